What follows belongs to an exercise in optimizing a design on an open flow for small area and a short achievable clock period; a production flow would make more cautious choices. Where RTL was checked, it was by simulation tests only, not by an equivalence proof against the original. Order is by start time. A run may have started before the one above it ended, and the first run may already hold edits. The series may have gaps, and a smaller design here may also do less where the tests do not look. For runs 4, 5, 10, 19, 20, 22 and 26, only the layout was checked, not whether the RTL still works. Power and IR drop assume default switching activity.

$ cat flow/run.sh
#!/bin/bash
# synth_recipe.tcl (not shown) runs the flow's synth.tcl, then flattens the netlist and writes it again
# the make line also repeats each setting of config.mk as NAME=value (left out here)
make -C /OpenROAD-flow-scripts/flow DESIGN_CONFIG=/design/flow/config.mk WORK_HOME=/design/flow/orfs CLKGATE_MAP_FILE= SYNTH_SCRIPT=/design/flow/synth_recipe.tcl finish
$ cat flow/design.v
package alignPkg;
  localparam int SCORE_W = 11;
  typedef logic signed [SCORE_W-1:0] score_t;
  typedef logic [1:0] base_t;
  typedef struct packed {
    score_t m;
    score_t ix;
    score_t iy;
    score_t iz;
    score_t ixy;
    score_t iyz;
    score_t ixz;
  } scoreVec_t;
  typedef struct packed {
    scoreVec_t n1;
    scoreVec_t n2;
    scoreVec_t n3;
    base_t     a;
    base_t     b;
    base_t     c;
    logic      en;
  } cellIn_t;
endpackage
`timescale 1ns/1ps
module max7Tree (
  input  logic [7*alignPkg::SCORE_W-1:0] cand_i,
  output logic [alignPkg::SCORE_W-1:0]   max_o
);
  localparam int SW = alignPkg::SCORE_W;
  logic signed [SW-1:0] lvl1A;
  logic signed [SW-1:0] lvl1B;
  logic signed [SW-1:0] lvl1C;
  logic signed [SW-1:0] lvl2A;
  logic signed [SW-1:0] lvl2B;
  function automatic logic signed [SW-1:0] max2(input logic signed [SW-1:0] x,
                                                input logic signed [SW-1:0] y);
    max2 = (x > y) ? x : y;
  endfunction
  assign lvl1A = max2(cand_i[6*SW +: SW], cand_i[5*SW +: SW]);
  assign lvl1B = max2(cand_i[4*SW +: SW], cand_i[3*SW +: SW]);
  assign lvl1C = max2(cand_i[2*SW +: SW], cand_i[1*SW +: SW]);
  assign lvl2A = max2(lvl1A, lvl1B);
  assign lvl2B = max2(lvl1C, cand_i[0*SW +: SW]);
  assign max_o = max2(lvl2A, lvl2B);
endmodule
`timescale 1ns/1ps
module neighborDelay (
  input  logic      clk,
  input  logic      rst,
  input  alignPkg::cellIn_t   cellIn_i,
  output alignPkg::scoreVec_t n1D1_o,
  output alignPkg::scoreVec_t n1D2_o,
  output alignPkg::scoreVec_t n2Live_o,
  output alignPkg::scoreVec_t n2D1_o,
  output alignPkg::scoreVec_t n3Live_o,
  output alignPkg::scoreVec_t n3D1_o,
  output alignPkg::base_t     a_o,
  output alignPkg::base_t     b_o,
  output alignPkg::base_t     c_o,
  output logic      en_o,
  output logic      start_o
);
  always_ff @(posedge clk or posedge rst) begin
    if (rst) begin
      n1D1_o <= '0;
      n1D2_o <= '0;
      n2D1_o <= '0;
      n3D1_o <= '0;
    end else begin
      n1D1_o <= cellIn_i.n1;
      n1D2_o <= n1D1_o;
      n2D1_o <= cellIn_i.n2;
      n3D1_o <= cellIn_i.n3;
    end
  end
  always_ff @(posedge clk or posedge rst) begin
    if (rst) begin
      a_o  <= '0;
      b_o  <= '0;
      c_o  <= '0;
      en_o <= 1'b0;
    end else begin
      a_o  <= cellIn_i.a;
      b_o  <= cellIn_i.b;
      c_o  <= cellIn_i.c;
      en_o <= cellIn_i.en;
    end
  end
  assign n2Live_o = cellIn_i.n2;
  assign n3Live_o = cellIn_i.n3;
  assign start_o = cellIn_i.en & ~en_o;
endmodule
`timescale 1ns/1ps
module cellUpdate #(
  parameter int MATCH      = 1,
  parameter int MISMATCH   = -1,
  parameter int GAP_OPEN   = 2,
  parameter int GAP_EXTEND = 1
) (
  input  logic      clk,
  input  logic      rst,
  input  alignPkg::scoreVec_t n1D1_i,
  input  alignPkg::scoreVec_t n1D2_i,
  input  alignPkg::scoreVec_t n2Live_i,
  input  alignPkg::scoreVec_t n2D1_i,
  input  alignPkg::scoreVec_t n3Live_i,
  input  alignPkg::scoreVec_t n3D1_i,
  input  alignPkg::base_t     a_i,
  input  alignPkg::base_t     b_i,
  input  alignPkg::base_t     c_i,
  input  logic      en_i,
  input  logic      start_i,
  output alignPkg::scoreVec_t state_o,
  output alignPkg::base_t     baseA_o,
  output logic      en_o
);
  localparam int SW = alignPkg::SCORE_W;
  localparam logic [SW-1:0] GO   = SW'(GAP_OPEN);
  localparam logic [SW-1:0] GE   = SW'(GAP_EXTEND);
  localparam logic [SW-1:0] GO2  = SW'(2 * GAP_OPEN);
  localparam logic [SW-1:0] GE2  = SW'(2 * GAP_EXTEND);
  localparam logic [SW-1:0] GOGE = SW'(GAP_OPEN + GAP_EXTEND);
  localparam logic [7*SW-1:0] NO_COST  = '0;
  localparam logic [7*SW-1:0] IX_COST  = {GO2, GE2, GOGE, GOGE, GOGE, GO2, GOGE};
  localparam logic [7*SW-1:0] IY_COST  = {GO2, GOGE, GE2, GOGE, GOGE, GOGE, GO2};
  localparam logic [7*SW-1:0] IZ_COST  = {GO2, GOGE, GOGE, GE2, GO2, GOGE, GOGE};
  localparam logic [7*SW-1:0] IXY_COST = {GO, GE, GE, GO, GE, GO, GO};
  localparam logic [7*SW-1:0] IYZ_COST = {GO, GO, GE, GE, GO, GE, GO};
  localparam logic [7*SW-1:0] IXZ_COST = {GO, GE, GO, GE, GO, GO, GE};
  localparam logic [49*SW-1:0] COST = {IXZ_COST, IYZ_COST, IXY_COST, IZ_COST,
                                       IY_COST, IX_COST, NO_COST};
  logic [SW-1:0]         pairAB;
  logic [SW-1:0]         pairBC;
  logic [SW-1:0]         pairAC;
  logic [SW-1:0]         triple;
  logic [7*SW-1:0]       srcM;
  logic [7*SW-1:0]       srcIx;
  logic [7*SW-1:0]       srcIxy;
  logic [7*SW-1:0]       srcIxz;
  logic [49*SW-1:0]      src;
  logic [7*SW-1:0]       bonus;
  logic [49*SW-1:0]      cand;
  logic [7*SW-1:0]       best;
  logic [7*SW-1:0]       nextState;
  assign pairAB = (a_i == b_i) ? SW'(MATCH) : SW'(MISMATCH);
  assign pairBC = (b_i == c_i) ? SW'(MATCH) : SW'(MISMATCH);
  assign pairAC = (a_i == c_i) ? SW'(MATCH) : SW'(MISMATCH);
  assign triple = pairAB + pairBC + pairAC;
  assign srcM   = start_i ? '0 : n1D2_i;
  assign srcIx  = start_i ? '0 : state_o;
  assign srcIxy = start_i ? '0 : n2D1_i;
  assign srcIxz = start_i ? '0 : n3D1_i;
  assign src   = {srcIxz, n1D1_i, srcIxy, n3Live_i, n2Live_i, srcIx, srcM};
  assign bonus = {pairAC, pairBC, pairAB, SW'(0), SW'(0), SW'(0), triple};
  for (genvar t = 0; t < 7; t++) begin : gCand
    for (genvar f = 0; f < 7; f++) begin : gField
      assign cand[(7*t+f)*SW +: SW] = src[(7*t+f)*SW +: SW] - COST[(7*t+f)*SW +: SW]
                                     + bonus[t*SW +: SW];
    end
  end
  for (genvar i = 0; i < 7; i++) begin : gMax
    max7Tree max7Tree_inst (
      .cand_i (cand[7*i*SW +: 7*SW]),
      .max_o  (best[i*SW +: SW])
    );
  end
  assign nextState = {best[0*SW +: SW], best[1*SW +: SW], best[2*SW +: SW], best[3*SW +: SW],
                       best[4*SW +: SW], best[5*SW +: SW], best[6*SW +: SW]};
  always_ff @(posedge clk or posedge rst) begin
    if (rst) begin
      state_o <= '0;
    end else begin
      state_o <= nextState;
    end
  end
  assign baseA_o = a_i;
  assign en_o    = en_i;
endmodule
`timescale 1ns/1ps
module alignCell #(
  parameter int MATCH      = 1,
  parameter int MISMATCH   = -1,
  parameter int GAP_OPEN   = 2,
  parameter int GAP_EXTEND = 1
) (
  input  logic      clk,
  input  logic      rst,
  input  alignPkg::cellIn_t   cellIn_i,
  output alignPkg::scoreVec_t state_o,
  output alignPkg::base_t     baseA_o,
  output logic      en_o
);
  alignPkg::scoreVec_t n1D1;
  alignPkg::scoreVec_t n1D2;
  alignPkg::scoreVec_t n2Live;
  alignPkg::scoreVec_t n2D1;
  alignPkg::scoreVec_t n3Live;
  alignPkg::scoreVec_t n3D1;
  alignPkg::base_t     baseA;
  alignPkg::base_t     baseB;
  alignPkg::base_t     baseC;
  logic      enReg;
  logic      start;
  neighborDelay neighborDelay_inst (
    .clk      (clk),
    .rst      (rst),
    .cellIn_i (cellIn_i),
    .n1D1_o   (n1D1),
    .n1D2_o   (n1D2),
    .n2Live_o (n2Live),
    .n2D1_o   (n2D1),
    .n3Live_o (n3Live),
    .n3D1_o   (n3D1),
    .a_o      (baseA),
    .b_o      (baseB),
    .c_o      (baseC),
    .en_o     (enReg),
    .start_o  (start)
  );
  cellUpdate #(
    .MATCH      (MATCH),
    .MISMATCH   (MISMATCH),
    .GAP_OPEN   (GAP_OPEN),
    .GAP_EXTEND (GAP_EXTEND)
  ) cellUpdate_inst (
    .clk      (clk),
    .rst      (rst),
    .n1D1_i   (n1D1),
    .n1D2_i   (n1D2),
    .n2Live_i (n2Live),
    .n2D1_i   (n2D1),
    .n3Live_i (n3Live),
    .n3D1_i   (n3D1),
    .a_i      (baseA),
    .b_i      (baseB),
    .c_i      (baseC),
    .en_i     (enReg),
    .start_i  (start),
    .state_o  (state_o),
    .baseA_o  (baseA_o),
    .en_o     (en_o)
  );
endmodule
`timescale 1ns/1ps
module alignCellTop (
  input  logic        clk,
  input  logic        rst,
  input  logic [76:0] n1_i,
  input  logic [76:0] n2_i,
  input  logic [76:0] n3_i,
  input  logic [1:0]  a_i,
  input  logic [1:0]  b_i,
  input  logic [1:0]  c_i,
  input  logic        en_i,
  output logic [76:0] state_o,
  output logic [1:0]  baseA_o,
  output logic        en_o
);
  alignCell #(
    .MATCH      (1),
    .MISMATCH   (-1),
    .GAP_OPEN   (2),
    .GAP_EXTEND (1)
  ) alignCell_inst (
    .clk      (clk),
    .rst      (rst),
    .cellIn_i ({n1_i, n2_i, n3_i, a_i, b_i, c_i, en_i}),
    .state_o  (state_o),
    .baseA_o  (baseA_o),
    .en_o     (en_o)
  );
endmodule
$ cat flow/config.mk
export PLATFORM = sky130hd
export DESIGN_NAME = alignCellTop
export DESIGN_NICKNAME = alignCellTop
export VERILOG_FILES = /design/flow/design.v
export SDC_FILE = /design/flow/constraint.sdc
export NUM_CORES = 4
export LEC_CHECK = 0
export CAP_MARGIN = 20
export CORE_MARGIN = 2
export CORE_UTILIZATION = 45
export SLEW_MARGIN = 20
$ cat flow/constraint.sdc
create_clock -name core_clock -period 11.0 [get_ports {clk}]
set_input_delay 2.2000 -clock core_clock [delete_from_list [all_inputs] [get_ports {clk}]]
set_output_delay 2.2000 -clock core_clock [all_outputs]
set_load 0.01 [all_outputs]
==> tab_implementation.tex, run 1 <==
\begin{tabular}{lr}
\hline
Metric & Value \\
\hline
\multicolumn{2}{l}{\textbf{Worst setup path}} \\
\quad Cell with the largest stage delay on the worst path & fa\_1 \\
\quad Worst Reg2Reg Path Length in Cells & 53 \\
\quad Maximum fanout count along the critical path & 13 \\
\quad Number of gates on the worst path with buffers counted & 53 \\
\quad Slowest cell delay on critical path & 0.55 ns \\
\quad Most prevalent standard cell on the critical path & ha\_1 \\
\quad Critical Path Sink Type & register \\
\quad Delay-heaviest family, CP & compound AO/OA/AOI/OAI gates \\
\quad Combined buffer and inverter count along the critical path & 7 \\
\quad Arrival time of data at the critical path endpoint & 10.91 ns \\
\quad Critical setup path kind & register to register \\
\quad Worst path required time & 11.50 ns \\
\quad Worst setup SP type & register \\
\multicolumn{2}{l}{\textbf{Placed design}} \\
\quad Total instance count after detailed placement & 6648 \\
\quad Detailed placement HPWL & 104000 um \\
\quad Number of I/O port buffers & 319 \\
\quad Final weighted congestion of routability-driven global placement & 0.920 \\
\multicolumn{2}{l}{\textbf{CTS}} \\
\quad Largest buffer count on any clock path & 3 \\
\quad Clock slew at reported path FFs & 0.06 ns \\
\quad Clock root cell & clkbuf\_16 \\
\quad Number of hold-repair buffers added at the cts stage & 0 \\
\quad CTS tree & done \\
\quad Clock latency of the later-clocked register in the worst-skew pair & 0.63 ns \\
\quad Inserted Clock Buffers & 49 \\
\quad \# H-tree levels & 2 \\
\quad CTS sink cnt & 392 \\
\multicolumn{2}{l}{\textbf{Yosys}} \\
\quad Number of synthesis warnings & 3 \\
\quad Post-synth EDFFs & 0 \\
\quad Fraction of registers with async set/reset & 1.00 \\
\quad Share of the synthesized area in the top cell type & 0.226 \\
\quad Nets in the synthesized netlist & 6059 \\
\quad Post-synthesis cell area & 0.0435 mm\^{}2 \\
\quad Library cells used by synthesis & 104 \\
\quad Cells taking the most area after synthesis & ha\_1 23\%, dfrtp\_1 23\%, xnor2\_1 6.5\% \\
\quad Fraction of the yosys area taken by sequential cells & 0.226 \\
\quad Register bit total from synthesis & 392 \\
\quad Synthesized instance count & 5007 \\
\quad Cell type with the highest aggregate area in the netlist & ha\_1 \\
\quad Top flip-flop cell by instance count after synthesis & dfrtp\_1 \\
\quad Average footprint of a synthesized cell & 8.68 um\^{}2 \\
\multicolumn{2}{l}{\textbf{Drt}} \\
\quad Number of design-rule violations left by the first detailed-router iteration & 2108 \\
\quad Average detailed-routed wire length per instance & 18.6 um \\
\quad Aggregate routed wire length & 125000 um \\
\quad Number of vias in the routed layout & 36200 \\
\quad DRC violation count after routing & 0 \\
\quad Remaining antenna violation count & 0 \\
\quad Average vias per placed instance & 5.36 \\
\quad Iteration count of the initial detailed-routing pass & 5 \\
\multicolumn{2}{l}{\textbf{Floorplanning}} \\
\quad Number of top-level design ports & 320 \\
\quad Die Area & 0.0991 mm\^{}2 \\
\quad Chip height & 315 um \\
\quad Total core area & 0.0953 mm\^{}2 \\
\quad Number of standard-cell rows in the floorplan & 113 \\
\quad Die width & 315 um \\
\quad Starting density of the core & 0.456 \\
\multicolumn{2}{l}{\textbf{STA}} \\
\quad Final worst clock skew & 0.0299 ns \\
\quad Final critical-path share of the clock period & 0.946 \\
\quad Final-report max-slew violation count & 0 \\
\quad Setup violation total in the final timing report & 0 \\
\quad Worst rel slew slack & 0.359 \\
\quad Maximum achievable frequency & 96.1 MHz \\
\quad Final hold violation count & 0 \\
\quad Measured slew at the worst slew-check pin & 0.958 ns \\
\quad Post-layout min period & 10.40 ns \\
\multicolumn{2}{l}{\textbf{Global routing}} \\
\quad Global routing usage summed across all routing layers & 0.250 \\
\quad Wire length of the first global-routing pass & 195000 um \\
\quad Total congestion overflow after global routing & 0 \\
\quad Number of global-route vias before repair & 35600 \\
\quad Maximum number of pins on one net before global-route repair & 156 \\
\quad Number of antenna violations at the first check in global routing & 4 \\
\multicolumn{2}{l}{\textbf{Outcome}} \\
\quad Run status & finished clean \\
\multicolumn{2}{l}{\textbf{Finish}} \\
\quad Storage cell area & 0.00981 mm\^{}2 \\
\quad Fill cell instance count of the final layout & 8932 \\
\quad Area occupied by multi-input gates & 0.0311 mm\^{}2 \\
\quad Final standard cell count with taps included and fillers excluded & 6751 \\
\quad Final Util & 0.538 \\
\quad Synth-to-layout area growth & 18.0\% \\
\quad Total Nets Final & 6506 \\
\quad Fraction of final layout cells with drive strength greater than 1 & 0.0797 \\
\quad Commonest non-fill, non-tap cells in the layout & 779 x ha\_1, 651 x inv\_1, 392 x dfrtp\_1 \\
\quad Most common library cell in the layout ignoring fill and taps & ha\_1 \\
\multicolumn{2}{l}{\textbf{Hold path}} \\
\quad Number of cells traversed by the worst hold path & 0 \\
\quad Tightest Hold Check Type & register to register \\
\multicolumn{2}{l}{\textbf{Job}} \\
\quad Max-Cap Viols & 0 \\
\hline
\end{tabular}
==> cells by family (layout without fill, tap and decap cells) <==
kind of cell,Yosys count,count (layout),share of synthesized area
adder cells (fa/ha/maj),815,815,0.239
multiplexers,334,334,0.0789
flip-flops,392,392,0.226
AND/OR/NAND/NOR,1248,1249,0.144
XOR/XNOR,445,445,0.0902
AO/OA/AOI/OAI,1012,1012,0.156
other,0,1,0
buffers and inverters,761,1238,0.0666
==> worst paths after layout <==
path / end / start / slack (ns)
worst min-delay path: alignCell_inst.neighborDelay_inst.n1D2_o[18] / alignCell_inst.neighborDelay_inst.n1D1_o[18] / 0.39
max in group asynchronous: alignCell_inst.neighborDelay_inst.n3D1_o[28] / rst / 6.95
worst max register to register: alignCell_inst.cellUpdate_inst.state_o[68] / alignCell_inst.neighborDelay_inst.c_o[1] / 0.60
worst min register to register: alignCell_inst.neighborDelay_inst.n1D2_o[18] / alignCell_inst.neighborDelay_inst.n1D1_o[18] / 0.39
worst max-delay path: alignCell_inst.cellUpdate_inst.state_o[68] / alignCell_inst.neighborDelay_inst.c_o[1] / 0.60
min in group asynchronous: alignCell_inst.neighborDelay_inst.en_o / rst / 2.05
==> synth_stat cells, types with 21 or more instances <==
cell and n:
and2_1 132, nand3_1 64, nor3_1 82, nor2b_1 83
fa_1 27, a21oi_1 274, nand4_1 84, or3_1 67
nand2b_1 52, ha_1 785, o21ai_0 156, inv_1 654
mux2_2 69, xor2_1 120, a31oi_1 31, o32ai_1 21
dfrtp_1 392, mux2i_1 264, xnor2_1 322, clkbuf_1 73
nor2_1 239, a21o_1 68, o21bai_1 81, buf_1 21
nand2_1 350, nor4_1 24, o21a_1 233
==> sequential cells by signal, indices dropped and copies added, names as in the netlist <==
signal                                    cells
alignCell_inst.neighborDelay_inst.n1D1_o     77
alignCell_inst.neighborDelay_inst.n1D2_o     77
alignCell_inst.cellUpdate_inst.state_o       77
alignCell_inst.neighborDelay_inst.c_o         2
alignCell_inst.neighborDelay_inst.n2D1_o     77
alignCell_inst.neighborDelay_inst.en_o        1
alignCell_inst.neighborDelay_inst.b_o         2
alignCell_inst.neighborDelay_inst.a_o         2
alignCell_inst.neighborDelay_inst.n3D1_o     77
==> per-stage QoR <==
step	worst slack (ns)	instance area, um^2	setup TNS, ns	hold slack (ns)
floorplan	-0.0995	43800	-0.0995	0.354
CTS	0.227	50900	0	0.394
global placement	-0.0440	49300	-0.332	0.390
detailed placement	-0.184	49300	-3.16	0.381
global route	-0.112	51300	-0.707	0.412
finish	0.596	51300	0	0.387
==> metal layers <==
| layer | up-vias | GRT usage | wire, um |
|---|---|---|---|
| met5 | - | 0 | 27 |
| met4 | 4 | 0.0614 | 2900 |
| met3 | 141 | 0.0339 | 6300 |
| met2 | 665 | 0.415 | 57600 |
| met1 | 17100 | 0.342 | 58500 |
| li1 | 18300 | - | - |
==> cell type report <==
cell class,count,share of cell area
diodes,1,0.0000488
clock buffers,55,0.0247
clock inverters,27,0.00768
inverters,656,0.0482
multi-input cells,3855,0.606
flip-flops and latches,392,0.191
well taps,1265,0.0308
repair buffers,500,0.0910
==> repair_timing <==
action,4_1_cts,5_1_grt
setup buffers,0,19
resized for setup,0,34
setup endpoints to repair,0,42
Power of run 1 is left out: the tool's default activity adds up to more than one toggle a clock period on the data nets, which glitch-free logic cannot reach.
==> run 2: changes to the inputs <==
==> flow/design.v (replaced) <==
package alignPkg;
  localparam int SCORE_W = 11;
  typedef logic signed [SCORE_W-1:0] score_t;
  typedef logic [1:0] base_t;
  typedef struct packed {
    score_t m;
    score_t ix;
    score_t iy;
    score_t iz;
    score_t ixy;
    score_t iyz;
    score_t ixz;
  } scoreVec_t;
  typedef struct packed {
    scoreVec_t n1;
    scoreVec_t n2;
    scoreVec_t n3;
    base_t     a;
    base_t     b;
    base_t     c;
    logic      en;
  } cellIn_t;
endpackage
`timescale 1ns/1ps
module max7Tree (
  input  logic [7*alignPkg::SCORE_W-1:0] cand_i,
  output logic [alignPkg::SCORE_W-1:0]   max_o
);
  localparam int SW = alignPkg::SCORE_W;
  logic signed [SW-1:0] lvl1A;
  logic signed [SW-1:0] lvl1B;
  logic signed [SW-1:0] lvl1C;
  logic signed [SW-1:0] lvl2A;
  logic signed [SW-1:0] lvl2B;
  function automatic logic signed [SW-1:0] max2(input logic signed [SW-1:0] x,
                                                input logic signed [SW-1:0] y);
    max2 = (x > y) ? x : y;
  endfunction
  assign lvl1A = max2(cand_i[6*SW +: SW], cand_i[5*SW +: SW]);
  assign lvl1B = max2(cand_i[4*SW +: SW], cand_i[3*SW +: SW]);
  assign lvl1C = max2(cand_i[2*SW +: SW], cand_i[1*SW +: SW]);
  assign lvl2A = max2(lvl1A, lvl1B);
  assign lvl2B = max2(lvl1C, cand_i[0*SW +: SW]);
  assign max_o = max2(lvl2A, lvl2B);
endmodule
`timescale 1ns/1ps
module neighborDelay;
endmodule
`timescale 1ns/1ps
module cellUpdate #(
  parameter logic [76:0] COST = '0
) (
  input  logic [76:0] src_i,
  input  logic [10:0] bonus_i,
  output logic [10:0] max_o
);
  logic [76:0] cand;
  for (genvar f = 0; f < 7; f++) begin : gField
    assign cand[f*11 +: 11] = src_i[f*11 +: 11] - COST[f*11 +: 11] + bonus_i;
  end
  max7Tree max7Tree_inst (
    .cand_i (cand),
    .max_o  (max_o)
  );
endmodule
`timescale 1ns/1ps
module alignCell (
  input  logic        clk,
  input  logic        rst,
  input  logic [76:0] n1_i,
  input  logic [76:0] n2_i,
  input  logic [76:0] n3_i,
  input  logic [1:0]  a_i,
  input  logic [1:0]  b_i,
  input  logic [1:0]  c_i,
  input  logic        en_i,
  output logic [76:0] state_o,
  output logic [1:0]  baseA_o,
  output logic        en_o
);
  localparam logic [76:0] M_COST   = '0;
  localparam logic [76:0] IX_COST  = {11'd4, 11'd2, 11'd3, 11'd3, 11'd3, 11'd4, 11'd3};
  localparam logic [76:0] IY_COST  = {11'd4, 11'd3, 11'd2, 11'd3, 11'd3, 11'd3, 11'd4};
  localparam logic [76:0] IZ_COST  = {11'd4, 11'd3, 11'd3, 11'd2, 11'd4, 11'd3, 11'd3};
  localparam logic [76:0] IXY_COST = {11'd2, 11'd1, 11'd1, 11'd2, 11'd1, 11'd2, 11'd2};
  localparam logic [76:0] IYZ_COST = {11'd2, 11'd2, 11'd1, 11'd1, 11'd2, 11'd1, 11'd2};
  localparam logic [76:0] IXZ_COST = {11'd2, 11'd1, 11'd2, 11'd1, 11'd2, 11'd2, 11'd1};
  logic [76:0] S;
  logic [76:0] N1a;
  logic [1:0]  A, B, C;
  logic        E;
  logic [10:0] mPre, ixyPre, ixzPre;
  logic        start;
  logic        eqAB, eqBC, eqAC;
  logic        eqABn, eqBCn, eqACn;
  logic [10:0] tripleN, pBC, pABn, pACn;
  logic [10:0] ixMax, iyMax, izMax, iyzMax;
  logic [10:0] mPreD, ixyPreD, ixzPreD;
  logic [10:0] mN, ixN, ixyN, ixzN;
  assign start = en_i & ~E;
  assign eqAB  = (A == B);
  assign eqBC  = (B == C);
  assign eqAC  = (A == C);
  assign eqABn = (a_i == b_i);
  assign eqBCn = (b_i == c_i);
  assign eqACn = (a_i == c_i);
  assign pBC  = eqBC ? 11'd1 : -11'd1;
  assign pABn = eqABn ? 11'd1 : -11'd1;
  assign pACn = eqACn ? 11'd1 : -11'd1;
  assign tripleN = (eqABn & eqBCn) ? 11'd3 : (eqABn | eqBCn | eqACn) ? -11'd1 : -11'd3;
  cellUpdate #(.COST(IX_COST))  uIx  (.src_i(S),    .bonus_i(11'd0),   .max_o(ixMax));
  cellUpdate #(.COST(IY_COST))  uIy  (.src_i(n2_i), .bonus_i(11'd0),   .max_o(iyMax));
  cellUpdate #(.COST(IZ_COST))  uIz  (.src_i(n3_i), .bonus_i(11'd0),   .max_o(izMax));
  cellUpdate #(.COST(IYZ_COST)) uIyz (.src_i(N1a),  .bonus_i(pBC),     .max_o(iyzMax));
  cellUpdate #(.COST(M_COST))   uM   (.src_i(N1a),  .bonus_i(tripleN), .max_o(mPreD));
  cellUpdate #(.COST(IXY_COST)) uIxy (.src_i(n2_i), .bonus_i(pABn),    .max_o(ixyPreD));
  cellUpdate #(.COST(IXZ_COST)) uIxz (.src_i(n3_i), .bonus_i(pACn),    .max_o(ixzPreD));
  assign ixN  = start ? -11'd2 : ixMax;
  assign mN   = start ? ((eqAB & eqBC) ? 11'd3 : (eqAB | eqBC | eqAC) ? -11'd1 : -11'd3) : mPre;
  assign ixyN = start ? (eqAB ? 11'd0 : -11'd2) : ixyPre;
  assign ixzN = start ? (eqAC ? 11'd0 : -11'd2) : ixzPre;
  always_ff @(posedge clk or posedge rst) begin
    if (rst) begin
      S      <= '0;
      N1a    <= '0;
      A      <= '0;
      B      <= '0;
      C      <= '0;
      E      <= 1'b0;
      mPre   <= 11'd3;    
      ixyPre <= '0;
      ixzPre <= '0;
    end else begin
      S      <= {mN, ixN, iyMax, izMax, ixyN, iyzMax, ixzN};
      N1a    <= n1_i;
      A      <= a_i;
      B      <= b_i;
      C      <= c_i;
      E      <= en_i;
      mPre   <= mPreD;
      ixyPre <= ixyPreD;
      ixzPre <= ixzPreD;
    end
  end
  assign state_o = S;
  assign baseA_o = A;
  assign en_o    = E;
endmodule
`timescale 1ns/1ps
module alignCellTop (
  input  logic        clk,
  input  logic        rst,
  input  logic [76:0] n1_i,
  input  logic [76:0] n2_i,
  input  logic [76:0] n3_i,
  input  logic [1:0]  a_i,
  input  logic [1:0]  b_i,
  input  logic [1:0]  c_i,
  input  logic        en_i,
  output logic [76:0] state_o,
  output logic [1:0]  baseA_o,
  output logic        en_o
);
  alignCell alignCell_inst (
    .clk     (clk),
    .rst     (rst),
    .n1_i    (n1_i),
    .n2_i    (n2_i),
    .n3_i    (n3_i),
    .a_i     (a_i),
    .b_i     (b_i),
    .c_i     (c_i),
    .en_i    (en_i),
    .state_o (state_o),
    .baseA_o (baseA_o),
    .en_o    (en_o)
  );
endmodule
==> run 2 against run 1 <==
Still clean; synthesized cell count down 9.1%; worst setup slack worse by 0.057 ns; utilization up 1.3 points; register-to-register slack better by 0.08 ns; wire length down 9.2%; flip-flop and latch count down 198; critical path depth down 1; cell count down 7.4%; critical path type is now input pin to register; highest routed layer is now met4.
==> tab_implementation.tex, run 2 <==
\begin{tabular}{lr}
\hline
Metric & Value \\
\hline
\multicolumn{2}{l}{\textbf{Global routing}} \\
\quad Wire length of the first global-routing pass & 180000 um \\
\quad Number of antenna violations at the first check in global routing & 4 \\
\quad Number of global-route vias before repair & 33000 \\
\quad Maximum number of pins on one net before global-route repair & 127 \\
\quad Global routing usage summed across all routing layers & 0.268 \\
\quad Total congestion overflow after global routing & 0 \\
\multicolumn{2}{l}{\textbf{STA}} \\
\quad Setup violation total in the final timing report & 0 \\
\quad Maximum achievable frequency & 95.6 MHz \\
\quad Final hold violation count & 0 \\
\quad Post-layout min period & 10.46 ns \\
\quad Final-report max-slew violation count & 0 \\
\quad Worst rel slew slack & 0.297 \\
\quad Measured slew at the worst slew-check pin & 1.04 ns \\
\quad Final critical-path share of the clock period & 0.951 \\
\quad Setup WS post-layout & 0.539 ns \\
\quad Summed negative setup slack over all endpoints & 0 ns \\
\quad Final worst clock skew & 0.0178 ns \\
\multicolumn{2}{l}{\textbf{Job}} \\
\quad Max-Cap Viols & 0 \\
\multicolumn{2}{l}{\textbf{CTS}} \\
\quad CTS tree & done \\
\quad \# H-tree levels & 4 \\
\quad Clock latency of the later-clocked register in the worst-skew pair & 0.50 ns \\
\quad Inserted Clock Buffers & 17 \\
\quad Number of hold-repair buffers added at the cts stage & 0 \\
\quad CTS sink cnt & 194 \\
\quad Clock slew at reported path FFs & 0.08 ns \\
\quad Clock root cell & clkbuf\_16 \\
\quad Largest buffer count on any clock path & 2 \\
\multicolumn{2}{l}{\textbf{Finish}} \\
\quad Synth-to-layout area growth & 21.8\% \\
\quad Final standard cell count with taps included and fillers excluded & 6253 \\
\quad Storage cell area & 0.00486 mm\^{}2 \\
\quad Fraction of final layout cells with drive strength greater than 1 & 0.107 \\
\quad Area occupied by multi-input gates & 0.0295 mm\^{}2 \\
\quad Most common library cell in the layout ignoring fill and taps & ha\_1 \\
\quad Fill cell instance count of the final layout & 7788 \\
\quad Commonest non-fill, non-tap cells in the layout & 791 x ha\_1, 737 x inv\_1, 345 x buf\_4 \\
\quad Top Registers & alignCell\_inst.N1a: 77 flops, alignCell\_inst.S: 77 flops \\
\quad Total Nets Final & 6235 \\
\quad Area of all placed cells without fillers & 0.0451 mm\^{}2 \\
\multicolumn{2}{l}{\textbf{Yosys}} \\
\quad Number of synthesis warnings & 2 \\
\quad Cells taking the most area after synthesis & ha\_1 27\%, dfrtp\_1 13\%, mux2i\_1 7.6\% \\
\quad Simple-gate portion of the synthesized area & 0.130 \\
\quad Cell type with the highest aggregate area in the netlist & ha\_1 \\
\quad Post-synth EDFFs & 0 \\
\quad Share of the synthesized area in the top cell type & 0.269 \\
\quad Average footprint of a synthesized cell & 8.14 um\^{}2 \\
\quad Fraction of the yosys area taken by sequential cells & 0.131 \\
\quad Fraction of registers with async set/reset & 1.00 \\
\quad Post-synthesis cell area & 0.0370 mm\^{}2 \\
\quad Register bit total from synthesis & 194 \\
\quad Arithmetic-cell share of the synthesized area counting full adders, half adders and majority gates & 0.285 \\
\quad Library cells used by synthesis & 83 \\
\quad Most used standard cells in the synthesized netlist & 797 x ha\_1, 740 x inv\_1, 305 x xnor2\_1 \\
\quad Nets in the synthesized netlist & 5614 \\
\quad Multiplexer fraction of the synthesized cell area & 0.0942 \\
\quad Xor and xnor fraction of the mapped netlist area & 0.106 \\
\quad Area fraction in compound gates after synthesis & 0.171 \\
\quad Dominant cell by count in the synthesized netlist & ha\_1 \\
\quad Largest family of logic cells by synthesized area & adder cells \\
\quad Synthesized instance count & 4549 \\
\quad Top flip-flop cell by instance count after synthesis & dfrtp\_1 \\
\multicolumn{2}{l}{\textbf{Drt}} \\
\quad DRC violation count after routing & 0 \\
\quad Average vias per placed instance & 5.35 \\
\quad Iteration count of the initial detailed-routing pass & 6 \\
\quad Number of design-rule violations left by the first detailed-router iteration & 1695 \\
\quad Aggregate routed wire length & 114000 um \\
\quad Remaining antenna violation count & 0 \\
\quad Number of vias in the routed layout & 33500 \\
\quad Average detailed-routed wire length per instance & 18.2 um \\
\multicolumn{2}{l}{\textbf{Floorplanning}} \\
\quad Starting density of the core & 0.453 \\
\quad Number of top-level design ports & 320 \\
\quad Chip height & 291 um \\
\quad Die width & 291 um \\
\quad Number of standard-cell rows in the floorplan & 105 \\
\quad Die Area & 0.0846 mm\^{}2 \\
\quad Total core area & 0.0817 mm\^{}2 \\
\multicolumn{2}{l}{\textbf{Hold path}} \\
\quad Tightest Hold Check Type & register to register \\
\multicolumn{2}{l}{\textbf{Worst setup path}} \\
\quad Delay-heaviest family, CP & compound AO/OA/AOI/OAI gates \\
\quad Critical Path Sink Type & register \\
\quad Worst path required time & 11.37 ns \\
\quad Most prevalent standard cell on the critical path & o21a\_1 \\
\quad Combined buffer and inverter count along the critical path & 9 \\
\quad Arrival time of data at the critical path endpoint & 10.83 ns \\
\quad Slowest cell delay on critical path & 0.53 ns \\
\quad Maximum fanout count along the critical path & 10 \\
\quad Critical setup path kind & input pin to register \\
\quad Cell with the largest stage delay on the worst path & clkdlybuf4s50\_1 \\
\quad Worst setup SP type & input pin \\
\multicolumn{2}{l}{\textbf{Placed design}} \\
\quad Final weighted congestion of routability-driven global placement & 0.957 \\
\quad Total instance count after detailed placement & 6209 \\
\quad Cell area after placement & 0.0442 mm\^{}2 \\
\quad Number of I/O port buffers & 319 \\
\quad Detailed placement HPWL & 99400 um \\
\quad Worst Setup Slack post-DPL & -0.0167 ns \\
\multicolumn{2}{l}{\textbf{Outcome}} \\
\quad Run status & finished clean \\
\hline
\end{tabular}
## run 2: changes by cell type in the layout (fill, tap and decap cells not counted), moves of 13 or more
cell / change
inv_1: +86
a21oi_1: +14
o32ai_1: -14
clkbuf_16: -32
o221ai_1: +16
buf_4: +174
o21a_1: -64
or3_1: -13
nor2_1: -29
xnor2_1: -16
and2_1: -120
dfrtp_1: -200
nand2_1: -144
xor2_1: +15
## run 2: through the flow
stage,hold slack [ns],utilization
finish,0.467,0.552
global placement,0.447,0.541
floorplan,0.423,-
CTS,0.466,0.548
global route,0.482,0.552
detailed placement,0.446,0.541
## run 2: path summary, 6_finish.rpt
kind                                           from                         to  slack, ns  cells past startpoint
max                                          a_i[0]  alignCell_inst.ixyPre[10]       0.54                     52
min                        alignCell_inst.ixyPre[9]       alignCell_inst.S[31]       0.47                      2
max reg2reg                     alignCell_inst.B[1]       alignCell_inst.S[13]       0.68                     48
min reg2reg                alignCell_inst.ixyPre[9]       alignCell_inst.S[31]       0.47                      2
max in group asynchronous                       rst     alignCell_inst.N1a[13]       7.21                      4
min in group asynchronous                       rst     alignCell_inst.N1a[41]       2.06                      2
## run 2: repair_timing
action                     CTS  global route
setup endpoints to repair    0            41
gates resized for setup      0            55
setup buffers                0            11
## run 2: area by class of cell
type                            count  share of cell area
Multi-Input combinational cell   3541               0.655
Timing Repair Buffer              674               0.133
Sequential cell                   194               0.108
Inverter                          742              0.0622
Tap cell                         1070              0.0297
Clock buffer                       20              0.0101
Clock inverter                     10             0.00222
Antenna cell                        2            0.000111
## run 2: routing by layer
layer,track usage,vias up,wire [um]
met3,0.0362,108,5060
met4,0.0743,0,2900
met1,0.351,15600,52600
met5,0,-,0
li1,-,17200,-
met2,0.459,615,53300
## run 2: cell families (layout without fill, tap and decap cells)
logic type               count (synthesis)  after routing
AO/OA/AOI/OAI                          977            977
AND/OR/NAND/NOR                        951            951
adder cells (fa/ha/maj)                825            825
buffers and inverters                  814           1446
XOR/XNOR                               447            447
multiplexers                           341            341
flip-flops                             194            194
other                                    0              2
## run 2: worst register-to-register path, delay by kind of cell (launching register included)
family | cells | cell delay (ns)
compound gates | 24 | 4.98
buf+inv | 5 | 1.26
simple gates | 11 | 1.22
fa+ha+maj | 4 | 1.11
mux | 2 | 0.78
flops | 1 | 0.43
xor+xnor | 2 | 0.39
Power of run 2 is not shown: the default activity estimate is doubtful for this run.
==> run 3: changes to the inputs <==
==> flow/design.v (replaced) <==
package alignPkg;
  localparam int SCORE_W = 11;
  typedef logic signed [SCORE_W-1:0] score_t;
  typedef logic [1:0] base_t;
  typedef struct packed {
    score_t m;
    score_t ix;
    score_t iy;
    score_t iz;
    score_t ixy;
    score_t iyz;
    score_t ixz;
  } scoreVec_t;
  typedef struct packed {
    scoreVec_t n1;
    scoreVec_t n2;
    scoreVec_t n3;
    base_t     a;
    base_t     b;
    base_t     c;
    logic      en;
  } cellIn_t;
endpackage
`timescale 1ns/1ps
module max7Tree (
  input  logic [76:0] x_i,      
  input  logic [20:0] thr_i,    
  input  logic [10:0] r_i,      
  output logic [10:0] max_o
);
  logic       anyW;
  logic [1:0] q;
  logic [6:0] wrapped;
  logic [1:0] qf [7];
  always_comb begin
    for (int f = 0; f < 7; f++) begin
      wrapped[f] = ~|x_i[f*11+3 +: 8] & (x_i[f*11 +: 3] < thr_i[f*3 +: 3]);
      qf[f]      = x_i[f*11 +: 2] - thr_i[f*3 +: 2];
    end
    anyW = |wrapped;
    q[1] = 1'b0;
    for (int f = 0; f < 7; f++) q[1] = q[1] | (wrapped[f] & qf[f][1]);
    q[0] = 1'b0;
    for (int f = 0; f < 7; f++) q[0] = q[0] | (wrapped[f] & qf[f][0] & (qf[f][1] | ~q[1]));
  end
  assign max_o = (anyW && (~&r_i[10:2] || r_i[1:0] < q)) ? {9'h1ff, q} : r_i;
endmodule
`timescale 1ns/1ps
module neighborDelay;
endmodule
`timescale 1ns/1ps
module cellUpdate #(
  parameter int P0 = 6, parameter int P1 = 0,
  parameter int Q0 = 5, parameter int Q1 = 2,
  parameter int R0 = 3, parameter int R1 = 1,
  parameter int S0 = 4
) (
  input  logic [76:0] src_i,      
  input  logic        bonus_i,    
  output logic [10:0] t1_o,       
  output logic [10:0] t2_o
);
  function automatic logic ge12(input logic [11:0] a, input logic [11:0] b, input logic cin);
    logic o;
    o = cin;
    for (int i = 0; i < 12; i++) o = (a[i] & ~b[i]) | ((a[i] | ~b[i]) & o);
    ge12 = o;
  endfunction
  logic [10:0] X [7];
  logic [76:0] xAll;
  for (genvar f = 0; f < 7; f++) begin : gX
    assign X[f] = {~src_i[f*11+10], src_i[f*11 +: 10]};
    assign xAll[f*11 +: 11] = X[f];
  end
  logic        selP, selQ, selR, aP, bR, gtAB, geAB;
  logic [10:0] xP, xQ, xR;
  logic [11:0] yA, yB, yS, yQ, y1, y2;
  logic [10:0] r1, r2, f1, f2;
  assign selP = ge12({1'b0, X[P0]}, {1'b0, X[P1]}, 1'b1);
  assign xP   = selP ? X[P0] : X[P1];
  assign selQ = ge12({1'b0, X[Q0]}, {1'b0, X[Q1]}, 1'b1);
  assign xQ   = selQ ? X[Q0] : X[Q1];
  assign selR = ge12({1'b0, X[R0]}, {1'b0, X[R1]}, 1'b1);
  assign xR   = selR ? X[R0] : X[R1];
  assign yS   = {1'b0, X[S0]} + 12'd1;
  assign yQ   = {1'b0, xQ} + 12'd1;
  assign aP = ge12({1'b0, xP}, {1'b0, xQ}, 1'b0);
  assign yA = aP ? {1'b0, xP} : yQ;
  assign bR = ge12({1'b0, xR}, {1'b0, X[S0]}, 1'b0);
  assign yB = bR ? {1'b0, xR} : yS;
  assign gtAB = ge12(yA, yB, 1'b0);
  assign geAB = ge12(yA, yB, 1'b1);
  assign y1 = gtAB ? yA : yB;
  assign y2 = geAB ? yA : yB;
  assign r1 = y1[10:0] - (gtAB ? 11'd4 : 11'd3);
  assign r2 = y2[10:0] - (bonus_i ? 11'd1 : 11'd3);
  logic [20:0] thr1, thr2;
  always_comb begin
    thr1 = '0;
    thr2 = '0;
    thr1[P0*3 +: 3] = 3'd4;  thr1[P1*3 +: 3] = 3'd4;
    thr1[Q0*3 +: 3] = 3'd3;  thr1[Q1*3 +: 3] = 3'd3;
    thr1[R0*3 +: 3] = 3'd3;  thr1[R1*3 +: 3] = 3'd3;
    thr1[S0*3 +: 3] = 3'd2;
    thr2[P0*3 +: 3] = bonus_i ? 3'd1 : 3'd3;  thr2[P1*3 +: 3] = bonus_i ? 3'd1 : 3'd3;
    thr2[Q0*3 +: 3] = bonus_i ? 3'd0 : 3'd2;  thr2[Q1*3 +: 3] = bonus_i ? 3'd0 : 3'd2;
    thr2[R0*3 +: 3] = bonus_i ? 3'd1 : 3'd3;  thr2[R1*3 +: 3] = bonus_i ? 3'd1 : 3'd3;
    thr2[S0*3 +: 3] = bonus_i ? 3'd0 : 3'd2;
  end
  max7Tree fix1 (.x_i(xAll), .thr_i(thr1), .r_i(r1), .max_o(f1));
  max7Tree fix2 (.x_i(xAll), .thr_i(thr2), .r_i(r2), .max_o(f2));
  assign t1_o = {~f1[10], f1[9:0]};
  assign t2_o = {~f2[10], f2[9:0]};
endmodule
`timescale 1ns/1ps
module alignCell (
  input  logic        clk,
  input  logic        rst,
  input  logic [76:0] n1_i,
  input  logic [76:0] n2_i,
  input  logic [76:0] n3_i,
  input  logic [1:0]  a_i,
  input  logic [1:0]  b_i,
  input  logic [1:0]  c_i,
  input  logic        en_i,
  output logic [76:0] state_o,
  output logic [1:0]  baseA_o,
  output logic        en_o
);
  function automatic logic ge12(input logic [11:0] a, input logic [11:0] b, input logic cin);
    logic o;
    o = cin;
    for (int i = 0; i < 12; i++) o = (a[i] & ~b[i]) | ((a[i] | ~b[i]) & o);
    ge12 = o;
  endfunction
  localparam int FM = 6, FIX = 5, FIY = 4, FIZ = 3, FIXY = 2, FIYZ = 1, FIXZ = 0;
  logic [76:0] S;
  logic [76:0] N1a;
  logic [1:0]  A, B, C;
  logic        E;
  logic [10:0] mPre, ixyPre, ixzPre;
  logic        start;
  logic        eqAB, eqBC, eqAC, eqABn, eqBCn, eqACn;
  assign start = en_i & ~E;
  assign eqAB  = (A == B);
  assign eqBC  = (B == C);
  assign eqAC  = (A == C);
  assign eqABn = (a_i == b_i);
  assign eqBCn = (b_i == c_i);
  assign eqACn = (a_i == c_i);
  logic [10:0] iyN, ixyPreD, izN, ixzPreD;
  cellUpdate #(.P0(FM), .P1(FIXZ), .Q0(FIX), .Q1(FIXY), .R0(FIZ), .R1(FIYZ), .S0(FIY)) uN2 (
    .src_i(n2_i), .bonus_i(eqABn), .t1_o(iyN), .t2_o(ixyPreD));
  cellUpdate #(.P0(FM), .P1(FIXY), .Q0(FIX), .Q1(FIXZ), .R0(FIY), .R1(FIYZ), .S0(FIZ)) uN3 (
    .src_i(n3_i), .bonus_i(eqACn), .t1_o(izN), .t2_o(ixzPreD));
  logic [10:0] xs [7];
  logic [10:0] xn [7];
  logic [76:0] xsAll, xnAll;
  for (genvar f = 0; f < 7; f++) begin : gX
    assign xs[f] = {~S[f*11+10], S[f*11 +: 10]};
    assign xn[f] = {~N1a[f*11+10], N1a[f*11 +: 10]};
    assign xsAll[f*11 +: 11] = xs[f];
    assign xnAll[f*11 +: 11] = xn[f];
  end
  logic [10:0] s1a, s1b, s2, s4, ixR, ixF;
  logic [11:0] sIx1, s4d, sZ, sW;
  logic        c1a, c1b, c2, c4, cz, cw;
  assign c1a = ge12({1'b0, xs[FIY]},  {1'b0, xs[FIZ]},  1'b1);
  assign s1a = c1a ? xs[FIY] : xs[FIZ];
  assign c1b = ge12({1'b0, xs[FIXY]}, {1'b0, xs[FIXZ]}, 1'b1);
  assign s1b = c1b ? xs[FIXY] : xs[FIXZ];
  assign c2  = ge12({1'b0, s1a}, {1'b0, s1b}, 1'b1);
  assign s2  = c2 ? s1a : s1b;                        
  assign c4  = ge12({1'b0, xs[FM]}, {1'b0, xs[FIYZ]}, 1'b1);
  assign s4  = c4 ? xs[FM] : xs[FIYZ];                
  assign sIx1 = {1'b0, xs[FIX]} + 12'd1;              
  assign s4d  = {1'b0, s4} + 12'hfff;                 
  assign cz = ge12({1'b0, s4}, sIx1, 1'b0);
  assign sZ = cz ? s4d + 12'd1 : sIx1 + 12'd1;
  assign cw = ge12({1'b0, s2} + 12'd1, sZ, 1'b1);
  assign sW = cw ? {1'b0, s2} + 12'd1 : sZ;
  assign ixR = sW[10:0] - 11'd4;
  max7Tree fixIx (.x_i(xsAll),
                  .thr_i({3'd4, 3'd2, 3'd3, 3'd3, 3'd3, 3'd4, 3'd3}),
                  .r_i(ixR), .max_o(ixF));
  logic [10:0] na1, na2, nA, nb1, nB, iyzR, iyzF;
  logic        ka1, ka2, kA, kb1, kAB;
  assign ka1 = ge12({1'b0, xn[FM]},   {1'b0, xn[FIX]},  1'b1);
  assign na1 = ka1 ? xn[FM] : xn[FIX];
  assign ka2 = ge12({1'b0, xn[FIXY]}, {1'b0, xn[FIXZ]}, 1'b1);
  assign na2 = ka2 ? xn[FIXY] : xn[FIXZ];
  assign kA  = ge12({1'b0, na1}, {1'b0, na2}, 1'b1);
  assign nA  = kA ? na1 : na2;
  assign kb1 = ge12({1'b0, xn[FIY]},  {1'b0, xn[FIZ]},  1'b1);
  assign nb1 = kb1 ? xn[FIY] : xn[FIZ];
  logic        kB;
  assign kB  = ge12({1'b0, nb1}, {1'b0, xn[FIYZ]}, 1'b1);
  assign nB  = kB ? nb1 : xn[FIYZ];
  assign kAB = ge12({1'b0, nA}, {1'b0, nB}, 1'b0);
  assign iyzR = kAB ? nA - (eqBC ? 11'd1 : 11'd3) : nB - (eqBC ? 11'd0 : 11'd2);
  logic [2:0] tA, tB;
  assign tA = eqBC ? 3'd1 : 3'd3;
  assign tB = eqBC ? 3'd0 : 3'd2;
  max7Tree fixIyz (.x_i(xnAll), .thr_i({tA, tA, tB, tB, tA, tB, tA}), .r_i(iyzR), .max_o(iyzF));
  logic t3, tm1;
  assign t3  = eqABn & eqBCn;
  assign tm1 = ~t3 & (eqABn | eqBCn | eqACn);
  logic [11:0] km [7];
  for (genvar f = 0; f < 7; f++) begin : gKm
    logic hi, lo;
    assign hi = &xn[f][10:2] & |xn[f][1:0];             
    assign lo = ~|xn[f][10:2] & (tm1 ? ~|xn[f][1:0] : ~&xn[f][1:0]);   
    assign km[f] = {t3 ? ~hi : lo, xn[f]};
  end
  logic [11:0] m1a, m1b, m1c, m2a, m2b, m3;
  assign m1a = ge12(km[FM],   km[FIX],  1'b1) ? km[FM]   : km[FIX];
  assign m1b = ge12(km[FIY],  km[FIZ],  1'b1) ? km[FIY]  : km[FIZ];
  assign m1c = ge12(km[FIXY], km[FIYZ], 1'b1) ? km[FIXY] : km[FIYZ];
  assign m2a = ge12(m1a, m1b, 1'b1) ? m1a : m1b;
  assign m2b = ge12(m1c, km[FIXZ], 1'b1) ? m1c : km[FIXZ];
  assign m3  = ge12(m2a, m2b, 1'b1) ? m2a : m2b;
  logic [10:0] mPreX;
  assign mPreX = m3[10:0] + (t3 ? 11'd3 : tm1 ? 11'h7ff : 11'h7fd);
  logic [10:0] mN, ixN, ixyN, ixzN;
  assign ixN  = start ? 11'h7fe : {~ixF[10], ixF[9:0]};
  assign mN   = start ? ((eqAB & eqBC) ? 11'd3 : (eqAB | eqBC | eqAC) ? 11'h7ff : 11'h7fd) : mPre;
  assign ixyN = start ? (eqAB ? 11'd0 : 11'h7fe) : ixyPre;
  assign ixzN = start ? (eqAC ? 11'd0 : 11'h7fe) : ixzPre;
  always_ff @(posedge clk or posedge rst) begin
    if (rst) begin
      S      <= '0;
      N1a    <= '0;
      A      <= '0;
      B      <= '0;
      C      <= '0;
      E      <= 1'b0;
      mPre   <= 11'd3;    
      ixyPre <= '0;
      ixzPre <= '0;
    end else begin
      S      <= {mN, ixN, iyN, izN, ixyN, {~iyzF[10], iyzF[9:0]}, ixzN};
      N1a    <= n1_i;
      A      <= a_i;
      B      <= b_i;
      C      <= c_i;
      E      <= en_i;
      mPre   <= {~mPreX[10], mPreX[9:0]};
      ixyPre <= ixyPreD;
      ixzPre <= ixzPreD;
    end
  end
  assign state_o = S;
  assign baseA_o = A;
  assign en_o    = E;
endmodule
`timescale 1ns/1ps
module alignCellTop (
  input  logic        clk,
  input  logic        rst,
  input  logic [76:0] n1_i,
  input  logic [76:0] n2_i,
  input  logic [76:0] n3_i,
  input  logic [1:0]  a_i,
  input  logic [1:0]  b_i,
  input  logic [1:0]  c_i,
  input  logic        en_i,
  output logic [76:0] state_o,
  output logic [1:0]  baseA_o,
  output logic        en_o
);
  alignCell alignCell_inst (
    .clk     (clk),
    .rst     (rst),
    .n1_i    (n1_i),
    .n2_i    (n2_i),
    .n3_i    (n3_i),
    .a_i     (a_i),
    .b_i     (b_i),
    .c_i     (c_i),
    .en_i    (en_i),
    .state_o (state_o),
    .baseA_o (baseA_o),
    .en_o    (en_o)
  );
endmodule
==> run 3 against run 2 <==
Clock-buffer cell count down 2; wire length is 27% lower; critical path depth is 18 lower; worst setup slack improved by 0.18 ns; first-iteration DRC count increased by 27%; clock skew fell by 0.0058 ns; critical path type unchanged; highest routed layer unchanged; global-route usage grew 3.5 points; design area decreased by 39%; fmax grew 1.8%.
==> tab_implementation.tex, run 3 <==
\begin{tabular}{lr}
\hline
Metric & Value \\
\hline
\multicolumn{2}{l}{\textbf{Yosys}} \\
\quad Post-synth EDFFs & 0 \\
\quad Fraction of the yosys area taken by sequential cells & 0.211 \\
\quad Library cells used by synthesis & 121 \\
\quad Nets in the synthesized netlist & 3321 \\
\quad Number of synthesis warnings & 10 \\
\quad Register bit total from synthesis & 194 \\
\quad Share of the synthesized area in the top cell type & 0.208 \\
\quad Top flip-flop cell by instance count after synthesis & dfrtp\_1 \\
\quad Synthesized instance count & 3023 \\
\quad Fraction of registers with async set/reset & 1.00 \\
\quad Dominant cell by count in the synthesized netlist & nor2\_1 \\
\quad Cells taking the most area after synthesis & dfrtp\_1 21\%, mux2i\_1 6.5\%, nor2\_1 5.0\% \\
\quad Post-synthesis cell area & 0.0231 mm\^{}2 \\
\quad Average footprint of a synthesized cell & 7.63 um\^{}2 \\
\quad Most used standard cells in the synthesized netlist & 307 x nor2\_1, 263 x nand2\_1, 218 x inv\_1 \\
\quad Cell type with the highest aggregate area in the netlist & dfrtp\_1 \\
\multicolumn{2}{l}{\textbf{Power}} \\
\quad Total power divided by cell area & 279 mW/mm\^{}2 \\
\quad Worst vdd rail ir drop & 0.000285 V \\
\quad Leak pwr & 11.4 nW \\
\quad Total power draw & 7.72 mW \\
\multicolumn{2}{l}{\textbf{Drt}} \\
\quad Average detailed-routed wire length per instance & 20.8 um \\
\quad Remaining antenna violation count & 0 \\
\quad DRC violation count after routing & 0 \\
\quad Average vias per placed instance & 6.22 \\
\quad Aggregate routed wire length & 83400 um \\
\quad Iteration count of the initial detailed-routing pass & 8 \\
\quad Number of design-rule violations left by the first detailed-router iteration & 2145 \\
\quad Number of vias in the routed layout & 25000 \\
\multicolumn{2}{l}{\textbf{Placed design}} \\
\quad Worst Setup Slack post-DPL & 0.402 ns \\
\quad Final weighted congestion of routability-driven global placement & 0.970 \\
\quad Number of I/O port buffers & 319 \\
\quad Cell area after placement & 0.0271 mm\^{}2 \\
\quad Detailed placement HPWL & 68600 um \\
\multicolumn{2}{l}{\textbf{STA}} \\
\quad Summed negative setup slack over all endpoints & 0 ns \\
\quad Worst rel slew slack & 0.215 \\
\quad Setup WS post-layout & 0.723 ns \\
\quad Maximum achievable frequency & 97.3 MHz \\
\quad Final hold violation count & 0 \\
\quad Post-layout min period & 10.28 ns \\
\quad Final critical-path share of the clock period & 0.934 \\
\quad Final worst clock skew & 0.0120 ns \\
\quad Final-report max-slew violation count & 0 \\
\quad Setup violation total in the final timing report & 0 \\
\quad RSZ-0062 raised after global routing & no \\
\quad Measured slew at the worst slew-check pin & 1.16 ns \\
\multicolumn{2}{l}{\textbf{CTS}} \\
\quad Clock latency of the later-clocked register in the worst-skew pair & 0.45 ns \\
\quad Clock slew at reported path FFs & 0.07 ns \\
\quad CTS tree & done \\
\quad Post-CTS setup buffers & 0 \\
\quad Cells resized by post-CTS repair & 0 \\
\quad \# H-tree levels & 4 \\
\quad Number of hold-repair buffers added at the cts stage & 0 \\
\quad Largest buffer count on any clock path & 2 \\
\quad CTS sink cnt & 194 \\
\quad Inserted Clock Buffers & 17 \\
\quad Clock root cell & clkbuf\_16 \\
\multicolumn{2}{l}{\textbf{Floorplanning}} \\
\quad Die width & 230 um \\
\quad Chip height & 230 um \\
\quad Number of top-level design ports & 320 \\
\quad Number of standard-cell rows in the floorplan & 82 \\
\quad Starting density of the core & 0.458 \\
\quad Die Area & 0.0531 mm\^{}2 \\
\quad Total core area & 0.0504 mm\^{}2 \\
\multicolumn{2}{l}{\textbf{Finish}} \\
\quad Top Registers & alignCell\_inst.N1a: 77 flops, alignCell\_inst.S: 77 flops \\
\quad Commonest non-fill, non-tap cells in the layout & 319 x clkdlybuf4s50\_1, 307 x nor2\_1, 263 x nand2\_1 \\
\quad Synth-to-layout area growth & 20.1\% \\
\quad Total Nets Final & 3629 \\
\quad Most common library cell in the layout ignoring fill and taps & clkdlybuf4s50\_1 \\
\quad Area of all placed cells without fillers & 0.0277 mm\^{}2 \\
\quad Fraction of final layout cells with drive strength greater than 1 & 0.0691 \\
\multicolumn{2}{l}{\textbf{Hold path}} \\
\quad Tightest Hold Check Type & register to register \\
\multicolumn{2}{l}{\textbf{Worst setup path}} \\
\quad Most prevalent standard cell on the critical path & a21oi\_1 \\
\quad Maximum fanout count along the critical path & 15 \\
\quad Critical setup path kind & input pin to register \\
\quad Arrival time of data at the critical path endpoint & 10.64 ns \\
\quad Cell with the largest stage delay on the worst path & maj3\_1 \\
\quad Worst setup SP type & input pin \\
\quad Slowest cell delay on critical path & 0.65 ns \\
\quad Critical Path Sink Type & register \\
\quad Worst path required time & 11.36 ns \\
\multicolumn{2}{l}{\textbf{Outcome}} \\
\quad Run status & finished clean \\
\multicolumn{2}{l}{\textbf{Global routing}} \\
\quad Total congestion overflow after global routing & 0 \\
\quad Number of antenna violations at the first check in global routing & 2 \\
\quad Global routing usage summed across all routing layers & 0.303 \\
\quad Maximum number of pins on one net before global-route repair & 78 \\
\quad Wire length of the first global-routing pass & 130000 um \\
\quad Number of global-route vias before repair & 23600 \\
\multicolumn{2}{l}{\textbf{Job}} \\
\quad Max-Cap Viols & 0 \\
\hline
\end{tabular}
run 3: power breakdown:
part	internal, mW	total [mW]	switching, mW
Clock	0.326	0.615	0.289
Sequential	0.948	1.28	0.331
Combinational	2.43	5.83	3.40
Total	3.70	7.72	4.02
run 3: worst max-delay path: cells and delay by family:
family | cells | cell delay (ns)
buf+inv | 3 | 0.90
fa+ha+maj | 3 | 1.47
xor+xnor | 2 | 0.30
simple gates | 4 | 1.05
mux | 2 | 0.47
compound gates | 20 | 4.19
run 3: layer usage:
| layer | global-route usage | up-vias | wire length (um) |
|---|---|---|---|
| li1 | - | 11800 | - |
| met2 | 0.519 | 993 | 40000 |
| met4 | 0.111 | 0 | 2890 |
| met3 | 0.0293 | 178 | 4650 |
| met5 | 0 | - | 0 |
| met1 | 0.395 | 12000 | 35900 |
run 3: cell type report:
cell class / instances / area [um^2]
repair buffers: 367 / 3550
inverters: 223 / 845
well taps: 672 / 841
multi-input cells: 2528 / 17000
fillers: 4724 / 22700
diodes: 1 / 2.50
flip-flops and latches: 194 / 4860
clock inverters: 12 / 143
clock buffers: 18 / 439
run 3: final timing paths:
check | startpoint | endpoint | slack (ns) | cells after the start
max | c_i[0] | alignCell_inst.mPre[10] | 0.72 | 34
min | alignCell_inst.mPre[2] | alignCell_inst.S[68] | 0.46 | 2
max reg2reg | alignCell_inst.S[7] | alignCell_inst.S[57] | 0.76 | 32
min reg2reg | alignCell_inst.mPre[2] | alignCell_inst.S[68] | 0.46 | 2
max in group asynchronous | rst | alignCell_inst.S[72] | 6.90 | 4
min in group asynchronous | rst | alignCell_inst.N1a[75] | 2.17 | 2
run 3: kinds of logic (layout without fill, tap and decap cells):
| family | Yosys count | after routing | synth area share |
|---|---|---|---|
| and+or+nand+nor | 1148 | 1148 | 0.245 |
| AOI/OAI and AO/OA | 875 | 875 | 0.268 |
| buffers and inverters | 301 | 620 | 0.0527 |
| muxes | 210 | 210 | 0.0960 |
| DFF | 194 | 194 | 0.211 |
| xor gates and xnor gates | 165 | 165 | 0.0627 |
| adders and majority gates | 130 | 130 | 0.0651 |
| other | 0 | 1 | 0 |
run 3: per-stage QoR:
stage | hold WS (ns) | utilization | std cells
after detailed placement | 0.441 | 0.538 | 3984
after floorplan | 0.423 | - | 3023
after CTS | 0.458 | 0.549 | 4014
final | 0.458 | 0.550 | 4015
after global routing | 0.485 | 0.550 | 4015
after global placement | 0.443 | 0.538 | 3984
==> run 4: changes to the inputs <==
--- a/flow/design.v
+++ b/flow/design.v
@@ -27,3 +27,5 @@
   input  logic [20:0] thr_i,    
-  input  logic [10:0] r_i,      
+  input  logic        sel_i,    
+  input  logic [10:0] ra_i,
+  input  logic [10:0] rb_i,
   output logic [10:0] max_o
@@ -45,3 +47,7 @@
   end
-  assign max_o = (anyW && (~&r_i[10:2] || r_i[1:0] < q)) ? {9'h1ff, q} : r_i;
+  logic ltA, ltB, lt;
+  assign ltA = ~&ra_i[10:2] | (ra_i[1:0] < q);
+  assign ltB = ~&rb_i[10:2] | (rb_i[1:0] < q);
+  assign lt  = sel_i ? ltA : ltB;
+  assign max_o = (anyW & lt) ? {9'h1ff, q} : (sel_i ? ra_i : rb_i);
 endmodule
@@ -76,4 +82,4 @@
   logic [10:0] xP, xQ, xR;
-  logic [11:0] yA, yB, yS, yQ, y1, y2;
-  logic [10:0] r1, r2, f1, f2;
+  logic [11:0] yA, yB, yS, yQ;
+  logic [10:0] f1, f2;
   assign selP = ge12({1'b0, X[P0]}, {1'b0, X[P1]}, 1'b1);
@@ -92,6 +98,7 @@
   assign geAB = ge12(yA, yB, 1'b1);
-  assign y1 = gtAB ? yA : yB;
-  assign y2 = geAB ? yA : yB;
-  assign r1 = y1[10:0] - (gtAB ? 11'd4 : 11'd3);
-  assign r2 = y2[10:0] - (bonus_i ? 11'd1 : 11'd3);
+  logic [10:0] rA1, rB1, rA2, rB2;
+  assign rA1 = yA[10:0] - 11'd4;
+  assign rB1 = yB[10:0] - 11'd3;
+  assign rA2 = bonus_i ? yA[10:0] - 11'd1 : yA[10:0] - 11'd3;
+  assign rB2 = bonus_i ? yB[10:0] - 11'd1 : yB[10:0] - 11'd3;
   logic [20:0] thr1, thr2;
@@ -109,4 +116,4 @@
   end
-  max7Tree fix1 (.x_i(xAll), .thr_i(thr1), .r_i(r1), .max_o(f1));
-  max7Tree fix2 (.x_i(xAll), .thr_i(thr2), .r_i(r2), .max_o(f2));
+  max7Tree fix1 (.x_i(xAll), .thr_i(thr1), .sel_i(gtAB), .ra_i(rA1), .rb_i(rB1), .max_o(f1));
+  max7Tree fix2 (.x_i(xAll), .thr_i(thr2), .sel_i(geAB), .ra_i(rA2), .rb_i(rB2), .max_o(f2));
   assign t1_o = {~f1[10], f1[9:0]};
@@ -134,2 +141,8 @@
     ge12 = o;
+  endfunction
+  function automatic logic ge13(input logic [12:0] a, input logic [12:0] b, input logic cin);
+    logic o;
+    o = cin;
+    for (int i = 0; i < 13; i++) o = (a[i] & ~b[i]) | ((a[i] | ~b[i]) & o);
+    ge13 = o;
   endfunction
@@ -157,3 +170,2 @@
   logic [10:0] xn [7];
-  logic [76:0] xsAll, xnAll;
   for (genvar f = 0; f < 7; f++) begin : gX
@@ -161,45 +173,58 @@
     assign xn[f] = {~N1a[f*11+10], N1a[f*11 +: 10]};
-    assign xsAll[f*11 +: 11] = xs[f];
-    assign xnAll[f*11 +: 11] = xn[f];
-  end
-  logic [10:0] s1a, s1b, s2, s4, ixR, ixF;
-  logic [11:0] sIx1, s4d, sZ, sW;
+  end
+  function automatic logic [11:0] wkey(input logic [10:0] x, input logic [2:0] c);
+    wkey = {~|x[10:3] & (x[2:0] < c), x};
+  endfunction
+  logic [11:0] s1a, s1b, s2, s4, ks [7];
+  logic [12:0] sIx1, s4d, sZ, sW;
+  logic [10:0] ixF;
   logic        c1a, c1b, c2, c4, cz, cw;
-  assign c1a = ge12({1'b0, xs[FIY]},  {1'b0, xs[FIZ]},  1'b1);
-  assign s1a = c1a ? xs[FIY] : xs[FIZ];
-  assign c1b = ge12({1'b0, xs[FIXY]}, {1'b0, xs[FIXZ]}, 1'b1);
-  assign s1b = c1b ? xs[FIXY] : xs[FIXZ];
-  assign c2  = ge12({1'b0, s1a}, {1'b0, s1b}, 1'b1);
+  assign ks[FM]   = wkey(xs[FM],   3'd4);
+  assign ks[FIX]  = wkey(xs[FIX],  3'd2);
+  assign ks[FIY]  = wkey(xs[FIY],  3'd3);
+  assign ks[FIZ]  = wkey(xs[FIZ],  3'd3);
+  assign ks[FIXY] = wkey(xs[FIXY], 3'd3);
+  assign ks[FIYZ] = wkey(xs[FIYZ], 3'd4);
+  assign ks[FIXZ] = wkey(xs[FIXZ], 3'd3);
+  assign c1a = ge12(ks[FIY],  ks[FIZ],  1'b1);
+  assign s1a = c1a ? ks[FIY] : ks[FIZ];
+  assign c1b = ge12(ks[FIXY], ks[FIXZ], 1'b1);
+  assign s1b = c1b ? ks[FIXY] : ks[FIXZ];
+  assign c2  = ge12(s1a, s1b, 1'b1);
   assign s2  = c2 ? s1a : s1b;                        
-  assign c4  = ge12({1'b0, xs[FM]}, {1'b0, xs[FIYZ]}, 1'b1);
-  assign s4  = c4 ? xs[FM] : xs[FIYZ];                
-  assign sIx1 = {1'b0, xs[FIX]} + 12'd1;              
-  assign s4d  = {1'b0, s4} + 12'hfff;                 
-  assign cz = ge12({1'b0, s4}, sIx1, 1'b0);
-  assign sZ = cz ? s4d + 12'd1 : sIx1 + 12'd1;
-  assign cw = ge12({1'b0, s2} + 12'd1, sZ, 1'b1);
-  assign sW = cw ? {1'b0, s2} + 12'd1 : sZ;
-  assign ixR = sW[10:0] - 11'd4;
-  max7Tree fixIx (.x_i(xsAll),
-                  .thr_i({3'd4, 3'd2, 3'd3, 3'd3, 3'd3, 3'd4, 3'd3}),
-                  .r_i(ixR), .max_o(ixF));
-  logic [10:0] na1, na2, nA, nb1, nB, iyzR, iyzF;
-  logic        ka1, ka2, kA, kb1, kAB;
-  assign ka1 = ge12({1'b0, xn[FM]},   {1'b0, xn[FIX]},  1'b1);
-  assign na1 = ka1 ? xn[FM] : xn[FIX];
-  assign ka2 = ge12({1'b0, xn[FIXY]}, {1'b0, xn[FIXZ]}, 1'b1);
-  assign na2 = ka2 ? xn[FIXY] : xn[FIXZ];
-  assign kA  = ge12({1'b0, na1}, {1'b0, na2}, 1'b1);
-  assign nA  = kA ? na1 : na2;
-  assign kb1 = ge12({1'b0, xn[FIY]},  {1'b0, xn[FIZ]},  1'b1);
-  assign nb1 = kb1 ? xn[FIY] : xn[FIZ];
-  logic        kB;
-  assign kB  = ge12({1'b0, nb1}, {1'b0, xn[FIYZ]}, 1'b1);
-  assign nB  = kB ? nb1 : xn[FIYZ];
-  assign kAB = ge12({1'b0, nA}, {1'b0, nB}, 1'b0);
-  assign iyzR = kAB ? nA - (eqBC ? 11'd1 : 11'd3) : nB - (eqBC ? 11'd0 : 11'd2);
-  logic [2:0] tA, tB;
+  assign c4  = ge12(ks[FM], ks[FIYZ], 1'b1);
+  assign s4  = c4 ? ks[FM] : ks[FIYZ];                
+  assign sIx1 = {1'b0, ks[FIX]} + 13'd1;              
+  assign cz = ge13({1'b0, s4}, sIx1, 1'b0);
+  assign sZ = cz ? {1'b0, s4} : sIx1 + 13'd1;
+  assign cw = ge13({1'b0, s2} + 13'd1, sZ, 1'b1);
+  assign sW = cw ? {1'b0, s2} + 13'd1 : sZ;
+  assign ixF = sW[10:0] - 11'd4;
+  logic [2:0]  tA, tB;
+  logic [11:0] kn [7];
+  logic [11:0] na1, na2, nA, nb1, nB;
+  logic [10:0] iyzF;
+  logic        ka1, ka2, kA, kb1, kB, kAB;
   assign tA = eqBC ? 3'd1 : 3'd3;
   assign tB = eqBC ? 3'd0 : 3'd2;
-  max7Tree fixIyz (.x_i(xnAll), .thr_i({tA, tA, tB, tB, tA, tB, tA}), .r_i(iyzR), .max_o(iyzF));
+  assign kn[FM]   = wkey(xn[FM],   tA);
+  assign kn[FIX]  = wkey(xn[FIX],  tA);
+  assign kn[FIXY] = wkey(xn[FIXY], tA);
+  assign kn[FIXZ] = wkey(xn[FIXZ], tA);
+  assign kn[FIY]  = wkey(xn[FIY],  tB);
+  assign kn[FIZ]  = wkey(xn[FIZ],  tB);
+  assign kn[FIYZ] = wkey(xn[FIYZ], tB);
+  assign ka1 = ge12(kn[FM],   kn[FIX],  1'b1);
+  assign na1 = ka1 ? kn[FM] : kn[FIX];
+  assign ka2 = ge12(kn[FIXY], kn[FIXZ], 1'b1);
+  assign na2 = ka2 ? kn[FIXY] : kn[FIXZ];
+  assign kA  = ge12(na1, na2, 1'b1);
+  assign nA  = kA ? na1 : na2;
+  assign kb1 = ge12(kn[FIY],  kn[FIZ],  1'b1);
+  assign nb1 = kb1 ? kn[FIY] : kn[FIZ];
+  assign kB  = ge12(nb1, kn[FIYZ], 1'b1);
+  assign nB  = kB ? nb1 : kn[FIYZ];
+  assign kAB  = ge12(nA, nB, 1'b0);
+  assign iyzF = kAB ? (eqBC ? nA[10:0] - 11'd1 : nA[10:0] - 11'd3)
+                     : (eqBC ? nB[10:0]          : nB[10:0] - 11'd2);
   logic t3, tm1;
@@ -222,3 +247,3 @@
   logic [10:0] mPreX;
-  assign mPreX = m3[10:0] + (t3 ? 11'd3 : tm1 ? 11'h7ff : 11'h7fd);
+  assign mPreX = t3 ? m3[10:0] + 11'd3 : tm1 ? m3[10:0] - 11'd1 : m3[10:0] - 11'd3;
   logic [10:0] mN, ixN, ixyN, ixzN;
--- a/flow/config.mk
+++ b/flow/config.mk
@@ -10,2 +10,3 @@
 export CORE_UTILIZATION = 45
+export SETUP_SLACK_MARGIN = 3
 export SLEW_MARGIN = 20
==> run 4 against run 3 <==
Still clean on timing, DRC and antenna; sequential share of layout area shrank 1.7 points; utilization is 3.4 points higher; fmax rose by 18%; critical endpoint unchanged; largest cell class unchanged; highest routed layer is now met5.
==> tab_implementation.tex, run 4 <==
\begin{tabular}{lr}
\hline
Metric & Value \\
\hline
\multicolumn{2}{l}{\textbf{Worst setup path}} \\
\quad Worst setup SP type & input pin \\
\quad Slowest cell delay on critical path & 0.50 ns \\
\quad Critical Path Sink Type & register \\
\quad Worst Reg2Reg Path Length in Cells & 33 \\
\quad Setup slack of the worst register-to-register path & 2.98 ns \\
\quad Combined buffer and inverter count along the critical path & 6 \\
\quad Critical setup path kind & input pin to register \\
\quad Worst path required time & 11.40 ns \\
\quad Cell with the largest stage delay on the worst path & o41a\_1 \\
\quad Delay-heaviest family, CP & compound AO/OA/AOI/OAI gates \\
\quad Worst reg2reg path startpoint & alignCell\_inst.N1a[14] \\
\quad Arrival time of data at the critical path endpoint & 9.13 ns \\
\quad Capture instance of the worst register-to-register path & alignCell\_inst.mPre[10] \\
\quad Most prevalent standard cell on the critical path & a21oi\_2 \\
\quad Critical Path Start & c\_i[0] \\
\quad Maximum fanout count along the critical path & 7 \\
\multicolumn{2}{l}{\textbf{Yosys}} \\
\quad Post-synth EDFFs & 0 \\
\quad Largest family of logic cells by synthesized area & simple AND/OR/NAND/NOR gates \\
\quad Cells taking the most area after synthesis & dfrtp\_1 20\%, mux2i\_1 7.5\%, nand2\_1 5.0\% \\
\quad Fraction of registers with async set/reset & 1.00 \\
\quad Share of the synthesized area in the top cell type & 0.202 \\
\quad Average footprint of a synthesized cell & 7.61 um\^{}2 \\
\quad Most used standard cells in the synthesized netlist & 315 x nand2\_1, 273 x nor2\_1, 193 x inv\_1 \\
\quad Simple-gate portion of the synthesized area & 0.255 \\
\quad Xor and xnor fraction of the mapped netlist area & 0.0718 \\
\quad Register bit total from synthesis & 194 \\
\quad Synthesized instance count & 3128 \\
\quad Fraction of the yosys area taken by sequential cells & 0.204 \\
\quad Post-synthesis cell area & 0.0238 mm\^{}2 \\
\quad Nets in the synthesized netlist & 3429 \\
\quad Number of synthesis warnings & 12 \\
\quad Library cells used by synthesis & 114 \\
\quad Dominant cell by count in the synthesized netlist & nand2\_1 \\
\quad Multiplexer fraction of the synthesized cell area & 0.107 \\
\quad Top flip-flop cell by instance count after synthesis & dfrtp\_1 \\
\quad Area fraction in compound gates after synthesis & 0.252 \\
\quad Cell type with the highest aggregate area in the netlist & dfrtp\_1 \\
\quad Arithmetic-cell share of the synthesized area counting full adders, half adders and majority gates & 0.0589 \\
\multicolumn{2}{l}{\textbf{CTS}} \\
\quad Clock slew at reported path FFs & 0.08 ns \\
\quad Clock latency of the later-clocked register in the worst-skew pair & 0.49 ns \\
\quad Inserted Clock Buffers & 17 \\
\quad \# H-tree levels & 4 \\
\quad Largest buffer count on any clock path & 2 \\
\quad CTS sink cnt & 194 \\
\quad Clock root cell & clkbuf\_16 \\
\quad CTS tree & done \\
\multicolumn{2}{l}{\textbf{Finish}} \\
\quad Fraction of final layout cells with drive strength greater than 1 & 0.150 \\
\quad Total Nets Final & 3814 \\
\quad Commonest non-fill, non-tap cells in the layout & 309 x nand2\_1, 302 x clkdlybuf4s50\_1, 263 x nor2\_1 \\
\quad Synth-to-layout area growth & 28.7\% \\
\quad Top Registers & alignCell\_inst.N1a: 77 flops, alignCell\_inst.S: 77 flops \\
\quad Most common library cell in the layout ignoring fill and taps & nand2\_1 \\
\quad Fill cell instance count of the final layout & 4798 \\
\quad Inserted Diodes & 0 \\
\multicolumn{2}{l}{\textbf{Floorplanning}} \\
\quad Number of standard-cell rows in the floorplan & 84 \\
\quad Die width & 234 um \\
\quad Starting density of the core & 0.454 \\
\quad Die Area & 0.0547 mm\^{}2 \\
\quad Total core area & 0.0524 mm\^{}2 \\
\quad Chip height & 234 um \\
\quad Number of top-level design ports & 320 \\
\multicolumn{2}{l}{\textbf{Hold path}} \\
\quad Min-Delay Endpoint & alignCell\_inst.S[23] \\
\quad Min-Delay Startpoint & alignCell\_inst.ixyPre[1] \\
\quad Number of cells traversed by the worst hold path & 2 \\
\quad Tightest Hold Check Type & register to register \\
\multicolumn{2}{l}{\textbf{STA}} \\
\quad RSZ-0062 raised after global routing & yes \\
\quad Summed negative setup slack over all endpoints & 0 ns \\
\quad Final worst clock skew & 0.0125 ns \\
\quad Worst rel slew slack & 0.263 \\
\quad Maximum achievable frequency & 115 MHz \\
\quad Worst hold slack after final layout & 0.465 ns \\
\quad Setup violation total in the final timing report & 0 \\
\quad Setup WS post-layout & 2.28 ns \\
\quad Final hold violation count & 0 \\
\quad Final critical-path share of the clock period & 0.793 \\
\quad Final-report max-slew violation count & 0 \\
\quad Measured slew at the worst slew-check pin & 1.07 ns \\
\quad Post-layout min period & 8.72 ns \\
\multicolumn{2}{l}{\textbf{Drt}} \\
\quad Number of design-rule violations left by the first detailed-router iteration & 2390 \\
\quad Average vias per placed instance & 6.29 \\
\quad Number of vias in the routed layout & 26500 \\
\quad Aggregate routed wire length & 91500 um \\
\quad Average detailed-routed wire length per instance & 21.7 um \\
\quad DRC violation count after routing & 0 \\
\quad Remaining antenna violation count & 0 \\
\quad Iteration count of the initial detailed-routing pass & 7 \\
\multicolumn{2}{l}{\textbf{Global routing}} \\
\quad Number of antenna violations at the first check in global routing & 2 \\
\quad Maximum number of pins on one net before global-route repair & 131 \\
\quad Wire length of the first global-routing pass & 137000 um \\
\quad Global routing usage summed across all routing layers & 0.317 \\
\quad Total congestion overflow after global routing & 0 \\
\quad Number of global-route vias before repair & 24600 \\
\multicolumn{2}{l}{\textbf{Job}} \\
\quad Max-Cap Viols & 0 \\
\multicolumn{2}{l}{\textbf{Placed design}} \\
\quad Number of I/O port buffers & 319 \\
\quad Detailed placement HPWL & 71900 um \\
\quad Final weighted congestion of routability-driven global placement & 0.993 \\
\quad Worst Setup Slack post-DPL & 0.342 ns \\
\multicolumn{2}{l}{\textbf{Power}} \\
\quad Total power draw & 7.80 mW \\
\quad Total power divided by cell area & 255 mW/mm\^{}2 \\
\quad Worst vdd rail ir drop & 0.000322 V \\
\quad Leak pwr & 12.4 nW \\
\multicolumn{2}{l}{\textbf{Outcome}} \\
\quad Run status & finished clean \\
\hline
\end{tabular}
run 4: cell types whose count changed in the layout (fill, tap and decap cells not counted), sizes merged, moves of 22 or more:
cell and delta:
xnor2 +24, nor2 -37, nand2 +53, mux2i +22
buf +107, nor2b +29, inv -27
run 4: per-stage QoR:
step                       util  instance area [um^2]  std cells
final                     0.584                 30600       4214
after CTS                 0.561                 29400       4145
after global routing      0.584                 30600       4214
after detailed placement  0.527                 27600       4050
after floorplan               -                 24000       3128
after global placement    0.527                 27600       4050
run 4: worst max path at each step:
stage	end	slack, ns	cells past startpoint
6_report	alignCell_inst.mPre[10]	2.28	36
5_1_grt	alignCell_inst.mPre[10]	2.02	36
4_1_cts	alignCell_inst.mPre[10]	2.49	35
3_5_place_dp	alignCell_inst.mPre[10]	0.34	32
3_3_place_gp	alignCell_inst.mPre[10]	0.45	32
2_1_floorplan	alignCell_inst.mPre[10]	2.56	35
run 4: layout make-up:
cell class              instances  area [um^2]  area share
flip-flops and latches        194         4860       0.159
well taps                     688          861      0.0281
multi-input cells            2636        19000       0.622
repair buffers                469         4490       0.147
clock inverters                14          178     0.00580
clock buffers                  18          429      0.0140
inverters                     195          743      0.0243
run 4: tightest hold or removal path, stage by stage, from the launching register on:
cell and delay [ns]:
dfrtp_1 0.33, nor2_1 0.04, nor2_1 0.07
run 4: report_power, final:
part	switching, mW	total [mW]	internal [mW]
sequential	0.330	1.28	0.950
clock	0.340	0.652	0.312
combinational	3.26	5.87	2.61
total	3.93	7.80	3.87
run 4: per-layer routing:
layer  up-vias  wire, um  global-route usage
li1      12400         -                   -
met1     12800     37300               0.390
met2      1130     44700               0.547
met3       240      4930              0.0362
met4         6      4580               0.162
met5         -        92             0.00893
run 4: kinds of logic after synthesis:
family	count (synthesis)
simple gates	1219
buf+inv	301
fa+ha+maj	120
compound gates	855
xor+xnor	195
flops	194
mux	244
run 4: repair_timing:
action / CTS / global route
pin swaps: 57 / 69
setup endpoints to repair: 71 / 66
hold buffers: 0 / 0
gates cloned: 2 / 4
resized for setup: 181 / 139
hold endpoints to repair: 0 / 0
setup buffers: 61 / 65
==> run 5: changes to the inputs <==
--- a/flow/config.mk
+++ b/flow/config.mk
@@ -10,3 +10,3 @@
 export CORE_UTILIZATION = 45
-export SETUP_SLACK_MARGIN = 3
+export SETUP_SLACK_MARGIN = 4
 export SLEW_MARGIN = 20
==> run 5 against run 4 <==
Fmax increased by 1.4%; clock power is 3% higher; wire length up 9.7%; synthesized cell count is the same; clock-buffer cell count shrank 1; first-iteration DRC count up 20%; sequential power about the same; utilization grew 6.0 points; worst setup slack better by 0.12 ns; register-to-register slack improved by 0.19 ns; flip-flop and latch count did not move; design area rose by 10%.
==> tab_implementation.tex, run 5 <==
\begin{tabular}{lr}
\hline
Metric & Value \\
\hline
\multicolumn{2}{l}{\textbf{Job}} \\
\quad Max-Cap Viols & 0 \\
\multicolumn{2}{l}{\textbf{Finish}} \\
\quad Top Registers & alignCell\_inst.N1a: 77 flops, alignCell\_inst.S: 77 flops \\
\quad Inserted Diodes & 0 \\
\quad Most common library cell in the layout ignoring fill and taps & nand2\_1 \\
\quad Commonest non-fill, non-tap cells in the layout & 280 x nand2\_1, 257 x nor2\_1, 243 x buf\_4 \\
\quad Synth-to-layout area growth & 41.8\% \\
\quad Fraction of final layout cells with drive strength greater than 1 & 0.268 \\
\quad Final Util & 0.643 \\
\quad Total Nets Final & 3974 \\
\multicolumn{2}{l}{\textbf{Drt}} \\
\quad Average detailed-routed wire length per instance & 23.0 um \\
\quad Aggregate routed wire length & 100000 um \\
\quad Iteration count of the initial detailed-routing pass & 6 \\
\quad Number of design-rule violations left by the first detailed-router iteration & 2862 \\
\quad DRT met1 WL & 40800 um \\
\quad DRC violation count after routing & 0 \\
\quad Routed wire length on met2 & 48000 um \\
\quad Average vias per placed instance & 6.36 \\
\quad Remaining antenna violation count & 0 \\
\quad Number of vias in the routed layout & 27800 \\
\quad Met3 layer wire length in the routed design & 7020 um \\
\quad Top routing layer used & met5 \\
\multicolumn{2}{l}{\textbf{Global routing}} \\
\quad Number of antenna violations at the first check in global routing & 2 \\
\quad Total congestion overflow after global routing & 0 \\
\quad Wire length of the first global-routing pass & 148000 um \\
\quad Global routing usage summed across all routing layers & 0.345 \\
\quad Maximum number of pins on one net before global-route repair & 70 \\
\quad Number of global-route vias before repair & 26300 \\
\multicolumn{2}{l}{\textbf{Worst setup path}} \\
\quad Capture instance of the worst register-to-register path & alignCell\_inst.mPre[10] \\
\quad Critical Path Sink Type & register \\
\quad Setup slack of the worst register-to-register path & 3.17 ns \\
\quad Worst reg2reg path startpoint & alignCell\_inst.N1a[14] \\
\quad Worst path required time & 11.36 ns \\
\quad Worst Reg2Reg Path Length in Cells & 33 \\
\quad Worst setup SP type & input pin \\
\quad Arrival time of data at the critical path endpoint & 8.96 ns \\
\quad Most prevalent standard cell on the critical path & buf\_12 \\
\quad Cell with the largest stage delay on the worst path & maj3\_4 \\
\quad Slowest cell delay on critical path & 0.41 ns \\
\quad Maximum fanout count along the critical path & 6 \\
\quad Critical setup path kind & input pin to register \\
\multicolumn{2}{l}{\textbf{Yosys}} \\
\quad Share of the synthesized area in the top cell type & 0.202 \\
\quad Top flip-flop cell by instance count after synthesis & dfrtp\_1 \\
\quad Average footprint of a synthesized cell & 7.61 um\^{}2 \\
\quad Cells taking the most area after synthesis & dfrtp\_1 20\%, mux2i\_1 7.5\%, nand2\_1 5.0\% \\
\quad Fraction of the yosys area taken by sequential cells & 0.204 \\
\quad Most used standard cells in the synthesized netlist & 315 x nand2\_1, 273 x nor2\_1, 193 x inv\_1 \\
\quad Nets in the synthesized netlist & 3429 \\
\quad Register bit total from synthesis & 194 \\
\quad Dominant cell by count in the synthesized netlist & nand2\_1 \\
\quad Library cells used by synthesis & 114 \\
\quad Post-synthesis cell area & 0.0238 mm\^{}2 \\
\quad Post-synth EDFFs & 0 \\
\quad Cell type with the highest aggregate area in the netlist & dfrtp\_1 \\
\quad Fraction of registers with async set/reset & 1.00 \\
\quad Synthesized instance count & 3128 \\
\quad Number of synthesis warnings & 12 \\
\multicolumn{2}{l}{\textbf{Power}} \\
\quad Total power draw & 9.08 mW \\
\quad Leak pwr & 13.8 nW \\
\quad Comb power frac & 0.784 \\
\quad Sw Pwr & 4.51 mW \\
\quad Power share of the sequential group & 0.142 \\
\quad Part of the total power dissipated in the clock network & 0.074 \\
\quad Total power divided by cell area & 269 mW/mm\^{}2 \\
\quad Internal cell power & 4.57 mW \\
\quad Worst vdd rail ir drop & 0.000367 V \\
\quad Share of total power consumed by net switching & 0.497 \\
\multicolumn{2}{l}{\textbf{STA}} \\
\quad Setup violation total in the final timing report & 0 \\
\quad Final critical-path share of the clock period & 0.782 \\
\quad Setup WS post-layout & 2.40 ns \\
\quad Summed negative setup slack over all endpoints & 0 ns \\
\quad RSZ-0062 raised after global routing & yes \\
\quad Maximum achievable frequency & 116 MHz \\
\quad Measured slew at the worst slew-check pin & 1.05 ns \\
\quad Final-report max-slew violation count & 0 \\
\quad Final worst clock skew & 0.0266 ns \\
\quad Post-layout min period & 8.60 ns \\
\quad Final hold violation count & 0 \\
\quad Worst rel slew slack & 0.278 \\
\multicolumn{2}{l}{\textbf{Hold path}} \\
\quad Tightest Hold Check Type & register to register \\
\quad Min-Delay Endpoint & alignCell\_inst.S[72] \\
\quad Number of cells traversed by the worst hold path & 2 \\
\quad Min-Delay Startpoint & alignCell\_inst.mPre[6] \\
\multicolumn{2}{l}{\textbf{Floorplanning}} \\
\quad Number of standard-cell rows in the floorplan & 84 \\
\quad Die width & 234 um \\
\quad Chip height & 234 um \\
\quad Total core area & 0.0524 mm\^{}2 \\
\quad Number of top-level design ports & 320 \\
\quad Starting density of the core & 0.454 \\
\quad Die Area & 0.0547 mm\^{}2 \\
\multicolumn{2}{l}{\textbf{CTS}} \\
\quad Inserted Clock Buffers & 17 \\
\quad Clock root cell & clkbuf\_16 \\
\quad CTS sink cnt & 194 \\
\quad Clock slew at reported path FFs & 0.09 ns \\
\quad \# H-tree levels & 4 \\
\quad Number of hold-repair buffers added at the cts stage & 0 \\
\quad CTS tree & done \\
\quad Clock latency of the later-clocked register in the worst-skew pair & 0.49 ns \\
\quad Largest buffer count on any clock path & 2 \\
\multicolumn{2}{l}{\textbf{Placed design}} \\
\quad Worst Setup Slack post-DPL & 0.444 ns \\
\quad Number of I/O port buffers & 319 \\
\quad Final weighted congestion of routability-driven global placement & 0.999 \\
\quad Detailed placement HPWL & 74700 um \\
\multicolumn{2}{l}{\textbf{Outcome}} \\
\quad Run status & finished clean \\
\hline
\end{tabular}
[run 5: worst max path at each step]
| stage | start | end | slack [ns] |
|---|---|---|---|
| finish | a_i[0] | alignCell_inst.mPre[10] | 2.40 |
| CTS | a_i[1] | alignCell_inst.mPre[10] | 2.63 |
| floorplan | c_i[0] | alignCell_inst.mPre[10] | 2.56 |
| detailed placement | c_i[0] | alignCell_inst.mPre[10] | 0.44 |
| global route | c_i[1] | alignCell_inst.mPre[10] | 2.12 |
| global placement | a_i[0] | alignCell_inst.mPre[10] | 0.57 |
[run 5: timing repair]
action | CTS | global route
pin swaps | 182 | 135
gates resized for setup | 636 | 288
setup buffers | 209 | 71
endpoints found under the setup margin | 77 | 69
gates cloned | 7 | 2
[run 5: final cells by class]
class / count / area (um^2)
Fill cell: 4447 / 18700
Clock inverter: 15 / 216
Clock buffer: 17 / 425
Tap cell: 688 / 861
Inverter: 195 / 744
Multi-Input combinational cell: 2640 / 20800
Sequential cell: 194 / 4860
Timing Repair Buffer: 625 / 5780
[run 5: kinds of logic (layout without fill, tap and decap cells)]
group | Yosys count | in the layout | synth area share
DFF | 194 | 194 | 0.204
adders and majority gates | 120 | 123 | 0.0589
and+or+nand+nor | 1219 | 1221 | 0.255
buffers and inverters | 301 | 852 | 0.0515
xor gates and xnor gates | 195 | 195 | 0.0718
AOI/OAI and AO/OA | 855 | 857 | 0.252
muxes | 244 | 244 | 0.107
[run 5: power by group through the flow]
stage               Sequential, mW  Clock [mW]  Combinational [mW]
floorplan                     1.18           0                3.90
global placement              1.29           0                5.20
detailed placement            1.29           0                5.30
CTS                           1.27       0.681                6.32
global route                  1.30       0.707                7.63
finish                        1.29       0.672                7.12
[run 5: metrics by stage]
| step | hold slack (ns) | std cells | cell area [um^2] |
|---|---|---|---|
| 5_1_grt | 0.478 | 4374 | 33700 |
| 2_1_floorplan | 0.423 | 3128 | 24300 |
| 3_3_place_gp | 0.439 | 4053 | 28000 |
| 6_report | 0.455 | 4374 | 33700 |
| 4_1_cts | 0.455 | 4301 | 32100 |
| 3_5_place_dp | 0.434 | 4053 | 28000 |
[run 5: metal layers]
metal | global-route usage | vias up
met5 | 0 | -
met1 | 0.438 | 13500
met3 | 0.0496 | 273
li1 | - | 12700
met4 | 0.161 | 4
met2 | 0.578 | 1348
[run 5: worst max-delay path: cells and delay by family]
kind | cells | cell delay, ns
multiplexers | 3 | 0.85
AND/OR/NAND/NOR | 2 | 0.44
buffers and inverters | 7 | 0.86
AO/OA/AOI/OAI | 18 | 2.77
adder cells (fa/ha/maj) | 4 | 1.38
XOR/XNOR | 3 | 0.47
==> run 6: changes to the inputs <==
--- a/flow/design.v
+++ b/flow/design.v
@@ -150,3 +150,3 @@
   logic [76:0] S;
-  logic [76:0] N1a;
+  logic [10:0] iyzPre;
   logic [1:0]  A, B, C;
@@ -172,3 +172,3 @@
     assign xs[f] = {~S[f*11+10], S[f*11 +: 10]};
-    assign xn[f] = {~N1a[f*11+10], N1a[f*11 +: 10]};
+    assign xn[f] = {~n1_i[f*11+10], n1_i[f*11 +: 10]};
   end
@@ -203,37 +203,53 @@
   logic [2:0]  tA, tB;
-  logic [11:0] kn [7];
-  logic [11:0] na1, na2, nA, nb1, nB;
+  logic [10:0] na1, na2, nA, nb1, nB;
+  logic [11:0] kyA, kyB;
   logic [10:0] iyzF;
-  logic        ka1, ka2, kA, kb1, kB, kAB;
-  assign tA = eqBC ? 3'd1 : 3'd3;
-  assign tB = eqBC ? 3'd0 : 3'd2;
-  assign kn[FM]   = wkey(xn[FM],   tA);
-  assign kn[FIX]  = wkey(xn[FIX],  tA);
-  assign kn[FIXY] = wkey(xn[FIXY], tA);
-  assign kn[FIXZ] = wkey(xn[FIXZ], tA);
-  assign kn[FIY]  = wkey(xn[FIY],  tB);
-  assign kn[FIZ]  = wkey(xn[FIZ],  tB);
-  assign kn[FIYZ] = wkey(xn[FIYZ], tB);
-  assign ka1 = ge12(kn[FM],   kn[FIX],  1'b1);
-  assign na1 = ka1 ? kn[FM] : kn[FIX];
-  assign ka2 = ge12(kn[FIXY], kn[FIXZ], 1'b1);
-  assign na2 = ka2 ? kn[FIXY] : kn[FIXZ];
-  assign kA  = ge12(na1, na2, 1'b1);
-  assign nA  = kA ? na1 : na2;
-  assign kb1 = ge12(kn[FIY],  kn[FIZ],  1'b1);
-  assign nb1 = kb1 ? kn[FIY] : kn[FIZ];
-  assign kB  = ge12(nb1, kn[FIYZ], 1'b1);
-  assign nB  = kB ? nb1 : kn[FIYZ];
-  assign kAB  = ge12(nA, nB, 1'b0);
-  assign iyzF = kAB ? (eqBC ? nA[10:0] - 11'd1 : nA[10:0] - 11'd3)
-                     : (eqBC ? nB[10:0]          : nB[10:0] - 11'd2);
-  logic t3, tm1;
-  assign t3  = eqABn & eqBCn;
-  assign tm1 = ~t3 & (eqABn | eqBCn | eqACn);
+  logic        kAB;
+  logic [6:0]  n0, n1, n2;
+  for (genvar f = 0; f < 7; f++) begin : gN
+    logic lo;
+    assign lo    = ~|xn[f][10:2];
+    assign n0[f] = lo & (xn[f][1:0] == 2'd0);
+    assign n1[f] = lo & (xn[f][1:0] == 2'd1);
+    assign n2[f] = lo & (xn[f][1:0] == 2'd2);
+  end
+  logic pA0, pA1, pA2, pB0, pB1;
+  assign pA0 = n0[FM] | n0[FIX] | n0[FIXY] | n0[FIXZ];
+  assign pA1 = n1[FM] | n1[FIX] | n1[FIXY] | n1[FIXZ];
+  assign pA2 = n2[FM] | n2[FIX] | n2[FIXY] | n2[FIXZ];
+  assign pB0 = n0[FIY] | n0[FIZ] | n0[FIYZ];
+  assign pB1 = n1[FIY] | n1[FIZ] | n1[FIYZ];
+  assign tA = eqBCn ? 3'd1 : 3'd3;
+  assign tB = eqBCn ? 3'd0 : 3'd2;
+  assign na1 = ge12({1'b0, xn[FM]},   {1'b0, xn[FIX]},  1'b1) ? xn[FM]   : xn[FIX];
+  assign na2 = ge12({1'b0, xn[FIXY]}, {1'b0, xn[FIXZ]}, 1'b1) ? xn[FIXY] : xn[FIXZ];
+  assign nA  = ge12({1'b0, na1}, {1'b0, na2}, 1'b1) ? na1 : na2;
+  assign nb1 = ge12({1'b0, xn[FIY]},  {1'b0, xn[FIZ]},  1'b1) ? xn[FIY]  : xn[FIZ];
+  assign nB  = ge12({1'b0, nb1}, {1'b0, xn[FIYZ]}, 1'b1) ? nb1 : xn[FIYZ];
+  always_comb begin
+    if (eqBCn)
+      kyA = pA0 ? 12'h800 : {1'b0, nA};
+    else
+      kyA = pA2 ? 12'h802 : pA1 ? 12'h801 : pA0 ? 12'h800 : {1'b0, nA};
+    if (eqBCn)
+      kyB = {1'b0, nB};
+    else
+      kyB = pB1 ? 12'h801 : pB0 ? 12'h800 : {1'b0, nB};
+  end
+  assign kAB  = ge12(kyA, kyB, 1'b0);
+  assign iyzF = kAB ? (eqBCn ? kyA[10:0] - 11'd1 : kyA[10:0] - 11'd3)
+                    : (eqBCn ? kyB[10:0]          : kyB[10:0] - 11'd2);
   logic [11:0] km [7];
+  logic [6:0]  is0, is1, is2, is5, is6, is7;
   for (genvar f = 0; f < 7; f++) begin : gKm
-    logic hi, lo;
-    assign hi = &xn[f][10:2] & |xn[f][1:0];             
-    assign lo = ~|xn[f][10:2] & (tm1 ? ~|xn[f][1:0] : ~&xn[f][1:0]);   
-    assign km[f] = {t3 ? ~hi : lo, xn[f]};
+    logic lo, hi;
+    assign lo = ~|xn[f][10:2];
+    assign hi = &xn[f][10:2];
+    assign is0[f] = lo & (xn[f][1:0] == 2'd0);
+    assign is1[f] = lo & (xn[f][1:0] == 2'd1);
+    assign is2[f] = lo & (xn[f][1:0] == 2'd2);
+    assign is5[f] = hi & (xn[f][1:0] == 2'd1);
+    assign is6[f] = hi & (xn[f][1:0] == 2'd2);
+    assign is7[f] = hi & (xn[f][1:0] == 2'd3);
+    assign km[f] = {~(hi & |xn[f][1:0]), xn[f]};
   end
@@ -246,4 +262,18 @@
   assign m3  = ge12(m2a, m2b, 1'b1) ? m2a : m2b;
+  logic [10:0] mK;        
+  logic [5:0]  mP;        
+  logic        t3, tm1;
   logic [10:0] mPreX;
-  assign mPreX = t3 ? m3[10:0] + 11'd3 : tm1 ? m3[10:0] - 11'd1 : m3[10:0] - 11'd3;
+  assign t3  = eqABn & eqBCn;
+  assign tm1 = ~t3 & (eqABn | eqBCn | eqACn);
+  always_comb begin
+    if (t3)
+      mPreX = mK + 11'd3;
+    else if (tm1)
+      mPreX = mP[0] ? 11'd2047 : mP[5] ? 11'd2046 : mP[4] ? 11'd2045 : mP[3] ? 11'd2044
+            : mK - 11'd1;
+    else
+      mPreX = mP[2] ? 11'd2047 : mP[1] ? 11'd2046 : mP[0] ? 11'd2045
+            : mP[5] ? 11'd2044 : mP[4] ? 11'd2043 : mP[3] ? 11'd2042 : mK - 11'd3;
+  end
   logic [10:0] mN, ixN, ixyN, ixzN;
@@ -256,3 +286,5 @@
       S      <= '0;
-      N1a    <= '0;
+      iyzPre <= '0;
+      mK     <= 11'h400;   
+      mP     <= '0;
       A      <= '0;
@@ -265,4 +297,6 @@
     end else begin
-      S      <= {mN, ixN, iyN, izN, ixyN, {~iyzF[10], iyzF[9:0]}, ixzN};
-      N1a    <= n1_i;
+      S      <= {mN, ixN, iyN, izN, ixyN, iyzPre, ixzN};
+      iyzPre <= {~iyzF[10], iyzF[9:0]};
+      mK     <= m3[10:0];
+      mP     <= {|is7, |is6, |is5, |is2, |is1, |is0};
       A      <= a_i;
--- a/flow/config.mk
+++ b/flow/config.mk
@@ -10,3 +10,2 @@
 export CORE_UTILIZATION = 45
-export SETUP_SLACK_MARGIN = 4
 export SLEW_MARGIN = 20
==> run 6 against run 5 <==
Critical endpoint is now alignCell_inst.ixyPre[7]; global-route usage fell by 2.1 points; sequential share of layout area fell by 1.0 points; area after synthesis shrank 4.1%; first-iteration DRC count rose by 0.73%.
==> tab_implementation.tex, run 6 <==
\begin{tabular}{lr}
\hline
Metric & Value \\
\hline
\multicolumn{2}{l}{\textbf{Power}} \\
\quad Worst vdd rail ir drop & 0.000281 V \\
\quad Total power divided by cell area & 237 mW/mm\^{}2 \\
\quad Leak pwr & 10.9 nW \\
\multicolumn{2}{l}{\textbf{Floorplanning}} \\
\quad Die Area & 0.0525 mm\^{}2 \\
\quad Number of top-level design ports & 320 \\
\quad Chip height & 229 um \\
\quad Total core area & 0.0501 mm\^{}2 \\
\quad Starting density of the core & 0.456 \\
\quad Number of standard-cell rows in the floorplan & 82 \\
\quad Die width & 229 um \\
\multicolumn{2}{l}{\textbf{STA}} \\
\quad Final-report max-slew violation count & 0 \\
\quad Setup violation total in the final timing report & 0 \\
\quad Setup WS post-layout & 2.10 ns \\
\quad Final worst clock skew & 0.0107 ns \\
\quad Final hold violation count & 0 \\
\quad Final critical-path share of the clock period & 0.809 \\
\quad RSZ-0062 raised after global routing & no \\
\quad Post-layout min period & 8.90 ns \\
\quad Summed negative setup slack over all endpoints & 0 ns \\
\quad Measured slew at the worst slew-check pin & 1.10 ns \\
\quad Maximum achievable frequency & 112 MHz \\
\quad Worst rel slew slack & 0.265 \\
\multicolumn{2}{l}{\textbf{Yosys}} \\
\quad Library cells used by synthesis & 122 \\
\quad Post-synth EDFFs & 0 \\
\quad Most used standard cells in the synthesized netlist & 370 x nand2\_1, 302 x nor2\_1, 192 x inv\_1 \\
\quad Fraction of registers with async set/reset & 1.00 \\
\quad Top flip-flop cell by instance count after synthesis & dfrtp\_1 \\
\quad Fraction of the yosys area taken by sequential cells & 0.159 \\
\quad Share of the synthesized area in the top cell type & 0.156 \\
\quad Synthesized instance count & 3179 \\
\quad Cells taking the most area after synthesis & dfrtp\_1 16\%, mux2i\_1 6.7\%, nand2\_1 6.1\% \\
\quad Nets in the synthesized netlist & 3465 \\
\quad Post-synthesis cell area & 0.0228 mm\^{}2 \\
\quad Cell type with the highest aggregate area in the netlist & dfrtp\_1 \\
\quad Average footprint of a synthesized cell & 7.17 um\^{}2 \\
\quad Register bit total from synthesis & 145 \\
\quad Number of synthesis warnings & 11 \\
\quad Dominant cell by count in the synthesized netlist & nand2\_1 \\
\multicolumn{2}{l}{\textbf{Worst setup path}} \\
\quad Worst Reg2Reg Path Length in Cells & 30 \\
\quad Critical setup path kind & input pin to register \\
\quad Critical Path Start & n2\_i[55] \\
\quad Most prevalent standard cell on the critical path & nand3\_1 \\
\quad Number of gates on the worst path with buffers counted & 23 \\
\quad Maximum fanout count along the critical path & 23 \\
\quad Worst setup SP type & input pin \\
\quad Slowest cell delay on critical path & 0.70 ns \\
\quad Cell with the largest stage delay on the worst path & a32oi\_4 \\
\quad Critical-path cell list & clkdlybuf4s50\_1, nand2b\_1, a21oi\_1, o41ai\_1, o21bai\_1, a31o\_2, nand2\_2, mux2\_4, o31ai\_1, nand4\_1, a32oi\_4, nor2\_1, a21oi\_1, ha\_1, nand3\_1, o21ai\_0, nand3\_1, xnor2\_1, nand3\_1, nor3b\_1, and4\_1, a211o\_1, o211ai\_1 \\
\quad Worst path required time & 11.29 ns \\
\quad Critical Path Sink Type & register \\
\quad Combined buffer and inverter count along the critical path & 1 \\
\quad Delay-heaviest family, CP & compound AO/OA/AOI/OAI gates \\
\quad Capture instance of the worst register-to-register path & alignCell\_inst.S[65] \\
\quad Worst reg2reg path startpoint & alignCell\_inst.S[27] \\
\quad Endpoint of the most critical setup path & alignCell\_inst.ixyPre[7] \\
\quad Arrival time of data at the critical path endpoint & 9.19 ns \\
\quad Setup slack of the worst register-to-register path & 2.22 ns \\
\multicolumn{2}{l}{\textbf{CTS}} \\
\quad \# H-tree levels & 4 \\
\quad Cells resized by post-CTS repair & 0 \\
\quad CTS tree & done \\
\quad Clock latency of the later-clocked register in the worst-skew pair & 0.44 ns \\
\quad CTS sink cnt & 145 \\
\quad Clock root cell & clkbuf\_16 \\
\quad Inserted Clock Buffers & 17 \\
\quad Clock slew at reported path FFs & 0.07 ns \\
\quad Largest buffer count on any clock path & 2 \\
\quad Number of hold-repair buffers added at the cts stage & 0 \\
\quad Post-CTS setup buffers & 0 \\
\multicolumn{2}{l}{\textbf{Drt}} \\
\quad DRC violation count after routing & 0 \\
\quad Top routing layer used & met4 \\
\quad Number of vias in the routed layout & 26400 \\
\quad Number of design-rule violations left by the first detailed-router iteration & 2883 \\
\quad Average detailed-routed wire length per instance & 21.6 um \\
\quad Average vias per placed instance & 6.42 \\
\quad DRT met1 WL & 37300 um \\
\quad Routed wire length on met2 & 40500 um \\
\quad Iteration count of the initial detailed-routing pass & 8 \\
\quad Met3 layer wire length in the routed design & 6800 um \\
\quad Aggregate routed wire length & 88900 um \\
\quad Remaining antenna violation count & 0 \\
\multicolumn{2}{l}{\textbf{Global routing}} \\
\quad Wire length of the first global-routing pass & 138000 um \\
\quad Number of global-route vias before repair & 25000 \\
\quad Global routing usage summed across all routing layers & 0.324 \\
\quad Total congestion overflow after global routing & 0 \\
\quad Maximum number of pins on one net before global-route repair & 79 \\
\quad Number of antenna violations at the first check in global routing & 3 \\
\multicolumn{2}{l}{\textbf{Finish}} \\
\quad Top register by number of flip-flops & alignCell\_inst.S \\
\quad Fraction of final layout cells with drive strength greater than 1 & 0.0699 \\
\quad Final Util & 0.541 \\
\quad Commonest non-fill, non-tap cells in the layout & 370 x nand2\_1, 319 x clkdlybuf4s50\_1, 302 x nor2\_1 \\
\quad Synth-to-layout area growth & 18.7\% \\
\quad Total Nets Final & 3707 \\
\quad Number of flip-flops in the largest register & 77 \\
\quad Most common library cell in the layout ignoring fill and taps & nand2\_1 \\
\multicolumn{2}{l}{\textbf{Placed design}} \\
\quad Number of I/O port buffers & 319 \\
\quad Final weighted congestion of routability-driven global placement & 1.08 \\
\quad Detailed placement HPWL & 71300 um \\
\quad Worst Setup Slack post-DPL & 1.80 ns \\
\multicolumn{2}{l}{\textbf{Hold path}} \\
\quad Tightest Hold Check Type & register to register \\
\multicolumn{2}{l}{\textbf{Outcome}} \\
\quad Run status & finished clean \\
\multicolumn{2}{l}{\textbf{Job}} \\
\quad Max-Cap Viols & 0 \\
\hline
\end{tabular}
[run 6: cell count changes after synthesis, moves of 13 or more]
cell,previous run,this run
ha_1,57,44
maj3_1,45,32
a211o_1,24,11
mux2i_1,179,152
nand2b_1,68,84
dfrtp_1,192,142
nand2_1,315,370
nor2_1,273,302
nor2b_1,78,60
mux2_2,59,45
nand4_1,45,60
nand3_1,97,116
o21ai_0,134,161
o22ai_1,60,38
[run 6: worst min path at each step]
stage                             start                   end  slack (ns)  depth (start not counted)
2_1_floorplan  alignCell_inst.iyzPre[0]  alignCell_inst.S[11]        0.33                          0
3_3_place_gp   alignCell_inst.iyzPre[1]  alignCell_inst.S[12]        0.33                          0
3_5_place_dp   alignCell_inst.iyzPre[0]  alignCell_inst.S[11]        0.33                          0
4_1_cts        alignCell_inst.iyzPre[0]  alignCell_inst.S[11]        0.34                          0
5_1_grt        alignCell_inst.iyzPre[0]  alignCell_inst.S[11]        0.35                          0
6_report       alignCell_inst.iyzPre[0]  alignCell_inst.S[11]        0.34                          0
[run 6: cell families (layout without fill, tap and decap cells)]
logic type      count (synthesis)  after routing  synth area share
simple gates                 1334           1334             0.288
compound gates                903            903             0.282
buf+inv                       311            566            0.0575
mux                           204            204            0.0930
xor+xnor                      186            186            0.0714
flops                         145            145             0.159
fa+ha+maj                      96             96            0.0488
other cells                     0              3                 0
[run 6: routing by layer]
| metal | track usage | up-vias |
|---|---|---|
| met3 | 0.0479 | 250 |
| met5 | 0 | - |
| met1 | 0.417 | 12500 |
| li1 | - | 12300 |
| met2 | 0.532 | 1329 |
| met4 | 0.156 | 0 |
[run 6: power by group]
| part | leakage, nW | internal (mW) | switching [mW] |
|---|---|---|---|
| logic | 8.85 | 1.94 | 2.73 |
| registers | 1.70 | 0.785 | 0.335 |
| clock network | 0.300 | 0.345 | 0.265 |
[run 6: worst register-to-register path, delay by kind of cell (launching register included)]
kind	cells	cell delay, ns
AOI/OAI and AO/OA	11	3.08
adders and majority gates	2	0.78
buffers and inverters	1	0.11
DFF	1	0.52
muxes	4	1.78
and+or+nand+nor	10	2.11
xor gates and xnor gates	2	0.30
[run 6: stage by stage]
stage	cell area (um^2)	hold WS [ns]	cells	power [mW]
floorplan	22800	0.331	3179	4.36
global placement	26400	0.333	4074	5.60
detailed placement	26400	0.335	4074	5.68
CTS	27000	0.342	4106	6.34
global route	27100	0.352	4109	6.90
finish	27100	0.338	4109	6.41
[run 6: area by class of cell]
type                    count  area, um^2
inverters                 196         742
well taps                 672         841
flip-flops and latches    145        3630
fillers                  4920       23000
repair buffers            338        3340
clock buffers              17         425
clock inverters            15         186
diodes                      3        7.51
multi-input cells        2723       17900
==> run 7: changes to the inputs <==
--- a/flow/config.mk
+++ b/flow/config.mk
@@ -10,2 +10,3 @@
 export CORE_UTILIZATION = 45
+export SETUP_SLACK_MARGIN = 2
 export SLEW_MARGIN = 20
==> run 7 against run 6 <==
Via count increased by 0.17%; synthesized cell count unchanged; die area stayed put; critical path type unchanged; largest power group unchanged; highest routed layer unchanged.
==> tab_implementation.tex, run 7 <==
\begin{tabular}{lr}
\hline
Metric & Value \\
\hline
\multicolumn{2}{l}{\textbf{Finish}} \\
\quad Fraction of final layout cells with drive strength greater than 1 & 0.0727 \\
\quad Most common library cell in the layout ignoring fill and taps & nand2\_1 \\
\quad Commonest non-fill, non-tap cells in the layout & 369 x nand2\_1, 319 x clkdlybuf4s50\_1, 302 x nor2\_1 \\
\quad Final standard cell count with taps included and fillers excluded & 4114 \\
\quad Top register by number of flip-flops & alignCell\_inst.S \\
\quad Synth-to-layout area growth & 19.0\% \\
\quad Total Nets Final & 3712 \\
\quad Fill cell instance count of the final layout & 4919 \\
\quad Final Util & 0.542 \\
\quad Number of flip-flops in the largest register & 77 \\
\quad Area of all placed cells without fillers & 0.0271 mm\^{}2 \\
\multicolumn{2}{l}{\textbf{Yosys}} \\
\quad Most used standard cells in the synthesized netlist & 370 x nand2\_1, 302 x nor2\_1, 192 x inv\_1 \\
\quad Number of synthesis warnings & 11 \\
\quad Synthesized instance count & 3179 \\
\quad Post-synth EDFFs & 0 \\
\quad Cell type with the highest aggregate area in the netlist & dfrtp\_1 \\
\quad Average footprint of a synthesized cell & 7.17 um\^{}2 \\
\quad Dominant cell by count in the synthesized netlist & nand2\_1 \\
\quad Library cells used by synthesis & 122 \\
\quad Share of the synthesized area in the top cell type & 0.156 \\
\quad Fraction of the yosys area taken by sequential cells & 0.159 \\
\quad Post-synthesis cell area & 0.0228 mm\^{}2 \\
\quad Cells taking the most area after synthesis & dfrtp\_1 16\%, mux2i\_1 6.7\%, nand2\_1 6.1\% \\
\quad Fraction of registers with async set/reset & 1.00 \\
\quad Top flip-flop cell by instance count after synthesis & dfrtp\_1 \\
\quad Nets in the synthesized netlist & 3465 \\
\quad Register bit total from synthesis & 145 \\
\multicolumn{2}{l}{\textbf{Placed design}} \\
\quad Detailed placement HPWL & 71300 um \\
\quad Worst Setup Slack post-DPL & 1.80 ns \\
\quad Total instance count after detailed placement & 4074 \\
\quad Cell area after placement & 0.0264 mm\^{}2 \\
\quad Number of I/O port buffers & 319 \\
\quad Final weighted congestion of routability-driven global placement & 1.08 \\
\multicolumn{2}{l}{\textbf{Hold path}} \\
\quad Min-Delay Startpoint & alignCell\_inst.iyzPre[0] \\
\quad Number of cells traversed by the worst hold path & 0 \\
\quad Min-Delay Endpoint & alignCell\_inst.S[11] \\
\quad Tightest Hold Check Type & register to register \\
\multicolumn{2}{l}{\textbf{STA}} \\
\quad Maximum achievable frequency & 114 MHz \\
\quad Setup violation total in the final timing report & 0 \\
\quad Measured slew at the worst slew-check pin & 1.12 ns \\
\quad Worst rel slew slack & 0.249 \\
\quad Final worst clock skew & 0.00875 ns \\
\quad Summed negative setup slack over all endpoints & 0 ns \\
\quad Final-report max-slew violation count & 0 \\
\quad Final critical-path share of the clock period & 0.797 \\
\quad Post-layout min period & 8.76 ns \\
\quad Final hold violation count & 0 \\
\quad RSZ-0062 raised after global routing & yes \\
\quad Setup WS post-layout & 2.24 ns \\
\multicolumn{2}{l}{\textbf{Drt}} \\
\quad Average detailed-routed wire length per instance & 21.7 um \\
\quad Average vias per placed instance & 6.42 \\
\quad Iteration count of the initial detailed-routing pass & 6 \\
\quad DRC violation count after routing & 0 \\
\quad Number of design-rule violations left by the first detailed-router iteration & 2762 \\
\quad Aggregate routed wire length & 89100 um \\
\quad Remaining antenna violation count & 0 \\
\quad Number of vias in the routed layout & 26400 \\
\multicolumn{2}{l}{\textbf{Global routing}} \\
\quad Total congestion overflow after global routing & 0 \\
\quad Number of global-route vias before repair & 25000 \\
\quad Wire length of the first global-routing pass & 138000 um \\
\quad Global routing usage summed across all routing layers & 0.324 \\
\quad Maximum number of pins on one net before global-route repair & 79 \\
\quad Number of antenna violations at the first check in global routing & 3 \\
\multicolumn{2}{l}{\textbf{Worst setup path}} \\
\quad Worst Reg2Reg Path Length in Cells & 30 \\
\quad Slowest cell delay on critical path & 0.88 ns \\
\quad Setup slack of the worst register-to-register path & 2.55 ns \\
\quad Capture instance of the worst register-to-register path & alignCell\_inst.S[65] \\
\quad Critical setup path kind & input pin to register \\
\quad Worst reg2reg path startpoint & alignCell\_inst.S[27] \\
\quad Delay-heaviest family, CP & compound AO/OA/AOI/OAI gates \\
\quad Critical-path cell list & clkdlybuf4s50\_1, nand4b\_1, nor4\_2, o21ai\_0, nor2b\_1, a311oi\_2, buf\_4, mux2\_2, or2\_2, a31o\_2, maj3\_2, o21ai\_0, nand3\_1, a41oi\_1, nor3\_1, maj3\_1, o32ai\_2, buf\_4, mux2\_2 \\
\quad Maximum fanout count along the critical path & 20 \\
\quad Worst setup SP type & input pin \\
\quad Worst path required time & 11.33 ns \\
\quad Critical Path Sink Type & register \\
\quad Cell with the largest stage delay on the worst path & o21ai\_0 \\
\quad Combined buffer and inverter count along the critical path & 3 \\
\quad Arrival time of data at the critical path endpoint & 9.09 ns \\
\multicolumn{2}{l}{\textbf{Floorplanning}} \\
\quad Chip height & 229 um \\
\quad Number of top-level design ports & 320 \\
\quad Die width & 229 um \\
\quad Total core area & 0.0501 mm\^{}2 \\
\quad Die Area & 0.0525 mm\^{}2 \\
\quad Number of standard-cell rows in the floorplan & 82 \\
\quad Starting density of the core & 0.456 \\
\multicolumn{2}{l}{\textbf{CTS}} \\
\quad Clock root cell & clkbuf\_16 \\
\quad \# H-tree levels & 4 \\
\quad CTS sink cnt & 145 \\
\quad Number of hold-repair buffers added at the cts stage & 0 \\
\quad Clock latency of the later-clocked register in the worst-skew pair & 0.44 ns \\
\quad Inserted Clock Buffers & 17 \\
\quad Largest buffer count on any clock path & 2 \\
\quad Clock slew at reported path FFs & 0.07 ns \\
\quad CTS tree & done \\
\multicolumn{2}{l}{\textbf{Power}} \\
\quad Worst vdd rail ir drop & 0.000291 V \\
\quad Total power divided by cell area & 238 mW/mm\^{}2 \\
\quad Leak pwr & 10.9 nW \\
\multicolumn{2}{l}{\textbf{Job}} \\
\quad Max-Cap Viols & 0 \\
\multicolumn{2}{l}{\textbf{Outcome}} \\
\quad Run status & finished clean \\
\hline
\end{tabular}
## run 7: cell types whose count changed in the layout (fill, tap and decap cells not counted), moves of 2 or more
| cell | change |
|---|---|
| o21ai_1 | +3 |
| o21ai_0 | -3 |
| a21oi_1 | -2 |
| buf_4 | +4 |
## run 7: timing repair
action                                  CTS  global route
endpoints found under the setup margin    0            32
setup buffers                             0             4
gates resized for setup                   0            10
## run 7: metal layers
metal / vias to the layer above / GRT usage / part of all wire
li1: 12300 / - / -
met1: 12500 / 0.417 / 0.42
met2: 1360 / 0.532 / 0.46
met3: 245 / 0.0479 / 0.079
met4: 0 / 0.156 / 0.047
met5: - / 0 / 0
## run 7: report_power, final
group	total, mW	internal (mW)	switching (mW)
sequential	1.12	0.785	0.336
combinational	4.72	1.96	2.77
clock	0.609	0.345	0.264
## run 7: stage by stage
stage / power [mW] / hold slack, ns
detailed placement: 5.68 / 0.335
global placement: 5.60 / 0.333
finish: 6.45 / 0.341
CTS: 6.34 / 0.342
global route: 6.95 / 0.352
floorplan: 4.36 / 0.331
## run 7: how the worst max path moves through the flow
stage / startpoint / endpoint / slack [ns] / depth (start not counted)
2_1_floorplan: n3_i[11] / alignCell_inst.ixzPre[0] / 3.47 / 25
3_3_place_gp: n1_i[32] / alignCell_inst.mK[2] / 1.55 / 19
3_5_place_dp: n2_i[55] / alignCell_inst.ixyPre[7] / 1.80 / 23
4_1_cts: n2_i[55] / alignCell_inst.ixyPre[7] / 2.27 / 23
5_1_grt: alignCell_inst.S[27] / alignCell_inst.S[65] / 1.81 / 30
6_report: n1_i[32] / alignCell_inst.mK[2] / 2.24 / 19
## run 7: cell type report
cell class	count	area [um^2]	share of cell area
Clock inverter	15	186	0.00687
Sequential cell	145	3630	0.134
Inverter	196	742	0.0273
Clock buffer	17	425	0.0157
Multi-Input combinational cell	2724	17900	0.661
Timing Repair Buffer	342	3370	0.124
Tap cell	672	841	0.0310
Antenna cell	3	7.51	0.000277
## run 7: kinds of logic after synthesis
kind of cell             Yosys count  synth area share
AO/OA/AOI/OAI                    903             0.282
flip-flops                       145             0.159
multiplexers                     204            0.0930
XOR/XNOR                         186            0.0714
AND/OR/NAND/NOR                 1334             0.288
adder cells (fa/ha/maj)           96            0.0488
buffers and inverters            311            0.0575
## run 7: worst register-to-register path, delay by kind of cell, from the launching register on
kind            cells  cell delay, ns
compound gates     11            3.04
mux                 4            1.74
flops               1            0.53
buf+inv             1            0.11
xor+xnor            2            0.30
simple gates       10            1.87
fa+ha+maj           2            0.78
==> run 8: changes to the inputs <==
--- a/flow/config.mk
+++ b/flow/config.mk
@@ -7,2 +7,3 @@
 export LEC_CHECK = 0
+export ABC_AREA = 1
 export CAP_MARGIN = 20
==> run 8 against run 7 <==
Sequential share of layout area rose by 0.52 points; area after synthesis decreased by 4.1%; highest routed layer is now met5; flip-flop and latch count did not move; critical path type unchanged; largest cell class unchanged; worst setup slack better by 0.99 ns; register-to-register slack better by 2.8 ns; design area down 3.7%; combinational power is about 10% higher; clock-buffer cell count grew 2; hold slack gained 0.0031 ns.
==> tab_implementation.tex, run 8 <==
\begin{tabular}{lr}
\hline
Metric & Value \\
\hline
\multicolumn{2}{l}{\textbf{Worst setup path}} \\
\quad Combined buffer and inverter count along the critical path & 6 \\
\quad Cell with the largest stage delay on the worst path & o21ai\_0 \\
\quad Worst path required time & 11.29 ns \\
\quad Delay-heaviest family, CP & simple AND/OR/NAND/NOR gates \\
\quad Most prevalent standard cell on the critical path & nand2\_1 \\
\quad Critical Path Sink Type & register \\
\quad Critical setup path kind & input pin to register \\
\quad Worst setup SP type & input pin \\
\quad Arrival time of data at the critical path endpoint & 8.06 ns \\
\quad Maximum fanout count along the critical path & 18 \\
\quad Slowest cell delay on critical path & 0.69 ns \\
\multicolumn{2}{l}{\textbf{CTS}} \\
\quad Largest buffer count on any clock path & 2 \\
\quad CTS tree & done \\
\quad Clock root cell & clkbuf\_16 \\
\quad Post-CTS setup buffers & 0 \\
\quad \# H-tree levels & 4 \\
\quad Inserted Clock Buffers & 17 \\
\quad Clock latency of the later-clocked register in the worst-skew pair & 0.42 ns \\
\quad Number of hold-repair buffers added at the cts stage & 0 \\
\quad CTS sink cnt & 145 \\
\quad Clock slew at reported path FFs & 0.06 ns \\
\quad Cells resized by post-CTS repair & 0 \\
\multicolumn{2}{l}{\textbf{Drt}} \\
\quad DRC violation count after routing & 0 \\
\quad Average detailed-routed wire length per instance & 15.7 um \\
\quad Routed wire length on met2 & 34400 um \\
\quad Top routing layer used & met5 \\
\quad Met3 layer wire length in the routed design & 5450 um \\
\quad Number of design-rule violations left by the first detailed-router iteration & 2297 \\
\quad DRT met1 WL & 35800 um \\
\quad Iteration count of the initial detailed-routing pass & 5 \\
\quad Number of vias in the routed layout & 26100 \\
\quad Average vias per placed instance & 5.31 \\
\quad Remaining antenna violation count & 0 \\
\quad Aggregate routed wire length & 77400 um \\
\multicolumn{2}{l}{\textbf{Finish}} \\
\quad Number of flip-flops in the largest register & 77 \\
\quad Fill cell instance count of the final layout & 5085 \\
\quad Final standard cell count with taps included and fillers excluded & 4917 \\
\quad Synth-to-layout area growth & 19.5\% \\
\quad Commonest non-fill, non-tap cells in the layout & 1380 x nand2\_1, 665 x inv\_1, 351 x nand3\_1 \\
\quad Total Nets Final & 4575 \\
\quad Inserted Diodes & 0 \\
\quad Area of all placed cells without fillers & 0.0261 mm\^{}2 \\
\quad Top register by number of flip-flops & alignCell\_inst.S \\
\quad Fraction of final layout cells with drive strength greater than 1 & 0.0435 \\
\quad Most common library cell in the layout ignoring fill and taps & nand2\_1 \\
\multicolumn{2}{l}{\textbf{Yosys}} \\
\quad Dominant cell by count in the synthesized netlist & nand2\_1 \\
\quad Fraction of registers with async set/reset & 1.00 \\
\quad Most used standard cells in the synthesized netlist & 1380 x nand2\_1, 666 x inv\_1, 351 x nand3\_1 \\
\quad Synthesized instance count & 4005 \\
\quad Average footprint of a synthesized cell & 5.46 um\^{}2 \\
\quad Nets in the synthesized netlist & 4291 \\
\quad Share of the synthesized area in the top cell type & 0.237 \\
\quad Top flip-flop cell by instance count after synthesis & dfrtp\_1 \\
\quad Cells taking the most area after synthesis & nand2\_1 24\%, dfrtp\_1 16\%, inv\_1 11\% \\
\quad Post-synthesis cell area & 0.0219 mm\^{}2 \\
\quad Register bit total from synthesis & 145 \\
\quad Library cells used by synthesis & 65 \\
\quad Post-synth EDFFs & 0 \\
\quad Cell type with the highest aggregate area in the netlist & nand2\_1 \\
\quad Number of synthesis warnings & 11 \\
\quad Fraction of the yosys area taken by sequential cells & 0.166 \\
\multicolumn{2}{l}{\textbf{Power}} \\
\quad Total power divided by cell area & 264 mW/mm\^{}2 \\
\quad Worst vdd rail ir drop & 0.000342 V \\
\quad Leak pwr & 13.7 nW \\
\multicolumn{2}{l}{\textbf{Global routing}} \\
\quad Wire length of the first global-routing pass & 124000 um \\
\quad Number of global-route vias before repair & 23700 \\
\quad Maximum number of pins on one net before global-route repair & 74 \\
\quad Total congestion overflow after global routing & 0 \\
\quad Number of antenna violations at the first check in global routing & 1 \\
\quad Global routing usage summed across all routing layers & 0.301 \\
\multicolumn{2}{l}{\textbf{STA}} \\
\quad Maximum achievable frequency & 129 MHz \\
\quad Post-layout min period & 7.77 ns \\
\quad Setup WS post-layout & 3.23 ns \\
\quad Worst hold slack after final layout & 0.344 ns \\
\quad RSZ-0062 raised after global routing & no \\
\quad Measured slew at the worst slew-check pin & 1.01 ns \\
\quad Final worst clock skew & 0.0124 ns \\
\quad Worst rel slew slack & 0.322 \\
\quad Final-report max-slew violation count & 0 \\
\quad Summed negative setup slack over all endpoints & 0 ns \\
\quad Final critical-path share of the clock period & 0.706 \\
\quad Final hold violation count & 0 \\
\quad Setup violation total in the final timing report & 0 \\
\multicolumn{2}{l}{\textbf{Floorplanning}} \\
\quad Chip height & 224 um \\
\quad Starting density of the core & 0.457 \\
\quad Number of standard-cell rows in the floorplan & 80 \\
\quad Die Area & 0.0504 mm\^{}2 \\
\quad Total core area & 0.0478 mm\^{}2 \\
\quad Number of top-level design ports & 320 \\
\quad Die width & 224 um \\
\multicolumn{2}{l}{\textbf{Placed design}} \\
\quad Worst Setup Slack post-DPL & 2.85 ns \\
\quad Cell area after placement & 0.0255 mm\^{}2 \\
\quad Total instance count after detailed placement & 4885 \\
\quad Number of I/O port buffers & 319 \\
\quad Final weighted congestion of routability-driven global placement & 1.00 \\
\quad Detailed placement HPWL & 64700 um \\
\multicolumn{2}{l}{\textbf{Job}} \\
\quad Max-Cap Viols & 0 \\
\multicolumn{2}{l}{\textbf{Hold path}} \\
\quad Tightest Hold Check Type & register to register \\
\multicolumn{2}{l}{\textbf{Outcome}} \\
\quad Run status & finished clean \\
\hline
\end{tabular}
[run 8: through the flow]
stage          utilization  total power, mW
4_1_cts              0.546             6.87
3_5_place_dp         0.533             6.25
6_report             0.546             6.90
3_3_place_gp         0.533             6.24
2_1_floorplan            -             4.97
5_1_grt              0.546             7.71
[run 8: area by class of cell]
type	count	area, um^2	area share
sequential	145	3630	0.139
inverter	700	2630	0.101
tap	615	769	0.0294
clock buffer	19	443	0.0169
multi-input combinational	3100	15200	0.583
timing repair buffer	325	3240	0.124
clock inverter	13	175	0.00670
[run 8: worst paths after layout]
path / slack (ns) / cells past startpoint / endpoint / from
setup reg to reg: 5.31 / 53 / alignCell_inst.S[65] / alignCell_inst.S[67]
min in group asynchronous: 2.25 / 2 / alignCell_inst.E / rst
hold reg to reg: 0.34 / 0 / alignCell_inst.S[19] / alignCell_inst.iyzPre[8]
max in group asynchronous: 7.42 / 3 / alignCell_inst.S[35] / rst
hold / removal: 0.34 / 0 / alignCell_inst.S[19] / alignCell_inst.iyzPre[8]
setup / recovery: 3.23 / 40 / alignCell_inst.ixyPre[3] / n2_i[1]
[run 8: cells by family after synthesis]
| family | share of synthesized area |
|---|---|
| simple gates | 0.467 |
| flops | 0.166 |
| compound gates | 0.155 |
| fa+ha+maj | 0.0270 |
| buf+inv | 0.137 |
| xor+xnor | 0.0468 |
[run 8: worst register-to-register path, delay by kind of cell, from the launching register on]
| kind | cells | cell delay, ns |
|---|---|---|
| buffers and inverters | 5 | 0.35 |
| flip-flops | 1 | 0.45 |
| AO/OA/AOI/OAI | 2 | 0.57 |
| AND/OR/NAND/NOR | 45 | 3.95 |
| adder cells (fa/ha/maj) | 1 | 0.23 |
[run 8: metal layers]
layer | GRT usage | vias to the layer above
met2 | 0.491 | 982
met3 | 0.0383 | 122
met5 | 0 | -
li1 | - | 13500
met4 | 0.0741 | 2
met1 | 0.420 | 11500
[run 8: power by group]
group	switching (mW)	internal [mW]
sequential	0.293	0.792
clock	0.234	0.368
combinational	3.40	1.81
==> run 9: changes to the inputs <==
==> flow/flow/run.sh (new file) <==
#!/bin/bash
# The standard layout, with plain sky130_fd_sc_hd__buf_1 cells as the port
# buffers (the resizer's timing repair sizes them up where a path needs it).
# make's full output goes to flow.log here; each ORFS step keeps its own log
# under orfs/logs/.
set -euo pipefail
bash standard.sh "BUFFER_PORTS_ARGS=-buffer_cell sky130_fd_sc_hd__buf_1" finish > flow.log 2>&1
==> flow/standard.sh (new file) <==
#!/bin/bash
# synth_recipe.tcl (not shown) runs the flow's synth.tcl, then flattens the netlist and writes it again
# the make line also repeats each setting of config.mk as NAME=value (left out here)
make -C /OpenROAD-flow-scripts/flow DESIGN_CONFIG=/design/flow/config.mk WORK_HOME=/design/flow/orfs CLKGATE_MAP_FILE= SYNTH_SCRIPT=/design/flow/synth_recipe.tcl "${@:-finish}"
--- a/flow/config.mk
+++ b/flow/config.mk
@@ -7,3 +7,2 @@
 export LEC_CHECK = 0
-export ABC_AREA = 1
 export CAP_MARGIN = 20
removed: flow/run.sh
==> run 9 against run 8 <==
Still clean; hold slack better by 0.0017 ns; fmax shrank 10%; worst setup slack lost 0.90 ns; sequential share of layout area increased by 0.57 points; largest cell class unchanged; largest power group unchanged; highest routed layer is now met4.
==> tab_implementation.tex, run 9 <==
\begin{tabular}{lr}
\hline
Metric & Value \\
\hline
\multicolumn{2}{l}{\textbf{Outcome}} \\
\quad Run status & finished clean \\
\multicolumn{2}{l}{\textbf{Floorplanning}} \\
\quad Die width & 229 um \\
\quad Total core area & 0.0501 mm\^{}2 \\
\quad Number of top-level design ports & 320 \\
\quad Chip height & 229 um \\
\quad Starting density of the core & 0.456 \\
\quad Die Area & 0.0525 mm\^{}2 \\
\quad Number of standard-cell rows in the floorplan & 82 \\
\multicolumn{2}{l}{\textbf{Yosys}} \\
\quad Cells taking the most area after synthesis & dfrtp\_1 16\%, mux2i\_1 6.7\%, nand2\_1 6.1\% \\
\quad Average footprint of a synthesized cell & 7.17 um\^{}2 \\
\quad Register bit total from synthesis & 145 \\
\quad Share of the synthesized area in the top cell type & 0.156 \\
\quad Post-synth EDFFs & 0 \\
\quad Number of synthesis warnings & 11 \\
\quad Fraction of registers with async set/reset & 1.00 \\
\quad Most used standard cells in the synthesized netlist & 370 x nand2\_1, 302 x nor2\_1, 192 x inv\_1 \\
\quad Cell type with the highest aggregate area in the netlist & dfrtp\_1 \\
\quad Dominant cell by count in the synthesized netlist & nand2\_1 \\
\quad Fraction of the yosys area taken by sequential cells & 0.159 \\
\quad Top flip-flop cell by instance count after synthesis & dfrtp\_1 \\
\quad Library cells used by synthesis & 122 \\
\quad Synthesized instance count & 3179 \\
\quad Post-synthesis cell area & 0.0228 mm\^{}2 \\
\quad Nets in the synthesized netlist & 3465 \\
\multicolumn{2}{l}{\textbf{Worst setup path}} \\
\quad Most prevalent standard cell on the critical path & mux2\_2 \\
\quad Critical Path Start & n1\_i[31] \\
\quad Critical setup path kind & input pin to register \\
\quad Maximum fanout count along the critical path & 20 \\
\quad Worst Reg2Reg Path Length in Cells & 30 \\
\quad Worst path required time & 11.33 ns \\
\quad Slowest cell delay on critical path & 0.92 ns \\
\quad Endpoint of the most critical setup path & alignCell\_inst.mK[2] \\
\quad Capture instance of the worst register-to-register path & alignCell\_inst.S[65] \\
\quad Critical Path Sink Type & register \\
\quad Worst setup SP type & input pin \\
\quad Arrival time of data at the critical path endpoint & 9.00 ns \\
\quad Worst reg2reg path startpoint & alignCell\_inst.S[27] \\
\quad Combined buffer and inverter count along the critical path & 2 \\
\quad Number of gates on the worst path with buffers counted & 20 \\
\quad Delay-heaviest family, CP & compound AO/OA/AOI/OAI gates \\
\quad Cell with the largest stage delay on the worst path & nor4\_1 \\
\quad Setup slack of the worst register-to-register path & 2.69 ns \\
\quad Critical-path cell list & buf\_1, nand4b\_1, nor4\_1, o21ai\_0, nor2b\_1, a311oi\_2, buf\_4, mux2\_2, or2\_2, a31o\_2, maj3\_2, mux2i\_2, o21ba\_2, o22ai\_1, o2111a\_1, a41oi\_1, nor3\_1, maj3\_1, o32ai\_2, mux2\_2 \\
\multicolumn{2}{l}{\textbf{Global routing}} \\
\quad Global routing usage summed across all routing layers & 0.333 \\
\quad Number of antenna violations at the first check in global routing & 1 \\
\quad Maximum number of pins on one net before global-route repair & 80 \\
\quad Number of global-route vias before repair & 24600 \\
\quad Wire length of the first global-routing pass & 140000 um \\
\quad Total congestion overflow after global routing & 0 \\
\multicolumn{2}{l}{\textbf{CTS}} \\
\quad \# H-tree levels & 4 \\
\quad CTS sink cnt & 145 \\
\quad Clock latency of the later-clocked register in the worst-skew pair & 0.44 ns \\
\quad Clock root cell & clkbuf\_16 \\
\quad Inserted Clock Buffers & 17 \\
\quad Post-CTS setup buffers & 0 \\
\quad Largest buffer count on any clock path & 2 \\
\quad CTS tree & done \\
\quad Clock slew at reported path FFs & 0.07 ns \\
\multicolumn{2}{l}{\textbf{Power}} \\
\quad Total power divided by cell area & 247 mW/mm\^{}2 \\
\quad Leak pwr & 9.99 nW \\
\quad Worst vdd rail ir drop & 0.000288 V \\
\multicolumn{2}{l}{\textbf{Finish}} \\
\quad Final Util & 0.501 \\
\quad Top register by number of flip-flops & alignCell\_inst.S \\
\quad Most common library cell in the layout ignoring fill and taps & nand2\_1 \\
\quad Synth-to-layout area growth & 10.0\% \\
\quad Number of flip-flops in the largest register & 77 \\
\quad Fraction of final layout cells with drive strength greater than 1 & 0.0710 \\
\quad Total Nets Final & 3710 \\
\quad Fill cell instance count of the final layout & 5201 \\
\quad Commonest non-fill, non-tap cells in the layout & 369 x nand2\_1, 319 x buf\_1, 302 x nor2\_1 \\
\multicolumn{2}{l}{\textbf{STA}} \\
\quad Final worst clock skew & 0.0122 ns \\
\quad Measured slew at the worst slew-check pin & 1.20 ns \\
\quad Post-layout min period & 8.67 ns \\
\quad Final hold violation count & 0 \\
\quad Summed negative setup slack over all endpoints & 0 ns \\
\quad Setup violation total in the final timing report & 0 \\
\quad Worst rel slew slack & 0.191 \\
\quad Maximum achievable frequency & 115 MHz \\
\quad Final critical-path share of the clock period & 0.788 \\
\quad Final-report max-slew violation count & 0 \\
\quad RSZ-0062 raised after global routing & no \\
\multicolumn{2}{l}{\textbf{Drt}} \\
\quad Remaining antenna violation count & 0 \\
\quad Average detailed-routed wire length per instance & 22.1 um \\
\quad Iteration count of the initial detailed-routing pass & 8 \\
\quad Aggregate routed wire length & 90800 um \\
\quad DRC violation count after routing & 0 \\
\quad Average vias per placed instance & 6.42 \\
\quad Number of design-rule violations left by the first detailed-router iteration & 2532 \\
\quad Number of vias in the routed layout & 26400 \\
\multicolumn{2}{l}{\textbf{Placed design}} \\
\quad Final weighted congestion of routability-driven global placement & 1.11 \\
\quad Number of I/O port buffers & 319 \\
\quad Detailed placement HPWL & 72900 um \\
\multicolumn{2}{l}{\textbf{Hold path}} \\
\quad Tightest Hold Check Type & register to register \\
\multicolumn{2}{l}{\textbf{Job}} \\
\quad Max-Cap Viols & 0 \\
\hline
\end{tabular}
==> run 9: worst min path at each step <==
stage | slack [ns] | cells past startpoint | start | end
after floorplan | 0.33 | 0 | alignCell_inst.iyzPre[0] | alignCell_inst.S[11]
after global placement | 0.33 | 0 | alignCell_inst.iyzPre[0] | alignCell_inst.S[11]
after detailed placement | 0.34 | 0 | alignCell_inst.iyzPre[6] | alignCell_inst.S[17]
after CTS | 0.35 | 0 | alignCell_inst.iyzPre[0] | alignCell_inst.S[11]
after global routing | 0.36 | 0 | alignCell_inst.iyzPre[0] | alignCell_inst.S[11]
final | 0.35 | 0 | alignCell_inst.iyzPre[0] | alignCell_inst.S[11]
==> run 9: what timing repair did <==
item | in CTS | in global routing
gates resized for setup | 0 | 6
endpoints found under the setup margin | 0 | 21
hold buffers | 0 | 0
==> run 9: where the power goes <==
part           internal, mW  switching, mW  total (mW)
combinational          1.74           2.77        4.51
clock                 0.306          0.283       0.589
sequential            0.785          0.321        1.11
==> run 9: kinds of logic after synthesis <==
family / after synthesis / synth area share
AOI/OAI and AO/OA: 903 / 0.282
xor gates and xnor gates: 186 / 0.0714
adders and majority gates: 96 / 0.0488
buffers and inverters: 311 / 0.0575
DFF: 145 / 0.159
muxes: 204 / 0.0930
and+or+nand+nor: 1334 / 0.288
==> run 9: cell type report <==
cell class                 instances  area [um^2]  share of cell area
timing repair buffer             340         1360              0.0540
sequential                       145         3630               0.145
antenna                            1         2.50           0.0000997
clock inverter                    15          170             0.00678
inverter                         196          742              0.0296
tap                              672          841              0.0335
clock buffer                      17          425              0.0170
multi-input combinational       2724        17900               0.714
==> run 9: worst reg2reg max path: cells and delay by family, from the launching register on <==
family,cells,cell delay (ns)
xor gates and xnor gates,2,0.30
AOI/OAI and AO/OA,11,2.76
buffers and inverters,1,0.11
DFF,1,0.50
adders and majority gates,2,0.82
and+or+nand+nor,10,1.91
muxes,4,1.83
==> run 9: per-layer routing <==
metal	track usage	up-vias	wire length, um
met5	0	-	0
met4	0.159	0	4810
met3	0.0449	248	6130
met2	0.556	1200	41800
met1	0.423	12600	38000
li1	-	12300	-
==> run 9: through the flow <==
step	hold WS [ns]	std cells	setup slack (ns)	power [mW]	area, um^2
after floorplan	0.331	3179	3.47	4.36	22800
after global placement	0.334	4075	2.04	5.41	24400
after detailed placement	0.336	4075	1.99	5.47	24400
after CTS	0.348	4107	2.37	6.09	25000
after global routing	0.356	4110	1.99	6.70	25100
final	0.346	4110	2.33	6.20	25100
==> run 10: changes to the inputs <==
--- a/flow/design.v
+++ b/flow/design.v
@@ -202,11 +202,8 @@
   assign ixF = sW[10:0] - 11'd4;
-  logic [2:0]  tA, tB;
-  logic [10:0] na1, na2, nA, nb1, nB;
-  logic [11:0] kyA, kyB;
-  logic [10:0] iyzF;
-  logic        kAB;
-  logic [6:0]  n0, n1, n2;
+  logic [6:0]  n0, n1, n2, n5, n6, n7;
+  logic [11:0] km [7];
   for (genvar f = 0; f < 7; f++) begin : gN
-    logic lo;
+    logic lo, hi;
     assign lo    = ~|xn[f][10:2];
+    assign hi    = &xn[f][10:2];
     assign n0[f] = lo & (xn[f][1:0] == 2'd0);
@@ -214,4 +211,8 @@
     assign n2[f] = lo & (xn[f][1:0] == 2'd2);
+    assign n5[f] = hi & (xn[f][1:0] == 2'd1);
+    assign n6[f] = hi & (xn[f][1:0] == 2'd2);
+    assign n7[f] = hi & (xn[f][1:0] == 2'd3);
+    assign km[f] = {~(hi & |xn[f][1:0]), xn[f]};
   end
-  logic pA0, pA1, pA2, pB0, pB1;
+  logic pA0, pA1, pA2, pA5, pA6, pA7, pB0, pB1, pB2, pB5, pB6, pB7;
   assign pA0 = n0[FM] | n0[FIX] | n0[FIXY] | n0[FIXZ];
@@ -219,20 +220,29 @@
   assign pA2 = n2[FM] | n2[FIX] | n2[FIXY] | n2[FIXZ];
+  assign pA5 = n5[FM] | n5[FIX] | n5[FIXY] | n5[FIXZ];
+  assign pA6 = n6[FM] | n6[FIX] | n6[FIXY] | n6[FIXZ];
+  assign pA7 = n7[FM] | n7[FIX] | n7[FIXY] | n7[FIXZ];
   assign pB0 = n0[FIY] | n0[FIZ] | n0[FIYZ];
   assign pB1 = n1[FIY] | n1[FIZ] | n1[FIYZ];
-  assign tA = eqBCn ? 3'd1 : 3'd3;
-  assign tB = eqBCn ? 3'd0 : 3'd2;
-  assign na1 = ge12({1'b0, xn[FM]},   {1'b0, xn[FIX]},  1'b1) ? xn[FM]   : xn[FIX];
-  assign na2 = ge12({1'b0, xn[FIXY]}, {1'b0, xn[FIXZ]}, 1'b1) ? xn[FIXY] : xn[FIXZ];
-  assign nA  = ge12({1'b0, na1}, {1'b0, na2}, 1'b1) ? na1 : na2;
-  assign nb1 = ge12({1'b0, xn[FIY]},  {1'b0, xn[FIZ]},  1'b1) ? xn[FIY]  : xn[FIZ];
-  assign nB  = ge12({1'b0, nb1}, {1'b0, xn[FIYZ]}, 1'b1) ? nb1 : xn[FIYZ];
+  assign pB2 = n2[FIY] | n2[FIZ] | n2[FIYZ];
+  assign pB5 = n5[FIY] | n5[FIZ] | n5[FIYZ];
+  assign pB6 = n6[FIY] | n6[FIZ] | n6[FIYZ];
+  assign pB7 = n7[FIY] | n7[FIZ] | n7[FIYZ];
+  logic [11:0] na1, na2, nA, nb1, nB, kyA, kyB, m3;
+  logic [10:0] iyzF;
+  logic        kAB;
+  assign na1 = ge12(km[FM],   km[FIX],  1'b1) ? km[FM]   : km[FIX];
+  assign na2 = ge12(km[FIXY], km[FIXZ], 1'b1) ? km[FIXY] : km[FIXZ];
+  assign nA  = ge12(na1, na2, 1'b1) ? na1 : na2;
+  assign nb1 = ge12(km[FIY],  km[FIZ],  1'b1) ? km[FIY]  : km[FIZ];
+  assign nB  = ge12(nb1, km[FIYZ], 1'b1) ? nb1 : km[FIYZ];
+  assign m3  = ge12(nA, nB, 1'b1) ? nA : nB;
   always_comb begin
-    if (eqBCn)
-      kyA = pA0 ? 12'h800 : {1'b0, nA};
+    if (eqBCn ? pA0 : (pA0 | pA1 | pA2))
+      kyA = {1'b1, 9'd0, eqBCn ? 2'd0 : pA2 ? 2'd2 : pA1 ? 2'd1 : 2'd0};
     else
-      kyA = pA2 ? 12'h802 : pA1 ? 12'h801 : pA0 ? 12'h800 : {1'b0, nA};
-    if (eqBCn)
-      kyB = {1'b0, nB};
+      kyA = {1'b0, pA7 ? 11'd2047 : pA6 ? 11'd2046 : pA5 ? 11'd2045 : nA[10:0]};
+    if (~eqBCn & (pB0 | pB1))
+      kyB = {1'b1, 9'd0, pB1 ? 2'd1 : 2'd0};
     else
-      kyB = pB1 ? 12'h801 : pB0 ? 12'h800 : {1'b0, nB};
+      kyB = {1'b0, pB7 ? 11'd2047 : pB6 ? 11'd2046 : pB5 ? 11'd2045 : nB[10:0]};
   end
@@ -241,23 +251,2 @@
                     : (eqBCn ? kyB[10:0]          : kyB[10:0] - 11'd2);
-  logic [11:0] km [7];
-  logic [6:0]  is0, is1, is2, is5, is6, is7;
-  for (genvar f = 0; f < 7; f++) begin : gKm
-    logic lo, hi;
-    assign lo = ~|xn[f][10:2];
-    assign hi = &xn[f][10:2];
-    assign is0[f] = lo & (xn[f][1:0] == 2'd0);
-    assign is1[f] = lo & (xn[f][1:0] == 2'd1);
-    assign is2[f] = lo & (xn[f][1:0] == 2'd2);
-    assign is5[f] = hi & (xn[f][1:0] == 2'd1);
-    assign is6[f] = hi & (xn[f][1:0] == 2'd2);
-    assign is7[f] = hi & (xn[f][1:0] == 2'd3);
-    assign km[f] = {~(hi & |xn[f][1:0]), xn[f]};
-  end
-  logic [11:0] m1a, m1b, m1c, m2a, m2b, m3;
-  assign m1a = ge12(km[FM],   km[FIX],  1'b1) ? km[FM]   : km[FIX];
-  assign m1b = ge12(km[FIY],  km[FIZ],  1'b1) ? km[FIY]  : km[FIZ];
-  assign m1c = ge12(km[FIXY], km[FIYZ], 1'b1) ? km[FIXY] : km[FIYZ];
-  assign m2a = ge12(m1a, m1b, 1'b1) ? m1a : m1b;
-  assign m2b = ge12(m1c, km[FIXZ], 1'b1) ? m1c : km[FIXZ];
-  assign m3  = ge12(m2a, m2b, 1'b1) ? m2a : m2b;
   logic [10:0] mK;        
@@ -300,3 +289,3 @@
       mK     <= m3[10:0];
-      mP     <= {|is7, |is6, |is5, |is2, |is1, |is0};
+      mP     <= {pA7 | pB7, pA6 | pB6, pA5 | pB5, pA2 | pB2, pA1 | pB1, pA0 | pB0};
       A      <= a_i;
==> flow/run.sh (new file) <==
#!/bin/bash
# synth_recipe.tcl (not shown) runs the flow's synth.tcl, then flattens the netlist and writes it again
# the make line also repeats each setting of config.mk as NAME=value (left out here)
make -C /OpenROAD-flow-scripts/flow DESIGN_CONFIG=/design/flow/config.mk WORK_HOME=/design/flow/orfs CLKGATE_MAP_FILE= SYNTH_SCRIPT=/design/flow/synth_recipe.tcl finish
--- a/flow/config.mk
+++ b/flow/config.mk
@@ -7,2 +7,3 @@
 export LEC_CHECK = 0
+export ABC_AREA = 1
 export CAP_MARGIN = 20
removed: flow/flow/run.sh
removed: flow/standard.sh
==> run 10 against run 9 <==
Sequential power fell by 4%; synthesized cell count rose by 20%; still clean on timing, DRC and antenna; critical endpoint is now alignCell_inst.iyzPre[3]; utilization rose by 4.6 points; power rose by 10%; flip-flop and latch count did not move; clock-buffer cell count rose by 2; worst setup slack improved by 1.1 ns; first-iteration DRC count fell by 29%; sequential share of layout area fell by 0.24 points; largest power group unchanged; combinational power rose by 15%.
==> tab_implementation.tex, run 10 <==
\begin{tabular}{lr}
\hline
Metric & Value \\
\hline
\multicolumn{2}{l}{\textbf{Hold path}} \\
\quad Min-Delay Startpoint & alignCell\_inst.iyzPre[7] \\
\quad Tightest Hold Check Type & register to register \\
\quad Min-Delay Endpoint & alignCell\_inst.S[18] \\
\quad Number of cells traversed by the worst hold path & 0 \\
\multicolumn{2}{l}{\textbf{Worst setup path}} \\
\quad Combined buffer and inverter count along the critical path & 3 \\
\quad Arrival time of data at the critical path endpoint & 7.98 ns \\
\quad Critical Path Sink Type & register \\
\quad Maximum fanout count along the critical path & 20 \\
\quad Cell with the largest stage delay on the worst path & clkdlybuf4s50\_1 \\
\quad Worst reg2reg path startpoint & alignCell\_inst.S[45] \\
\quad Delay-heaviest family, CP & simple AND/OR/NAND/NOR gates \\
\quad Critical setup path kind & input pin to register \\
\quad Worst path required time & 11.36 ns \\
\quad Most prevalent standard cell on the critical path & nand2\_1 \\
\quad Setup slack of the worst register-to-register path & 5.26 ns \\
\quad Worst setup SP type & input pin \\
\quad Slowest cell delay on critical path & 0.57 ns \\
\quad Worst Reg2Reg Path Length in Cells & 58 \\
\quad Capture instance of the worst register-to-register path & alignCell\_inst.S[63] \\
\multicolumn{2}{l}{\textbf{Finish}} \\
\quad Synth-to-layout area growth & 19.9\% \\
\quad Commonest non-fill, non-tap cells in the layout & 1293 x nand2\_1, 620 x inv\_1, 323 x nand3\_1 \\
\quad Fraction of final layout cells with drive strength greater than 1 & 0.0598 \\
\quad Most common library cell in the layout ignoring fill and taps & nand2\_1 \\
\quad Total Nets Final & 4373 \\
\quad Top register by number of flip-flops & alignCell\_inst.S \\
\quad Number of flip-flops in the largest register & 77 \\
\quad Area of all placed cells without fillers & 0.0255 mm\^{}2 \\
\multicolumn{2}{l}{\textbf{STA}} \\
\quad Worst rel slew slack & 0.293 \\
\quad Final worst clock skew & 0.00909 ns \\
\quad Final-report max-slew violation count & 0 \\
\quad RSZ-0062 raised after global routing & no \\
\quad Setup violation total in the final timing report & 0 \\
\quad Final hold violation count & 0 \\
\quad Summed negative setup slack over all endpoints & 0 ns \\
\quad Final critical-path share of the clock period & 0.693 \\
\quad Post-layout min period & 7.62 ns \\
\quad Maximum achievable frequency & 131 MHz \\
\quad Measured slew at the worst slew-check pin & 1.06 ns \\
\multicolumn{2}{l}{\textbf{Yosys}} \\
\quad Post-synthesis cell area & 0.0213 mm\^{}2 \\
\quad Average footprint of a synthesized cell & 5.60 um\^{}2 \\
\quad Most used standard cells in the synthesized netlist & 1293 x nand2\_1, 621 x inv\_1, 323 x nand3\_1 \\
\quad Fraction of the yosys area taken by sequential cells & 0.171 \\
\quad Cells taking the most area after synthesis & nand2\_1 23\%, dfrtp\_1 17\%, inv\_1 11\% \\
\quad Share of the synthesized area in the top cell type & 0.228 \\
\quad Nets in the synthesized netlist & 4091 \\
\quad Top flip-flop cell by instance count after synthesis & dfrtp\_1 \\
\quad Synthesized instance count & 3802 \\
\quad Register bit total from synthesis & 145 \\
\quad Post-synth EDFFs & 0 \\
\quad Library cells used by synthesis & 72 \\
\quad Dominant cell by count in the synthesized netlist & nand2\_1 \\
\quad Number of synthesis warnings & 11 \\
\quad Fraction of registers with async set/reset & 1.00 \\
\quad Cell type with the highest aggregate area in the netlist & nand2\_1 \\
\multicolumn{2}{l}{\textbf{CTS}} \\
\quad CTS tree & done \\
\quad Post-CTS setup buffers & 0 \\
\quad Inserted Clock Buffers & 17 \\
\quad Number of hold-repair buffers added at the cts stage & 0 \\
\quad Clock root cell & clkbuf\_16 \\
\quad \# H-tree levels & 4 \\
\quad Cells resized by post-CTS repair & 0 \\
\quad Clock slew at reported path FFs & 0.06 ns \\
\quad Clock latency of the later-clocked register in the worst-skew pair & 0.42 ns \\
\quad CTS sink cnt & 145 \\
\quad Largest buffer count on any clock path & 2 \\
\multicolumn{2}{l}{\textbf{Drt}} \\
\quad DRT met1 WL & 33100 um \\
\quad Met3 layer wire length in the routed design & 4000 um \\
\quad Routed wire length on met2 & 32000 um \\
\quad Remaining antenna violation count & 0 \\
\quad DRC violation count after routing & 0 \\
\quad Number of design-rule violations left by the first detailed-router iteration & 1796 \\
\quad Top routing layer used & met5 \\
\quad Average detailed-routed wire length per instance & 15.0 um \\
\quad Iteration count of the initial detailed-routing pass & 16 \\
\quad Number of vias in the routed layout & 24400 \\
\quad Aggregate routed wire length & 70400 um \\
\quad Average vias per placed instance & 5.19 \\
\multicolumn{2}{l}{\textbf{Floorplanning}} \\
\quad Die Area & 0.0490 mm\^{}2 \\
\quad Number of standard-cell rows in the floorplan & 79 \\
\quad Chip height & 221 um \\
\quad Starting density of the core & 0.456 \\
\quad Number of top-level design ports & 320 \\
\quad Die width & 221 um \\
\quad Total core area & 0.0467 mm\^{}2 \\
\multicolumn{2}{l}{\textbf{Power}} \\
\quad Power share of the sequential group & 0.156 \\
\quad Total power divided by cell area & 268 mW/mm\^{}2 \\
\quad Part of the total power dissipated in the clock network & 0.087 \\
\quad Share of total power consumed by net switching & 0.565 \\
\quad Comb power frac & 0.757 \\
\quad Sw Pwr & 3.87 mW \\
\quad Worst vdd rail ir drop & 0.000318 V \\
\quad Leak pwr & 13.3 nW \\
\quad Internal cell power & 2.98 mW \\
\multicolumn{2}{l}{\textbf{Outcome}} \\
\quad Run status & finished clean \\
\multicolumn{2}{l}{\textbf{Global routing}} \\
\quad Number of antenna violations at the first check in global routing & 2 \\
\quad Maximum number of pins on one net before global-route repair & 77 \\
\quad Global routing usage summed across all routing layers & 0.285 \\
\quad Total congestion overflow after global routing & 0 \\
\quad Wire length of the first global-routing pass & 117000 um \\
\quad Number of global-route vias before repair & 22800 \\
\multicolumn{2}{l}{\textbf{Placed design}} \\
\quad Number of I/O port buffers & 319 \\
\quad Detailed placement HPWL & 59500 um \\
\quad Final weighted congestion of routability-driven global placement & 0.966 \\
\quad Cell area after placement & 0.0249 mm\^{}2 \\
\multicolumn{2}{l}{\textbf{Job}} \\
\quad Max-Cap Viols & 0 \\
\hline
\end{tabular}
[run 10: cell families after synthesis]
group / count (synthesis) / synth area share
compound gates: 531 / 0.153
xor+xnor: 123 / 0.0506
fa+ha+maj: 49 / 0.0299
buf+inv: 741 / 0.138
flops: 145 / 0.171
mux: 1 / 0.000470
simple gates: 2212 / 0.457
[run 10: worst max-delay path by stage]
stage,startpoint,end,cells past startpoint
after floorplan,n3_i[23],alignCell_inst.ixzPre[2],41
after global placement,n1_i[56],alignCell_inst.iyzPre[8],47
after detailed placement,n1_i[60],alignCell_inst.iyzPre[3],42
after CTS,n1_i[60],alignCell_inst.iyzPre[3],42
after global routing,n1_i[4],alignCell_inst.iyzPre[2],45
final,n1_i[29],alignCell_inst.iyzPre[3],42
[run 10: area by class of cell]
type | count | area, um^2
antenna | 1 | 2.50
clock buffer | 19 | 453
clock inverter | 13 | 166
fill | 5019 | 21100
inverter | 678 | 2550
multi-input combinational | 2916 | 14700
sequential | 145 | 3630
tap | 607 | 759
timing repair buffer | 326 | 3250
[run 10: routing by layer]
layer	GRT usage	up-vias
li1	-	12900
met1	0.392	10800
met2	0.479	657
met3	0.0327	85
met4	0.0647	4
met5	0	-
[run 10: worst register-to-register path: cells and delay by family (launching register included)]
| family | cells | cell delay [ns] |
|---|---|---|
| simple gates | 53 | 4.05 |
| fa+ha+maj | 2 | 0.52 |
| flops | 1 | 0.49 |
| compound gates | 1 | 0.45 |
| buf+inv | 2 | 0.15 |
[run 10: through the flow]
stage | util | worst slack (ns) | power [mW] | hold slack, ns | std cells
floorplan | - | 4.78 | 5.01 | 0.331 | 3802
global placement | 0.534 | 3.01 | 6.22 | 0.332 | 4672
detailed placement | 0.534 | 2.97 | 6.25 | 0.335 | 4672
CTS | 0.547 | 3.41 | 6.87 | 0.350 | 4704
global route | 0.547 | 2.40 | 7.74 | 0.358 | 4704
finish | 0.547 | 3.38 | 6.85 | 0.347 | 4705
[run 10: power groups by stage]
stage | registers [mW] | logic [mW] | clock network [mW]
finish | 1.07 | 5.18 | 0.595
global route | 1.10 | 6.00 | 0.636
CTS | 1.06 | 5.20 | 0.607
detailed placement | 1.07 | 5.18 | 0
global placement | 1.07 | 5.14 | 0
floorplan | 1.01 | 4.00 | 0
==> run 11: changes to the inputs <==
--- a/flow/design.v
+++ b/flow/design.v
@@ -47,7 +47,6 @@
   end
-  logic ltA, ltB, lt;
-  assign ltA = ~&ra_i[10:2] | (ra_i[1:0] < q);
-  assign ltB = ~&rb_i[10:2] | (rb_i[1:0] < q);
-  assign lt  = sel_i ? ltA : ltB;
-  assign max_o = (anyW & lt) ? {9'h1ff, q} : (sel_i ? ra_i : rb_i);
+  logic [10:0] fa, fb;
+  assign fa = (anyW & (~&ra_i[10:2] | (ra_i[1:0] < q))) ? {9'h1ff, q} : ra_i;
+  assign fb = (anyW & (~&rb_i[10:2] | (rb_i[1:0] < q))) ? {9'h1ff, q} : rb_i;
+  assign max_o = sel_i ? fa : fb;
 endmodule
==> flow/flow/run.sh (new file) <==
#!/bin/bash
# The standard layout, with plain sky130_fd_sc_hd__buf_1 cells as the port
# buffers (the resizer's timing repair sizes them up where a path needs it).
# make's full output goes to flow.log here; each ORFS step keeps its own log
# under orfs/logs/.
set -euo pipefail
bash standard.sh "BUFFER_PORTS_ARGS=-buffer_cell sky130_fd_sc_hd__buf_1" finish > flow.log 2>&1
==> flow/standard.sh (new file) <==
#!/bin/bash
# synth_recipe.tcl (not shown) runs the flow's synth.tcl, then flattens the netlist and writes it again
# the make line also repeats each setting of config.mk as NAME=value (left out here)
make -C /OpenROAD-flow-scripts/flow DESIGN_CONFIG=/design/flow/config.mk WORK_HOME=/design/flow/orfs CLKGATE_MAP_FILE= SYNTH_SCRIPT=/design/flow/synth_recipe.tcl "${@:-finish}"
removed: flow/run.sh
==> run 11 against run 10 <==
Global-route usage decreased by 1.2 points; design area decreased by 8.3%; first-iteration DRC count increased by 2.1%; utilization is 4.3 points lower; clock-buffer cell count unchanged; fmax rose by 3.1%; critical endpoint is now alignCell_inst.ixyPre[0].
==> tab_implementation.tex, run 11 <==
\begin{tabular}{lr}
\hline
Metric & Value \\
\hline
\multicolumn{2}{l}{\textbf{Outcome}} \\
\quad Run status & finished clean \\
\multicolumn{2}{l}{\textbf{Finish}} \\
\quad Fill cell instance count of the final layout & 5204 \\
\quad Most common library cell in the layout ignoring fill and taps & nand2\_1 \\
\quad Commonest non-fill, non-tap cells in the layout & 1362 x nand2\_1, 664 x inv\_1, 376 x nand3\_1 \\
\quad Synth-to-layout area growth & 10.6\% \\
\quad Top register by number of flip-flops & alignCell\_inst.S \\
\quad Inserted Diodes & 0 \\
\quad Area of all placed cells without fillers & 0.0234 mm\^{}2 \\
\quad Total Nets Final & 4437 \\
\quad Fraction of final layout cells with drive strength greater than 1 & 0.0397 \\
\quad Number of flip-flops in the largest register & 77 \\
\multicolumn{2}{l}{\textbf{Yosys}} \\
\quad Library cells used by synthesis & 68 \\
\quad Arithmetic-cell share of the synthesized area counting full adders, half adders and majority gates & 0.0300 \\
\quad Fraction of the yosys area taken by sequential cells & 0.172 \\
\quad Xor and xnor fraction of the mapped netlist area & 0.0468 \\
\quad Register bit total from synthesis & 145 \\
\quad Dominant cell by count in the synthesized netlist & nand2\_1 \\
\quad Most used standard cells in the synthesized netlist & 1362 x nand2\_1, 665 x inv\_1, 376 x nand3\_1 \\
\quad Area fraction in compound gates after synthesis & 0.144 \\
\quad Post-synthesis cell area & 0.0212 mm\^{}2 \\
\quad Nets in the synthesized netlist & 4160 \\
\quad Average footprint of a synthesized cell & 5.47 um\^{}2 \\
\quad Top flip-flop cell by instance count after synthesis & dfrtp\_1 \\
\quad Largest family of logic cells by synthesized area & simple AND/OR/NAND/NOR gates \\
\quad Cells taking the most area after synthesis & nand2\_1 24\%, dfrtp\_1 17\%, inv\_1 12\% \\
\quad Cell type with the highest aggregate area in the netlist & nand2\_1 \\
\quad Simple-gate portion of the synthesized area & 0.466 \\
\quad Post-synth EDFFs & 0 \\
\quad Fraction of registers with async set/reset & 1.00 \\
\quad Number of synthesis warnings & 11 \\
\quad Multiplexer fraction of the synthesized cell area & 0 \\
\quad Share of the synthesized area in the top cell type & 0.242 \\
\quad Synthesized instance count & 3871 \\
\multicolumn{2}{l}{\textbf{Drt}} \\
\quad Remaining antenna violation count & 0 \\
\quad DRT met1 WL & 33200 um \\
\quad Average vias per placed instance & 5.18 \\
\quad Met3 layer wire length in the routed design & 3620 um \\
\quad Routed wire length on met2 & 29800 um \\
\quad Number of design-rule violations left by the first detailed-router iteration & 1834 \\
\quad Aggregate routed wire length & 67900 um \\
\quad DRC violation count after routing & 0 \\
\quad Number of vias in the routed layout & 24700 \\
\quad Top routing layer used & met4 \\
\quad Iteration count of the initial detailed-routing pass & 5 \\
\quad Average detailed-routed wire length per instance & 14.2 um \\
\multicolumn{2}{l}{\textbf{STA}} \\
\quad Final critical-path share of the clock period & 0.672 \\
\quad Worst rel slew slack & 0.324 \\
\quad Final worst clock skew & 0.0162 ns \\
\quad Setup violation total in the final timing report & 0 \\
\quad Final-report max-slew violation count & 0 \\
\quad Final hold violation count & 0 \\
\quad Summed negative setup slack over all endpoints & 0 ns \\
\quad RSZ-0062 raised after global routing & no \\
\quad Maximum achievable frequency & 135 MHz \\
\quad Post-layout min period & 7.39 ns \\
\quad Measured slew at the worst slew-check pin & 1.01 ns \\
\multicolumn{2}{l}{\textbf{Floorplanning}} \\
\quad Starting density of the core & 0.455 \\
\quad Total core area & 0.0465 mm\^{}2 \\
\quad Die Area & 0.0488 mm\^{}2 \\
\quad Number of standard-cell rows in the floorplan & 79 \\
\quad Chip height & 221 um \\
\quad Number of top-level design ports & 320 \\
\quad Die width & 221 um \\
\multicolumn{2}{l}{\textbf{CTS}} \\
\quad Clock root cell & clkbuf\_16 \\
\quad Inserted Clock Buffers & 17 \\
\quad \# H-tree levels & 4 \\
\quad Clock slew at reported path FFs & 0.06 ns \\
\quad Post-CTS setup buffers & 0 \\
\quad Largest buffer count on any clock path & 2 \\
\quad Clock latency of the later-clocked register in the worst-skew pair & 0.42 ns \\
\quad CTS tree & done \\
\quad Cells resized by post-CTS repair & 0 \\
\quad Number of hold-repair buffers added at the cts stage & 0 \\
\quad CTS sink cnt & 145 \\
\multicolumn{2}{l}{\textbf{Global routing}} \\
\quad Number of antenna violations at the first check in global routing & 0 \\
\quad Number of global-route vias before repair & 22800 \\
\quad Wire length of the first global-routing pass & 113000 um \\
\quad Maximum number of pins on one net before global-route repair & 78 \\
\quad Global routing usage summed across all routing layers & 0.273 \\
\quad Total congestion overflow after global routing & 0 \\
\multicolumn{2}{l}{\textbf{Hold path}} \\
\quad Min-Delay Startpoint & alignCell\_inst.iyzPre[5] \\
\quad Tightest Hold Check Type & register to register \\
\quad Min-Delay Endpoint & alignCell\_inst.S[16] \\
\quad Number of cells traversed by the worst hold path & 0 \\
\multicolumn{2}{l}{\textbf{Worst setup path}} \\
\quad Cell with the largest stage delay on the worst path & fa\_1 \\
\quad Arrival time of data at the critical path endpoint & 7.70 ns \\
\quad Slowest cell delay on critical path & 0.52 ns \\
\quad Setup slack of the worst register-to-register path & 5.15 ns \\
\quad Worst path required time & 11.31 ns \\
\quad Worst setup SP type & input pin \\
\quad Critical Path Start & n2\_i[1] \\
\quad Capture instance of the worst register-to-register path & alignCell\_inst.S[65] \\
\quad Most prevalent standard cell on the critical path & nand2\_1 \\
\quad Maximum fanout count along the critical path & 22 \\
\quad Worst reg2reg path startpoint & alignCell\_inst.S[24] \\
\quad Critical setup path kind & input pin to register \\
\quad Critical Path Sink Type & register \\
\quad Worst Reg2Reg Path Length in Cells & 55 \\
\multicolumn{2}{l}{\textbf{Placed design}} \\
\quad Cell area after placement & 0.0228 mm\^{}2 \\
\quad Number of I/O port buffers & 319 \\
\quad Detailed placement HPWL & 56800 um \\
\quad Final weighted congestion of routability-driven global placement & 0.976 \\
\multicolumn{2}{l}{\textbf{Power}} \\
\quad Total power divided by cell area & 283 mW/mm\^{}2 \\
\quad Leak pwr & 12.8 nW \\
\quad Worst vdd rail ir drop & 0.000495 V \\
\multicolumn{2}{l}{\textbf{Job}} \\
\quad Max-Cap Viols & 0 \\
\hline
\end{tabular}
-- run 11: stage by stage --
| step | total power, mW | hold WS [ns] | utilization | setup WS (ns) | cells |
|---|---|---|---|---|---|
| 2_1_floorplan | 4.95 | 0.331 | - | 4.34 | 3871 |
| 3_3_place_gp | 5.97 | 0.333 | 0.490 | 3.30 | 4736 |
| 3_5_place_dp | 5.99 | 0.335 | 0.490 | 3.22 | 4736 |
| 4_1_cts | 6.62 | 0.347 | 0.504 | 3.66 | 4767 |
| 5_1_grt | 7.46 | 0.351 | 0.504 | 2.67 | 4767 |
| 6_report | 6.62 | 0.345 | 0.504 | 3.61 | 4767 |
-- run 11: cell type report --
class / instances / area (um^2) / share of cell area
clock buffer: 19 / 443 / 0.0189
clock inverter: 12 / 175 / 0.00749
inverter: 686 / 2580 / 0.110
multi-input combinational: 2971 / 14600 / 0.622
sequential: 145 / 3630 / 0.155
tap: 607 / 759 / 0.0325
timing repair buffer: 327 / 1260 / 0.0537
-- run 11: worst max-delay path: cells and delay by family --
| kind | cells | cell delay (ns) |
|---|---|---|
| and+or+nand+nor | 25 | 2.68 |
| AOI/OAI and AO/OA | 12 | 1.72 |
| xor gates and xnor gates | 1 | 0.21 |
| adders and majority gates | 1 | 0.52 |
| buffers and inverters | 3 | 0.38 |
-- run 11: worst max-delay path by stage --
stage	endpoint	slack, ns	cells after the start
floorplan	alignCell_inst.ixyPre[1]	4.34	40
global placement	alignCell_inst.ixyPre[1]	3.30	40
detailed placement	alignCell_inst.ixyPre[0]	3.22	40
CTS	alignCell_inst.ixyPre[0]	3.66	40
global route	alignCell_inst.ixyPre[0]	2.67	42
finish	alignCell_inst.ixyPre[0]	3.61	42
-- run 11: layer usage --
| metal | GRT usage | vias to the layer above |
|---|---|---|
| met5 | 0 | - |
| met4 | 0.0591 | 0 |
| met3 | 0.0287 | 88 |
| met2 | 0.444 | 692 |
| met1 | 0.391 | 10900 |
| li1 | - | 13000 |
-- run 11: kinds of logic after synthesis --
logic type / after synthesis
and+or+nand+nor: 2284
buffers and inverters: 755
AOI/OAI and AO/OA: 525
DFF: 145
xor gates and xnor gates: 113
adders and majority gates: 49
-- run 11: where the power goes --
part | total (mW) | internal [mW] | switching [mW] | leakage [nW]
Sequential | 1.07 | 0.792 | 0.280 | 1.72
Combinational | 4.94 | 1.59 | 3.35 | 10.7
Clock | 0.606 | 0.369 | 0.237 | 0.300
==> run 12: changes to the inputs <==
--- a/flow/config.mk
+++ b/flow/config.mk
@@ -11,3 +11,3 @@
 export CORE_UTILIZATION = 45
-export SETUP_SLACK_MARGIN = 2
+export SETUP_SLACK_MARGIN = 3
 export SLEW_MARGIN = 20
==> run 12 against run 11 <==
Largest power group unchanged; wire length about the same; largest cell class unchanged; clock-buffer cell count stayed put; design area about the same; synthesized cell count stayed put; still clean on timing, DRC and antenna; first-iteration DRC count decreased by 1.6%.
==> tab_implementation.tex, run 12 <==
\begin{tabular}{lr}
\hline
Metric & Value \\
\hline
\multicolumn{2}{l}{\textbf{Outcome}} \\
\quad Run status & finished clean \\
\multicolumn{2}{l}{\textbf{Hold path}} \\
\quad Min-Delay Startpoint & alignCell\_inst.iyzPre[5] \\
\quad Number of cells traversed by the worst hold path & 0 \\
\quad Tightest Hold Check Type & register to register \\
\quad Min-Delay Endpoint & alignCell\_inst.S[16] \\
\multicolumn{2}{l}{\textbf{CTS}} \\
\quad Largest buffer count on any clock path & 2 \\
\quad CTS sink cnt & 145 \\
\quad Clock root cell & clkbuf\_16 \\
\quad \# H-tree levels & 4 \\
\quad Cells resized by post-CTS repair & 0 \\
\quad Clock latency of the later-clocked register in the worst-skew pair & 0.42 ns \\
\quad Number of hold-repair buffers added at the cts stage & 0 \\
\quad Post-CTS setup buffers & 0 \\
\quad CTS tree & done \\
\quad Inserted Clock Buffers & 17 \\
\quad Clock slew at reported path FFs & 0.06 ns \\
\multicolumn{2}{l}{\textbf{Floorplanning}} \\
\quad Total core area & 0.0465 mm\^{}2 \\
\quad Die Area & 0.0488 mm\^{}2 \\
\quad Number of standard-cell rows in the floorplan & 79 \\
\quad Chip height & 221 um \\
\quad Number of top-level design ports & 320 \\
\quad Die width & 221 um \\
\quad Starting density of the core & 0.455 \\
\multicolumn{2}{l}{\textbf{Global routing}} \\
\quad Wire length of the first global-routing pass & 113000 um \\
\quad Global routing usage summed across all routing layers & 0.273 \\
\quad Maximum number of pins on one net before global-route repair & 78 \\
\quad Number of global-route vias before repair & 22800 \\
\quad Number of antenna violations at the first check in global routing & 0 \\
\quad Total congestion overflow after global routing & 0 \\
\multicolumn{2}{l}{\textbf{Placed design}} \\
\quad Worst Setup Slack post-DPL & 3.22 ns \\
\quad Total instance count after detailed placement & 4736 \\
\quad Number of I/O port buffers & 319 \\
\quad Final weighted congestion of routability-driven global placement & 0.976 \\
\quad Detailed placement HPWL & 56800 um \\
\multicolumn{2}{l}{\textbf{Yosys}} \\
\quad Register bit total from synthesis & 145 \\
\quad Most used standard cells in the synthesized netlist & 1362 x nand2\_1, 665 x inv\_1, 376 x nand3\_1 \\
\quad Cell type with the highest aggregate area in the netlist & nand2\_1 \\
\quad Synthesized instance count & 3871 \\
\quad Average footprint of a synthesized cell & 5.47 um\^{}2 \\
\quad Nets in the synthesized netlist & 4160 \\
\quad Post-synth EDFFs & 0 \\
\quad Cells taking the most area after synthesis & nand2\_1 24\%, dfrtp\_1 17\%, inv\_1 12\% \\
\quad Number of synthesis warnings & 11 \\
\quad Post-synthesis cell area & 0.0212 mm\^{}2 \\
\quad Fraction of the yosys area taken by sequential cells & 0.172 \\
\quad Fraction of registers with async set/reset & 1.00 \\
\quad Top flip-flop cell by instance count after synthesis & dfrtp\_1 \\
\quad Dominant cell by count in the synthesized netlist & nand2\_1 \\
\quad Library cells used by synthesis & 68 \\
\quad Share of the synthesized area in the top cell type & 0.242 \\
\multicolumn{2}{l}{\textbf{Finish}} \\
\quad Final standard cell count with taps included and fillers excluded & 4767 \\
\quad Most common library cell in the layout ignoring fill and taps & nand2\_1 \\
\quad Total Nets Final & 4437 \\
\quad Number of flip-flops in the largest register & 77 \\
\quad Fraction of final layout cells with drive strength greater than 1 & 0.0411 \\
\quad Commonest non-fill, non-tap cells in the layout & 1359 x nand2\_1, 664 x inv\_1, 376 x nand3\_1 \\
\quad Inserted Diodes & 0 \\
\quad Synth-to-layout area growth & 10.7\% \\
\quad Top register by number of flip-flops & alignCell\_inst.S \\
\quad Fill cell instance count of the final layout & 5201 \\
\multicolumn{2}{l}{\textbf{Worst setup path}} \\
\quad Cell with the largest stage delay on the worst path & o21ai\_0 \\
\quad Slowest cell delay on critical path & 0.57 ns \\
\quad Setup slack of the worst register-to-register path & 5.15 ns \\
\quad Most prevalent standard cell on the critical path & nand2\_1 \\
\quad Critical Path Sink Type & register \\
\quad Critical setup path kind & input pin to register \\
\quad Worst reg2reg path startpoint & alignCell\_inst.S[44] \\
\quad Arrival time of data at the critical path endpoint & 7.49 ns \\
\quad Capture instance of the worst register-to-register path & alignCell\_inst.S[65] \\
\quad Worst Reg2Reg Path Length in Cells & 52 \\
\quad Worst path required time & 11.29 ns \\
\quad Worst setup SP type & input pin \\
\quad Maximum fanout count along the critical path & 22 \\
\multicolumn{2}{l}{\textbf{Drt}} \\
\quad Remaining antenna violation count & 0 \\
\quad Number of vias in the routed layout & 24700 \\
\quad Iteration count of the initial detailed-routing pass & 5 \\
\quad Number of design-rule violations left by the first detailed-router iteration & 1805 \\
\quad Average vias per placed instance & 5.18 \\
\quad Aggregate routed wire length & 67900 um \\
\quad DRC violation count after routing & 0 \\
\quad Average detailed-routed wire length per instance & 14.2 um \\
\multicolumn{2}{l}{\textbf{Power}} \\
\quad Total power divided by cell area & 283 mW/mm\^{}2 \\
\quad Leak pwr & 12.8 nW \\
\quad Worst vdd rail ir drop & 0.000495 V \\
\multicolumn{2}{l}{\textbf{STA}} \\
\quad Final hold violation count & 0 \\
\quad Summed negative setup slack over all endpoints & 0 ns \\
\quad RSZ-0062 raised after global routing & no \\
\quad Setup violation total in the final timing report & 0 \\
\quad Final-report max-slew violation count & 0 \\
\quad Final critical-path share of the clock period & 0.654 \\
\quad Post-layout min period & 7.20 ns \\
\quad Final worst clock skew & 0.0161 ns \\
\quad Worst rel slew slack & 0.332 \\
\quad Setup WS post-layout & 3.80 ns \\
\quad Measured slew at the worst slew-check pin & 1.00 ns \\
\quad Maximum achievable frequency & 139 MHz \\
\multicolumn{2}{l}{\textbf{Job}} \\
\quad Max-Cap Viols & 0 \\
\hline
\end{tabular}
## run 12: cell counts after synthesis
Identical to the previous run, type by type.
## run 12: worst max-delay path: cells and delay by family
| family | cells | cell delay (ns) |
|---|---|---|
| buf+inv | 4 | 0.39 |
| compound gates | 6 | 1.65 |
| simple gates | 24 | 3.26 |
## run 12: where the power goes
group          internal (mW)  leakage [nW]  switching, mW  total (mW)
clock network          0.369         0.300          0.237       0.606
logic                   1.59          10.7           3.35        4.94
registers              0.792          1.72          0.280        1.07
total                   2.75          12.8           3.87        6.62
## run 12: cells by family (layout without fill, tap and decap cells)
logic type | Yosys count | in the layout | share of synthesized area
XOR/XNOR | 113 | 113 | 0.0468
flip-flops | 145 | 145 | 0.172
AO/OA/AOI/OAI | 525 | 525 | 0.144
AND/OR/NAND/NOR | 2284 | 2284 | 0.466
adder cells (fa/ha/maj) | 49 | 49 | 0.0300
buffers and inverters | 755 | 1044 | 0.141
## run 12: worst max-delay path by stage
stage | from | end | slack (ns) | depth (start not counted)
after floorplan | n2_i[22] | alignCell_inst.ixyPre[1] | 4.34 | 40
after global placement | n2_i[1] | alignCell_inst.ixyPre[1] | 3.30 | 40
after detailed placement | n2_i[1] | alignCell_inst.ixyPre[0] | 3.22 | 40
after CTS | n2_i[1] | alignCell_inst.ixyPre[0] | 3.66 | 40
after global routing | n1_i[30] | alignCell_inst.iyzPre[5] | 3.03 | 35
final | n1_i[30] | alignCell_inst.iyzPre[7] | 3.80 | 34
## run 12: layer usage
| layer | routed length [um] | track usage |
|---|---|---|
| met5 | 0 | 0 |
| met4 | 1190 | 0.0591 |
| met3 | 3860 | 0.0287 |
| met2 | 29800 | 0.444 |
| met1 | 33000 | 0.391 |
## run 12: final cells by class
cell class / count / area, um^2 / area share
multi-input cells: 2971 / 14600 / 0.622
flip-flops and latches: 145 / 3630 / 0.155
inverters: 686 / 2580 / 0.110
repair buffers: 327 / 1260 / 0.0537
well taps: 607 / 759 / 0.0324
clock buffers: 19 / 443 / 0.0189
clock inverters: 12 / 175 / 0.00748
## run 12: metrics by stage
step           utilization  instance area [um^2]  power (mW)  hold slack, ns
4_1_cts              0.504                 23400        6.62           0.347
6_report             0.504                 23400        6.62           0.345
3_3_place_gp         0.490                 22800        5.97           0.333
3_5_place_dp         0.490                 22800        5.99           0.335
5_1_grt              0.504                 23400        7.47           0.351
2_1_floorplan            -                 21200        4.95           0.331
==> run 13: changes to the inputs <==
--- a/flow/design.v
+++ b/flow/design.v
@@ -24,28 +24,50 @@
 `timescale 1ns/1ps
-module max7Tree (
+module max7Tree #(
+  parameter logic [20:0] THR1 = '0,    
+  parameter logic [20:0] THR0 = '0,
+  parameter int          CA1  = 0,
+  parameter int          CA0  = 0,
+  parameter int          CB1  = 0,
+  parameter int          CB0  = 0
+) (
   input  logic [76:0] x_i,      
-  input  logic [20:0] thr_i,    
+  input  logic        bonus_i,
   input  logic        sel_i,    
-  input  logic [10:0] ra_i,
-  input  logic [10:0] rb_i,
+  input  logic [11:0] ya_i,
+  input  logic [10:0] ra_i,     
+  input  logic [11:0] yb_i,
+  input  logic [10:0] rb_i,     
   output logic [10:0] max_o
 );
-  logic       anyW;
-  logic [1:0] q;
-  logic [6:0] wrapped;
-  logic [1:0] qf [7];
-  always_comb begin
+  function automatic logic [2:0] wrapBest(input logic [76:0] x, input logic [20:0] thr);
+    logic [6:0] w;
+    logic [1:0] qf [7];
+    logic [1:0] q;
     for (int f = 0; f < 7; f++) begin
-      wrapped[f] = ~|x_i[f*11+3 +: 8] & (x_i[f*11 +: 3] < thr_i[f*3 +: 3]);
-      qf[f]      = x_i[f*11 +: 2] - thr_i[f*3 +: 2];
+      w[f]  = ~|x[f*11+3 +: 8] & (x[f*11 +: 3] < thr[f*3 +: 3]);
+      qf[f] = x[f*11 +: 2] - thr[f*3 +: 2];
     end
-    anyW = |wrapped;
     q[1] = 1'b0;
-    for (int f = 0; f < 7; f++) q[1] = q[1] | (wrapped[f] & qf[f][1]);
+    for (int f = 0; f < 7; f++) q[1] = q[1] | (w[f] & qf[f][1]);
     q[0] = 1'b0;
-    for (int f = 0; f < 7; f++) q[0] = q[0] | (wrapped[f] & qf[f][0] & (qf[f][1] | ~q[1]));
-  end
+    for (int f = 0; f < 7; f++) q[0] = q[0] | (w[f] & qf[f][0] & (qf[f][1] | ~q[1]));
+    wrapBest = {|w, q};
+  endfunction
+  function automatic logic topKey(input logic [11:0] y, input int c, input logic [1:0] q);
+    logic [3:0] t;
+    for (int k = 0; k < 4; k++) t[k] = ({1'b0, y} >= 13'(2044 + c + k));
+    topKey = t[q];
+  endfunction
+  logic [2:0] wb1, wb0;
+  logic       anyW, hitA, hitB;
+  logic [1:0] q;
+  assign wb1  = wrapBest(x_i, THR1);
+  assign wb0  = wrapBest(x_i, THR0);
+  assign anyW = bonus_i ? wb1[2] : wb0[2];
+  assign q    = bonus_i ? wb1[1:0] : wb0[1:0];
+  assign hitA = bonus_i ? topKey(ya_i, CA1, wb1[1:0]) : topKey(ya_i, CA0, wb0[1:0]);
+  assign hitB = bonus_i ? topKey(yb_i, CB1, wb1[1:0]) : topKey(yb_i, CB0, wb0[1:0]);
   logic [10:0] fa, fb;
-  assign fa = (anyW & (~&ra_i[10:2] | (ra_i[1:0] < q))) ? {9'h1ff, q} : ra_i;
-  assign fb = (anyW & (~&rb_i[10:2] | (rb_i[1:0] < q))) ? {9'h1ff, q} : rb_i;
+  assign fa = (anyW & ~hitA) ? {9'h1ff, q} : ra_i;
+  assign fb = (anyW & ~hitB) ? {9'h1ff, q} : rb_i;
   assign max_o = sel_i ? fa : fb;
@@ -68,6 +90,25 @@
   function automatic logic ge12(input logic [11:0] a, input logic [11:0] b, input logic cin);
-    logic o;
-    o = cin;
-    for (int i = 0; i < 12; i++) o = (a[i] & ~b[i]) | ((a[i] | ~b[i]) & o);
-    ge12 = o;
+    logic [12:0] g0, t0;
+    logic [6:0]  g1, t1;
+    logic [3:0]  g2, t2;
+    logic [1:0]  g3, t3;
+    g0 = {a & ~b, cin};
+    t0 = {a | ~b, 1'b0};
+    for (int j = 0; j < 6; j++) begin
+      g1[j] = g0[2*j+1] | (t0[2*j+1] & g0[2*j]);
+      t1[j] = t0[2*j+1] & t0[2*j];
+    end
+    g1[6] = g0[12];
+    t1[6] = t0[12];
+    for (int j = 0; j < 3; j++) begin
+      g2[j] = g1[2*j+1] | (t1[2*j+1] & g1[2*j]);
+      t2[j] = t1[2*j+1] & t1[2*j];
+    end
+    g2[3] = g1[6];
+    t2[3] = t1[6];
+    for (int j = 0; j < 2; j++) begin
+      g3[j] = g2[2*j+1] | (t2[2*j+1] & g2[2*j]);
+      t3[j] = t2[2*j+1] & t2[2*j];
+    end
+    ge12 = g3[1] | (t3[1] & g3[0]);
   endfunction
@@ -79,20 +120,41 @@
   end
-  logic        selP, selQ, selR, aP, bR, gtAB, geAB;
-  logic [10:0] xP, xQ, xR;
-  logic [11:0] yA, yB, yS, yQ;
+  logic        gtAB, geAB;
   logic [10:0] f1, f2;
-  assign selP = ge12({1'b0, X[P0]}, {1'b0, X[P1]}, 1'b1);
-  assign xP   = selP ? X[P0] : X[P1];
-  assign selQ = ge12({1'b0, X[Q0]}, {1'b0, X[Q1]}, 1'b1);
-  assign xQ   = selQ ? X[Q0] : X[Q1];
-  assign selR = ge12({1'b0, X[R0]}, {1'b0, X[R1]}, 1'b1);
-  assign xR   = selR ? X[R0] : X[R1];
+  logic [11:0] yA, yB, yQ0, yQ1, yS;
+  logic cP, cQ, gP0Q0, gP0Q1, gP1Q0, gP1Q1, wP0, wP1, wQ0, wQ1;
+  assign cP    = ge12({1'b0, X[P0]}, {1'b0, X[P1]}, 1'b1);
+  assign cQ    = ge12({1'b0, X[Q0]}, {1'b0, X[Q1]}, 1'b1);
+  assign gP0Q0 = ge12({1'b0, X[P0]}, {1'b0, X[Q0]}, 1'b0);
+  assign gP0Q1 = ge12({1'b0, X[P0]}, {1'b0, X[Q1]}, 1'b0);
+  assign gP1Q0 = ge12({1'b0, X[P1]}, {1'b0, X[Q0]}, 1'b0);
+  assign gP1Q1 = ge12({1'b0, X[P1]}, {1'b0, X[Q1]}, 1'b0);
+  assign wP0 =  cP & gP0Q0 & gP0Q1;
+  assign wP1 = ~cP & gP1Q0 & gP1Q1;
+  assign wQ0 =  cQ & ~gP0Q0 & ~gP1Q0;
+  assign wQ1 = ~cQ & ~gP0Q1 & ~gP1Q1;
+  assign yQ0 = {1'b0, X[Q0]} + 12'd1;
+  assign yQ1 = {1'b0, X[Q1]} + 12'd1;
+  assign yA  = ({12{wP0}} & {1'b0, X[P0]}) | ({12{wP1}} & {1'b0, X[P1]})
+             | ({12{wQ0}} & yQ0) | ({12{wQ1}} & yQ1);
+  logic cR, gR0S, gR1S, wR0, wR1, wS;
+  assign cR   = ge12({1'b0, X[R0]}, {1'b0, X[R1]}, 1'b1);
+  assign gR0S = ge12({1'b0, X[R0]}, {1'b0, X[S0]}, 1'b0);
+  assign gR1S = ge12({1'b0, X[R1]}, {1'b0, X[S0]}, 1'b0);
+  assign wR0  =  cR & gR0S;
+  assign wR1  = ~cR & gR1S;
+  assign wS   = ~(wR0 | wR1);
   assign yS   = {1'b0, X[S0]} + 12'd1;
-  assign yQ   = {1'b0, xQ} + 12'd1;
-  assign aP = ge12({1'b0, xP}, {1'b0, xQ}, 1'b0);
-  assign yA = aP ? {1'b0, xP} : yQ;
-  assign bR = ge12({1'b0, xR}, {1'b0, X[S0]}, 1'b0);
-  assign yB = bR ? {1'b0, xR} : yS;
+  assign yB   = ({12{wR0}} & {1'b0, X[R0]}) | ({12{wR1}} & {1'b0, X[R1]}) | ({12{wS}} & yS);
   assign gtAB = ge12(yA, yB, 1'b0);
   assign geAB = ge12(yA, yB, 1'b1);
+  function automatic logic [20:0] thr(input int p, input int q, input int r, input int s1);
+    thr = '0;
+    thr[P0*3 +: 3] = 3'(p);  thr[P1*3 +: 3] = 3'(p);
+    thr[Q0*3 +: 3] = 3'(q);  thr[Q1*3 +: 3] = 3'(q);
+    thr[R0*3 +: 3] = 3'(r);  thr[R1*3 +: 3] = 3'(r);
+    thr[S0*3 +: 3] = 3'(s1);
+  endfunction
+  localparam logic [20:0] THR_T1  = thr(4, 3, 3, 2);
+  localparam logic [20:0] THR_T21 = thr(1, 0, 1, 0);    
+  localparam logic [20:0] THR_T20 = thr(3, 2, 3, 2);    
   logic [10:0] rA1, rB1, rA2, rB2;
@@ -102,17 +164,8 @@
   assign rB2 = bonus_i ? yB[10:0] - 11'd1 : yB[10:0] - 11'd3;
-  logic [20:0] thr1, thr2;
-  always_comb begin
-    thr1 = '0;
-    thr2 = '0;
-    thr1[P0*3 +: 3] = 3'd4;  thr1[P1*3 +: 3] = 3'd4;
-    thr1[Q0*3 +: 3] = 3'd3;  thr1[Q1*3 +: 3] = 3'd3;
-    thr1[R0*3 +: 3] = 3'd3;  thr1[R1*3 +: 3] = 3'd3;
-    thr1[S0*3 +: 3] = 3'd2;
-    thr2[P0*3 +: 3] = bonus_i ? 3'd1 : 3'd3;  thr2[P1*3 +: 3] = bonus_i ? 3'd1 : 3'd3;
-    thr2[Q0*3 +: 3] = bonus_i ? 3'd0 : 3'd2;  thr2[Q1*3 +: 3] = bonus_i ? 3'd0 : 3'd2;
-    thr2[R0*3 +: 3] = bonus_i ? 3'd1 : 3'd3;  thr2[R1*3 +: 3] = bonus_i ? 3'd1 : 3'd3;
-    thr2[S0*3 +: 3] = bonus_i ? 3'd0 : 3'd2;
-  end
-  max7Tree fix1 (.x_i(xAll), .thr_i(thr1), .sel_i(gtAB), .ra_i(rA1), .rb_i(rB1), .max_o(f1));
-  max7Tree fix2 (.x_i(xAll), .thr_i(thr2), .sel_i(geAB), .ra_i(rA2), .rb_i(rB2), .max_o(f2));
+  max7Tree #(.THR1(THR_T1), .THR0(THR_T1), .CA1(4), .CA0(4), .CB1(3), .CB0(3)) fix1 (
+    .x_i(xAll), .bonus_i(1'b1), .sel_i(gtAB),
+    .ya_i(yA), .ra_i(rA1), .yb_i(yB), .rb_i(rB1), .max_o(f1));
+  max7Tree #(.THR1(THR_T21), .THR0(THR_T20), .CA1(1), .CA0(3), .CB1(1), .CB0(3)) fix2 (
+    .x_i(xAll), .bonus_i(bonus_i), .sel_i(geAB),
+    .ya_i(yA), .ra_i(rA2), .yb_i(yB), .rb_i(rB2), .max_o(f2));
   assign t1_o = {~f1[10], f1[9:0]};
@@ -136,6 +189,25 @@
   function automatic logic ge12(input logic [11:0] a, input logic [11:0] b, input logic cin);
-    logic o;
-    o = cin;
-    for (int i = 0; i < 12; i++) o = (a[i] & ~b[i]) | ((a[i] | ~b[i]) & o);
-    ge12 = o;
+    logic [12:0] g0, t0;
+    logic [6:0]  g1, t1;
+    logic [3:0]  g2, t2;
+    logic [1:0]  g3, t3;
+    g0 = {a & ~b, cin};
+    t0 = {a | ~b, 1'b0};
+    for (int j = 0; j < 6; j++) begin
+      g1[j] = g0[2*j+1] | (t0[2*j+1] & g0[2*j]);
+      t1[j] = t0[2*j+1] & t0[2*j];
+    end
+    g1[6] = g0[12];
+    t1[6] = t0[12];
+    for (int j = 0; j < 3; j++) begin
+      g2[j] = g1[2*j+1] | (t1[2*j+1] & g1[2*j]);
+      t2[j] = t1[2*j+1] & t1[2*j];
+    end
+    g2[3] = g1[6];
+    t2[3] = t1[6];
+    for (int j = 0; j < 2; j++) begin
+      g3[j] = g2[2*j+1] | (t2[2*j+1] & g2[2*j]);
+      t3[j] = t2[2*j+1] & t2[2*j];
+    end
+    ge12 = g3[1] | (t3[1] & g3[0]);
   endfunction
@@ -228,10 +300,22 @@
   assign pB7 = n7[FIY] | n7[FIZ] | n7[FIYZ];
-  logic [11:0] na1, na2, nA, nb1, nB, kyA, kyB, m3;
+  logic [11:0] nA, nB, kyA, kyB, m3;
   logic [10:0] iyzF;
   logic        kAB;
-  assign na1 = ge12(km[FM],   km[FIX],  1'b1) ? km[FM]   : km[FIX];
-  assign na2 = ge12(km[FIXY], km[FIXZ], 1'b1) ? km[FIXY] : km[FIXZ];
-  assign nA  = ge12(na1, na2, 1'b1) ? na1 : na2;
-  assign nb1 = ge12(km[FIY],  km[FIZ],  1'b1) ? km[FIY]  : km[FIZ];
-  assign nB  = ge12(nb1, km[FIYZ], 1'b1) ? nb1 : km[FIYZ];
+  logic a01, a02, a03, a12, a13, a23, b01, b02, b12;
+  assign a01 = ge12(km[FM],   km[FIX],  1'b1);
+  assign a02 = ge12(km[FM],   km[FIXY], 1'b1);
+  assign a03 = ge12(km[FM],   km[FIXZ], 1'b1);
+  assign a12 = ge12(km[FIX],  km[FIXY], 1'b1);
+  assign a13 = ge12(km[FIX],  km[FIXZ], 1'b1);
+  assign a23 = ge12(km[FIXY], km[FIXZ], 1'b1);
+  assign nA  = ({12{ a01 &  a02 &  a03}} & km[FM])
+             | ({12{~a01 &  a12 &  a13}} & km[FIX])
+             | ({12{~a02 & ~a12 &  a23}} & km[FIXY])
+             | ({12{~a03 & ~a13 & ~a23}} & km[FIXZ]);
+  assign b01 = ge12(km[FIY],  km[FIZ],  1'b1);
+  assign b02 = ge12(km[FIY],  km[FIYZ], 1'b1);
+  assign b12 = ge12(km[FIZ],  km[FIYZ], 1'b1);
+  assign nB  = ({12{ b01 &  b02}} & km[FIY])
+             | ({12{~b01 &  b12}} & km[FIZ])
+             | ({12{~b02 & ~b12}} & km[FIYZ]);
   assign m3  = ge12(nA, nB, 1'b1) ? nA : nB;
==> run 13 against run 12 <==
Still clean on timing, DRC and antenna; area after synthesis up 2.1%; hold slack better by 0.0014 ns; die area up 2.0%; via count up 11%; sequential power about the same; clock-buffer cell count unchanged; synthesized cell count down 1.7%; combinational power down 2%; utilization down 0.16 points; sequential share of layout area down 0.31 points.
==> tab_implementation.tex, run 13 <==
\begin{tabular}{lr}
\hline
Metric & Value \\
\hline
\multicolumn{2}{l}{\textbf{Outcome}} \\
\quad Run status & finished clean \\
\multicolumn{2}{l}{\textbf{Worst setup path}} \\
\quad Critical Path Sink Type & register \\
\quad Worst path required time & 11.33 ns \\
\quad Worst setup SP type & input pin \\
\quad Maximum fanout count along the critical path & 10 \\
\quad Cell with the largest stage delay on the worst path & a21oi\_1 \\
\quad Critical setup path kind & input pin to register \\
\quad Combined buffer and inverter count along the critical path & 5 \\
\quad Most prevalent standard cell on the critical path & nor2\_1 \\
\quad Delay-heaviest family, CP & compound AO/OA/AOI/OAI gates \\
\quad Setup slack of the worst register-to-register path & 5.40 ns \\
\quad Arrival time of data at the critical path endpoint & 7.29 ns \\
\quad Slowest cell delay on critical path & 0.57 ns \\
\multicolumn{2}{l}{\textbf{Drt}} \\
\quad Number of design-rule violations left by the first detailed-router iteration & 3073 \\
\quad Met3 layer wire length in the routed design & 7340 um \\
\quad Aggregate routed wire length & 82300 um \\
\quad DRT met1 WL & 37000 um \\
\quad Routed wire length on met2 & 35600 um \\
\quad Remaining antenna violation count & 0 \\
\quad DRC violation count after routing & 0 \\
\quad Iteration count of the initial detailed-routing pass & 8 \\
\quad Average vias per placed instance & 5.86 \\
\quad Number of vias in the routed layout & 27500 \\
\quad Average detailed-routed wire length per instance & 17.5 um \\
\quad Top routing layer used & met4 \\
\multicolumn{2}{l}{\textbf{Yosys}} \\
\quad Post-synth EDFFs & 0 \\
\quad Nets in the synthesized netlist & 4077 \\
\quad Average footprint of a synthesized cell & 5.68 um\^{}2 \\
\quad Library cells used by synthesis & 71 \\
\quad Post-synthesis cell area & 0.0216 mm\^{}2 \\
\quad Most used standard cells in the synthesized netlist & 873 x nand2\_1, 620 x inv\_1, 447 x nor2\_1 \\
\quad Cell type with the highest aggregate area in the netlist & dfrtp\_1 \\
\quad Top flip-flop cell by instance count after synthesis & dfrtp\_1 \\
\quad Cells taking the most area after synthesis & dfrtp\_1 16\%, nand2\_1 15\%, inv\_1 11\% \\
\quad Fraction of the yosys area taken by sequential cells & 0.168 \\
\quad Number of synthesis warnings & 21 \\
\quad Share of the synthesized area in the top cell type & 0.165 \\
\quad Dominant cell by count in the synthesized netlist & nand2\_1 \\
\quad Register bit total from synthesis & 145 \\
\quad Synthesized instance count & 3805 \\
\quad Fraction of registers with async set/reset & 1.00 \\
\multicolumn{2}{l}{\textbf{Floorplanning}} \\
\quad Number of standard-cell rows in the floorplan & 80 \\
\quad Starting density of the core & 0.454 \\
\quad Chip height & 223 um \\
\quad Total core area & 0.0475 mm\^{}2 \\
\quad Die width & 223 um \\
\quad Number of top-level design ports & 320 \\
\quad Die Area & 0.0498 mm\^{}2 \\
\multicolumn{2}{l}{\textbf{CTS}} \\
\quad Inserted Clock Buffers & 17 \\
\quad Clock root cell & clkbuf\_16 \\
\quad Number of hold-repair buffers added at the cts stage & 0 \\
\quad \# H-tree levels & 4 \\
\quad Post-CTS setup buffers & 0 \\
\quad CTS tree & done \\
\quad Largest buffer count on any clock path & 2 \\
\quad CTS sink cnt & 145 \\
\quad Cells resized by post-CTS repair & 0 \\
\quad Clock slew at reported path FFs & 0.06 ns \\
\quad Clock latency of the later-clocked register in the worst-skew pair & 0.43 ns \\
\multicolumn{2}{l}{\textbf{Hold path}} \\
\quad Tightest Hold Check Type & register to register \\
\multicolumn{2}{l}{\textbf{Finish}} \\
\quad Total Nets Final & 4339 \\
\quad Final Util & 0.503 \\
\quad Synth-to-layout area growth & 10.6\% \\
\quad Fill cell instance count of the final layout & 5215 \\
\quad Most common library cell in the layout ignoring fill and taps & nand2\_1 \\
\quad Area occupied by multi-input gates & 0.0152 mm\^{}2 \\
\quad Top register by number of flip-flops & alignCell\_inst.S \\
\quad Inserted Diodes & 0 \\
\quad Storage cell area & 0.00363 mm\^{}2 \\
\quad Final standard cell count with taps included and fillers excluded & 4695 \\
\quad Fraction of final layout cells with drive strength greater than 1 & 0.0272 \\
\quad Number of flip-flops in the largest register & 77 \\
\quad Commonest non-fill, non-tap cells in the layout & 873 x nand2\_1, 619 x inv\_1, 447 x nor2\_1 \\
\multicolumn{2}{l}{\textbf{Global routing}} \\
\quad Total congestion overflow after global routing & 0 \\
\quad Global routing usage summed across all routing layers & 0.320 \\
\quad Wire length of the first global-routing pass & 131000 um \\
\quad Number of global-route vias before repair & 24900 \\
\quad Maximum number of pins on one net before global-route repair & 92 \\
\quad Number of antenna violations at the first check in global routing & 0 \\
\multicolumn{2}{l}{\textbf{Power}} \\
\quad Total power divided by cell area & 271 mW/mm\^{}2 \\
\quad Worst vdd rail ir drop & 0.000498 V \\
\quad Total power draw & 6.48 mW \\
\quad Leak pwr & 11.6 nW \\
\multicolumn{2}{l}{\textbf{STA}} \\
\quad Worst rel slew slack & 0.298 \\
\quad Summed negative setup slack over all endpoints & 0 ns \\
\quad Final worst clock skew & 0.0175 ns \\
\quad Final hold violation count & 0 \\
\quad Maximum achievable frequency & 144 MHz \\
\quad Measured slew at the worst slew-check pin & 1.04 ns \\
\quad Post-layout min period & 6.96 ns \\
\quad RSZ-0062 raised after global routing & no \\
\quad Final-report max-slew violation count & 0 \\
\quad Final critical-path share of the clock period & 0.633 \\
\quad Setup violation total in the final timing report & 0 \\
\multicolumn{2}{l}{\textbf{Placed design}} \\
\quad Detailed placement HPWL & 66800 um \\
\quad Final weighted congestion of routability-driven global placement & 1.01 \\
\quad Total instance count after detailed placement & 4663 \\
\quad Number of I/O port buffers & 319 \\
\multicolumn{2}{l}{\textbf{Job}} \\
\quad Max-Cap Viols & 0 \\
\hline
\end{tabular}
run 13: cell count changes in the layout (fill, tap and decap cells not counted), moves of 52 or more:
cell | before | now
nand2_1 | 1359 | 873
o22ai_1 | 97 | 150
nand3_1 | 376 | 233
a21oi_1 | 53 | 166
o221ai_1 | 8 | 60
nor2_1 | 231 | 447
run 13: per-stage QoR:
stage                     area [um^2]  worst slack [ns]  hold slack (ns)
after global routing            23900              3.64            0.359
after global placement          23300              3.78            0.333
after detailed placement        23300              3.81            0.335
final                           23900              4.04            0.346
after CTS                       23900              4.25            0.348
after floorplan                 21600              4.91            0.331
run 13: kinds of logic after synthesis:
group | synth area share
and+or+nand+nor | 0.371
AOI/OAI and AO/OA | 0.265
buffers and inverters | 0.129
DFF | 0.168
xor gates and xnor gates | 0.0450
adders and majority gates | 0.0196
muxes | 0.00284
run 13: final cells by class:
class                   instances  area share
multi-input cells            2927       0.636
flip-flops and latches        145       0.152
inverters                     645       0.102
repair buffers                331      0.0539
well taps                     615      0.0322
clock buffers                  19      0.0190
clock inverters                13     0.00545
run 13: final timing paths:
path                                                from                       end  cells past startpoint
worst max-delay path                            n3_i[67]  alignCell_inst.ixzPre[6]                     25
worst min-delay path            alignCell_inst.iyzPre[9]      alignCell_inst.S[20]                      0
worst max register to register      alignCell_inst.S[15]      alignCell_inst.S[65]                     43
worst min register to register  alignCell_inst.iyzPre[9]      alignCell_inst.S[20]                      0
max in group asynchronous                            rst      alignCell_inst.mP[5]                      3
min in group asynchronous                            rst          alignCell_inst.E                      2
run 13: metal layers:
layer	vias up	global-route usage
met5	-	0
met4	0	0.0870
met3	188	0.0494
met2	1433	0.505
met1	12400	0.453
li1	13500	-
run 13: power breakdown:
group	internal, mW	switching (mW)
combinational	1.57	3.26
clock	0.327	0.242
sequential	0.791	0.285
total	2.69	3.79
==> run 14: changes to the inputs <==
--- a/flow/config.mk
+++ b/flow/config.mk
@@ -11,3 +11,3 @@
 export CORE_UTILIZATION = 45
-export SETUP_SLACK_MARGIN = 3
+export SETUP_SLACK_MARGIN = 4
 export SLEW_MARGIN = 20
==> run 14 against run 13 <==
Register-to-register slack hardly changed; clock-buffer cell count stayed put; design area is 0.19% higher; via count is 0.18% lower; die area stayed put; global-route usage stayed put; fmax is 6.4% higher; combinational power hardly changed; power hardly changed; hold slack hardly changed; clock skew hardly changed; worst setup slack better by 0.42 ns; highest routed layer unchanged.
==> tab_implementation.tex, run 14 <==
\begin{tabular}{lr}
\hline
Metric & Value \\
\hline
\multicolumn{2}{l}{\textbf{Outcome}} \\
\quad Run status & finished clean \\
\multicolumn{2}{l}{\textbf{Job}} \\
\quad Max-Cap Viols & 0 \\
\multicolumn{2}{l}{\textbf{Drt}} \\
\quad Number of design-rule violations left by the first detailed-router iteration & 2953 \\
\quad Aggregate routed wire length & 82200 um \\
\quad Iteration count of the initial detailed-routing pass & 6 \\
\quad DRC violation count after routing & 0 \\
\quad Average vias per placed instance & 5.85 \\
\quad Remaining antenna violation count & 0 \\
\quad Average detailed-routed wire length per instance & 17.5 um \\
\quad Number of vias in the routed layout & 27400 \\
\multicolumn{2}{l}{\textbf{Finish}} \\
\quad Commonest non-fill, non-tap cells in the layout & 872 x nand2\_1, 619 x inv\_1, 443 x nor2\_1 \\
\quad Area of all placed cells without fillers & 0.0239 mm\^{}2 \\
\quad Inserted Diodes & 0 \\
\quad Total Nets Final & 4339 \\
\quad Synth-to-layout area growth & 10.8\% \\
\quad Final standard cell count with taps included and fillers excluded & 4695 \\
\quad Number of flip-flops in the largest register & 77 \\
\quad Fraction of final layout cells with drive strength greater than 1 & 0.0314 \\
\quad Final Util & 0.503 \\
\quad Fill cell instance count of the final layout & 5207 \\
\quad Most common library cell in the layout ignoring fill and taps & nand2\_1 \\
\quad Top register by number of flip-flops & alignCell\_inst.S \\
\multicolumn{2}{l}{\textbf{Yosys}} \\
\quad Dominant cell by count in the synthesized netlist & nand2\_1 \\
\quad Number of synthesis warnings & 21 \\
\quad Fraction of registers with async set/reset & 1.00 \\
\quad Cell type with the highest aggregate area in the netlist & dfrtp\_1 \\
\quad Average footprint of a synthesized cell & 5.68 um\^{}2 \\
\quad Post-synth EDFFs & 0 \\
\quad Share of the synthesized area in the top cell type & 0.165 \\
\quad Fraction of the yosys area taken by sequential cells & 0.168 \\
\quad Post-synthesis cell area & 0.0216 mm\^{}2 \\
\quad Cells taking the most area after synthesis & dfrtp\_1 16\%, nand2\_1 15\%, inv\_1 11\% \\
\quad Most used standard cells in the synthesized netlist & 873 x nand2\_1, 620 x inv\_1, 447 x nor2\_1 \\
\quad Nets in the synthesized netlist & 4077 \\
\quad Register bit total from synthesis & 145 \\
\quad Top flip-flop cell by instance count after synthesis & dfrtp\_1 \\
\quad Synthesized instance count & 3805 \\
\quad Library cells used by synthesis & 71 \\
\multicolumn{2}{l}{\textbf{Global routing}} \\
\quad Wire length of the first global-routing pass & 131000 um \\
\quad Number of global-route vias before repair & 24900 \\
\quad Global routing usage summed across all routing layers & 0.320 \\
\quad Number of antenna violations at the first check in global routing & 0 \\
\quad Maximum number of pins on one net before global-route repair & 92 \\
\quad Total congestion overflow after global routing & 0 \\
\multicolumn{2}{l}{\textbf{Placed design}} \\
\quad Cell area after placement & 0.0233 mm\^{}2 \\
\quad Detailed placement HPWL & 66800 um \\
\quad Final weighted congestion of routability-driven global placement & 1.01 \\
\quad Total instance count after detailed placement & 4663 \\
\quad Number of I/O port buffers & 319 \\
\multicolumn{2}{l}{\textbf{CTS}} \\
\quad Largest buffer count on any clock path & 2 \\
\quad Cells resized by post-CTS repair & 0 \\
\quad Clock slew at reported path FFs & 0.07 ns \\
\quad Clock root cell & clkbuf\_16 \\
\quad \# H-tree levels & 4 \\
\quad CTS tree & done \\
\quad Number of hold-repair buffers added at the cts stage & 0 \\
\quad CTS sink cnt & 145 \\
\quad Post-CTS setup buffers & 0 \\
\quad Inserted Clock Buffers & 17 \\
\quad Clock latency of the later-clocked register in the worst-skew pair & 0.42 ns \\
\multicolumn{2}{l}{\textbf{STA}} \\
\quad Final worst clock skew & 0.0178 ns \\
\quad Final critical-path share of the clock period & 0.595 \\
\quad Final-report max-slew violation count & 0 \\
\quad Worst rel slew slack & 0.250 \\
\quad Maximum achievable frequency & 153 MHz \\
\quad RSZ-0062 raised after global routing & no \\
\quad Final hold violation count & 0 \\
\quad Post-layout min period & 6.54 ns \\
\quad Summed negative setup slack over all endpoints & 0 ns \\
\quad Measured slew at the worst slew-check pin & 1.11 ns \\
\quad Setup violation total in the final timing report & 0 \\
\multicolumn{2}{l}{\textbf{Floorplanning}} \\
\quad Number of standard-cell rows in the floorplan & 80 \\
\quad Die Area & 0.0498 mm\^{}2 \\
\quad Starting density of the core & 0.454 \\
\quad Chip height & 223 um \\
\quad Total core area & 0.0475 mm\^{}2 \\
\quad Number of top-level design ports & 320 \\
\quad Die width & 223 um \\
\multicolumn{2}{l}{\textbf{Hold path}} \\
\quad Tightest Hold Check Type & register to register \\
\quad Min-Delay Endpoint & alignCell\_inst.S[20] \\
\quad Number of cells traversed by the worst hold path & 0 \\
\quad Min-Delay Startpoint & alignCell\_inst.iyzPre[9] \\
\multicolumn{2}{l}{\textbf{Worst setup path}} \\
\quad Critical Path Sink Type & register \\
\quad Worst path required time & 11.28 ns \\
\quad Critical setup path kind & input pin to register \\
\quad Worst setup SP type & input pin \\
\quad Worst Reg2Reg Path Length in Cells & 43 \\
\quad Setup slack of the worst register-to-register path & 5.40 ns \\
\quad Arrival time of data at the critical path endpoint & 6.83 ns \\
\quad Worst reg2reg path startpoint & alignCell\_inst.S[15] \\
\quad Maximum fanout count along the critical path & 12 \\
\quad Capture instance of the worst register-to-register path & alignCell\_inst.S[65] \\
\multicolumn{2}{l}{\textbf{Power}} \\
\quad Total power draw & 6.48 mW \\
\quad Leak pwr & 11.6 nW \\
\quad Worst vdd rail ir drop & 0.000499 V \\
\quad Total power divided by cell area & 271 mW/mm\^{}2 \\
\hline
\end{tabular}
==> run 14: changes by cell type in the layout (fill, tap and decap cells not counted), sizes merged <==
cell    before  now
clkbuf      19   23
buf        331  327
inv        631  632
clkinv      23   22
==> run 14: cells by family (layout without fill, tap and decap cells) <==
family | count (synthesis) | after routing | synth area share
buf+inv | 733 | 1008 | 0.129
compound gates | 914 | 914 | 0.265
simple gates | 1864 | 1864 | 0.371
xor+xnor | 111 | 111 | 0.0450
fa+ha+maj | 32 | 32 | 0.0196
mux | 6 | 6 | 0.00284
flops | 145 | 145 | 0.168
==> run 14: worst max-delay path by stage <==
stage,from,to,slack [ns],cells past startpoint
final,n3_i[23],alignCell_inst.S[39],4.46,19
after global routing,n2_i[46],alignCell_inst.ixyPre[4],4.01,28
after CTS,n3_i[67],alignCell_inst.ixzPre[6],4.25,25
after detailed placement,n3_i[67],alignCell_inst.ixzPre[6],3.81,25
after global placement,n3_i[67],alignCell_inst.ixzPre[9],3.78,25
after floorplan,rst,alignCell_inst.A[0],4.91,1
==> run 14: worst max-delay path, cell delays in order <==
cell and delay [ns]:
buf_1 0.25, inv_1 0.24, nor2_1 0.14, a31oi_1 0.06
o21ai_0 0.18, a21oi_1 0.10, o221ai_1 0.22, a31oi_1 0.14
o311ai_0 0.50, nand3_1 0.47, o22ai_1 0.41, nor2_2 0.16
ha_1 0.29, a31oi_1 0.37, a21oi_1 0.11, o211ai_1 0.34
nand2_1 0.21, inv_1 0.26, a32oi_1 0.16
==> run 14: area by class of cell <==
cell class,instances,area [um^2],area share
Inverter,645,2430,0.101
Multi-Input combinational cell,2927,15200,0.636
Clock buffer,19,453,0.0189
Clock inverter,13,130,0.00544
Sequential cell,145,3630,0.152
Tap cell,615,769,0.0321
Timing Repair Buffer,331,1290,0.0540
==> run 14: layer usage <==
metal,share of wire,GRT usage,routed length (um)
met5,0,0,0
met2,0.43,0.505,35500
met3,0.089,0.0494,7300
met1,0.45,0.453,37100
met4,0.028,0.0870,2300
==> run 14: report_power, final <==
part	internal, mW	switching [mW]	total, mW
logic	1.57	3.26	4.84
registers	0.791	0.285	1.08
clock network	0.327	0.241	0.568
total	2.69	3.79	6.48
==> run 14: through the flow <==
step | setup WS [ns] | hold WS [ns]
floorplan | 4.91 | 0.331
global placement | 3.78 | 0.333
detailed placement | 3.81 | 0.335
CTS | 4.25 | 0.348
global route | 4.01 | 0.359
finish | 4.46 | 0.346
==> run 15: changes to the inputs <==
--- a/flow/design.v
+++ b/flow/design.v
@@ -148,3 +148,3 @@
   assign gtAB = ge12(yA, yB, 1'b0);
-  assign geAB = ge12(yA, yB, 1'b1);
+  assign geAB = gtAB | &(yA | ~yB);
   function automatic logic [20:0] thr(input int p, input int q, input int r, input int s1);
==> run 15 against run 14 <==
Power grew 4.2%; clock power grew 5.8%; global-route usage shrank 0.78 points; clock-buffer cell count grew 3; worst setup slack is essentially flat; synthesized cell count shrank 0.45%; area after synthesis shrank 0.70%; combinational power grew 5.0%.
==> tab_implementation.tex, run 15 <==
\begin{tabular}{lr}
\hline
Metric & Value \\
\hline
\multicolumn{2}{l}{\textbf{Drt}} \\
\quad DRC violation count after routing & 0 \\
\quad Number of design-rule violations left by the first detailed-router iteration & 3304 \\
\quad Average detailed-routed wire length per instance & 17.2 um \\
\quad Remaining antenna violation count & 0 \\
\quad Aggregate routed wire length & 80400 um \\
\quad Number of vias in the routed layout & 27300 \\
\quad Iteration count of the initial detailed-routing pass & 6 \\
\quad Average vias per placed instance & 5.84 \\
\multicolumn{2}{l}{\textbf{CTS}} \\
\quad Clock latency of the later-clocked register in the worst-skew pair & 0.42 ns \\
\quad CTS sink cnt & 145 \\
\quad Clock root cell & clkbuf\_16 \\
\quad Cells resized by post-CTS repair & 0 \\
\quad Largest buffer count on any clock path & 2 \\
\quad \# H-tree levels & 4 \\
\quad Clock slew at reported path FFs & 0.06 ns \\
\quad Post-CTS setup buffers & 0 \\
\quad Inserted Clock Buffers & 17 \\
\quad Number of hold-repair buffers added at the cts stage & 0 \\
\quad CTS tree & done \\
\multicolumn{2}{l}{\textbf{Placed design}} \\
\quad Worst Setup Slack post-DPL & 3.64 ns \\
\quad Number of I/O port buffers & 319 \\
\quad Cell area after placement & 0.0231 mm\^{}2 \\
\quad Detailed placement HPWL & 65300 um \\
\quad Final weighted congestion of routability-driven global placement & 1.04 \\
\multicolumn{2}{l}{\textbf{STA}} \\
\quad Worst rel slew slack & 0.296 \\
\quad RSZ-0062 raised after global routing & no \\
\quad Setup violation total in the final timing report & 0 \\
\quad Setup WS post-layout & 4.46 ns \\
\quad Final-report max-slew violation count & 0 \\
\quad Final critical-path share of the clock period & 0.595 \\
\quad Final worst clock skew & 0.0114 ns \\
\quad Summed negative setup slack over all endpoints & 0 ns \\
\quad Maximum achievable frequency & 153 MHz \\
\quad Post-layout min period & 6.54 ns \\
\quad Measured slew at the worst slew-check pin & 1.05 ns \\
\quad Final hold violation count & 0 \\
\multicolumn{2}{l}{\textbf{Yosys}} \\
\quad Most used standard cells in the synthesized netlist & 891 x nand2\_1, 599 x inv\_1, 427 x nor2\_1 \\
\quad Dominant cell by count in the synthesized netlist & nand2\_1 \\
\quad Cell type with the highest aggregate area in the netlist & dfrtp\_1 \\
\quad Register bit total from synthesis & 145 \\
\quad Post-synthesis cell area & 0.0214 mm\^{}2 \\
\quad Fraction of the yosys area taken by sequential cells & 0.169 \\
\quad Average footprint of a synthesized cell & 5.66 um\^{}2 \\
\quad Synthesized instance count & 3788 \\
\quad Post-synth EDFFs & 0 \\
\quad Share of the synthesized area in the top cell type & 0.166 \\
\quad Nets in the synthesized netlist & 4060 \\
\quad Number of synthesis warnings & 21 \\
\quad Library cells used by synthesis & 73 \\
\quad Top flip-flop cell by instance count after synthesis & dfrtp\_1 \\
\quad Cells taking the most area after synthesis & dfrtp\_1 17\%, nand2\_1 16\%, inv\_1 10\% \\
\quad Fraction of registers with async set/reset & 1.00 \\
\multicolumn{2}{l}{\textbf{Global routing}} \\
\quad Global routing usage summed across all routing layers & 0.312 \\
\quad Total congestion overflow after global routing & 0 \\
\quad Number of antenna violations at the first check in global routing & 3 \\
\quad Number of global-route vias before repair & 24200 \\
\quad Wire length of the first global-routing pass & 128000 um \\
\quad Maximum number of pins on one net before global-route repair & 85 \\
\multicolumn{2}{l}{\textbf{Worst setup path}} \\
\quad Setup slack of the worst register-to-register path & 5.51 ns \\
\quad Maximum fanout count along the critical path & 13 \\
\quad Capture instance of the worst register-to-register path & alignCell\_inst.S[65] \\
\quad Cell with the largest stage delay on the worst path & o221ai\_1 \\
\quad Critical Path Sink Type & register \\
\quad Worst path required time & 11.36 ns \\
\quad Critical setup path kind & input pin to register \\
\quad Worst reg2reg path startpoint & alignCell\_inst.S[36] \\
\quad Slowest cell delay on critical path & 0.61 ns \\
\quad Worst Reg2Reg Path Length in Cells & 44 \\
\quad Most prevalent standard cell on the critical path & o21ai\_0 \\
\quad Arrival time of data at the critical path endpoint & 6.90 ns \\
\quad Worst setup SP type & input pin \\
\multicolumn{2}{l}{\textbf{Finish}} \\
\quad Top register by number of flip-flops & alignCell\_inst.S \\
\quad Commonest non-fill, non-tap cells in the layout & 889 x nand2\_1, 598 x inv\_1, 426 x nor2\_1 \\
\quad Synth-to-layout area growth & 10.8\% \\
\quad Number of flip-flops in the largest register & 77 \\
\quad Area of all placed cells without fillers & 0.0238 mm\^{}2 \\
\quad Most common library cell in the layout ignoring fill and taps & nand2\_1 \\
\quad Fraction of final layout cells with drive strength greater than 1 & 0.0347 \\
\quad Total Nets Final & 4320 \\
\multicolumn{2}{l}{\textbf{Power}} \\
\quad Comb power frac & 0.753 \\
\quad Total power divided by cell area & 284 mW/mm\^{}2 \\
\quad Leak pwr & 11.5 nW \\
\quad Internal cell power & 2.81 mW \\
\quad Part of the total power dissipated in the clock network & 0.089 \\
\quad Worst vdd rail ir drop & 0.000394 V \\
\quad Share of total power consumed by net switching & 0.583 \\
\quad Sw Pwr & 3.94 mW \\
\quad Power share of the sequential group & 0.158 \\
\multicolumn{2}{l}{\textbf{Hold path}} \\
\quad Min-Delay Startpoint & alignCell\_inst.iyzPre[9] \\
\quad Tightest Hold Check Type & register to register \\
\quad Number of cells traversed by the worst hold path & 0 \\
\quad Min-Delay Endpoint & alignCell\_inst.S[20] \\
\multicolumn{2}{l}{\textbf{Floorplanning}} \\
\quad Number of standard-cell rows in the floorplan & 79 \\
\quad Die Area & 0.0494 mm\^{}2 \\
\quad Number of top-level design ports & 320 \\
\quad Starting density of the core & 0.459 \\
\quad Chip height & 222 um \\
\quad Die width & 222 um \\
\quad Total core area & 0.0468 mm\^{}2 \\
\multicolumn{2}{l}{\textbf{Job}} \\
\quad Max-Cap Viols & 0 \\
\multicolumn{2}{l}{\textbf{Outcome}} \\
\quad Run status & finished clean \\
\hline
\end{tabular}
run 15: power by group through the flow:
stage	Combinational (mW)	Clock, mW	Sequential (mW)
2_1_floorplan	4.05	0	1.01
3_3_place_gp	5.00	0	1.07
3_5_place_dp	5.03	0	1.07
4_1_cts	5.05	0.612	1.06
5_1_grt	5.82	0.635	1.09
6_report	5.08	0.601	1.07
run 15: how the worst max path moves through the flow:
stage	slack, ns	from	depth (start not counted)	end
2_1_floorplan	4.91	rst	1	alignCell_inst.A[0]
3_3_place_gp	3.59	n3_i[67]	26	alignCell_inst.ixzPre[1]
3_5_place_dp	3.64	n3_i[1]	26	alignCell_inst.ixzPre[1]
4_1_cts	4.06	n3_i[1]	26	alignCell_inst.ixzPre[1]
5_1_grt	4.05	n3_i[1]	24	alignCell_inst.S[41]
6_report	4.46	n1_i[12]	26	alignCell_inst.iyzPre[1]
run 15: logic make-up (layout without fill, tap and decap cells):
logic type      Yosys count  in the layout  synth area share
compound gates          867            867             0.249
fa+ha+maj                32             32            0.0197
other cells               0              5                 0
flops                   145            145             0.169
xor+xnor                 95             95            0.0388
simple gates           1935           1935             0.394
mux                       2              2          0.000934
buf+inv                 712            985             0.128
run 15: metrics by stage:
stage,power [mW],std cells,hold WS [ns],util
final,6.75,4673,0.347,0.508
after global routing,7.55,4668,0.362,0.508
after CTS,6.72,4668,0.349,0.507
after detailed placement,6.09,4636,0.335,0.494
after global placement,6.07,4636,0.332,0.494
after floorplan,5.06,3788,0.331,-
run 15: worst max-delay path, delay by kind of cell:
kind | cells | cell delay, ns
compound gates | 12 | 2.13
buf+inv | 5 | 1.13
simple gates | 9 | 1.42
run 15: layout make-up:
class | count | area [um^2]
Multi-Input combinational cell | 2931 | 15100
Clock inverter | 10 | 150
Fill cell | 5142 | 23000
Timing Repair Buffer | 326 | 1250
Antenna cell | 5 | 12.5
Clock buffer | 22 | 464
Sequential cell | 145 | 3630
Inverter | 627 | 2360
Tap cell | 607 | 759
run 15: routing by layer:
layer  up-vias  part of all wire  GRT usage
met5         -                 0          0
met4         0             0.021     0.0759
met3       141             0.086     0.0435
met2      1310              0.43      0.486
met1     12400              0.46      0.454
li1      13400                 -          -
==> run 16: changes to the inputs <==
--- a/flow/config.mk
+++ b/flow/config.mk
@@ -10,4 +10,4 @@
 export CORE_MARGIN = 2
-export CORE_UTILIZATION = 45
-export SETUP_SLACK_MARGIN = 4
+export CORE_UTILIZATION = 60
+export SETUP_SLACK_MARGIN = 5
 export SLEW_MARGIN = 20
==> run 16 against run 15 <==
First-iteration DRC count up 15%; power is 2.4% higher; worst setup slack better by 0.59 ns.
==> tab_implementation.tex, run 16 <==
\begin{tabular}{lr}
\hline
Metric & Value \\
\hline
\multicolumn{2}{l}{\textbf{Finish}} \\
\quad Fill cell instance count of the final layout & 3250 \\
\quad Most common library cell in the layout ignoring fill and taps & nand2\_1 \\
\quad Inserted Diodes & 0 \\
\quad Total Nets Final & 4381 \\
\quad Top register by number of flip-flops & alignCell\_inst.S \\
\quad Commonest non-fill, non-tap cells in the layout & 870 x nand2\_1, 576 x inv\_1, 407 x nor2\_1 \\
\quad Fraction of final layout cells with drive strength greater than 1 & 0.0900 \\
\quad Synth-to-layout area growth & 15.4\% \\
\quad Number of flip-flops in the largest register & 77 \\
\multicolumn{2}{l}{\textbf{Power}} \\
\quad Worst vdd rail ir drop & 0.000985 V \\
\quad Power share of the sequential group & 0.152 \\
\quad Comb power frac & 0.763 \\
\quad Total power divided by cell area & 280 mW/mm\^{}2 \\
\quad Leak pwr & 12.0 nW \\
\quad Internal cell power & 2.85 mW \\
\quad Part of the total power dissipated in the clock network & 0.085 \\
\quad Sw Pwr & 4.07 mW \\
\quad Share of total power consumed by net switching & 0.589 \\
\multicolumn{2}{l}{\textbf{CTS}} \\
\quad Largest buffer count on any clock path & 2 \\
\quad Number of hold-repair buffers added at the cts stage & 0 \\
\quad CTS sink cnt & 145 \\
\quad Clock root cell & clkbuf\_16 \\
\quad CTS tree & done \\
\quad Inserted Clock Buffers & 17 \\
\quad Clock latency of the later-clocked register in the worst-skew pair & 0.43 ns \\
\quad \# H-tree levels & 4 \\
\quad Clock slew at reported path FFs & 0.07 ns \\
\multicolumn{2}{l}{\textbf{STA}} \\
\quad Setup violation total in the final timing report & 0 \\
\quad Final critical-path share of the clock period & 0.541 \\
\quad Setup WS post-layout & 5.05 ns \\
\quad Worst rel slew slack & 0.245 \\
\quad Final hold violation count & 0 \\
\quad Post-layout min period & 5.95 ns \\
\quad Measured slew at the worst slew-check pin & 1.10 ns \\
\quad Final-report max-slew violation count & 0 \\
\quad Maximum achievable frequency & 168 MHz \\
\quad Summed negative setup slack over all endpoints & 0 ns \\
\quad RSZ-0062 raised after global routing & yes \\
\quad Final worst clock skew & 0.00866 ns \\
\quad Worst hold slack after final layout & 0.350 ns \\
\multicolumn{2}{l}{\textbf{Floorplanning}} \\
\quad Number of top-level design ports & 320 \\
\quad Total core area & 0.0354 mm\^{}2 \\
\quad Die Area & 0.0373 mm\^{}2 \\
\quad Die width & 193 um \\
\quad Chip height & 193 um \\
\quad Number of standard-cell rows in the floorplan & 69 \\
\quad Starting density of the core & 0.606 \\
\multicolumn{2}{l}{\textbf{Drt}} \\
\quad Remaining antenna violation count & 0 \\
\quad Aggregate routed wire length & 79200 um \\
\quad Average vias per placed instance & 6.23 \\
\quad Number of vias in the routed layout & 28600 \\
\quad Number of design-rule violations left by the first detailed-router iteration & 3793 \\
\quad DRC violation count after routing & 0 \\
\quad Average detailed-routed wire length per instance & 17.3 um \\
\quad Iteration count of the initial detailed-routing pass & 10 \\
\multicolumn{2}{l}{\textbf{Hold path}} \\
\quad Min-Delay Startpoint & alignCell\_inst.iyzPre[5] \\
\quad Tightest Hold Check Type & register to register \\
\quad Number of cells traversed by the worst hold path & 0 \\
\multicolumn{2}{l}{\textbf{Worst setup path}} \\
\quad Worst Reg2Reg Path Length in Cells & 37 \\
\quad Critical Path Start & n1\_i[56] \\
\quad Critical Path Sink Type & register \\
\quad Critical setup path kind & input pin to register \\
\quad Worst path required time & 11.33 ns \\
\quad Setup slack of the worst register-to-register path & 5.63 ns \\
\quad Worst reg2reg path startpoint & alignCell\_inst.S[26] \\
\quad Maximum fanout count along the critical path & 13 \\
\quad Endpoint of the most critical setup path & alignCell\_inst.iyzPre[0] \\
\quad Arrival time of data at the critical path endpoint & 6.28 ns \\
\quad Capture instance of the worst register-to-register path & alignCell\_inst.S[65] \\
\quad Worst setup SP type & input pin \\
\multicolumn{2}{l}{\textbf{Yosys}} \\
\quad Cell type with the highest aggregate area in the netlist & dfrtp\_1 \\
\quad Nets in the synthesized netlist & 4060 \\
\quad Simple-gate portion of the synthesized area & 0.394 \\
\quad Xor and xnor fraction of the mapped netlist area & 0.0388 \\
\quad Register bit total from synthesis & 145 \\
\quad Library cells used by synthesis & 73 \\
\quad Multiplexer fraction of the synthesized cell area & 0.000934 \\
\quad Dominant cell by count in the synthesized netlist & nand2\_1 \\
\quad Share of the synthesized area in the top cell type & 0.166 \\
\quad Most used standard cells in the synthesized netlist & 891 x nand2\_1, 599 x inv\_1, 427 x nor2\_1 \\
\quad Fraction of registers with async set/reset & 1.00 \\
\quad Synthesized instance count & 3788 \\
\quad Top flip-flop cell by instance count after synthesis & dfrtp\_1 \\
\quad Number of synthesis warnings & 21 \\
\quad Post-synthesis cell area & 0.0214 mm\^{}2 \\
\quad Cells taking the most area after synthesis & dfrtp\_1 17\%, nand2\_1 16\%, inv\_1 10\% \\
\quad Average footprint of a synthesized cell & 5.66 um\^{}2 \\
\quad Fraction of the yosys area taken by sequential cells & 0.169 \\
\quad Area fraction in compound gates after synthesis & 0.249 \\
\quad Arithmetic-cell share of the synthesized area counting full adders, half adders and majority gates & 0.0197 \\
\quad Post-synth EDFFs & 0 \\
\quad Largest family of logic cells by synthesized area & simple AND/OR/NAND/NOR gates \\
\multicolumn{2}{l}{\textbf{Placed design}} \\
\quad Final weighted congestion of routability-driven global placement & 1.06 \\
\quad Detailed placement HPWL & 60800 um \\
\quad Number of I/O port buffers & 319 \\
\quad Worst Setup Slack post-DPL & 3.82 ns \\
\multicolumn{2}{l}{\textbf{Global routing}} \\
\quad Total congestion overflow after global routing & 0 \\
\quad Global routing usage summed across all routing layers & 0.400 \\
\quad Wire length of the first global-routing pass & 122000 um \\
\quad Number of antenna violations at the first check in global routing & 1 \\
\quad Maximum number of pins on one net before global-route repair & 75 \\
\quad Number of global-route vias before repair & 24700 \\
\multicolumn{2}{l}{\textbf{Job}} \\
\quad Max-Cap Viols & 0 \\
\multicolumn{2}{l}{\textbf{Outcome}} \\
\quad Run status & finished clean \\
\hline
\end{tabular}
run 16: cell counts after synthesis:
No cell type changed its count.
run 16: cells by family (layout without fill, tap and decap cells):
group	count (synthesis)	count (layout)
adders and majority gates	32	32
DFF	145	145
xor gates and xnor gates	95	95
and+or+nand+nor	1935	1939
buffers and inverters	712	1042
AOI/OAI and AO/OA	867	867
muxes	2	2
run 16: metal layers:
| layer | vias to the layer above | part of all wire | global-route usage | routed length [um] |
|---|---|---|---|---|
| met1 | 12700 | 0.40 | 0.535 | 31600 |
| met4 | 2 | 0.044 | 0.165 | 3470 |
| li1 | 13500 | - | - | - |
| met2 | 2007 | 0.44 | 0.636 | 34800 |
| met5 | - | 0.00015 | 0 | 12 |
| met3 | 380 | 0.12 | 0.0733 | 9310 |
run 16: critical path, cell delays in order:
cell        delay, ns
buf_2            0.20
clkinvlp_4       0.20
buf_4            0.18
o22ai_1          0.16
o221ai_1         0.14
o21ai_0          0.11
a21oi_1          0.06
o221ai_1         0.19
o211ai_1         0.17
a31oi_1          0.31
nor2_1           0.11
nand2_2          0.18
buf_4            0.15
nor2_1           0.06
nor4_4           0.38
nand2_1          0.13
nand2_1          0.20
nand2_1          0.11
nand3_1          0.12
o21ai_0          0.13
a31oi_1          0.15
nand2_1          0.08
nand3_1          0.13
nand2_4          0.13
clkinv_2         0.14
nand2_1          0.07
o21ai_0          0.11
run 16: metrics by stage:
stage / power [mW] / area, um^2 / utilization / instances
final: 6.92 / 24700 / 0.699 / 4583
after global routing: 7.63 / 24700 / 0.699 / 4583
after CTS: 6.69 / 23800 / 0.672 / 4533
after detailed placement: 6.01 / 22900 / 0.647 / 4491
after global placement: 5.93 / 22900 / 0.647 / 4491
after floorplan: 5.06 / 21400 / - / 3788
run 16: how the worst min path moves through the flow:
stage | endpoint | slack (ns)
after CTS | alignCell_inst.S[16] | 0.35
after detailed placement | alignCell_inst.S[14] | 0.33
after global routing | alignCell_inst.S[15] | 0.36
final | alignCell_inst.S[16] | 0.35
after floorplan | alignCell_inst.S[11] | 0.33
after global placement | alignCell_inst.S[13] | 0.33
run 16: final cells by class:
class | count | area (um^2) | area share
well taps | 461 | 577 | 0.0233
repair inverters | 1 | 7.51 | 0.000303
flip-flops and latches | 145 | 3630 | 0.147
multi-input cells | 2935 | 15800 | 0.639
inverters | 627 | 2380 | 0.0962
clock buffers | 17 | 425 | 0.0172
repair buffers | 382 | 1720 | 0.0695
clock inverters | 15 | 188 | 0.00758
run 16: power by group through the flow:
stage	registers [mW]	clock network, mW	logic [mW]
after floorplan	1.01	0	4.05
after global placement	1.04	0	4.89
after detailed placement	1.04	0	4.96
after CTS	1.04	0.594	5.06
after global routing	1.07	0.619	5.93
final	1.05	0.588	5.28
run 16: what timing repair did:
action | CTS | global route
gates resized for setup | 56 | 172
hold endpoints to repair | 0 | 0
pin swaps | 6 | 21
cloned | 0 | 5
setup buffers | 10 | 45
setup endpoints to repair | 60 | 73
==> run 17: changes to the inputs <==
--- a/flow/config.mk
+++ b/flow/config.mk
@@ -10,3 +10,3 @@
 export CORE_MARGIN = 2
-export CORE_UTILIZATION = 60
+export CORE_UTILIZATION = 45
 export SETUP_SLACK_MARGIN = 5
==> run 17 against run 16 <==
Utilization down 16 points; power down 0.88%; synthesized cell count unchanged; clock-buffer cell count up 3; register-to-register slack better by 0.14 ns; wire length up 5.3%; die area up 33%; non-clock buffer count up 10; sequential share of layout area down 0.16 points; area after synthesis unchanged; clock power down 6.8%; largest cell class unchanged.
==> tab_implementation.tex, run 17 <==
\begin{tabular}{lr}
\hline
Metric & Value \\
\hline
\multicolumn{2}{l}{\textbf{Finish}} \\
\quad Most common library cell in the layout ignoring fill and taps & nand2\_1 \\
\quad Fill cell instance count of the final layout & 5076 \\
\quad Synth-to-layout area growth & 16.7\% \\
\quad Storage cell area & 0.00363 mm\^{}2 \\
\quad Inserted Diodes & 0 \\
\quad Area occupied by multi-input gates & 0.0158 mm\^{}2 \\
\quad Fraction of final layout cells with drive strength greater than 1 & 0.100 \\
\quad Commonest non-fill, non-tap cells in the layout & 869 x nand2\_1, 568 x inv\_1, 400 x nor2\_1 \\
\quad Total Nets Final & 4390 \\
\quad Top register by number of flip-flops & alignCell\_inst.S \\
\quad Number of flip-flops in the largest register & 77 \\
\multicolumn{2}{l}{\textbf{CTS}} \\
\quad CTS sink cnt & 145 \\
\quad Clock slew at reported path FFs & 0.06 ns \\
\quad Number of hold-repair buffers added at the cts stage & 0 \\
\quad CTS tree & done \\
\quad Largest buffer count on any clock path & 2 \\
\quad \# H-tree levels & 4 \\
\quad Clock root cell & clkbuf\_16 \\
\quad Clock latency of the later-clocked register in the worst-skew pair & 0.42 ns \\
\quad Inserted Clock Buffers & 17 \\
\multicolumn{2}{l}{\textbf{Global routing}} \\
\quad Number of global-route vias before repair & 24800 \\
\quad Maximum number of pins on one net before global-route repair & 77 \\
\quad Number of antenna violations at the first check in global routing & 5 \\
\quad Total congestion overflow after global routing & 0 \\
\quad Global routing usage summed across all routing layers & 0.319 \\
\quad Wire length of the first global-routing pass & 131000 um \\
\multicolumn{2}{l}{\textbf{Yosys}} \\
\quad Register bit total from synthesis & 145 \\
\quad Average footprint of a synthesized cell & 5.66 um\^{}2 \\
\quad Synthesized instance count & 3788 \\
\quad Most used standard cells in the synthesized netlist & 891 x nand2\_1, 599 x inv\_1, 427 x nor2\_1 \\
\quad Nets in the synthesized netlist & 4060 \\
\quad Fraction of the yosys area taken by sequential cells & 0.169 \\
\quad Number of synthesis warnings & 21 \\
\quad Cells taking the most area after synthesis & dfrtp\_1 17\%, nand2\_1 16\%, inv\_1 10\% \\
\quad Share of the synthesized area in the top cell type & 0.166 \\
\quad Library cells used by synthesis & 73 \\
\quad Top flip-flop cell by instance count after synthesis & dfrtp\_1 \\
\quad Post-synth EDFFs & 0 \\
\quad Fraction of registers with async set/reset & 1.00 \\
\quad Dominant cell by count in the synthesized netlist & nand2\_1 \\
\quad Cell type with the highest aggregate area in the netlist & dfrtp\_1 \\
\quad Post-synthesis cell area & 0.0214 mm\^{}2 \\
\multicolumn{2}{l}{\textbf{Floorplanning}} \\
\quad Number of standard-cell rows in the floorplan & 79 \\
\quad Starting density of the core & 0.459 \\
\quad Total core area & 0.0468 mm\^{}2 \\
\quad Die width & 222 um \\
\quad Number of top-level design ports & 320 \\
\quad Chip height & 222 um \\
\quad Die Area & 0.0494 mm\^{}2 \\
\multicolumn{2}{l}{\textbf{Worst setup path}} \\
\quad Arrival time of data at the critical path endpoint & 6.19 ns \\
\quad Worst path required time & 11.36 ns \\
\quad Most prevalent standard cell on the critical path & nand2\_1 \\
\quad Critical setup path kind & input pin to register \\
\quad Critical Path Sink Type & register \\
\quad Worst setup SP type & input pin \\
\quad Cell with the largest stage delay on the worst path & fa\_2 \\
\quad Maximum fanout count along the critical path & 8 \\
\quad Slowest cell delay on critical path & 0.37 ns \\
\multicolumn{2}{l}{\textbf{Outcome}} \\
\quad Run status & finished clean \\
\multicolumn{2}{l}{\textbf{STA}} \\
\quad Final hold violation count & 0 \\
\quad Post-layout min period & 5.83 ns \\
\quad Measured slew at the worst slew-check pin & 1.03 ns \\
\quad Worst rel slew slack & 0.306 \\
\quad Final critical-path share of the clock period & 0.530 \\
\quad RSZ-0062 raised after global routing & no \\
\quad Final worst clock skew & 0.0109 ns \\
\quad Setup violation total in the final timing report & 0 \\
\quad Worst hold slack after final layout & 0.347 ns \\
\quad Summed negative setup slack over all endpoints & 0 ns \\
\quad Final-report max-slew violation count & 0 \\
\quad Maximum achievable frequency & 171 MHz \\
\multicolumn{2}{l}{\textbf{Hold path}} \\
\quad Tightest Hold Check Type & register to register \\
\multicolumn{2}{l}{\textbf{Drt}} \\
\quad Aggregate routed wire length & 83400 um \\
\quad Remaining antenna violation count & 0 \\
\quad Number of vias in the routed layout & 28100 \\
\quad Iteration count of the initial detailed-routing pass & 8 \\
\quad Average vias per placed instance & 5.94 \\
\quad Number of design-rule violations left by the first detailed-router iteration & 3037 \\
\quad DRC violation count after routing & 0 \\
\quad Average detailed-routed wire length per instance & 17.6 um \\
\multicolumn{2}{l}{\textbf{Power}} \\
\quad Leak pwr & 12.0 nW \\
\quad Total power divided by cell area & 274 mW/mm\^{}2 \\
\quad Worst vdd rail ir drop & 0.000408 V \\
\multicolumn{2}{l}{\textbf{Placed design}} \\
\quad Number of I/O port buffers & 319 \\
\quad Final weighted congestion of routability-driven global placement & 1.05 \\
\quad Detailed placement HPWL & 66000 um \\
\multicolumn{2}{l}{\textbf{Job}} \\
\quad Max-Cap Viols & 0 \\
\hline
\end{tabular}
[run 17: power breakdown]
group / internal (mW) / switching, mW / total (mW)
combinational: 1.74 / 3.51 / 5.25
sequential: 0.789 / 0.272 / 1.06
clock: 0.334 / 0.214 / 0.548
total: 2.86 / 3.99 / 6.86
[run 17: path summary, 6_finish.rpt]
| kind | start | to | slack, ns | cells after the start |
|---|---|---|---|---|
| hold / removal | alignCell_inst.iyzPre[10] | alignCell_inst.S[21] | 0.35 | 0 |
| setup reg to reg | alignCell_inst.S[40] | alignCell_inst.S[65] | 5.77 | 42 |
| hold reg to reg | alignCell_inst.iyzPre[10] | alignCell_inst.S[21] | 0.35 | 0 |
| min in group asynchronous | rst | alignCell_inst.iyzPre[9] | 2.09 | 3 |
| setup / recovery | n1_i[25] | alignCell_inst.iyzPre[10] | 5.17 | 25 |
| max in group asynchronous | rst | alignCell_inst.S[29] | 7.51 | 4 |
[run 17: cells by family (layout without fill, tap and decap cells)]
| group | count (synthesis) | in the layout | share of synthesized area |
|---|---|---|---|
| AOI/OAI and AO/OA | 867 | 867 | 0.249 |
| xor gates and xnor gates | 95 | 95 | 0.0388 |
| adders and majority gates | 32 | 32 | 0.0197 |
| buffers and inverters | 712 | 1051 | 0.128 |
| DFF | 145 | 145 | 0.169 |
| muxes | 2 | 2 | 0.000934 |
| and+or+nand+nor | 1935 | 1938 | 0.394 |
[run 17: metal layers]
layer  vias up  track usage  routed length (um)
met4        10       0.0874                2320
met2      1543        0.496               36300
met5         -            0                  66
li1      13500            -                   -
met1     12800        0.464               37100
met3       227       0.0377                7680
[run 17: critical path, delay by kind of cell]
| family | cells | cell delay (ns) |
|---|---|---|
| adder cells (fa/ha/maj) | 1 | 0.37 |
| XOR/XNOR | 1 | 0.18 |
| buffers and inverters | 5 | 0.80 |
| AO/OA/AOI/OAI | 5 | 0.89 |
| AND/OR/NAND/NOR | 13 | 1.74 |
[run 17: layout make-up]
cell class	instances	share of cell area
multi-input combinational	2934	0.633
clock inverter	11	0.00525
tap	607	0.0303
timing repair inverter	1	0.000300
timing repair buffer	392	0.0735
inverter	627	0.0952
clock buffer	20	0.0174
sequential	145	0.145
[run 17: repair_timing]
action / CTS / global route
setup endpoints to repair: 59 / 74
pin swaps: 7 / 29
resized for setup: 68 / 214
cloned: 0 / 5
setup buffers: 13 / 50
[run 17: metrics by stage]
step | worst slack (ns) | cell area [um^2] | cells | power (mW) | util
after global routing | 4.94 | 25000 | 4737 | 7.64 | 0.535
after floorplan | 5.22 | 21400 | 3788 | 5.06 | -
after detailed placement | 3.60 | 23100 | 4638 | 6.09 | 0.494
final | 5.17 | 25000 | 4737 | 6.86 | 0.535
after CTS | 5.00 | 24000 | 4682 | 6.70 | 0.513
after global placement | 3.56 | 23100 | 4638 | 6.06 | 0.494
==> run 18: changes to the inputs <==
--- a/flow/config.mk
+++ b/flow/config.mk
@@ -7,3 +7,2 @@
 export LEC_CHECK = 0
-export ABC_AREA = 1
 export CAP_MARGIN = 20
==> run 18 against run 17 <==
Critical path depth up 3; clock-buffer cell count down 3; hold slack better by 0.013 ns; global-route usage up 2.2 points; cell count down 11%; synthesized cell count down 18%; clock power up 12%; sequential power up 7%; sequential share of layout area down 2.0 points; highest routed layer is now met4.
==> tab_implementation.tex, run 18 <==
\begin{tabular}{lr}
\hline
Metric & Value \\
\hline
\multicolumn{2}{l}{\textbf{Outcome}} \\
\quad Run status & finished clean \\
\multicolumn{2}{l}{\textbf{Placed design}} \\
\quad Cell area after placement & 0.0239 mm\^{}2 \\
\quad Final weighted congestion of routability-driven global placement & 1.03 \\
\quad Total instance count after detailed placement & 3920 \\
\quad Detailed placement HPWL & 65500 um \\
\quad Number of I/O port buffers & 319 \\
\quad Worst Setup Slack post-DPL & 2.85 ns \\
\multicolumn{2}{l}{\textbf{Yosys}} \\
\quad Area fraction in compound gates after synthesis & 0.285 \\
\quad Average footprint of a synthesized cell & 6.97 um\^{}2 \\
\quad Post-synth EDFFs & 0 \\
\quad Library cells used by synthesis & 110 \\
\quad Fraction of the yosys area taken by sequential cells & 0.167 \\
\quad Share of the synthesized area in the top cell type & 0.163 \\
\quad Synthesized instance count & 3121 \\
\quad Number of synthesis warnings & 21 \\
\quad Register bit total from synthesis & 145 \\
\quad Multiplexer fraction of the synthesized cell area & 0.0506 \\
\quad Fraction of registers with async set/reset & 1.00 \\
\quad Most used standard cells in the synthesized netlist & 336 x nand2\_1, 312 x nor2\_1, 245 x inv\_1 \\
\quad Cell type with the highest aggregate area in the netlist & dfrtp\_1 \\
\quad Cells taking the most area after synthesis & dfrtp\_1 16\%, nand2\_1 5.8\%, nor2\_1 5.4\% \\
\quad Post-synthesis cell area & 0.0218 mm\^{}2 \\
\quad Top flip-flop cell by instance count after synthesis & dfrtp\_1 \\
\quad Arithmetic-cell share of the synthesized area counting full adders, half adders and majority gates & 0.0500 \\
\quad Xor and xnor fraction of the mapped netlist area & 0.0813 \\
\quad Dominant cell by count in the synthesized netlist & nand2\_1 \\
\quad Largest family of logic cells by synthesized area & simple AND/OR/NAND/NOR gates \\
\quad Nets in the synthesized netlist & 3393 \\
\quad Simple-gate portion of the synthesized area & 0.295 \\
\multicolumn{2}{l}{\textbf{Worst setup path}} \\
\quad Combined buffer and inverter count along the critical path & 2 \\
\quad Worst path required time & 11.29 ns \\
\quad Delay-heaviest family, CP & compound AO/OA/AOI/OAI gates \\
\quad Slowest cell delay on critical path & 0.45 ns \\
\quad Maximum fanout count along the critical path & 12 \\
\quad Worst setup SP type & register \\
\quad Worst reg2reg path startpoint & alignCell\_inst.S[43] \\
\quad Cell with the largest stage delay on the worst path & a222oi\_1 \\
\quad Critical Path Start & alignCell\_inst.S[43] \\
\quad Most prevalent standard cell on the critical path & a211o\_1 \\
\quad Critical setup path kind & register to register \\
\quad Critical Path Sink Type & register \\
\quad Arrival time of data at the critical path endpoint & 7.03 ns \\
\multicolumn{2}{l}{\textbf{Finish}} \\
\quad Commonest non-fill, non-tap cells in the layout & 325 x nand2\_1, 288 x nor2\_1, 244 x buf\_4 \\
\quad Top register by number of flip-flops & alignCell\_inst.S \\
\quad Fill cell instance count of the final layout & 4299 \\
\quad Total Nets Final & 3854 \\
\quad Final Util & 0.610 \\
\quad Number of flip-flops in the largest register & 77 \\
\quad Inserted Diodes & 0 \\
\quad Fraction of final layout cells with drive strength greater than 1 & 0.248 \\
\quad Final standard cell count with taps included and fillers excluded & 4210 \\
\quad Area of all placed cells without fillers & 0.0291 mm\^{}2 \\
\quad Most common library cell in the layout ignoring fill and taps & nand2\_1 \\
\quad Synth-to-layout area growth & 33.9\% \\
\multicolumn{2}{l}{\textbf{Floorplanning}} \\
\quad Number of top-level design ports & 320 \\
\quad Total core area & 0.0477 mm\^{}2 \\
\quad Starting density of the core & 0.456 \\
\quad Die width & 224 um \\
\quad Die Area & 0.0501 mm\^{}2 \\
\quad Number of standard-cell rows in the floorplan & 80 \\
\quad Chip height & 224 um \\
\multicolumn{2}{l}{\textbf{Job}} \\
\quad Max-Cap Viols & 0 \\
\multicolumn{2}{l}{\textbf{STA}} \\
\quad Worst hold slack after final layout & 0.360 ns \\
\quad Setup violation total in the final timing report & 0 \\
\quad Worst rel slew slack & 0.227 \\
\quad Final hold violation count & 0 \\
\quad Final worst clock skew & 0.0138 ns \\
\quad Post-layout min period & 6.74 ns \\
\quad Final-report max-slew violation count & 0 \\
\quad RSZ-0062 raised after global routing & yes \\
\quad Summed negative setup slack over all endpoints & 0 ns \\
\quad Measured slew at the worst slew-check pin & 1.13 ns \\
\quad Setup WS post-layout & 4.26 ns \\
\quad Maximum achievable frequency & 148 MHz \\
\quad Final critical-path share of the clock period & 0.613 \\
\multicolumn{2}{l}{\textbf{Hold path}} \\
\quad Tightest Hold Check Type & register to register \\
\quad Min-Delay Startpoint & alignCell\_inst.iyzPre[5] \\
\multicolumn{2}{l}{\textbf{CTS}} \\
\quad \# H-tree levels & 4 \\
\quad Inserted Clock Buffers & 17 \\
\quad Clock slew at reported path FFs & 0.07 ns \\
\quad Clock latency of the later-clocked register in the worst-skew pair & 0.43 ns \\
\quad Largest buffer count on any clock path & 2 \\
\quad CTS sink cnt & 145 \\
\quad CTS tree & done \\
\quad Number of hold-repair buffers added at the cts stage & 0 \\
\quad Clock root cell & clkbuf\_16 \\
\multicolumn{2}{l}{\textbf{Drt}} \\
\quad Aggregate routed wire length & 89600 um \\
\quad Number of vias in the routed layout & 27200 \\
\quad Average detailed-routed wire length per instance & 21.3 um \\
\quad Number of design-rule violations left by the first detailed-router iteration & 2971 \\
\quad Iteration count of the initial detailed-routing pass & 9 \\
\quad DRC violation count after routing & 0 \\
\quad Remaining antenna violation count & 0 \\
\quad Average vias per placed instance & 6.46 \\
\multicolumn{2}{l}{\textbf{Power}} \\
\quad Part of the total power dissipated in the clock network & 0.071 \\
\quad Leak pwr & 11.8 nW \\
\quad Sw Pwr & 4.39 mW \\
\quad Total power divided by cell area & 297 mW/mm\^{}2 \\
\quad Comb power frac & 0.798 \\
\quad Share of total power consumed by net switching & 0.508 \\
\quad Total power draw & 8.64 mW \\
\quad Internal cell power & 4.25 mW \\
\quad Power share of the sequential group & 0.131 \\
\quad Worst vdd rail ir drop & 0.000547 V \\
\multicolumn{2}{l}{\textbf{Global routing}} \\
\quad Maximum number of pins on one net before global-route repair & 75 \\
\quad Global routing usage summed across all routing layers & 0.341 \\
\quad Number of antenna violations at the first check in global routing & 0 \\
\quad Wire length of the first global-routing pass & 140000 um \\
\quad Number of global-route vias before repair & 26100 \\
\quad Total congestion overflow after global routing & 0 \\
\hline
\end{tabular}
run 18: cell count changes after synthesis, moves of 70 or more:
cell,delta
nor2_1,-115
o22ai_1,-77
o21ai_0,-105
nand2_1,-555
mux2i_1,+70
inv_1,-354
xnor2_1,+112
nand2b_1,+89
nand3_1,-143
run 18: path summary, 6_finish.rpt:
kind                                         to  slack [ns]  cells past startpoint
min reg2reg                alignCell_inst.S[16]        0.36                      0
min in group asynchronous  alignCell_inst.S[59]        2.04                      3
max reg2reg                alignCell_inst.S[65]        4.26                     28
max                        alignCell_inst.S[65]        4.26                     28
max in group asynchronous  alignCell_inst.S[43]        7.41                      4
min                        alignCell_inst.S[16]        0.36                      0
run 18: worst register-to-register path, delay by kind of cell (launching register included):
kind,cells,cell delay [ns]
simple gates,6,1.10
xor+xnor,1,0.15
compound gates,16,3.99
fa+ha+maj,2,0.43
buf+inv,2,0.23
flops,1,0.41
mux,1,0.32
run 18: power groups by stage:
stage          combinational [mW]  sequential, mW  clock, mW
6_report                     6.90            1.13      0.616
5_1_grt                      7.41            1.15      0.653
4_1_cts                      6.30            1.10      0.626
3_5_place_dp                 5.18            1.10          0
3_3_place_gp                 5.08            1.09          0
2_1_floorplan                4.13            1.01          0
run 18: cell families (layout without fill, tap and decap cells):
family | count (synthesis) | after routing
and+or+nand+nor | 1292 | 1294
AOI/OAI and AO/OA | 879 | 882
buffers and inverters | 400 | 869
DFF | 145 | 145
muxes | 105 | 105
adders and majority gates | 98 | 98
xor gates and xnor gates | 202 | 202
run 18: area by class of cell:
class	instances	area, um^2	share of cell area
clock buffer	17	425	0.0146
multi-input combinational	2581	19300	0.663
clock inverter	15	219	0.00752
timing repair buffer	588	3800	0.131
sequential	145	3650	0.125
tap	615	769	0.0264
inverter	249	947	0.0325
run 18: per-layer routing:
metal / GRT usage / vias to the layer above / routed length, um
met5: 0 / - / 0
met4: 0.101 / 0 / 2380
met3: 0.0429 / 208 / 7090
met2: 0.550 / 1479 / 41200
met1: 0.477 / 13100 / 39000
li1: - / 12400 / -
run 18: timing repair:
item | 4_1_cts | 5_1_grt
setup buffers | 182 | 69
gates resized for setup | 420 | 233
gates cloned | 6 | 1
pin swaps | 161 | 159
hold endpoints to repair | 0 | 0
setup endpoints to repair | 76 | 76
==> run 19: changes to the inputs <==
--- a/flow/design.v
+++ b/flow/design.v
@@ -221,3 +221,2 @@
   logic [76:0] S;
-  logic [10:0] iyzPre;
   logic [1:0]  A, B, C;
@@ -320,18 +319,22 @@
              | ({12{~b02 & ~b12}} & km[FIYZ]);
-  assign m3  = ge12(nA, nB, 1'b1) ? nA : nB;
+  logic [11:0] nAr, nBr;
+  logic [5:0]  pAr, pBr;      
   always_comb begin
-    if (eqBCn ? pA0 : (pA0 | pA1 | pA2))
-      kyA = {1'b1, 9'd0, eqBCn ? 2'd0 : pA2 ? 2'd2 : pA1 ? 2'd1 : 2'd0};
+    if (eqBC ? pAr[0] : |pAr[2:0])
+      kyA = {1'b1, 9'd0, eqBC ? 2'd0 : pAr[2] ? 2'd2 : pAr[1] ? 2'd1 : 2'd0};
     else
-      kyA = {1'b0, pA7 ? 11'd2047 : pA6 ? 11'd2046 : pA5 ? 11'd2045 : nA[10:0]};
-    if (~eqBCn & (pB0 | pB1))
-      kyB = {1'b1, 9'd0, pB1 ? 2'd1 : 2'd0};
+      kyA = {1'b0, pAr[5] ? 11'd2047 : pAr[4] ? 11'd2046 : pAr[3] ? 11'd2045 : nAr[10:0]};
+    if (~eqBC & |pBr[1:0])
+      kyB = {1'b1, 9'd0, pBr[1] ? 2'd1 : 2'd0};
     else
-      kyB = {1'b0, pB7 ? 11'd2047 : pB6 ? 11'd2046 : pB5 ? 11'd2045 : nB[10:0]};
+      kyB = {1'b0, pBr[5] ? 11'd2047 : pBr[4] ? 11'd2046 : pBr[3] ? 11'd2045 : nBr[10:0]};
   end
   assign kAB  = ge12(kyA, kyB, 1'b0);
-  assign iyzF = kAB ? (eqBCn ? kyA[10:0] - 11'd1 : kyA[10:0] - 11'd3)
-                    : (eqBCn ? kyB[10:0]          : kyB[10:0] - 11'd2);
+  assign iyzF = kAB ? (eqBC ? kyA[10:0] - 11'd1 : kyA[10:0] - 11'd3)
+                    : (eqBC ? kyB[10:0]          : kyB[10:0] - 11'd2);
+  assign m3   = ge12(nAr, nBr, 1'b1) ? nAr : nBr;
   logic [10:0] mK;        
   logic [5:0]  mP;        
+  assign mK = m3[10:0];
+  assign mP = pAr | pBr;
   logic        t3, tm1;
@@ -358,5 +361,6 @@
       S      <= '0;
-      iyzPre <= '0;
-      mK     <= 11'h400;   
-      mP     <= '0;
+      nAr    <= 12'hc00;   
+      nBr    <= 12'hc00;
+      pAr    <= '0;
+      pBr    <= '0;
       A      <= '0;
@@ -369,6 +373,7 @@
     end else begin
-      S      <= {mN, ixN, iyN, izN, ixyN, iyzPre, ixzN};
-      iyzPre <= {~iyzF[10], iyzF[9:0]};
-      mK     <= m3[10:0];
-      mP     <= {pA7 | pB7, pA6 | pB6, pA5 | pB5, pA2 | pB2, pA1 | pB1, pA0 | pB0};
+      S      <= {mN, ixN, iyN, izN, ixyN, {~iyzF[10], iyzF[9:0]}, ixzN};
+      nAr    <= nA;
+      nBr    <= nB;
+      pAr    <= {pA7, pA6, pA5, pA2, pA1, pA0};
+      pBr    <= {pB7, pB6, pB5, pB2, pB1, pB0};
       A      <= a_i;
--- a/flow/config.mk
+++ b/flow/config.mk
@@ -7,2 +7,3 @@
 export LEC_CHECK = 0
+export ABC_AREA = 1
 export CAP_MARGIN = 20
==> run 19 against run 18 <==
Register-to-register slack improved by 1.3 ns; still clean on timing, DRC and antenna; flip-flop and latch count rose by 8; design area fell by 14%; power fell by 20%; global-route usage fell by 2.7 points; hold slack improved by 0.086 ns; critical path type is now input pin to register; synthesized cell count rose by 19%; sequential share of layout area rose by 2.9 points; first-iteration DRC count fell by 2.6%; critical endpoint is now alignCell_inst.ixzPre[10]; utilization fell by 7.7 points; clock power fell by about 10%.
==> tab_implementation.tex, run 19 <==
\begin{tabular}{lr}
\hline
Metric & Value \\
\hline
\multicolumn{2}{l}{\textbf{Outcome}} \\
\quad Run status & finished clean \\
\multicolumn{2}{l}{\textbf{Finish}} \\
\quad Most common library cell in the layout ignoring fill and taps & nand2\_1 \\
\quad Fraction of final layout cells with drive strength greater than 1 & 0.0844 \\
\quad Total Nets Final & 4314 \\
\quad Commonest non-fill, non-tap cells in the layout & 829 x nand2\_1, 604 x inv\_1, 404 x nor2\_1 \\
\quad Number of flip-flops in the largest register & 77 \\
\quad Fill cell instance count of the final layout & 5045 \\
\quad Top register by number of flip-flops & alignCell\_inst.S \\
\quad Inserted Diodes & 0 \\
\quad Top Registers & alignCell\_inst.S: 77 flops, alignCell\_inst.nAr: 12 flops, alignCell\_inst.nBr: 12 flops \\
\quad Synth-to-layout area growth & 16.2\% \\
\multicolumn{2}{l}{\textbf{Hold path}} \\
\quad Min-Delay Endpoint & alignCell\_inst.S[73] \\
\quad Tightest Hold Check Type & register to register \\
\quad Number of cells traversed by the worst hold path & 2 \\
\quad Min-Delay Startpoint & alignCell\_inst.mPre[7] \\
\multicolumn{2}{l}{\textbf{Yosys}} \\
\quad Top flip-flop cell by instance count after synthesis & dfrtp\_1 \\
\quad Fraction of registers with async set/reset & 1.00 \\
\quad Post-synthesis cell area & 0.0214 mm\^{}2 \\
\quad Number of synthesis warnings & 21 \\
\quad Synthesized instance count & 3724 \\
\quad Dominant cell by count in the synthesized netlist & nand2\_1 \\
\quad Cell type with the highest aggregate area in the netlist & dfrtp\_1 \\
\quad Cells taking the most area after synthesis & dfrtp\_1 17\%, nand2\_1 15\%, inv\_1 11\% \\
\quad Share of the synthesized area in the top cell type & 0.172 \\
\quad Register bit total from synthesis & 153 \\
\quad Most used standard cells in the synthesized netlist & 851 x nand2\_1, 627 x inv\_1, 422 x nor2\_1 \\
\quad Average footprint of a synthesized cell & 5.75 um\^{}2 \\
\quad Nets in the synthesized netlist & 3997 \\
\quad Post-synth EDFFs & 0 \\
\quad Library cells used by synthesis & 71 \\
\quad Fraction of the yosys area taken by sequential cells & 0.179 \\
\multicolumn{2}{l}{\textbf{STA}} \\
\quad Worst rel slew slack & 0.300 \\
\quad Final worst clock skew & 0.0128 ns \\
\quad Worst hold slack after final layout & 0.446 ns \\
\quad Final-report max-slew violation count & 0 \\
\quad Maximum achievable frequency & 171 MHz \\
\quad RSZ-0062 raised after global routing & yes \\
\quad Summed negative setup slack over all endpoints & 0 ns \\
\quad Post-layout min period & 5.86 ns \\
\quad Final hold violation count & 0 \\
\quad Final critical-path share of the clock period & 0.533 \\
\quad Measured slew at the worst slew-check pin & 1.04 ns \\
\quad Setup violation total in the final timing report & 0 \\
\multicolumn{2}{l}{\textbf{Drt}} \\
\quad DRC violation count after routing & 0 \\
\quad Number of vias in the routed layout & 27200 \\
\quad Remaining antenna violation count & 0 \\
\quad Number of design-rule violations left by the first detailed-router iteration & 2894 \\
\quad Average vias per placed instance & 5.85 \\
\quad Iteration count of the initial detailed-routing pass & 6 \\
\quad Average detailed-routed wire length per instance & 17.5 um \\
\quad Aggregate routed wire length & 81500 um \\
\multicolumn{2}{l}{\textbf{Worst setup path}} \\
\quad Critical setup path kind & input pin to register \\
\quad Capture instance of the worst register-to-register path & alignCell\_inst.S[65] \\
\quad Critical Path Sink Type & register \\
\quad Slowest cell delay on critical path & 0.47 ns \\
\quad Worst reg2reg path startpoint & alignCell\_inst.S[10] \\
\quad Worst Reg2Reg Path Length in Cells & 43 \\
\quad Setup slack of the worst register-to-register path & 5.61 ns \\
\quad Maximum fanout count along the critical path & 8 \\
\quad Worst path required time & 11.29 ns \\
\quad Arrival time of data at the critical path endpoint & 6.15 ns \\
\quad Worst setup SP type & input pin \\
\quad Cell with the largest stage delay on the worst path & o41ai\_2 \\
\multicolumn{2}{l}{\textbf{Power}} \\
\quad Worst vdd rail ir drop & 0.000488 V \\
\quad Total power divided by cell area & 276 mW/mm\^{}2 \\
\quad Total power draw & 6.87 mW \\
\quad Leak pwr & 11.6 nW \\
\multicolumn{2}{l}{\textbf{Job}} \\
\quad Max-Cap Viols & 0 \\
\multicolumn{2}{l}{\textbf{Placed design}} \\
\quad Number of I/O port buffers & 319 \\
\quad Detailed placement HPWL & 64400 um \\
\quad Final weighted congestion of routability-driven global placement & 0.997 \\
\multicolumn{2}{l}{\textbf{Global routing}} \\
\quad Total congestion overflow after global routing & 0 \\
\quad Number of global-route vias before repair & 24600 \\
\quad Wire length of the first global-routing pass & 129000 um \\
\quad Global routing usage summed across all routing layers & 0.315 \\
\quad Number of antenna violations at the first check in global routing & 0 \\
\quad Maximum number of pins on one net before global-route repair & 73 \\
\multicolumn{2}{l}{\textbf{CTS}} \\
\quad Largest buffer count on any clock path & 2 \\
\quad Inserted Clock Buffers & 17 \\
\quad CTS tree & done \\
\quad \# H-tree levels & 4 \\
\quad Clock root cell & clkbuf\_16 \\
\quad Clock slew at reported path FFs & 0.06 ns \\
\quad Clock latency of the later-clocked register in the worst-skew pair & 0.43 ns \\
\quad CTS sink cnt & 153 \\
\multicolumn{2}{l}{\textbf{Floorplanning}} \\
\quad Chip height & 222 um \\
\quad Die Area & 0.0494 mm\^{}2 \\
\quad Die width & 222 um \\
\quad Number of standard-cell rows in the floorplan & 79 \\
\quad Number of top-level design ports & 320 \\
\quad Starting density of the core & 0.458 \\
\quad Total core area & 0.0468 mm\^{}2 \\
\hline
\end{tabular}
[run 19: cell types whose count changed in the layout (fill, tap and decap cells not counted), moves of 43 or more]
cell	before	now
buf_6	43	0
nand2_1	325	829
nand2b_1	79	0
mux2i_1	51	2
nor2b_1	55	0
buf_1	237	296
inv_1	228	604
nand3_1	89	235
o221ai_1	20	66
xnor2_1	131	19
o22ai_1	56	131
o21ai_0	109	215
buf_4	244	57
nor2_1	288	404
[run 19: layout make-up]
cell class              count  area, um^2  share of cell area
well taps                 607         759              0.0305
inverters                 652        2470              0.0994
clock buffers              20         447              0.0179
repair inverters            1        7.51            0.000301
multi-input cells        2838       15600               0.626
clock inverters            12         106             0.00427
repair buffers            378        1680              0.0674
flip-flops and latches    153        3840               0.154
[run 19: how the worst max path moves through the flow]
stage / startpoint / to / cells past startpoint
floorplan: n2_i[67] / alignCell_inst.S[44] / 23
global placement: n3_i[67] / alignCell_inst.ixzPre[1] / 22
detailed placement: n3_i[67] / alignCell_inst.ixzPre[7] / 22
CTS: n2_i[45] / alignCell_inst.ixyPre[7] / 27
global route: n2_i[57] / alignCell_inst.ixyPre[1] / 29
finish: n3_i[67] / alignCell_inst.ixzPre[10] / 27
[run 19: logic make-up (layout without fill, tap and decap cells)]
logic type | count (synthesis) | count (layout) | share of synthesized area
buffers and inverters | 736 | 1063 | 0.130
flip-flops | 153 | 153 | 0.179
XOR/XNOR | 88 | 88 | 0.0360
multiplexers | 4 | 4 | 0.00193
AO/OA/AOI/OAI | 868 | 868 | 0.259
AND/OR/NAND/NOR | 1842 | 1845 | 0.373
adder cells (fa/ha/maj) | 33 | 33 | 0.0203
[run 19: critical path, delay by kind of cell]
family / cells / cell delay (ns)
AO/OA/AOI/OAI: 12 / 1.99
AND/OR/NAND/NOR: 9 / 1.25
buffers and inverters: 6 / 0.70
[run 19: repair_timing]
action                                  in CTS  in global routing
setup buffers                                4                 45
endpoints found under the setup margin      44                 52
gates resized for setup                     94                148
hold buffers                                 0                  0
pin swaps                                    3                 30
cloned                                       2                  2
[run 19: power by group]
| group | switching [mW] | total (mW) | internal [mW] |
|---|---|---|---|
| clock | 0.251 | 0.552 | 0.301 |
| sequential | 0.278 | 1.08 | 0.799 |
| combinational | 3.51 | 5.24 | 1.73 |
| total | 4.04 | 6.87 | 2.83 |
[run 19: stage by stage]
| step | area, um^2 | util | cells | setup slack, ns |
|---|---|---|---|---|
| 6_report | 24900 | 0.533 | 4661 | 5.14 |
| 5_1_grt | 24900 | 0.533 | 4661 | 4.83 |
| 4_1_cts | 24100 | 0.515 | 4614 | 4.99 |
| 3_5_place_dp | 23100 | 0.495 | 4576 | 3.54 |
| 3_3_place_gp | 23100 | 0.495 | 4576 | 3.64 |
| 2_1_floorplan | 21400 | - | 3724 | 5.23 |
[run 19: routing by layer]
| metal | up-vias | global-route usage | wire length [um] |
|---|---|---|---|
| met4 | 0 | 0.0745 | 1660 |
| met1 | 12400 | 0.447 | 36800 |
| met5 | - | 0 | 0 |
| met2 | 1387 | 0.502 | 36000 |
| met3 | 139 | 0.0450 | 6940 |
| li1 | 13300 | - | - |
==> run 20: changes to the inputs <==
--- a/flow/design.v
+++ b/flow/design.v
@@ -213,2 +213,8 @@
   endfunction
+  function automatic logic ge12r(input logic [11:0] a, input logic [11:0] b, input logic cin);
+    logic o;
+    o = cin;
+    for (int i = 0; i < 12; i++) o = (a[i] & ~b[i]) | ((a[i] | ~b[i]) & o);
+    ge12r = o;
+  endfunction
   function automatic logic ge13(input logic [12:0] a, input logic [12:0] b, input logic cin);
@@ -258,9 +264,9 @@
   assign ks[FIXZ] = wkey(xs[FIXZ], 3'd3);
-  assign c1a = ge12(ks[FIY],  ks[FIZ],  1'b1);
+  assign c1a = ge12r(ks[FIY],  ks[FIZ],  1'b1);
   assign s1a = c1a ? ks[FIY] : ks[FIZ];
-  assign c1b = ge12(ks[FIXY], ks[FIXZ], 1'b1);
+  assign c1b = ge12r(ks[FIXY], ks[FIXZ], 1'b1);
   assign s1b = c1b ? ks[FIXY] : ks[FIXZ];
-  assign c2  = ge12(s1a, s1b, 1'b1);
+  assign c2  = ge12r(s1a, s1b, 1'b1);
   assign s2  = c2 ? s1a : s1b;                        
-  assign c4  = ge12(ks[FM], ks[FIYZ], 1'b1);
+  assign c4  = ge12r(ks[FM], ks[FIYZ], 1'b1);
   assign s4  = c4 ? ks[FM] : ks[FIYZ];                
@@ -302,19 +308,8 @@
   logic        kAB;
-  logic a01, a02, a03, a12, a13, a23, b01, b02, b12;
-  assign a01 = ge12(km[FM],   km[FIX],  1'b1);
-  assign a02 = ge12(km[FM],   km[FIXY], 1'b1);
-  assign a03 = ge12(km[FM],   km[FIXZ], 1'b1);
-  assign a12 = ge12(km[FIX],  km[FIXY], 1'b1);
-  assign a13 = ge12(km[FIX],  km[FIXZ], 1'b1);
-  assign a23 = ge12(km[FIXY], km[FIXZ], 1'b1);
-  assign nA  = ({12{ a01 &  a02 &  a03}} & km[FM])
-             | ({12{~a01 &  a12 &  a13}} & km[FIX])
-             | ({12{~a02 & ~a12 &  a23}} & km[FIXY])
-             | ({12{~a03 & ~a13 & ~a23}} & km[FIXZ]);
-  assign b01 = ge12(km[FIY],  km[FIZ],  1'b1);
-  assign b02 = ge12(km[FIY],  km[FIYZ], 1'b1);
-  assign b12 = ge12(km[FIZ],  km[FIYZ], 1'b1);
-  assign nB  = ({12{ b01 &  b02}} & km[FIY])
-             | ({12{~b01 &  b12}} & km[FIZ])
-             | ({12{~b02 & ~b12}} & km[FIYZ]);
+  logic [11:0] na1, na2, nb1;
+  assign na1 = ge12(km[FM],   km[FIX],  1'b1) ? km[FM]   : km[FIX];
+  assign na2 = ge12(km[FIXY], km[FIXZ], 1'b1) ? km[FIXY] : km[FIXZ];
+  assign nA  = ge12(na1, na2, 1'b1) ? na1 : na2;
+  assign nb1 = ge12(km[FIY],  km[FIZ],  1'b1) ? km[FIY]  : km[FIZ];
+  assign nB  = ge12(nb1, km[FIYZ], 1'b1) ? nb1 : km[FIYZ];
   logic [11:0] nAr, nBr;
@@ -331,6 +326,6 @@
   end
-  assign kAB  = ge12(kyA, kyB, 1'b0);
+  assign kAB  = ge12r(kyA, kyB, 1'b0);
   assign iyzF = kAB ? (eqBC ? kyA[10:0] - 11'd1 : kyA[10:0] - 11'd3)
                     : (eqBC ? kyB[10:0]          : kyB[10:0] - 11'd2);
-  assign m3   = ge12(nAr, nBr, 1'b1) ? nAr : nBr;
+  assign m3   = ge12r(nAr, nBr, 1'b1) ? nAr : nBr;
   logic [10:0] mK;        
==> run 20 against run 19 <==
Fmax is essentially flat; critical endpoint is now alignCell_inst.S[48]; first-iteration DRC count shrank 0.28%; non-clock buffer count grew 21; hold slack gained 0.0012 ns.
==> tab_implementation.tex, run 20 <==
\begin{tabular}{lr}
\hline
Metric & Value \\
\hline
\multicolumn{2}{l}{\textbf{CTS}} \\
\quad Number of hold-repair buffers added at the cts stage & 0 \\
\quad Largest buffer count on any clock path & 2 \\
\quad \# H-tree levels & 4 \\
\quad CTS tree & done \\
\quad Clock latency of the later-clocked register in the worst-skew pair & 0.43 ns \\
\quad CTS sink cnt & 153 \\
\quad Clock root cell & clkbuf\_16 \\
\quad Inserted Clock Buffers & 17 \\
\quad Clock slew at reported path FFs & 0.07 ns \\
\multicolumn{2}{l}{\textbf{Worst setup path}} \\
\quad Worst setup SP type & input pin \\
\quad Cell with the largest stage delay on the worst path & o41ai\_2 \\
\quad Arrival time of data at the critical path endpoint & 6.14 ns \\
\quad Critical Path Sink Type & register \\
\quad Most prevalent standard cell on the critical path & nand2\_1 \\
\quad Combined buffer and inverter count along the critical path & 7 \\
\quad Critical setup path kind & input pin to register \\
\quad Setup slack of the worst register-to-register path & 5.65 ns \\
\quad Slowest cell delay on critical path & 0.39 ns \\
\quad Delay-heaviest family, CP & compound AO/OA/AOI/OAI gates \\
\quad Worst path required time & 11.28 ns \\
\quad Maximum fanout count along the critical path & 6 \\
\multicolumn{2}{l}{\textbf{Yosys}} \\
\quad Register bit total from synthesis & 153 \\
\quad Post-synthesis cell area & 0.0208 mm\^{}2 \\
\quad Cell type with the highest aggregate area in the netlist & dfrtp\_1 \\
\quad Fraction of registers with async set/reset & 1.00 \\
\quad Dominant cell by count in the synthesized netlist & nand2\_1 \\
\quad Top flip-flop cell by instance count after synthesis & dfrtp\_1 \\
\quad Cells taking the most area after synthesis & dfrtp\_1 18\%, nand2\_1 15\%, inv\_1 11\% \\
\quad Library cells used by synthesis & 77 \\
\quad Fraction of the yosys area taken by sequential cells & 0.184 \\
\quad Number of synthesis warnings & 21 \\
\quad Share of the synthesized area in the top cell type & 0.176 \\
\quad Post-synth EDFFs & 0 \\
\quad Nets in the synthesized netlist & 3905 \\
\quad Average footprint of a synthesized cell & 5.73 um\^{}2 \\
\quad Synthesized instance count & 3635 \\
\quad Most used standard cells in the synthesized netlist & 830 x nand2\_1, 621 x inv\_1, 420 x nor2\_1 \\
\multicolumn{2}{l}{\textbf{Global routing}} \\
\quad Global routing usage summed across all routing layers & 0.313 \\
\quad Number of global-route vias before repair & 23400 \\
\quad Total congestion overflow after global routing & 0 \\
\quad Wire length of the first global-routing pass & 122000 um \\
\quad Number of antenna violations at the first check in global routing & 4 \\
\quad Maximum number of pins on one net before global-route repair & 87 \\
\multicolumn{2}{l}{\textbf{Finish}} \\
\quad Most common library cell in the layout ignoring fill and taps & nand2\_1 \\
\quad Final Util & 0.541 \\
\quad Storage cell area & 0.00384 mm\^{}2 \\
\quad Top Registers & alignCell\_inst.S: 77 flops, alignCell\_inst.nAr: 12 flops, alignCell\_inst.nBr: 12 flops \\
\quad Top register by number of flip-flops & alignCell\_inst.S \\
\quad Total Nets Final & 4248 \\
\quad Fill cell instance count of the final layout & 4821 \\
\quad Commonest non-fill, non-tap cells in the layout & 814 x nand2\_1, 587 x inv\_1, 375 x nor2\_1 \\
\quad Synth-to-layout area growth & 18.4\% \\
\quad Fraction of final layout cells with drive strength greater than 1 & 0.103 \\
\quad Number of flip-flops in the largest register & 77 \\
\quad Area occupied by multi-input gates & 0.0151 mm\^{}2 \\
\multicolumn{2}{l}{\textbf{Floorplanning}} \\
\quad Number of standard-cell rows in the floorplan & 78 \\
\quad Die width & 219 um \\
\quad Chip height & 219 um \\
\quad Starting density of the core & 0.457 \\
\quad Total core area & 0.0456 mm\^{}2 \\
\quad Number of top-level design ports & 320 \\
\quad Die Area & 0.0481 mm\^{}2 \\
\multicolumn{2}{l}{\textbf{Drt}} \\
\quad Number of vias in the routed layout & 26400 \\
\quad Number of design-rule violations left by the first detailed-router iteration & 2886 \\
\quad Iteration count of the initial detailed-routing pass & 7 \\
\quad Average vias per placed instance & 5.74 \\
\quad Average detailed-routed wire length per instance & 17.2 um \\
\quad Remaining antenna violation count & 0 \\
\quad DRC violation count after routing & 0 \\
\quad Aggregate routed wire length & 78800 um \\
\multicolumn{2}{l}{\textbf{STA}} \\
\quad RSZ-0062 raised after global routing & yes \\
\quad Post-layout min period & 5.86 ns \\
\quad Final hold violation count & 0 \\
\quad Final-report max-slew violation count & 0 \\
\quad Final critical-path share of the clock period & 0.532 \\
\quad Setup violation total in the final timing report & 0 \\
\quad Measured slew at the worst slew-check pin & 0.910 ns \\
\quad Maximum achievable frequency & 171 MHz \\
\quad Worst rel slew slack & 0.387 \\
\quad Summed negative setup slack over all endpoints & 0 ns \\
\quad Final worst clock skew & 0.0164 ns \\
\multicolumn{2}{l}{\textbf{Placed design}} \\
\quad Detailed placement HPWL & 62900 um \\
\quad Number of I/O port buffers & 319 \\
\quad Final weighted congestion of routability-driven global placement & 0.968 \\
\multicolumn{2}{l}{\textbf{Outcome}} \\
\quad Run status & finished clean \\
\multicolumn{2}{l}{\textbf{Hold path}} \\
\quad Tightest Hold Check Type & register to register \\
\multicolumn{2}{l}{\textbf{Power}} \\
\quad Worst vdd rail ir drop & 0.000579 V \\
\quad Leak pwr & 11.6 nW \\
\quad Total power divided by cell area & 288 mW/mm\^{}2 \\
\multicolumn{2}{l}{\textbf{Job}} \\
\quad Max-Cap Viols & 0 \\
\hline
\end{tabular}
==> run 20: power by group <==
part	total, mW	internal [mW]	switching, mW
combinational	5.45	1.82	3.62
clock	0.589	0.325	0.264
sequential	1.07	0.812	0.261
==> run 20: what timing repair did <==
action,in CTS,in global routing
setup buffers,9,51
endpoints found under the setup margin,46,69
gates resized for setup,77,216
pin swaps,6,42
cloned,1,9
==> run 20: final cells by class <==
class / count / area share
Sequential cell: 153 / 0.156
Timing Repair Buffer: 399 / 0.0764
Timing Repair inverter: 3 / 0.000811
Antenna cell: 1 / 0.000101
Inverter: 640 / 0.0984
Multi-Input combinational cell: 2764 / 0.614
Clock inverter: 15 / 0.00715
Clock buffer: 17 / 0.0172
Tap cell: 600 / 0.0304
==> run 20: metrics by stage <==
| stage | cell area (um^2) | hold WS [ns] | power (mW) | std cells | setup slack (ns) |
|---|---|---|---|---|---|
| after detailed placement | 22500 | 0.434 | 6.16 | 4489 | 3.71 |
| after floorplan | 20800 | 0.427 | 5.12 | 3635 | 5.12 |
| after global placement | 22500 | 0.432 | 6.15 | 4489 | 3.76 |
| after global routing | 24700 | 0.473 | 7.92 | 4592 | 4.86 |
| after CTS | 23500 | 0.450 | 6.81 | 4531 | 4.97 |
| final | 24700 | 0.447 | 7.11 | 4592 | 5.14 |
==> run 20: final timing paths <==
check	startpoint	endpoint	depth (start not counted)
worst max-delay path	n2_i[67]	alignCell_inst.S[48]	27
worst min-delay path	alignCell_inst.ixyPre[4]	alignCell_inst.S[26]	2
worst max register to register	alignCell_inst.S[46]	alignCell_inst.S[65]	52
worst min register to register	alignCell_inst.ixyPre[4]	alignCell_inst.S[26]	2
max in group asynchronous	rst	alignCell_inst.S[45]	4
min in group asynchronous	rst	alignCell_inst.nAr[10]	2
==> run 20: logic make-up (layout without fill, tap and decap cells) <==
family,after synthesis,count (layout),share of synthesized area
flip-flops,153,153,0.184
other,0,1,0
AO/OA/AOI/OAI,851,852,0.253
XOR/XNOR,85,85,0.0361
buffers and inverters,722,1074,0.134
adder cells (fa/ha/maj),32,32,0.0200
AND/OR/NAND/NOR,1792,1795,0.374
==> run 20: worst min-delay path: stages (launching register included) <==
cell and delay, ns:
dfrtp_1 0.32, nand2_1 0.05, nand2_1 0.05
==> run 20: routing by layer <==
metal	vias to the layer above	GRT usage	wire, um	part of all wire
met1	11900	0.449	36000	0.46
met4	6	0.0937	2300	0.029
met3	152	0.0301	5790	0.073
met5	-	0	40	0.00051
li1	13000	-	-	-
met2	1274	0.496	34600	0.44
==> run 21: changes to the inputs <==
--- a/flow/design.v
+++ b/flow/design.v
@@ -213,8 +213,2 @@
   endfunction
-  function automatic logic ge12r(input logic [11:0] a, input logic [11:0] b, input logic cin);
-    logic o;
-    o = cin;
-    for (int i = 0; i < 12; i++) o = (a[i] & ~b[i]) | ((a[i] | ~b[i]) & o);
-    ge12r = o;
-  endfunction
   function automatic logic ge13(input logic [12:0] a, input logic [12:0] b, input logic cin);
@@ -264,9 +258,9 @@
   assign ks[FIXZ] = wkey(xs[FIXZ], 3'd3);
-  assign c1a = ge12r(ks[FIY],  ks[FIZ],  1'b1);
+  assign c1a = ge12(ks[FIY],  ks[FIZ],  1'b1);
   assign s1a = c1a ? ks[FIY] : ks[FIZ];
-  assign c1b = ge12r(ks[FIXY], ks[FIXZ], 1'b1);
+  assign c1b = ge12(ks[FIXY], ks[FIXZ], 1'b1);
   assign s1b = c1b ? ks[FIXY] : ks[FIXZ];
-  assign c2  = ge12r(s1a, s1b, 1'b1);
+  assign c2  = ge12(s1a, s1b, 1'b1);
   assign s2  = c2 ? s1a : s1b;                        
-  assign c4  = ge12r(ks[FM], ks[FIYZ], 1'b1);
+  assign c4  = ge12(ks[FM], ks[FIYZ], 1'b1);
   assign s4  = c4 ? ks[FM] : ks[FIYZ];                
@@ -326,6 +320,6 @@
   end
-  assign kAB  = ge12r(kyA, kyB, 1'b0);
+  assign kAB  = ge12(kyA, kyB, 1'b0);
   assign iyzF = kAB ? (eqBC ? kyA[10:0] - 11'd1 : kyA[10:0] - 11'd3)
                     : (eqBC ? kyB[10:0]          : kyB[10:0] - 11'd2);
-  assign m3   = ge12r(nAr, nBr, 1'b1) ? nAr : nBr;
+  assign m3   = ge12(nAr, nBr, 1'b1) ? nAr : nBr;
   logic [10:0] mK;        
==> run 21 against run 20 <==
Sequential share of layout area increased by 0.39 points; clock-buffer cell count did not move; global-route usage down 0.59 points; clock skew shrank 0.0066 ns; sequential power is essentially flat; critical path type unchanged; largest cell class unchanged.
==> tab_implementation.tex, run 21 <==
\begin{tabular}{lr}
\hline
Metric & Value \\
\hline
\multicolumn{2}{l}{\textbf{Drt}} \\
\quad Iteration count of the initial detailed-routing pass & 8 \\
\quad Average detailed-routed wire length per instance & 16.6 um \\
\quad Average vias per placed instance & 5.68 \\
\quad Number of vias in the routed layout & 26000 \\
\quad Number of design-rule violations left by the first detailed-router iteration & 2672 \\
\quad Aggregate routed wire length & 76100 um \\
\quad DRC violation count after routing & 0 \\
\quad Remaining antenna violation count & 0 \\
\multicolumn{2}{l}{\textbf{STA}} \\
\quad Worst hold slack after final layout & 0.445 ns \\
\quad Final worst clock skew & 0.00976 ns \\
\quad Maximum achievable frequency & 173 MHz \\
\quad Final-report max-slew violation count & 0 \\
\quad Setup WS post-layout & 5.23 ns \\
\quad Summed negative setup slack over all endpoints & 0 ns \\
\quad Worst rel slew slack & 0.306 \\
\quad Final hold violation count & 0 \\
\quad Post-layout min period & 5.77 ns \\
\quad Final critical-path share of the clock period & 0.525 \\
\quad Measured slew at the worst slew-check pin & 1.03 ns \\
\quad RSZ-0062 raised after global routing & no \\
\quad Setup violation total in the final timing report & 0 \\
\multicolumn{2}{l}{\textbf{Yosys}} \\
\quad Dominant cell by count in the synthesized netlist & nand2\_1 \\
\quad Top flip-flop cell by instance count after synthesis & dfrtp\_1 \\
\quad Most used standard cells in the synthesized netlist & 848 x nand2\_1, 609 x inv\_1, 415 x nor2\_1 \\
\quad Average footprint of a synthesized cell & 5.72 um\^{}2 \\
\quad Fraction of the yosys area taken by sequential cells & 0.184 \\
\quad Post-synth EDFFs & 0 \\
\quad Nets in the synthesized netlist & 3913 \\
\quad Register bit total from synthesis & 153 \\
\quad Post-synthesis cell area & 0.0208 mm\^{}2 \\
\quad Cell type with the highest aggregate area in the netlist & dfrtp\_1 \\
\quad Synthesized instance count & 3642 \\
\quad Share of the synthesized area in the top cell type & 0.177 \\
\quad Library cells used by synthesis & 76 \\
\quad Cells taking the most area after synthesis & dfrtp\_1 18\%, nand2\_1 15\%, inv\_1 11\% \\
\quad Fraction of registers with async set/reset & 1.00 \\
\quad Number of synthesis warnings & 21 \\
\multicolumn{2}{l}{\textbf{CTS}} \\
\quad Clock latency of the later-clocked register in the worst-skew pair & 0.44 ns \\
\quad Clock root cell & clkbuf\_16 \\
\quad CTS tree & done \\
\quad CTS sink cnt & 153 \\
\quad \# H-tree levels & 4 \\
\quad Number of hold-repair buffers added at the cts stage & 0 \\
\quad Largest buffer count on any clock path & 2 \\
\quad Inserted Clock Buffers & 17 \\
\quad Clock slew at reported path FFs & 0.07 ns \\
\multicolumn{2}{l}{\textbf{Outcome}} \\
\quad Run status & finished clean \\
\multicolumn{2}{l}{\textbf{Worst setup path}} \\
\quad Critical setup path kind & input pin to register \\
\quad Maximum fanout count along the critical path & 10 \\
\quad Worst path required time & 11.35 ns \\
\quad Critical Path Sink Type & register \\
\quad Worst setup SP type & input pin \\
\quad Critical Path Start & n3\_i[68] \\
\quad Arrival time of data at the critical path endpoint & 6.12 ns \\
\quad Worst reg2reg path startpoint & alignCell\_inst.S[48] \\
\multicolumn{2}{l}{\textbf{Power}} \\
\quad Total power draw & 7.01 mW \\
\quad Part of the total power dissipated in the clock network & 0.084 \\
\quad Worst vdd rail ir drop & 0.000870 V \\
\quad Total power divided by cell area & 292 mW/mm\^{}2 \\
\quad Internal cell power & 2.88 mW \\
\quad Sw Pwr & 4.12 mW \\
\quad Share of total power consumed by net switching & 0.589 \\
\quad Power share of the sequential group & 0.156 \\
\quad Leak pwr & 11.5 nW \\
\quad Comb power frac & 0.760 \\
\multicolumn{2}{l}{\textbf{Placed design}} \\
\quad Number of I/O port buffers & 319 \\
\quad Worst Setup Slack post-DPL & 3.86 ns \\
\quad Total instance count after detailed placement & 4502 \\
\quad Detailed placement HPWL & 61600 um \\
\quad Cell area after placement & 0.0226 mm\^{}2 \\
\quad Final weighted congestion of routability-driven global placement & 0.995 \\
\multicolumn{2}{l}{\textbf{Floorplanning}} \\
\quad Number of top-level design ports & 320 \\
\quad Starting density of the core & 0.457 \\
\quad Total core area & 0.0456 mm\^{}2 \\
\quad Number of standard-cell rows in the floorplan & 78 \\
\quad Die width & 219 um \\
\quad Die Area & 0.0480 mm\^{}2 \\
\quad Chip height & 219 um \\
\multicolumn{2}{l}{\textbf{Finish}} \\
\quad Final standard cell count with taps included and fillers excluded & 4572 \\
\quad Most common library cell in the layout ignoring fill and taps & nand2\_1 \\
\quad Top register by number of flip-flops & alignCell\_inst.S \\
\quad Fraction of final layout cells with drive strength greater than 1 & 0.0750 \\
\quad Storage cell area & 0.00384 mm\^{}2 \\
\quad Area of all placed cells without fillers & 0.0240 mm\^{}2 \\
\quad Fill cell instance count of the final layout & 4880 \\
\quad Number of flip-flops in the largest register & 77 \\
\quad Final Util & 0.527 \\
\quad Synth-to-layout area growth & 15.4\% \\
\quad Commonest non-fill, non-tap cells in the layout & 836 x nand2\_1, 596 x inv\_1, 404 x nor2\_1 \\
\quad Area occupied by multi-input gates & 0.0148 mm\^{}2 \\
\quad Top Registers & alignCell\_inst.S: 77 flops, alignCell\_inst.nAr: 12 flops, alignCell\_inst.nBr: 12 flops \\
\quad Total Nets Final & 4229 \\
\multicolumn{2}{l}{\textbf{Global routing}} \\
\quad Number of global-route vias before repair & 23200 \\
\quad Global routing usage summed across all routing layers & 0.307 \\
\quad Number of antenna violations at the first check in global routing & 5 \\
\quad Total congestion overflow after global routing & 0 \\
\quad Maximum number of pins on one net before global-route repair & 62 \\
\quad Wire length of the first global-routing pass & 120000 um \\
\multicolumn{2}{l}{\textbf{Hold path}} \\
\quad Min-Delay Startpoint & alignCell\_inst.ixyPre[1] \\
\quad Tightest Hold Check Type & register to register \\
\multicolumn{2}{l}{\textbf{Job}} \\
\quad Max-Cap Viols & 0 \\
\hline
\end{tabular}
run 21: cell types whose count changed after synthesis, sizes merged, moves of 7 or more:
| cell | change |
|---|---|
| clkbuf | -7 |
| o221ai | -10 |
| o21ai | +36 |
| a31oi | -32 |
| a21oi | +9 |
| nor2 | -10 |
| nand2 | +11 |
run 21: critical path, cell delays in order:
cell and delay (ns):
buf_1 0.25, inv_1 0.15, o221ai_1 0.22, o221ai_1 0.15, o21ai_0 0.09, a21oi_1 0.09
o22ai_1 0.18, o2111ai_1 0.14, o2111ai_1 0.15, inv_1 0.13, nand3_4 0.16, nor2_1 0.10
nor3_4 0.31, ha_1 0.22, inv_1 0.08, nor2_1 0.14, nand2_1 0.14, nor2_4 0.16
nand2_1 0.09, o21ai_1 0.12, o21ai_0 0.11, a32o_2 0.31, nand2_1 0.16, inv_2 0.09
a21oi_1 0.16
run 21: repair_timing:
action	in CTS	in global routing
resized for setup	52	116
setup buffers	9	23
cloned	1	3
pin swaps	5	18
endpoints found under the setup margin	43	61
run 21: routing by layer:
| layer | global-route usage | vias to the layer above | wire, um |
|---|---|---|---|
| met3 | 0.0511 | 138 | 6450 |
| met2 | 0.475 | 1289 | 32400 |
| met1 | 0.445 | 11600 | 35600 |
| met5 | 0 | - | 52 |
| met4 | 0.0685 | 8 | 1600 |
| li1 | - | 12900 | - |
run 21: final timing paths:
check	to	slack [ns]	depth (start not counted)
min	alignCell_inst.S[23]	0.44	2
max in group asynchronous	alignCell_inst.S[36]	7.69	4
min in group asynchronous	alignCell_inst.B[1]	1.70	2
min reg2reg	alignCell_inst.S[23]	0.44	2
max reg2reg	alignCell_inst.S[65]	5.77	44
max	alignCell_inst.ixzPre[2]	5.23	25
run 21: cell type report:
| type | count | area share |
|---|---|---|
| Inverter | 637 | 0.100 |
| Antenna cell | 1 | 0.000104 |
| Clock buffer | 17 | 0.0177 |
| Clock inverter | 15 | 0.00765 |
| Tap cell | 600 | 0.0312 |
| Sequential cell | 153 | 0.160 |
| Timing Repair Buffer | 368 | 0.0674 |
| Timing Repair inverter | 1 | 0.000208 |
| Multi-Input combinational cell | 2780 | 0.616 |
run 21: logic make-up (layout without fill, tap and decap cells):
kind of cell | count (synthesis) | count (layout) | synth area share
AO/OA/AOI/OAI | 852 | 852 | 0.251
XOR/XNOR | 93 | 93 | 0.0391
adder cells (fa/ha/maj) | 31 | 31 | 0.0197
buffers and inverters | 711 | 1038 | 0.131
flip-flops | 153 | 153 | 0.184
multiplexers | 2 | 2 | 0.000961
other | 0 | 1 | 0
AND/OR/NAND/NOR | 1800 | 1802 | 0.374
run 21: power groups by stage:
| stage | logic [mW] | registers, mW | clock network (mW) |
|---|---|---|---|
| after floorplan | 4.10 | 1.02 | 0 |
| after global placement | 5.10 | 1.10 | 0 |
| after detailed placement | 5.13 | 1.09 | 0 |
| after CTS | 5.18 | 1.08 | 0.603 |
| after global routing | 6.08 | 1.11 | 0.627 |
| final | 5.32 | 1.09 | 0.591 |
==> run 22: changes to the inputs <==
--- a/flow/design.v
+++ b/flow/design.v
@@ -159,7 +159,16 @@
   localparam logic [20:0] THR_T20 = thr(3, 2, 3, 2);    
+  logic [8:0]  hiA1, hiB1;
+  logic [1:0]  loA2, loB2;
+  logic        bwA2, bwB2;
   logic [10:0] rA1, rB1, rA2, rB2;
-  assign rA1 = yA[10:0] - 11'd4;
-  assign rB1 = yB[10:0] - 11'd3;
-  assign rA2 = bonus_i ? yA[10:0] - 11'd1 : yA[10:0] - 11'd3;
-  assign rB2 = bonus_i ? yB[10:0] - 11'd1 : yB[10:0] - 11'd3;
+  assign hiA1 = yA[10:2] - 9'd1;
+  assign hiB1 = yB[10:2] - 9'd1;
+  assign rA1  = {hiA1, yA[1:0]};
+  assign rB1  = {(yB[1:0] != 2'd3) ? hiB1 : yB[10:2], yB[1:0] + 2'd1};
+  assign loA2 = bonus_i ? yA[1:0] - 2'd1 : yA[1:0] + 2'd1;
+  assign loB2 = bonus_i ? yB[1:0] - 2'd1 : yB[1:0] + 2'd1;
+  assign bwA2 = bonus_i ? (yA[1:0] == 2'd0) : (yA[1:0] != 2'd3);
+  assign bwB2 = bonus_i ? (yB[1:0] == 2'd0) : (yB[1:0] != 2'd3);
+  assign rA2  = {bwA2 ? hiA1 : yA[10:2], loA2};
+  assign rB2  = {bwB2 ? hiB1 : yB[10:2], loB2};
   max7Tree #(.THR1(THR_T1), .THR0(THR_T1), .CA1(4), .CA0(4), .CB1(3), .CB0(3)) fix1 (
@@ -213,2 +222,8 @@
   endfunction
+  function automatic logic ge12r(input logic [11:0] a, input logic [11:0] b, input logic cin);
+    logic o;
+    o = cin;
+    for (int i = 0; i < 12; i++) o = (a[i] & ~b[i]) | ((a[i] | ~b[i]) & o);
+    ge12r = o;
+  endfunction
   function automatic logic ge13(input logic [12:0] a, input logic [12:0] b, input logic cin);
@@ -258,9 +273,9 @@
   assign ks[FIXZ] = wkey(xs[FIXZ], 3'd3);
-  assign c1a = ge12(ks[FIY],  ks[FIZ],  1'b1);
+  assign c1a = ge12r(ks[FIY],  ks[FIZ],  1'b1);
   assign s1a = c1a ? ks[FIY] : ks[FIZ];
-  assign c1b = ge12(ks[FIXY], ks[FIXZ], 1'b1);
+  assign c1b = ge12r(ks[FIXY], ks[FIXZ], 1'b1);
   assign s1b = c1b ? ks[FIXY] : ks[FIXZ];
-  assign c2  = ge12(s1a, s1b, 1'b1);
+  assign c2  = ge12r(s1a, s1b, 1'b1);
   assign s2  = c2 ? s1a : s1b;                        
-  assign c4  = ge12(ks[FM], ks[FIYZ], 1'b1);
+  assign c4  = ge12r(ks[FM], ks[FIYZ], 1'b1);
   assign s4  = c4 ? ks[FM] : ks[FIYZ];                
@@ -320,6 +335,10 @@
   end
-  assign kAB  = ge12(kyA, kyB, 1'b0);
-  assign iyzF = kAB ? (eqBC ? kyA[10:0] - 11'd1 : kyA[10:0] - 11'd3)
-                    : (eqBC ? kyB[10:0]          : kyB[10:0] - 11'd2);
-  assign m3   = ge12(nAr, nBr, 1'b1) ? nAr : nBr;
+  assign kAB  = ge12r(kyA, kyB, 1'b0);
+  logic [11:0] kyW;
+  logic [1:0]  tW, loW;
+  assign kyW  = kAB ? kyA : kyB;
+  assign tW   = kAB ? (eqBC ? 2'd1 : 2'd3) : (eqBC ? 2'd0 : 2'd2);
+  assign loW  = kyW[1:0] - tW;
+  assign iyzF = {(kyW[1:0] < tW) ? kyW[10:2] - 9'd1 : kyW[10:2], loW};
+  assign m3   = ge12r(nAr, nBr, 1'b1) ? nAr : nBr;
   logic [10:0] mK;        
==> run 22 against run 21 <==
Still clean on timing, DRC and antenna; non-clock buffer count rose by 56; critical path depth increased by 5; sequential power shrank 4%; clock-buffer cell count stayed put; synthesized cell count fell by 0.16%; sequential share of layout area decreased by 0.45 points.
==> tab_implementation.tex, run 22 <==
\begin{tabular}{lr}
\hline
Metric & Value \\
\hline
\multicolumn{2}{l}{\textbf{Outcome}} \\
\quad Run status & finished clean \\
\multicolumn{2}{l}{\textbf{Drt}} \\
\quad Average detailed-routed wire length per instance & 16.9 um \\
\quad Number of design-rule violations left by the first detailed-router iteration & 2547 \\
\quad Iteration count of the initial detailed-routing pass & 6 \\
\quad DRC violation count after routing & 0 \\
\quad Average vias per placed instance & 5.75 \\
\quad Number of vias in the routed layout & 26500 \\
\quad Remaining antenna violation count & 0 \\
\quad Aggregate routed wire length & 77900 um \\
\multicolumn{2}{l}{\textbf{Floorplanning}} \\
\quad Die width & 219 um \\
\quad Number of standard-cell rows in the floorplan & 78 \\
\quad Starting density of the core & 0.457 \\
\quad Die Area & 0.0479 mm\^{}2 \\
\quad Chip height & 219 um \\
\quad Total core area & 0.0455 mm\^{}2 \\
\quad Number of top-level design ports & 320 \\
\multicolumn{2}{l}{\textbf{STA}} \\
\quad Setup WS post-layout & 5.08 ns \\
\quad Final worst clock skew & 0.0189 ns \\
\quad Final-report max-slew violation count & 0 \\
\quad RSZ-0062 raised after global routing & yes \\
\quad Setup violation total in the final timing report & 0 \\
\quad Worst rel slew slack & 0.448 \\
\quad Final hold violation count & 0 \\
\quad Summed negative setup slack over all endpoints & 0 ns \\
\quad Measured slew at the worst slew-check pin & 0.828 ns \\
\quad Post-layout min period & 5.92 ns \\
\quad Maximum achievable frequency & 169 MHz \\
\quad Final critical-path share of the clock period & 0.538 \\
\multicolumn{2}{l}{\textbf{Yosys}} \\
\quad Cell type with the highest aggregate area in the netlist & dfrtp\_1 \\
\quad Library cells used by synthesis & 67 \\
\quad Arithmetic-cell share of the synthesized area counting full adders, half adders and majority gates & 0.0223 \\
\quad Xor and xnor fraction of the mapped netlist area & 0.0329 \\
\quad Cells taking the most area after synthesis & dfrtp\_1 18\%, nand2\_1 16\%, inv\_1 11\% \\
\quad Dominant cell by count in the synthesized netlist & nand2\_1 \\
\quad Simple-gate portion of the synthesized area & 0.362 \\
\quad Most used standard cells in the synthesized netlist & 878 x nand2\_1, 630 x inv\_1, 336 x nor2\_1 \\
\quad Fraction of registers with async set/reset & 1.00 \\
\quad Area fraction in compound gates after synthesis & 0.264 \\
\quad Share of the synthesized area in the top cell type & 0.177 \\
\quad Synthesized instance count & 3636 \\
\quad Number of synthesis warnings & 21 \\
\quad Multiplexer fraction of the synthesized cell area & 0 \\
\quad Post-synthesis cell area & 0.0208 mm\^{}2 \\
\quad Largest family of logic cells by synthesized area & simple AND/OR/NAND/NOR gates \\
\quad Register bit total from synthesis & 153 \\
\quad Post-synth EDFFs & 0 \\
\quad Average footprint of a synthesized cell & 5.71 um\^{}2 \\
\quad Fraction of the yosys area taken by sequential cells & 0.185 \\
\quad Top flip-flop cell by instance count after synthesis & dfrtp\_1 \\
\quad Nets in the synthesized netlist & 3910 \\
\multicolumn{2}{l}{\textbf{Global routing}} \\
\quad Total congestion overflow after global routing & 0 \\
\quad Number of antenna violations at the first check in global routing & 2 \\
\quad Number of global-route vias before repair & 23400 \\
\quad Maximum number of pins on one net before global-route repair & 87 \\
\quad Global routing usage summed across all routing layers & 0.310 \\
\quad Wire length of the first global-routing pass & 122000 um \\
\multicolumn{2}{l}{\textbf{Finish}} \\
\quad Final Util & 0.544 \\
\quad Area occupied by multi-input gates & 0.0150 mm\^{}2 \\
\quad Top register by number of flip-flops & alignCell\_inst.S \\
\quad Most common library cell in the layout ignoring fill and taps & nand2\_1 \\
\quad Storage cell area & 0.00384 mm\^{}2 \\
\quad Number of flip-flops in the largest register & 77 \\
\quad Fill cell instance count of the final layout & 4754 \\
\quad Area of all placed cells without fillers & 0.0247 mm\^{}2 \\
\quad Synth-to-layout area growth & 19.1\% \\
\quad Fraction of final layout cells with drive strength greater than 1 & 0.0988 \\
\quad Top Registers & alignCell\_inst.S: 77 flops, alignCell\_inst.nAr: 12 flops, alignCell\_inst.nBr: 12 flops \\
\quad Commonest non-fill, non-tap cells in the layout & 857 x nand2\_1, 591 x inv\_1, 324 x nor2\_1 \\
\quad Total Nets Final & 4280 \\
\multicolumn{2}{l}{\textbf{Worst setup path}} \\
\quad Delay-heaviest family, CP & compound AO/OA/AOI/OAI gates \\
\quad Worst path required time & 11.32 ns \\
\quad Cell with the largest stage delay on the worst path & nor3\_4 \\
\quad Worst setup SP type & input pin \\
\quad Critical Path Sink Type & register \\
\quad Arrival time of data at the critical path endpoint & 6.23 ns \\
\quad Slowest cell delay on critical path & 0.27 ns \\
\quad Combined buffer and inverter count along the critical path & 7 \\
\quad Critical setup path kind & input pin to register \\
\quad Maximum fanout count along the critical path & 6 \\
\multicolumn{2}{l}{\textbf{Power}} \\
\quad Part of the total power dissipated in the clock network & 0.088 \\
\quad Total power draw & 6.62 mW \\
\quad Leak pwr & 11.7 nW \\
\quad Comb power frac & 0.753 \\
\quad Share of total power consumed by net switching & 0.581 \\
\quad Internal cell power & 2.77 mW \\
\quad Power share of the sequential group & 0.158 \\
\quad Worst vdd rail ir drop & 0.000519 V \\
\quad Total power divided by cell area & 268 mW/mm\^{}2 \\
\quad Sw Pwr & 3.85 mW \\
\multicolumn{2}{l}{\textbf{Placed design}} \\
\quad Detailed placement HPWL & 62400 um \\
\quad Number of I/O port buffers & 319 \\
\quad Worst Setup Slack post-DPL & 3.74 ns \\
\quad Cell area after placement & 0.0225 mm\^{}2 \\
\quad Final weighted congestion of routability-driven global placement & 1.00 \\
\multicolumn{2}{l}{\textbf{Job}} \\
\quad Max-Cap Viols & 0 \\
\multicolumn{2}{l}{\textbf{CTS}} \\
\quad Clock root cell & clkbuf\_16 \\
\quad Number of hold-repair buffers added at the cts stage & 0 \\
\quad Clock latency of the later-clocked register in the worst-skew pair & 0.44 ns \\
\quad Clock slew at reported path FFs & 0.07 ns \\
\quad Largest buffer count on any clock path & 2 \\
\quad CTS sink cnt & 153 \\
\quad Inserted Clock Buffers & 17 \\
\quad \# H-tree levels & 4 \\
\quad CTS tree & done \\
\multicolumn{2}{l}{\textbf{Hold path}} \\
\quad Tightest Hold Check Type & register to register \\
\hline
\end{tabular}
## run 22: cell count changes after synthesis, moves of 9 or more
cell | before | now
nor2_1 | 415 | 336
nand2_1 | 848 | 878
inv_1 | 609 | 630
a32oi_1 | 3 | 16
nand4_1 | 62 | 79
o21ai_1 | 32 | 18
xor2_1 | 74 | 59
inv_2 | 16 | 7
o21ai_0 | 289 | 330
nand3_1 | 233 | 218
## run 22: worst paths after layout
check,startpoint,end,slack [ns],depth (start not counted)
hold / removal,alignCell_inst.mPre[8],alignCell_inst.S[74],0.45,2
setup reg to reg,alignCell_inst.C[1],alignCell_inst.S[21],5.58,27
min in group asynchronous,rst,alignCell_inst.C[1],2.03,3
max in group asynchronous,rst,alignCell_inst.S[76],7.74,4
setup / recovery,n2_i[24],alignCell_inst.ixyPre[10],5.08,30
hold reg to reg,alignCell_inst.mPre[8],alignCell_inst.S[74],0.45,2
## run 22: layout make-up
| cell class | instances | area share |
|---|---|---|
| antenna | 1 | 0.000101 |
| clock buffer | 17 | 0.0172 |
| clock inverter | 15 | 0.00708 |
| inverter | 653 | 0.101 |
| multi-input combinational | 2756 | 0.606 |
| sequential | 153 | 0.155 |
| tap | 600 | 0.0303 |
| timing repair buffer | 424 | 0.0828 |
| timing repair inverter | 1 | 0.000303 |
## run 22: power by group through the flow
stage               registers, mW  clock network [mW]  logic, mW
CTS                          1.04               0.599       4.67
floorplan                    1.01                   0       3.61
detailed placement           1.05                   0       4.60
finish                       1.05               0.585       4.99
global route                 1.07               0.625       5.72
global placement             1.06                   0       4.59
## run 22: logic make-up (layout without fill, tap and decap cells)
| kind of cell | count (synthesis) | count (layout) |
|---|---|---|
| buf+inv | 730 | 1110 |
| simple gates | 1739 | 1741 |
| flops | 153 | 153 |
| compound gates | 899 | 900 |
| fa+ha+maj | 37 | 37 |
| other cells | 0 | 1 |
| xor+xnor | 78 | 78 |
## run 22: timing repair
action                                  in CTS  in global routing
gates cloned                                 0                  5
setup buffers                               11                 78
endpoints found under the setup margin      52                 78
resized for setup                           76                195
pin swaps                                    7                 42
## run 22: tightest hold or removal path, cell delays in order, from the launching register on
cell,delay [ns]
dfrtp_1,0.32
nand2_1,0.05
nand2_1,0.05
## run 22: layer usage
metal | vias to the layer above | part of all wire | global-route usage
met5 | - | 0.00039 | 0
met4 | 4 | 0.025 | 0.0831
met3 | 195 | 0.083 | 0.0420
met2 | 1297 | 0.44 | 0.490
met1 | 11900 | 0.45 | 0.441
li1 | 13100 | - | -
## run 22: metrics by stage
| step | cells | hold slack [ns] |
|---|---|---|
| after detailed placement | 4493 | 0.431 |
| after floorplan | 3636 | 0.427 |
| after global routing | 4619 | 0.460 |
| after global placement | 4493 | 0.431 |
| final | 4620 | 0.451 |
| after CTS | 4536 | 0.450 |
==> run 23: changes to the inputs <==
==> flow/design.v: back to that of run 21 <==
--- a/flow/config.mk
+++ b/flow/config.mk
@@ -8,3 +8,3 @@
 export ABC_AREA = 1
-export CAP_MARGIN = 20
+export CAP_MARGIN = 0
 export CORE_MARGIN = 2
@@ -12,2 +12,2 @@
 export SETUP_SLACK_MARGIN = 5
-export SLEW_MARGIN = 20
+export SLEW_MARGIN = 0
==> run 23 against run 22 <==
Still clean; synthesized cell count up 0.17%; hold slack worse by 0.0081 ns; design area shrank 2.9%; power up 5.8%; critical endpoint is now alignCell_inst.ixyPre[6]; largest cell class unchanged; highest routed layer unchanged.
==> tab_implementation.tex, run 23 <==
\begin{tabular}{lr}
\hline
Metric & Value \\
\hline
\multicolumn{2}{l}{\textbf{Power}} \\
\quad Share of total power consumed by net switching & 0.589 \\
\quad Total power draw & 7.00 mW \\
\quad Total power divided by cell area & 292 mW/mm\^{}2 \\
\quad Leak pwr & 11.5 nW \\
\quad Power share of the sequential group & 0.156 \\
\quad Comb power frac & 0.760 \\
\quad Sw Pwr & 4.12 mW \\
\quad Part of the total power dissipated in the clock network & 0.084 \\
\quad Worst vdd rail ir drop & 0.000874 V \\
\quad Internal cell power & 2.88 mW \\
\multicolumn{2}{l}{\textbf{Yosys}} \\
\quad Fraction of registers with async set/reset & 1.00 \\
\quad Area fraction in compound gates after synthesis & 0.251 \\
\quad Top flip-flop cell by instance count after synthesis & dfrtp\_1 \\
\quad Arithmetic-cell share of the synthesized area counting full adders, half adders and majority gates & 0.0197 \\
\quad Cell type with the highest aggregate area in the netlist & dfrtp\_1 \\
\quad Post-synthesis cell area & 0.0208 mm\^{}2 \\
\quad Multiplexer fraction of the synthesized cell area & 0.000961 \\
\quad Post-synth EDFFs & 0 \\
\quad Synthesized instance count & 3642 \\
\quad Share of the synthesized area in the top cell type & 0.177 \\
\quad Fraction of the yosys area taken by sequential cells & 0.184 \\
\quad Most used standard cells in the synthesized netlist & 848 x nand2\_1, 609 x inv\_1, 415 x nor2\_1 \\
\quad Register bit total from synthesis & 153 \\
\quad Nets in the synthesized netlist & 3913 \\
\quad Dominant cell by count in the synthesized netlist & nand2\_1 \\
\quad Library cells used by synthesis & 76 \\
\quad Number of synthesis warnings & 21 \\
\quad Xor and xnor fraction of the mapped netlist area & 0.0391 \\
\quad Average footprint of a synthesized cell & 5.72 um\^{}2 \\
\quad Simple-gate portion of the synthesized area & 0.374 \\
\quad Largest family of logic cells by synthesized area & simple AND/OR/NAND/NOR gates \\
\quad Cells taking the most area after synthesis & dfrtp\_1 18\%, nand2\_1 15\%, inv\_1 11\% \\
\multicolumn{2}{l}{\textbf{Job}} \\
\quad Max-Cap Viols & 0 \\
\multicolumn{2}{l}{\textbf{Placed design}} \\
\quad Final weighted congestion of routability-driven global placement & 0.995 \\
\quad Detailed placement HPWL & 61600 um \\
\quad Cell area after placement & 0.0226 mm\^{}2 \\
\quad Number of I/O port buffers & 319 \\
\multicolumn{2}{l}{\textbf{Global routing}} \\
\quad Number of antenna violations at the first check in global routing & 5 \\
\quad Global routing usage summed across all routing layers & 0.307 \\
\quad Number of global-route vias before repair & 23200 \\
\quad Maximum number of pins on one net before global-route repair & 62 \\
\quad Total congestion overflow after global routing & 0 \\
\quad Wire length of the first global-routing pass & 120000 um \\
\multicolumn{2}{l}{\textbf{Floorplanning}} \\
\quad Starting density of the core & 0.457 \\
\quad Die Area & 0.0480 mm\^{}2 \\
\quad Number of top-level design ports & 320 \\
\quad Chip height & 219 um \\
\quad Die width & 219 um \\
\quad Total core area & 0.0456 mm\^{}2 \\
\quad Number of standard-cell rows in the floorplan & 78 \\
\multicolumn{2}{l}{\textbf{STA}} \\
\quad Worst rel slew slack & 0.304 \\
\quad Setup violation total in the final timing report & 0 \\
\quad Maximum achievable frequency & 173 MHz \\
\quad Summed negative setup slack over all endpoints & 0 ns \\
\quad Final-report max-slew violation count & 0 \\
\quad Final hold violation count & 0 \\
\quad Measured slew at the worst slew-check pin & 1.04 ns \\
\quad RSZ-0062 raised after global routing & no \\
\quad Post-layout min period & 5.77 ns \\
\quad Final critical-path share of the clock period & 0.525 \\
\quad Final worst clock skew & 0.0133 ns \\
\multicolumn{2}{l}{\textbf{Drt}} \\
\quad Remaining antenna violation count & 0 \\
\quad DRC violation count after routing & 0 \\
\quad Number of vias in the routed layout & 26100 \\
\quad Iteration count of the initial detailed-routing pass & 6 \\
\quad Aggregate routed wire length & 76100 um \\
\quad Average vias per placed instance & 5.70 \\
\quad Average detailed-routed wire length per instance & 16.6 um \\
\quad Number of design-rule violations left by the first detailed-router iteration & 2640 \\
\multicolumn{2}{l}{\textbf{CTS}} \\
\quad Number of hold-repair buffers added at the cts stage & 0 \\
\quad Largest buffer count on any clock path & 2 \\
\quad CTS tree & done \\
\quad \# H-tree levels & 4 \\
\quad CTS sink cnt & 153 \\
\quad Clock slew at reported path FFs & 0.08 ns \\
\quad Clock latency of the later-clocked register in the worst-skew pair & 0.44 ns \\
\quad Clock root cell & clkbuf\_16 \\
\quad Inserted Clock Buffers & 17 \\
\multicolumn{2}{l}{\textbf{Finish}} \\
\quad Number of flip-flops in the largest register & 77 \\
\quad Synth-to-layout area growth & 15.3\% \\
\quad Area of all placed cells without fillers & 0.0240 mm\^{}2 \\
\quad Fraction of final layout cells with drive strength greater than 1 & 0.0748 \\
\quad Top register by number of flip-flops & alignCell\_inst.S \\
\quad Top Registers & alignCell\_inst.S: 77 flops, alignCell\_inst.nAr: 12 flops, alignCell\_inst.nBr: 12 flops \\
\quad Most common library cell in the layout ignoring fill and taps & nand2\_1 \\
\quad Fill cell instance count of the final layout & 4881 \\
\quad Total Nets Final & 4228 \\
\quad Commonest non-fill, non-tap cells in the layout & 836 x nand2\_1, 596 x inv\_1, 404 x nor2\_1 \\
\multicolumn{2}{l}{\textbf{Worst setup path}} \\
\quad Worst path required time & 11.31 ns \\
\quad Worst setup SP type & input pin \\
\quad Critical Path Sink Type & register \\
\quad Maximum fanout count along the critical path & 9 \\
\quad Critical setup path kind & input pin to register \\
\quad Arrival time of data at the critical path endpoint & 6.08 ns \\
\multicolumn{2}{l}{\textbf{Outcome}} \\
\quad Run status & finished clean \\
\multicolumn{2}{l}{\textbf{Hold path}} \\
\quad Tightest Hold Check Type & register to register \\
\hline
\end{tabular}
## run 23: changes by cell type after synthesis, moves of 17 or more
| cell | before | now |
|---|---|---|
| o21ai_0 | 330 | 289 |
| nand4_1 | 79 | 62 |
| nor2_1 | 336 | 415 |
| inv_1 | 630 | 609 |
| nand2_1 | 878 | 848 |
## run 23: kinds of logic (layout without fill, tap and decap cells)
group | count (synthesis) | after routing
AO/OA/AOI/OAI | 852 | 852
AND/OR/NAND/NOR | 1800 | 1802
XOR/XNOR | 93 | 93
flip-flops | 153 | 153
multiplexers | 2 | 2
other | 0 | 1
buffers and inverters | 711 | 1037
adder cells (fa/ha/maj) | 31 | 31
## run 23: layout make-up
class | count | area (um^2) | area share
Clock buffer | 17 | 425 | 0.0177
Clock inverter | 15 | 184 | 0.00766
Tap cell | 600 | 751 | 0.0313
Sequential cell | 153 | 3840 | 0.160
Multi-Input combinational cell | 2780 | 14800 | 0.616
Antenna cell | 1 | 2.50 | 0.000104
Timing Repair inverter | 1 | 5.00 | 0.000208
Inverter | 637 | 2410 | 0.100
Timing Repair Buffer | 367 | 1600 | 0.0666
## run 23: power groups by stage
stage | registers (mW) | logic (mW) | clock network (mW)
6_report | 1.09 | 5.32 | 0.591
5_1_grt | 1.11 | 6.08 | 0.627
4_1_cts | 1.08 | 5.18 | 0.603
3_5_place_dp | 1.09 | 5.13 | 0
3_3_place_gp | 1.10 | 5.10 | 0
2_1_floorplan | 1.02 | 4.10 | 0
## run 23: path summary, 6_finish.rpt
kind                                          startpoint                  endpoint  slack (ns)  cells after the start
max in group asynchronous                            rst      alignCell_inst.S[36]        7.21                      4
worst max-delay path                            n2_i[57]  alignCell_inst.ixyPre[6]        5.23                     25
worst min-delay path            alignCell_inst.ixyPre[1]      alignCell_inst.S[23]        0.44                      2
worst max register to register      alignCell_inst.S[48]      alignCell_inst.S[65]        5.78                     44
min in group asynchronous                            rst       alignCell_inst.C[0]        1.94                      2
worst min register to register  alignCell_inst.ixyPre[1]      alignCell_inst.S[23]        0.44                      2
## run 23: what timing repair did
action,CTS,global route
setup buffers,9,23
setup endpoints to repair,43,61
pin swaps,5,18
gates resized for setup,52,116
cloned,1,3
## run 23: through the flow
stage,setup WS [ns],utilization,hold slack (ns),cells
6_report,5.23,0.527,0.442,4571
5_1_grt,4.97,0.527,0.456,4570
4_1_cts,5.02,0.515,0.446,4544
3_5_place_dp,3.86,0.495,0.436,4502
3_3_place_gp,4.12,0.495,0.434,4502
2_1_floorplan,5.15,-,0.427,3642
## run 23: critical path, cell delays in order
cell and delay (ns):
clkbuf_2 0.16, clkinv_2 0.15, o221ai_1 0.23, o221ai_1 0.16
o21ai_0 0.12, a21oi_1 0.07, o221ai_1 0.17, a31oi_1 0.12
o21ai_0 0.34, nor3_2 0.10, buf_4 0.18, buf_4 0.14
nand3_1 0.06, nand4_1 0.17, inv_1 0.24, nand2_1 0.10
o21ai_0 0.12, o221ai_1 0.24, a22oi_1 0.28, nand2_4 0.11
clkinvlp_4 0.11, buf_4 0.12, nand3_2 0.16, a21oi_1 0.18
a21oi_1 0.06
## run 23: layer usage
layer / global-route usage / up-vias / wire length [um] / share of wire
li1: - / 12900 / - / -
met1: 0.445 / 11700 / 35600 / 0.47
met2: 0.475 / 1256 / 32600 / 0.43
met3: 0.0511 / 144 / 6260 / 0.082
met4: 0.0685 / 8 / 1620 / 0.021
met5: 0 / - / 52 / 0.00068
==> run 24: changes to the inputs <==
--- a/flow/config.mk
+++ b/flow/config.mk
@@ -8,6 +8,7 @@
 export ABC_AREA = 1
-export CAP_MARGIN = 0
+export CAP_MARGIN = 20
 export CORE_MARGIN = 2
 export CORE_UTILIZATION = 45
+export GPL_ROUTABILITY_DRIVEN = 0
 export SETUP_SLACK_MARGIN = 5
-export SLEW_MARGIN = 0
+export SLEW_MARGIN = 20
==> run 24 against run 23 <==
Still clean on timing, DRC and antenna; fmax is 0.44% lower; power is 0.37% lower; area after synthesis did not move; hold slack better by 0.0067 ns; sequential power about the same; via count about the same; critical path depth grew 3; worst setup slack worse by 0.026 ns; clock power down 2%; critical path type unchanged; largest power group unchanged; highest routed layer unchanged.
==> tab_implementation.tex, run 24 <==
\begin{tabular}{lr}
\hline
Metric & Value \\
\hline
\multicolumn{2}{l}{\textbf{STA}} \\
\quad Post-layout min period & 5.80 ns \\
\quad Setup violation total in the final timing report & 0 \\
\quad Final-report max-slew violation count & 0 \\
\quad Worst rel slew slack & 0.330 \\
\quad Summed negative setup slack over all endpoints & 0 ns \\
\quad Maximum achievable frequency & 173 MHz \\
\quad Final hold violation count & 0 \\
\quad Final critical-path share of the clock period & 0.527 \\
\quad Worst hold slack after final layout & 0.449 ns \\
\quad Measured slew at the worst slew-check pin & 0.999 ns \\
\quad Final worst clock skew & 0.0206 ns \\
\quad RSZ-0062 raised after global routing & yes \\
\multicolumn{2}{l}{\textbf{Floorplanning}} \\
\quad Total core area & 0.0456 mm\^{}2 \\
\quad Number of standard-cell rows in the floorplan & 78 \\
\quad Chip height & 219 um \\
\quad Die width & 219 um \\
\quad Starting density of the core & 0.457 \\
\quad Number of top-level design ports & 320 \\
\quad Die Area & 0.0480 mm\^{}2 \\
\multicolumn{2}{l}{\textbf{Job}} \\
\quad Max-Cap Viols & 0 \\
\multicolumn{2}{l}{\textbf{Power}} \\
\quad Worst vdd rail ir drop & 0.000609 V \\
\quad Total power divided by cell area & 291 mW/mm\^{}2 \\
\quad Leak pwr & 11.5 nW \\
\multicolumn{2}{l}{\textbf{Finish}} \\
\quad Number of flip-flops in the largest register & 77 \\
\quad Top register by number of flip-flops & alignCell\_inst.S \\
\quad Fraction of final layout cells with drive strength greater than 1 & 0.0736 \\
\quad Top Registers & alignCell\_inst.S: 77 flops, alignCell\_inst.nAr: 12 flops, alignCell\_inst.nBr: 12 flops \\
\quad Synth-to-layout area growth & 15.0\% \\
\quad Commonest non-fill, non-tap cells in the layout & 837 x nand2\_1, 596 x inv\_1, 403 x nor2\_1 \\
\quad Inserted Diodes & 0 \\
\quad Fill cell instance count of the final layout & 4875 \\
\quad Final Util & 0.525 \\
\quad Total Nets Final & 4227 \\
\quad Most common library cell in the layout ignoring fill and taps & nand2\_1 \\
\multicolumn{2}{l}{\textbf{Yosys}} \\
\quad Simple-gate portion of the synthesized area & 0.374 \\
\quad Share of the synthesized area in the top cell type & 0.177 \\
\quad Top flip-flop cell by instance count after synthesis & dfrtp\_1 \\
\quad Cell type with the highest aggregate area in the netlist & dfrtp\_1 \\
\quad Most used standard cells in the synthesized netlist & 848 x nand2\_1, 609 x inv\_1, 415 x nor2\_1 \\
\quad Cells taking the most area after synthesis & dfrtp\_1 18\%, nand2\_1 15\%, inv\_1 11\% \\
\quad Multiplexer fraction of the synthesized cell area & 0.000961 \\
\quad Library cells used by synthesis & 76 \\
\quad Post-synth EDFFs & 0 \\
\quad Area fraction in compound gates after synthesis & 0.251 \\
\quad Synthesized instance count & 3642 \\
\quad Largest family of logic cells by synthesized area & simple AND/OR/NAND/NOR gates \\
\quad Average footprint of a synthesized cell & 5.72 um\^{}2 \\
\quad Fraction of the yosys area taken by sequential cells & 0.184 \\
\quad Register bit total from synthesis & 153 \\
\quad Xor and xnor fraction of the mapped netlist area & 0.0391 \\
\quad Post-synthesis cell area & 0.0208 mm\^{}2 \\
\quad Fraction of registers with async set/reset & 1.00 \\
\quad Nets in the synthesized netlist & 3913 \\
\quad Dominant cell by count in the synthesized netlist & nand2\_1 \\
\quad Arithmetic-cell share of the synthesized area counting full adders, half adders and majority gates & 0.0197 \\
\quad Number of synthesis warnings & 21 \\
\multicolumn{2}{l}{\textbf{CTS}} \\
\quad Clock slew at reported path FFs & 0.07 ns \\
\quad CTS tree & done \\
\quad Inserted Clock Buffers & 17 \\
\quad Largest buffer count on any clock path & 2 \\
\quad CTS sink cnt & 153 \\
\quad \# H-tree levels & 4 \\
\quad Clock root cell & clkbuf\_16 \\
\quad Number of hold-repair buffers added at the cts stage & 0 \\
\quad Clock latency of the later-clocked register in the worst-skew pair & 0.44 ns \\
\multicolumn{2}{l}{\textbf{Global routing}} \\
\quad Total congestion overflow after global routing & 0 \\
\quad Number of global-route vias before repair & 23200 \\
\quad Global routing usage summed across all routing layers & 0.305 \\
\quad Wire length of the first global-routing pass & 121000 um \\
\quad Global routing met3 resource utilization & 0.0359 \\
\quad Met1 capacity usage during global routing & 0.451 \\
\quad Maximum number of pins on one net before global-route repair & 74 \\
\quad GR met2 Demand/Resource & 0.475 \\
\quad Number of antenna violations at the first check in global routing & 1 \\
\quad Most used routing layer in global routing & met2 \\
\multicolumn{2}{l}{\textbf{Worst setup path}} \\
\quad Arrival time of data at the critical path endpoint & 6.10 ns \\
\quad Combined buffer and inverter count along the critical path & 5 \\
\quad Capture instance of the worst register-to-register path & alignCell\_inst.S[65] \\
\quad Setup slack of the worst register-to-register path & 5.62 ns \\
\quad Slowest cell delay on critical path & 0.28 ns \\
\quad Delay-heaviest family, CP & compound AO/OA/AOI/OAI gates \\
\quad Maximum fanout count along the critical path & 8 \\
\quad Cell with the largest stage delay on the worst path & a21oi\_1 \\
\quad Critical setup path kind & input pin to register \\
\quad Worst Reg2Reg Path Length in Cells & 46 \\
\quad Worst path required time & 11.31 ns \\
\quad Worst reg2reg path startpoint & alignCell\_inst.S[36] \\
\quad Worst setup SP type & input pin \\
\quad Critical Path Sink Type & register \\
\multicolumn{2}{l}{\textbf{Drt}} \\
\quad Number of vias in the routed layout & 26000 \\
\quad DRC violation count after routing & 0 \\
\quad Average detailed-routed wire length per instance & 16.6 um \\
\quad Remaining antenna violation count & 0 \\
\quad Iteration count of the initial detailed-routing pass & 6 \\
\quad Number of design-rule violations left by the first detailed-router iteration & 2787 \\
\quad Average vias per placed instance & 5.70 \\
\quad Aggregate routed wire length & 75700 um \\
\multicolumn{2}{l}{\textbf{Placed design}} \\
\quad Detailed placement HPWL & 61600 um \\
\quad Number of I/O port buffers & 319 \\
\multicolumn{2}{l}{\textbf{Outcome}} \\
\quad Run status & finished clean \\
\multicolumn{2}{l}{\textbf{Hold path}} \\
\quad Number of cells traversed by the worst hold path & 2 \\
\quad Min-Delay Startpoint & alignCell\_inst.ixyPre[1] \\
\quad Min-Delay Endpoint & alignCell\_inst.S[23] \\
\quad Tightest Hold Check Type & register to register \\
\hline
\end{tabular}
## run 24: routing by layer
layer,share of wire,wire length (um)
met1,0.47,35600
met5,0.00017,13
met2,0.43,32800
met4,0.019,1420
met3,0.077,5800
## run 24: cells by family (layout without fill, tap and decap cells)
| kind of cell | count (synthesis) | count (layout) |
|---|---|---|
| compound gates | 852 | 852 |
| fa+ha+maj | 31 | 31 |
| xor+xnor | 93 | 93 |
| buf+inv | 711 | 1037 |
| flops | 153 | 153 |
| simple gates | 1800 | 1801 |
| mux | 2 | 2 |
## run 24: through the flow
step,area [um^2],power [mW],worst slack [ns],std cells
6_report,23900,6.98,5.20,4569
5_1_grt,23900,7.79,4.94,4569
4_1_cts,23400,6.87,4.99,4541
3_5_place_dp,22600,6.23,3.86,4503
3_3_place_gp,22600,6.20,3.98,4503
2_1_floorplan,20800,5.13,5.15,3642
## run 24: worst max path at each step
stage / end / startpoint / depth (start not counted)
floorplan: alignCell_inst.ixzPre[3] / n3_i[23] / 29
detailed placement: alignCell_inst.ixzPre[3] / n3_i[67] / 25
global placement: alignCell_inst.ixyPre[9] / n2_i[24] / 26
CTS: alignCell_inst.ixzPre[3] / n3_i[57] / 27
finish: alignCell_inst.S[34] / n3_i[11] / 28
global route: alignCell_inst.S[34] / n3_i[12] / 28
## run 24: cell type report
| class | count | area, um^2 | area share |
|---|---|---|---|
| clock inverter | 15 | 179 | 0.00747 |
| tap | 600 | 751 | 0.0313 |
| inverter | 637 | 2410 | 0.101 |
| timing repair buffer | 367 | 1590 | 0.0665 |
| clock buffer | 17 | 425 | 0.0178 |
| timing repair inverter | 1 | 5.00 | 0.000209 |
| multi-input combinational | 2779 | 14700 | 0.616 |
| sequential | 153 | 3840 | 0.160 |
## run 24: worst reg2reg max path, delay by kind of cell, from the launching register on
kind / cells / cell delay [ns]
simple gates: 37 / 3.25
flops: 1 / 0.49
fa+ha+maj: 2 / 0.44
buf+inv: 5 / 0.45
compound gates: 2 / 0.59
## run 24: report_power, final
group          total (mW)  switching, mW  internal (mW)  leakage (nW)
Sequential           1.09          0.282          0.812          1.79
Combinational        5.30           3.55           1.75          9.40
Clock               0.581          0.274          0.307         0.287
Total                6.98           4.11           2.87          11.5
## run 24: what timing repair did
action                                  in CTS  in global routing
endpoints found under the setup margin      44                 61
setup buffers                                5                 27
pin swaps                                    4                 16
gates resized for setup                     47                115
gates cloned                                 1                  1
==> run 25: changes to the inputs <==
--- a/flow/config.mk
+++ b/flow/config.mk
@@ -11,3 +11,3 @@
 export CORE_UTILIZATION = 45
-export GPL_ROUTABILITY_DRIVEN = 0
+export PLACE_DENSITY = 0.75
 export SETUP_SLACK_MARGIN = 5
==> run 25 against run 24 <==
Hold slack got worse by 0.0071 ns; worst setup slack got worse by 0.0057 ns; clock power rose by 4.8%; design area rose by 0.21%; largest power group unchanged.
==> tab_implementation.tex, run 25 <==
\begin{tabular}{lr}
\hline
Metric & Value \\
\hline
\multicolumn{2}{l}{\textbf{Outcome}} \\
\quad Run status & finished clean \\
\multicolumn{2}{l}{\textbf{Global routing}} \\
\quad Maximum number of pins on one net before global-route repair & 84 \\
\quad Number of global-route vias before repair & 22900 \\
\quad Wire length of the first global-routing pass & 116000 um \\
\quad Number of antenna violations at the first check in global routing & 0 \\
\quad Global routing usage summed across all routing layers & 0.294 \\
\quad Total congestion overflow after global routing & 0 \\
\multicolumn{2}{l}{\textbf{Finish}} \\
\quad Commonest non-fill, non-tap cells in the layout & 833 x nand2\_1, 597 x inv\_1, 403 x nor2\_1 \\
\quad Synth-to-layout area growth & 15.2\% \\
\quad Number of flip-flops in the largest register & 77 \\
\quad Final Util & 0.527 \\
\quad Total Nets Final & 4224 \\
\quad Top Registers & alignCell\_inst.S: 77 flops, alignCell\_inst.nAr: 12 flops, alignCell\_inst.nBr: 12 flops \\
\quad Fill cell instance count of the final layout & 4670 \\
\quad Fraction of final layout cells with drive strength greater than 1 & 0.0716 \\
\quad Most common library cell in the layout ignoring fill and taps & nand2\_1 \\
\quad Inserted Diodes & 0 \\
\quad Top register by number of flip-flops & alignCell\_inst.S \\
\multicolumn{2}{l}{\textbf{STA}} \\
\quad Maximum achievable frequency & 172 MHz \\
\quad Final critical-path share of the clock period & 0.527 \\
\quad Final-report max-slew violation count & 0 \\
\quad Measured slew at the worst slew-check pin & 0.839 ns \\
\quad Summed negative setup slack over all endpoints & 0 ns \\
\quad Post-layout min period & 5.80 ns \\
\quad RSZ-0062 raised after global routing & yes \\
\quad Setup violation total in the final timing report & 0 \\
\quad Worst rel slew slack & 0.435 \\
\quad Final hold violation count & 0 \\
\quad Final worst clock skew & 0.0145 ns \\
\multicolumn{2}{l}{\textbf{Yosys}} \\
\quad Top flip-flop cell by instance count after synthesis & dfrtp\_1 \\
\quad Fraction of the yosys area taken by sequential cells & 0.184 \\
\quad Post-synthesis cell area & 0.0208 mm\^{}2 \\
\quad Library cells used by synthesis & 76 \\
\quad Register bit total from synthesis & 153 \\
\quad Nets in the synthesized netlist & 3913 \\
\quad Number of synthesis warnings & 21 \\
\quad Fraction of registers with async set/reset & 1.00 \\
\quad Average footprint of a synthesized cell & 5.72 um\^{}2 \\
\quad Cells taking the most area after synthesis & dfrtp\_1 18\%, nand2\_1 15\%, inv\_1 11\% \\
\quad Share of the synthesized area in the top cell type & 0.177 \\
\quad Most used standard cells in the synthesized netlist & 848 x nand2\_1, 609 x inv\_1, 415 x nor2\_1 \\
\quad Cell type with the highest aggregate area in the netlist & dfrtp\_1 \\
\quad Dominant cell by count in the synthesized netlist & nand2\_1 \\
\quad Synthesized instance count & 3642 \\
\quad Post-synth EDFFs & 0 \\
\multicolumn{2}{l}{\textbf{Power}} \\
\quad Sw Pwr & 4.07 mW \\
\quad Comb power frac & 0.761 \\
\quad Leak pwr & 11.5 nW \\
\quad Part of the total power dissipated in the clock network & 0.087 \\
\quad Worst vdd rail ir drop & 0.000440 V \\
\quad Total power divided by cell area & 292 mW/mm\^{}2 \\
\quad Power share of the sequential group & 0.152 \\
\quad Internal cell power & 2.93 mW \\
\quad Share of total power consumed by net switching & 0.582 \\
\multicolumn{2}{l}{\textbf{Worst setup path}} \\
\quad Setup slack of the worst register-to-register path & 5.66 ns \\
\quad Arrival time of data at the critical path endpoint & 6.11 ns \\
\quad Worst setup SP type & input pin \\
\quad Slowest cell delay on critical path & 0.26 ns \\
\quad Maximum fanout count along the critical path & 9 \\
\quad Critical Path Sink Type & register \\
\quad Cell with the largest stage delay on the worst path & nor3b\_4 \\
\quad Critical setup path kind & input pin to register \\
\quad Worst path required time & 11.31 ns \\
\multicolumn{2}{l}{\textbf{CTS}} \\
\quad \# H-tree levels & 4 \\
\quad CTS sink cnt & 153 \\
\quad Clock slew at reported path FFs & 0.07 ns \\
\quad Inserted Clock Buffers & 17 \\
\quad Largest buffer count on any clock path & 2 \\
\quad Clock latency of the later-clocked register in the worst-skew pair & 0.43 ns \\
\quad CTS tree & done \\
\quad Clock root cell & clkbuf\_16 \\
\multicolumn{2}{l}{\textbf{Drt}} \\
\quad Remaining antenna violation count & 0 \\
\quad Aggregate routed wire length & 73400 um \\
\quad Average detailed-routed wire length per instance & 16.1 um \\
\quad Iteration count of the initial detailed-routing pass & 6 \\
\quad Number of vias in the routed layout & 26300 \\
\quad Average vias per placed instance & 5.76 \\
\quad Number of design-rule violations left by the first detailed-router iteration & 3111 \\
\quad DRC violation count after routing & 0 \\
\multicolumn{2}{l}{\textbf{Placed design}} \\
\quad Final weighted congestion of routability-driven global placement & 1.03 \\
\quad Number of I/O port buffers & 319 \\
\quad Detailed placement HPWL & 59100 um \\
\multicolumn{2}{l}{\textbf{Floorplanning}} \\
\quad Chip height & 219 um \\
\quad Die Area & 0.0480 mm\^{}2 \\
\quad Starting density of the core & 0.457 \\
\quad Total core area & 0.0456 mm\^{}2 \\
\quad Number of standard-cell rows in the floorplan & 78 \\
\quad Die width & 219 um \\
\quad Number of top-level design ports & 320 \\
\multicolumn{2}{l}{\textbf{Job}} \\
\quad Max-Cap Viols & 0 \\
\multicolumn{2}{l}{\textbf{Hold path}} \\
\quad Tightest Hold Check Type & register to register \\
\hline
\end{tabular}
run 25: routing by layer:
metal / share of wire / global-route usage / vias up
li1: - / - / 12900
met1: 0.45 / 0.419 / 11800
met2: 0.42 / 0.447 / 1417
met3: 0.093 / 0.0495 / 180
met4: 0.034 / 0.0984 / 0
met5: 0 / 0 / -
run 25: worst paths after layout:
path | startpoint | to | cells past startpoint
worst min register to register | alignCell_inst.ixyPre[10] | alignCell_inst.S[32] | 2
min in group asynchronous | rst | alignCell_inst.A[1] | 2
worst max-delay path | n2_i[1] | alignCell_inst.ixyPre[8] | 30
max in group asynchronous | rst | alignCell_inst.S[52] | 4
worst max register to register | alignCell_inst.S[4] | alignCell_inst.S[65] | 46
worst min-delay path | alignCell_inst.ixyPre[10] | alignCell_inst.S[32] | 2
run 25: worst max-delay path, delay by kind of cell:
| family | cells | cell delay (ns) |
|---|---|---|
| AOI/OAI and AO/OA | 10 | 1.21 |
| and+or+nand+nor | 13 | 1.73 |
| buffers and inverters | 7 | 0.97 |
run 25: cells by family after synthesis:
logic type,Yosys count,share of synthesized area
fa+ha+maj,31,0.0197
buf+inv,711,0.131
xor+xnor,93,0.0391
mux,2,0.000961
simple gates,1800,0.374
compound gates,852,0.251
flops,153,0.184
run 25: cell type report:
type	count	area (um^2)	area share
Multi-Input combinational cell	2779	14800	0.617
Sequential cell	153	3840	0.160
Inverter	637	2410	0.100
Timing Repair Buffer	364	1580	0.0656
Tap cell	600	751	0.0313
Clock buffer	20	447	0.0186
Clock inverter	12	164	0.00683
Timing Repair inverter	1	5.00	0.000209
run 25: power by group through the flow:
stage                     sequential, mW  clock (mW)  combinational, mW
after global placement              1.06           0               5.07
after global routing                1.08       0.644               6.07
final                               1.06       0.609               5.33
after CTS                           1.05       0.619               5.20
after floorplan                     1.02           0               4.10
after detailed placement            1.06           0               5.13
run 25: what timing repair did:
action                     4_1_cts  5_1_grt
hold buffers                     0        0
setup buffers                    6       25
setup endpoints to repair       44       61
cloned                           1        1
gates resized for setup         58      103
pin swaps                        3       12
run 25: metrics by stage:
step           cell area (um^2)  instances  setup WS [ns]  power, mW  hold WS, ns
2_1_floorplan             20800       3642           5.15       5.13        0.427
3_5_place_dp              22600       4500           3.66       6.19        0.436
5_1_grt                   24000       4566           4.92       7.80        0.473
3_3_place_gp              22500       4500           3.74       6.13        0.432
4_1_cts                   23400       4539           4.99       6.86        0.446
6_report                  24000       4566           5.20       7.00        0.442
==> run 26: changes to the inputs <==
--- a/flow/design.v
+++ b/flow/design.v
@@ -159,7 +159,16 @@
   localparam logic [20:0] THR_T20 = thr(3, 2, 3, 2);    
+  logic [8:0]  hiA1, hiB1;
+  logic [1:0]  loA2, loB2;
+  logic        bwA2, bwB2;
   logic [10:0] rA1, rB1, rA2, rB2;
-  assign rA1 = yA[10:0] - 11'd4;
-  assign rB1 = yB[10:0] - 11'd3;
-  assign rA2 = bonus_i ? yA[10:0] - 11'd1 : yA[10:0] - 11'd3;
-  assign rB2 = bonus_i ? yB[10:0] - 11'd1 : yB[10:0] - 11'd3;
+  assign hiA1 = yA[10:2] - 9'd1;
+  assign hiB1 = yB[10:2] - 9'd1;
+  assign rA1  = {hiA1, yA[1:0]};
+  assign rB1  = {(yB[1:0] != 2'd3) ? hiB1 : yB[10:2], yB[1:0] + 2'd1};
+  assign loA2 = bonus_i ? yA[1:0] - 2'd1 : yA[1:0] + 2'd1;
+  assign loB2 = bonus_i ? yB[1:0] - 2'd1 : yB[1:0] + 2'd1;
+  assign bwA2 = bonus_i ? (yA[1:0] == 2'd0) : (yA[1:0] != 2'd3);
+  assign bwB2 = bonus_i ? (yB[1:0] == 2'd0) : (yB[1:0] != 2'd3);
+  assign rA2  = {bwA2 ? hiA1 : yA[10:2], loA2};
+  assign rB2  = {bwB2 ? hiB1 : yB[10:2], loB2};
   max7Tree #(.THR1(THR_T1), .THR0(THR_T1), .CA1(4), .CA0(4), .CB1(3), .CB0(3)) fix1 (
--- a/flow/config.mk
+++ b/flow/config.mk
@@ -11,3 +11,2 @@
 export CORE_UTILIZATION = 45
-export PLACE_DENSITY = 0.75
 export SETUP_SLACK_MARGIN = 5
==> run 26 against run 25 <==
Still clean; flip-flop and latch count stayed put; worst setup slack got worse by 0.0047 ns; hold slack about the same; sequential share of layout area decreased by 0.13 points; utilization is 0.64 points higher; clock skew fell by 0.0018 ns; first-iteration DRC count is 32% lower; synthesized cell count is 0.63% higher; critical path depth shrank 2; critical endpoint is now alignCell_inst.S[41].
==> tab_implementation.tex, run 26 <==
\begin{tabular}{lr}
\hline
Metric & Value \\
\hline
\multicolumn{2}{l}{\textbf{Yosys}} \\
\quad Top flip-flop cell by instance count after synthesis & dfrtp\_1 \\
\quad Library cells used by synthesis & 67 \\
\quad Cells taking the most area after synthesis & dfrtp\_1 18\%, nand2\_1 16\%, inv\_1 12\% \\
\quad Fraction of the yosys area taken by sequential cells & 0.184 \\
\quad Nets in the synthesized netlist & 3940 \\
\quad Average footprint of a synthesized cell & 5.68 um\^{}2 \\
\quad Dominant cell by count in the synthesized netlist & nand2\_1 \\
\quad Register bit total from synthesis & 153 \\
\quad Synthesized instance count & 3665 \\
\quad Post-synthesis cell area & 0.0208 mm\^{}2 \\
\quad Fraction of registers with async set/reset & 1.00 \\
\quad Cell type with the highest aggregate area in the netlist & dfrtp\_1 \\
\quad Number of synthesis warnings & 21 \\
\quad Share of the synthesized area in the top cell type & 0.177 \\
\quad Post-synth EDFFs & 0 \\
\quad Most used standard cells in the synthesized netlist & 883 x nand2\_1, 639 x inv\_1, 386 x nor2\_1 \\
\multicolumn{2}{l}{\textbf{Floorplanning}} \\
\quad Total core area & 0.0455 mm\^{}2 \\
\quad Die Area & 0.0480 mm\^{}2 \\
\quad Die width & 219 um \\
\quad Starting density of the core & 0.458 \\
\quad Number of top-level design ports & 320 \\
\quad Number of standard-cell rows in the floorplan & 78 \\
\quad Chip height & 219 um \\
\multicolumn{2}{l}{\textbf{Finish}} \\
\quad Commonest non-fill, non-tap cells in the layout & 864 x nand2\_1, 609 x inv\_1, 381 x nor2\_1 \\
\quad Total Nets Final & 4272 \\
\quad Top register by number of flip-flops & alignCell\_inst.S \\
\quad Area of all placed cells without fillers & 0.0242 mm\^{}2 \\
\quad Storage cell area & 0.00384 mm\^{}2 \\
\quad Top Registers & alignCell\_inst.S: 77 flops, alignCell\_inst.nAr: 12 flops, alignCell\_inst.nBr: 12 flops \\
\quad Final standard cell count with taps included and fillers excluded & 4610 \\
\quad Final Util & 0.533 \\
\quad Number of flip-flops in the largest register & 77 \\
\quad Most common library cell in the layout ignoring fill and taps & nand2\_1 \\
\quad Fraction of final layout cells with drive strength greater than 1 & 0.0800 \\
\quad Synth-to-layout area growth & 16.4\% \\
\quad Inserted Diodes & 0 \\
\quad Area occupied by multi-input gates & 0.0149 mm\^{}2 \\
\quad Fill cell instance count of the final layout & 4988 \\
\multicolumn{2}{l}{\textbf{Worst setup path}} \\
\quad Maximum fanout count along the critical path & 9 \\
\quad Critical Path Sink Type & register \\
\quad Worst path required time & 11.32 ns \\
\quad Critical setup path kind & input pin to register \\
\quad Slowest cell delay on critical path & 0.29 ns \\
\quad Worst setup SP type & input pin \\
\quad Cell with the largest stage delay on the worst path & nand4\_1 \\
\quad Arrival time of data at the critical path endpoint & 6.13 ns \\
\quad Combined buffer and inverter count along the critical path & 6 \\
\quad Delay-heaviest family, CP & simple AND/OR/NAND/NOR gates \\
\multicolumn{2}{l}{\textbf{Power}} \\
\quad Leak pwr & 11.6 nW \\
\quad Power share of the sequential group & 0.151 \\
\quad Internal cell power & 2.97 mW \\
\quad Comb power frac & 0.766 \\
\quad Total power divided by cell area & 296 mW/mm\^{}2 \\
\quad Part of the total power dissipated in the clock network & 0.083 \\
\quad Share of total power consumed by net switching & 0.585 \\
\quad Worst vdd rail ir drop & 0.000559 V \\
\quad Sw Pwr & 4.19 mW \\
\multicolumn{2}{l}{\textbf{STA}} \\
\quad Final worst clock skew & 0.0126 ns \\
\quad Worst hold slack after final layout & 0.442 ns \\
\quad RSZ-0062 raised after global routing & yes \\
\quad Setup violation total in the final timing report & 0 \\
\quad Maximum achievable frequency & 172 MHz \\
\quad Post-layout min period & 5.81 ns \\
\quad Final-report max-slew violation count & 0 \\
\quad Worst rel slew slack & 0.339 \\
\quad Final hold violation count & 0 \\
\quad Summed negative setup slack over all endpoints & 0 ns \\
\quad Measured slew at the worst slew-check pin & 0.978 ns \\
\quad Final critical-path share of the clock period & 0.528 \\
\multicolumn{2}{l}{\textbf{CTS}} \\
\quad Largest buffer count on any clock path & 2 \\
\quad Clock slew at reported path FFs & 0.06 ns \\
\quad CTS tree & done \\
\quad CTS sink cnt & 153 \\
\quad Clock root cell & clkbuf\_16 \\
\quad Number of hold-repair buffers added at the cts stage & 0 \\
\quad Clock latency of the later-clocked register in the worst-skew pair & 0.43 ns \\
\quad Inserted Clock Buffers & 17 \\
\quad \# H-tree levels & 4 \\
\multicolumn{2}{l}{\textbf{Placed design}} \\
\quad Total instance count after detailed placement & 4523 \\
\quad Number of I/O port buffers & 319 \\
\quad Final weighted congestion of routability-driven global placement & 0.979 \\
\quad Detailed placement HPWL & 61500 um \\
\quad Cell area after placement & 0.0225 mm\^{}2 \\
\multicolumn{2}{l}{\textbf{Drt}} \\
\quad DRC violation count after routing & 0 \\
\quad Number of vias in the routed layout & 25900 \\
\quad Remaining antenna violation count & 0 \\
\quad Average detailed-routed wire length per instance & 16.5 um \\
\quad Iteration count of the initial detailed-routing pass & 6 \\
\quad Aggregate routed wire length & 76100 um \\
\quad Number of design-rule violations left by the first detailed-router iteration & 2110 \\
\quad Average vias per placed instance & 5.62 \\
\multicolumn{2}{l}{\textbf{Global routing}} \\
\quad Wire length of the first global-routing pass & 121000 um \\
\quad Number of antenna violations at the first check in global routing & 0 \\
\quad Total congestion overflow after global routing & 0 \\
\quad Global routing usage summed across all routing layers & 0.308 \\
\quad Maximum number of pins on one net before global-route repair & 60 \\
\quad Number of global-route vias before repair & 23600 \\
\multicolumn{2}{l}{\textbf{Hold path}} \\
\quad Tightest Hold Check Type & register to register \\
\multicolumn{2}{l}{\textbf{Outcome}} \\
\quad Run status & finished clean \\
\multicolumn{2}{l}{\textbf{Job}} \\
\quad Max-Cap Viols & 0 \\
\hline
\end{tabular}
## run 26: cell types whose count changed in the layout (fill, tap and decap cells not counted), sizes merged, moves of 6 or more
cell    change
ha          +6
buf         +9
nor2       -24
nand3      -17
inv        +19
a211oi      +8
a21oi       +9
o21ai      +18
nand2      +38
clkbuf      +7
## run 26: cell type report
type                    instances  area share
clock buffers                  21      0.0190
clock inverters                11     0.00563
inverters                     660       0.103
multi-input cells            2786       0.613
flip-flops and latches        153       0.159
well taps                     600      0.0310
repair buffers                379      0.0696
## run 26: cells by family after synthesis
logic type,Yosys count,synth area share
buf+inv,729,0.133
flops,153,0.184
fa+ha+maj,37,0.0224
compound gates,868,0.252
xor+xnor,91,0.0383
simple gates,1787,0.370
## run 26: repair_timing
| item | 4_1_cts | 5_1_grt |
|---|---|---|
| endpoints found under the setup margin | 44 | 64 |
| gates resized for setup | 42 | 165 |
| pin swaps | 4 | 19 |
| cloned | 1 | 2 |
| setup buffers | 15 | 37 |
## run 26: worst min-delay path, cell delays in order, from the launching register on
cell and delay (ns):
dfrtp_1 0.32, nand2_1 0.05, nand2_1 0.05
## run 26: power by group through the flow
stage	Sequential, mW	Combinational, mW	Clock, mW
floorplan	1.02	4.07	0
detailed placement	1.08	5.18	0
global placement	1.08	5.16	0
global route	1.10	6.29	0.638
finish	1.08	5.49	0.595
CTS	1.07	5.25	0.606
## run 26: path summary, 6_finish.rpt
| check | from | cells after the start | slack, ns | to |
|---|---|---|---|---|
| hold reg to reg | alignCell_inst.mPre[2] | 2 | 0.44 | alignCell_inst.S[68] |
| max in group asynchronous | rst | 4 | 7.16 | alignCell_inst.S[54] |
| setup / recovery | n3_i[23] | 28 | 5.19 | alignCell_inst.S[41] |
| min in group asynchronous | rst | 2 | 1.92 | alignCell_inst.A[1] |
| setup reg to reg | alignCell_inst.S[6] | 44 | 5.69 | alignCell_inst.S[65] |
| hold / removal | alignCell_inst.mPre[2] | 2 | 0.44 | alignCell_inst.S[68] |
## run 26: layer usage
metal	up-vias	GRT usage	part of all wire
met1	11700	0.414	0.45
li1	13000	-	-
met4	0	0.0932	0.028
met2	997	0.516	0.46
met5	-	0	0
met3	145	0.0373	0.058
## run 26: through the flow
| stage | total power [mW] | setup WS [ns] |
|---|---|---|
| after floorplan | 5.09 | 5.21 |
| after global placement | 6.24 | 3.70 |
| after detailed placement | 6.26 | 3.71 |
| after CTS | 6.92 | 5.00 |
| after global routing | 8.03 | 4.96 |
| final | 7.17 | 5.19 |

-- what the ideal ports hide --
No port has a modelled driver above. Below, the same layouts with a new extraction and two added sets of constraints.
Step 1 assumes that a clkbuf_16 drives the clock port and a buf_2 every other input.
Step 2 also shifts input and output timing later by t, the mid clock arrival at the registers, as if the neighbouring blocks saw the same clock.
Three values: no drivers, after step 1, after step 2; two values: the first two.
run | t, ns | slack for setup (ns) | worst setup path after step 2 | worst data-port slew with drivers (ns)
run 1 | 0.680 | 0.596 / 0.596 / 0.092 | input to register | 0.12
run 2 | 0.557 | 0.539 / 0.573 / 0.015 | input to register | 0.11
run 3 | 0.495 | 0.723 / 0.748 / 0.253 | input to register | 0.09
run 4 | 0.540 | 2.275 / 2.258 / 1.718 | input to register | 0.11
run 5 | 0.528 | 2.399 / 2.402 / 1.874 | input to register | 0.09
run 6 | 0.493 | 2.100 / 2.133 / 1.639 | input to register | 0.08
run 7 | 0.494 | 2.237 / 2.271 / 1.777 | input to register | 0.08
run 8 | 0.466 | 3.231 / 3.250 / 2.785 | input to register | 0.06
run 9 | 0.491 | 2.329 / 2.360 / 1.869 | input to register | 0.08
run 10 | 0.466 | 3.381 / 3.405 / 2.940 | input to register | 0.08
run 11 | 0.462 | 3.608 / 3.636 / 3.174 | input to register | 0.09
run 12 | 0.462 | 3.802 / 3.825 / 3.363 | input to register | 0.09
run 13 | 0.466 | 4.040 / 4.042 / 3.577 | input to register | 0.05
run 14 | 0.464 | 4.457 / 4.482 / 4.018 | input to register | 0.05
run 15 | 0.463 | 4.457 / 4.480 / 4.018 | input to register | 0.10
run 16 | 0.473 | 5.050 / 5.064 / 4.591 | input to register | 0.07
run 17 | 0.459 | 5.169 / 5.186 / 4.727 | input to register | 0.12
run 18 | 0.466 | 4.260 / 4.260 / 3.922 | input to register | 0.09
run 19 | 0.474 | 5.137 / 5.167 / 4.693 | input to register | 0.06
run 20 | 0.472 | 5.143 / 5.162 / 4.690 | input to register | 0.11
run 21 | 0.479 | 5.227 / 5.251 / 4.771 | input to register | 0.10
run 22 | 0.478 | 5.085 / 5.103 / 4.625 | input to register | 0.11
run 23 | 0.479 | 5.230 / 5.251 / 4.772 | input to register | 0.10
run 24 | 0.471 | 5.205 / 5.224 / 4.753 | input to register | 0.09
run 25 | 0.469 | 5.199 / 5.224 / 4.756 | input to register | 0.08
run 26 | 0.470 | 5.194 / 5.221 / 4.751 | input to register | 0.06
After both steps every run listed still meets setup and hold. For run 4, which loses most, drivers alone change the setup slack by -0.017 ns; drivers and shift together by -0.557 ns.
